Background: an optimization exercise with open tools, aiming at small area and few clock cycles per item. Do not read the settings as production practice.
At most, simulation tests tie the RTL to the original design; equivalence was not proved.
The runs stand in the order in which they began. Some may have run side by side, so a run need not build on the results above it, and the first need not be the original design.
Not every run is shown, and edits may drop behaviour that the tests do not exercise.
No functional check of the RTL was part of runs 8 to 12, 15 to 17, 19 and 22.

File: flow/config.mk
export PLATFORM = sky130hd
export DESIGN_NAME = vector_mac_pipe
export DESIGN_NICKNAME = vector_mac_pipe
export VERILOG_FILES = /design/flow/design.v
export SDC_FILE = /design/flow/constraint.sdc
export NUM_CORES = 4
export LEC_CHECK = 0
export CAP_MARGIN = 20
export CORE_MARGIN = 2
export CORE_UTILIZATION = 40
export SLEW_MARGIN = 20
File: flow/constraint.sdc
create_clock -name core_clock -period 7.0 [get_ports {clk}]
set_input_delay 1.4000 -clock core_clock [delete_from_list [all_inputs] [get_ports {clk}]]
set_output_delay 1.4000 -clock core_clock [all_outputs]
set_load 0.01 [all_outputs]
File: flow/design.v
module vector_mac_pipe #(
    parameter int DATA_W = 16,
    parameter int FRAC   = 12,
    parameter int LEN    = 3
) (
    input  logic                  clk,
    input  logic                  rst,
    input  logic                  in_valid,
    output logic                  in_ready,
    input  logic [LEN*DATA_W-1:0] in_a,
    input  logic [LEN*DATA_W-1:0] in_b,
    input  logic                  in_first,
    input  logic                  in_last,
    output logic                  out_valid,
    input  logic                  out_ready,
    output logic [DATA_W-1:0]     out_data
);
    localparam int PW = 2 * DATA_W;
    logic                     adv;
    logic signed [PW-1:0]     prod    [LEN];
    logic signed [DATA_W-1:0] lane    [LEN];
    logic signed [DATA_W-1:0] s1_lane [LEN];
    logic                     s1_valid;
    logic                     s1_first;
    logic                     s1_last;
    logic signed [DATA_W-1:0] sum;
    logic signed [DATA_W-1:0] s2_sum;
    logic                     s2_valid;
    logic                     s2_first;
    logic                     s2_last;
    logic signed [DATA_W-1:0] acc;
    logic signed [DATA_W-1:0] base;
    logic signed [DATA_W-1:0] nxt;
    assign adv      = !out_valid || out_ready;
    assign in_ready = adv;
    always_comb begin
        for (int i = 0; i < LEN; i++) begin
            prod[i] = PW'($signed(in_a[i*DATA_W +: DATA_W]))
                    * PW'($signed(in_b[i*DATA_W +: DATA_W]));
            lane[i] = DATA_W'(prod[i] >>> FRAC);
        end
    end
    always_comb begin
        sum = '0;
        for (int i = 0; i < LEN; i++)
            sum = sum + s1_lane[i];
    end
    assign base = s2_first ? '0 : acc;
    assign nxt = base + s2_sum;
    always_ff @(posedge clk) begin
        if (rst) begin
            s1_valid  <= 1'b0;
            s1_first  <= 1'b0;
            s1_last   <= 1'b0;
            for (int i = 0; i < LEN; i++)
                s1_lane[i] <= '0;
            s2_valid  <= 1'b0;
            s2_first  <= 1'b0;
            s2_last   <= 1'b0;
            s2_sum    <= '0;
            acc       <= '0;
            out_valid <= 1'b0;
            out_data  <= '0;
        end else if (adv) begin
            s1_valid <= in_valid;
            s1_first <= in_first;
            s1_last  <= in_last;
            for (int i = 0; i < LEN; i++)
                s1_lane[i] <= lane[i];
            s2_valid  <= s1_valid;
            s2_first  <= s1_first;
            s2_last   <= s1_last;
            s2_sum    <= sum;
            out_valid <= s2_valid && s2_last;
            if (s2_valid) begin
                if (s2_last) begin
                    out_data <= nxt;
                    acc      <= '0;
                end else begin
                    acc <= nxt;
                end
            end
        end
    end
endmodule
File: flow/run.sh
#!/bin/bash
# synth_recipe.tcl (not shown) runs the flow's synth.tcl, then flattens the netlist and writes it again
# the make line also repeats each setting of config.mk as NAME=value (left out here)
make -C /OpenROAD-flow-scripts/flow DESIGN_CONFIG=/design/flow/config.mk WORK_HOME=/design/flow/orfs CLKGATE_MAP_FILE= SYNTH_SCRIPT=/design/flow/synth_recipe.tcl finish
==> results.toml, run 1 <==
[logic_synthesis]
yosys.area.top_type = "fa_1"
yosys.area_share.simple_pct = 16.5
ys_ff_latch = 103
synth_comb_area_leader = "adder cells"
synth_area_mm2 = 0.0306
syn_area_per_cell_um2 = 8.93
synth-xor-area-share_pct = 3.72
yosysWarnings = 4
synth-edff-count = 0
synth_adder_area_share_pct = 56.1
yosys.area.top_type_share_pct = 45.8
syn_inst = 3427
synthMuxAreaShare_pct = 0
synth_flop_cell = "dfxtp_1"
postSynth.asyncResetShare_pct = 0
synth_area_leaders = "fa_1, ha_1, inv_1, and2_1, dfxtp_1"
synth_compound_area_share_pct = 5.23
yosysSeqAreaShare_pct = 6.73
synth_cell_types = 67

[cts]
clock_latency_ns = 0.35
cts_buffers = 9
cts_tree = "built"
cts_max_level = 3
clk_pin_slew_worst_paths_ns = 0.07
cts.sinks = 103
ctsHoldBuffers = 0
cts_buffer_depth = 2
clock-root-buffer = "clkbuf_16"

[sta]
hold_viol = 0
maxSlewHeadroom_pct = 47.0
setup_viol = 0
setup_slack_ns = 0.201
drv_slew = 0
worst_pin_slew_ns = 0.795
clock_skew_ns = 0.00887
hold-worst-slack_ns = 0.450
fin_crit_sh_pct = 97.1
fin_crit_ns = 6.80
max_clock_freq_mhz = 147

[job]
max_cap_violations = 0

[global_route]
grt_pass1_wl_um = 118000
grt_pass1_vias = 24000
grt_max_degree = 75
track_usage_pct = 18.3
antenna_found_initial = 2
gr-total-overflow = 0

[die]
die_h_um = 281
core_area_mm2 = 0.0758
start_util_pct = 40.4
dieArea_mm2 = 0.0788
io_pins = 120
die_width_um = 281
fp-row-count = 101

[detailed_routing]
drtPass1Iterations = 5
wl_per_cell_um = 14.3
drt_iter0_drc = 1007
wirelength_um = 68500
drc = 0
antenna_left = 0
routed_via_density = 4.69
vias = 22500

[critical_path]
rr_startpoint = "s2_first$_SDFFE_PP0N_"
start_kind = "input pin"
arrival_ns = 7.00
r2r_end = "acc[14]$_SDFFE_PP0P_"
crit_path_start = "in_b[22]"
crit_type = "in2reg"
critPathRequiredTime_ns = 7.20
crit_end = "s1_lane[1][15]$_SDFFE_PP0N_"
endpoint_kind = "register"
critical_path_peak_fanout = 15
rrSetupSlack_ns = 3.29
reg2regPathDepth = 13

[outcome]
status = "complete, no violations"

[final_layout]
syn_to_final_growth_pct = 18.9
multi_input_area_mm2 = 0.0254
regArea_mm2 = 0.00206
post-route-util_pct = 48.0
mostFrequentLayoutCells = "inv_1, fa_1, nand2_1, buf_4, and2_1"
drive_gt1_share_pct = 14.0
final_common_cell = "inv_1"
fillCellCount = 7387
nets = 4872

[placement]
gp_congestion = 0.847
pre_cts_ws_ns = -0.766
numPortBuffers = 119
dp_hpwl_um = 59300

[min_path]
worstHoldPathType = "reg2reg"
-- per-stage QoR --
step	setup TNS, ns	area [um^2]	cells
2_1_floorplan	0	30600	3427
4_1_cts	0	36000	4788
3_3_place_gp	-18.21	35300	4748
5_1_grt	-0.0103	36400	4803
6_report	0	36400	4803
3_5_place_dp	-19.49	35300	4748
-- per-layer routing --
layer | vias to the layer above | part of all wire (%) | track usage (%)
li1 | 10800 | - | -
met1 | 11300 | 46 | 25.6
met2 | 378 | 49 | 31.3
met3 | 80 | 3.3 | 1.25
met4 | 0 | 2.2 | 3.69
met5 | - | 0 | 0
-- cell families (layout without fill, tap and decap cells) --
logic type,Yosys count,after routing
AOI/OAI and AO/OA,244,244
other,0,2
adders and majority gates,952,952
xor gates and xnor gates,130,130
buffers and inverters,958,1354
DFF,103,103
and+or+nand+nor,1040,1040
-- sequential cells by signal (all words and copies together), names as in the netlist --
| name | flops |
|---|---|
| s1_last | 1 |
| s1_lane | 48 |
| s1_valid | 1 |
| acc | 16 |
| s2_sum | 16 |
| out_valid | 1 |
| out_data | 16 |
| s2_first | 1 |
| s1_first | 1 |
| s2_valid | 1 |
| s2_last | 1 |
-- worst max-delay path: stages --
cell and delay, ns:
dlygate4sd2_1 0.26, buf_12 0.15, and2_1 0.15, fa_1 0.50, fa_1 0.51, inv_1 0.05
fa_1 0.49, inv_1 0.08, fa_1 0.52, fa_1 0.55, inv_1 0.05, fa_1 0.47
inv_1 0.04, ha_2 0.17, a21o_1 0.17, a21o_1 0.16, a21o_1 0.17, a21o_1 0.16
a21o_1 0.16, a41o_1 0.22, a21o_1 0.19, a21oi_2 0.18, xnor2_2 0.13, a211oi_2 0.07
-- synthesized netlist by cell type, types with 18 or more instances --
master and count:
a211oi_1 20, a21o_1 20, a21oi_1 111, and2_1 340, clkbuf_1 124, dfxtp_1 103, fa_1 701, ha_1 251
inv_1 827, nand2_1 503, nand2b_1 18, nor2_1 83, nor2b_1 25, o21ai_0 21, xnor2_1 106, xor2_1 24
-- how the worst min path moves through the flow --
stage                               start                    endpoint  slack, ns  depth (start not counted)
2_1_floorplan        acc[14]$_SDFFE_PP0P_        acc[14]$_SDFFE_PP0P_       0.43                          2
3_3_place_gp         acc[14]$_SDFFE_PP0P_        acc[14]$_SDFFE_PP0P_       0.43                          2
3_5_place_dp   s1_lane[1][0]$_SDFFE_PP0N_  s1_lane[1][0]$_SDFFE_PP0N_       0.44                          2
4_1_cts        s1_lane[1][0]$_SDFFE_PP0N_  s1_lane[1][0]$_SDFFE_PP0N_       0.45                          2
5_1_grt        s1_lane[1][0]$_SDFFE_PP0N_  s1_lane[1][0]$_SDFFE_PP0N_       0.47                          2
6_report       s1_lane[1][0]$_SDFFE_PP0N_  s1_lane[1][0]$_SDFFE_PP0N_       0.45                          2
-- final cells by class --
cell class	instances	share of cell area, %
Tap cell	978	3.36
Timing Repair Buffer	508	11.8
Multi-Input combinational cell	2366	69.7
Sequential cell	103	5.66
Clock inverter	5	0.285
Inverter	830	8.56
Clock buffer	11	0.694
Antenna cell	2	0.0137
-- timing repair --
action,CTS,global route
hold endpoints to repair,0,0
setup endpoints to repair,33,33
resized for setup,94,162
cloned,5,0
setup buffers,19,16
pin swaps,51,90
Testbench counts, summed over its fixed seeds: cycles 19,891, items 16,000.
Power of run 1 is left out: the tool's default activity adds up to more than one toggle a clock period on the data nets, which glitch-free logic cannot reach.
--- run 2: outline of the changes from run 1 ---
flow/design.v: 85 -> 2253 lines; modules unchanged: 0
  vector_mac_pipe: edited, 85 -> 2243 lines, shown in part
  vmac_fa: new, 10 lines
==> module vector_mac_pipe, changes in run 2, first 50 of 2291 lines <==
@@ -15,71 +15,2229 @@
     input  logic                  out_ready,
     output logic [DATA_W-1:0]     out_data
 );
-    localparam int PW = 2 * DATA_W;
-    logic                     adv;
-    logic signed [PW-1:0]     prod    [LEN];
-    logic signed [DATA_W-1:0] lane    [LEN];
-    logic signed [DATA_W-1:0] s1_lane [LEN];
-    logic                     s1_valid;
-    logic                     s1_first;
-    logic                     s1_last;
-    logic signed [DATA_W-1:0] sum;
-    logic signed [DATA_W-1:0] s2_sum;
-    logic                     s2_valid;
-    logic                     s2_first;
-    logic                     s2_last;
-    logic signed [DATA_W-1:0] acc;
-    logic signed [DATA_W-1:0] base;
-    logic signed [DATA_W-1:0] nxt;
-    assign adv      = !out_valid || out_ready;
-    assign in_ready = adv;
-    always_comb begin
-        for (int i = 0; i < LEN; i++) begin
-            prod[i] = PW'($signed(in_a[i*DATA_W +: DATA_W]))
-                    * PW'($signed(in_b[i*DATA_W +: DATA_W]));
-            lane[i] = DATA_W'(prod[i] >>> FRAC);
-        end
-    end
-    always_comb begin
-        sum = '0;
-        for (int i = 0; i < LEN; i++)
-            sum = sum + s1_lane[i];
-    end
-    assign base = s2_first ? '0 : acc;
-    assign nxt = base + s2_sum;
+    logic [15:0] acc, nxt, base;
+    logic [15:0] hx, s1_hx;    
+    logic [14:0] hy, s1_hy;
+    logic [2:0]  lc, s1_lc;    
+    wire p1 = ~(in_a[0] & in_b[0]);
+    wire p2 = ~(in_a[0] & in_b[1]);
+    wire p3 = ~(in_a[0] & in_b[2]);
+    wire p4 = ~(in_a[0] & in_b[3]);
+    wire p5 = ~(in_a[0] & in_b[4]);
+    wire p6 = ~(in_a[0] & in_b[5]);
+    wire p7 = ~(in_a[0] & in_b[6]);
+    wire p8 = ~(in_a[0] & in_b[7]);
+    wire p9 = ~(in_a[0] & in_b[8]);
+    wire p10 = ~(in_a[0] & in_b[9]);
==> module vmac_fa as of run 2 <==
module vmac_fa (
    input  logic a,
    input  logic b,
    input  logic c,
    output logic s,
    output logic co
);
    assign s  = a ^ b ^ c;
    assign co = (a & b) | (a & c) | (b & c);
endmodule
--- a/flow/config.mk
+++ b/flow/config.mk
@@ -9,3 +9,5 @@
 export CORE_MARGIN = 2
 export CORE_UTILIZATION = 40
 export SLEW_MARGIN = 20
+export SYNTH_HIERARCHICAL = 1
+export SYNTH_MINIMUM_KEEP_SIZE = 0
==> run 2 against run 1 <==
Effect of this change:
- still clean on timing, DRC and antenna
- worst hold slack better by 0.012 ns
- first-iteration DRC count up 22%
- fmax is 2.1% higher
- setup slack improved by 0.14 ns
- flip-flop and latch count fell by 32
- utilization shrank 1.2 points
- synthesized cell count fell by 48%
- largest cell class unchanged
==> results.toml, run 2 <==
[detailed_routing]
vias = 14300
drt_iter0_drc = 1231
antenna_left = 0
wirelength_um = 65300
wl_per_cell_um = 24.9
routed_via_density = 5.42
drtPass1Iterations = 5
drc = 0

[sta]
hold-worst-slack_ns = 0.462
max_clock_freq_mhz = 150
worst_pin_slew_ns = 0.675
maxSlewHeadroom_pct = 54.9
setup_viol = 0
setup_slack_ns = 0.339
fin_crit_ns = 6.66
rsz0062_at_grt = "no"
fin_crit_sh_pct = 95.2
clock_skew_ns = 0.00783
drv_slew = 0
hold_viol = 0

[cts]
clk_pin_slew_worst_paths_ns = 0.05
cts_buffers = 9
ctsHoldBuffers = 0
clock_latency_ns = 0.34
post_cts_buffers = 0
cts.sinks = 71
ctsResizeCount = 0
clock-root-buffer = "clkbuf_16"
cts_buffer_depth = 2
cts_max_level = 3
cts_tree = "built"

[min_path]
worstHoldPathType = "reg2reg"
holdPathStages = 1

[global_route]
antenna_found_initial = 4
track_usage_pct = 25.7
gr-total-overflow = 0
grt_pass1_vias = 16400
grt_pass1_wl_um = 99800
grt_max_degree = 38

[die]
core_area_mm2 = 0.0504
die_width_um = 230
dieArea_mm2 = 0.0530
fp-row-count = 82
start_util_pct = 40.6
io_pins = 120
die_h_um = 230

[final_layout]
syn_to_final_growth_pct = 15.2
drive_gt1_share_pct = 8.39
nets = 2761
final_common_cell = "nand2_1"
antenna_cells = 0
top_regs = "acc (16), out_data (16), s1_hx (16)"
fillCellCount = 4585
fin_area_mm2 = 0.0236
post-route-util_pct = 46.8
mostFrequentLayoutCells = "nand2_1, fa_1, buf_4, clkdlybuf4s50_1, and2_1"

[logic_synthesis]
synth_flop_cell = "edfxtp_1"
synth_area_leaders = "fa_1, nand2_1, edfxtp_1, and2_1, clkbuf_1"
yosys.area_share.simple_pct = 16.5
syn_area_per_cell_um2 = 11.5
yosysSeqAreaShare_pct = 10.2
yosys-top-cells-count = "nand2_1, fa_1, clkbuf_1"
synth-xor-area-share_pct = 0.514
synth_cell_types = 41
yosys.area.top_type_share_pct = 67.9
synth_area_mm2 = 0.0205
yosys.area.top_type = "fa_1"
yosysMostFrequentCell = "nand2_1"
syn_inst = 1786
ys_ff_latch = 71
synth_compound_area_share_pct = 1.14
synth_comb_area_leader = "adder cells"
yosysWarnings = 7
synth-edff-count = 67
synth_adder_area_share_pct = 68.7
postSynth.asyncResetShare_pct = 0
synthMuxAreaShare_pct = 0.440

[critical_path]
crit_type = "in2reg"
start_kind = "input pin"
crit_chain = "clkdlybuf4s50_1 > nand2_1 > fa_1 > fa_1 > fa_1 > fa_1 > fa_1 > fa_1 > fa_1 > fa_1 > fa_1 > nor4_1 > nand4_1 > a21o_1"
rrSetupSlack_ns = 1.24
critPathRequiredTime_ns = 7.06
path_common_cell = "fa_1"
reg2regPathDepth = 16
cpPeakStageDelay_ns = 0.74
crit_slowest_cell = "clkdlybuf4s50_1"
arrival_ns = 6.72
endpoint_kind = "register"
critical_path_peak_fanout = 9

[job]
max_cap_violations = 0

[placement]
dp_hpwl_um = 57300
dpl_cell_area_mm2 = 0.0233
pre_cts_ws_ns = -0.0388
numPortBuffers = 119
gp_congestion = 0.954

[outcome]
status = "complete, no violations"
## run 2: worst max-delay path: cells and delay by family
kind,cells,cell delay (ns)
buf+inv,1,0.74
simple gates,3,0.55
compound gates,1,0.27
fa+ha+maj,9,3.75
## run 2: final cells by class
cell class                 count  area, um^2  share of cell area (%)
timing repair buffer         253        2370                    10.1
multi-input combinational   1584       17900                    75.9
tap                          672         841                    3.57
clock inverter                 5        26.3                   0.111
clock buffer                  10         229                   0.971
inverter                      32         120                   0.509
sequential                    71        2090                    8.87
## run 2: per-module statistics from Yosys (local to each module, per instance)
| module | cells inside | copies in the design | area (um^2) | flip-flops and latches |
|---|---|---|---|---|
| vector_mac_pipe | 1092 | 1 | 6570 | 71 |
| vmac_fa | 1 | 694 | 20.0 | 0 |
## run 2: kinds of logic (layout without fill, tap and decap cells)
group / count (synthesis) / count (layout)
and+or+nand+nor: 823 / 823
adders and majority gates: 708 / 708
buffers and inverters: 132 / 300
DFF: 71 / 71
AOI/OAI and AO/OA: 30 / 30
xor gates and xnor gates: 12 / 12
muxes: 8 / 8
other: 2 / 3
## run 2: final timing paths
kind | start | endpoint
max | in_a[32] | s1_lc[2]$_DFFE_PP_
max reg2reg | s1_first$_DFFE_PP_ | out_data[15]$_DFFE_PP_
min | zb$_SDFFE_PP1N_ | zb$_SDFFE_PP1N_
min reg2reg | zb$_SDFFE_PP1N_ | zb$_SDFFE_PP1N_
## run 2: per-stage QoR
step / cells / setup TNS, ns
after CTS: 2627 / 0
final: 2627 / 0
after detailed placement: 2612 / -0.0388
after floorplan: 1787 / 0
after global placement: 2612 / -0.0440
after global routing: 2627 / 0
## run 2: routing by layer
layer	global-route usage, %	part of all wire (%)	wire, um	vias up
li1	-	-	-	5728
met1	31.4	37	23900	7670
met2	43.6	50	32400	671
met3	3.89	6.6	4290	179
met4	14.9	7.1	4660	2
met5	0	0.028	18	-
Testbench counts for the RTL of run 2, summed over its fixed seeds: cycles 16,639, items 16,000.
Power of run 2 is not shown: the default activity estimate is doubtful for this run.
## Run 3: large edit since run 2, in outline
flow/design.v: 2253 -> 1777 lines; modules unchanged: 1
  vector_mac_pipe: edited, 2243 -> 1734 lines, shown in part
  vmac_bsel: new, 12 lines
  vmac_bseln: new, 12 lines
  vmac_oai: new, 9 lines
==> module vector_mac_pipe as of run 3, first 40 of 1734 lines <==
module vector_mac_pipe #(
    parameter int DATA_W = 16,
    parameter int FRAC   = 12,
    parameter int LEN    = 3
) (
    input  logic                  clk,
    input  logic                  rst,
    input  logic                  in_valid,
    output logic                  in_ready,
    input  logic [LEN*DATA_W-1:0] in_a,
    input  logic [LEN*DATA_W-1:0] in_b,
    input  logic                  in_first,
    input  logic                  in_last,
    output logic                  out_valid,
    input  logic                  out_ready,
    output logic [DATA_W-1:0]     out_data
);
    logic [15:0] acc, nxt, base;
    logic [15:0] hx, s1_hx;    
    logic [14:0] hy, s1_hy;
    logic [2:0]  lc, s1_lc;    
    wire [47:0] an = ~in_a;
    wire e0_0_one = in_b[0] ^ 1'b0;
    wire e0_0_two = (in_b[1] & ~in_b[0] & ~1'b0) | (~in_b[1] & in_b[0] & 1'b0);
    wire e0_0_neg = in_b[1];
    wire p1;
    vmac_bseln u_p1 (.one_n(~e0_0_one), .two_n(~e0_0_two), .neg(e0_0_neg), .a0_n(an[0]), .a1_n(1'b1), .q(p1));
    wire p2;
    vmac_bseln u_p2 (.one_n(~e0_0_one), .two_n(~e0_0_two), .neg(e0_0_neg), .a0_n(an[1]), .a1_n(an[0]), .q(p2));
    wire p3;
    vmac_bseln u_p3 (.one_n(~e0_0_one), .two_n(~e0_0_two), .neg(e0_0_neg), .a0_n(an[2]), .a1_n(an[1]), .q(p3));
    wire p4;
    vmac_bseln u_p4 (.one_n(~e0_0_one), .two_n(~e0_0_two), .neg(e0_0_neg), .a0_n(an[3]), .a1_n(an[2]), .q(p4));
    wire p5;
    vmac_bseln u_p5 (.one_n(~e0_0_one), .two_n(~e0_0_two), .neg(e0_0_neg), .a0_n(an[4]), .a1_n(an[3]), .q(p5));
    wire p6;
    vmac_bseln u_p6 (.one_n(~e0_0_one), .two_n(~e0_0_two), .neg(e0_0_neg), .a0_n(an[5]), .a1_n(an[4]), .q(p6));
    wire p7;
    vmac_bseln u_p7 (.one_n(~e0_0_one), .two_n(~e0_0_two), .neg(e0_0_neg), .a0_n(an[6]), .a1_n(an[5]), .q(p7));
    wire p8;
==> module vmac_bsel as of run 3 <==
module vmac_bsel (
    input  logic one_n,
    input  logic two_n,
    input  logic neg,
    input  logic a0_n,
    input  logic a1_n,
    output logic q
);
    logic sel;
    vmac_oai u_oai (.a(one_n), .b(a0_n), .c(two_n), .d(a1_n), .y(sel));
    assign q = sel ^ neg;
endmodule
==> module vmac_bseln as of run 3 <==
module vmac_bseln (
    input  logic one_n,
    input  logic two_n,
    input  logic neg,
    input  logic a0_n,
    input  logic a1_n,
    output logic q
);
    logic sel;
    vmac_oai u_oai (.a(one_n), .b(a0_n), .c(two_n), .d(a1_n), .y(sel));
    assign q = ~(sel ^ neg);
endmodule
==> module vmac_oai as of run 3 <==
module vmac_oai (
    input  logic a,
    input  logic b,
    input  logic c,
    input  logic d,
    output logic y
);
    assign y = ~((a | b) & (c | d));
endmodule
==> run 3 against run 2 <==
Effect of this change:
- synthesized cell count decreased by 12%
- cell count shrank 6.9%
- fmax shrank 2.0%
- setup slack lost 0.14 ns
- via count hardly changed
- sequential share of layout area grew 1.0 points
- count of clock-buffer cells in the layout increased by 3
- wire length shrank 16%
- utilization grew 1.7 points
- critical path type unchanged
- largest cell class unchanged
- highest routed layer unchanged
==> results.toml, run 3 <==
[logic_synthesis]
ys_ff_latch = 70
synth_area_leaders = "fa_1, xnor2_1, o22ai_1, edfxtp_1, inv_1"
yosys.area.top_type_share_pct = 42.8
yosysSeqAreaShare_pct = 11.9
synth_cell_types = 48
synth_area_mm2 = 0.0174
synth_flop_cell = "edfxtp_1"
yosys.area.top_type = "fa_1"
yosys-top-cells-count = "xnor2_1, o22ai_1, fa_1"
syn_inst = 1563
syn_area_per_cell_um2 = 11.1
yosysWarnings = 7
postSynth.asyncResetShare_pct = 0
synth-edff-count = 66
yosysMostFrequentCell = "xnor2_1"

[final_layout]
top_regs = "acc (16), out_data (16), s1_hx (16)"
syn_to_final_growth_pct = 19.9
final_cells = 2446
fillCellCount = 3990
mostFrequentLayoutCells = "xnor2_1, o22ai_1, fa_1, buf_4, clkdlybuf4s50_1"
final_common_cell = "xnor2_1"
nets = 2341
drive_gt1_share_pct = 9.78
antenna_cells = 0

[job]
max_cap_violations = 0

[critical_path]
crit_slowest_cell = "clkdlybuf4s50_1"
path_common_cell = "fa_1"
reg2regPathDepth = 16
crit_path_start = "in_b[1]"
critical_path_peak_fanout = 5
rr_startpoint = "s1_first$_DFFE_PP_"
critPathRequiredTime_ns = 7.05
cpPeakStageDelay_ns = 0.49
crit_chain = "clkdlybuf4s50_1 > xnor2_1 > o22ai_1 > xnor2_1 > fa_1 > fa_1 > fa_1 > fa_1 > fa_1 > fa_1 > fa_1 > fa_1 > fa_1 > nor4_1 > nand3_1 > a21o_1"
rrSetupSlack_ns = 0.97
endpoint_kind = "register"
crit_type = "in2reg"
arrival_ns = 6.85
start_kind = "input pin"
crit_end = "s1_lc[0]$_DFFE_PP_"
r2r_end = "out_data[12]$_DFFE_PP_"

[global_route]
track_usage_pct = 24.5
grt_pass1_vias = 14800
grt_pass1_wl_um = 84800
gr-total-overflow = 0
antenna_found_initial = 2
grt_max_degree = 37

[detailed_routing]
wirelength_um = 54600
vias = 14200
wl_per_cell_um = 22.3
drc = 0
antenna_left = 0
drt_iter0_drc = 1465
routed_via_density = 5.82
drtPass1Iterations = 5

[cts]
clk_pin_slew_worst_paths_ns = 0.05
cts.sinks = 70
cts_tree = "built"
clock-root-buffer = "clkbuf_16"
post_cts_buffers = 0
cts_buffers = 9
cts_buffer_depth = 2
clock_latency_ns = 0.33
cts_max_level = 3

[sta]
drv_slew = 0
hold-worst-slack_ns = 0.472
fin_crit_ns = 6.80
setup_viol = 0
maxSlewHeadroom_pct = 35.3
max_clock_freq_mhz = 147
fin_crit_sh_pct = 97.1
clock_skew_ns = 0.00808
worst_pin_slew_ns = 0.963
rsz0062_at_grt = "yes"
hold_viol = 0

[die]
dieArea_mm2 = 0.0451
die_h_um = 212
die_width_um = 212
core_area_mm2 = 0.0430
start_util_pct = 40.4
io_pins = 120
fp-row-count = 76

[min_path]
worstHoldPathType = "reg2reg"

[outcome]
status = "complete, no violations"

[placement]
numPortBuffers = 119
gp_congestion = 0.970
place_inst = 2430
dp_hpwl_um = 45100
-- run 3: cell types whose count changed after synthesis, sizes merged, moves of 5 or more --
cell	previous run	this run
nand2	698	36
xnor2	9	412
o22ai	0	396
fa	694	372
clkbuf	99	5
and2	79	1
inv	32	93
a21oi	7	31
nor2b	2	22
nor3	6	23
xor2	3	20
nor2	16	8
a211oi	0	5
-- run 3: worst min-delay path by stage --
| stage | start | end | slack [ns] | cells past startpoint |
|---|---|---|---|---|
| 5_1_grt | zb$_SDFFE_PP1N_ | zb$_SDFFE_PP1N_ | 0.49 | 1 |
| 3_5_place_dp | zb$_SDFFE_PP1N_ | zb$_SDFFE_PP1N_ | 0.46 | 1 |
| 4_1_cts | zb$_SDFFE_PP1N_ | zb$_SDFFE_PP1N_ | 0.47 | 1 |
| 3_3_place_gp | zb$_SDFFE_PP1N_ | zb$_SDFFE_PP1N_ | 0.45 | 1 |
| 6_report | zb$_SDFFE_PP1N_ | zb$_SDFFE_PP1N_ | 0.47 | 1 |
| 2_1_floorplan | zb$_SDFFE_PP1N_ | zb$_SDFFE_PP1N_ | 0.44 | 1 |
-- run 3: cells by family (layout without fill, tap and decap cells) --
| kind of cell | count (synthesis) | count (layout) | synth area share [%] |
|---|---|---|---|
| other | 2 | 27 | 0.0432 |
| flip-flops | 70 | 70 | 11.9 |
| AO/OA/AOI/OAI | 448 | 448 | 16.3 |
| AND/OR/NAND/NOR | 119 | 119 | 3.67 |
| XOR/XNOR | 432 | 432 | 21.8 |
| buffers and inverters | 101 | 374 | 2.23 |
| multiplexers | 8 | 8 | 0.540 |
| adder cells (fa/ha/maj) | 383 | 383 | 43.6 |
-- run 3: per-module statistics from Yosys, one instance, submodules excluded --
module	cell area, um^2	flip-flops and latches	copies in the design	cells
vector_mac_pipe	3990	70	1	399
vmac_oai	6.26	0	396	1
vmac_bsel	8.76	0	18	1
vmac_fa	20.0	0	372	1
vmac_bseln	8.76	0	378	1
-- run 3: timing repair --
action / 4_1_cts / 5_1_grt
hold buffers: 0 / 0
setup endpoints to repair: 0 / 2
gates resized for setup: 0 / 3
-- run 3: layer usage --
layer / track usage, % / share of wire (%) / wire, um
met1: 32.5 / 40 / 21800
met2: 40.8 / 48 / 26100
met3: 4.00 / 8.2 / 4470
met4: 8.66 / 4.0 / 2190
met5: 0 / 0.062 / 34
-- run 3: area by class of cell --
type                    count  area, um^2  share of cell area (%)
clock inverters             3        42.5                   0.204
inverters                  93         349                    1.67
flip-flops and latches     70        2060                    9.89
repair buffers            265        2350                    11.3
multi-input cells        1417       15100                    72.2
clock buffers              13         260                    1.25
well taps                 585         732                    3.51
-- run 3: through the flow --
step	setup TNS (ns)	setup slack [ns]	util, %	instance area, um^2
6_report	0	0.202	48.5	20900
2_1_floorplan	0	0.260	-	17500
4_1_cts	0	0.195	48.5	20800
3_3_place_gp	-0.130	-0.0829	47.8	20500
3_5_place_dp	-0.516	-0.151	47.8	20500
5_1_grt	-0.0820	-0.0820	48.5	20900
-- run 3: critical path, delay by kind of cell --
family                     cells  cell delay, ns
buffers and inverters          1            0.49
adders and majority gates      9            3.76
xor gates and xnor gates       2            0.39
AOI/OAI and AO/OA              2            0.40
and+or+nand+nor                2            0.42
Testbench counts for the RTL of run 3, summed over its fixed seeds: cycles 16,639, items 16,000.
Power of run 3 is not shown: the default activity estimate is doubtful for this run.
==> inputs of run 4 (changes only) <==
--- a/flow/config.mk
+++ b/flow/config.mk
@@ -5,9 +5,9 @@
 export SDC_FILE = /design/flow/constraint.sdc
 export NUM_CORES = 4
 export LEC_CHECK = 0
-export CAP_MARGIN = 20
+export CAP_MARGIN = 0
 export CORE_MARGIN = 2
 export CORE_UTILIZATION = 40
-export SLEW_MARGIN = 20
+export SLEW_MARGIN = 0
 export SYNTH_HIERARCHICAL = 1
 export SYNTH_MINIMUM_KEEP_SIZE = 0
==> run 4 against run 3 <==
Effect of this change:
- global-route usage is the same
- non-clock buffer count is the same
- worst hold slack is essentially flat
- synthesized area is the same
- critical path type unchanged
- critical endpoint unchanged
- synthesized cell count is the same
- utilization is essentially flat
==> results.toml, run 4 <==
[sta]
fin_crit_ns = 6.80
drv_slew = 0
maxSlewHeadroom_pct = 27.3
fin_crit_sh_pct = 97.2
rsz0062_at_grt = "yes"
worst_pin_slew_ns = 1.08
max_clock_freq_mhz = 147
hold_viol = 0
hold-worst-slack_ns = 0.472
clock_skew_ns = 0.00602
setup_viol = 0

[critical_path]
crit_type = "in2reg"
critPathRequiredTime_ns = 7.05
start_kind = "input pin"
critical_path_peak_fanout = 5
arrival_ns = 6.86
endpoint_kind = "register"

[placement]
dp_hpwl_um = 45100
gp_congestion = 0.970
numPortBuffers = 119

[final_layout]
antenna_cells = 0
top_regs = "acc (16), out_data (16), s1_hx (16)"
nets = 2341
syn_to_final_growth_pct = 19.9
mostFrequentLayoutCells = "xnor2_1, o22ai_1, fa_1, buf_4, clkdlybuf4s50_1"
drive_gt1_share_pct = 9.78
final_common_cell = "xnor2_1"

[detailed_routing]
routed_via_density = 5.79
antenna_left = 0
vias = 14200
wirelength_um = 54400
drc = 0
wl_per_cell_um = 22.3
drtPass1Iterations = 5
drt_iter0_drc = 1571

[cts]
cts_buffer_depth = 2
cts.sinks = 70
cts_max_level = 3
clock_latency_ns = 0.33
cts_buffers = 9
cts_tree = "built"
ctsHoldBuffers = 0
clock-root-buffer = "clkbuf_16"
clk_pin_slew_worst_paths_ns = 0.05

[logic_synthesis]
synth_area_leaders = "fa_1, xnor2_1, o22ai_1, edfxtp_1, inv_1"
syn_area_per_cell_um2 = 11.1
synth_area_mm2 = 0.0174
yosysWarnings = 7
postSynth.asyncResetShare_pct = 0
yosys-top-cells-count = "xnor2_1, o22ai_1, fa_1"
yosysMostFrequentCell = "xnor2_1"
ys_ff_latch = 70
syn_inst = 1563
synth_cell_types = 48
yosys.area.top_type = "fa_1"
synth_flop_cell = "edfxtp_1"
yosysSeqAreaShare_pct = 11.9
synth-edff-count = 66
yosys.area.top_type_share_pct = 42.8

[die]
die_width_um = 212
io_pins = 120
fp-row-count = 76
dieArea_mm2 = 0.0451
core_area_mm2 = 0.0430
start_util_pct = 40.4
die_h_um = 212

[global_route]
gr-total-overflow = 0
antenna_found_initial = 2
track_usage_pct = 24.5
grt_max_degree = 37
grt_pass1_vias = 14800
grt_pass1_wl_um = 84800

[job]
max_cap_violations = 0

[min_path]
worstHoldPathType = "reg2reg"

[outcome]
status = "complete, no violations"
## run 4: final cells by class
class	instances	area, um^2
Clock inverter	3	42.5
Tap cell	585	732
Fill cell	3991	22100
Inverter	93	349
Sequential cell	70	2060
Clock buffer	13	260
Multi-Input combinational cell	1417	15000
Timing Repair Buffer	265	2350
## run 4: cells by family after synthesis
family / synth area share, %
compound gates: 16.3
flops: 11.9
mux: 0.540
simple gates: 3.67
buf+inv: 2.23
fa+ha+maj: 43.6
xor+xnor: 21.8
other cells: 0.0432
## run 4: through the flow
| stage | setup WS, ns | std cells | util, % | area (um^2) | TNS [ns] |
|---|---|---|---|---|---|
| floorplan | 0.260 | 1588 | - | 17500 | 0 |
| global placement | -0.0829 | 2430 | 47.8 | 20500 | -0.130 |
| detailed placement | -0.151 | 2430 | 47.8 | 20500 | -0.516 |
| CTS | 0.195 | 2446 | 48.5 | 20800 | 0 |
| global route | -0.0820 | 2446 | 48.5 | 20800 | -0.0820 |
| finish | 0.196 | 2446 | 48.5 | 20800 | 0 |
## run 4: critical path, cell delays in order
cell and delay [ns]:
clkdlybuf4s50_1 0.49, xnor2_1 0.24, o22ai_1 0.13, xnor2_1 0.15, fa_1 0.42, fa_1 0.42, fa_1 0.42, fa_1 0.42
fa_1 0.40, fa_1 0.41, fa_1 0.41, fa_1 0.41, fa_1 0.45, nor4_1 0.28, nand3_1 0.14, a21o_1 0.27
## run 4: path summary, 6_finish.rpt
path	startpoint	endpoint	slack, ns	cells after the start
max	in_b[1]	s1_lc[0]$_DFFE_PP_	0.20	16
min	zb$_SDFFE_PP1N_	zb$_SDFFE_PP1N_	0.47	1
max reg2reg	s1_first$_DFFE_PP_	out_data[12]$_DFFE_PP_	0.97	16
min reg2reg	zb$_SDFFE_PP1N_	zb$_SDFFE_PP1N_	0.47	1
## run 4: repair_timing
| action | CTS | global route |
|---|---|---|
| endpoints found under the setup margin | 0 | 6 |
| setup buffers | 0 | 0 |
| resized for setup | 0 | 4 |
## run 4: routing by layer
metal | GRT usage, % | routed length, um | up-vias
li1 | - | - | 6205
met1 | 32.5 | 22000 | 7133
met2 | 40.8 | 26000 | 700
met3 | 4.00 | 4290 | 111
met4 | 8.66 | 2170 | 4
met5 | 0 | 34 | -
## run 4: modules after synthesis (local to each module, per instance)
module | times used | flops+latches | cells inside
vmac_oai | 396 | 0 | 1
vmac_bsel | 18 | 0 | 1
vmac_bseln | 378 | 0 | 1
vector_mac_pipe | 1 | 70 | 399
vmac_fa | 372 | 0 | 1
Power of run 4 is not shown: the default activity estimate is doubtful for this run.
==> inputs of run 5 (changes only) <==
==> flow/flow/run.sh (new file) <==
#!/bin/bash
# The standard layout, with the port buffers made of the smallest buffer
# cell instead of the one buffer_ports picks by default; repair_design still
# upsizes any that need it.
set -euo pipefail
export BUFFER_PORTS_ARGS="-buffer_cell sky130_fd_sc_hd__buf_1"
bash standard.sh > standard.log 2>&1
==> flow/standard.sh (new file) <==
#!/bin/bash
# synth_recipe.tcl (not shown) runs the flow's synth.tcl, then flattens the netlist and writes it again
# the make line also repeats each setting of config.mk as NAME=value (left out here)
make -C /OpenROAD-flow-scripts/flow DESIGN_CONFIG=/design/flow/config.mk WORK_HOME=/design/flow/orfs CLKGATE_MAP_FILE= SYNTH_SCRIPT=/design/flow/synth_recipe.tcl "${@:-finish}"
--- a/flow/config.mk
+++ b/flow/config.mk
@@ -5,9 +5,9 @@
 export SDC_FILE = /design/flow/constraint.sdc
 export NUM_CORES = 4
 export LEC_CHECK = 0
-export CAP_MARGIN = 0
+export CAP_MARGIN = 20
 export CORE_MARGIN = 2
 export CORE_UTILIZATION = 40
-export SLEW_MARGIN = 0
+export SLEW_MARGIN = 20
 export SYNTH_HIERARCHICAL = 1
 export SYNTH_MINIMUM_KEEP_SIZE = 0
removed: flow/run.sh
==> run 5 against run 4 <==
Effect of this change:
- clock skew fell by 0.00057 ns
- critical path depth up 1
- final area fell by 4.6%
- wire length shrank 2.2%
- sequential share of layout area grew 0.48 points
- critical path type unchanged
- critical endpoint is now s1_lc[2]$_DFFE_PP_
==> results.toml, run 5 <==
[final_layout]
final_cells = 2431
multi_input_area_mm2 = 0.0150
drive_gt1_share_pct = 8.83
final_common_cell = "xnor2_1"
mostFrequentLayoutCells = "xnor2_1, o22ai_1, fa_1, buf_4, buf_1"
antenna_cells = 0
fillCellCount = 4098
syn_to_final_growth_pct = 14.4
regArea_mm2 = 0.00206
top_regs = "acc (16), out_data (16), s1_hx (16)"
nets = 2326

[global_route]
track_usage_pct = 24.2
grt_max_degree = 37
grt_pass1_vias = 14700
antenna_found_initial = 5
gr-total-overflow = 0
grt_pass1_wl_um = 84500

[detailed_routing]
drt_iter0_drc = 1472
wl_per_cell_um = 21.9
drc = 0
drtPass1Iterations = 6
vias = 14100
antenna_left = 0
routed_via_density = 5.78
wirelength_um = 53200

[cts]
ctsResizeCount = 0
cts_buffers = 9
clk_pin_slew_worst_paths_ns = 0.05
ctsHoldBuffers = 0
clock-root-buffer = "clkbuf_16"
cts_max_level = 3
clock_latency_ns = 0.33
post_cts_buffers = 0
cts.sinks = 70
cts_buffer_depth = 2
cts_tree = "built"

[die]
die_h_um = 212
fp-row-count = 76
die_width_um = 212
dieArea_mm2 = 0.0451
io_pins = 120
core_area_mm2 = 0.0430
start_util_pct = 40.4

[critical_path]
cp_num_buf_inv = 2
crit_chain = "buf_1 > buf_4 > nand2_1 > o22ai_1 > xnor2_1 > fa_1 > fa_1 > fa_1 > fa_1 > fa_1 > fa_1 > fa_1 > fa_1 > fa_1 > nor4_1 > nand3_1 > a21o_1"
crit_slowest_cell = "fa_1"
critical_path_peak_fanout = 19
path_common_cell = "fa_1"
critical_path.top_delay_family = "adder cells"
endpoint_kind = "register"
start_kind = "input pin"
cpPeakStageDelay_ns = 0.46
arrival_ns = 6.66
critPathRequiredTime_ns = 7.08
crit_type = "in2reg"

[placement]
gp_congestion = 0.939
numPortBuffers = 119
dp_hpwl_um = 43800
place_inst = 2414

[outcome]
status = "complete, no violations"

[min_path]
worstHoldPathType = "reg2reg"

[logic_synthesis]
synth_compound_area_share_pct = 16.3
synth_cell_types = 48
synthMuxAreaShare_pct = 0.540
yosysSeqAreaShare_pct = 11.9
yosys.area.top_type_share_pct = 42.8
yosys.area.top_type = "fa_1"
ys_ff_latch = 70
yosys-top-cells-count = "xnor2_1, o22ai_1, fa_1"
synth_area_mm2 = 0.0174
yosys.area_share.simple_pct = 3.67
synth_comb_area_leader = "adder cells"
syn_inst = 1563
synth-edff-count = 66
postSynth.asyncResetShare_pct = 0
synth_area_leaders = "fa_1, xnor2_1, o22ai_1, edfxtp_1, inv_1"
synth_flop_cell = "edfxtp_1"
yosysWarnings = 7
yosysMostFrequentCell = "xnor2_1"
synth_adder_area_share_pct = 43.6
syn_area_per_cell_um2 = 11.1
synth-xor-area-share_pct = 21.8

[sta]
clock_skew_ns = 0.00545
hold_viol = 0
drv_slew = 0
setup_viol = 0
fin_crit_sh_pct = 94.0
maxSlewHeadroom_pct = 40.8
worst_pin_slew_ns = 0.887
max_clock_freq_mhz = 152
fin_crit_ns = 6.58
rsz0062_at_grt = "no"

[job]
max_cap_violations = 0
==> run 5: cell counts after synthesis <==
Identical to the previous run, type by type.
==> run 5: per-layer routing <==
| metal | part of all wire (%) | global-route usage [%] | vias up |
|---|---|---|---|
| li1 | - | - | 6167 |
| met1 | 41 | 32.8 | 7145 |
| met2 | 48 | 40.1 | 650 |
| met3 | 7.0 | 3.19 | 92 |
| met4 | 3.2 | 7.89 | 8 |
| met5 | 0.10 | 0 | - |
==> run 5: cell type report <==
cell class	count	area share, %
inverter	93	1.76
sequential	70	10.4
tap	585	3.68
multi-input combinational	1417	75.6
timing repair buffer	250	7.19
clock inverter	1	0.0252
clock buffer	15	1.35
==> run 5: kinds of logic (layout without fill, tap and decap cells) <==
family,after synthesis,after routing
AO/OA/AOI/OAI,448,448
buffers and inverters,101,359
other,2,27
multiplexers,8,8
AND/OR/NAND/NOR,119,119
XOR/XNOR,432,432
flip-flops,70,70
adder cells (fa/ha/maj),383,383
==> run 5: final timing paths <==
kind / to / from / cells after the start / slack (ns)
setup / recovery: s1_lc[2]$_DFFE_PP_ / in_b[33] / 17 / 0.42
setup reg to reg: out_data[12]$_DFFE_PP_ / s1_first$_DFFE_PP_ / 16 / 0.90
hold reg to reg: zb$_SDFFE_PP1N_ / zb$_SDFFE_PP1N_ / 1 / 0.47
hold / removal: zb$_SDFFE_PP1N_ / zb$_SDFFE_PP1N_ / 1 / 0.47
==> run 5: metrics by stage <==
stage | instance area, um^2 | setup TNS (ns) | hold WS [ns] | utilization, % | setup WS [ns]
floorplan | 17500 | 0 | 0.436 | - | 0.260
global placement | 19600 | -0.211 | 0.447 | 45.6 | -0.211
detailed placement | 19600 | 0 | 0.465 | 45.6 | 0.0862
CTS | 19900 | 0 | 0.477 | 46.3 | 0.425
global route | 19900 | 0 | 0.496 | 46.3 | 0.209
finish | 19900 | 0 | 0.473 | 46.3 | 0.421
==> run 5: Yosys stat by module, one instance, submodules excluded <==
| module | flops+latches | copies in the design | cells |
|---|---|---|---|
| vector_mac_pipe | 70 | 1 | 399 |
| vmac_bsel | 0 | 18 | 1 |
| vmac_bseln | 0 | 378 | 1 |
| vmac_fa | 0 | 372 | 1 |
| vmac_oai | 0 | 396 | 1 |
==> run 5: worst reg2reg max path, cell delays in order, from the launching register on <==
cell and delay (ns):
edfxtp_1 0.37, nor2_1 0.11, buf_4 0.23, nand2_1 0.13
fa_1 0.46, fa_1 0.39, fa_1 0.39, fa_1 0.39
fa_1 0.39, fa_1 0.39, fa_1 0.39, fa_1 0.39
fa_1 0.51, or4_4 0.60, a211oi_4 0.31, xnor2_1 0.11
mux2_2 0.27
Power of run 5 is not shown: the default activity estimate is doubtful for this run.
==> inputs of run 6 (changes only) <==
==> flow/run.sh (new file) <==
#!/bin/bash
# synth_recipe.tcl (not shown) runs the flow's synth.tcl, then flattens the netlist and writes it again
# the make line also repeats each setting of config.mk as NAME=value (left out here)
make -C /OpenROAD-flow-scripts/flow DESIGN_CONFIG=/design/flow/config.mk WORK_HOME=/design/flow/orfs CLKGATE_MAP_FILE= SYNTH_SCRIPT=/design/flow/synth_recipe.tcl finish
--- a/flow/config.mk
+++ b/flow/config.mk
@@ -8,6 +8,7 @@
 export CAP_MARGIN = 20
 export CORE_MARGIN = 2
 export CORE_UTILIZATION = 40
+export GPL_TIMING_DRIVEN = 0
 export SLEW_MARGIN = 20
 export SYNTH_HIERARCHICAL = 1
 export SYNTH_MINIMUM_KEEP_SIZE = 0
removed: flow/flow/run.sh
removed: flow/standard.sh
==> run 6 against run 5 <==
Effect of this change:
- setup slack worse by 0.28 ns
- final area is 3.5% higher
- worst hold slack worse by 0.010 ns
- register-to-register slack worse by 0.45 ns
- flip-flop and latch count stayed put
- non-clock buffer count is 61 lower
- critical path type unchanged
==> results.toml, run 6 <==
[critical_path]
path_common_cell = "fa_1"
critical_path_peak_fanout = 17
cpPeakStageDelay_ns = 0.51
crit_slowest_cell = "clkdlybuf4s50_1"
arrival_ns = 6.94
crit_chain = "clkdlybuf4s50_1 > clkinvlp_4 > nand2_8 > o22ai_1 > xnor2_1 > fa_1 > fa_1 > fa_1 > fa_1 > fa_1 > fa_1 > fa_1 > fa_1 > fa_1 > nor4_1 > nand3_1 > a21o_1"
critical_path.top_delay_family = "adder cells"
start_kind = "input pin"
critPathRequiredTime_ns = 7.08
endpoint_kind = "register"
crit_type = "in2reg"
cp_num_buf_inv = 2

[logic_synthesis]
postSynth.asyncResetShare_pct = 0
synth_cell_types = 48
yosys-top-cells-count = "xnor2_1, o22ai_1, fa_1"
yosys.area.top_type = "fa_1"
syn_inst = 1563
synth_area_leaders = "fa_1, xnor2_1, o22ai_1, edfxtp_1, inv_1"
yosysWarnings = 7
ys_ff_latch = 70
synth-edff-count = 66
yosys.area.top_type_share_pct = 42.8
yosysSeqAreaShare_pct = 11.9
synth_flop_cell = "edfxtp_1"
syn_area_per_cell_um2 = 11.1
yosysMostFrequentCell = "xnor2_1"
synth_area_mm2 = 0.0174

[detailed_routing]
wl_met3_um = 4310
antenna_left = 0
drt_iter0_drc = 1359
wirelength_um = 53000
wl_per_cell_um = 22.4
routed_via_density = 5.85
vias = 13900
wl_met1_um = 21300
dr.max_layer_used = "met4"
wl_met2_um = 25800
drtPass1Iterations = 5
drc = 0

[sta]
hold_viol = 0
setup_viol = 0
fin_crit_sh_pct = 98.0
max_clock_freq_mhz = 146
maxSlewHeadroom_pct = 34.2
fin_crit_ns = 6.86
drv_slew = 0
worst_pin_slew_ns = 0.987
rsz0062_at_grt = "yes"
clock_skew_ns = 0.0110

[final_layout]
top_regs = "acc (16), out_data (16), s1_hx (16)"
fillCellCount = 4058
syn_to_final_growth_pct = 18.4
fin_area_mm2 = 0.0206
post-route-util_pct = 47.9
drive_gt1_share_pct = 9.92
final_cells = 2370
final_common_cell = "o22ai_1"
nets = 2265
antenna_cells = 0
mostFrequentLayoutCells = "o22ai_1, xnor2_1, fa_1, clkdlybuf4s50_1, inv_1"

[placement]
numPortBuffers = 119
gp_congestion = 0.905
dp_hpwl_um = 41100
place_inst = 2312
dpl_cell_area_mm2 = 0.0198

[cts]
cts_buffers = 9
cts_max_level = 3
clock-root-buffer = "clkbuf_16"
cts_tree = "built"
clock_latency_ns = 0.33
cts_buffer_depth = 2
cts.sinks = 70
clk_pin_slew_worst_paths_ns = 0.05
ctsHoldBuffers = 0

[job]
max_cap_violations = 0

[die]
die_width_um = 212
fp-row-count = 76
io_pins = 120
dieArea_mm2 = 0.0451
core_area_mm2 = 0.0430
die_h_um = 212
start_util_pct = 40.4

[min_path]
worstHoldPathType = "reg2reg"

[global_route]
antenna_found_initial = 2
track_usage_pct = 23.7
grt_pass1_vias = 14100
grt_max_degree = 33
gr-total-overflow = 0
grt_pass1_wl_um = 81900

[outcome]
status = "complete, no violations"
[run 6: cell count changes in the layout (fill, tap and decap cells not counted), sizes merged]
cell and delta:
buf -170, bufinv +1, clkbuf +10, clkdlybuf4s15 +1, clkdlybuf4s50 +95, clkinvlp +12
dlymetal6s2s +2, inv -12
[run 6: final timing paths]
check / endpoint / slack (ns) / from / cells after the start
setup / recovery: s1_lc[2]$_DFFE_PP_ / 0.14 / in_b[32] / 17
hold / removal: zb$_SDFFE_PP1N_ / 0.46 / zb$_SDFFE_PP1N_ / 1
setup reg to reg: out_data[12]$_DFFE_PP_ / 0.45 / s1_first$_DFFE_PP_ / 16
hold reg to reg: zb$_SDFFE_PP1N_ / 0.46 / zb$_SDFFE_PP1N_ / 1
[run 6: what timing repair did]
item,4_1_cts,5_1_grt
hold endpoints to repair,0,0
endpoints found under the setup margin,17,11
setup buffers,8,34
pin swaps,2,5
gates resized for setup,25,24
[run 6: worst register-to-register path, cell delays in order (launching register included)]
cell	delay [ns]
edfxtp_1	0.37
nor2_1	0.37
clkbuf_1	0.40
nand2_1	0.15
fa_1	0.47
fa_1	0.40
fa_1	0.39
fa_1	0.39
fa_1	0.40
fa_1	0.39
fa_1	0.39
fa_1	0.39
fa_1	0.50
or4_4	0.60
a211oi_4	0.31
xnor2_1	0.12
mux2_2	0.27
[run 6: per-stage QoR]
step	setup slack [ns]	hold slack, ns	TNS [ns]
2_1_floorplan	0.260	0.436	0
3_3_place_gp	-1.99	0.447	-41.80
3_5_place_dp	-1.49	0.453	-11.81
4_1_cts	-0.0114	0.465	-0.0114
5_1_grt	-0.0611	0.481	-0.0704
6_report	0.140	0.463	0
[run 6: layout make-up]
cell class	instances	area, um^2	area share [%]
multi-input cells	1417	15400	74.9
flip-flops and latches	70	2060	10.0
repair buffers	181	1650	8.02
well taps	585	732	3.56
inverters	93	394	1.91
clock buffers	14	254	1.23
plain buffers	8	38.8	0.188
clock inverters	2	35.0	0.170
[run 6: per-module statistics from Yosys (local to each module, per instance)]
module	area [um^2]	times used	cells	flip-flops and latches
vector_mac_pipe	3990	1	399	70
vmac_bseln	8.76	378	1	0
vmac_fa	20.0	372	1	0
vmac_oai	6.26	396	1	0
vmac_bsel	8.76	18	1	0
[run 6: cells by family (layout without fill, tap and decap cells)]
family	count (synthesis)	count (layout)	synth area share, %
flops	70	70	11.9
simple gates	119	119	3.67
mux	8	8	0.540
compound gates	448	448	16.3
buf+inv	101	298	2.23
fa+ha+maj	383	383	43.6
other cells	2	27	0.0432
xor+xnor	432	432	21.8
[run 6: layer usage]
metal  vias up  global-route usage, %
li1       6042                      -
met1      7053                   31.6
met2       690                   39.3
met3        83                   3.74
met4         0                   7.89
met5         -                      0
Power of run 6 is not shown: the default activity estimate is doubtful for this run.
==> run 7: too many edits to list; what changed since run 6 <==
flow/design.v: 1777 -> 2514 lines; modules unchanged: 2
  vector_mac_pipe: edited, 1734 -> 2488 lines, shown in part
  vmac_xnor: new, 7 lines
  removed: vmac_bsel, vmac_bseln
==> module vector_mac_pipe, changes in run 7, first 42 of 2273 lines <==
@@ -16,898 +16,1653 @@
     output logic [DATA_W-1:0]     out_data
 );
     logic [15:0] acc, nxt, base;
-    logic [15:0] hx, s1_hx;    
+    logic [15:0] hx, s1_hx;
     logic [14:0] hy, s1_hy;
     logic [2:0]  lc, s1_lc;    
-    wire [47:0] an = ~in_a;
-    wire e0_0_one = in_b[0] ^ 1'b0;
-    wire e0_0_two = (in_b[1] & ~in_b[0] & ~1'b0) | (~in_b[1] & in_b[0] & 1'b0);
-    wire e0_0_neg = in_b[1];
+    wire e0_0_one_n = ~(in_b[0] ^ 1'b0);
+    wire e0_0_two_n = ~((in_b[1] & ~in_b[0] & ~1'b0) | (~in_b[1] & in_b[0] & 1'b0));
+    wire e0_0_neg = in_b[1] & ~(in_b[0] & 1'b0);
+    wire e0_0_xn0;
+    vmac_xnor u_e0_0_xn0 (.a(in_a[0]), .b(e0_0_neg), .y(e0_0_xn0));
+    wire e0_0_xn1;
+    vmac_xnor u_e0_0_xn1 (.a(in_a[1]), .b(e0_0_neg), .y(e0_0_xn1));
+    wire e0_0_xn2;
+    vmac_xnor u_e0_0_xn2 (.a(in_a[2]), .b(e0_0_neg), .y(e0_0_xn2));
+    wire e0_0_xn3;
+    vmac_xnor u_e0_0_xn3 (.a(in_a[3]), .b(e0_0_neg), .y(e0_0_xn3));
+    wire e0_0_xn4;
+    vmac_xnor u_e0_0_xn4 (.a(in_a[4]), .b(e0_0_neg), .y(e0_0_xn4));
+    wire e0_0_xn5;
+    vmac_xnor u_e0_0_xn5 (.a(in_a[5]), .b(e0_0_neg), .y(e0_0_xn5));
+    wire e0_0_xn6;
+    vmac_xnor u_e0_0_xn6 (.a(in_a[6]), .b(e0_0_neg), .y(e0_0_xn6));
+    wire e0_0_xn7;
+    vmac_xnor u_e0_0_xn7 (.a(in_a[7]), .b(e0_0_neg), .y(e0_0_xn7));
+    wire e0_0_xn8;
+    vmac_xnor u_e0_0_xn8 (.a(in_a[8]), .b(e0_0_neg), .y(e0_0_xn8));
+    wire e0_0_xn9;
+    vmac_xnor u_e0_0_xn9 (.a(in_a[9]), .b(e0_0_neg), .y(e0_0_xn9));
+    wire e0_0_xn10;
+    vmac_xnor u_e0_0_xn10 (.a(in_a[10]), .b(e0_0_neg), .y(e0_0_xn10));
+    wire e0_0_xn11;
+    vmac_xnor u_e0_0_xn11 (.a(in_a[11]), .b(e0_0_neg), .y(e0_0_xn11));
+    wire e0_0_xn12;
+    vmac_xnor u_e0_0_xn12 (.a(in_a[12]), .b(e0_0_neg), .y(e0_0_xn12));
+    wire e0_0_xn13;
==> module vmac_xnor as of run 7 <==
module vmac_xnor (
    input  logic a,
    input  logic b,
    output logic y
);
    assign y = ~(a ^ b);
endmodule
removed: flow/run.sh
==> flow/flow/run.sh (new file) <==
#!/bin/bash
# The standard layout, with the port buffers made of the smallest buffer
# cell instead of the one buffer_ports picks by default; repair_design still
# upsizes any that need it.
set -euo pipefail
export BUFFER_PORTS_ARGS="-buffer_cell sky130_fd_sc_hd__buf_1"
bash standard.sh > standard.log 2>&1
==> flow/standard.sh (new file) <==
#!/bin/bash
# synth_recipe.tcl (not shown) runs the flow's synth.tcl, then flattens the netlist and writes it again
# the make line also repeats each setting of config.mk as NAME=value (left out here)
make -C /OpenROAD-flow-scripts/flow DESIGN_CONFIG=/design/flow/config.mk WORK_HOME=/design/flow/orfs CLKGATE_MAP_FILE= SYNTH_SCRIPT=/design/flow/synth_recipe.tcl "${@:-finish}"
--- a/flow/config.mk
+++ b/flow/config.mk
@@ -8,7 +8,6 @@
 export CAP_MARGIN = 20
 export CORE_MARGIN = 2
 export CORE_UTILIZATION = 40
-export GPL_TIMING_DRIVEN = 0
 export SLEW_MARGIN = 20
 export SYNTH_HIERARCHICAL = 1
 export SYNTH_MINIMUM_KEEP_SIZE = 0
==> run 7 against run 6 <==
Effect of this change:
- highest routed layer unchanged
- synthesized area decreased by 0.90%
- setup slack improved by 0.37 ns
- sequential share of layout area grew 0.52 points
- wire length down 2.2%
- global-route usage fell by 0.086 points
==> results.toml, run 7 <==
[cts]
post_cts_buffers = 0
cts_tree = "built"
cts_buffers = 9
cts_buffer_depth = 2
ctsHoldBuffers = 0
clock_latency_ns = 0.34
ctsResizeCount = 0
clock-root-buffer = "clkbuf_16"
cts.sinks = 70
clk_pin_slew_worst_paths_ns = 0.07
cts_max_level = 3

[sta]
clock_skew_ns = 0.0132
maxSlewHeadroom_pct = 38.5
max_clock_freq_mhz = 154
setup-tns-final_ns = 0
drv_slew = 0
rsz0062_at_grt = "no"
hold_viol = 0
fin_crit_sh_pct = 92.7
fin_crit_ns = 6.49
worst_pin_slew_ns = 0.922
setup_viol = 0

[detailed_routing]
wl_per_cell_um = 22.6
routed_via_density = 5.92
drt_iter0_drc = 1234
vias = 13600
antenna_left = 0
drc = 0
drtPass1Iterations = 5
wirelength_um = 51900

[logic_synthesis]
yosysSeqAreaShare_pct = 12.0
yosys.area.top_type = "fa_1"
syn_area_per_cell_um2 = 11.5
synth-edff-count = 66
ys_ff_latch = 70
syn_inst = 1495
yosys.area.top_type_share_pct = 43.2
synth_area_leaders = "fa_1, xnor2_1, o22ai_1, edfxtp_1, ha_1"
yosys-top-cells-count = "xnor2_1, o22ai_1, fa_1"
yosysMostFrequentCell = "xnor2_1"
synth_cell_types = 39
postSynth.asyncResetShare_pct = 0
synth_flop_cell = "edfxtp_1"
synth_area_mm2 = 0.0172
yosysWarnings = 7

[min_path]
holdPathStages = 1
hold_path_startpoint = "zb$_SDFFE_PP1N_"
worstHoldPathType = "reg2reg"
hold-path-endpoint = "zb$_SDFFE_PP1N_"

[die]
io_pins = 120
fp-row-count = 76
core_area_mm2 = 0.0428
start_util_pct = 40.3
dieArea_mm2 = 0.0447
die_h_um = 212
die_width_um = 212

[global_route]
gr-total-overflow = 0
grt.busiest_layer = "met2"
grt_pass1_wl_um = 80100
grt_util_met1_pct = 31.3
grt_max_degree = 37
grtUsageMet3_pct = 4.17
grt_pass1_vias = 14100
track_usage_pct = 23.6
met2_usage_pct = 39.5
antenna_found_initial = 3

[outcome]
status = "complete, no violations"

[final_layout]
drive_gt1_share_pct = 8.77
fillCellCount = 4026
antenna_cells = 0
multi_input_area_mm2 = 0.0150
regArea_mm2 = 0.00206
mostFrequentLayoutCells = "xnor2_1, o22ai_1, fa_1, buf_1, buf_4"
syn_to_final_growth_pct = 13.6
final_common_cell = "xnor2_1"
nets = 2246
top_regs = "acc (16), out_data (16), s1_hx (16)"

[critical_path]
rrSetupSlack_ns = 1.19
arrival_ns = 6.63
critical_path_peak_fanout = 22
r2r_end = "out_data[15]$_DFFE_PP_"
crit_type = "in2reg"
critPathRequiredTime_ns = 7.14
reg2regPathDepth = 18
rr_startpoint = "zb$_SDFFE_PP1N_"
start_kind = "input pin"
endpoint_kind = "register"

[placement]
numPortBuffers = 119
gp_congestion = 0.949
dp_hpwl_um = 45400

[job]
max_cap_violations = 0
run 7: cell count changes in the layout (fill, tap and decap cells not counted), sizes merged, moves of 21 or more:
cell	previous run	this run
conb	27	3
nand2	36	14
xnor2	412	389
clkdlybuf4s50	95	0
nor3	23	2
buf	80	235
ha	11	32
inv	81	54
run 7: worst max-delay path by stage:
stage	start	slack, ns	to	cells past startpoint
final	in_b[17]	0.51	s1_lc[1]$_DFFE_PP_	17
after global placement	in_b[1]	0.32	s1_lc[0]$_DFFE_PP_	18
after global routing	in_b[17]	0.25	s1_lc[1]$_DFFE_PP_	17
after floorplan	in_b[1]	0.19	s1_lc[0]$_DFFE_PP_	17
after CTS	in_b[17]	0.53	s1_lc[1]$_DFFE_PP_	17
after detailed placement	in_b[17]	0.19	s1_lc[1]$_DFFE_PP_	17
run 7: routing by layer:
layer / part of all wire, % / vias up
met4: 3.1 / 0
li1: - / 5969
met3: 7.9 / 83
met1: 42 / 6915
met2: 47 / 598
met5: 0 / -
run 7: stage by stage:
stage	util (%)	hold slack, ns	area (um^2)	instances	setup WS (ns)
2_1_floorplan	-	0.436	17200	1496	0.189
3_3_place_gp	44.9	0.446	19200	2274	0.323
3_5_place_dp	44.9	0.455	19200	2274	0.189
4_1_cts	45.7	0.469	19500	2290	0.530
5_1_grt	45.7	0.489	19600	2291	0.248
6_report	45.7	0.469	19600	2291	0.510
run 7: kinds of logic after synthesis:
family          count (synthesis)  share of synthesized area, %
compound gates                432                          15.8
xor+xnor                      394                          20.0
fa+ha+maj                     404                          45.6
buf+inv                        54                          1.22
flops                          70                          12.0
mux                            16                          1.07
other cells                     2                        0.0436
simple gates                  123                          4.29
run 7: modules after synthesis (local to each module, per instance):
module | times used | flip-flops and latches | cell area [um^2] | cells inside
vmac_fa | 372 | 0 | 20.0 | 1
vmac_xnor | 378 | 0 | 8.76 | 1
vector_mac_pipe | 1 | 70 | 4110 | 367
vmac_oai | 378 | 0 | 6.26 | 1
run 7: critical path, cell delays in order:
cell,delay [ns]
buf_1,0.11
buf_4,0.32
nor3b_1,0.10
a21oi_1,0.19
o22ai_1,0.14
fa_1,0.42
fa_1,0.42
fa_1,0.41
fa_1,0.42
fa_1,0.40
fa_1,0.40
fa_1,0.40
fa_1,0.39
fa_1,0.38
ha_1,0.29
nand4_1,0.09
o41ai_1,0.34
run 7: layout make-up:
type                    instances  share of cell area [%]
well taps                     546                    3.49
flip-flops and latches         70                    10.5
clock inverters                 7                   0.492
multi-input cells            1372                    76.5
clock buffers                   9                    1.15
inverters                      52                   0.998
repair buffers                235                    6.80
Testbench counts for the RTL of run 7, summed over its fixed seeds: cycles 16,639, items 16,000.
Power of run 7 is not shown: the default activity estimate is doubtful for this run.
==> inputs of run 8 (changes only) <==
--- a/flow/design.v
+++ b/flow/design.v
@@ -1679,8 +1679,8 @@
     vmac_fa u_s433 (.a(p7), .b(p23), .c(p39), .s(s433), .co(c434));
     wire s435, c436;
     vmac_fa u_s435 (.a(p55), .b(p72), .c(c430), .s(s435), .co(c436));
-    wire s437, c438;
-    vmac_fa u_s437 (.a(s433), .b(s435), .c(c432), .s(s437), .co(c438));
+    wire s437 = s433 ^ s435;
+    wire c438 = s433 & s435;
     wire s439, c440;
     vmac_fa u_s439 (.a(p8), .b(p24), .c(p40), .s(s439), .co(c440));
     wire s441, c442;
@@ -1693,8 +1693,8 @@
     vmac_fa u_s447 (.a(p57), .b(p73), .c(p90), .s(s447), .co(c448));
     wire s449, c450;
     vmac_fa u_s449 (.a(c440), .b(s445), .c(s447), .s(s449), .co(c450));
-    wire s451, c452;
-    vmac_fa u_s451 (.a(c442), .b(s449), .c(c444), .s(s451), .co(c452));
+    wire s451 = c442 ^ s449;
+    wire c452 = c442 & s449;
     wire s453, c454;
     vmac_fa u_s453 (.a(p10), .b(p26), .c(p42), .s(s453), .co(c454));
     wire s455, c456;
@@ -1702,7 +1702,7 @@
     wire s457, c458;
     vmac_fa u_s457 (.a(c448), .b(s453), .c(c450), .s(s457), .co(c458));
     wire s459, c460;
-    vmac_fa u_s459 (.a(s455), .b(s457), .c(c452), .s(s459), .co(c460));
+    vmac_fa u_s459 (.a(s455), .b(c452), .c(s457), .s(s459), .co(c460));
     wire s461, c462;
     vmac_fa u_s461 (.a(p11), .b(p27), .c(p43), .s(s461), .co(c462));
     wire s463, c464;
@@ -1711,8 +1711,8 @@
     vmac_fa u_s465 (.a(p108), .b(c454), .c(s461), .s(s465), .co(c466));
     wire s467, c468;
     vmac_fa u_s467 (.a(s463), .b(c456), .c(s465), .s(s467), .co(c468));
-    wire s469, c470;
-    vmac_fa u_s469 (.a(c458), .b(s467), .c(c460), .s(s469), .co(c470));
+    wire s469 = c458 ^ s467;
+    wire c470 = c458 & s467;
     wire s471, c472;
     vmac_fa u_s471 (.a(p12), .b(p28), .c(p44), .s(s471), .co(c472));
     wire s473, c474;
@@ -1739,8 +1739,8 @@
     vmac_fa u_s493 (.a(p147), .b(p163), .c(p179), .s(s493), .co(c494));
     wire s495, c496;
     vmac_fa u_s495 (.a(p195), .b(p212), .c(c490), .s(s495), .co(c496));
-    wire s497, c498;
-    vmac_fa u_s497 (.a(s493), .b(s495), .c(c492), .s(s497), .co(c498));
+    wire s497 = s493 ^ s495;
+    wire c498 = s493 & s495;
     wire s499, c500;
     vmac_fa u_s499 (.a(p148), .b(p164), .c(p180), .s(s499), .co(c500));
     wire s501, c502;
@@ -1753,8 +1753,8 @@
     vmac_fa u_s507 (.a(p197), .b(p213), .c(p230), .s(s507), .co(c508));
     wire s509, c510;
     vmac_fa u_s509 (.a(c500), .b(s505), .c(s507), .s(s509), .co(c510));
-    wire s511, c512;
-    vmac_fa u_s511 (.a(c502), .b(s509), .c(c504), .s(s511), .co(c512));
+    wire s511 = c502 ^ s509;
+    wire c512 = c502 & s509;
     wire s513, c514;
     vmac_fa u_s513 (.a(p150), .b(p166), .c(p182), .s(s513), .co(c514));
     wire s515, c516;
@@ -1762,7 +1762,7 @@
     wire s517, c518;
     vmac_fa u_s517 (.a(c508), .b(s513), .c(c510), .s(s517), .co(c518));
     wire s519, c520;
-    vmac_fa u_s519 (.a(s515), .b(s517), .c(c512), .s(s519), .co(c520));
+    vmac_fa u_s519 (.a(s515), .b(c512), .c(s517), .s(s519), .co(c520));
     wire s521, c522;
     vmac_fa u_s521 (.a(p151), .b(p167), .c(p183), .s(s521), .co(c522));
     wire s523, c524;
@@ -1771,8 +1771,8 @@
     vmac_fa u_s525 (.a(p248), .b(c514), .c(s521), .s(s525), .co(c526));
     wire s527, c528;
     vmac_fa u_s527 (.a(s523), .b(c516), .c(s525), .s(s527), .co(c528));
-    wire s529, c530;
-    vmac_fa u_s529 (.a(c518), .b(s527), .c(c520), .s(s529), .co(c530));
+    wire s529 = c518 ^ s527;
+    wire c530 = c518 & s527;
     wire s531, c532;
     vmac_fa u_s531 (.a(p152), .b(p168), .c(p184), .s(s531), .co(c532));
     wire s533, c534;
@@ -1799,8 +1799,8 @@
     vmac_fa u_s553 (.a(p287), .b(p303), .c(p319), .s(s553), .co(c554));
     wire s555, c556;
     vmac_fa u_s555 (.a(p335), .b(p352), .c(c550), .s(s555), .co(c556));
-    wire s557, c558;
-    vmac_fa u_s557 (.a(s553), .b(s555), .c(c552), .s(s557), .co(c558));
+    wire s557 = s553 ^ s555;
+    wire c558 = s553 & s555;
     wire s559, c560;
     vmac_fa u_s559 (.a(p288), .b(p304), .c(p320), .s(s559), .co(c560));
     wire s561, c562;
@@ -1813,8 +1813,8 @@
     vmac_fa u_s567 (.a(p337), .b(p353), .c(p370), .s(s567), .co(c568));
     wire s569, c570;
     vmac_fa u_s569 (.a(c560), .b(s565), .c(s567), .s(s569), .co(c570));
-    wire s571, c572;
-    vmac_fa u_s571 (.a(c562), .b(s569), .c(c564), .s(s571), .co(c572));
+    wire s571 = c562 ^ s569;
+    wire c572 = c562 & s569;
     wire s573, c574;
     vmac_fa u_s573 (.a(p290), .b(p306), .c(p322), .s(s573), .co(c574));
     wire s575, c576;
@@ -1822,7 +1822,7 @@
     wire s577, c578;
     vmac_fa u_s577 (.a(c568), .b(s573), .c(c570), .s(s577), .co(c578));
     wire s579, c580;
-    vmac_fa u_s579 (.a(s575), .b(s577), .c(c572), .s(s579), .co(c580));
+    vmac_fa u_s579 (.a(s575), .b(c572), .c(s577), .s(s579), .co(c580));
     wire s581, c582;
     vmac_fa u_s581 (.a(p291), .b(p307), .c(p323), .s(s581), .co(c582));
     wire s583, c584;
@@ -1831,8 +1831,8 @@
     vmac_fa u_s585 (.a(p388), .b(c574), .c(s581), .s(s585), .co(c586));
     wire s587, c588;
     vmac_fa u_s587 (.a(s583), .b(c576), .c(s585), .s(s587), .co(c588));
-    wire s589, c590;
-    vmac_fa u_s589 (.a(c578), .b(s587), .c(c580), .s(s589), .co(c590));
+    wire s589 = c578 ^ s587;
+    wire c590 = c578 & s587;
     wire s591, c592;
     vmac_fa u_s591 (.a(p292), .b(p308), .c(p324), .s(s591), .co(c592));
     wire s593, c594;
@@ -2091,8 +2091,8 @@
     vmac_fa u_s845 (.a(s839), .b(c802), .c(s841), .s(s845), .co(c846));
     wire s847, c848;
     vmac_fa u_s847 (.a(c804), .b(s843), .c(s845), .s(s847), .co(c848));
-    wire s849, c850;
-    vmac_fa u_s849 (.a(c806), .b(s847), .c(c808), .s(s849), .co(c850));
+    wire s849 = c806 ^ s847;
+    wire c850 = c806 & s847;
     wire s851, c852;
     vmac_fa u_s851 (.a(p35), .b(p51), .c(p67), .s(s851), .co(c852));
     wire s853, c854;
@@ -2353,20 +2353,20 @@
     vmac_fa u_s1107 (.a(c1092), .b(s1103), .c(c1094), .s(s1107), .co(c1108));
     wire s1109, c1110;
     vmac_fa u_s1109 (.a(s1105), .b(c1096), .c(s1107), .s(s1109), .co(c1110));
-    wire [11:0] lx0 = {c470, s469, s459, s451, s443, s437, s431, s427, s423, s421, p2, p1};
-    wire [11:0] ly0 = {s479, 1'b0, 1'b0, 1'b0, 1'b0, 1'b0, 1'b0, 1'b0, 1'b0, 1'b0, 1'b0, p18};
+    wire [11:0] lx0 = {c470, c460, s459, c444, s443, c432, s431, s427, s423, s421, p2, p1};
+    wire [11:0] ly0 = {s479, s469, 1'b0, s451, 1'b0, s437, 1'b0, 1'b0, 1'b0, 1'b0, 1'b0, p18};
     wire [12:0] lz0 = {1'b0, lx0} + {1'b0, ly0};
     assign lc[0] = lz0[12];
-    wire [11:0] lx1 = {c530, s529, s519, s511, s503, s497, s491, s487, s483, s481, p142, p141};
-    wire [11:0] ly1 = {s539, 1'b0, 1'b0, 1'b0, 1'b0, 1'b0, 1'b0, 1'b0, 1'b0, 1'b0, 1'b0, p158};
+    wire [11:0] lx1 = {c530, c520, s519, c504, s503, c492, s491, s487, s483, s481, p142, p141};
+    wire [11:0] ly1 = {s539, s529, 1'b0, s511, 1'b0, s497, 1'b0, 1'b0, 1'b0, 1'b0, 1'b0, p158};
     wire [12:0] lz1 = {1'b0, lx1} + {1'b0, ly1};
     assign lc[1] = lz1[12];
-    wire [11:0] lx2 = {c590, s589, s579, s571, s563, s557, s551, s547, s543, s541, p282, p281};
-    wire [11:0] ly2 = {s599, 1'b0, 1'b0, 1'b0, 1'b0, 1'b0, 1'b0, 1'b0, 1'b0, 1'b0, 1'b0, p298};
+    wire [11:0] lx2 = {c590, c580, s579, c564, s563, c552, s551, s547, s543, s541, p282, p281};
+    wire [11:0] ly2 = {s599, s589, 1'b0, s571, 1'b0, s557, 1'b0, 1'b0, 1'b0, 1'b0, 1'b0, p298};
     wire [12:0] lz2 = {1'b0, lx2} + {1'b0, ly2};
     assign lc[2] = lz2[12];
-    assign hx = {c1098 ^ s1109, c1082, c1064, c1042, c1018, c990, c960, c926, c890, c850, s849, c764, c720, c676, c638, s637};
-    assign hy = {s1097, s1081, s1063, s1041, s1017, s989, s959, s925, s889, 1'b0, s807, s763, s719, s675, 1'b0};
+    assign hx = {c1098 ^ s1109, c1082, c1064, c1042, c1018, c990, c960, c926, c890, c850, c808, c764, c720, c676, c638, s637};
+    assign hy = {s1097, s1081, s1063, s1041, s1017, s989, s959, s925, s889, s849, s807, s763, s719, s675, 1'b0};
     wire p1111 = base[0];
     wire p1112 = base[1];
     wire p1113 = base[2];
@@ -2425,16 +2425,16 @@
     vmac_fa u_s1165 (.a(c1160), .b(s1163), .c(c1162), .s(s1165), .co(c1166));
     wire s1167, c1168;
     vmac_fa u_s1167 (.a(s1_hx[10]), .b(s1_hy[10]), .c(p1121), .s(s1167), .co(c1168));
-    wire s1169, c1170;
-    vmac_fa u_s1169 (.a(c1164), .b(s1167), .c(c1166), .s(s1169), .co(c1170));
+    wire s1169 = c1164 ^ s1167;
+    wire c1170 = c1164 & s1167;
     wire s1171, c1172;
     vmac_fa u_s1171 (.a(s1_hx[11]), .b(s1_hy[11]), .c(p1122), .s(s1171), .co(c1172));
     wire s1173, c1174;
     vmac_fa u_s1173 (.a(c1168), .b(s1171), .c(c1170), .s(s1173), .co(c1174));
     wire s1175, c1176;
     vmac_fa u_s1175 (.a(s1_hx[12]), .b(s1_hy[12]), .c(p1123), .s(s1175), .co(c1176));
-    wire s1177 = c1172 ^ s1175;
-    wire c1178 = c1172 & s1175;
+    wire s1177, c1178;
+    vmac_fa u_s1177 (.a(c1172), .b(s1175), .c(c1174), .s(s1177), .co(c1178));
     wire s1179, c1180;
     vmac_fa u_s1179 (.a(s1_hx[13]), .b(s1_hy[13]), .c(p1124), .s(s1179), .co(c1180));
     wire s1181, c1182;
@@ -2445,8 +2445,8 @@
     vmac_fa u_s1185 (.a(c1180), .b(s1183), .c(c1182), .s(s1185), .co(c1186));
     wire s1187, c1188;
     vmac_fa u_s1187 (.a(s1_hx[15]), .b(p1126), .c(c1184), .s(s1187), .co(c1188));
-    wire [15:0] zx = {c1186, s1185, s1181, c1174, s1173, s1169, s1165, s1161, s1157, s1153, s1149, c1142, s1141, s1137, s1133, s1127};
-    wire [15:0] zy = {s1187, 1'b0, 1'b0, s1177, 1'b0, 1'b0, 1'b0, 1'b0, 1'b0, 1'b0, 1'b0, s1145, 1'b0, 1'b0, 1'b0, s1129};
+    wire [15:0] zx = {c1186, s1185, s1181, s1177, s1173, c1166, s1165, s1161, s1157, s1153, s1149, c1142, s1141, s1137, s1133, s1127};
+    wire [15:0] zy = {s1187, 1'b0, 1'b0, 1'b0, 1'b0, s1169, 1'b0, 1'b0, 1'b0, 1'b0, 1'b0, s1145, 1'b0, 1'b0, 1'b0, s1129};
     assign nxt = zx + zy;
     logic s1_valid, s1_first, s1_last;
     logic pend, zb, take, can2, out_free, move, direct;
==> run 8 against run 7 <==
Effect of this change:
- sequential share of layout area increased by 0.18 points
- largest cell class unchanged
- critical endpoint is now s1_hy[6]$_DFFE_PP_
- die area increased by 0.86%
- still clean on timing, DRC and antenna
- via count grew 0.41%
==> results.toml, run 8 <==
[outcome]
status = "complete, no violations"

[critical_path]
reg2regPathDepth = 14
critPathRequiredTime_ns = 7.07
crit_type = "in2reg"
start_kind = "input pin"
rr_startpoint = "s1_first$_DFFE_PP_"
cpPeakStageDelay_ns = 0.63
critical_path.top_delay_family = "adder cells"
cp.depth = 13
critical_path_peak_fanout = 17
endpoint_kind = "register"
r2r_end = "out_data[11]$_DFFE_PP_"
path_common_cell = "fa_1"
rrSetupSlack_ns = 1.63
crit_chain = "buf_1 > ha_1 > nand2b_1 > inv_1 > xnor2_1 > o22ai_1 > fa_1 > fa_1 > fa_1 > fa_1 > fa_1 > fa_1 > fa_1"
arrival_ns = 6.27
crit_slowest_cell = "inv_1"
cp_num_buf_inv = 2

[logic_synthesis]
yosysSeqAreaShare_pct = 12.0
synth_area_mm2 = 0.0174
syn_area_per_cell_um2 = 11.3
ys_ff_latch = 71
synth_area_leaders = "fa_1, xnor2_1, o22ai_1, edfxtp_1, ha_1"
postSynth.asyncResetShare_pct = 0
synth-edff-count = 67
syn_inst = 1538
synth_flop_cell = "edfxtp_1"
yosysMostFrequentCell = "xnor2_1"
yosys.area.top_type = "fa_1"
yosys-top-cells-count = "xnor2_1, o22ai_1, fa_1"
yosys.area.top_type_share_pct = 41.7
yosysWarnings = 7
synth_cell_types = 40

[cts]
cts_tree = "built"
clock_latency_ns = 0.34
ctsHoldBuffers = 0
clk_pin_slew_worst_paths_ns = 0.05
cts.sinks = 71
cts_buffers = 9
clock-root-buffer = "clkbuf_16"
ctsResizeCount = 0
cts_buffer_depth = 2
cts_max_level = 3
post_cts_buffers = 0

[placement]
gp_congestion = 0.929
dp_hpwl_um = 45100
numPortBuffers = 119
place_inst = 2325
pre_cts_ws_ns = 0.435

[global_route]
grt_pass1_vias = 14200
grt_pass1_wl_um = 81100
antenna_found_initial = 2
grt_max_degree = 38
track_usage_pct = 23.5
gr-total-overflow = 0

[sta]
clock_skew_ns = 0.00673
fin_crit_ns = 6.20
setup-tns-final_ns = 0
drv_slew = 0
hold_viol = 0
setup_slack_ns = 0.798
setup_viol = 0
max_clock_freq_mhz = 161
rsz0062_at_grt = "no"
fin_crit_sh_pct = 88.6
worst_pin_slew_ns = 0.928
maxSlewHeadroom_pct = 38.2

[min_path]
hold-path-endpoint = "zb$_SDFFE_PP1N_"
holdPathStages = 1
hold_path_startpoint = "zb$_SDFFE_PP1N_"
worstHoldPathType = "reg2reg"

[final_layout]
top_regs = "acc (16), out_data (16), s1_hx (16)"
drive_gt1_share_pct = 6.55
nets = 2266
final_common_cell = "xnor2_1"
final_cells = 2341
antenna_cells = 0
mostFrequentLayoutCells = "xnor2_1, o22ai_1, fa_1, buf_1, buf_4"
syn_to_final_growth_pct = 12.3

[die]
die_width_um = 212
start_util_pct = 40.4
fp-row-count = 76
dieArea_mm2 = 0.0451
io_pins = 120
core_area_mm2 = 0.0430
die_h_um = 212

[detailed_routing]
antenna_left = 0
wl_per_cell_um = 22.1
routed_via_density = 5.82
vias = 13600
wirelength_um = 51600
drc = 0
drtPass1Iterations = 5
drt_iter0_drc = 1155

[job]
max_cap_violations = 0
==> run 8: cell count changes after synthesis, sizes merged, moves of 3 or more <==
| cell | previous run | this run |
|---|---|---|
| a31oi | 1 | 10 |
| a21oi | 25 | 30 |
| or3 | 0 | 3 |
| o21ai | 0 | 6 |
| o21bai | 3 | 6 |
| nand2 | 14 | 22 |
| xnor2 | 389 | 384 |
| fa | 372 | 362 |
| nor2 | 6 | 17 |
| ha | 32 | 51 |
| mux2 | 16 | 6 |
| o41ai | 3 | 0 |
==> run 8: modules after synthesis (local to each module, per instance) <==
module	cells	cell area [um^2]
vector_mac_pipe	420	4460
vmac_oai	1	6.26
vmac_xnor	1	8.76
vmac_fa	1	20.0
==> run 8: per-stage QoR <==
step / util, % / instance area, um^2 / hold slack, ns
floorplan: - / 17400 / 0.436
global placement: 44.7 / 19200 / 0.445
detailed placement: 44.7 / 19200 / 0.455
CTS: 45.4 / 19500 / 0.466
global route: 45.4 / 19500 / 0.499
finish: 45.4 / 19500 / 0.465
==> run 8: layout make-up <==
type                            instances  area, um^2
Clock buffer                           13         270
Fill cell                            4134       23500
Multi-Input combinational cell       1412       15100
Timing Repair Buffer                  205        1090
Clock inverter                          3        40.0
Sequential cell                        71        2090
Tap cell                              585         732
Inverter                               52         195
==> run 8: logic make-up (layout without fill, tap and decap cells) <==
| kind of cell | Yosys count | count (layout) | share of synthesized area, % |
|---|---|---|---|
| other | 2 | 2 | 0.0432 |
| AND/OR/NAND/NOR | 150 | 150 | 5.03 |
| AO/OA/AOI/OAI | 454 | 454 | 16.4 |
| flip-flops | 71 | 71 | 12.0 |
| XOR/XNOR | 387 | 387 | 19.5 |
| adder cells (fa/ha/maj) | 413 | 413 | 45.4 |
| multiplexers | 6 | 6 | 0.389 |
| buffers and inverters | 55 | 273 | 1.19 |
==> run 8: metal layers <==
metal | share of wire [%] | global-route usage (%) | wire, um
met1 | 42 | 31.0 | 21600
met5 | 0.025 | 0 | 13
met4 | 4.0 | 8.71 | 2040
met3 | 6.8 | 3.04 | 3520
met2 | 47 | 39.8 | 24400
==> run 8: worst reg2reg max path, cell delays in order (launching register included) <==
cell and delay, ns:
edfxtp_1 0.37, nor2_1 0.60, and2_1 0.26, fa_1 0.43
fa_1 0.39, fa_1 0.39, fa_1 0.39, fa_1 0.39
fa_1 0.39, fa_1 0.38, ha_1 0.33, and2_1 0.20
a21o_1 0.24, and3_4 0.19, o31ai_2 0.24
==> run 8: how the worst max path moves through the flow <==
stage,endpoint,startpoint,slack (ns)
2_1_floorplan,s1_hy[6]$_DFFE_PP_,in_b[5],0.94
3_3_place_gp,s1_hy[6]$_DFFE_PP_,in_b[41],0.51
3_5_place_dp,s1_hy[6]$_DFFE_PP_,in_b[41],0.44
4_1_cts,s1_hy[6]$_DFFE_PP_,in_b[41],0.79
5_1_grt,s1_hy[9]$_DFFE_PP_,in_b[41],0.62
6_report,s1_hy[6]$_DFFE_PP_,in_b[41],0.80
Power of run 8 is not shown: the default activity estimate is doubtful for this run.
==> inputs of run 9 (changes only) <==
--- a/flow/config.mk
+++ b/flow/config.mk
@@ -8,6 +8,7 @@
 export CAP_MARGIN = 20
 export CORE_MARGIN = 2
 export CORE_UTILIZATION = 40
+export CTS_BUF_LIST = sky130_fd_sc_hd__clkbuf_4
 export SLEW_MARGIN = 20
 export SYNTH_HIERARCHICAL = 1
 export SYNTH_MINIMUM_KEEP_SIZE = 0
==> run 9 against run 8 <==
Effect of this change:
- global-route usage up 0.051 points
- utilization down 0.42 points
- largest cell class unchanged
- still clean
- synthesized cell count unchanged
- first-iteration DRC count unchanged
- register-to-register slack worse by 0.02 ns
- wire length about the same
==> results.toml, run 9 <==
[outcome]
status = "complete, no violations"

[sta]
maxSlewHeadroom_pct = 39.2
setup-tns-final_ns = 0
max_clock_freq_mhz = 163
hold_viol = 0
clock_skew_ns = 0.0179
rsz0062_at_grt = "no"
fin_crit_sh_pct = 87.7
fin_crit_ns = 6.14
worst_pin_slew_ns = 0.911
setup_viol = 0
drv_slew = 0

[die]
fp-row-count = 76
core_area_mm2 = 0.0430
dieArea_mm2 = 0.0451
start_util_pct = 40.4
die_width_um = 212
die_h_um = 212
io_pins = 120

[critical_path]
endpoint_kind = "register"
crit_type = "in2reg"
arrival_ns = 6.30
start_kind = "input pin"
critical_path_peak_fanout = 17
critPathRequiredTime_ns = 7.16

[final_layout]
drive_gt1_share_pct = 6.44
fillCellCount = 4159
syn_to_final_growth_pct = 11.3
mostFrequentLayoutCells = "xnor2_1, o22ai_1, fa_1, buf_1, buf_4"
top_regs = "acc (16), out_data (16), s1_hx (16)"
nets = 2266
final_cells = 2342
final_common_cell = "xnor2_1"

[logic_synthesis]
yosys.area.top_type = "fa_1"
postSynth.asyncResetShare_pct = 0
synth_cell_types = 40
yosysWarnings = 7
syn_area_per_cell_um2 = 11.3
syn_inst = 1538
synth-edff-count = 67
yosysSeqAreaShare_pct = 12.0
synth_area_leaders = "fa_1, xnor2_1, o22ai_1, edfxtp_1, ha_1"
yosysMostFrequentCell = "xnor2_1"
synth_flop_cell = "edfxtp_1"
ys_ff_latch = 71
synth_area_mm2 = 0.0174
yosys.area.top_type_share_pct = 41.7
yosys-top-cells-count = "xnor2_1, o22ai_1, fa_1"

[detailed_routing]
drtPass1Iterations = 5
drt_iter0_drc = 1155
vias = 13600
wirelength_um = 51600
drc = 0
wl_per_cell_um = 22.0
routed_via_density = 5.79
antenna_left = 0

[placement]
place_inst = 2325
numPortBuffers = 119
gp_congestion = 0.929
dp_hpwl_um = 45100

[cts]
ctsHoldBuffers = 0
cts_max_level = 3
cts_buffers = 9
clock-root-buffer = "clkbuf_4"
cts_tree = "built"
clk_pin_slew_worst_paths_ns = 0.11
ctsResizeCount = 0
post_cts_buffers = 0
cts.sinks = 71
cts_buffer_depth = 2
clock_latency_ns = 0.43

[global_route]
grt_max_degree = 38
gr-total-overflow = 0
track_usage_pct = 23.6
grt_pass1_vias = 14200
antenna_found_initial = 2
grt_pass1_wl_um = 81600

[job]
max_cap_violations = 0

[min_path]
worstHoldPathType = "reg2reg"
## run 9: final cells by class
type                    instances  area (um^2)  area share, %
inverters                      52          195           1.01
clock buffers                  10         75.1          0.388
repair buffers                205         1090           5.65
flip-flops and latches         71         2090           10.8
well taps                     585          732           3.79
diodes                          1         2.50         0.0129
clock inverters                 6         51.3          0.265
multi-input cells            1412        15100           78.1
## run 9: worst paths after layout
kind                                         start                     end  slack, ns  cells after the start
worst max-delay path                      in_b[41]      s1_hy[6]$_DFFE_PP_       0.86                     13
worst min-delay path               zb$_SDFFE_PP1N_         zb$_SDFFE_PP1N_       0.48                      1
worst max register to register  s1_first$_DFFE_PP_  out_data[11]$_DFFE_PP_       1.61                     14
worst min register to register     zb$_SDFFE_PP1N_         zb$_SDFFE_PP1N_       0.48                      1
## run 9: per-stage QoR
stage	setup WS [ns]	cell area (um^2)	util, %	hold slack [ns]
after global placement	0.513	19200	44.7	0.445
final	0.864	19300	45.0	0.479
after floorplan	0.936	17400	-	0.436
after CTS	0.912	19300	45.0	0.481
after global routing	0.752	19300	45.0	0.516
after detailed placement	0.435	19200	44.7	0.455
## run 9: logic make-up after synthesis
family                     count (synthesis)  share of synthesized area [%]
buffers and inverters                     55                           1.19
AOI/OAI and AO/OA                        454                           16.4
adders and majority gates                413                           45.4
xor gates and xnor gates                 387                           19.5
other                                      2                         0.0432
muxes                                      6                          0.389
DFF                                       71                           12.0
and+or+nand+nor                          150                           5.03
## run 9: layer usage
| metal | part of all wire [%] | GRT usage [%] | up-vias |
|---|---|---|---|
| met5 | 0.031 | 0 | - |
| met4 | 2.8 | 7.07 | 2 |
| met1 | 43 | 32.0 | 6852 |
| met3 | 5.9 | 1.79 | 72 |
| met2 | 48 | 40.6 | 559 |
| li1 | - | - | 6084 |
## run 9: worst max-delay path: stages
cell,delay (ns)
buf_1,0.14
ha_1,0.22
nand2b_1,0.16
inv_1,0.64
xnor2_1,0.21
o22ai_1,0.31
fa_1,0.49
fa_1,0.44
fa_1,0.46
fa_1,0.42
fa_1,0.42
fa_1,0.57
fa_1,0.41
## run 9: Yosys stat by module (local to each module, per instance)
module           cell area (um^2)  cells inside  copies in the design  flip-flops and latches
vector_mac_pipe              4460           420                     1                      71
vmac_fa                      20.0             1                   362                       0
vmac_oai                     6.26             1                   378                       0
vmac_xnor                    8.76             1                   378                       0
Power of run 9 is not shown: the default activity estimate is doubtful for this run.
==> inputs of run 10 (changes only) <==
--- a/flow/config.mk
+++ b/flow/config.mk
@@ -8,7 +8,7 @@
 export CAP_MARGIN = 20
 export CORE_MARGIN = 2
 export CORE_UTILIZATION = 40
-export CTS_BUF_LIST = sky130_fd_sc_hd__clkbuf_4
+export CTS_BUF_LIST = sky130_fd_sc_hd__clkbuf_8
 export SLEW_MARGIN = 20
 export SYNTH_HIERARCHICAL = 1
 export SYNTH_MINIMUM_KEEP_SIZE = 0
==> run 10 against run 9 <==
Effect of this change:
- flip-flop and latch count unchanged
- synthesized cell count unchanged
- fmax fell by 1.0%
- die area is the same
- critical path depth unchanged
- utilization up 0.19 points
- critical endpoint unchanged
- largest cell class unchanged
==> results.toml, run 10 <==
[global_route]
grt_pass1_vias = 14200
grt_max_degree = 38
grt_pass1_wl_um = 81100
gr-total-overflow = 0
antenna_found_initial = 1
track_usage_pct = 23.6

[sta]
setup_viol = 0
rsz0062_at_grt = "no"
hold_viol = 0
drv_slew = 0
maxSlewHeadroom_pct = 38.5
fin_crit_ns = 6.20
fin_crit_sh_pct = 88.6
max_clock_freq_mhz = 161
clock_skew_ns = 0.00967
worst_pin_slew_ns = 0.922
setup-tns-final_ns = 0

[critical_path]
cp_num_buf_inv = 2
crit_type = "in2reg"
arrival_ns = 6.29
crit_slowest_cell = "inv_1"
endpoint_kind = "register"
critPathRequiredTime_ns = 7.09
cpPeakStageDelay_ns = 0.63
crit_chain = "buf_1 > ha_1 > nand2b_1 > inv_1 > xnor2_1 > o22ai_1 > fa_1 > fa_1 > fa_1 > fa_1 > fa_1 > fa_1 > fa_1"
critical_path_peak_fanout = 17
path_common_cell = "fa_1"
critical_path.top_delay_family = "adder cells"
start_kind = "input pin"

[job]
max_cap_violations = 0

[die]
core_area_mm2 = 0.0430
die_h_um = 212
dieArea_mm2 = 0.0451
start_util_pct = 40.4
fp-row-count = 76
die_width_um = 212
io_pins = 120

[placement]
dp_hpwl_um = 45100
dpl_cell_area_mm2 = 0.0192
numPortBuffers = 119
gp_congestion = 0.929

[cts]
clock-root-buffer = "clkbuf_8"
cts_buffers = 9
cts_buffer_depth = 2
clock_latency_ns = 0.36
post_cts_buffers = 0
clk_pin_slew_worst_paths_ns = 0.07
cts.sinks = 71
cts_tree = "built"
cts_max_level = 3
ctsHoldBuffers = 0
ctsResizeCount = 0

[detailed_routing]
drc = 0
antenna_left = 0
drtPass1Iterations = 5
vias = 13600
drt_iter0_drc = 1131
wl_per_cell_um = 22.0
routed_via_density = 5.80
wirelength_um = 51500

[final_layout]
syn_to_final_growth_pct = 11.7
final_common_cell = "xnor2_1"
top_regs = "acc (16), out_data (16), s1_hx (16)"
mostFrequentLayoutCells = "xnor2_1, o22ai_1, fa_1, buf_1, buf_4"
nets = 2266
antenna_cells = 0
fin_area_mm2 = 0.0194
drive_gt1_share_pct = 6.55

[outcome]
status = "complete, no violations"

[logic_synthesis]
yosys-top-cells-count = "xnor2_1, o22ai_1, fa_1"
yosys.area.top_type = "fa_1"
synth_area_mm2 = 0.0174
yosysSeqAreaShare_pct = 12.0
syn_inst = 1538
syn_area_per_cell_um2 = 11.3
synth_flop_cell = "edfxtp_1"
postSynth.asyncResetShare_pct = 0
yosysWarnings = 7
yosys.area.top_type_share_pct = 41.7
ys_ff_latch = 71
synth_area_leaders = "fa_1, xnor2_1, o22ai_1, edfxtp_1, ha_1"
synth-edff-count = 67
yosysMostFrequentCell = "xnor2_1"
synth_cell_types = 40

[min_path]
worstHoldPathType = "reg2reg"
run 10: cell counts after synthesis:
No cell type changed its count.
run 10: logic make-up after synthesis:
family / count (synthesis) / synth area share, %
AO/OA/AOI/OAI: 454 / 16.4
adder cells (fa/ha/maj): 413 / 45.4
XOR/XNOR: 387 / 19.5
AND/OR/NAND/NOR: 150 / 5.03
flip-flops: 71 / 12.0
buffers and inverters: 55 / 1.19
multiplexers: 6 / 0.389
other: 2 / 0.0432
run 10: area by class of cell:
cell class | instances | area (um^2)
fillers | 4143 | 23600
clock inverters | 4 | 43.8
flip-flops and latches | 71 | 2090
repair buffers | 205 | 1090
well taps | 585 | 732
inverters | 52 | 195
multi-input cells | 1412 | 15100
clock buffers | 12 | 165
run 10: path summary, 6_finish.rpt:
path	startpoint	end	slack (ns)	cells past startpoint
max reg2reg	s1_first$_DFFE_PP_	out_data[11]$_DFFE_PP_	1.64	14
min	zb$_SDFFE_PP1N_	zb$_SDFFE_PP1N_	0.47	1
max	in_b[41]	s1_hy[6]$_DFFE_PP_	0.80	13
min reg2reg	zb$_SDFFE_PP1N_	zb$_SDFFE_PP1N_	0.47	1
run 10: Yosys stat by module (local to each module, per instance):
module / times used / area, um^2 / cells
vector_mac_pipe: 1 / 4460 / 420
vmac_fa: 362 / 20.0 / 1
vmac_xnor: 378 / 8.76 / 1
vmac_oai: 378 / 6.26 / 1
run 10: per-stage QoR:
stage	std cells	setup slack [ns]	utilization (%)	hold WS [ns]
finish	2341	0.800	45.2	0.468
global route	2341	0.656	45.2	0.505
CTS	2341	0.819	45.2	0.471
detailed placement	2325	0.435	44.7	0.455
global placement	2325	0.513	44.7	0.445
floorplan	1538	0.936	-	0.436
run 10: metal layers:
metal	wire length, um	GRT usage [%]	part of all wire, %
met4	1960	8.66	3.8
met2	24500	39.8	48
met5	13	0	0.025
met3	3280	2.73	6.4
met1	21800	31.3	42
run 10: worst register-to-register path, stage by stage (launching register included):
cell	delay, ns
edfxtp_1	0.38
nor2_1	0.59
and2_1	0.26
fa_1	0.43
fa_1	0.39
fa_1	0.39
fa_1	0.39
fa_1	0.39
fa_1	0.39
fa_1	0.38
ha_1	0.33
and2_1	0.20
a21o_1	0.24
and3_4	0.19
o31ai_2	0.24
Power of run 10 is not shown: the default activity estimate is doubtful for this run.
==> inputs of run 11 (changes only) <==
--- a/flow/config.mk
+++ b/flow/config.mk
@@ -8,7 +8,7 @@
 export CAP_MARGIN = 20
 export CORE_MARGIN = 2
 export CORE_UTILIZATION = 40
-export CTS_BUF_LIST = sky130_fd_sc_hd__clkbuf_8
+export GPL_TIMING_DRIVEN = 0
 export SLEW_MARGIN = 20
 export SYNTH_HIERARCHICAL = 1
 export SYNTH_MINIMUM_KEEP_SIZE = 0
==> run 11 against run 10 <==
Effect of this change:
- first-iteration DRC count is 4.4% higher
- die area stayed put
- count of clock-buffer cells in the layout is 1 lower
- register-to-register slack better by 0.21 ns
- fmax is 5.2% lower
- worst hold slack hardly changed
- synthesized area stayed put
- highest routed layer is now met4
- utilization is 1.1 points lower
- largest cell class unchanged
- still clean
- final area is 2.5% lower
- critical endpoint unchanged
- via count is 1.5% lower
==> results.toml, run 11 <==
[detailed_routing]
drt_iter0_drc = 1181
antenna_left = 0
vias = 13400
routed_via_density = 5.92
drtPass1Iterations = 6
wirelength_um = 49400
drc = 0
wl_per_cell_um = 21.8

[global_route]
grt_pass1_wl_um = 77500
antenna_found_initial = 0
grt_max_degree = 33
gr-total-overflow = 0
track_usage_pct = 22.3
grt_pass1_vias = 13700

[logic_synthesis]
synth_cell_types = 40
ys_ff_latch = 71
synth_flop_cell = "edfxtp_1"
yosysMostFrequentCell = "xnor2_1"
yosys.area.top_type_share_pct = 41.7
postSynth.asyncResetShare_pct = 0
synth_area_leaders = "fa_1, xnor2_1, o22ai_1, edfxtp_1, ha_1"
yosysSeqAreaShare_pct = 12.0
yosys.area.top_type = "fa_1"
syn_area_per_cell_um2 = 11.3
yosysWarnings = 7
syn_inst = 1538
synth_area_mm2 = 0.0174
yosys-top-cells-count = "xnor2_1, o22ai_1, fa_1"
synth-edff-count = 67

[sta]
rsz0062_at_grt = "no"
hold_viol = 0
max_clock_freq_mhz = 153
clock_skew_ns = 0.00809
drv_slew = 0
fin_crit_ns = 6.54
setup_viol = 0
maxSlewHeadroom_pct = 31.9
fin_crit_sh_pct = 93.5
worst_pin_slew_ns = 1.02

[final_layout]
nets = 2186
drive_gt1_share_pct = 3.10
final_common_cell = "xnor2_1"
top_regs = "acc (16), out_data (16), s1_hx (16)"
mostFrequentLayoutCells = "xnor2_1, o22ai_1, fa_1, buf_1, edfxtp_1"
final_cells = 2261
syn_to_final_growth_pct = 8.97
antenna_cells = 0

[critical_path]
arrival_ns = 6.61
critical_path_peak_fanout = 23
reg2regPathDepth = 14
critPathRequiredTime_ns = 7.06
endpoint_kind = "register"
crit_type = "in2reg"
start_kind = "input pin"

[die]
core_area_mm2 = 0.0430
die_width_um = 212
fp-row-count = 76
die_h_um = 212
start_util_pct = 40.4
io_pins = 120
dieArea_mm2 = 0.0451

[cts]
cts_buffer_depth = 2
post_cts_buffers = 0
cts_buffers = 9
ctsResizeCount = 0
clock-root-buffer = "clkbuf_16"
clk_pin_slew_worst_paths_ns = 0.05
ctsHoldBuffers = 0
cts_max_level = 3
cts.sinks = 71
cts_tree = "built"
clock_latency_ns = 0.33

[job]
max_cap_violations = 0

[min_path]
holdPathStages = 1
worstHoldPathType = "reg2reg"

[placement]
numPortBuffers = 119
dp_hpwl_um = 42400
gp_congestion = 0.928
place_inst = 2245

[outcome]
status = "complete, no violations"
run 11: cell count changes in the layout (fill, tap and decap cells not counted), sizes merged:
cell      delta
clkinv       +2
clkbuf       +1
bufinv       -1
clkinvlp     +1
buf         -82
inv          -1
run 11: layer usage:
layer	up-vias	routed length [um]	GRT usage, %
met1	6775	20400	30.2
met3	72	4010	3.25
li1	5946	-	-
met4	0	1650	7.84
met2	594	23300	36.8
met5	-	0	0
run 11: layout make-up:
type	count	area, um^2
Timing Repair Buffer	122	485
Inverter	52	195
Clock buffer	11	233
Tap cell	585	732
Sequential cell	71	2090
Clock inverter	5	25.0
Multi-Input combinational cell	1412	15200
Buffer	3	11.3
Fill cell	4175	24000
run 11: per-module statistics from Yosys (local to each module, per instance):
module	cells	cell area, um^2	copies in the design
vector_mac_pipe	420	4460	1
vmac_oai	1	6.26	378
vmac_xnor	1	8.76	378
vmac_fa	1	20.0	362
run 11: through the flow:
stage | hold slack, ns | instance area (um^2) | setup TNS [ns] | setup WS (ns) | util (%)
2_1_floorplan | 0.436 | 17400 | 0 | 0.936 | -
3_3_place_gp | 0.444 | 18600 | -4.80 | -0.384 | 43.2
3_5_place_dp | 0.455 | 18700 | 0 | 0.115 | 43.4
4_1_cts | 0.468 | 18900 | 0 | 0.457 | 44.0
5_1_grt | 0.489 | 18900 | 0 | 0.260 | 44.1
6_report | 0.467 | 18900 | 0 | 0.458 | 44.1
run 11: cells by family (layout without fill, tap and decap cells):
group / Yosys count / after routing / synth area share (%)
AO/OA/AOI/OAI: 454 / 454 / 16.4
XOR/XNOR: 387 / 387 / 19.5
adder cells (fa/ha/maj): 413 / 413 / 45.4
buffers and inverters: 55 / 193 / 1.19
flip-flops: 71 / 71 / 12.0
multiplexers: 6 / 6 / 0.389
other: 2 / 2 / 0.0432
AND/OR/NAND/NOR: 150 / 150 / 5.03
run 11: worst paths after layout:
path                                         start                     end  slack, ns
worst max-delay path                       in_b[1]      s1_hy[6]$_DFFE_PP_       0.46
worst min-delay path               zb$_SDFFE_PP1N_         zb$_SDFFE_PP1N_       0.47
worst max register to register  s1_first$_DFFE_PP_  out_data[11]$_DFFE_PP_       1.85
worst min register to register     zb$_SDFFE_PP1N_         zb$_SDFFE_PP1N_       0.47
run 11: worst max-delay path, cell delays in order:
cell	delay [ns]
buf_2	0.29
ha_1	0.28
nand2b_1	0.15
inv_1	0.60
xnor2_1	0.20
o22ai_1	0.28
fa_1	0.57
fa_1	0.47
fa_1	0.44
fa_1	0.46
fa_1	0.44
fa_1	0.58
fa_1	0.42
Power of run 11 is not shown: the default activity estimate is doubtful for this run.
==> inputs of run 12 (changes only) <==
--- a/flow/design.v
+++ b/flow/design.v
@@ -1843,611 +1843,678 @@
     vmac_fa u_s597 (.a(s593), .b(c586), .c(s595), .s(s597), .co(c598));
     wire s599 = c588 ^ s597;
     wire c600 = c588 & s597;
-    wire s601, c602;
-    vmac_fa u_s601 (.a(p13), .b(p29), .c(p45), .s(s601), .co(c602));
-    wire s603, c604;
-    vmac_fa u_s603 (.a(p61), .b(p77), .c(p93), .s(s603), .co(c604));
-    wire s605, c606;
-    vmac_fa u_s605 (.a(p109), .b(p125), .c(p153), .s(s605), .co(c606));
-    wire s607, c608;
-    vmac_fa u_s607 (.a(p169), .b(p185), .c(p201), .s(s607), .co(c608));
-    wire s609, c610;
-    vmac_fa u_s609 (.a(p217), .b(p233), .c(p249), .s(s609), .co(c610));
-    wire s611, c612;
-    vmac_fa u_s611 (.a(p265), .b(p293), .c(p309), .s(s611), .co(c612));
-    wire s613, c614;
-    vmac_fa u_s613 (.a(p325), .b(p341), .c(p357), .s(s613), .co(c614));
-    wire s615, c616;
-    vmac_fa u_s615 (.a(p373), .b(p389), .c(p405), .s(s615), .co(c616));
-    wire s617, c618;
-    vmac_fa u_s617 (.a(c472), .b(c474), .c(c532), .s(s617), .co(c618));
-    wire s619, c620;
-    vmac_fa u_s619 (.a(c534), .b(c592), .c(c594), .s(s619), .co(c620));
-    wire s621, c622;
-    vmac_fa u_s621 (.a(s601), .b(s603), .c(s605), .s(s621), .co(c622));
-    wire s623, c624;
-    vmac_fa u_s623 (.a(s607), .b(s609), .c(s611), .s(s623), .co(c624));
-    wire s625, c626;
-    vmac_fa u_s625 (.a(s613), .b(s615), .c(c476), .s(s625), .co(c626));
-    wire s627, c628;
-    vmac_fa u_s627 (.a(c536), .b(c596), .c(s617), .s(s627), .co(c628));
-    wire s629, c630;
-    vmac_fa u_s629 (.a(s619), .b(s621), .c(s623), .s(s629), .co(c630));
-    wire s631, c632;
-    vmac_fa u_s631 (.a(c478), .b(c538), .c(c598), .s(s631), .co(c632));
-    wire s633, c634;
-    vmac_fa u_s633 (.a(s625), .b(s627), .c(s629), .s(s633), .co(c634));
-    wire s635, c636;
-    vmac_fa u_s635 (.a(c480), .b(c540), .c(c600), .s(s635), .co(c636));
+    wire k601 = p1 & p18;
+    wire k602 = p2 & k601;
+    wire k603 = s421 & k602;
+    wire k604 = s423 & k603;
+    wire k605 = s427 & k604;
+    wire k606 = s431 & k605;
+    wire k607 = (c432 & s437) | (c432 & k606) | (s437 & k606);
+    wire k608 = s443 & k607;
+    wire k609 = (c444 & s451) | (c444 & k608) | (s451 & k608);
+    wire k610 = s459 & k609;
+    wire k611 = (c460 & s469) | (c460 & k610) | (s469 & k610);
+    wire k612 = (c470 & s479) | (c470 & k611) | (s479 & k611);
+    assign lc[0] = k612;
+    wire k613 = p141 & p158;
+    wire k614 = p142 & k613;
+    wire k615 = s481 & k614;
+    wire k616 = s483 & k615;
+    wire k617 = s487 & k616;
+    wire k618 = s491 & k617;
+    wire k619 = (c492 & s497) | (c492 & k618) | (s497 & k618);
+    wire k620 = s503 & k619;
+    wire k621 = (c504 & s511) | (c504 & k620) | (s511 & k620);
+    wire k622 = s519 & k621;
+    wire k623 = (c520 & s529) | (c520 & k622) | (s529 & k622);
+    wire k624 = (c530 & s539) | (c530 & k623) | (s539 & k623);
+    assign lc[1] = k624;
+    wire k625 = p281 & p298;
+    wire k626 = p282 & k625;
+    wire k627 = s541 & k626;
+    wire k628 = s543 & k627;
+    wire k629 = s547 & k628;
+    wire k630 = s551 & k629;
+    wire k631 = (c552 & s557) | (c552 & k630) | (s557 & k630);
+    wire k632 = s563 & k631;
+    wire k633 = (c564 & s571) | (c564 & k632) | (s571 & k632);
+    wire k634 = s579 & k633;
+    wire k635 = (c580 & s589) | (c580 & k634) | (s589 & k634);
+    wire k636 = (c590 & s599) | (c590 & k635) | (s599 & k635);
+    assign lc[2] = k636;
     wire s637, c638;
-    vmac_fa u_s637 (.a(s631), .b(s633), .c(s635), .s(s637), .co(c638));
+    vmac_fa u_s637 (.a(p13), .b(p29), .c(p45), .s(s637), .co(c638));
     wire s639, c640;
-    vmac_fa u_s639 (.a(p14), .b(p30), .c(p46), .s(s639), .co(c640));
+    vmac_fa u_s639 (.a(p61), .b(p77), .c(p93), .s(s639), .co(c640));
     wire s641, c642;
-    vmac_fa u_s641 (.a(p62), .b(p78), .c(p94), .s(s641), .co(c642));
+    vmac_fa u_s641 (.a(p109), .b(p125), .c(p153), .s(s641), .co(c642));
     wire s643, c644;
-    vmac_fa u_s643 (.a(p110), .b(p154), .c(p170), .s(s643), .co(c644));
+    vmac_fa u_s643 (.a(p169), .b(p185), .c(p201), .s(s643), .co(c644));
     wire s645, c646;
-    vmac_fa u_s645 (.a(p186), .b(p202), .c(p218), .s(s645), .co(c646));
+    vmac_fa u_s645 (.a(p217), .b(p233), .c(p249), .s(s645), .co(c646));
     wire s647, c648;
-    vmac_fa u_s647 (.a(p234), .b(p250), .c(p294), .s(s647), .co(c648));
+    vmac_fa u_s647 (.a(p265), .b(p293), .c(p309), .s(s647), .co(c648));
     wire s649, c650;
-    vmac_fa u_s649 (.a(p310), .b(p326), .c(p342), .s(s649), .co(c650));
+    vmac_fa u_s649 (.a(p325), .b(p341), .c(p357), .s(s649), .co(c650));
     wire s651, c652;
-    vmac_fa u_s651 (.a(p358), .b(p374), .c(p390), .s(s651), .co(c652));
+    vmac_fa u_s651 (.a(p373), .b(p389), .c(p405), .s(s651), .co(c652));
     wire s653, c654;
-    vmac_fa u_s653 (.a(c602), .b(c604), .c(c606), .s(s653), .co(c654));
+    vmac_fa u_s653 (.a(c472), .b(c474), .c(c532), .s(s653), .co(c654));
     wire s655, c656;
-    vmac_fa u_s655 (.a(c608), .b(c610), .c(c612), .s(s655), .co(c656));
+    vmac_fa u_s655 (.a(c534), .b(c592), .c(c594), .s(s655), .co(c656));
     wire s657, c658;
-    vmac_fa u_s657 (.a(c614), .b(c616), .c(s639), .s(s657), .co(c658));
+    vmac_fa u_s657 (.a(s637), .b(s639), .c(s641), .s(s657), .co(c658));
     wire s659, c660;
-    vmac_fa u_s659 (.a(s641), .b(s643), .c(s645), .s(s659), .co(c660));
+    vmac_fa u_s659 (.a(s643), .b(s645), .c(s647), .s(s659), .co(c660));
     wire s661, c662;
-    vmac_fa u_s661 (.a(s647), .b(s649), .c(s651), .s(s661), .co(c662));
+    vmac_fa u_s661 (.a(s649), .b(s651), .c(c476), .s(s661), .co(c662));
     wire s663, c664;
-    vmac_fa u_s663 (.a(c618), .b(c620), .c(c622), .s(s663), .co(c664));
+    vmac_fa u_s663 (.a(c536), .b(c596), .c(s653), .s(s663), .co(c664));
     wire s665, c666;
-    vmac_fa u_s665 (.a(c624), .b(s653), .c(s655), .s(s665), .co(c666));
+    vmac_fa u_s665 (.a(s655), .b(s657), .c(s659), .s(s665), .co(c666));
     wire s667, c668;
-    vmac_fa u_s667 (.a(s657), .b(s659), .c(s661), .s(s667), .co(c668));
+    vmac_fa u_s667 (.a(c478), .b(c538), .c(c598), .s(s667), .co(c668));
     wire s669, c670;
-    vmac_fa u_s669 (.a(c626), .b(c628), .c(c630), .s(s669), .co(c670));
+    vmac_fa u_s669 (.a(s661), .b(s663), .c(s665), .s(s669), .co(c670));
     wire s671, c672;
-    vmac_fa u_s671 (.a(s663), .b(s665), .c(s667), .s(s671), .co(c672));
+    vmac_fa u_s671 (.a(c480), .b(c540), .c(c600), .s(s671), .co(c672));
     wire s673, c674;
-    vmac_fa u_s673 (.a(c632), .b(c634), .c(s669), .s(s673), .co(c674));
+    vmac_fa u_s673 (.a(s667), .b(s669), .c(s671), .s(s673), .co(c674));
     wire s675, c676;
-    vmac_fa u_s675 (.a(s671), .b(c636), .c(s673), .s(s675), .co(c676));
+    vmac_fa u_s675 (.a(p14), .b(p30), .c(p46), .s(s675), .co(c676));
     wire s677, c678;
-    vmac_fa u_s677 (.a(p15), .b(p31), .c(p47), .s(s677), .co(c678));
+    vmac_fa u_s677 (.a(p62), .b(p78), .c(p94), .s(s677), .co(c678));
     wire s679, c680;
-    vmac_fa u_s679 (.a(p63), .b(p79), .c(p95), .s(s679), .co(c680));
+    vmac_fa u_s679 (.a(p110), .b(p154), .c(p170), .s(s679), .co(c680));
     wire s681, c682;
-    vmac_fa u_s681 (.a(p111), .b(p126), .c(p140), .s(s681), .co(c682));
+    vmac_fa u_s681 (.a(p186), .b(p202), .c(p218), .s(s681), .co(c682));
     wire s683, c684;
-    vmac_fa u_s683 (.a(p155), .b(p171), .c(p187), .s(s683), .co(c684));
+    vmac_fa u_s683 (.a(p234), .b(p250), .c(p294), .s(s683), .co(c684));
     wire s685, c686;
-    vmac_fa u_s685 (.a(p203), .b(p219), .c(p235), .s(s685), .co(c686));
+    vmac_fa u_s685 (.a(p310), .b(p326), .c(p342), .s(s685), .co(c686));
     wire s687, c688;
-    vmac_fa u_s687 (.a(p251), .b(p266), .c(p280), .s(s687), .co(c688));
+    vmac_fa u_s687 (.a(p358), .b(p374), .c(p390), .s(s687), .co(c688));
     wire s689, c690;
-    vmac_fa u_s689 (.a(p295), .b(p311), .c(p327), .s(s689), .co(c690));
+    vmac_fa u_s689 (.a(c638), .b(c640), .c(c642), .s(s689), .co(c690));
     wire s691, c692;
-    vmac_fa u_s691 (.a(p343), .b(p359), .c(p375), .s(s691), .co(c692));
+    vmac_fa u_s691 (.a(c644), .b(c646), .c(c648), .s(s691), .co(c692));
     wire s693, c694;
-    vmac_fa u_s693 (.a(p391), .b(p406), .c(p420), .s(s693), .co(c694));
+    vmac_fa u_s693 (.a(c650), .b(c652), .c(s675), .s(s693), .co(c694));
     wire s695, c696;
-    vmac_fa u_s695 (.a(c640), .b(c642), .c(c644), .s(s695), .co(c696));
+    vmac_fa u_s695 (.a(s677), .b(s679), .c(s681), .s(s695), .co(c696));
     wire s697, c698;
-    vmac_fa u_s697 (.a(c646), .b(c648), .c(c650), .s(s697), .co(c698));
+    vmac_fa u_s697 (.a(s683), .b(s685), .c(s687), .s(s697), .co(c698));
     wire s699, c700;
-    vmac_fa u_s699 (.a(c652), .b(s677), .c(s679), .s(s699), .co(c700));
+    vmac_fa u_s699 (.a(c654), .b(c656), .c(c658), .s(s699), .co(c700));
     wire s701, c702;
-    vmac_fa u_s701 (.a(s681), .b(s683), .c(s685), .s(s701), .co(c702));
+    vmac_fa u_s701 (.a(c660), .b(s689), .c(s691), .s(s701), .co(c702));
     wire s703, c704;
-    vmac_fa u_s703 (.a(s687), .b(s689), .c(s691), .s(s703), .co(c704));
+    vmac_fa u_s703 (.a(s693), .b(s695), .c(s697), .s(s703), .co(c704));
     wire s705, c706;
-    vmac_fa u_s705 (.a(s693), .b(c654), .c(c656), .s(s705), .co(c706));
+    vmac_fa u_s705 (.a(c662), .b(c664), .c(c666), .s(s705), .co(c706));
     wire s707, c708;
-    vmac_fa u_s707 (.a(c658), .b(c660), .c(c662), .s(s707), .co(c708));
+    vmac_fa u_s707 (.a(s699), .b(s701), .c(s703), .s(s707), .co(c708));
     wire s709, c710;
-    vmac_fa u_s709 (.a(s695), .b(s697), .c(s699), .s(s709), .co(c710));
+    vmac_fa u_s709 (.a(c668), .b(c670), .c(s705), .s(s709), .co(c710));
     wire s711, c712;
-    vmac_fa u_s711 (.a(s701), .b(s703), .c(c664), .s(s711), .co(c712));
+    vmac_fa u_s711 (.a(s707), .b(c672), .c(s709), .s(s711), .co(c712));
     wire s713, c714;
-    vmac_fa u_s713 (.a(c666), .b(s705), .c(c668), .s(s713), .co(c714));
+    vmac_fa u_s713 (.a(p15), .b(p31), .c(p47), .s(s713), .co(c714));
     wire s715, c716;
-    vmac_fa u_s715 (.a(s707), .b(s709), .c(c670), .s(s715), .co(c716));
+    vmac_fa u_s715 (.a(p63), .b(p79), .c(p95), .s(s715), .co(c716));
     wire s717, c718;
-    vmac_fa u_s717 (.a(s711), .b(c672), .c(s713), .s(s717), .co(c718));
+    vmac_fa u_s717 (.a(p111), .b(p126), .c(p140), .s(s717), .co(c718));
     wire s719, c720;
-    vmac_fa u_s719 (.a(c674), .b(s715), .c(s717), .s(s719), .co(c720));
+    vmac_fa u_s719 (.a(p155), .b(p171), .c(p187), .s(s719), .co(c720));
     wire s721, c722;
-    vmac_fa u_s721 (.a(p16), .b(p32), .c(p48), .s(s721), .co(c722));
+    vmac_fa u_s721 (.a(p203), .b(p219), .c(p235), .s(s721), .co(c722));
     wire s723, c724;
-    vmac_fa u_s723 (.a(p64), .b(p80), .c(p96), .s(s723), .co(c724));
+    vmac_fa u_s723 (.a(p251), .b(p266), .c(p280), .s(s723), .co(c724));
     wire s725, c726;
-    vmac_fa u_s725 (.a(p112), .b(p127), .c(p156), .s(s725), .co(c726));
+    vmac_fa u_s725 (.a(p295), .b(p311), .c(p327), .s(s725), .co(c726));
     wire s727, c728;
-    vmac_fa u_s727 (.a(p172), .b(p188), .c(p204), .s(s727), .co(c728));
+    vmac_fa u_s727 (.a(p343), .b(p359), .c(p375), .s(s727), .co(c728));
     wire s729, c730;
-    vmac_fa u_s729 (.a(p220), .b(p236), .c(p252), .s(s729), .co(c730));
+    vmac_fa u_s729 (.a(p391), .b(p406), .c(p420), .s(s729), .co(c730));
     wire s731, c732;
-    vmac_fa u_s731 (.a(p267), .b(p296), .c(p312), .s(s731), .co(c732));
+    vmac_fa u_s731 (.a(c676), .b(c678), .c(c680), .s(s731), .co(c732));
     wire s733, c734;
-    vmac_fa u_s733 (.a(p328), .b(p344), .c(p360), .s(s733), .co(c734));
+    vmac_fa u_s733 (.a(c682), .b(c684), .c(c686), .s(s733), .co(c734));
     wire s735, c736;
-    vmac_fa u_s735 (.a(p376), .b(p392), .c(p407), .s(s735), .co(c736));
+    vmac_fa u_s735 (.a(c688), .b(s713), .c(s715), .s(s735), .co(c736));
     wire s737, c738;
-    vmac_fa u_s737 (.a(c678), .b(c680), .c(c682), .s(s737), .co(c738));
+    vmac_fa u_s737 (.a(s717), .b(s719), .c(s721), .s(s737), .co(c738));
     wire s739, c740;
-    vmac_fa u_s739 (.a(c684), .b(c686), .c(c688), .s(s739), .co(c740));
+    vmac_fa u_s739 (.a(s723), .b(s725), .c(s727), .s(s739), .co(c740));
     wire s741, c742;
-    vmac_fa u_s741 (.a(c690), .b(c692), .c(c694), .s(s741), .co(c742));
+    vmac_fa u_s741 (.a(s729), .b(c690), .c(c692), .s(s741), .co(c742));
     wire s743, c744;
-    vmac_fa u_s743 (.a(s721), .b(s723), .c(s725), .s(s743), .co(c744));
+    vmac_fa u_s743 (.a(c694), .b(c696), .c(c698), .s(s743), .co(c744));
     wire s745, c746;
-    vmac_fa u_s745 (.a(s727), .b(s729), .c(s731), .s(s745), .co(c746));
+    vmac_fa u_s745 (.a(s731), .b(s733), .c(s735), .s(s745), .co(c746));
     wire s747, c748;
-    vmac_fa u_s747 (.a(s733), .b(s735), .c(c696), .s(s747), .co(c748));
+    vmac_fa u_s747 (.a(s737), .b(s739), .c(c700), .s(s747), .co(c748));
     wire s749, c750;
-    vmac_fa u_s749 (.a(c698), .b(c700), .c(c702), .s(s749), .co(c750));
+    vmac_fa u_s749 (.a(c702), .b(s741), .c(c704), .s(s749), .co(c750));
     wire s751, c752;
-    vmac_fa u_s751 (.a(c704), .b(s737), .c(s739), .s(s751), .co(c752));
+    vmac_fa u_s751 (.a(s743), .b(s745), .c(c706), .s(s751), .co(c752));
     wire s753, c754;
-    vmac_fa u_s753 (.a(s741), .b(s743), .c(s745), .s(s753), .co(c754));
+    vmac_fa u_s753 (.a(s747), .b(c708), .c(s749), .s(s753), .co(c754));
     wire s755, c756;
-    vmac_fa u_s755 (.a(c706), .b(c708), .c(s747), .s(s755), .co(c756));
+    vmac_fa u_s755 (.a(c710), .b(s751), .c(s753), .s(s755), .co(c756));
     wire s757, c758;
-    vmac_fa u_s757 (.a(c710), .b(s749), .c(s751), .s(s757), .co(c758));
+    vmac_fa u_s757 (.a(p16), .b(p32), .c(p48), .s(s757), .co(c758));
     wire s759, c760;
-    vmac_fa u_s759 (.a(s753), .b(c712), .c(c714), .s(s759), .co(c760));
+    vmac_fa u_s759 (.a(p64), .b(p80), .c(p96), .s(s759), .co(c760));
     wire s761, c762;
-    vmac_fa u_s761 (.a(s755), .b(s757), .c(c716), .s(s761), .co(c762));
+    vmac_fa u_s761 (.a(p112), .b(p127), .c(p156), .s(s761), .co(c762));
     wire s763, c764;
-    vmac_fa u_s763 (.a(c718), .b(s759), .c(s761), .s(s763), .co(c764));
+    vmac_fa u_s763 (.a(p172), .b(p188), .c(p204), .s(s763), .co(c764));
     wire s765, c766;
-    vmac_fa u_s765 (.a(p17), .b(p33), .c(p49), .s(s765), .co(c766));
+    vmac_fa u_s765 (.a(p220), .b(p236), .c(p252), .s(s765), .co(c766));
     wire s767, c768;
-    vmac_fa u_s767 (.a(p65), .b(p81), .c(p97), .s(s767), .co(c768));
+    vmac_fa u_s767 (.a(p267), .b(p296), .c(p312), .s(s767), .co(c768));
     wire s769, c770;
-    vmac_fa u_s769 (.a(p113), .b(p128), .c(p157), .s(s769), .co(c770));
+    vmac_fa u_s769 (.a(p328), .b(p344), .c(p360), .s(s769), .co(c770));
     wire s771, c772;
-    vmac_fa u_s771 (.a(p173), .b(p189), .c(p205), .s(s771), .co(c772));
+    vmac_fa u_s771 (.a(p376), .b(p392), .c(p407), .s(s771), .co(c772));
     wire s773, c774;
-    vmac_fa u_s773 (.a(p221), .b(p237), .c(p253), .s(s773), .co(c774));
+    vmac_fa u_s773 (.a(c714), .b(c716), .c(c718), .s(s773), .co(c774));
     wire s775, c776;
-    vmac_fa u_s775 (.a(p268), .b(p297), .c(p313), .s(s775), .co(c776));
+    vmac_fa u_s775 (.a(c720), .b(c722), .c(c724), .s(s775), .co(c776));
     wire s777, c778;
-    vmac_fa u_s777 (.a(p329), .b(p345), .c(p361), .s(s777), .co(c778));
+    vmac_fa u_s777 (.a(c726), .b(c728), .c(c730), .s(s777), .co(c778));
     wire s779, c780;
-    vmac_fa u_s779 (.a(p377), .b(p393), .c(p408), .s(s779), .co(c780));
+    vmac_fa u_s779 (.a(s757), .b(s759), .c(s761), .s(s779), .co(c780));
     wire s781, c782;
-    vmac_fa u_s781 (.a(c722), .b(c724), .c(c726), .s(s781), .co(c782));
+    vmac_fa u_s781 (.a(s763), .b(s765), .c(s767), .s(s781), .co(c782));
     wire s783, c784;
-    vmac_fa u_s783 (.a(c728), .b(c730), .c(c732), .s(s783), .co(c784));
+    vmac_fa u_s783 (.a(s769), .b(s771), .c(c732), .s(s783), .co(c784));
     wire s785, c786;
-    vmac_fa u_s785 (.a(c734), .b(c736), .c(s765), .s(s785), .co(c786));
+    vmac_fa u_s785 (.a(c734), .b(c736), .c(c738), .s(s785), .co(c786));
     wire s787, c788;
-    vmac_fa u_s787 (.a(s767), .b(s769), .c(s771), .s(s787), .co(c788));
+    vmac_fa u_s787 (.a(c740), .b(s773), .c(s775), .s(s787), .co(c788));
     wire s789, c790;
-    vmac_fa u_s789 (.a(s773), .b(s775), .c(s777), .s(s789), .co(c790));
+    vmac_fa u_s789 (.a(s777), .b(s779), .c(s781), .s(s789), .co(c790));
     wire s791, c792;
-    vmac_fa u_s791 (.a(s779), .b(c738), .c(c740), .s(s791), .co(c792));
+    vmac_fa u_s791 (.a(c742), .b(c744), .c(s783), .s(s791), .co(c792));
     wire s793, c794;
-    vmac_fa u_s793 (.a(c742), .b(c744), .c(c746), .s(s793), .co(c794));
+    vmac_fa u_s793 (.a(c746), .b(s785), .c(s787), .s(s793), .co(c794));
     wire s795, c796;
-    vmac_fa u_s795 (.a(s781), .b(s783), .c(s785), .s(s795), .co(c796));
+    vmac_fa u_s795 (.a(s789), .b(c748), .c(c750), .s(s795), .co(c796));
     wire s797, c798;
-    vmac_fa u_s797 (.a(s787), .b(s789), .c(c748), .s(s797), .co(c798));
+    vmac_fa u_s797 (.a(s791), .b(s793), .c(c752), .s(s797), .co(c798));
     wire s799, c800;
-    vmac_fa u_s799 (.a(c750), .b(c752), .c(s791), .s(s799), .co(c800));
+    vmac_fa u_s799 (.a(c754), .b(s795), .c(s797), .s(s799), .co(c800));
     wire s801, c802;
-    vmac_fa u_s801 (.a(c754), .b(s793), .c(s795), .s(s801), .co(c802));
+    vmac_fa u_s801 (.a(p17), .b(p33), .c(p49), .s(s801), .co(c802));
     wire s803, c804;
-    vmac_fa u_s803 (.a(c756), .b(s797), .c(c758), .s(s803), .co(c804));
+    vmac_fa u_s803 (.a(p65), .b(p81), .c(p97), .s(s803), .co(c804));
     wire s805, c806;
-    vmac_fa u_s805 (.a(s799), .b(s801), .c(c760), .s(s805), .co(c806));
+    vmac_fa u_s805 (.a(p113), .b(p128), .c(p157), .s(s805), .co(c806));
     wire s807, c808;
-    vmac_fa u_s807 (.a(s803), .b(c762), .c(s805), .s(s807), .co(c808));
+    vmac_fa u_s807 (.a(p173), .b(p189), .c(p205), .s(s807), .co(c808));
     wire s809, c810;
-    vmac_fa u_s809 (.a(p34), .b(p50), .c(p66), .s(s809), .co(c810));
+    vmac_fa u_s809 (.a(p221), .b(p237), .c(p253), .s(s809), .co(c810));
     wire s811, c812;
-    vmac_fa u_s811 (.a(p82), .b(p98), .c(p114), .s(s811), .co(c812));
+    vmac_fa u_s811 (.a(p268), .b(p297), .c(p313), .s(s811), .co(c812));
     wire s813, c814;
-    vmac_fa u_s813 (.a(p129), .b(p174), .c(p190), .s(s813), .co(c814));
+    vmac_fa u_s813 (.a(p329), .b(p345), .c(p361), .s(s813), .co(c814));
     wire s815, c816;
-    vmac_fa u_s815 (.a(p206), .b(p222), .c(p238), .s(s815), .co(c816));
+    vmac_fa u_s815 (.a(p377), .b(p393), .c(p408), .s(s815), .co(c816));
     wire s817, c818;
-    vmac_fa u_s817 (.a(p254), .b(p269), .c(p314), .s(s817), .co(c818));
+    vmac_fa u_s817 (.a(c758), .b(c760), .c(c762), .s(s817), .co(c818));
     wire s819, c820;
-    vmac_fa u_s819 (.a(p330), .b(p346), .c(p362), .s(s819), .co(c820));
+    vmac_fa u_s819 (.a(c764), .b(c766), .c(c768), .s(s819), .co(c820));
     wire s821, c822;
-    vmac_fa u_s821 (.a(p378), .b(p394), .c(p409), .s(s821), .co(c822));
+    vmac_fa u_s821 (.a(c770), .b(c772), .c(s801), .s(s821), .co(c822));
     wire s823, c824;
-    vmac_fa u_s823 (.a(c766), .b(c768), .c(c770), .s(s823), .co(c824));
+    vmac_fa u_s823 (.a(s803), .b(s805), .c(s807), .s(s823), .co(c824));
     wire s825, c826;
-    vmac_fa u_s825 (.a(c772), .b(c774), .c(c776), .s(s825), .co(c826));
+    vmac_fa u_s825 (.a(s809), .b(s811), .c(s813), .s(s825), .co(c826));
     wire s827, c828;
-    vmac_fa u_s827 (.a(c778), .b(c780), .c(s809), .s(s827), .co(c828));
+    vmac_fa u_s827 (.a(s815), .b(c774), .c(c776), .s(s827), .co(c828));
     wire s829, c830;
-    vmac_fa u_s829 (.a(s811), .b(s813), .c(s815), .s(s829), .co(c830));
+    vmac_fa u_s829 (.a(c778), .b(c780), .c(c782), .s(s829), .co(c830));
     wire s831, c832;
     vmac_fa u_s831 (.a(s817), .b(s819), .c(s821), .s(s831), .co(c832));
     wire s833, c834;
-    vmac_fa u_s833 (.a(c782), .b(c784), .c(c786), .s(s833), .co(c834));
+    vmac_fa u_s833 (.a(s823), .b(s825), .c(c784), .s(s833), .co(c834));
     wire s835, c836;
-    vmac_fa u_s835 (.a(c788), .b(c790), .c(s823), .s(s835), .co(c836));
+    vmac_fa u_s835 (.a(c786), .b(c788), .c(s827), .s(s835), .co(c836));
     wire s837, c838;
-    vmac_fa u_s837 (.a(s825), .b(s827), .c(s829), .s(s837), .co(c838));
+    vmac_fa u_s837 (.a(c790), .b(s829), .c(s831), .s(s837), .co(c838));
     wire s839, c840;
-    vmac_fa u_s839 (.a(s831), .b(c792), .c(c794), .s(s839), .co(c840));
+    vmac_fa u_s839 (.a(c792), .b(s833), .c(c794), .s(s839), .co(c840));
     wire s841, c842;
-    vmac_fa u_s841 (.a(c796), .b(s833), .c(s835), .s(s841), .co(c842));
+    vmac_fa u_s841 (.a(s835), .b(s837), .c(c796), .s(s841), .co(c842));
     wire s843, c844;
-    vmac_fa u_s843 (.a(s837), .b(c798), .c(c800), .s(s843), .co(c844));
+    vmac_fa u_s843 (.a(s839), .b(c798), .c(s841), .s(s843), .co(c844));
     wire s845, c846;
-    vmac_fa u_s845 (.a(s839), .b(c802), .c(s841), .s(s845), .co(c846));
+    vmac_fa u_s845 (.a(p34), .b(p50), .c(p66), .s(s845), .co(c846));
     wire s847, c848;
-    vmac_fa u_s847 (.a(c804), .b(s843), .c(s845), .s(s847), .co(c848));
-    wire s849 = c806 ^ s847;
-    wire c850 = c806 & s847;
+    vmac_fa u_s847 (.a(p82), .b(p98), .c(p114), .s(s847), .co(c848));
+    wire s849, c850;
+    vmac_fa u_s849 (.a(p129), .b(p174), .c(p190), .s(s849), .co(c850));
     wire s851, c852;
-    vmac_fa u_s851 (.a(p35), .b(p51), .c(p67), .s(s851), .co(c852));
+    vmac_fa u_s851 (.a(p206), .b(p222), .c(p238), .s(s851), .co(c852));
     wire s853, c854;
-    vmac_fa u_s853 (.a(p83), .b(p99), .c(p115), .s(s853), .co(c854));
+    vmac_fa u_s853 (.a(p254), .b(p269), .c(p314), .s(s853), .co(c854));
     wire s855, c856;
-    vmac_fa u_s855 (.a(p130), .b(p175), .c(p191), .s(s855), .co(c856));
+    vmac_fa u_s855 (.a(p330), .b(p346), .c(p362), .s(s855), .co(c856));
     wire s857, c858;
-    vmac_fa u_s857 (.a(p207), .b(p223), .c(p239), .s(s857), .co(c858));
+    vmac_fa u_s857 (.a(p378), .b(p394), .c(p409), .s(s857), .co(c858));
     wire s859, c860;
-    vmac_fa u_s859 (.a(p255), .b(p270), .c(p315), .s(s859), .co(c860));
+    vmac_fa u_s859 (.a(c802), .b(c804), .c(c806), .s(s859), .co(c860));
     wire s861, c862;
-    vmac_fa u_s861 (.a(p331), .b(p347), .c(p363), .s(s861), .co(c862));
+    vmac_fa u_s861 (.a(c808), .b(c810), .c(c812), .s(s861), .co(c862));
     wire s863, c864;
-    vmac_fa u_s863 (.a(p379), .b(p395), .c(p410), .s(s863), .co(c864));
+    vmac_fa u_s863 (.a(c814), .b(c816), .c(s845), .s(s863), .co(c864));
     wire s865, c866;
-    vmac_fa u_s865 (.a(c810), .b(c812), .c(c814), .s(s865), .co(c866));
+    vmac_fa u_s865 (.a(s847), .b(s849), .c(s851), .s(s865), .co(c866));
     wire s867, c868;
-    vmac_fa u_s867 (.a(c816), .b(c818), .c(c820), .s(s867), .co(c868));
+    vmac_fa u_s867 (.a(s853), .b(s855), .c(s857), .s(s867), .co(c868));
     wire s869, c870;
-    vmac_fa u_s869 (.a(c822), .b(s851), .c(s853), .s(s869), .co(c870));
+    vmac_fa u_s869 (.a(c818), .b(c820), .c(c822), .s(s869), .co(c870));
     wire s871, c872;
-    vmac_fa u_s871 (.a(s855), .b(s857), .c(s859), .s(s871), .co(c872));
+    vmac_fa u_s871 (.a(c824), .b(c826), .c(s859), .s(s871), .co(c872));
     wire s873, c874;
-    vmac_fa u_s873 (.a(s861), .b(s863), .c(c824), .s(s873), .co(c874));
+    vmac_fa u_s873 (.a(s861), .b(s863), .c(s865), .s(s873), .co(c874));
     wire s875, c876;
-    vmac_fa u_s875 (.a(c826), .b(c828), .c(c830), .s(s875), .co(c876));
+    vmac_fa u_s875 (.a(s867), .b(c828), .c(c830), .s(s875), .co(c876));
     wire s877, c878;
-    vmac_fa u_s877 (.a(c832), .b(s865), .c(s867), .s(s877), .co(c878));
+    vmac_fa u_s877 (.a(c832), .b(s869), .c(s871), .s(s877), .co(c878));
     wire s879, c880;
-    vmac_fa u_s879 (.a(s869), .b(s871), .c(c834), .s(s879), .co(c880));
+    vmac_fa u_s879 (.a(s873), .b(c834), .c(c836), .s(s879), .co(c880));
     wire s881, c882;
-    vmac_fa u_s881 (.a(c836), .b(s873), .c(c838), .s(s881), .co(c882));
+    vmac_fa u_s881 (.a(s875), .b(c838), .c(s877), .s(s881), .co(c882));
     wire s883, c884;
-    vmac_fa u_s883 (.a(s875), .b(s877), .c(c840), .s(s883), .co(c884));
-    wire s885, c886;
-    vmac_fa u_s885 (.a(c842), .b(s879), .c(s881), .s(s885), .co(c886));
+    vmac_fa u_s883 (.a(c840), .b(s879), .c(s881), .s(s883), .co(c884));
+    wire s885 = c842 ^ s883;
+    wire c886 = c842 & s883;
     wire s887, c888;
-    vmac_fa u_s887 (.a(c844), .b(s883), .c(c846), .s(s887), .co(c888));
+    vmac_fa u_s887 (.a(p35), .b(p51), .c(p67), .s(s887), .co(c888));
     wire s889, c890;
-    vmac_fa u_s889 (.a(s885), .b(c848), .c(s887), .s(s889), .co(c890));
+    vmac_fa u_s889 (.a(p83), .b(p99), .c(p115), .s(s889), .co(c890));
     wire s891, c892;
-    vmac_fa u_s891 (.a(p52), .b(p68), .c(p84), .s(s891), .co(c892));
+    vmac_fa u_s891 (.a(p130), .b(p175), .c(p191), .s(s891), .co(c892));
     wire s893, c894;
-    vmac_fa u_s893 (.a(p100), .b(p116), .c(p131), .s(s893), .co(c894));
+    vmac_fa u_s893 (.a(p207), .b(p223), .c(p239), .s(s893), .co(c894));
     wire s895, c896;
-    vmac_fa u_s895 (.a(p192), .b(p208), .c(p224), .s(s895), .co(c896));
+    vmac_fa u_s895 (.a(p255), .b(p270), .c(p315), .s(s895), .co(c896));
     wire s897, c898;
-    vmac_fa u_s897 (.a(p240), .b(p256), .c(p271), .s(s897), .co(c898));
+    vmac_fa u_s897 (.a(p331), .b(p347), .c(p363), .s(s897), .co(c898));
     wire s899, c900;
-    vmac_fa u_s899 (.a(p332), .b(p348), .c(p364), .s(s899), .co(c900));
+    vmac_fa u_s899 (.a(p379), .b(p395), .c(p410), .s(s899), .co(c900));
     wire s901, c902;
-    vmac_fa u_s901 (.a(p380), .b(p396), .c(p411), .s(s901), .co(c902));
+    vmac_fa u_s901 (.a(c846), .b(c848), .c(c850), .s(s901), .co(c902));
     wire s903, c904;
     vmac_fa u_s903 (.a(c852), .b(c854), .c(c856), .s(s903), .co(c904));
     wire s905, c906;
-    vmac_fa u_s905 (.a(c858), .b(c860), .c(c862), .s(s905), .co(c906));
+    vmac_fa u_s905 (.a(c858), .b(s887), .c(s889), .s(s905), .co(c906));
     wire s907, c908;
-    vmac_fa u_s907 (.a(c864), .b(s891), .c(s893), .s(s907), .co(c908));
+    vmac_fa u_s907 (.a(s891), .b(s893), .c(s895), .s(s907), .co(c908));
     wire s909, c910;
-    vmac_fa u_s909 (.a(s895), .b(s897), .c(s899), .s(s909), .co(c910));
+    vmac_fa u_s909 (.a(s897), .b(s899), .c(c860), .s(s909), .co(c910));
     wire s911, c912;
-    vmac_fa u_s911 (.a(s901), .b(c866), .c(c868), .s(s911), .co(c912));
+    vmac_fa u_s911 (.a(c862), .b(c864), .c(c866), .s(s911), .co(c912));
     wire s913, c914;
-    vmac_fa u_s913 (.a(c870), .b(c872), .c(s903), .s(s913), .co(c914));
+    vmac_fa u_s913 (.a(c868), .b(s901), .c(s903), .s(s913), .co(c914));
     wire s915, c916;
-    vmac_fa u_s915 (.a(s905), .b(s907), .c(s909), .s(s915), .co(c916));
+    vmac_fa u_s915 (.a(s905), .b(s907), .c(c870), .s(s915), .co(c916));
     wire s917, c918;
-    vmac_fa u_s917 (.a(c874), .b(c876), .c(c878), .s(s917), .co(c918));
+    vmac_fa u_s917 (.a(c872), .b(s909), .c(c874), .s(s917), .co(c918));
     wire s919, c920;
-    vmac_fa u_s919 (.a(s911), .b(s913), .c(s915), .s(s919), .co(c920));
+    vmac_fa u_s919 (.a(s911), .b(s913), .c(c876), .s(s919), .co(c920));
     wire s921, c922;
-    vmac_fa u_s921 (.a(c880), .b(c882), .c(s917), .s(s921), .co(c922));
+    vmac_fa u_s921 (.a(c878), .b(s915), .c(s917), .s(s921), .co(c922));
     wire s923, c924;
-    vmac_fa u_s923 (.a(s919), .b(c884), .c(c886), .s(s923), .co(c924));
+    vmac_fa u_s923 (.a(c880), .b(s919), .c(c882), .s(s923), .co(c924));
     wire s925, c926;
-    vmac_fa u_s925 (.a(s921), .b(c888), .c(s923), .s(s925), .co(c926));
+    vmac_fa u_s925 (.a(s921), .b(c884), .c(s923), .s(s925), .co(c926));
     wire s927, c928;
-    vmac_fa u_s927 (.a(p53), .b(p69), .c(p85), .s(s927), .co(c928));
+    vmac_fa u_s927 (.a(p52), .b(p68), .c(p84), .s(s927), .co(c928));
     wire s929, c930;
-    vmac_fa u_s929 (.a(p101), .b(p117), .c(p132), .s(s929), .co(c930));
+    vmac_fa u_s929 (.a(p100), .b(p116), .c(p131), .s(s929), .co(c930));
     wire s931, c932;
-    vmac_fa u_s931 (.a(p193), .b(p209), .c(p225), .s(s931), .co(c932));
+    vmac_fa u_s931 (.a(p192), .b(p208), .c(p224), .s(s931), .co(c932));
     wire s933, c934;
-    vmac_fa u_s933 (.a(p241), .b(p257), .c(p272), .s(s933), .co(c934));
+    vmac_fa u_s933 (.a(p240), .b(p256), .c(p271), .s(s933), .co(c934));
     wire s935, c936;
-    vmac_fa u_s935 (.a(p333), .b(p349), .c(p365), .s(s935), .co(c936));
+    vmac_fa u_s935 (.a(p332), .b(p348), .c(p364), .s(s935), .co(c936));
     wire s937, c938;
-    vmac_fa u_s937 (.a(p381), .b(p397), .c(p412), .s(s937), .co(c938));
+    vmac_fa u_s937 (.a(p380), .b(p396), .c(p411), .s(s937), .co(c938));
     wire s939, c940;
-    vmac_fa u_s939 (.a(c892), .b(c894), .c(c896), .s(s939), .co(c940));
+    vmac_fa u_s939 (.a(c888), .b(c890), .c(c892), .s(s939), .co(c940));
     wire s941, c942;
-    vmac_fa u_s941 (.a(c898), .b(c900), .c(c902), .s(s941), .co(c942));
+    vmac_fa u_s941 (.a(c894), .b(c896), .c(c898), .s(s941), .co(c942));
     wire s943, c944;
-    vmac_fa u_s943 (.a(s927), .b(s929), .c(s931), .s(s943), .co(c944));
+    vmac_fa u_s943 (.a(c900), .b(s927), .c(s929), .s(s943), .co(c944));
     wire s945, c946;
-    vmac_fa u_s945 (.a(s933), .b(s935), .c(s937), .s(s945), .co(c946));
+    vmac_fa u_s945 (.a(s931), .b(s933), .c(s935), .s(s945), .co(c946));
     wire s947, c948;
-    vmac_fa u_s947 (.a(c904), .b(c906), .c(c908), .s(s947), .co(c948));
+    vmac_fa u_s947 (.a(s937), .b(c902), .c(c904), .s(s947), .co(c948));
     wire s949, c950;
-    vmac_fa u_s949 (.a(c910), .b(s939), .c(s941), .s(s949), .co(c950));
+    vmac_fa u_s949 (.a(c906), .b(c908), .c(s939), .s(s949), .co(c950));
     wire s951, c952;
-    vmac_fa u_s951 (.a(s943), .b(s945), .c(c912), .s(s951), .co(c952));
+    vmac_fa u_s951 (.a(s941), .b(s943), .c(s945), .s(s951), .co(c952));
     wire s953, c954;
-    vmac_fa u_s953 (.a(c914), .b(c916), .c(s947), .s(s953), .co(c954));
+    vmac_fa u_s953 (.a(c910), .b(c912), .c(c914), .s(s953), .co(c954));
     wire s955, c956;
-    vmac_fa u_s955 (.a(s949), .b(c918), .c(s951), .s(s955), .co(c956));
+    vmac_fa u_s955 (.a(s947), .b(s949), .c(s951), .s(s955), .co(c956));
     wire s957, c958;
-    vmac_fa u_s957 (.a(c920), .b(s953), .c(c922), .s(s957), .co(c958));
+    vmac_fa u_s957 (.a(c916), .b(c918), .c(s953), .s(s957), .co(c958));
     wire s959, c960;
-    vmac_fa u_s959 (.a(s955), .b(c924), .c(s957), .s(s959), .co(c960));
+    vmac_fa u_s959 (.a(s955), .b(c920), .c(c922), .s(s959), .co(c960));
     wire s961, c962;
-    vmac_fa u_s961 (.a(p70), .b(p86), .c(p102), .s(s961), .co(c962));
+    vmac_fa u_s961 (.a(s957), .b(c924), .c(s959), .s(s961), .co(c962));
     wire s963, c964;
-    vmac_fa u_s963 (.a(p118), .b(p133), .c(p210), .s(s963), .co(c964));
+    vmac_fa u_s963 (.a(p53), .b(p69), .c(p85), .s(s963), .co(c964));
     wire s965, c966;
-    vmac_fa u_s965 (.a(p226), .b(p242), .c(p258), .s(s965), .co(c966));
+    vmac_fa u_s965 (.a(p101), .b(p117), .c(p132), .s(s965), .co(c966));
     wire s967, c968;
-    vmac_fa u_s967 (.a(p273), .b(p350), .c(p366), .s(s967), .co(c968));
+    vmac_fa u_s967 (.a(p193), .b(p209), .c(p225), .s(s967), .co(c968));
     wire s969, c970;
-    vmac_fa u_s969 (.a(p382), .b(p398), .c(p413), .s(s969), .co(c970));
+    vmac_fa u_s969 (.a(p241), .b(p257), .c(p272), .s(s969), .co(c970));
     wire s971, c972;
-    vmac_fa u_s971 (.a(c928), .b(c930), .c(c932), .s(s971), .co(c972));
+    vmac_fa u_s971 (.a(p333), .b(p349), .c(p365), .s(s971), .co(c972));
     wire s973, c974;
-    vmac_fa u_s973 (.a(c934), .b(c936), .c(c938), .s(s973), .co(c974));
+    vmac_fa u_s973 (.a(p381), .b(p397), .c(p412), .s(s973), .co(c974));
     wire s975, c976;
-    vmac_fa u_s975 (.a(s961), .b(s963), .c(s965), .s(s975), .co(c976));
+    vmac_fa u_s975 (.a(c928), .b(c930), .c(c932), .s(s975), .co(c976));
     wire s977, c978;
-    vmac_fa u_s977 (.a(s967), .b(s969), .c(c940), .s(s977), .co(c978));
+    vmac_fa u_s977 (.a(c934), .b(c936), .c(c938), .s(s977), .co(c978));
     wire s979, c980;
-    vmac_fa u_s979 (.a(c942), .b(c944), .c(c946), .s(s979), .co(c980));
+    vmac_fa u_s979 (.a(s963), .b(s965), .c(s967), .s(s979), .co(c980));
     wire s981, c982;
-    vmac_fa u_s981 (.a(s971), .b(s973), .c(s975), .s(s981), .co(c982));
+    vmac_fa u_s981 (.a(s969), .b(s971), .c(s973), .s(s981), .co(c982));
     wire s983, c984;
-    vmac_fa u_s983 (.a(c948), .b(c950), .c(s977), .s(s983), .co(c984));
+    vmac_fa u_s983 (.a(c940), .b(c942), .c(c944), .s(s983), .co(c984));
     wire s985, c986;
-    vmac_fa u_s985 (.a(s979), .b(s981), .c(c952), .s(s985), .co(c986));
+    vmac_fa u_s985 (.a(c946), .b(s975), .c(s977), .s(s985), .co(c986));
     wire s987, c988;
-    vmac_fa u_s987 (.a(c954), .b(s983), .c(c956), .s(s987), .co(c988));
+    vmac_fa u_s987 (.a(s979), .b(s981), .c(c948), .s(s987), .co(c988));
     wire s989, c990;
-    vmac_fa u_s989 (.a(s985), .b(c958), .c(s987), .s(s989), .co(c990));
+    vmac_fa u_s989 (.a(c950), .b(c952), .c(s983), .s(s989), .co(c990));
     wire s991, c992;
-    vmac_fa u_s991 (.a(p71), .b(p87), .c(p103), .s(s991), .co(c992));
+    vmac_fa u_s991 (.a(s985), .b(c954), .c(s987), .s(s991), .co(c992));
     wire s993, c994;
-    vmac_fa u_s993 (.a(p119), .b(p134), .c(p211), .s(s993), .co(c994));
+    vmac_fa u_s993 (.a(c956), .b(s989), .c(c958), .s(s993), .co(c994));
     wire s995, c996;
-    vmac_fa u_s995 (.a(p227), .b(p243), .c(p259), .s(s995), .co(c996));
+    vmac_fa u_s995 (.a(s991), .b(c960), .c(s993), .s(s995), .co(c996));
     wire s997, c998;
-    vmac_fa u_s997 (.a(p274), .b(p351), .c(p367), .s(s997), .co(c998));
+    vmac_fa u_s997 (.a(p70), .b(p86), .c(p102), .s(s997), .co(c998));
     wire s999, c1000;
-    vmac_fa u_s999 (.a(p383), .b(p399), .c(p414), .s(s999), .co(c1000));
+    vmac_fa u_s999 (.a(p118), .b(p133), .c(p210), .s(s999), .co(c1000));
     wire s1001, c1002;
-    vmac_fa u_s1001 (.a(c962), .b(c964), .c(c966), .s(s1001), .co(c1002));
+    vmac_fa u_s1001 (.a(p226), .b(p242), .c(p258), .s(s1001), .co(c1002));
     wire s1003, c1004;
-    vmac_fa u_s1003 (.a(c968), .b(c970), .c(s991), .s(s1003), .co(c1004));
+    vmac_fa u_s1003 (.a(p273), .b(p350), .c(p366), .s(s1003), .co(c1004));
     wire s1005, c1006;
-    vmac_fa u_s1005 (.a(s993), .b(s995), .c(s997), .s(s1005), .co(c1006));
+    vmac_fa u_s1005 (.a(p382), .b(p398), .c(p413), .s(s1005), .co(c1006));
     wire s1007, c1008;
-    vmac_fa u_s1007 (.a(s999), .b(c972), .c(c974), .s(s1007), .co(c1008));
+    vmac_fa u_s1007 (.a(c964), .b(c966), .c(c968), .s(s1007), .co(c1008));
     wire s1009, c1010;
-    vmac_fa u_s1009 (.a(c976), .b(s1001), .c(s1003), .s(s1009), .co(c1010));
+    vmac_fa u_s1009 (.a(c970), .b(c972), .c(c974), .s(s1009), .co(c1010));
     wire s1011, c1012;
-    vmac_fa u_s1011 (.a(s1005), .b(c978), .c(c980), .s(s1011), .co(c1012));
+    vmac_fa u_s1011 (.a(s997), .b(s999), .c(s1001), .s(s1011), .co(c1012));
     wire s1013, c1014;
-    vmac_fa u_s1013 (.a(s1007), .b(c982), .c(s1009), .s(s1013), .co(c1014));
+    vmac_fa u_s1013 (.a(s1003), .b(s1005), .c(c976), .s(s1013), .co(c1014));
     wire s1015, c1016;
-    vmac_fa u_s1015 (.a(c984), .b(s1011), .c(c986), .s(s1015), .co(c1016));
+    vmac_fa u_s1015 (.a(c978), .b(c980), .c(c982), .s(s1015), .co(c1016));
     wire s1017, c1018;
-    vmac_fa u_s1017 (.a(s1013), .b(c988), .c(s1015), .s(s1017), .co(c1018));
+    vmac_fa u_s1017 (.a(s1007), .b(s1009), .c(s1011), .s(s1017), .co(c1018));
     wire s1019, c1020;
-    vmac_fa u_s1019 (.a(p88), .b(p104), .c(p120), .s(s1019), .co(c1020));
+    vmac_fa u_s1019 (.a(c984), .b(c986), .c(s1013), .s(s1019), .co(c1020));
     wire s1021, c1022;
-    vmac_fa u_s1021 (.a(p135), .b(p228), .c(p244), .s(s1021), .co(c1022));
+    vmac_fa u_s1021 (.a(s1015), .b(s1017), .c(c988), .s(s1021), .co(c1022));
     wire s1023, c1024;
-    vmac_fa u_s1023 (.a(p260), .b(p275), .c(p368), .s(s1023), .co(c1024));
+    vmac_fa u_s1023 (.a(c990), .b(s1019), .c(c992), .s(s1023), .co(c1024));
     wire s1025, c1026;
-    vmac_fa u_s1025 (.a(p384), .b(p400), .c(p415), .s(s1025), .co(c1026));
+    vmac_fa u_s1025 (.a(s1021), .b(c994), .c(s1023), .s(s1025), .co(c1026));
     wire s1027, c1028;
-    vmac_fa u_s1027 (.a(c992), .b(c994), .c(c996), .s(s1027), .co(c1028));
+    vmac_fa u_s1027 (.a(p71), .b(p87), .c(p103), .s(s1027), .co(c1028));
     wire s1029, c1030;
-    vmac_fa u_s1029 (.a(c998), .b(c1000), .c(s1019), .s(s1029), .co(c1030));
+    vmac_fa u_s1029 (.a(p119), .b(p134), .c(p211), .s(s1029), .co(c1030));
     wire s1031, c1032;
-    vmac_fa u_s1031 (.a(s1021), .b(s1023), .c(s1025), .s(s1031), .co(c1032));
+    vmac_fa u_s1031 (.a(p227), .b(p243), .c(p259), .s(s1031), .co(c1032));
     wire s1033, c1034;
-    vmac_fa u_s1033 (.a(c1002), .b(c1004), .c(c1006), .s(s1033), .co(c1034));
+    vmac_fa u_s1033 (.a(p274), .b(p351), .c(p367), .s(s1033), .co(c1034));
     wire s1035, c1036;
-    vmac_fa u_s1035 (.a(s1027), .b(s1029), .c(s1031), .s(s1035), .co(c1036));
+    vmac_fa u_s1035 (.a(p383), .b(p399), .c(p414), .s(s1035), .co(c1036));
     wire s1037, c1038;
-    vmac_fa u_s1037 (.a(c1008), .b(c1010), .c(s1033), .s(s1037), .co(c1038));
+    vmac_fa u_s1037 (.a(c998), .b(c1000), .c(c1002), .s(s1037), .co(c1038));
     wire s1039, c1040;
-    vmac_fa u_s1039 (.a(s1035), .b(c1012), .c(c1014), .s(s1039), .co(c1040));
+    vmac_fa u_s1039 (.a(c1004), .b(c1006), .c(s1027), .s(s1039), .co(c1040));
     wire s1041, c1042;
-    vmac_fa u_s1041 (.a(s1037), .b(c1016), .c(s1039), .s(s1041), .co(c1042));
+    vmac_fa u_s1041 (.a(s1029), .b(s1031), .c(s1033), .s(s1041), .co(c1042));
     wire s1043, c1044;
-    vmac_fa u_s1043 (.a(p89), .b(p105), .c(p121), .s(s1043), .co(c1044));
+    vmac_fa u_s1043 (.a(s1035), .b(c1008), .c(c1010), .s(s1043), .co(c1044));
     wire s1045, c1046;
-    vmac_fa u_s1045 (.a(p136), .b(p229), .c(p245), .s(s1045), .co(c1046));
+    vmac_fa u_s1045 (.a(c1012), .b(s1037), .c(s1039), .s(s1045), .co(c1046));
     wire s1047, c1048;
-    vmac_fa u_s1047 (.a(p261), .b(p276), .c(p369), .s(s1047), .co(c1048));
+    vmac_fa u_s1047 (.a(s1041), .b(c1014), .c(c1016), .s(s1047), .co(c1048));
     wire s1049, c1050;
-    vmac_fa u_s1049 (.a(p385), .b(p401), .c(p416), .s(s1049), .co(c1050));
+    vmac_fa u_s1049 (.a(s1043), .b(c1018), .c(s1045), .s(s1049), .co(c1050));
     wire s1051, c1052;
-    vmac_fa u_s1051 (.a(c1020), .b(c1022), .c(c1024), .s(s1051), .co(c1052));
+    vmac_fa u_s1051 (.a(c1020), .b(s1047), .c(c1022), .s(s1051), .co(c1052));
     wire s1053, c1054;
-    vmac_fa u_s1053 (.a(c1026), .b(s1043), .c(s1045), .s(s1053), .co(c1054));
+    vmac_fa u_s1053 (.a(s1049), .b(c1024), .c(s1051), .s(s1053), .co(c1054));
     wire s1055, c1056;
-    vmac_fa u_s1055 (.a(s1047), .b(s1049), .c(c1028), .s(s1055), .co(c1056));
+    vmac_fa u_s1055 (.a(p88), .b(p104), .c(p120), .s(s1055), .co(c1056));
     wire s1057, c1058;
-    vmac_fa u_s1057 (.a(c1030), .b(c1032), .c(s1051), .s(s1057), .co(c1058));
+    vmac_fa u_s1057 (.a(p135), .b(p228), .c(p244), .s(s1057), .co(c1058));
     wire s1059, c1060;
-    vmac_fa u_s1059 (.a(s1053), .b(c1034), .c(s1055), .s(s1059), .co(c1060));
+    vmac_fa u_s1059 (.a(p260), .b(p275), .c(p368), .s(s1059), .co(c1060));
     wire s1061, c1062;
-    vmac_fa u_s1061 (.a(c1036), .b(s1057), .c(c1038), .s(s1061), .co(c1062));
+    vmac_fa u_s1061 (.a(p384), .b(p400), .c(p415), .s(s1061), .co(c1062));
     wire s1063, c1064;
-    vmac_fa u_s1063 (.a(s1059), .b(c1040), .c(s1061), .s(s1063), .co(c1064));
+    vmac_fa u_s1063 (.a(c1028), .b(c1030), .c(c1032), .s(s1063), .co(c1064));
     wire s1065, c1066;
-    vmac_fa u_s1065 (.a(p106), .b(p122), .c(p137), .s(s1065), .co(c1066));
+    vmac_fa u_s1065 (.a(c1034), .b(c1036), .c(s1055), .s(s1065), .co(c1066));
     wire s1067, c1068;
-    vmac_fa u_s1067 (.a(p246), .b(p262), .c(p277), .s(s1067), .co(c1068));
+    vmac_fa u_s1067 (.a(s1057), .b(s1059), .c(s1061), .s(s1067), .co(c1068));
     wire s1069, c1070;
-    vmac_fa u_s1069 (.a(p386), .b(p402), .c(p417), .s(s1069), .co(c1070));
+    vmac_fa u_s1069 (.a(c1038), .b(c1040), .c(c1042), .s(s1069), .co(c1070));
     wire s1071, c1072;
-    vmac_fa u_s1071 (.a(c1044), .b(c1046), .c(c1048), .s(s1071), .co(c1072));
+    vmac_fa u_s1071 (.a(s1063), .b(s1065), .c(s1067), .s(s1071), .co(c1072));
     wire s1073, c1074;
-    vmac_fa u_s1073 (.a(c1050), .b(s1065), .c(s1067), .s(s1073), .co(c1074));
+    vmac_fa u_s1073 (.a(c1044), .b(c1046), .c(s1069), .s(s1073), .co(c1074));
     wire s1075, c1076;
-    vmac_fa u_s1075 (.a(s1069), .b(c1052), .c(c1054), .s(s1075), .co(c1076));
+    vmac_fa u_s1075 (.a(s1071), .b(c1048), .c(c1050), .s(s1075), .co(c1076));
     wire s1077, c1078;
-    vmac_fa u_s1077 (.a(s1071), .b(s1073), .c(c1056), .s(s1077), .co(c1078));
+    vmac_fa u_s1077 (.a(s1073), .b(c1052), .c(s1075), .s(s1077), .co(c1078));
     wire s1079, c1080;
-    vmac_fa u_s1079 (.a(c1058), .b(s1075), .c(c1060), .s(s1079), .co(c1080));
+    vmac_fa u_s1079 (.a(p89), .b(p105), .c(p121), .s(s1079), .co(c1080));
     wire s1081, c1082;
-    vmac_fa u_s1081 (.a(s1077), .b(c1062), .c(s1079), .s(s1081), .co(c1082));
+    vmac_fa u_s1081 (.a(p136), .b(p229), .c(p245), .s(s1081), .co(c1082));
     wire s1083, c1084;
-    vmac_fa u_s1083 (.a(p107), .b(p123), .c(p138), .s(s1083), .co(c1084));
+    vmac_fa u_s1083 (.a(p261), .b(p276), .c(p369), .s(s1083), .co(c1084));
     wire s1085, c1086;
-    vmac_fa u_s1085 (.a(p247), .b(p263), .c(p278), .s(s1085), .co(c1086));
+    vmac_fa u_s1085 (.a(p385), .b(p401), .c(p416), .s(s1085), .co(c1086));
     wire s1087, c1088;
-    vmac_fa u_s1087 (.a(p387), .b(p403), .c(p418), .s(s1087), .co(c1088));
+    vmac_fa u_s1087 (.a(c1056), .b(c1058), .c(c1060), .s(s1087), .co(c1088));
     wire s1089, c1090;
-    vmac_fa u_s1089 (.a(c1066), .b(c1068), .c(c1070), .s(s1089), .co(c1090));
+    vmac_fa u_s1089 (.a(c1062), .b(s1079), .c(s1081), .s(s1089), .co(c1090));
     wire s1091, c1092;
-    vmac_fa u_s1091 (.a(s1083), .b(s1085), .c(s1087), .s(s1091), .co(c1092));
+    vmac_fa u_s1091 (.a(s1083), .b(s1085), .c(c1064), .s(s1091), .co(c1092));
     wire s1093, c1094;
-    vmac_fa u_s1093 (.a(c1072), .b(c1074), .c(s1089), .s(s1093), .co(c1094));
+    vmac_fa u_s1093 (.a(c1066), .b(c1068), .c(s1087), .s(s1093), .co(c1094));
     wire s1095, c1096;
-    vmac_fa u_s1095 (.a(s1091), .b(c1076), .c(s1093), .s(s1095), .co(c1096));
+    vmac_fa u_s1095 (.a(s1089), .b(c1070), .c(s1091), .s(s1095), .co(c1096));
     wire s1097, c1098;
-    vmac_fa u_s1097 (.a(c1078), .b(s1095), .c(c1080), .s(s1097), .co(c1098));
+    vmac_fa u_s1097 (.a(c1072), .b(s1093), .c(c1074), .s(s1097), .co(c1098));
     wire s1099, c1100;
-    vmac_fa u_s1099 (.a(p124), .b(p139), .c(p264), .s(s1099), .co(c1100));
+    vmac_fa u_s1099 (.a(s1095), .b(c1076), .c(s1097), .s(s1099), .co(c1100));
     wire s1101, c1102;
-    vmac_fa u_s1101 (.a(p279), .b(p404), .c(p419), .s(s1101), .co(c1102));
+    vmac_fa u_s1101 (.a(p106), .b(p122), .c(p137), .s(s1101), .co(c1102));
     wire s1103, c1104;
-    vmac_fa u_s1103 (.a(c1084), .b(c1086), .c(c1088), .s(s1103), .co(c1104));
+    vmac_fa u_s1103 (.a(p246), .b(p262), .c(p277), .s(s1103), .co(c1104));
     wire s1105, c1106;
-    vmac_fa u_s1105 (.a(s1099), .b(s1101), .c(c1090), .s(s1105), .co(c1106));
+    vmac_fa u_s1105 (.a(p386), .b(p402), .c(p417), .s(s1105), .co(c1106));
     wire s1107, c1108;
-    vmac_fa u_s1107 (.a(c1092), .b(s1103), .c(c1094), .s(s1107), .co(c1108));
+    vmac_fa u_s1107 (.a(c1080), .b(c1082), .c(c1084), .s(s1107), .co(c1108));
     wire s1109, c1110;
-    vmac_fa u_s1109 (.a(s1105), .b(c1096), .c(s1107), .s(s1109), .co(c1110));
-    wire [11:0] lx0 = {c470, c460, s459, c444, s443, c432, s431, s427, s423, s421, p2, p1};
-    wire [11:0] ly0 = {s479, s469, 1'b0, s451, 1'b0, s437, 1'b0, 1'b0, 1'b0, 1'b0, 1'b0, p18};
-    wire [12:0] lz0 = {1'b0, lx0} + {1'b0, ly0};
-    assign lc[0] = lz0[12];
-    wire [11:0] lx1 = {c530, c520, s519, c504, s503, c492, s491, s487, s483, s481, p142, p141};
-    wire [11:0] ly1 = {s539, s529, 1'b0, s511, 1'b0, s497, 1'b0, 1'b0, 1'b0, 1'b0, 1'b0, p158};
-    wire [12:0] lz1 = {1'b0, lx1} + {1'b0, ly1};
-    assign lc[1] = lz1[12];
-    wire [11:0] lx2 = {c590, c580, s579, c564, s563, c552, s551, s547, s543, s541, p282, p281};
-    wire [11:0] ly2 = {s599, s589, 1'b0, s571, 1'b0, s557, 1'b0, 1'b0, 1'b0, 1'b0, 1'b0, p298};
-    wire [12:0] lz2 = {1'b0, lx2} + {1'b0, ly2};
-    assign lc[2] = lz2[12];
-    assign hx = {c1098 ^ s1109, c1082, c1064, c1042, c1018, c990, c960, c926, c890, c850, c808, c764, c720, c676, c638, s637};
-    assign hy = {s1097, s1081, s1063, s1041, s1017, s989, s959, s925, s889, s849, s807, s763, s719, s675, 1'b0};
-    wire p1111 = base[0];
-    wire p1112 = base[1];
-    wire p1113 = base[2];
-    wire p1114 = base[3];
-    wire p1115 = base[4];
-    wire p1116 = base[5];
-    wire p1117 = base[6];
-    wire p1118 = base[7];
-    wire p1119 = base[8];
-    wire p1120 = base[9];
-    wire p1121 = base[10];
-    wire p1122 = base[11];
-    wire p1123 = base[12];
-    wire p1124 = base[13];
-    wire p1125 = base[14];
-    wire p1126 = base[15];
+    vmac_fa u_s1109 (.a(c1086), .b(s1101), .c(s1103), .s(s1109), .co(c1110));
+    wire s1111, c1112;
+    vmac_fa u_s1111 (.a(s1105), .b(c1088), .c(c1090), .s(s1111), .co(c1112));
+    wire s1113, c1114;
+    vmac_fa u_s1113 (.a(s1107), .b(s1109), .c(c1092), .s(s1113), .co(c1114));
+    wire s1115, c1116;
+    vmac_fa u_s1115 (.a(c1094), .b(s1111), .c(c1096), .s(s1115), .co(c1116));
+    wire s1117, c1118;
+    vmac_fa u_s1117 (.a(s1113), .b(c1098), .c(s1115), .s(s1117), .co(c1118));
+    wire s1119, c1120;
+    vmac_fa u_s1119 (.a(p107), .b(p123), .c(p138), .s(s1119), .co(c1120));
+    wire s1121, c1122;
+    vmac_fa u_s1121 (.a(p247), .b(p263), .c(p278), .s(s1121), .co(c1122));
+    wire s1123, c1124;
+    vmac_fa u_s1123 (.a(p387), .b(p403), .c(p418), .s(s1123), .co(c1124));
+    wire s1125, c1126;
+    vmac_fa u_s1125 (.a(c1102), .b(c1104), .c(c1106), .s(s1125), .co(c1126));
     wire s1127, c1128;
-    vmac_fa u_s1127 (.a(s1_hx[0]), .b(s1_hy[0]), .c(p1111), .s(s1127), .co(c1128));
+    vmac_fa u_s1127 (.a(s1119), .b(s1121), .c(s1123), .s(s1127), .co(c1128));
     wire s1129, c1130;
-    vmac_fa u_s1129 (.a(s1_lc[0]), .b(s1_lc[1]), .c(s1_lc[2]), .s(s1129), .co(c1130));
+    vmac_fa u_s1129 (.a(c1108), .b(c1110), .c(s1125), .s(s1129), .co(c1130));
     wire s1131, c1132;
-    vmac_fa u_s1131 (.a(s1_hx[1]), .b(s1_hy[1]), .c(p1112), .s(s1131), .co(c1132));
+    vmac_fa u_s1131 (.a(s1127), .b(c1112), .c(s1129), .s(s1131), .co(c1132));
     wire s1133, c1134;
-    vmac_fa u_s1133 (.a(c1128), .b(c1130), .c(s1131), .s(s1133), .co(c1134));
+    vmac_fa u_s1133 (.a(c1114), .b(s1131), .c(c1116), .s(s1133), .co(c1134));
     wire s1135, c1136;
-    vmac_fa u_s1135 (.a(s1_hx[2]), .b(s1_hy[2]), .c(p1113), .s(s1135), .co(c1136));
+    vmac_fa u_s1135 (.a(p124), .b(p139), .c(p264), .s(s1135), .co(c1136));
     wire s1137, c1138;
-    vmac_fa u_s1137 (.a(c1132), .b(s1135), .c(c1134), .s(s1137), .co(c1138));
+    vmac_fa u_s1137 (.a(p279), .b(p404), .c(p419), .s(s1137), .co(c1138));
     wire s1139, c1140;
-    vmac_fa u_s1139 (.a(s1_hx[3]), .b(s1_hy[3]), .c(p1114), .s(s1139), .co(c1140));
+    vmac_fa u_s1139 (.a(c1120), .b(c1122), .c(c1124), .s(s1139), .co(c1140));
     wire s1141, c1142;
-    vmac_fa u_s1141 (.a(c1136), .b(s1139), .c(c1138), .s(s1141), .co(c1142));
+    vmac_fa u_s1141 (.a(s1135), .b(s1137), .c(c1126), .s(s1141), .co(c1142));
     wire s1143, c1144;
-    vmac_fa u_s1143 (.a(s1_hx[4]), .b(s1_hy[4]), .c(p1115), .s(s1143), .co(c1144));
+    vmac_fa u_s1143 (.a(c1128), .b(s1139), .c(c1130), .s(s1143), .co(c1144));
     wire s1145, c1146;
-    vmac_fa u_s1145 (.a(1'b1), .b(c1140), .c(s1143), .s(s1145), .co(c1146));
-    wire s1147, c1148;
-    vmac_fa u_s1147 (.a(s1_hx[5]), .b(s1_hy[5]), .c(p1116), .s(s1147), .co(c1148));
-    wire s1149, c1150;
-    vmac_fa u_s1149 (.a(c1144), .b(s1147), .c(c1146), .s(s1149), .co(c1150));
-    wire s1151, c1152;
-    vmac_fa u_s1151 (.a(s1_hx[6]), .b(s1_hy[6]), .c(p1117), .s(s1151), .co(c1152));
-    wire s1153, c1154;
-    vmac_fa u_s1153 (.a(c1148), .b(s1151), .c(c1150), .s(s1153), .co(c1154));
-    wire s1155, c1156;
-    vmac_fa u_s1155 (.a(s1_hx[7]), .b(s1_hy[7]), .c(p1118), .s(s1155), .co(c1156));
-    wire s1157, c1158;
-    vmac_fa u_s1157 (.a(c1152), .b(s1155), .c(c1154), .s(s1157), .co(c1158));
-    wire s1159, c1160;
-    vmac_fa u_s1159 (.a(s1_hx[8]), .b(s1_hy[8]), .c(p1119), .s(s1159), .co(c1160));
-    wire s1161, c1162;
-    vmac_fa u_s1161 (.a(c1156), .b(s1159), .c(c1158), .s(s1161), .co(c1162));
+    vmac_fa u_s1145 (.a(s1141), .b(c1132), .c(s1143), .s(s1145), .co(c1146));
+    assign hx = {c1134 ^ s1145, c1118, c1100, c1078, c1054, c1026, c996, c962, c926, c886, c844, c800, c756, c712, c674, s673};
+    assign hy = {s1133, s1117, s1099, s1077, s1053, s1025, s995, s961, s925, s885, s843, s799, s755, s711, 1'b0};
+    wire p1147 = base[0];
+    wire p1148 = base[1];
+    wire p1149 = base[2];
+    wire p1150 = base[3];
+    wire p1151 = base[4];
+    wire p1152 = base[5];
+    wire p1153 = base[6];
+    wire p1154 = base[7];
+    wire p1155 = base[8];
+    wire p1156 = base[9];
+    wire p1157 = base[10];
+    wire p1158 = base[11];
+    wire p1159 = base[12];
+    wire p1160 = base[13];
+    wire p1161 = base[14];
+    wire p1162 = base[15];
     wire s1163, c1164;
-    vmac_fa u_s1163 (.a(s1_hx[9]), .b(s1_hy[9]), .c(p1120), .s(s1163), .co(c1164));
+    vmac_fa u_s1163 (.a(s1_hx[0]), .b(s1_hy[0]), .c(p1147), .s(s1163), .co(c1164));
     wire s1165, c1166;
-    vmac_fa u_s1165 (.a(c1160), .b(s1163), .c(c1162), .s(s1165), .co(c1166));
+    vmac_fa u_s1165 (.a(s1_lc[0]), .b(s1_lc[1]), .c(s1_lc[2]), .s(s1165), .co(c1166));
     wire s1167, c1168;
-    vmac_fa u_s1167 (.a(s1_hx[10]), .b(s1_hy[10]), .c(p1121), .s(s1167), .co(c1168));
-    wire s1169 = c1164 ^ s1167;
-    wire c1170 = c1164 & s1167;
+    vmac_fa u_s1167 (.a(s1_hx[1]), .b(s1_hy[1]), .c(p1148), .s(s1167), .co(c1168));
+    wire s1169, c1170;
+    vmac_fa u_s1169 (.a(c1164), .b(c1166), .c(s1167), .s(s1169), .co(c1170));
     wire s1171, c1172;
-    vmac_fa u_s1171 (.a(s1_hx[11]), .b(s1_hy[11]), .c(p1122), .s(s1171), .co(c1172));
+    vmac_fa u_s1171 (.a(s1_hx[2]), .b(s1_hy[2]), .c(p1149), .s(s1171), .co(c1172));
     wire s1173, c1174;
     vmac_fa u_s1173 (.a(c1168), .b(s1171), .c(c1170), .s(s1173), .co(c1174));
     wire s1175, c1176;
-    vmac_fa u_s1175 (.a(s1_hx[12]), .b(s1_hy[12]), .c(p1123), .s(s1175), .co(c1176));
+    vmac_fa u_s1175 (.a(s1_hx[3]), .b(s1_hy[3]), .c(p1150), .s(s1175), .co(c1176));
     wire s1177, c1178;
     vmac_fa u_s1177 (.a(c1172), .b(s1175), .c(c1174), .s(s1177), .co(c1178));
     wire s1179, c1180;
-    vmac_fa u_s1179 (.a(s1_hx[13]), .b(s1_hy[13]), .c(p1124), .s(s1179), .co(c1180));
+    vmac_fa u_s1179 (.a(s1_hx[4]), .b(s1_hy[4]), .c(p1151), .s(s1179), .co(c1180));
     wire s1181, c1182;
-    vmac_fa u_s1181 (.a(c1176), .b(s1179), .c(c1178), .s(s1181), .co(c1182));
+    vmac_fa u_s1181 (.a(1'b1), .b(c1176), .c(s1179), .s(s1181), .co(c1182));
     wire s1183, c1184;
-    vmac_fa u_s1183 (.a(s1_hx[14]), .b(s1_hy[14]), .c(p1125), .s(s1183), .co(c1184));
+    vmac_fa u_s1183 (.a(s1_hx[5]), .b(s1_hy[5]), .c(p1152), .s(s1183), .co(c1184));
     wire s1185, c1186;
     vmac_fa u_s1185 (.a(c1180), .b(s1183), .c(c1182), .s(s1185), .co(c1186));
     wire s1187, c1188;
-    vmac_fa u_s1187 (.a(s1_hx[15]), .b(p1126), .c(c1184), .s(s1187), .co(c1188));
-    wire [15:0] zx = {c1186, s1185, s1181, s1177, s1173, c1166, s1165, s1161, s1157, s1153, s1149, c1142, s1141, s1137, s1133, s1127};
-    wire [15:0] zy = {s1187, 1'b0, 1'b0, 1'b0, 1'b0, s1169, 1'b0, 1'b0, 1'b0, 1'b0, 1'b0, s1145, 1'b0, 1'b0, 1'b0, s1129};
-    assign nxt = zx + zy;
+    vmac_fa u_s1187 (.a(s1_hx[6]), .b(s1_hy[6]), .c(p1153), .s(s1187), .co(c1188));
+    wire s1189, c1190;
+    vmac_fa u_s1189 (.a(c1184), .b(s1187), .c(c1186), .s(s1189), .co(c1190));
+    wire s1191, c1192;
+    vmac_fa u_s1191 (.a(s1_hx[7]), .b(s1_hy[7]), .c(p1154), .s(s1191), .co(c1192));
+    wire s1193, c1194;
+    vmac_fa u_s1193 (.a(c1188), .b(s1191), .c(c1190), .s(s1193), .co(c1194));
+    wire s1195, c1196;
+    vmac_fa u_s1195 (.a(s1_hx[8]), .b(s1_hy[8]), .c(p1155), .s(s1195), .co(c1196));
+    wire s1197, c1198;
+    vmac_fa u_s1197 (.a(c1192), .b(s1195), .c(c1194), .s(s1197), .co(c1198));
+    wire s1199, c1200;
+    vmac_fa u_s1199 (.a(s1_hx[9]), .b(s1_hy[9]), .c(p1156), .s(s1199), .co(c1200));
+    wire s1201, c1202;
+    vmac_fa u_s1201 (.a(c1196), .b(s1199), .c(c1198), .s(s1201), .co(c1202));
+    wire s1203, c1204;
+    vmac_fa u_s1203 (.a(s1_hx[10]), .b(s1_hy[10]), .c(p1157), .s(s1203), .co(c1204));
+    wire s1205 = c1200 ^ s1203;
+    wire c1206 = c1200 & s1203;
+    wire s1207, c1208;
+    vmac_fa u_s1207 (.a(s1_hx[11]), .b(s1_hy[11]), .c(p1158), .s(s1207), .co(c1208));
+    wire s1209, c1210;
+    vmac_fa u_s1209 (.a(c1204), .b(s1207), .c(c1206), .s(s1209), .co(c1210));
+    wire s1211, c1212;
+    vmac_fa u_s1211 (.a(s1_hx[12]), .b(s1_hy[12]), .c(p1159), .s(s1211), .co(c1212));
+    wire s1213, c1214;
+    vmac_fa u_s1213 (.a(c1208), .b(s1211), .c(c1210), .s(s1213), .co(c1214));
+    wire s1215, c1216;
+    vmac_fa u_s1215 (.a(s1_hx[13]), .b(s1_hy[13]), .c(p1160), .s(s1215), .co(c1216));
+    wire s1217, c1218;
+    vmac_fa u_s1217 (.a(c1212), .b(s1215), .c(c1214), .s(s1217), .co(c1218));
+    wire s1219, c1220;
+    vmac_fa u_s1219 (.a(s1_hx[14]), .b(s1_hy[14]), .c(p1161), .s(s1219), .co(c1220));
+    wire s1221, c1222;
+    vmac_fa u_s1221 (.a(c1216), .b(s1219), .c(c1218), .s(s1221), .co(c1222));
+    wire s1223, c1224;
+    vmac_fa u_s1223 (.a(s1_hx[15]), .b(p1162), .c(c1220), .s(s1223), .co(c1224));
+    wire q1225 = s1163 ^ s1165;
+    wire k1226 = s1163 & s1165;
+    wire q1227 = s1169 ^ k1226;
+    wire k1228 = s1169 & k1226;
+    wire q1229 = s1173 ^ k1228;
+    wire k1230 = s1173 & k1228;
+    wire q1231 = s1177 ^ k1230;
+    wire k1232 = s1177 & k1230;
+    wire q1233, k1234;
+    vmac_fa u_q1233 (.a(c1178), .b(s1181), .c(k1232), .s(q1233), .co(k1234));
+    wire q1235 = s1185 ^ k1234;
+    wire k1236 = s1185 & k1234;
+    wire q1237 = s1189 ^ k1236;
+    wire k1238 = s1189 & k1236;
+    wire q1239 = s1193 ^ k1238;
+    wire k1240 = s1193 & k1238;
+    wire q1245 = c1202 ^ s1205;
+    wire k1246 = c1202 & s1205;
+    wire q1247 = s1209 ^ k1246;
+    wire k1248 = s1209 & k1246;
+    wire q1249 = s1213 ^ k1248;
+    wire k1250 = s1213 & k1248;
+    wire q1251 = s1217 ^ k1250;
+    wire k1252 = s1217 & k1250;
+    wire q1253 = s1221 ^ k1252;
+    wire k1254 = s1221 & k1252;
+    wire q1255, k1256;
+    vmac_fa u_q1255 (.a(c1222), .b(s1223), .c(k1254), .s(q1255), .co(k1256));
+    wire q1257 = s1197 ^ k1240;
+    wire q1258 = s1201 ^ (k1240 & s1197);
+    wire k1259 = s1197 & s1201;
+    wire q1260 = q1245 ^ (k1240 & k1259);
+    wire k1261 = k1259 & q1245;
+    wire q1262 = q1247 ^ (k1240 & k1261);
+    wire k1263 = k1261 & q1247;
+    wire q1264 = q1249 ^ (k1240 & k1263);
+    wire k1265 = k1263 & q1249;
+    wire q1266 = q1251 ^ (k1240 & k1265);
+    wire k1267 = k1265 & q1251;
+    wire q1268 = q1253 ^ (k1240 & k1267);
+    wire k1269 = k1267 & q1253;
+    wire q1270 = q1255 ^ (k1240 & k1269);
+    assign nxt = {q1270, q1268, q1266, q1264, q1262, q1260, q1258, q1257, q1239, q1237, q1235, q1233, q1231, q1229, q1227, q1225};
     logic s1_valid, s1_first, s1_last;
     logic pend, zb, take, can2, out_free, move, direct;
     assign out_free = !out_valid || out_ready;
--- a/flow/config.mk
+++ b/flow/config.mk
@@ -8,6 +8,7 @@
 export CAP_MARGIN = 20
 export CORE_MARGIN = 2
 export CORE_UTILIZATION = 40
+export CTS_BUF_LIST = sky130_fd_sc_hd__clkbuf_8
 export GPL_TIMING_DRIVEN = 0
 export SLEW_MARGIN = 20
 export SYNTH_HIERARCHICAL = 1
==> run 12 against run 11 <==
Effect of this change:
- global-route usage hardly changed
- register-to-register slack lost 0.71 ns
- still clean on timing, DRC and antenna
- utilization shrank 0.11 points
- via count fell by 1.8%
- first-iteration DRC count is 3.4% lower
- count of clock-buffer cells in the layout fell by 2
- critical path depth unchanged
- cell count shrank 1.4%
- flip-flop and latch count unchanged
- final area is 0.47% lower
- highest routed layer is now met5
- synthesized area fell by 0.33%
- non-clock buffer count is 2 higher
==> results.toml, run 12 <==
[critical_path]
cp.depth = 13
arrival_ns = 6.61
crit_chain = "buf_2 > ha_1 > nand2b_1 > inv_1 > xnor2_1 > o22ai_1 > fa_1 > fa_1 > fa_1 > fa_1 > fa_1 > fa_1 > fa_1"
rrSetupSlack_ns = 1.14
critPathRequiredTime_ns = 7.08
rr_startpoint = "s1_first$_DFFE_PP_"
r2r_end = "out_data[15]$_DFFE_PP_"
endpoint_kind = "register"
start_kind = "input pin"
cp_num_buf_inv = 2
critical_path.top_delay_family = "adder cells"
crit_type = "in2reg"
crit_slowest_cell = "inv_1"
critical_path_peak_fanout = 23
reg2regPathDepth = 17
path_common_cell = "fa_1"
cpPeakStageDelay_ns = 0.60

[logic_synthesis]
synth-edff-count = 67
ys_ff_latch = 71
yosysSeqAreaShare_pct = 12.1
synth_cell_types = 46
yosys-top-cells-count = "xnor2_1, o22ai_1, fa_1"
synth_area_leaders = "fa_1, xnor2_1, o22ai_1, edfxtp_1, ha_1"
synth_area_mm2 = 0.0173
yosys.area.top_type_share_pct = 42.1
yosysWarnings = 7
yosysMostFrequentCell = "xnor2_1"
postSynth.asyncResetShare_pct = 0
synth_flop_cell = "edfxtp_1"
syn_inst = 1503
syn_area_per_cell_um2 = 11.5
yosys.area.top_type = "fa_1"

[sta]
setup_viol = 0
worst_pin_slew_ns = 0.984
hold-worst-slack_ns = 0.476
maxSlewHeadroom_pct = 34.4
clock_skew_ns = 0.0100
rsz0062_at_grt = "no"
fin_crit_ns = 6.53
hold_viol = 0
drv_slew = 0
fin_crit_sh_pct = 93.2
max_clock_freq_mhz = 153

[cts]
clock_latency_ns = 0.34
cts_max_level = 3
clock-root-buffer = "clkbuf_8"
ctsHoldBuffers = 0
ctsResizeCount = 0
post_cts_buffers = 0
cts_tree = "built"
cts_buffer_depth = 2
cts_buffers = 9
cts.sinks = 71
clk_pin_slew_worst_paths_ns = 0.08

[placement]
numPortBuffers = 119
gp_congestion = 0.926
dp_hpwl_um = 42300

[final_layout]
drive_gt1_share_pct = 3.95
nets = 2153
fillCellCount = 4097
regArea_mm2 = 0.00209
top_regs = "acc (16), out_data (16), s1_hx (16)"
mostFrequentLayoutCells = "xnor2_1, o22ai_1, fa_1, buf_1, edfxtp_1"
multi_input_area_mm2 = 0.0151
syn_to_final_growth_pct = 8.82
final_common_cell = "xnor2_1"

[min_path]
worstHoldPathType = "reg2reg"
holdPathStages = 1
hold-path-endpoint = "zb$_SDFFE_PP1P_"
hold_path_startpoint = "zb$_SDFFE_PP1P_"

[global_route]
grt_pass1_vias = 13600
track_usage_pct = 22.4
antenna_found_initial = 2
grt_max_degree = 32
gr-total-overflow = 0
grt_pass1_wl_um = 77700

[die]
dieArea_mm2 = 0.0450
core_area_mm2 = 0.0429
die_h_um = 212
die_width_um = 212
fp-row-count = 76
start_util_pct = 40.4
io_pins = 120

[outcome]
status = "complete, no violations"

[job]
max_cap_violations = 0

[detailed_routing]
wl_per_cell_um = 22.0
wirelength_um = 49200
drtPass1Iterations = 6
drt_iter0_drc = 1141
drc = 0
routed_via_density = 5.90
antenna_left = 0
vias = 13100
-- run 12: changes by cell type after synthesis, moves of 3 or more --
cell      previous run  this run
o21bai_1             6         3
nor2_2               0         4
nand3_2              0         3
nand2_1             22        10
or3_1                3         0
nor2_1              17         7
nand3_1              8         5
o21ai_0              6         2
a31oi_1             10         1
xnor2_2              0         3
xnor2_1            384       380
mux2_1               0        10
ha_1                51        48
nand4_1              9         3
-- run 12: cell families (layout without fill, tap and decap cells) --
group | Yosys count | after routing | share of synthesized area [%]
buffers and inverters | 52 | 193 | 1.15
other | 2 | 3 | 0.0434
muxes | 16 | 16 | 1.04
adders and majority gates | 415 | 415 | 45.7
DFF | 71 | 71 | 12.1
xor gates and xnor gates | 386 | 386 | 19.6
and+or+nand+nor | 118 | 118 | 4.22
AOI/OAI and AO/OA | 443 | 443 | 16.1
-- run 12: worst max path at each step --
stage	from	end	slack, ns
after global placement	in_b[1]	s1_hy[6]$_DFFE_PP_	-0.42
after global routing	in_b[1]	s1_hy[6]$_DFFE_PP_	0.25
after detailed placement	in_b[17]	s1_hy[6]$_DFFE_PP_	0.11
final	in_b[1]	s1_hy[6]$_DFFE_PP_	0.47
after floorplan	in_b[5]	s1_hy[6]$_DFFE_PP_	0.94
after CTS	in_b[17]	s1_hy[6]$_DFFE_PP_	0.49
-- run 12: layout make-up --
cell class              count  share of cell area (%)
repair buffers            125                    2.69
plain buffers               2                  0.0597
well taps                 585                    3.88
inverters                  50                   0.996
flip-flops and latches     71                    11.1
clock buffers               9                   0.657
multi-input cells        1380                    80.1
diodes                      1                  0.0133
clock inverters             7                   0.471
-- run 12: metrics by stage --
stage	instances	utilization, %	area [um^2]	setup TNS [ns]	worst slack [ns]
after global routing	2229	43.9	18800	0	0.251
after detailed placement	2213	43.4	18600	0	0.112
after CTS	2229	43.9	18800	0	0.490
after global placement	2207	43.1	18500	-5.32	-0.425
after floorplan	1503	-	17300	0	0.936
final	2230	44.0	18800	0	0.473
-- run 12: per-layer routing --
layer	vias up	global-route usage [%]	routed length [um]	part of all wire [%]
met3	74	3.09	3850	7.8
met2	564	37.7	23500	48
met4	2	6.10	1270	2.6
li1	5804	-	-	-
met1	6704	30.3	20500	42
met5	-	0	13	0.026
-- run 12: Yosys stat by module (local to each module, per instance) --
module | cell area [um^2] | times used | flip-flops and latches
vector_mac_pipe | 4360 | 1 | 71
vmac_fa | 20.0 | 364 | 0
vmac_oai | 6.26 | 378 | 0
vmac_xnor | 8.76 | 378 | 0
Power of run 12 is not shown: the default activity estimate is doubtful for this run.
==> inputs of run 13 (changes only) <==
--- a/flow/design.v
+++ b/flow/design.v
@@ -1843,678 +1843,611 @@
     vmac_fa u_s597 (.a(s593), .b(c586), .c(s595), .s(s597), .co(c598));
     wire s599 = c588 ^ s597;
     wire c600 = c588 & s597;
-    wire k601 = p1 & p18;
-    wire k602 = p2 & k601;
-    wire k603 = s421 & k602;
-    wire k604 = s423 & k603;
-    wire k605 = s427 & k604;
-    wire k606 = s431 & k605;
-    wire k607 = (c432 & s437) | (c432 & k606) | (s437 & k606);
-    wire k608 = s443 & k607;
-    wire k609 = (c444 & s451) | (c444 & k608) | (s451 & k608);
-    wire k610 = s459 & k609;
-    wire k611 = (c460 & s469) | (c460 & k610) | (s469 & k610);
-    wire k612 = (c470 & s479) | (c470 & k611) | (s479 & k611);
-    assign lc[0] = k612;
-    wire k613 = p141 & p158;
-    wire k614 = p142 & k613;
-    wire k615 = s481 & k614;
-    wire k616 = s483 & k615;
-    wire k617 = s487 & k616;
-    wire k618 = s491 & k617;
-    wire k619 = (c492 & s497) | (c492 & k618) | (s497 & k618);
-    wire k620 = s503 & k619;
-    wire k621 = (c504 & s511) | (c504 & k620) | (s511 & k620);
-    wire k622 = s519 & k621;
-    wire k623 = (c520 & s529) | (c520 & k622) | (s529 & k622);
-    wire k624 = (c530 & s539) | (c530 & k623) | (s539 & k623);
-    assign lc[1] = k624;
-    wire k625 = p281 & p298;
-    wire k626 = p282 & k625;
-    wire k627 = s541 & k626;
-    wire k628 = s543 & k627;
-    wire k629 = s547 & k628;
-    wire k630 = s551 & k629;
-    wire k631 = (c552 & s557) | (c552 & k630) | (s557 & k630);
-    wire k632 = s563 & k631;
-    wire k633 = (c564 & s571) | (c564 & k632) | (s571 & k632);
-    wire k634 = s579 & k633;
-    wire k635 = (c580 & s589) | (c580 & k634) | (s589 & k634);
-    wire k636 = (c590 & s599) | (c590 & k635) | (s599 & k635);
-    assign lc[2] = k636;
+    wire [11:0] lx0 = {c470, c460, s459, c444, s443, c432, s431, s427, s423, s421, p2, p1};
+    wire [11:0] ly0 = {s479, s469, 1'b0, s451, 1'b0, s437, 1'b0, 1'b0, 1'b0, 1'b0, 1'b0, p18};
+    wire [12:0] lz0 = {1'b0, lx0} + {1'b0, ly0};
+    assign lc[0] = lz0[12];
+    wire [11:0] lx1 = {c530, c520, s519, c504, s503, c492, s491, s487, s483, s481, p142, p141};
+    wire [11:0] ly1 = {s539, s529, 1'b0, s511, 1'b0, s497, 1'b0, 1'b0, 1'b0, 1'b0, 1'b0, p158};
+    wire [12:0] lz1 = {1'b0, lx1} + {1'b0, ly1};
+    assign lc[1] = lz1[12];
+    wire [11:0] lx2 = {c590, c580, s579, c564, s563, c552, s551, s547, s543, s541, p282, p281};
+    wire [11:0] ly2 = {s599, s589, 1'b0, s571, 1'b0, s557, 1'b0, 1'b0, 1'b0, 1'b0, 1'b0, p298};
+    wire [12:0] lz2 = {1'b0, lx2} + {1'b0, ly2};
+    assign lc[2] = lz2[12];
+    wire s601, c602;
+    vmac_fa u_s601 (.a(p13), .b(p29), .c(p45), .s(s601), .co(c602));
+    wire s603, c604;
+    vmac_fa u_s603 (.a(p61), .b(p77), .c(p93), .s(s603), .co(c604));
+    wire s605, c606;
+    vmac_fa u_s605 (.a(p109), .b(p125), .c(p153), .s(s605), .co(c606));
+    wire s607, c608;
+    vmac_fa u_s607 (.a(p169), .b(p185), .c(p201), .s(s607), .co(c608));
+    wire s609, c610;
+    vmac_fa u_s609 (.a(p217), .b(p233), .c(p249), .s(s609), .co(c610));
+    wire s611, c612;
+    vmac_fa u_s611 (.a(p265), .b(p293), .c(p309), .s(s611), .co(c612));
+    wire s613, c614;
+    vmac_fa u_s613 (.a(p325), .b(p341), .c(p357), .s(s613), .co(c614));
+    wire s615, c616;
+    vmac_fa u_s615 (.a(p373), .b(p389), .c(p405), .s(s615), .co(c616));
+    wire s617, c618;
+    vmac_fa u_s617 (.a(c472), .b(c474), .c(c532), .s(s617), .co(c618));
+    wire s619, c620;
+    vmac_fa u_s619 (.a(c534), .b(c592), .c(c594), .s(s619), .co(c620));
+    wire s621, c622;
+    vmac_fa u_s621 (.a(s601), .b(s603), .c(s605), .s(s621), .co(c622));
+    wire s623, c624;
+    vmac_fa u_s623 (.a(s607), .b(s609), .c(s611), .s(s623), .co(c624));
+    wire s625, c626;
+    vmac_fa u_s625 (.a(s613), .b(s615), .c(c476), .s(s625), .co(c626));
+    wire s627, c628;
+    vmac_fa u_s627 (.a(c536), .b(c596), .c(s617), .s(s627), .co(c628));
+    wire s629, c630;
+    vmac_fa u_s629 (.a(s619), .b(s621), .c(s623), .s(s629), .co(c630));
+    wire s631, c632;
+    vmac_fa u_s631 (.a(c478), .b(c538), .c(c598), .s(s631), .co(c632));
+    wire s633, c634;
+    vmac_fa u_s633 (.a(s625), .b(s627), .c(s629), .s(s633), .co(c634));
+    wire s635, c636;
+    vmac_fa u_s635 (.a(c480), .b(c540), .c(c600), .s(s635), .co(c636));
     wire s637, c638;
-    vmac_fa u_s637 (.a(p13), .b(p29), .c(p45), .s(s637), .co(c638));
+    vmac_fa u_s637 (.a(s631), .b(s633), .c(s635), .s(s637), .co(c638));
     wire s639, c640;
-    vmac_fa u_s639 (.a(p61), .b(p77), .c(p93), .s(s639), .co(c640));
+    vmac_fa u_s639 (.a(p14), .b(p30), .c(p46), .s(s639), .co(c640));
     wire s641, c642;
-    vmac_fa u_s641 (.a(p109), .b(p125), .c(p153), .s(s641), .co(c642));
+    vmac_fa u_s641 (.a(p62), .b(p78), .c(p94), .s(s641), .co(c642));
     wire s643, c644;
-    vmac_fa u_s643 (.a(p169), .b(p185), .c(p201), .s(s643), .co(c644));
+    vmac_fa u_s643 (.a(p110), .b(p154), .c(p170), .s(s643), .co(c644));
     wire s645, c646;
-    vmac_fa u_s645 (.a(p217), .b(p233), .c(p249), .s(s645), .co(c646));
+    vmac_fa u_s645 (.a(p186), .b(p202), .c(p218), .s(s645), .co(c646));
     wire s647, c648;
-    vmac_fa u_s647 (.a(p265), .b(p293), .c(p309), .s(s647), .co(c648));
+    vmac_fa u_s647 (.a(p234), .b(p250), .c(p294), .s(s647), .co(c648));
     wire s649, c650;
-    vmac_fa u_s649 (.a(p325), .b(p341), .c(p357), .s(s649), .co(c650));
+    vmac_fa u_s649 (.a(p310), .b(p326), .c(p342), .s(s649), .co(c650));
     wire s651, c652;
-    vmac_fa u_s651 (.a(p373), .b(p389), .c(p405), .s(s651), .co(c652));
+    vmac_fa u_s651 (.a(p358), .b(p374), .c(p390), .s(s651), .co(c652));
     wire s653, c654;
-    vmac_fa u_s653 (.a(c472), .b(c474), .c(c532), .s(s653), .co(c654));
+    vmac_fa u_s653 (.a(c602), .b(c604), .c(c606), .s(s653), .co(c654));
     wire s655, c656;
-    vmac_fa u_s655 (.a(c534), .b(c592), .c(c594), .s(s655), .co(c656));
+    vmac_fa u_s655 (.a(c608), .b(c610), .c(c612), .s(s655), .co(c656));
     wire s657, c658;
-    vmac_fa u_s657 (.a(s637), .b(s639), .c(s641), .s(s657), .co(c658));
+    vmac_fa u_s657 (.a(c614), .b(c616), .c(s639), .s(s657), .co(c658));
     wire s659, c660;
-    vmac_fa u_s659 (.a(s643), .b(s645), .c(s647), .s(s659), .co(c660));
+    vmac_fa u_s659 (.a(s641), .b(s643), .c(s645), .s(s659), .co(c660));
     wire s661, c662;
-    vmac_fa u_s661 (.a(s649), .b(s651), .c(c476), .s(s661), .co(c662));
+    vmac_fa u_s661 (.a(s647), .b(s649), .c(s651), .s(s661), .co(c662));
     wire s663, c664;
-    vmac_fa u_s663 (.a(c536), .b(c596), .c(s653), .s(s663), .co(c664));
+    vmac_fa u_s663 (.a(c618), .b(c620), .c(c622), .s(s663), .co(c664));
     wire s665, c666;
-    vmac_fa u_s665 (.a(s655), .b(s657), .c(s659), .s(s665), .co(c666));
+    vmac_fa u_s665 (.a(c624), .b(s653), .c(s655), .s(s665), .co(c666));
     wire s667, c668;
-    vmac_fa u_s667 (.a(c478), .b(c538), .c(c598), .s(s667), .co(c668));
+    vmac_fa u_s667 (.a(s657), .b(s659), .c(s661), .s(s667), .co(c668));
     wire s669, c670;
-    vmac_fa u_s669 (.a(s661), .b(s663), .c(s665), .s(s669), .co(c670));
+    vmac_fa u_s669 (.a(c626), .b(c628), .c(c630), .s(s669), .co(c670));
     wire s671, c672;
-    vmac_fa u_s671 (.a(c480), .b(c540), .c(c600), .s(s671), .co(c672));
+    vmac_fa u_s671 (.a(s663), .b(s665), .c(s667), .s(s671), .co(c672));
     wire s673, c674;
-    vmac_fa u_s673 (.a(s667), .b(s669), .c(s671), .s(s673), .co(c674));
+    vmac_fa u_s673 (.a(c632), .b(c634), .c(s669), .s(s673), .co(c674));
     wire s675, c676;
-    vmac_fa u_s675 (.a(p14), .b(p30), .c(p46), .s(s675), .co(c676));
+    vmac_fa u_s675 (.a(s671), .b(c636), .c(s673), .s(s675), .co(c676));
     wire s677, c678;
-    vmac_fa u_s677 (.a(p62), .b(p78), .c(p94), .s(s677), .co(c678));
+    vmac_fa u_s677 (.a(p15), .b(p31), .c(p47), .s(s677), .co(c678));
     wire s679, c680;
-    vmac_fa u_s679 (.a(p110), .b(p154), .c(p170), .s(s679), .co(c680));
+    vmac_fa u_s679 (.a(p63), .b(p79), .c(p95), .s(s679), .co(c680));
     wire s681, c682;
-    vmac_fa u_s681 (.a(p186), .b(p202), .c(p218), .s(s681), .co(c682));
+    vmac_fa u_s681 (.a(p111), .b(p126), .c(p140), .s(s681), .co(c682));
     wire s683, c684;
-    vmac_fa u_s683 (.a(p234), .b(p250), .c(p294), .s(s683), .co(c684));
+    vmac_fa u_s683 (.a(p155), .b(p171), .c(p187), .s(s683), .co(c684));
     wire s685, c686;
-    vmac_fa u_s685 (.a(p310), .b(p326), .c(p342), .s(s685), .co(c686));
+    vmac_fa u_s685 (.a(p203), .b(p219), .c(p235), .s(s685), .co(c686));
     wire s687, c688;
-    vmac_fa u_s687 (.a(p358), .b(p374), .c(p390), .s(s687), .co(c688));
+    vmac_fa u_s687 (.a(p251), .b(p266), .c(p280), .s(s687), .co(c688));
     wire s689, c690;
-    vmac_fa u_s689 (.a(c638), .b(c640), .c(c642), .s(s689), .co(c690));
+    vmac_fa u_s689 (.a(p295), .b(p311), .c(p327), .s(s689), .co(c690));
     wire s691, c692;
-    vmac_fa u_s691 (.a(c644), .b(c646), .c(c648), .s(s691), .co(c692));
+    vmac_fa u_s691 (.a(p343), .b(p359), .c(p375), .s(s691), .co(c692));
     wire s693, c694;
-    vmac_fa u_s693 (.a(c650), .b(c652), .c(s675), .s(s693), .co(c694));
+    vmac_fa u_s693 (.a(p391), .b(p406), .c(p420), .s(s693), .co(c694));
     wire s695, c696;
-    vmac_fa u_s695 (.a(s677), .b(s679), .c(s681), .s(s695), .co(c696));
+    vmac_fa u_s695 (.a(c640), .b(c642), .c(c644), .s(s695), .co(c696));
     wire s697, c698;
-    vmac_fa u_s697 (.a(s683), .b(s685), .c(s687), .s(s697), .co(c698));
+    vmac_fa u_s697 (.a(c646), .b(c648), .c(c650), .s(s697), .co(c698));
     wire s699, c700;
-    vmac_fa u_s699 (.a(c654), .b(c656), .c(c658), .s(s699), .co(c700));
+    vmac_fa u_s699 (.a(c652), .b(s677), .c(s679), .s(s699), .co(c700));
     wire s701, c702;
-    vmac_fa u_s701 (.a(c660), .b(s689), .c(s691), .s(s701), .co(c702));
+    vmac_fa u_s701 (.a(s681), .b(s683), .c(s685), .s(s701), .co(c702));
     wire s703, c704;
-    vmac_fa u_s703 (.a(s693), .b(s695), .c(s697), .s(s703), .co(c704));
+    vmac_fa u_s703 (.a(s687), .b(s689), .c(s691), .s(s703), .co(c704));
     wire s705, c706;
-    vmac_fa u_s705 (.a(c662), .b(c664), .c(c666), .s(s705), .co(c706));
+    vmac_fa u_s705 (.a(s693), .b(c654), .c(c656), .s(s705), .co(c706));
     wire s707, c708;
-    vmac_fa u_s707 (.a(s699), .b(s701), .c(s703), .s(s707), .co(c708));
+    vmac_fa u_s707 (.a(c658), .b(c660), .c(c662), .s(s707), .co(c708));
     wire s709, c710;
-    vmac_fa u_s709 (.a(c668), .b(c670), .c(s705), .s(s709), .co(c710));
+    vmac_fa u_s709 (.a(s695), .b(s697), .c(s699), .s(s709), .co(c710));
     wire s711, c712;
-    vmac_fa u_s711 (.a(s707), .b(c672), .c(s709), .s(s711), .co(c712));
+    vmac_fa u_s711 (.a(s701), .b(s703), .c(c664), .s(s711), .co(c712));
     wire s713, c714;
-    vmac_fa u_s713 (.a(p15), .b(p31), .c(p47), .s(s713), .co(c714));
+    vmac_fa u_s713 (.a(c666), .b(s705), .c(c668), .s(s713), .co(c714));
     wire s715, c716;
-    vmac_fa u_s715 (.a(p63), .b(p79), .c(p95), .s(s715), .co(c716));
+    vmac_fa u_s715 (.a(s707), .b(s709), .c(c670), .s(s715), .co(c716));
     wire s717, c718;
-    vmac_fa u_s717 (.a(p111), .b(p126), .c(p140), .s(s717), .co(c718));
+    vmac_fa u_s717 (.a(s711), .b(c672), .c(s713), .s(s717), .co(c718));
     wire s719, c720;
-    vmac_fa u_s719 (.a(p155), .b(p171), .c(p187), .s(s719), .co(c720));
+    vmac_fa u_s719 (.a(c674), .b(s715), .c(s717), .s(s719), .co(c720));
     wire s721, c722;
-    vmac_fa u_s721 (.a(p203), .b(p219), .c(p235), .s(s721), .co(c722));
+    vmac_fa u_s721 (.a(p16), .b(p32), .c(p48), .s(s721), .co(c722));
     wire s723, c724;
-    vmac_fa u_s723 (.a(p251), .b(p266), .c(p280), .s(s723), .co(c724));
+    vmac_fa u_s723 (.a(p64), .b(p80), .c(p96), .s(s723), .co(c724));
     wire s725, c726;
-    vmac_fa u_s725 (.a(p295), .b(p311), .c(p327), .s(s725), .co(c726));
+    vmac_fa u_s725 (.a(p112), .b(p127), .c(p156), .s(s725), .co(c726));
     wire s727, c728;
-    vmac_fa u_s727 (.a(p343), .b(p359), .c(p375), .s(s727), .co(c728));
+    vmac_fa u_s727 (.a(p172), .b(p188), .c(p204), .s(s727), .co(c728));
     wire s729, c730;
-    vmac_fa u_s729 (.a(p391), .b(p406), .c(p420), .s(s729), .co(c730));
+    vmac_fa u_s729 (.a(p220), .b(p236), .c(p252), .s(s729), .co(c730));
     wire s731, c732;
-    vmac_fa u_s731 (.a(c676), .b(c678), .c(c680), .s(s731), .co(c732));
+    vmac_fa u_s731 (.a(p267), .b(p296), .c(p312), .s(s731), .co(c732));
     wire s733, c734;
-    vmac_fa u_s733 (.a(c682), .b(c684), .c(c686), .s(s733), .co(c734));
+    vmac_fa u_s733 (.a(p328), .b(p344), .c(p360), .s(s733), .co(c734));
     wire s735, c736;
-    vmac_fa u_s735 (.a(c688), .b(s713), .c(s715), .s(s735), .co(c736));
+    vmac_fa u_s735 (.a(p376), .b(p392), .c(p407), .s(s735), .co(c736));
     wire s737, c738;
-    vmac_fa u_s737 (.a(s717), .b(s719), .c(s721), .s(s737), .co(c738));
+    vmac_fa u_s737 (.a(c678), .b(c680), .c(c682), .s(s737), .co(c738));
     wire s739, c740;
-    vmac_fa u_s739 (.a(s723), .b(s725), .c(s727), .s(s739), .co(c740));
+    vmac_fa u_s739 (.a(c684), .b(c686), .c(c688), .s(s739), .co(c740));
     wire s741, c742;
-    vmac_fa u_s741 (.a(s729), .b(c690), .c(c692), .s(s741), .co(c742));
+    vmac_fa u_s741 (.a(c690), .b(c692), .c(c694), .s(s741), .co(c742));
     wire s743, c744;
-    vmac_fa u_s743 (.a(c694), .b(c696), .c(c698), .s(s743), .co(c744));
+    vmac_fa u_s743 (.a(s721), .b(s723), .c(s725), .s(s743), .co(c744));
     wire s745, c746;
-    vmac_fa u_s745 (.a(s731), .b(s733), .c(s735), .s(s745), .co(c746));
+    vmac_fa u_s745 (.a(s727), .b(s729), .c(s731), .s(s745), .co(c746));
     wire s747, c748;
-    vmac_fa u_s747 (.a(s737), .b(s739), .c(c700), .s(s747), .co(c748));
+    vmac_fa u_s747 (.a(s733), .b(s735), .c(c696), .s(s747), .co(c748));
     wire s749, c750;
-    vmac_fa u_s749 (.a(c702), .b(s741), .c(c704), .s(s749), .co(c750));
+    vmac_fa u_s749 (.a(c698), .b(c700), .c(c702), .s(s749), .co(c750));
     wire s751, c752;
-    vmac_fa u_s751 (.a(s743), .b(s745), .c(c706), .s(s751), .co(c752));
+    vmac_fa u_s751 (.a(c704), .b(s737), .c(s739), .s(s751), .co(c752));
     wire s753, c754;
-    vmac_fa u_s753 (.a(s747), .b(c708), .c(s749), .s(s753), .co(c754));
+    vmac_fa u_s753 (.a(s741), .b(s743), .c(s745), .s(s753), .co(c754));
     wire s755, c756;
-    vmac_fa u_s755 (.a(c710), .b(s751), .c(s753), .s(s755), .co(c756));
+    vmac_fa u_s755 (.a(c706), .b(c708), .c(s747), .s(s755), .co(c756));
     wire s757, c758;
-    vmac_fa u_s757 (.a(p16), .b(p32), .c(p48), .s(s757), .co(c758));
+    vmac_fa u_s757 (.a(c710), .b(s749), .c(s751), .s(s757), .co(c758));
     wire s759, c760;
-    vmac_fa u_s759 (.a(p64), .b(p80), .c(p96), .s(s759), .co(c760));
+    vmac_fa u_s759 (.a(s753), .b(c712), .c(c714), .s(s759), .co(c760));
     wire s761, c762;
-    vmac_fa u_s761 (.a(p112), .b(p127), .c(p156), .s(s761), .co(c762));
+    vmac_fa u_s761 (.a(s755), .b(s757), .c(c716), .s(s761), .co(c762));
     wire s763, c764;
-    vmac_fa u_s763 (.a(p172), .b(p188), .c(p204), .s(s763), .co(c764));
+    vmac_fa u_s763 (.a(c718), .b(s759), .c(s761), .s(s763), .co(c764));
     wire s765, c766;
-    vmac_fa u_s765 (.a(p220), .b(p236), .c(p252), .s(s765), .co(c766));
+    vmac_fa u_s765 (.a(p17), .b(p33), .c(p49), .s(s765), .co(c766));
     wire s767, c768;
-    vmac_fa u_s767 (.a(p267), .b(p296), .c(p312), .s(s767), .co(c768));
+    vmac_fa u_s767 (.a(p65), .b(p81), .c(p97), .s(s767), .co(c768));
     wire s769, c770;
-    vmac_fa u_s769 (.a(p328), .b(p344), .c(p360), .s(s769), .co(c770));
+    vmac_fa u_s769 (.a(p113), .b(p128), .c(p157), .s(s769), .co(c770));
     wire s771, c772;
-    vmac_fa u_s771 (.a(p376), .b(p392), .c(p407), .s(s771), .co(c772));
+    vmac_fa u_s771 (.a(p173), .b(p189), .c(p205), .s(s771), .co(c772));
     wire s773, c774;
-    vmac_fa u_s773 (.a(c714), .b(c716), .c(c718), .s(s773), .co(c774));
+    vmac_fa u_s773 (.a(p221), .b(p237), .c(p253), .s(s773), .co(c774));
     wire s775, c776;
-    vmac_fa u_s775 (.a(c720), .b(c722), .c(c724), .s(s775), .co(c776));
+    vmac_fa u_s775 (.a(p268), .b(p297), .c(p313), .s(s775), .co(c776));
     wire s777, c778;
-    vmac_fa u_s777 (.a(c726), .b(c728), .c(c730), .s(s777), .co(c778));
+    vmac_fa u_s777 (.a(p329), .b(p345), .c(p361), .s(s777), .co(c778));
     wire s779, c780;
-    vmac_fa u_s779 (.a(s757), .b(s759), .c(s761), .s(s779), .co(c780));
+    vmac_fa u_s779 (.a(p377), .b(p393), .c(p408), .s(s779), .co(c780));
     wire s781, c782;
-    vmac_fa u_s781 (.a(s763), .b(s765), .c(s767), .s(s781), .co(c782));
+    vmac_fa u_s781 (.a(c722), .b(c724), .c(c726), .s(s781), .co(c782));
     wire s783, c784;
-    vmac_fa u_s783 (.a(s769), .b(s771), .c(c732), .s(s783), .co(c784));
+    vmac_fa u_s783 (.a(c728), .b(c730), .c(c732), .s(s783), .co(c784));
     wire s785, c786;
-    vmac_fa u_s785 (.a(c734), .b(c736), .c(c738), .s(s785), .co(c786));
+    vmac_fa u_s785 (.a(c734), .b(c736), .c(s765), .s(s785), .co(c786));
     wire s787, c788;
-    vmac_fa u_s787 (.a(c740), .b(s773), .c(s775), .s(s787), .co(c788));
+    vmac_fa u_s787 (.a(s767), .b(s769), .c(s771), .s(s787), .co(c788));
     wire s789, c790;
-    vmac_fa u_s789 (.a(s777), .b(s779), .c(s781), .s(s789), .co(c790));
+    vmac_fa u_s789 (.a(s773), .b(s775), .c(s777), .s(s789), .co(c790));
     wire s791, c792;
-    vmac_fa u_s791 (.a(c742), .b(c744), .c(s783), .s(s791), .co(c792));
+    vmac_fa u_s791 (.a(s779), .b(c738), .c(c740), .s(s791), .co(c792));
     wire s793, c794;
-    vmac_fa u_s793 (.a(c746), .b(s785), .c(s787), .s(s793), .co(c794));
+    vmac_fa u_s793 (.a(c742), .b(c744), .c(c746), .s(s793), .co(c794));
     wire s795, c796;
-    vmac_fa u_s795 (.a(s789), .b(c748), .c(c750), .s(s795), .co(c796));
+    vmac_fa u_s795 (.a(s781), .b(s783), .c(s785), .s(s795), .co(c796));
     wire s797, c798;
-    vmac_fa u_s797 (.a(s791), .b(s793), .c(c752), .s(s797), .co(c798));
+    vmac_fa u_s797 (.a(s787), .b(s789), .c(c748), .s(s797), .co(c798));
     wire s799, c800;
-    vmac_fa u_s799 (.a(c754), .b(s795), .c(s797), .s(s799), .co(c800));
+    vmac_fa u_s799 (.a(c750), .b(c752), .c(s791), .s(s799), .co(c800));
     wire s801, c802;
-    vmac_fa u_s801 (.a(p17), .b(p33), .c(p49), .s(s801), .co(c802));
+    vmac_fa u_s801 (.a(c754), .b(s793), .c(s795), .s(s801), .co(c802));
     wire s803, c804;
-    vmac_fa u_s803 (.a(p65), .b(p81), .c(p97), .s(s803), .co(c804));
+    vmac_fa u_s803 (.a(c756), .b(s797), .c(c758), .s(s803), .co(c804));
     wire s805, c806;
-    vmac_fa u_s805 (.a(p113), .b(p128), .c(p157), .s(s805), .co(c806));
+    vmac_fa u_s805 (.a(s799), .b(s801), .c(c760), .s(s805), .co(c806));
     wire s807, c808;
-    vmac_fa u_s807 (.a(p173), .b(p189), .c(p205), .s(s807), .co(c808));
+    vmac_fa u_s807 (.a(s803), .b(c762), .c(s805), .s(s807), .co(c808));
     wire s809, c810;
-    vmac_fa u_s809 (.a(p221), .b(p237), .c(p253), .s(s809), .co(c810));
+    vmac_fa u_s809 (.a(p34), .b(p50), .c(p66), .s(s809), .co(c810));
     wire s811, c812;
-    vmac_fa u_s811 (.a(p268), .b(p297), .c(p313), .s(s811), .co(c812));
+    vmac_fa u_s811 (.a(p82), .b(p98), .c(p114), .s(s811), .co(c812));
     wire s813, c814;
-    vmac_fa u_s813 (.a(p329), .b(p345), .c(p361), .s(s813), .co(c814));
+    vmac_fa u_s813 (.a(p129), .b(p174), .c(p190), .s(s813), .co(c814));
     wire s815, c816;
-    vmac_fa u_s815 (.a(p377), .b(p393), .c(p408), .s(s815), .co(c816));
+    vmac_fa u_s815 (.a(p206), .b(p222), .c(p238), .s(s815), .co(c816));
     wire s817, c818;
-    vmac_fa u_s817 (.a(c758), .b(c760), .c(c762), .s(s817), .co(c818));
+    vmac_fa u_s817 (.a(p254), .b(p269), .c(p314), .s(s817), .co(c818));
     wire s819, c820;
-    vmac_fa u_s819 (.a(c764), .b(c766), .c(c768), .s(s819), .co(c820));
+    vmac_fa u_s819 (.a(p330), .b(p346), .c(p362), .s(s819), .co(c820));
     wire s821, c822;
-    vmac_fa u_s821 (.a(c770), .b(c772), .c(s801), .s(s821), .co(c822));
+    vmac_fa u_s821 (.a(p378), .b(p394), .c(p409), .s(s821), .co(c822));
     wire s823, c824;
-    vmac_fa u_s823 (.a(s803), .b(s805), .c(s807), .s(s823), .co(c824));
+    vmac_fa u_s823 (.a(c766), .b(c768), .c(c770), .s(s823), .co(c824));
     wire s825, c826;
-    vmac_fa u_s825 (.a(s809), .b(s811), .c(s813), .s(s825), .co(c826));
+    vmac_fa u_s825 (.a(c772), .b(c774), .c(c776), .s(s825), .co(c826));
     wire s827, c828;
-    vmac_fa u_s827 (.a(s815), .b(c774), .c(c776), .s(s827), .co(c828));
+    vmac_fa u_s827 (.a(c778), .b(c780), .c(s809), .s(s827), .co(c828));
     wire s829, c830;
-    vmac_fa u_s829 (.a(c778), .b(c780), .c(c782), .s(s829), .co(c830));
+    vmac_fa u_s829 (.a(s811), .b(s813), .c(s815), .s(s829), .co(c830));
     wire s831, c832;
     vmac_fa u_s831 (.a(s817), .b(s819), .c(s821), .s(s831), .co(c832));
     wire s833, c834;
-    vmac_fa u_s833 (.a(s823), .b(s825), .c(c784), .s(s833), .co(c834));
+    vmac_fa u_s833 (.a(c782), .b(c784), .c(c786), .s(s833), .co(c834));
     wire s835, c836;
-    vmac_fa u_s835 (.a(c786), .b(c788), .c(s827), .s(s835), .co(c836));
+    vmac_fa u_s835 (.a(c788), .b(c790), .c(s823), .s(s835), .co(c836));
     wire s837, c838;
-    vmac_fa u_s837 (.a(c790), .b(s829), .c(s831), .s(s837), .co(c838));
+    vmac_fa u_s837 (.a(s825), .b(s827), .c(s829), .s(s837), .co(c838));
     wire s839, c840;
-    vmac_fa u_s839 (.a(c792), .b(s833), .c(c794), .s(s839), .co(c840));
+    vmac_fa u_s839 (.a(s831), .b(c792), .c(c794), .s(s839), .co(c840));
     wire s841, c842;
-    vmac_fa u_s841 (.a(s835), .b(s837), .c(c796), .s(s841), .co(c842));
+    vmac_fa u_s841 (.a(c796), .b(s833), .c(s835), .s(s841), .co(c842));
     wire s843, c844;
-    vmac_fa u_s843 (.a(s839), .b(c798), .c(s841), .s(s843), .co(c844));
+    vmac_fa u_s843 (.a(s837), .b(c798), .c(c800), .s(s843), .co(c844));
     wire s845, c846;
-    vmac_fa u_s845 (.a(p34), .b(p50), .c(p66), .s(s845), .co(c846));
+    vmac_fa u_s845 (.a(s839), .b(c802), .c(s841), .s(s845), .co(c846));
     wire s847, c848;
-    vmac_fa u_s847 (.a(p82), .b(p98), .c(p114), .s(s847), .co(c848));
-    wire s849, c850;
-    vmac_fa u_s849 (.a(p129), .b(p174), .c(p190), .s(s849), .co(c850));
+    vmac_fa u_s847 (.a(c804), .b(s843), .c(s845), .s(s847), .co(c848));
+    wire s849 = c806 ^ s847;
+    wire c850 = c806 & s847;
     wire s851, c852;
-    vmac_fa u_s851 (.a(p206), .b(p222), .c(p238), .s(s851), .co(c852));
+    vmac_fa u_s851 (.a(p35), .b(p51), .c(p67), .s(s851), .co(c852));
     wire s853, c854;
-    vmac_fa u_s853 (.a(p254), .b(p269), .c(p314), .s(s853), .co(c854));
+    vmac_fa u_s853 (.a(p83), .b(p99), .c(p115), .s(s853), .co(c854));
     wire s855, c856;
-    vmac_fa u_s855 (.a(p330), .b(p346), .c(p362), .s(s855), .co(c856));
+    vmac_fa u_s855 (.a(p130), .b(p175), .c(p191), .s(s855), .co(c856));
     wire s857, c858;
-    vmac_fa u_s857 (.a(p378), .b(p394), .c(p409), .s(s857), .co(c858));
+    vmac_fa u_s857 (.a(p207), .b(p223), .c(p239), .s(s857), .co(c858));
     wire s859, c860;
-    vmac_fa u_s859 (.a(c802), .b(c804), .c(c806), .s(s859), .co(c860));
+    vmac_fa u_s859 (.a(p255), .b(p270), .c(p315), .s(s859), .co(c860));
     wire s861, c862;
-    vmac_fa u_s861 (.a(c808), .b(c810), .c(c812), .s(s861), .co(c862));
+    vmac_fa u_s861 (.a(p331), .b(p347), .c(p363), .s(s861), .co(c862));
     wire s863, c864;
-    vmac_fa u_s863 (.a(c814), .b(c816), .c(s845), .s(s863), .co(c864));
+    vmac_fa u_s863 (.a(p379), .b(p395), .c(p410), .s(s863), .co(c864));
     wire s865, c866;
-    vmac_fa u_s865 (.a(s847), .b(s849), .c(s851), .s(s865), .co(c866));
+    vmac_fa u_s865 (.a(c810), .b(c812), .c(c814), .s(s865), .co(c866));
     wire s867, c868;
-    vmac_fa u_s867 (.a(s853), .b(s855), .c(s857), .s(s867), .co(c868));
+    vmac_fa u_s867 (.a(c816), .b(c818), .c(c820), .s(s867), .co(c868));
     wire s869, c870;
-    vmac_fa u_s869 (.a(c818), .b(c820), .c(c822), .s(s869), .co(c870));
+    vmac_fa u_s869 (.a(c822), .b(s851), .c(s853), .s(s869), .co(c870));
     wire s871, c872;
-    vmac_fa u_s871 (.a(c824), .b(c826), .c(s859), .s(s871), .co(c872));
+    vmac_fa u_s871 (.a(s855), .b(s857), .c(s859), .s(s871), .co(c872));
     wire s873, c874;
-    vmac_fa u_s873 (.a(s861), .b(s863), .c(s865), .s(s873), .co(c874));
+    vmac_fa u_s873 (.a(s861), .b(s863), .c(c824), .s(s873), .co(c874));
     wire s875, c876;
-    vmac_fa u_s875 (.a(s867), .b(c828), .c(c830), .s(s875), .co(c876));
+    vmac_fa u_s875 (.a(c826), .b(c828), .c(c830), .s(s875), .co(c876));
     wire s877, c878;
-    vmac_fa u_s877 (.a(c832), .b(s869), .c(s871), .s(s877), .co(c878));
+    vmac_fa u_s877 (.a(c832), .b(s865), .c(s867), .s(s877), .co(c878));
     wire s879, c880;
-    vmac_fa u_s879 (.a(s873), .b(c834), .c(c836), .s(s879), .co(c880));
+    vmac_fa u_s879 (.a(s869), .b(s871), .c(c834), .s(s879), .co(c880));
     wire s881, c882;
-    vmac_fa u_s881 (.a(s875), .b(c838), .c(s877), .s(s881), .co(c882));
+    vmac_fa u_s881 (.a(c836), .b(s873), .c(c838), .s(s881), .co(c882));
     wire s883, c884;
-    vmac_fa u_s883 (.a(c840), .b(s879), .c(s881), .s(s883), .co(c884));
-    wire s885 = c842 ^ s883;
-    wire c886 = c842 & s883;
+    vmac_fa u_s883 (.a(s875), .b(s877), .c(c840), .s(s883), .co(c884));
+    wire s885, c886;
+    vmac_fa u_s885 (.a(c842), .b(s879), .c(s881), .s(s885), .co(c886));
     wire s887, c888;
-    vmac_fa u_s887 (.a(p35), .b(p51), .c(p67), .s(s887), .co(c888));
+    vmac_fa u_s887 (.a(c844), .b(s883), .c(c846), .s(s887), .co(c888));
     wire s889, c890;
-    vmac_fa u_s889 (.a(p83), .b(p99), .c(p115), .s(s889), .co(c890));
+    vmac_fa u_s889 (.a(s885), .b(c848), .c(s887), .s(s889), .co(c890));
     wire s891, c892;
-    vmac_fa u_s891 (.a(p130), .b(p175), .c(p191), .s(s891), .co(c892));
+    vmac_fa u_s891 (.a(p52), .b(p68), .c(p84), .s(s891), .co(c892));
     wire s893, c894;
-    vmac_fa u_s893 (.a(p207), .b(p223), .c(p239), .s(s893), .co(c894));
+    vmac_fa u_s893 (.a(p100), .b(p116), .c(p131), .s(s893), .co(c894));
     wire s895, c896;
-    vmac_fa u_s895 (.a(p255), .b(p270), .c(p315), .s(s895), .co(c896));
+    vmac_fa u_s895 (.a(p192), .b(p208), .c(p224), .s(s895), .co(c896));
     wire s897, c898;
-    vmac_fa u_s897 (.a(p331), .b(p347), .c(p363), .s(s897), .co(c898));
+    vmac_fa u_s897 (.a(p240), .b(p256), .c(p271), .s(s897), .co(c898));
     wire s899, c900;
-    vmac_fa u_s899 (.a(p379), .b(p395), .c(p410), .s(s899), .co(c900));
+    vmac_fa u_s899 (.a(p332), .b(p348), .c(p364), .s(s899), .co(c900));
     wire s901, c902;
-    vmac_fa u_s901 (.a(c846), .b(c848), .c(c850), .s(s901), .co(c902));
+    vmac_fa u_s901 (.a(p380), .b(p396), .c(p411), .s(s901), .co(c902));
     wire s903, c904;
     vmac_fa u_s903 (.a(c852), .b(c854), .c(c856), .s(s903), .co(c904));
     wire s905, c906;
-    vmac_fa u_s905 (.a(c858), .b(s887), .c(s889), .s(s905), .co(c906));
+    vmac_fa u_s905 (.a(c858), .b(c860), .c(c862), .s(s905), .co(c906));
     wire s907, c908;
-    vmac_fa u_s907 (.a(s891), .b(s893), .c(s895), .s(s907), .co(c908));
+    vmac_fa u_s907 (.a(c864), .b(s891), .c(s893), .s(s907), .co(c908));
     wire s909, c910;
-    vmac_fa u_s909 (.a(s897), .b(s899), .c(c860), .s(s909), .co(c910));
+    vmac_fa u_s909 (.a(s895), .b(s897), .c(s899), .s(s909), .co(c910));
     wire s911, c912;
-    vmac_fa u_s911 (.a(c862), .b(c864), .c(c866), .s(s911), .co(c912));
+    vmac_fa u_s911 (.a(s901), .b(c866), .c(c868), .s(s911), .co(c912));
     wire s913, c914;
-    vmac_fa u_s913 (.a(c868), .b(s901), .c(s903), .s(s913), .co(c914));
+    vmac_fa u_s913 (.a(c870), .b(c872), .c(s903), .s(s913), .co(c914));
     wire s915, c916;
-    vmac_fa u_s915 (.a(s905), .b(s907), .c(c870), .s(s915), .co(c916));
+    vmac_fa u_s915 (.a(s905), .b(s907), .c(s909), .s(s915), .co(c916));
     wire s917, c918;
-    vmac_fa u_s917 (.a(c872), .b(s909), .c(c874), .s(s917), .co(c918));
+    vmac_fa u_s917 (.a(c874), .b(c876), .c(c878), .s(s917), .co(c918));
     wire s919, c920;
-    vmac_fa u_s919 (.a(s911), .b(s913), .c(c876), .s(s919), .co(c920));
+    vmac_fa u_s919 (.a(s911), .b(s913), .c(s915), .s(s919), .co(c920));
     wire s921, c922;
-    vmac_fa u_s921 (.a(c878), .b(s915), .c(s917), .s(s921), .co(c922));
+    vmac_fa u_s921 (.a(c880), .b(c882), .c(s917), .s(s921), .co(c922));
     wire s923, c924;
-    vmac_fa u_s923 (.a(c880), .b(s919), .c(c882), .s(s923), .co(c924));
+    vmac_fa u_s923 (.a(s919), .b(c884), .c(c886), .s(s923), .co(c924));
     wire s925, c926;
-    vmac_fa u_s925 (.a(s921), .b(c884), .c(s923), .s(s925), .co(c926));
+    vmac_fa u_s925 (.a(s921), .b(c888), .c(s923), .s(s925), .co(c926));
     wire s927, c928;
-    vmac_fa u_s927 (.a(p52), .b(p68), .c(p84), .s(s927), .co(c928));
+    vmac_fa u_s927 (.a(p53), .b(p69), .c(p85), .s(s927), .co(c928));
     wire s929, c930;
-    vmac_fa u_s929 (.a(p100), .b(p116), .c(p131), .s(s929), .co(c930));
+    vmac_fa u_s929 (.a(p101), .b(p117), .c(p132), .s(s929), .co(c930));
     wire s931, c932;
-    vmac_fa u_s931 (.a(p192), .b(p208), .c(p224), .s(s931), .co(c932));
+    vmac_fa u_s931 (.a(p193), .b(p209), .c(p225), .s(s931), .co(c932));
     wire s933, c934;
-    vmac_fa u_s933 (.a(p240), .b(p256), .c(p271), .s(s933), .co(c934));
+    vmac_fa u_s933 (.a(p241), .b(p257), .c(p272), .s(s933), .co(c934));
     wire s935, c936;
-    vmac_fa u_s935 (.a(p332), .b(p348), .c(p364), .s(s935), .co(c936));
+    vmac_fa u_s935 (.a(p333), .b(p349), .c(p365), .s(s935), .co(c936));
     wire s937, c938;
-    vmac_fa u_s937 (.a(p380), .b(p396), .c(p411), .s(s937), .co(c938));
+    vmac_fa u_s937 (.a(p381), .b(p397), .c(p412), .s(s937), .co(c938));
     wire s939, c940;
-    vmac_fa u_s939 (.a(c888), .b(c890), .c(c892), .s(s939), .co(c940));
+    vmac_fa u_s939 (.a(c892), .b(c894), .c(c896), .s(s939), .co(c940));
     wire s941, c942;
-    vmac_fa u_s941 (.a(c894), .b(c896), .c(c898), .s(s941), .co(c942));
+    vmac_fa u_s941 (.a(c898), .b(c900), .c(c902), .s(s941), .co(c942));
     wire s943, c944;
-    vmac_fa u_s943 (.a(c900), .b(s927), .c(s929), .s(s943), .co(c944));
+    vmac_fa u_s943 (.a(s927), .b(s929), .c(s931), .s(s943), .co(c944));
     wire s945, c946;
-    vmac_fa u_s945 (.a(s931), .b(s933), .c(s935), .s(s945), .co(c946));
+    vmac_fa u_s945 (.a(s933), .b(s935), .c(s937), .s(s945), .co(c946));
     wire s947, c948;
-    vmac_fa u_s947 (.a(s937), .b(c902), .c(c904), .s(s947), .co(c948));
+    vmac_fa u_s947 (.a(c904), .b(c906), .c(c908), .s(s947), .co(c948));
     wire s949, c950;
-    vmac_fa u_s949 (.a(c906), .b(c908), .c(s939), .s(s949), .co(c950));
+    vmac_fa u_s949 (.a(c910), .b(s939), .c(s941), .s(s949), .co(c950));
     wire s951, c952;
-    vmac_fa u_s951 (.a(s941), .b(s943), .c(s945), .s(s951), .co(c952));
+    vmac_fa u_s951 (.a(s943), .b(s945), .c(c912), .s(s951), .co(c952));
     wire s953, c954;
-    vmac_fa u_s953 (.a(c910), .b(c912), .c(c914), .s(s953), .co(c954));
+    vmac_fa u_s953 (.a(c914), .b(c916), .c(s947), .s(s953), .co(c954));
     wire s955, c956;
-    vmac_fa u_s955 (.a(s947), .b(s949), .c(s951), .s(s955), .co(c956));
+    vmac_fa u_s955 (.a(s949), .b(c918), .c(s951), .s(s955), .co(c956));
     wire s957, c958;
-    vmac_fa u_s957 (.a(c916), .b(c918), .c(s953), .s(s957), .co(c958));
+    vmac_fa u_s957 (.a(c920), .b(s953), .c(c922), .s(s957), .co(c958));
     wire s959, c960;
-    vmac_fa u_s959 (.a(s955), .b(c920), .c(c922), .s(s959), .co(c960));
+    vmac_fa u_s959 (.a(s955), .b(c924), .c(s957), .s(s959), .co(c960));
     wire s961, c962;
-    vmac_fa u_s961 (.a(s957), .b(c924), .c(s959), .s(s961), .co(c962));
+    vmac_fa u_s961 (.a(p70), .b(p86), .c(p102), .s(s961), .co(c962));
     wire s963, c964;
-    vmac_fa u_s963 (.a(p53), .b(p69), .c(p85), .s(s963), .co(c964));
+    vmac_fa u_s963 (.a(p118), .b(p133), .c(p210), .s(s963), .co(c964));
     wire s965, c966;
-    vmac_fa u_s965 (.a(p101), .b(p117), .c(p132), .s(s965), .co(c966));
+    vmac_fa u_s965 (.a(p226), .b(p242), .c(p258), .s(s965), .co(c966));
     wire s967, c968;
-    vmac_fa u_s967 (.a(p193), .b(p209), .c(p225), .s(s967), .co(c968));
+    vmac_fa u_s967 (.a(p273), .b(p350), .c(p366), .s(s967), .co(c968));
     wire s969, c970;
-    vmac_fa u_s969 (.a(p241), .b(p257), .c(p272), .s(s969), .co(c970));
+    vmac_fa u_s969 (.a(p382), .b(p398), .c(p413), .s(s969), .co(c970));
     wire s971, c972;
-    vmac_fa u_s971 (.a(p333), .b(p349), .c(p365), .s(s971), .co(c972));
+    vmac_fa u_s971 (.a(c928), .b(c930), .c(c932), .s(s971), .co(c972));
     wire s973, c974;
-    vmac_fa u_s973 (.a(p381), .b(p397), .c(p412), .s(s973), .co(c974));
+    vmac_fa u_s973 (.a(c934), .b(c936), .c(c938), .s(s973), .co(c974));
     wire s975, c976;
-    vmac_fa u_s975 (.a(c928), .b(c930), .c(c932), .s(s975), .co(c976));
+    vmac_fa u_s975 (.a(s961), .b(s963), .c(s965), .s(s975), .co(c976));
     wire s977, c978;
-    vmac_fa u_s977 (.a(c934), .b(c936), .c(c938), .s(s977), .co(c978));
+    vmac_fa u_s977 (.a(s967), .b(s969), .c(c940), .s(s977), .co(c978));
     wire s979, c980;
-    vmac_fa u_s979 (.a(s963), .b(s965), .c(s967), .s(s979), .co(c980));
+    vmac_fa u_s979 (.a(c942), .b(c944), .c(c946), .s(s979), .co(c980));
     wire s981, c982;
-    vmac_fa u_s981 (.a(s969), .b(s971), .c(s973), .s(s981), .co(c982));
+    vmac_fa u_s981 (.a(s971), .b(s973), .c(s975), .s(s981), .co(c982));
     wire s983, c984;
-    vmac_fa u_s983 (.a(c940), .b(c942), .c(c944), .s(s983), .co(c984));
+    vmac_fa u_s983 (.a(c948), .b(c950), .c(s977), .s(s983), .co(c984));
     wire s985, c986;
-    vmac_fa u_s985 (.a(c946), .b(s975), .c(s977), .s(s985), .co(c986));
+    vmac_fa u_s985 (.a(s979), .b(s981), .c(c952), .s(s985), .co(c986));
     wire s987, c988;
-    vmac_fa u_s987 (.a(s979), .b(s981), .c(c948), .s(s987), .co(c988));
+    vmac_fa u_s987 (.a(c954), .b(s983), .c(c956), .s(s987), .co(c988));
     wire s989, c990;
-    vmac_fa u_s989 (.a(c950), .b(c952), .c(s983), .s(s989), .co(c990));
+    vmac_fa u_s989 (.a(s985), .b(c958), .c(s987), .s(s989), .co(c990));
     wire s991, c992;
-    vmac_fa u_s991 (.a(s985), .b(c954), .c(s987), .s(s991), .co(c992));
+    vmac_fa u_s991 (.a(p71), .b(p87), .c(p103), .s(s991), .co(c992));
     wire s993, c994;
-    vmac_fa u_s993 (.a(c956), .b(s989), .c(c958), .s(s993), .co(c994));
+    vmac_fa u_s993 (.a(p119), .b(p134), .c(p211), .s(s993), .co(c994));
     wire s995, c996;
-    vmac_fa u_s995 (.a(s991), .b(c960), .c(s993), .s(s995), .co(c996));
+    vmac_fa u_s995 (.a(p227), .b(p243), .c(p259), .s(s995), .co(c996));
     wire s997, c998;
-    vmac_fa u_s997 (.a(p70), .b(p86), .c(p102), .s(s997), .co(c998));
+    vmac_fa u_s997 (.a(p274), .b(p351), .c(p367), .s(s997), .co(c998));
     wire s999, c1000;
-    vmac_fa u_s999 (.a(p118), .b(p133), .c(p210), .s(s999), .co(c1000));
+    vmac_fa u_s999 (.a(p383), .b(p399), .c(p414), .s(s999), .co(c1000));
     wire s1001, c1002;
-    vmac_fa u_s1001 (.a(p226), .b(p242), .c(p258), .s(s1001), .co(c1002));
+    vmac_fa u_s1001 (.a(c962), .b(c964), .c(c966), .s(s1001), .co(c1002));
     wire s1003, c1004;
-    vmac_fa u_s1003 (.a(p273), .b(p350), .c(p366), .s(s1003), .co(c1004));
+    vmac_fa u_s1003 (.a(c968), .b(c970), .c(s991), .s(s1003), .co(c1004));
     wire s1005, c1006;
-    vmac_fa u_s1005 (.a(p382), .b(p398), .c(p413), .s(s1005), .co(c1006));
+    vmac_fa u_s1005 (.a(s993), .b(s995), .c(s997), .s(s1005), .co(c1006));
     wire s1007, c1008;
-    vmac_fa u_s1007 (.a(c964), .b(c966), .c(c968), .s(s1007), .co(c1008));
+    vmac_fa u_s1007 (.a(s999), .b(c972), .c(c974), .s(s1007), .co(c1008));
     wire s1009, c1010;
-    vmac_fa u_s1009 (.a(c970), .b(c972), .c(c974), .s(s1009), .co(c1010));
+    vmac_fa u_s1009 (.a(c976), .b(s1001), .c(s1003), .s(s1009), .co(c1010));
     wire s1011, c1012;
-    vmac_fa u_s1011 (.a(s997), .b(s999), .c(s1001), .s(s1011), .co(c1012));
+    vmac_fa u_s1011 (.a(s1005), .b(c978), .c(c980), .s(s1011), .co(c1012));
     wire s1013, c1014;
-    vmac_fa u_s1013 (.a(s1003), .b(s1005), .c(c976), .s(s1013), .co(c1014));
+    vmac_fa u_s1013 (.a(s1007), .b(c982), .c(s1009), .s(s1013), .co(c1014));
     wire s1015, c1016;
-    vmac_fa u_s1015 (.a(c978), .b(c980), .c(c982), .s(s1015), .co(c1016));
+    vmac_fa u_s1015 (.a(c984), .b(s1011), .c(c986), .s(s1015), .co(c1016));
     wire s1017, c1018;
-    vmac_fa u_s1017 (.a(s1007), .b(s1009), .c(s1011), .s(s1017), .co(c1018));
+    vmac_fa u_s1017 (.a(s1013), .b(c988), .c(s1015), .s(s1017), .co(c1018));
     wire s1019, c1020;
-    vmac_fa u_s1019 (.a(c984), .b(c986), .c(s1013), .s(s1019), .co(c1020));
+    vmac_fa u_s1019 (.a(p88), .b(p104), .c(p120), .s(s1019), .co(c1020));
     wire s1021, c1022;
-    vmac_fa u_s1021 (.a(s1015), .b(s1017), .c(c988), .s(s1021), .co(c1022));
+    vmac_fa u_s1021 (.a(p135), .b(p228), .c(p244), .s(s1021), .co(c1022));
     wire s1023, c1024;
-    vmac_fa u_s1023 (.a(c990), .b(s1019), .c(c992), .s(s1023), .co(c1024));
+    vmac_fa u_s1023 (.a(p260), .b(p275), .c(p368), .s(s1023), .co(c1024));
     wire s1025, c1026;
-    vmac_fa u_s1025 (.a(s1021), .b(c994), .c(s1023), .s(s1025), .co(c1026));
+    vmac_fa u_s1025 (.a(p384), .b(p400), .c(p415), .s(s1025), .co(c1026));
     wire s1027, c1028;
-    vmac_fa u_s1027 (.a(p71), .b(p87), .c(p103), .s(s1027), .co(c1028));
+    vmac_fa u_s1027 (.a(c992), .b(c994), .c(c996), .s(s1027), .co(c1028));
     wire s1029, c1030;
-    vmac_fa u_s1029 (.a(p119), .b(p134), .c(p211), .s(s1029), .co(c1030));
+    vmac_fa u_s1029 (.a(c998), .b(c1000), .c(s1019), .s(s1029), .co(c1030));
     wire s1031, c1032;
-    vmac_fa u_s1031 (.a(p227), .b(p243), .c(p259), .s(s1031), .co(c1032));
+    vmac_fa u_s1031 (.a(s1021), .b(s1023), .c(s1025), .s(s1031), .co(c1032));
     wire s1033, c1034;
-    vmac_fa u_s1033 (.a(p274), .b(p351), .c(p367), .s(s1033), .co(c1034));
+    vmac_fa u_s1033 (.a(c1002), .b(c1004), .c(c1006), .s(s1033), .co(c1034));
     wire s1035, c1036;
-    vmac_fa u_s1035 (.a(p383), .b(p399), .c(p414), .s(s1035), .co(c1036));
+    vmac_fa u_s1035 (.a(s1027), .b(s1029), .c(s1031), .s(s1035), .co(c1036));
     wire s1037, c1038;
-    vmac_fa u_s1037 (.a(c998), .b(c1000), .c(c1002), .s(s1037), .co(c1038));
+    vmac_fa u_s1037 (.a(c1008), .b(c1010), .c(s1033), .s(s1037), .co(c1038));
     wire s1039, c1040;
-    vmac_fa u_s1039 (.a(c1004), .b(c1006), .c(s1027), .s(s1039), .co(c1040));
+    vmac_fa u_s1039 (.a(s1035), .b(c1012), .c(c1014), .s(s1039), .co(c1040));
     wire s1041, c1042;
-    vmac_fa u_s1041 (.a(s1029), .b(s1031), .c(s1033), .s(s1041), .co(c1042));
+    vmac_fa u_s1041 (.a(s1037), .b(c1016), .c(s1039), .s(s1041), .co(c1042));
     wire s1043, c1044;
-    vmac_fa u_s1043 (.a(s1035), .b(c1008), .c(c1010), .s(s1043), .co(c1044));
+    vmac_fa u_s1043 (.a(p89), .b(p105), .c(p121), .s(s1043), .co(c1044));
     wire s1045, c1046;
-    vmac_fa u_s1045 (.a(c1012), .b(s1037), .c(s1039), .s(s1045), .co(c1046));
+    vmac_fa u_s1045 (.a(p136), .b(p229), .c(p245), .s(s1045), .co(c1046));
     wire s1047, c1048;
-    vmac_fa u_s1047 (.a(s1041), .b(c1014), .c(c1016), .s(s1047), .co(c1048));
+    vmac_fa u_s1047 (.a(p261), .b(p276), .c(p369), .s(s1047), .co(c1048));
     wire s1049, c1050;
-    vmac_fa u_s1049 (.a(s1043), .b(c1018), .c(s1045), .s(s1049), .co(c1050));
+    vmac_fa u_s1049 (.a(p385), .b(p401), .c(p416), .s(s1049), .co(c1050));
     wire s1051, c1052;
-    vmac_fa u_s1051 (.a(c1020), .b(s1047), .c(c1022), .s(s1051), .co(c1052));
+    vmac_fa u_s1051 (.a(c1020), .b(c1022), .c(c1024), .s(s1051), .co(c1052));
     wire s1053, c1054;
-    vmac_fa u_s1053 (.a(s1049), .b(c1024), .c(s1051), .s(s1053), .co(c1054));
+    vmac_fa u_s1053 (.a(c1026), .b(s1043), .c(s1045), .s(s1053), .co(c1054));
     wire s1055, c1056;
-    vmac_fa u_s1055 (.a(p88), .b(p104), .c(p120), .s(s1055), .co(c1056));
+    vmac_fa u_s1055 (.a(s1047), .b(s1049), .c(c1028), .s(s1055), .co(c1056));
     wire s1057, c1058;
-    vmac_fa u_s1057 (.a(p135), .b(p228), .c(p244), .s(s1057), .co(c1058));
+    vmac_fa u_s1057 (.a(c1030), .b(c1032), .c(s1051), .s(s1057), .co(c1058));
     wire s1059, c1060;
-    vmac_fa u_s1059 (.a(p260), .b(p275), .c(p368), .s(s1059), .co(c1060));
+    vmac_fa u_s1059 (.a(s1053), .b(c1034), .c(s1055), .s(s1059), .co(c1060));
     wire s1061, c1062;
-    vmac_fa u_s1061 (.a(p384), .b(p400), .c(p415), .s(s1061), .co(c1062));
+    vmac_fa u_s1061 (.a(c1036), .b(s1057), .c(c1038), .s(s1061), .co(c1062));
     wire s1063, c1064;
-    vmac_fa u_s1063 (.a(c1028), .b(c1030), .c(c1032), .s(s1063), .co(c1064));
+    vmac_fa u_s1063 (.a(s1059), .b(c1040), .c(s1061), .s(s1063), .co(c1064));
     wire s1065, c1066;
-    vmac_fa u_s1065 (.a(c1034), .b(c1036), .c(s1055), .s(s1065), .co(c1066));
+    vmac_fa u_s1065 (.a(p106), .b(p122), .c(p137), .s(s1065), .co(c1066));
     wire s1067, c1068;
-    vmac_fa u_s1067 (.a(s1057), .b(s1059), .c(s1061), .s(s1067), .co(c1068));
+    vmac_fa u_s1067 (.a(p246), .b(p262), .c(p277), .s(s1067), .co(c1068));
     wire s1069, c1070;
-    vmac_fa u_s1069 (.a(c1038), .b(c1040), .c(c1042), .s(s1069), .co(c1070));
+    vmac_fa u_s1069 (.a(p386), .b(p402), .c(p417), .s(s1069), .co(c1070));
     wire s1071, c1072;
-    vmac_fa u_s1071 (.a(s1063), .b(s1065), .c(s1067), .s(s1071), .co(c1072));
+    vmac_fa u_s1071 (.a(c1044), .b(c1046), .c(c1048), .s(s1071), .co(c1072));
     wire s1073, c1074;
-    vmac_fa u_s1073 (.a(c1044), .b(c1046), .c(s1069), .s(s1073), .co(c1074));
+    vmac_fa u_s1073 (.a(c1050), .b(s1065), .c(s1067), .s(s1073), .co(c1074));
     wire s1075, c1076;
-    vmac_fa u_s1075 (.a(s1071), .b(c1048), .c(c1050), .s(s1075), .co(c1076));
+    vmac_fa u_s1075 (.a(s1069), .b(c1052), .c(c1054), .s(s1075), .co(c1076));
     wire s1077, c1078;
-    vmac_fa u_s1077 (.a(s1073), .b(c1052), .c(s1075), .s(s1077), .co(c1078));
+    vmac_fa u_s1077 (.a(s1071), .b(s1073), .c(c1056), .s(s1077), .co(c1078));
     wire s1079, c1080;
-    vmac_fa u_s1079 (.a(p89), .b(p105), .c(p121), .s(s1079), .co(c1080));
+    vmac_fa u_s1079 (.a(c1058), .b(s1075), .c(c1060), .s(s1079), .co(c1080));
     wire s1081, c1082;
-    vmac_fa u_s1081 (.a(p136), .b(p229), .c(p245), .s(s1081), .co(c1082));
+    vmac_fa u_s1081 (.a(s1077), .b(c1062), .c(s1079), .s(s1081), .co(c1082));
     wire s1083, c1084;
-    vmac_fa u_s1083 (.a(p261), .b(p276), .c(p369), .s(s1083), .co(c1084));
+    vmac_fa u_s1083 (.a(p107), .b(p123), .c(p138), .s(s1083), .co(c1084));
     wire s1085, c1086;
-    vmac_fa u_s1085 (.a(p385), .b(p401), .c(p416), .s(s1085), .co(c1086));
+    vmac_fa u_s1085 (.a(p247), .b(p263), .c(p278), .s(s1085), .co(c1086));
     wire s1087, c1088;
-    vmac_fa u_s1087 (.a(c1056), .b(c1058), .c(c1060), .s(s1087), .co(c1088));
+    vmac_fa u_s1087 (.a(p387), .b(p403), .c(p418), .s(s1087), .co(c1088));
     wire s1089, c1090;
-    vmac_fa u_s1089 (.a(c1062), .b(s1079), .c(s1081), .s(s1089), .co(c1090));
+    vmac_fa u_s1089 (.a(c1066), .b(c1068), .c(c1070), .s(s1089), .co(c1090));
     wire s1091, c1092;
-    vmac_fa u_s1091 (.a(s1083), .b(s1085), .c(c1064), .s(s1091), .co(c1092));
+    vmac_fa u_s1091 (.a(s1083), .b(s1085), .c(s1087), .s(s1091), .co(c1092));
     wire s1093, c1094;
-    vmac_fa u_s1093 (.a(c1066), .b(c1068), .c(s1087), .s(s1093), .co(c1094));
+    vmac_fa u_s1093 (.a(c1072), .b(c1074), .c(s1089), .s(s1093), .co(c1094));
     wire s1095, c1096;
-    vmac_fa u_s1095 (.a(s1089), .b(c1070), .c(s1091), .s(s1095), .co(c1096));
+    vmac_fa u_s1095 (.a(s1091), .b(c1076), .c(s1093), .s(s1095), .co(c1096));
     wire s1097, c1098;
-    vmac_fa u_s1097 (.a(c1072), .b(s1093), .c(c1074), .s(s1097), .co(c1098));
+    vmac_fa u_s1097 (.a(c1078), .b(s1095), .c(c1080), .s(s1097), .co(c1098));
     wire s1099, c1100;
-    vmac_fa u_s1099 (.a(s1095), .b(c1076), .c(s1097), .s(s1099), .co(c1100));
+    vmac_fa u_s1099 (.a(p124), .b(p139), .c(p264), .s(s1099), .co(c1100));
     wire s1101, c1102;
-    vmac_fa u_s1101 (.a(p106), .b(p122), .c(p137), .s(s1101), .co(c1102));
+    vmac_fa u_s1101 (.a(p279), .b(p404), .c(p419), .s(s1101), .co(c1102));
     wire s1103, c1104;
-    vmac_fa u_s1103 (.a(p246), .b(p262), .c(p277), .s(s1103), .co(c1104));
+    vmac_fa u_s1103 (.a(c1084), .b(c1086), .c(c1088), .s(s1103), .co(c1104));
     wire s1105, c1106;
-    vmac_fa u_s1105 (.a(p386), .b(p402), .c(p417), .s(s1105), .co(c1106));
+    vmac_fa u_s1105 (.a(s1099), .b(s1101), .c(c1090), .s(s1105), .co(c1106));
     wire s1107, c1108;
-    vmac_fa u_s1107 (.a(c1080), .b(c1082), .c(c1084), .s(s1107), .co(c1108));
+    vmac_fa u_s1107 (.a(c1092), .b(s1103), .c(c1094), .s(s1107), .co(c1108));
     wire s1109, c1110;
-    vmac_fa u_s1109 (.a(c1086), .b(s1101), .c(s1103), .s(s1109), .co(c1110));
-    wire s1111, c1112;
-    vmac_fa u_s1111 (.a(s1105), .b(c1088), .c(c1090), .s(s1111), .co(c1112));
-    wire s1113, c1114;
-    vmac_fa u_s1113 (.a(s1107), .b(s1109), .c(c1092), .s(s1113), .co(c1114));
-    wire s1115, c1116;
-    vmac_fa u_s1115 (.a(c1094), .b(s1111), .c(c1096), .s(s1115), .co(c1116));
-    wire s1117, c1118;
-    vmac_fa u_s1117 (.a(s1113), .b(c1098), .c(s1115), .s(s1117), .co(c1118));
-    wire s1119, c1120;
-    vmac_fa u_s1119 (.a(p107), .b(p123), .c(p138), .s(s1119), .co(c1120));
-    wire s1121, c1122;
-    vmac_fa u_s1121 (.a(p247), .b(p263), .c(p278), .s(s1121), .co(c1122));
-    wire s1123, c1124;
-    vmac_fa u_s1123 (.a(p387), .b(p403), .c(p418), .s(s1123), .co(c1124));
-    wire s1125, c1126;
-    vmac_fa u_s1125 (.a(c1102), .b(c1104), .c(c1106), .s(s1125), .co(c1126));
+    vmac_fa u_s1109 (.a(s1105), .b(c1096), .c(s1107), .s(s1109), .co(c1110));
+    assign hx = {c1098 ^ s1109, c1082, c1064, c1042, c1018, c990, c960, c926, c890, c850, c808, c764, c720, c676, c638, s637};
+    assign hy = {s1097, s1081, s1063, s1041, s1017, s989, s959, s925, s889, s849, s807, s763, s719, s675, 1'b0};
+    wire p1111 = base[0];
+    wire p1112 = base[1];
+    wire p1113 = base[2];
+    wire p1114 = base[3];
+    wire p1115 = base[4];
+    wire p1116 = base[5];
+    wire p1117 = base[6];
+    wire p1118 = base[7];
+    wire p1119 = base[8];
+    wire p1120 = base[9];
+    wire p1121 = base[10];
+    wire p1122 = base[11];
+    wire p1123 = base[12];
+    wire p1124 = base[13];
+    wire p1125 = base[14];
+    wire p1126 = base[15];
     wire s1127, c1128;
-    vmac_fa u_s1127 (.a(s1119), .b(s1121), .c(s1123), .s(s1127), .co(c1128));
+    vmac_fa u_s1127 (.a(s1_hx[0]), .b(s1_hy[0]), .c(p1111), .s(s1127), .co(c1128));
     wire s1129, c1130;
-    vmac_fa u_s1129 (.a(c1108), .b(c1110), .c(s1125), .s(s1129), .co(c1130));
+    vmac_fa u_s1129 (.a(s1_lc[0]), .b(s1_lc[1]), .c(s1_lc[2]), .s(s1129), .co(c1130));
     wire s1131, c1132;
-    vmac_fa u_s1131 (.a(s1127), .b(c1112), .c(s1129), .s(s1131), .co(c1132));
+    vmac_fa u_s1131 (.a(s1_hx[1]), .b(s1_hy[1]), .c(p1112), .s(s1131), .co(c1132));
     wire s1133, c1134;
-    vmac_fa u_s1133 (.a(c1114), .b(s1131), .c(c1116), .s(s1133), .co(c1134));
+    vmac_fa u_s1133 (.a(c1128), .b(c1130), .c(s1131), .s(s1133), .co(c1134));
     wire s1135, c1136;
-    vmac_fa u_s1135 (.a(p124), .b(p139), .c(p264), .s(s1135), .co(c1136));
+    vmac_fa u_s1135 (.a(s1_hx[2]), .b(s1_hy[2]), .c(p1113), .s(s1135), .co(c1136));
     wire s1137, c1138;
-    vmac_fa u_s1137 (.a(p279), .b(p404), .c(p419), .s(s1137), .co(c1138));
+    vmac_fa u_s1137 (.a(c1132), .b(s1135), .c(c1134), .s(s1137), .co(c1138));
     wire s1139, c1140;
-    vmac_fa u_s1139 (.a(c1120), .b(c1122), .c(c1124), .s(s1139), .co(c1140));
+    vmac_fa u_s1139 (.a(s1_hx[3]), .b(s1_hy[3]), .c(p1114), .s(s1139), .co(c1140));
     wire s1141, c1142;
-    vmac_fa u_s1141 (.a(s1135), .b(s1137), .c(c1126), .s(s1141), .co(c1142));
+    vmac_fa u_s1141 (.a(c1136), .b(s1139), .c(c1138), .s(s1141), .co(c1142));
     wire s1143, c1144;
-    vmac_fa u_s1143 (.a(c1128), .b(s1139), .c(c1130), .s(s1143), .co(c1144));
+    vmac_fa u_s1143 (.a(s1_hx[4]), .b(s1_hy[4]), .c(p1115), .s(s1143), .co(c1144));
     wire s1145, c1146;
-    vmac_fa u_s1145 (.a(s1141), .b(c1132), .c(s1143), .s(s1145), .co(c1146));
-    assign hx = {c1134 ^ s1145, c1118, c1100, c1078, c1054, c1026, c996, c962, c926, c886, c844, c800, c756, c712, c674, s673};
-    assign hy = {s1133, s1117, s1099, s1077, s1053, s1025, s995, s961, s925, s885, s843, s799, s755, s711, 1'b0};
-    wire p1147 = base[0];
-    wire p1148 = base[1];
-    wire p1149 = base[2];
-    wire p1150 = base[3];
-    wire p1151 = base[4];
-    wire p1152 = base[5];
-    wire p1153 = base[6];
-    wire p1154 = base[7];
-    wire p1155 = base[8];
-    wire p1156 = base[9];
-    wire p1157 = base[10];
-    wire p1158 = base[11];
-    wire p1159 = base[12];
-    wire p1160 = base[13];
-    wire p1161 = base[14];
-    wire p1162 = base[15];
+    vmac_fa u_s1145 (.a(1'b1), .b(c1140), .c(s1143), .s(s1145), .co(c1146));
+    wire s1147, c1148;
+    vmac_fa u_s1147 (.a(s1_hx[5]), .b(s1_hy[5]), .c(p1116), .s(s1147), .co(c1148));
+    wire s1149, c1150;
+    vmac_fa u_s1149 (.a(c1144), .b(s1147), .c(c1146), .s(s1149), .co(c1150));
+    wire s1151, c1152;
+    vmac_fa u_s1151 (.a(s1_hx[6]), .b(s1_hy[6]), .c(p1117), .s(s1151), .co(c1152));
+    wire s1153, c1154;
+    vmac_fa u_s1153 (.a(c1148), .b(s1151), .c(c1150), .s(s1153), .co(c1154));
+    wire s1155, c1156;
+    vmac_fa u_s1155 (.a(s1_hx[7]), .b(s1_hy[7]), .c(p1118), .s(s1155), .co(c1156));
+    wire s1157, c1158;
+    vmac_fa u_s1157 (.a(c1152), .b(s1155), .c(c1154), .s(s1157), .co(c1158));
+    wire s1159, c1160;
+    vmac_fa u_s1159 (.a(s1_hx[8]), .b(s1_hy[8]), .c(p1119), .s(s1159), .co(c1160));
+    wire s1161, c1162;
+    vmac_fa u_s1161 (.a(c1156), .b(s1159), .c(c1158), .s(s1161), .co(c1162));
     wire s1163, c1164;
-    vmac_fa u_s1163 (.a(s1_hx[0]), .b(s1_hy[0]), .c(p1147), .s(s1163), .co(c1164));
+    vmac_fa u_s1163 (.a(s1_hx[9]), .b(s1_hy[9]), .c(p1120), .s(s1163), .co(c1164));
     wire s1165, c1166;
-    vmac_fa u_s1165 (.a(s1_lc[0]), .b(s1_lc[1]), .c(s1_lc[2]), .s(s1165), .co(c1166));
+    vmac_fa u_s1165 (.a(c1160), .b(s1163), .c(c1162), .s(s1165), .co(c1166));
     wire s1167, c1168;
-    vmac_fa u_s1167 (.a(s1_hx[1]), .b(s1_hy[1]), .c(p1148), .s(s1167), .co(c1168));
-    wire s1169, c1170;
-    vmac_fa u_s1169 (.a(c1164), .b(c1166), .c(s1167), .s(s1169), .co(c1170));
+    vmac_fa u_s1167 (.a(s1_hx[10]), .b(s1_hy[10]), .c(p1121), .s(s1167), .co(c1168));
+    wire s1169 = c1164 ^ s1167;
+    wire c1170 = c1164 & s1167;
     wire s1171, c1172;
-    vmac_fa u_s1171 (.a(s1_hx[2]), .b(s1_hy[2]), .c(p1149), .s(s1171), .co(c1172));
+    vmac_fa u_s1171 (.a(s1_hx[11]), .b(s1_hy[11]), .c(p1122), .s(s1171), .co(c1172));
     wire s1173, c1174;
     vmac_fa u_s1173 (.a(c1168), .b(s1171), .c(c1170), .s(s1173), .co(c1174));
     wire s1175, c1176;
-    vmac_fa u_s1175 (.a(s1_hx[3]), .b(s1_hy[3]), .c(p1150), .s(s1175), .co(c1176));
+    vmac_fa u_s1175 (.a(s1_hx[12]), .b(s1_hy[12]), .c(p1123), .s(s1175), .co(c1176));
     wire s1177, c1178;
     vmac_fa u_s1177 (.a(c1172), .b(s1175), .c(c1174), .s(s1177), .co(c1178));
     wire s1179, c1180;
-    vmac_fa u_s1179 (.a(s1_hx[4]), .b(s1_hy[4]), .c(p1151), .s(s1179), .co(c1180));
+    vmac_fa u_s1179 (.a(s1_hx[13]), .b(s1_hy[13]), .c(p1124), .s(s1179), .co(c1180));
     wire s1181, c1182;
-    vmac_fa u_s1181 (.a(1'b1), .b(c1176), .c(s1179), .s(s1181), .co(c1182));
+    vmac_fa u_s1181 (.a(c1176), .b(s1179), .c(c1178), .s(s1181), .co(c1182));
     wire s1183, c1184;
-    vmac_fa u_s1183 (.a(s1_hx[5]), .b(s1_hy[5]), .c(p1152), .s(s1183), .co(c1184));
+    vmac_fa u_s1183 (.a(s1_hx[14]), .b(s1_hy[14]), .c(p1125), .s(s1183), .co(c1184));
     wire s1185, c1186;
     vmac_fa u_s1185 (.a(c1180), .b(s1183), .c(c1182), .s(s1185), .co(c1186));
     wire s1187, c1188;
-    vmac_fa u_s1187 (.a(s1_hx[6]), .b(s1_hy[6]), .c(p1153), .s(s1187), .co(c1188));
-    wire s1189, c1190;
-    vmac_fa u_s1189 (.a(c1184), .b(s1187), .c(c1186), .s(s1189), .co(c1190));
-    wire s1191, c1192;
-    vmac_fa u_s1191 (.a(s1_hx[7]), .b(s1_hy[7]), .c(p1154), .s(s1191), .co(c1192));
-    wire s1193, c1194;
-    vmac_fa u_s1193 (.a(c1188), .b(s1191), .c(c1190), .s(s1193), .co(c1194));
-    wire s1195, c1196;
-    vmac_fa u_s1195 (.a(s1_hx[8]), .b(s1_hy[8]), .c(p1155), .s(s1195), .co(c1196));
-    wire s1197, c1198;
-    vmac_fa u_s1197 (.a(c1192), .b(s1195), .c(c1194), .s(s1197), .co(c1198));
-    wire s1199, c1200;
-    vmac_fa u_s1199 (.a(s1_hx[9]), .b(s1_hy[9]), .c(p1156), .s(s1199), .co(c1200));
-    wire s1201, c1202;
-    vmac_fa u_s1201 (.a(c1196), .b(s1199), .c(c1198), .s(s1201), .co(c1202));
-    wire s1203, c1204;
-    vmac_fa u_s1203 (.a(s1_hx[10]), .b(s1_hy[10]), .c(p1157), .s(s1203), .co(c1204));
-    wire s1205 = c1200 ^ s1203;
-    wire c1206 = c1200 & s1203;
-    wire s1207, c1208;
-    vmac_fa u_s1207 (.a(s1_hx[11]), .b(s1_hy[11]), .c(p1158), .s(s1207), .co(c1208));
-    wire s1209, c1210;
-    vmac_fa u_s1209 (.a(c1204), .b(s1207), .c(c1206), .s(s1209), .co(c1210));
-    wire s1211, c1212;
-    vmac_fa u_s1211 (.a(s1_hx[12]), .b(s1_hy[12]), .c(p1159), .s(s1211), .co(c1212));
-    wire s1213, c1214;
-    vmac_fa u_s1213 (.a(c1208), .b(s1211), .c(c1210), .s(s1213), .co(c1214));
-    wire s1215, c1216;
-    vmac_fa u_s1215 (.a(s1_hx[13]), .b(s1_hy[13]), .c(p1160), .s(s1215), .co(c1216));
-    wire s1217, c1218;
-    vmac_fa u_s1217 (.a(c1212), .b(s1215), .c(c1214), .s(s1217), .co(c1218));
-    wire s1219, c1220;
-    vmac_fa u_s1219 (.a(s1_hx[14]), .b(s1_hy[14]), .c(p1161), .s(s1219), .co(c1220));
-    wire s1221, c1222;
-    vmac_fa u_s1221 (.a(c1216), .b(s1219), .c(c1218), .s(s1221), .co(c1222));
-    wire s1223, c1224;
-    vmac_fa u_s1223 (.a(s1_hx[15]), .b(p1162), .c(c1220), .s(s1223), .co(c1224));
-    wire q1225 = s1163 ^ s1165;
-    wire k1226 = s1163 & s1165;
-    wire q1227 = s1169 ^ k1226;
-    wire k1228 = s1169 & k1226;
-    wire q1229 = s1173 ^ k1228;
-    wire k1230 = s1173 & k1228;
-    wire q1231 = s1177 ^ k1230;
-    wire k1232 = s1177 & k1230;
-    wire q1233, k1234;
-    vmac_fa u_q1233 (.a(c1178), .b(s1181), .c(k1232), .s(q1233), .co(k1234));
-    wire q1235 = s1185 ^ k1234;
-    wire k1236 = s1185 & k1234;
-    wire q1237 = s1189 ^ k1236;
-    wire k1238 = s1189 & k1236;
-    wire q1239 = s1193 ^ k1238;
-    wire k1240 = s1193 & k1238;
-    wire q1245 = c1202 ^ s1205;
-    wire k1246 = c1202 & s1205;
-    wire q1247 = s1209 ^ k1246;
-    wire k1248 = s1209 & k1246;
-    wire q1249 = s1213 ^ k1248;
-    wire k1250 = s1213 & k1248;
-    wire q1251 = s1217 ^ k1250;
-    wire k1252 = s1217 & k1250;
-    wire q1253 = s1221 ^ k1252;
-    wire k1254 = s1221 & k1252;
-    wire q1255, k1256;
-    vmac_fa u_q1255 (.a(c1222), .b(s1223), .c(k1254), .s(q1255), .co(k1256));
-    wire q1257 = s1197 ^ k1240;
-    wire q1258 = s1201 ^ (k1240 & s1197);
-    wire k1259 = s1197 & s1201;
-    wire q1260 = q1245 ^ (k1240 & k1259);
-    wire k1261 = k1259 & q1245;
-    wire q1262 = q1247 ^ (k1240 & k1261);
-    wire k1263 = k1261 & q1247;
-    wire q1264 = q1249 ^ (k1240 & k1263);
-    wire k1265 = k1263 & q1249;
-    wire q1266 = q1251 ^ (k1240 & k1265);
-    wire k1267 = k1265 & q1251;
-    wire q1268 = q1253 ^ (k1240 & k1267);
-    wire k1269 = k1267 & q1253;
-    wire q1270 = q1255 ^ (k1240 & k1269);
-    assign nxt = {q1270, q1268, q1266, q1264, q1262, q1260, q1258, q1257, q1239, q1237, q1235, q1233, q1231, q1229, q1227, q1225};
+    vmac_fa u_s1187 (.a(s1_hx[15]), .b(p1126), .c(c1184), .s(s1187), .co(c1188));
+    wire [15:0] zx = {c1186, s1185, s1181, s1177, s1173, c1166, s1165, s1161, s1157, s1153, s1149, c1142, s1141, s1137, s1133, s1127};
+    wire [15:0] zy = {s1187, 1'b0, 1'b0, 1'b0, 1'b0, s1169, 1'b0, 1'b0, 1'b0, 1'b0, 1'b0, s1145, 1'b0, 1'b0, 1'b0, s1129};
+    assign nxt = zx + zy;
     logic s1_valid, s1_first, s1_last;
     logic pend, zb, take, can2, out_free, move, direct;
     assign out_free = !out_valid || out_ready;
==> run 13 against run 12 <==
Effect of this change:
- still clean
- cell count grew 1.4%
- first-iteration DRC count grew 3.0%
- sequential share of layout area is essentially flat
- die area up 0.33%
- critical endpoint unchanged
==> results.toml, run 13 <==
[detailed_routing]
drt_iter0_drc = 1175
wirelength_um = 49400
drc = 0
antenna_left = 0
routed_via_density = 5.89
vias = 13300
wl_per_cell_um = 21.8
drtPass1Iterations = 7

[critical_path]
endpoint_kind = "register"
rr_startpoint = "s1_first$_DFFE_PP_"
crit_end = "s1_hy[6]$_DFFE_PP_"
crit_type = "in2reg"
crit_chain = "buf_2 > ha_1 > nand2b_1 > inv_1 > xnor2_1 > o22ai_1 > fa_1 > fa_1 > fa_1 > fa_1 > fa_1 > fa_1 > fa_1"
crit_slowest_cell = "inv_1"
r2r_end = "out_data[11]$_DFFE_PP_"
start_kind = "input pin"
reg2regPathDepth = 14
rrSetupSlack_ns = 1.85
critPathRequiredTime_ns = 7.08
arrival_ns = 6.59
cpPeakStageDelay_ns = 0.65
path_common_cell = "fa_1"
crit_path_start = "in_b[33]"
critical_path_peak_fanout = 23

[die]
dieArea_mm2 = 0.0451
fp-row-count = 76
die_h_um = 212
core_area_mm2 = 0.0430
io_pins = 120
die_width_um = 212
start_util_pct = 40.4

[final_layout]
final_cells = 2261
drive_gt1_share_pct = 3.10
nets = 2186
fillCellCount = 4189
antenna_cells = 0
final_common_cell = "xnor2_1"
mostFrequentLayoutCells = "xnor2_1, o22ai_1, fa_1, buf_1, edfxtp_1"
syn_to_final_growth_pct = 8.39
post-route-util_pct = 43.8
top_regs = "acc (16), out_data (16), s1_hx (16)"

[logic_synthesis]
synth_adder_area_share_pct = 45.4
yosysWarnings = 7
yosysSeqAreaShare_pct = 12.0
synth_cell_types = 40
synth_compound_area_share_pct = 16.4
synth_area_leaders = "fa_1, xnor2_1, o22ai_1, edfxtp_1, ha_1"
synth-xor-area-share_pct = 19.5
yosys.area.top_type = "fa_1"
synth_comb_area_leader = "adder cells"
postSynth.asyncResetShare_pct = 0
synth-edff-count = 67
syn_inst = 1538
yosys.area_share.simple_pct = 5.03
synth_flop_cell = "edfxtp_1"
yosys-top-cells-count = "xnor2_1, o22ai_1, fa_1"
ys_ff_latch = 71
synthMuxAreaShare_pct = 0.389
yosys.area.top_type_share_pct = 41.7
synth_area_mm2 = 0.0174
syn_area_per_cell_um2 = 11.3
yosysMostFrequentCell = "xnor2_1"

[global_route]
grt_pass1_wl_um = 77400
gr-total-overflow = 0
track_usage_pct = 22.3
grt_max_degree = 33
grt_pass1_vias = 13700
antenna_found_initial = 0

[sta]
fin_crit_ns = 6.51
maxSlewHeadroom_pct = 32.0
max_clock_freq_mhz = 154
setup-tns-final_ns = 0
setup_viol = 0
clock_skew_ns = 0.0111
worst_pin_slew_ns = 1.02
hold_viol = 0
fin_crit_sh_pct = 93.0
rsz0062_at_grt = "no"
drv_slew = 0

[cts]
ctsResizeCount = 0
clock_latency_ns = 0.35
clock-root-buffer = "clkbuf_8"
post_cts_buffers = 0
ctsHoldBuffers = 0
clk_pin_slew_worst_paths_ns = 0.07
cts_tree = "built"
cts_max_level = 3
cts_buffer_depth = 2
cts.sinks = 71
cts_buffers = 9

[placement]
gp_congestion = 0.928
dp_hpwl_um = 42400
place_inst = 2245
numPortBuffers = 119

[min_path]
worstHoldPathType = "reg2reg"
hold_path_startpoint = "zb$_SDFFE_PP1N_"

[outcome]
status = "complete, no violations"

[job]
max_cap_violations = 0
run 13: cell count changes after synthesis, sizes merged, moves of 4 or more:
cell,delta
a31oi,+9
o21ai,+4
mux2,-10
nand2,+11
nor2,+6
nand4,+5
run 13: worst min-delay path by stage:
stage	cells after the start	slack [ns]	endpoint
final	1	0.47	zb$_SDFFE_PP1N_
after global routing	1	0.49	zb$_SDFFE_PP1N_
after CTS	1	0.47	zb$_SDFFE_PP1N_
after detailed placement	1	0.46	zb$_SDFFE_PP1N_
after global placement	1	0.44	zb$_SDFFE_PP1N_
after floorplan	1	0.44	zb$_SDFFE_PP1N_
run 13: final cells by class:
type                            instances  area (um^2)  area share [%]
Buffer                                  3         11.3          0.0598
Clock buffer                            9          124           0.658
Clock inverter                          7         32.5           0.173
Inverter                               52          195            1.04
Multi-Input combinational cell       1412        15200            80.5
Sequential cell                        71         2090            11.1
Tap cell                              585          732            3.89
Timing Repair Buffer                  122          485            2.58
run 13: layer usage:
layer / track usage [%] / wire length (um) / share of wire (%) / vias to the layer above
met5: 0 / 0 / 0 / -
met4: 7.98 / 1620 / 3.3 / 0
met3: 3.29 / 3630 / 7.3 / 65
met2: 36.7 / 23300 / 47 / 536
met1: 30.1 / 20800 / 42 / 6774
li1: - / - / - / 5942
run 13: cells by family (layout without fill, tap and decap cells):
family,count (synthesis),in the layout
AO/OA/AOI/OAI,454,454
adder cells (fa/ha/maj),413,413
XOR/XNOR,387,387
AND/OR/NAND/NOR,150,150
flip-flops,71,71
buffers and inverters,55,193
multiplexers,6,6
other,2,2
run 13: through the flow:
step                      cell area (um^2)  hold WS (ns)  setup WS, ns
final                                18800         0.470         0.492
after floorplan                      17400         0.436         0.936
after CTS                            18800         0.473         0.483
after global routing                 18800         0.494         0.296
after global placement               18600         0.444        -0.384
after detailed placement             18700         0.455         0.115
run 13: critical path: cells and delay by family:
family,cells,cell delay [ns]
adder cells (fa/ha/maj),8,3.58
buffers and inverters,2,0.95
AND/OR/NAND/NOR,1,0.15
AO/OA/AOI/OAI,1,0.27
XOR/XNOR,1,0.23
run 13: Yosys stat by module (local to each module, per instance):
module           times used  area, um^2
vmac_xnor               378        8.76
vmac_oai                378        6.26
vmac_fa                 362        20.0
vector_mac_pipe           1        4460
Testbench counts for the RTL of run 13, summed over its fixed seeds: cycles 16,639, items 16,000.
Power of run 13 is not shown: the default activity estimate is doubtful for this run.
==> inputs of run 14 (changes only) <==
--- a/flow/config.mk
+++ b/flow/config.mk
@@ -8,7 +8,9 @@
 export CAP_MARGIN = 20
 export CORE_MARGIN = 2
 export CORE_UTILIZATION = 40
-export CTS_BUF_LIST = sky130_fd_sc_hd__clkbuf_8
+export CTS_BUF_LIST = sky130_fd_sc_hd__clkbuf_16
+export CTS_CLUSTER_DIAMETER = 200
+export CTS_CLUSTER_SIZE = 36
 export GPL_TIMING_DRIVEN = 0
 export SLEW_MARGIN = 20
 export SYNTH_HIERARCHICAL = 1
==> run 14 against run 13 <==
Effect of this change:
- still clean
- register-to-register slack hardly changed
- clock skew is 0.0029 ns lower
- cell count stayed put
- count of clock-buffer cells in the layout stayed put
- first-iteration DRC count is 1.0% higher
- fmax is 0.43% lower
- sequential share of layout area is 0.059 points lower
- synthesized cell count stayed put
==> results.toml, run 14 <==
[global_route]
track_usage_pct = 22.3
grt_max_degree = 33
grt_pass1_vias = 13700
antenna_found_initial = 0
grt_pass1_wl_um = 77500
gr-total-overflow = 0

[cts]
post_cts_buffers = 0
cts_buffer_depth = 2
clk_pin_slew_worst_paths_ns = 0.05
cts_buffers = 9
cts.sinks = 71
clock-root-buffer = "clkbuf_16"
cts_max_level = 3
ctsResizeCount = 0
clock_latency_ns = 0.33
cts_tree = "built"
ctsHoldBuffers = 0

[die]
start_util_pct = 40.4
dieArea_mm2 = 0.0451
die_h_um = 212
die_width_um = 212
io_pins = 120
core_area_mm2 = 0.0430
fp-row-count = 76

[detailed_routing]
wirelength_um = 49400
wl_per_cell_um = 21.8
wl_met1_um = 20300
drt_iter0_drc = 1187
drc = 0
wl_met3_um = 4150
drtPass1Iterations = 6
vias = 13400
dr.max_layer_used = "met4"
wl_met2_um = 23300
routed_via_density = 5.93
antenna_left = 0

[sta]
setup-tns-final_ns = 0
clock_skew_ns = 0.00817
hold_viol = 0
worst_pin_slew_ns = 1.02
setup_viol = 0
fin_crit_ns = 6.54
drv_slew = 0
rsz0062_at_grt = "no"
maxSlewHeadroom_pct = 31.8
max_clock_freq_mhz = 153
fin_crit_sh_pct = 93.4

[critical_path]
start_kind = "input pin"
critPathRequiredTime_ns = 7.06
arrival_ns = 6.60
endpoint_kind = "register"
crit_type = "in2reg"
critical_path_peak_fanout = 23

[final_layout]
final_cells = 2261
fin_area_mm2 = 0.0189
mostFrequentLayoutCells = "xnor2_1, o22ai_1, fa_1, buf_1, edfxtp_1"
multi_input_area_mm2 = 0.0152
top_regs = "acc (16), out_data (16), s1_hx (16)"
post-route-util_pct = 44.1
nets = 2186
syn_to_final_growth_pct = 8.97
antenna_cells = 0
drive_gt1_share_pct = 3.10
final_common_cell = "xnor2_1"
regArea_mm2 = 0.00209
fillCellCount = 4175

[job]
max_cap_violations = 0

[placement]
gp_congestion = 0.928
dpl_cell_area_mm2 = 0.0187
dp_hpwl_um = 42400
numPortBuffers = 119
place_inst = 2245

[logic_synthesis]
yosysMostFrequentCell = "xnor2_1"
synth_area_leaders = "fa_1, xnor2_1, o22ai_1, edfxtp_1, ha_1"
syn_area_per_cell_um2 = 11.3
yosys.area.top_type = "fa_1"
yosysWarnings = 7
yosysSeqAreaShare_pct = 12.0
yosys.area.top_type_share_pct = 41.7
synth-edff-count = 67
syn_inst = 1538
synth_area_mm2 = 0.0174
ys_ff_latch = 71
yosys-top-cells-count = "xnor2_1, o22ai_1, fa_1"
synth_cell_types = 40
synth_flop_cell = "edfxtp_1"
postSynth.asyncResetShare_pct = 0

[min_path]
worstHoldPathType = "reg2reg"

[outcome]
status = "complete, no violations"
## run 14: stage by stage
stage / hold WS [ns] / worst slack, ns
detailed placement: 0.455 / 0.115
CTS: 0.468 / 0.457
global route: 0.489 / 0.259
floorplan: 0.436 / 0.936
finish: 0.467 / 0.464
global placement: 0.444 / -0.384
## run 14: path summary, 6_finish.rpt
path                           start                     end  slack (ns)  cells after the start
setup / recovery            in_b[33]      s1_hy[6]$_DFFE_PP_        0.46                     13
setup reg to reg  s1_first$_DFFE_PP_  out_data[11]$_DFFE_PP_        1.86                     14
hold / removal       zb$_SDFFE_PP1N_         zb$_SDFFE_PP1N_        0.47                      1
hold reg to reg      zb$_SDFFE_PP1N_         zb$_SDFFE_PP1N_        0.47                      1
## run 14: Yosys stat by module, one instance, submodules excluded
| module | flip-flops and latches | cells |
|---|---|---|
| vector_mac_pipe | 71 | 420 |
| vmac_fa | 0 | 1 |
| vmac_xnor | 0 | 1 |
| vmac_oai | 0 | 1 |
## run 14: area by class of cell
type,instances,area share (%)
Inverter,52,1.03
Tap cell,585,3.86
Sequential cell,71,11.0
Clock inverter,7,0.172
Timing Repair Buffer,122,2.56
Multi-Input combinational cell,1412,80.1
Clock buffer,9,1.19
Buffer,3,0.0595
## run 14: logic make-up (layout without fill, tap and decap cells)
logic type / after synthesis / count (layout) / synth area share, %
adders and majority gates: 413 / 413 / 45.4
other: 2 / 2 / 0.0432
DFF: 71 / 71 / 12.0
AOI/OAI and AO/OA: 454 / 454 / 16.4
and+or+nand+nor: 150 / 150 / 5.03
muxes: 6 / 6 / 0.389
buffers and inverters: 55 / 193 / 1.19
xor gates and xnor gates: 387 / 387 / 19.5
## run 14: per-layer routing
metal | GRT usage [%] | vias up
met1 | 30.2 | 6783
met2 | 36.8 | 607
met4 | 7.84 | 0
li1 | - | 5946
met3 | 3.25 | 74
met5 | 0 | -
## run 14: worst max-delay path: stages
cell and delay (ns):
buf_2 0.30, ha_1 0.29, nand2b_1 0.16, inv_1 0.65
xnor2_1 0.23, o22ai_1 0.27, fa_1 0.50, fa_1 0.46
fa_1 0.46, fa_1 0.43, fa_1 0.44, fa_1 0.58
fa_1 0.42
Power of run 14 is not shown: the default activity estimate is doubtful for this run.
## Run 15: large edit since run 14, in outline
flow/design.v: 2514 -> 2511 lines; modules unchanged: 3
  vector_mac_pipe: edited, 2488 -> 2464 lines, shown in part
  vmac_xor: new, 7 lines
  vmac_enc: new, 14 lines
==> module vector_mac_pipe, changes in run 15, first 34 of 1494 lines <==
@@ -19,43 +19,42 @@
     logic [15:0] hx, s1_hx;
     logic [14:0] hy, s1_hy;
     logic [2:0]  lc, s1_lc;    
-    wire e0_0_one_n = ~(in_b[0] ^ 1'b0);
-    wire e0_0_two_n = ~((in_b[1] & ~in_b[0] & ~1'b0) | (~in_b[1] & in_b[0] & 1'b0));
-    wire e0_0_neg = in_b[1] & ~(in_b[0] & 1'b0);
+    wire e0_0_one_n, e0_0_two_n, e0_0_neg, e0_0_neg_n;
+    vmac_enc u_e0_0 (.b2(in_b[1]), .b1(in_b[0]), .b0(1'b0), .one_n(e0_0_one_n), .two_n(e0_0_two_n), .neg(e0_0_neg), .neg_n(e0_0_neg_n));
     wire e0_0_xn0;
-    vmac_xnor u_e0_0_xn0 (.a(in_a[0]), .b(e0_0_neg), .y(e0_0_xn0));
+    vmac_xor u_e0_0_xn0 (.a(in_a[0]), .b(e0_0_neg_n), .y(e0_0_xn0));
     wire e0_0_xn1;
-    vmac_xnor u_e0_0_xn1 (.a(in_a[1]), .b(e0_0_neg), .y(e0_0_xn1));
+    vmac_xor u_e0_0_xn1 (.a(in_a[1]), .b(e0_0_neg_n), .y(e0_0_xn1));
     wire e0_0_xn2;
-    vmac_xnor u_e0_0_xn2 (.a(in_a[2]), .b(e0_0_neg), .y(e0_0_xn2));
+    vmac_xor u_e0_0_xn2 (.a(in_a[2]), .b(e0_0_neg_n), .y(e0_0_xn2));
     wire e0_0_xn3;
-    vmac_xnor u_e0_0_xn3 (.a(in_a[3]), .b(e0_0_neg), .y(e0_0_xn3));
+    vmac_xor u_e0_0_xn3 (.a(in_a[3]), .b(e0_0_neg_n), .y(e0_0_xn3));
     wire e0_0_xn4;
-    vmac_xnor u_e0_0_xn4 (.a(in_a[4]), .b(e0_0_neg), .y(e0_0_xn4));
+    vmac_xor u_e0_0_xn4 (.a(in_a[4]), .b(e0_0_neg_n), .y(e0_0_xn4));
     wire e0_0_xn5;
-    vmac_xnor u_e0_0_xn5 (.a(in_a[5]), .b(e0_0_neg), .y(e0_0_xn5));
+    vmac_xor u_e0_0_xn5 (.a(in_a[5]), .b(e0_0_neg_n), .y(e0_0_xn5));
     wire e0_0_xn6;
-    vmac_xnor u_e0_0_xn6 (.a(in_a[6]), .b(e0_0_neg), .y(e0_0_xn6));
+    vmac_xor u_e0_0_xn6 (.a(in_a[6]), .b(e0_0_neg_n), .y(e0_0_xn6));
     wire e0_0_xn7;
-    vmac_xnor u_e0_0_xn7 (.a(in_a[7]), .b(e0_0_neg), .y(e0_0_xn7));
+    vmac_xor u_e0_0_xn7 (.a(in_a[7]), .b(e0_0_neg_n), .y(e0_0_xn7));
     wire e0_0_xn8;
==> module vmac_xor as of run 15 <==
module vmac_xor (
    input  logic a,
    input  logic b,
    output logic y
);
    assign y = a ^ b;
endmodule
==> module vmac_enc as of run 15 <==
module vmac_enc (
    input  logic b2,
    input  logic b1,
    input  logic b0,
    output logic one_n,
    output logic two_n,
    output logic neg,
    output logic neg_n
);
    vmac_xnor u_one (.a(b1), .b(b0), .y(one_n));
    assign two_n = ~((b2 ^ b1) & one_n);
    assign neg_n = ~(b2 & ~(one_n & b1));
    assign neg   = ~neg_n;
endmodule
--- a/flow/config.mk
+++ b/flow/config.mk
@@ -8,9 +8,7 @@
 export CAP_MARGIN = 20
 export CORE_MARGIN = 2
 export CORE_UTILIZATION = 40
-export CTS_BUF_LIST = sky130_fd_sc_hd__clkbuf_16
-export CTS_CLUSTER_DIAMETER = 200
-export CTS_CLUSTER_SIZE = 36
+export CTS_BUF_LIST = sky130_fd_sc_hd__clkbuf_8
 export GPL_TIMING_DRIVEN = 0
 export SLEW_MARGIN = 20
 export SYNTH_HIERARCHICAL = 1
==> run 15 against run 14 <==
Effect of this change:
- still clean on timing, DRC and antenna
- sequential share of layout area about the same
- global-route usage up 0.41 points
- non-clock buffer count up 11
- synthesized area down 0.78%
- worst hold slack worse by 0.0019 ns
==> results.toml, run 15 <==
[outcome]
status = "complete, no violations"

[logic_synthesis]
synth_flop_cell = "edfxtp_1"
yosys.area.top_type = "fa_1"
synth_area_mm2 = 0.0172
yosysMostFrequentCell = "xor2_1"
synth_compound_area_share_pct = 15.9
yosys.area_share.simple_pct = 5.03
syn_area_per_cell_um2 = 11.3
synth-xor-area-share_pct = 22.1
synth_cell_types = 40
synthMuxAreaShare_pct = 0.392
synth-edff-count = 67
yosysSeqAreaShare_pct = 12.1
synth_area_leaders = "fa_1, xor2_1, o22ai_1, edfxtp_1, ha_1"
postSynth.asyncResetShare_pct = 0
ys_ff_latch = 71
yosysWarnings = 7
synth_comb_area_leader = "adder cells"
syn_inst = 1525
yosys.area.top_type_share_pct = 42.0
synth_adder_area_share_pct = 44.2
yosys-top-cells-count = "xor2_1, o22ai_1, fa_1"

[sta]
setup_viol = 0
hold_viol = 0
setup_slack_ns = 0.214
hold-worst-slack_ns = 0.465
worst_pin_slew_ns = 0.939
fin_crit_ns = 6.79
clock_skew_ns = 0.00582
drv_slew = 0
fin_crit_sh_pct = 96.9
maxSlewHeadroom_pct = 37.2
rsz0062_at_grt = "no"
max_clock_freq_mhz = 147

[cts]
cts_buffers = 9
clock_latency_ns = 0.35
cts_tree = "built"
clk_pin_slew_worst_paths_ns = 0.07
cts.sinks = 71
ctsHoldBuffers = 0
cts_buffer_depth = 2
clock-root-buffer = "clkbuf_8"
cts_max_level = 3

[detailed_routing]
wl_met3_um = 3550
drtPass1Iterations = 5
wirelength_um = 50000
drc = 0
routed_via_density = 6.05
wl_met2_um = 24400
vias = 13500
wl_per_cell_um = 22.5
wl_met1_um = 20700
drt_iter0_drc = 1137
dr.max_layer_used = "met4"
antenna_left = 0

[die]
dieArea_mm2 = 0.0448
fp-row-count = 76
io_pins = 120
die_h_um = 212
start_util_pct = 40.3
core_area_mm2 = 0.0428
die_width_um = 212

[final_layout]
mostFrequentLayoutCells = "xor2_1, o22ai_1, fa_1, buf_1, nand2_1"
syn_to_final_growth_pct = 10.1
fillCellCount = 4077
nets = 2166
drive_gt1_share_pct = 4.23
top_regs = "acc (16), out_data (16), s1_hx (16)"
final_cells = 2224
post-route-util_pct = 44.4
final_common_cell = "xor2_1"

[placement]
gp_congestion = 0.913
dp_hpwl_um = 42800
numPortBuffers = 119
pre_cts_ws_ns = -0.220
place_inst = 2207

[critical_path]
critPathRequiredTime_ns = 7.09
start_kind = "input pin"
arrival_ns = 6.88
endpoint_kind = "register"
critical_path_peak_fanout = 19
crit_type = "in2reg"

[job]
max_cap_violations = 0

[global_route]
antenna_found_initial = 2
track_usage_pct = 22.7
grt_pass1_wl_um = 78700
gr-total-overflow = 0
grt_pass1_vias = 14000
grt_max_degree = 33

[min_path]
worstHoldPathType = "reg2reg"
## run 15: what timing repair did
action | CTS | global route
gates resized for setup | 0 | 7
endpoints found under the setup margin | 0 | 7
hold endpoints to repair | 0 | 0
setup buffers | 0 | 0
## run 15: path summary, 6_finish.rpt
path,from,end,slack [ns],cells after the start
setup reg to reg,s1_first$_DFFE_PP_,out_data[15]$_DFFE_PP_,1.83,14
hold reg to reg,zb$_SDFFE_PP1N_,zb$_SDFFE_PP1N_,0.47,1
setup / recovery,in_b[41],s1_hy[6]$_DFFE_PP_,0.21,13
hold / removal,zb$_SDFFE_PP1N_,zb$_SDFFE_PP1N_,0.47,1
## run 15: critical path, stage by stage
cell,delay (ns)
buf_1,0.15
xnor2_2,0.71
nand2_1,0.15
nand2_1,0.67
xor2_1,0.20
o22ai_1,0.29
fa_1,0.55
fa_1,0.44
fa_1,0.46
fa_1,0.44
fa_1,0.43
fa_1,0.58
fa_1,0.40
## run 15: per-module statistics from Yosys, one instance, submodules excluded
module	copies in the design	cell area (um^2)
vector_mac_pipe	1	3480
vmac_enc	24	26.3
vmac_fa	362	20.0
vmac_xnor	24	8.76
vmac_xor	378	8.76
vmac_oai	378	6.26
## run 15: cells by family (layout without fill, tap and decap cells)
logic type | after synthesis | count (layout)
buf+inv | 7 | 156
other cells | 2 | 6
flops | 71 | 71
simple gates | 179 | 179
mux | 6 | 6
compound gates | 433 | 433
fa+ha+maj | 392 | 392
xor+xnor | 435 | 435
## run 15: final cells by class
| cell class | instances | area (um^2) | share of cell area (%) |
|---|---|---|---|
| multi-input cells | 1450 | 15400 | 81.0 |
| diodes | 1 | 2.50 | 0.0132 |
| well taps | 546 | 683 | 3.60 |
| inverters | 4 | 15.0 | 0.0791 |
| flip-flops and latches | 71 | 2090 | 11.0 |
| clock buffers | 9 | 124 | 0.652 |
| plain buffers | 3 | 11.3 | 0.0593 |
| repair buffers | 133 | 609 | 3.21 |
| clock inverters | 7 | 63.8 | 0.336 |
## run 15: per-stage QoR
step	area, um^2	TNS, ns
final	19000	0
after global routing	19000	0
after CTS	18900	0
after detailed placement	18700	-1.55
after global placement	18400	-15.33
after floorplan	17300	0
## run 15: per-layer routing
| layer | global-route usage (%) | up-vias |
|---|---|---|
| li1 | - | 5897 |
| met1 | 30.0 | 6866 |
| met2 | 39.1 | 599 |
| met3 | 3.40 | 88 |
| met4 | 6.27 | 0 |
| met5 | 0 | - |
Power of run 15 is not shown: the default activity estimate is doubtful for this run.
==> inputs of run 16 (changes only) <==
--- a/flow/design.v
+++ b/flow/design.v
@@ -2506,6 +2506,6 @@
 );
     vmac_xnor u_one (.a(b1), .b(b0), .y(one_n));
     assign two_n = ~((b2 ^ b1) & one_n);
-    assign neg_n = ~(b2 & ~(one_n & b1));
+    assign neg_n = ~(b2 & ~(b1 & b0));
     assign neg   = ~neg_n;
 endmodule
==> run 16 against run 15 <==
Effect of this change:
- non-clock buffer count is 8 lower
- clock skew is 0.0041 ns higher
- critical endpoint is now s1_hy[7]$_DFFE_PP_
- flip-flop and latch count stayed put
- via count is 0.48% lower
- utilization is 0.42 points lower
- critical path depth is 2 lower
- first-iteration DRC count is 11% higher
- worst hold slack hardly changed
- setup slack better by 0.12 ns
- die area stayed put
- global-route usage is 0.53 points lower
==> results.toml, run 16 <==
[outcome]
status = "complete, no violations"

[global_route]
gr-total-overflow = 0
track_usage_pct = 22.2
antenna_found_initial = 1
grt_pass1_vias = 13600
grt_max_degree = 32
grt_pass1_wl_um = 77200

[cts]
clock-root-buffer = "clkbuf_8"
clock_latency_ns = 0.34
cts_buffers = 9
ctsHoldBuffers = 0
clk_pin_slew_worst_paths_ns = 0.07
cts.sinks = 71
cts_buffer_depth = 2
cts_max_level = 3
ctsResizeCount = 0
cts_tree = "built"
post_cts_buffers = 0

[detailed_routing]
dr.max_layer_used = "met4"
wl_met1_um = 20900
wl_met3_um = 3410
routed_via_density = 6.04
drtPass1Iterations = 5
wirelength_um = 49300
antenna_left = 0
wl_met2_um = 23700
vias = 13400
wl_per_cell_um = 22.2
drc = 0
drt_iter0_drc = 1262

[sta]
rsz0062_at_grt = "no"
drv_slew = 0
clock_skew_ns = 0.00995
setup_slack_ns = 0.335
setup-tns-final_ns = 0
hold_viol = 0
max_clock_freq_mhz = 150
maxSlewHeadroom_pct = 35.0
setup_viol = 0
fin_crit_sh_pct = 95.2
fin_crit_ns = 6.66
worst_pin_slew_ns = 0.972

[final_layout]
nets = 2161
syn_to_final_growth_pct = 9.09
top_regs = "acc (16), out_data (16), s1_hx (16)"
fillCellCount = 4112
regArea_mm2 = 0.00209
antenna_cells = 0
final_cells = 2218
fin_area_mm2 = 0.0188
multi_input_area_mm2 = 0.0153
final_common_cell = "xor2_1"
drive_gt1_share_pct = 3.29
mostFrequentLayoutCells = "xor2_1, o22ai_1, fa_1, buf_1, nand2_1"

[logic_synthesis]
yosys.area.top_type_share_pct = 42.0
yosys-top-cells-count = "xor2_1, o22ai_1, fa_1"
postSynth.asyncResetShare_pct = 0
synth_cell_types = 40
yosysMostFrequentCell = "xor2_1"
synth_flop_cell = "edfxtp_1"
yosys.area.top_type = "fa_1"
ys_ff_latch = 71
syn_inst = 1525
yosysSeqAreaShare_pct = 12.1
syn_area_per_cell_um2 = 11.3
synth_area_mm2 = 0.0172
synth-edff-count = 67
synth_area_leaders = "fa_1, xor2_1, o22ai_1, edfxtp_1, ha_1"
yosysWarnings = 7

[critical_path]
rr_startpoint = "s1_first$_DFFE_PP_"
path_common_cell = "fa_1"
rrSetupSlack_ns = 1.81
arrival_ns = 6.74
crit_slowest_cell = "xnor2_2"
reg2regPathDepth = 14
crit_type = "in2reg"
critPathRequiredTime_ns = 7.07
r2r_end = "out_data[15]$_DFFE_PP_"
critical_path_peak_fanout = 18
cpPeakStageDelay_ns = 0.77
crit_chain = "buf_1 > xnor2_2 > nand2_1 > o22ai_1 > fa_1 > fa_1 > fa_1 > fa_1 > fa_1 > fa_1 > fa_1"
start_kind = "input pin"
endpoint_kind = "register"

[placement]
dpl_cell_area_mm2 = 0.0187
gp_congestion = 0.914
numPortBuffers = 119
place_inst = 2202
pre_cts_ws_ns = 0.0477
dp_hpwl_um = 42000

[die]
fp-row-count = 76
die_h_um = 212
start_util_pct = 40.3
core_area_mm2 = 0.0428
io_pins = 120
dieArea_mm2 = 0.0448
die_width_um = 212

[min_path]
hold_path_startpoint = "zb$_SDFFE_PP1N_"
holdPathStages = 1
worstHoldPathType = "reg2reg"
hold-path-endpoint = "zb$_SDFFE_PP1N_"

[job]
max_cap_violations = 0
## run 16: metal layers
layer / global-route usage [%] / up-vias
met5: 0 / -
met4: 5.97 / 0
met3: 2.77 / 85
met2: 37.7 / 618
met1: 30.1 / 6801
li1: - / 5882
## run 16: kinds of logic after synthesis
family                     after synthesis  share of synthesized area [%]
xor gates and xnor gates               435                           22.1
AOI/OAI and AO/OA                      433                           15.9
adders and majority gates              392                           44.2
and+or+nand+nor                        179                           5.03
DFF                                     71                           12.1
buffers and inverters                    7                          0.152
muxes                                    6                          0.392
other                                    2                         0.0436
## run 16: cell type report
type                       count  share of cell area [%]
buffer                         3                  0.0599
clock buffer                   9                   0.659
clock inverter                 7                   0.140
inverter                       4                  0.0798
multi-input combinational   1453                    81.5
sequential                    71                    11.1
tap                          546                    3.63
timing repair buffer         125                    2.76
## run 16: metrics by stage
step	utilization (%)	hold WS, ns
after floorplan	-	0.436
after detailed placement	43.6	0.450
final	44.0	0.466
after CTS	43.9	0.469
after global placement	43.0	0.443
after global routing	44.0	0.510
## run 16: worst max-delay path: cells and delay by family
family / cells / cell delay, ns
adders and majority gates: 7 / 3.37
xor gates and xnor gates: 1 / 0.77
and+or+nand+nor: 1 / 0.67
AOI/OAI and AO/OA: 1 / 0.35
buffers and inverters: 1 / 0.17
## run 16: how the worst max path moves through the flow
| stage | to | cells past startpoint | from | slack (ns) |
|---|---|---|---|---|
| floorplan | s1_hy[6]$_DFFE_PP_ | 10 | in_b[7] | 0.62 |
| global placement | s1_hy[6]$_DFFE_PP_ | 11 | in_b[35] | -0.61 |
| detailed placement | s1_hy[6]$_DFFE_PP_ | 11 | in_b[7] | 0.05 |
| CTS | s1_hy[6]$_DFFE_PP_ | 11 | in_b[7] | 0.43 |
| global route | s1_hy[7]$_DFFE_PP_ | 11 | in_b[5] | 0.1 |
| finish | s1_hy[7]$_DFFE_PP_ | 11 | in_b[7] | 0.34 |
## run 16: Yosys stat by module, one instance, submodules excluded
module,cell area (um^2),times used
vector_mac_pipe,3480,1
vmac_enc,26.3,24
vmac_fa,20.0,362
vmac_oai,6.26,378
vmac_xnor,8.76,24
vmac_xor,8.76,378
Power of run 16 is not shown: the default activity estimate is doubtful for this run.
==> inputs of run 17 (changes only) <==
--- a/flow/design.v
+++ b/flow/design.v
@@ -2505,7 +2505,7 @@
     output logic neg_n
 );
     vmac_xnor u_one (.a(b1), .b(b0), .y(one_n));
-    assign two_n = ~((b2 ^ b1) & one_n);
+    assign two_n = ~((b2 & ~b1 & ~b0) | (~b2 & b1 & b0));
     assign neg_n = ~(b2 & ~(b1 & b0));
     assign neg   = ~neg_n;
 endmodule
==> run 17 against run 16 <==
Effect of this change:
- setup slack improved by 0.25 ns
- global-route usage rose by 0.30 points
- wire length is 0.28% higher
- synthesized area up 0.35%
- synthesized cell count unchanged
- sequential share of layout area hardly changed
- cell count rose by 1.7%
- count of clock-buffer cells in the layout unchanged
- largest cell class unchanged
- highest routed layer unchanged
==> results.toml, run 17 <==
[outcome]
status = "complete, no violations"

[global_route]
grt_pass1_wl_um = 78200
grt_pass1_vias = 13600
grt_max_degree = 32
gr-total-overflow = 0
antenna_found_initial = 1
track_usage_pct = 22.5

[cts]
clock-root-buffer = "clkbuf_8"
ctsHoldBuffers = 0
ctsResizeCount = 0
cts.sinks = 71
cts_buffer_depth = 2
clock_latency_ns = 0.35
cts_buffers = 9
clk_pin_slew_worst_paths_ns = 0.07
post_cts_buffers = 0
cts_max_level = 3
cts_tree = "built"

[sta]
max_clock_freq_mhz = 156
setup-tns-final_ns = 0
maxSlewHeadroom_pct = 29.5
setup_viol = 0
worst_pin_slew_ns = 1.05
drv_slew = 0
rsz0062_at_grt = "no"
hold_viol = 0
fin_crit_sh_pct = 91.6
clock_skew_ns = 0.00889
fin_crit_ns = 6.42

[placement]
dp_hpwl_um = 42300
numPortBuffers = 119
gp_congestion = 0.908

[critical_path]
crit_type = "in2reg"
rrSetupSlack_ns = 1.80
crit_slowest_cell = "nand2_1"
endpoint_kind = "register"
path_common_cell = "fa_1"
critPathRequiredTime_ns = 7.09
critical_path_peak_fanout = 17
r2r_end = "out_data[15]$_DFFE_PP_"
cp_num_buf_inv = 1
crit_chain = "buf_1 > nand2_1 > nand2_1 > xor2_1 > o22ai_1 > fa_1 > fa_1 > fa_1 > fa_1 > fa_1 > fa_1 > fa_1"
arrival_ns = 6.50
critical_path.top_delay_family = "adder cells"
cpPeakStageDelay_ns = 0.74
rr_startpoint = "s1_first$_DFFE_PP_"
crit_path_start = "in_b[7]"
start_kind = "input pin"
reg2regPathDepth = 14

[logic_synthesis]
syn_area_per_cell_um2 = 11.3
yosysSeqAreaShare_pct = 12.1
postSynth.asyncResetShare_pct = 0
synth_area_leaders = "fa_1, xor2_1, o22ai_1, edfxtp_1, ha_1"
yosys.area.top_type_share_pct = 41.9
synth-xor-area-share_pct = 20.8
yosysMostFrequentCell = "xor2_1"
synth_comb_area_leader = "adder cells"
ys_ff_latch = 71
synthMuxAreaShare_pct = 0.390
syn_inst = 1525
yosys.area_share.simple_pct = 5.36
synth_compound_area_share_pct = 17.1
synth_adder_area_share_pct = 44.1
yosys.area.top_type = "fa_1"
synth-edff-count = 67
synth_flop_cell = "edfxtp_1"
yosysWarnings = 7
yosys-top-cells-count = "xor2_1, o22ai_1, fa_1"
synth_area_mm2 = 0.0173
synth_cell_types = 41

[min_path]
worstHoldPathType = "reg2reg"
holdPathStages = 1
hold_path_startpoint = "zb$_SDFFE_PP1N_"
hold-path-endpoint = "zb$_SDFFE_PP1N_"

[die]
io_pins = 120
fp-row-count = 76
die_width_um = 212
start_util_pct = 40.3
dieArea_mm2 = 0.0449
core_area_mm2 = 0.0429
die_h_um = 212

[final_layout]
top_regs = "acc (16), out_data (16), s1_hx (16)"
antenna_cells = 0
mostFrequentLayoutCells = "xor2_1, o22ai_1, fa_1, buf_1, edfxtp_1"
drive_gt1_share_pct = 3.29
nets = 2160
syn_to_final_growth_pct = 9.14
final_common_cell = "xor2_1"

[detailed_routing]
vias = 13500
drtPass1Iterations = 8
wl_per_cell_um = 21.9
wirelength_um = 49400
drt_iter0_drc = 1076
drc = 0
antenna_left = 0
routed_via_density = 5.96

[job]
max_cap_violations = 0
==> run 17: cell count changes after synthesis, sizes merged <==
cell / previous run / this run
nand2: 90 / 66
o22a: 0 / 24
xor2: 405 / 381
nand2b: 1 / 25
==> run 17: worst reg2reg max path, delay by kind of cell, from the launching register on <==
family / cells / cell delay, ns
AO/OA/AOI/OAI: 3 / 0.63
flip-flops: 1 / 0.36
adder cells (fa/ha/maj): 8 / 3.10
AND/OR/NAND/NOR: 3 / 0.84
==> run 17: final cells by class <==
type	instances	area, um^2
plain buffers	3	11.3
clock buffers	9	124
clock inverters	7	32.5
fillers	4086	24000
inverters	4	15.0
multi-input cells	1456	15400
flip-flops and latches	71	2090
well taps	585	732
repair buffers	121	474
==> run 17: metal layers <==
layer | share of wire [%] | global-route usage [%] | wire [um]
met1 | 43 | 31.1 | 21100
met3 | 6.3 | 2.33 | 3120
met4 | 2.3 | 5.29 | 1160
met2 | 49 | 38.3 | 24000
met5 | 0 | 0 | 0
==> run 17: how the worst max path moves through the flow <==
stage | to | slack (ns) | cells after the start
after CTS | s1_hy[6]$_DFFE_PP_ | 0.65 | 12
after global placement | s1_hy[6]$_DFFE_PP_ | 0.33 | 10
after global routing | s1_hy[7]$_DFFE_PP_ | 0.44 | 12
final | s1_hy[6]$_DFFE_PP_ | 0.58 | 12
after floorplan | s1_hy[6]$_DFFE_PP_ | 1.14 | 11
after detailed placement | s1_hy[6]$_DFFE_PP_ | 0.25 | 12
==> run 17: metrics by stage <==
| step | worst slack (ns) | std cells | cell area, um^2 | util [%] | hold slack (ns) |
|---|---|---|---|---|---|
| 3_5_place_dp | 0.253 | 2240 | 18700 | 43.7 | 0.455 |
| 2_1_floorplan | 1.14 | 1534 | 17300 | - | 0.436 |
| 6_report | 0.585 | 2256 | 18900 | 44.0 | 0.469 |
| 5_1_grt | 0.437 | 2256 | 18900 | 44.0 | 0.506 |
| 3_3_place_gp | 0.334 | 2238 | 18500 | 43.2 | 0.444 |
| 4_1_cts | 0.650 | 2256 | 18900 | 44.0 | 0.473 |
==> run 17: cells by family (layout without fill, tap and decap cells) <==
logic type	Yosys count	count (layout)
compound gates	457	457
xor+xnor	411	411
fa+ha+maj	392	392
buf+inv	7	144
flops	71	71
mux	6	6
other cells	2	11
simple gates	179	179
==> run 17: Yosys stat by module, one instance, submodules excluded <==
module           area [um^2]  flip-flops and latches  cells inside
vmac_xor                8.76                       0             1
vmac_oai                6.26                       0             1
vector_mac_pipe         3480                      71           263
vmac_xnor               8.76                       0             1
vmac_fa                 20.0                       0             1
vmac_enc                28.8                       0             5
Power of run 17 is not shown: the default activity estimate is doubtful for this run.
==> inputs of run 18 (changes only) <==
==> flow/design.v: back to that of run 13 <==
--- a/flow/config.mk
+++ b/flow/config.mk
@@ -5,11 +5,11 @@
 export SDC_FILE = /design/flow/constraint.sdc
 export NUM_CORES = 4
 export LEC_CHECK = 0
-export CAP_MARGIN = 20
+export CAP_MARGIN = 0
 export CORE_MARGIN = 2
 export CORE_UTILIZATION = 40
 export CTS_BUF_LIST = sky130_fd_sc_hd__clkbuf_8
 export GPL_TIMING_DRIVEN = 0
-export SLEW_MARGIN = 20
+export SLEW_MARGIN = 0
 export SYNTH_HIERARCHICAL = 1
 export SYNTH_MINIMUM_KEEP_SIZE = 0
==> run 18 against run 17 <==
Effect of this change:
- global-route usage decreased by 0.21 points
- cell count grew 0.13%
- non-clock buffer count unchanged
- final area fell by 0.47%
- clock skew increased by 0.0011 ns
- wire length hardly changed
- largest cell class unchanged
- still clean on timing, DRC and antenna
- first-iteration DRC count is 22% higher
- setup slack lost 0.37 ns
- critical path type unchanged
- utilization down 0.30 points
==> results.toml, run 18 <==
[min_path]
hold-path-endpoint = "zb$_SDFFE_PP1N_"
hold_path_startpoint = "zb$_SDFFE_PP1N_"
holdPathStages = 1
worstHoldPathType = "reg2reg"

[logic_synthesis]
syn_area_per_cell_um2 = 11.3
yosys-top-cells-count = "xnor2_1, o22ai_1, fa_1"
synth_flop_cell = "edfxtp_1"
synth_area_mm2 = 0.0174
synth-edff-count = 67
yosysMostFrequentCell = "xnor2_1"
synth_area_leaders = "fa_1, xnor2_1, o22ai_1, edfxtp_1, ha_1"
yosys.area.top_type = "fa_1"
synth_cell_types = 40
yosysWarnings = 7
yosysSeqAreaShare_pct = 12.0
syn_inst = 1538
ys_ff_latch = 71
postSynth.asyncResetShare_pct = 0
yosys.area.top_type_share_pct = 41.7

[cts]
post_cts_buffers = 0
cts_max_level = 3
cts_tree = "built"
cts_buffer_depth = 2
cts.sinks = 71
clk_pin_slew_worst_paths_ns = 0.07
clock_latency_ns = 0.35
clock-root-buffer = "clkbuf_8"
ctsHoldBuffers = 0
cts_buffers = 9

[final_layout]
mostFrequentLayoutCells = "xnor2_1, o22ai_1, fa_1, buf_1, edfxtp_1"
drive_gt1_share_pct = 2.63
nets = 2185
post-route-util_pct = 43.7
syn_to_final_growth_pct = 8.15
fillCellCount = 4242
top_regs = "acc (16), out_data (16), s1_hx (16)"
final_common_cell = "xnor2_1"
antenna_cells = 0

[sta]
rsz0062_at_grt = "no"
maxSlewHeadroom_pct = 11.5
worst_pin_slew_ns = 1.33
setup_slack_ns = 0.211
setup_viol = 0
clock_skew_ns = 0.00995
setup-tns-final_ns = 0
hold_viol = 0
drv_slew = 0
fin_crit_sh_pct = 97.0
fin_crit_ns = 6.79
max_clock_freq_mhz = 147
hold-worst-slack_ns = 0.472

[global_route]
gr-total-overflow = 0
antenna_found_initial = 1
track_usage_pct = 22.3
grt_max_degree = 38
grt_pass1_vias = 13600
grt_pass1_wl_um = 77300

[detailed_routing]
wl_per_cell_um = 21.9
drc = 0
wirelength_um = 49500
vias = 13300
routed_via_density = 5.89
drt_iter0_drc = 1317
drtPass1Iterations = 8
antenna_left = 0

[die]
die_width_um = 212
start_util_pct = 40.4
fp-row-count = 76
core_area_mm2 = 0.0430
die_h_um = 212
dieArea_mm2 = 0.0451
io_pins = 120

[job]
max_cap_violations = 0

[critical_path]
start_kind = "input pin"
crit_type = "in2reg"
critical_path_peak_fanout = 23
reg2regPathDepth = 14
r2r_end = "out_data[11]$_DFFE_PP_"
rr_startpoint = "s1_first$_DFFE_PP_"
critPathRequiredTime_ns = 7.09
endpoint_kind = "register"
arrival_ns = 6.88
rrSetupSlack_ns = 1.84

[placement]
numPortBuffers = 119
dp_hpwl_um = 42300
pre_cts_ws_ns = -0.458
gp_congestion = 0.928

[outcome]
status = "complete, no violations"
## run 18: layer usage
layer	track usage (%)	wire length, um	vias to the layer above
li1	-	-	5924
met1	30.4	20900	6768
met2	36.9	23500	545
met3	3.23	3720	66
met4	6.85	1420	0
met5	0	0	-
## run 18: worst max path at each step
stage	depth (start not counted)	from	slack (ns)	to
global placement	11	in_b[1]	-0.38	s1_hy[6]$_DFFE_PP_
CTS	13	in_b[33]	0.06	s1_hy[6]$_DFFE_PP_
floorplan	12	in_b[5]	0.94	s1_hy[6]$_DFFE_PP_
detailed placement	11	in_b[1]	-0.46	s1_hy[6]$_DFFE_PP_
finish	13	in_b[1]	0.21	s1_hy[7]$_DFFE_PP_
global route	13	in_b[1]	0.001	s1_hy[7]$_DFFE_PP_
## run 18: cell type report
| type | instances | area, um^2 | share of cell area (%) |
|---|---|---|---|
| clock buffers | 9 | 124 | 0.659 |
| repair buffers | 121 | 482 | 2.56 |
| well taps | 585 | 732 | 3.89 |
| flip-flops and latches | 71 | 2090 | 11.1 |
| plain buffers | 3 | 11.3 | 0.0599 |
| multi-input cells | 1412 | 15100 | 80.5 |
| clock inverters | 6 | 28.8 | 0.153 |
| inverters | 52 | 199 | 1.06 |
## run 18: logic make-up (layout without fill, tap and decap cells)
kind of cell,Yosys count,count (layout),share of synthesized area [%]
buf+inv,55,191,1.19
fa+ha+maj,413,413,45.4
compound gates,454,454,16.4
flops,71,71,12.0
xor+xnor,387,387,19.5
mux,6,6,0.389
simple gates,150,150,5.03
other cells,2,2,0.0432
## run 18: Yosys stat by module (local to each module, per instance)
module	flip-flops and latches	copies in the design	cell area [um^2]	cells inside
vector_mac_pipe	71	1	4460	420
vmac_fa	0	362	20.0	1
vmac_oai	0	378	6.26	1
vmac_xnor	0	378	8.76	1
## run 18: worst max-delay path, cell delays in order
cell,delay [ns]
clkdlybuf4s15_2,0.48
ha_1,0.35
nand2b_1,0.15
inv_1,0.59
xnor2_1,0.23
o22ai_1,0.15
fa_1,0.74
fa_1,0.48
fa_1,0.41
fa_1,0.47
fa_1,0.46
fa_1,0.52
fa_1,0.43
## run 18: timing repair
item	in CTS	in global routing
endpoints found under the hold margin	0	0
resized for setup	5	3
pin swaps	0	0
endpoints found under the setup margin	6	14
## run 18: per-stage QoR
| stage | area, um^2 | instances |
|---|---|---|
| final | 18800 | 2259 |
| after global routing | 18800 | 2259 |
| after CTS | 18800 | 2258 |
| after global placement | 18600 | 2242 |
| after detailed placement | 18600 | 2243 |
| after floorplan | 17400 | 1538 |
Testbench counts for the RTL of run 18, summed over its fixed seeds: cycles 16,639, items 16,000.
Power of run 18 is not shown: the default activity estimate is doubtful for this run.
==> inputs of run 19 (changes only) <==
--- a/flow/design.v
+++ b/flow/design.v
@@ -2449,40 +2449,49 @@
     wire [15:0] zy = {s1187, 1'b0, 1'b0, 1'b0, 1'b0, s1169, 1'b0, 1'b0, 1'b0, 1'b0, 1'b0, s1145, 1'b0, 1'b0, 1'b0, s1129};
     assign nxt = zx + zy;
     logic s1_valid, s1_first, s1_last;
-    logic pend, zb, take, can2, out_free, move, direct;
+    logic zb, bq_valid, out_free, xfer, done;
+    logic [15:0] bq;
+    logic [1:0] occ_nx;
     assign out_free = !out_valid || out_ready;
-    assign can2     = !pend || out_free;
-    assign in_ready = !s1_valid || can2;
-    assign take     = s1_valid && can2;
-    assign move     = pend && out_free;
-    assign direct   = take && s1_last && !pend && out_free;
+    assign xfer     = out_valid && out_ready;
+    assign done     = s1_valid && s1_last;
+    assign occ_nx   = 2'(out_valid) + 2'(bq_valid) + 2'(done) - 2'(xfer);
+    assign in_ready = !in_last || !occ_nx[1];
     assign base     = (s1_first || zb) ? '0 : acc;
     always_ff @(posedge clk) begin
-        if (in_ready) begin
-            s1_hx    <= hx;
-            s1_hy    <= hy;
-            s1_lc    <= lc;
-            s1_first <= in_first;
-            s1_last  <= in_last;
-        end
+        s1_hx    <= hx;
+        s1_hy    <= hy;
+        s1_lc    <= lc;
+        s1_first <= in_first;
+        s1_last  <= in_last;
         if (rst) begin
             s1_valid  <= 1'b0;
-            pend      <= 1'b0;
             zb        <= 1'b1;
+            bq_valid  <= 1'b0;
             out_valid <= 1'b0;
         end else begin
-            if (in_ready)
-                s1_valid <= in_valid;
-            if (move)
-                out_data <= acc;
-            else if (direct)
-                out_data <= nxt;
-            out_valid <= move || direct || (out_valid && !out_ready);
-            if (take)
+            s1_valid <= in_valid && in_ready;
+            if (s1_valid) begin
                 acc <= nxt;
-            pend <= (take && s1_last && !direct) || (pend && !move);
-            if (take)
-                zb <= s1_last;
+                zb  <= s1_last;
+            end
+            if (out_free) begin
+                if (bq_valid) begin
+                    out_data  <= bq;
+                    out_valid <= 1'b1;
+                    if (done)
+                        bq <= nxt;
+                    else
+                        bq_valid <= 1'b0;
+                end else begin
+                    if (done)
+                        out_data <= nxt;
+                    out_valid <= done;
+                end
+            end else if (done) begin
+                bq       <= nxt;
+                bq_valid <= 1'b1;
+            end
         end
     end
 endmodule
--- a/flow/config.mk
+++ b/flow/config.mk
@@ -5,11 +5,11 @@
 export SDC_FILE = /design/flow/constraint.sdc
 export NUM_CORES = 4
 export LEC_CHECK = 0
-export CAP_MARGIN = 0
+export CAP_MARGIN = 20
 export CORE_MARGIN = 2
 export CORE_UTILIZATION = 40
 export CTS_BUF_LIST = sky130_fd_sc_hd__clkbuf_8
 export GPL_TIMING_DRIVEN = 0
-export SLEW_MARGIN = 0
+export SLEW_MARGIN = 20
 export SYNTH_HIERARCHICAL = 1
 export SYNTH_MINIMUM_KEEP_SIZE = 0
==> run 19 against run 18 <==
Effect of this change:
- count of clock-buffer cells in the layout stayed put
- register-to-register slack worse by 0.10 ns
- highest routed layer unchanged
- wire length is 0.12% higher
==> results.toml, run 19 <==
[critical_path]
arrival_ns = 6.57
crit_chain = "buf_2 > ha_1 > nand2b_1 > inv_1 > xnor2_1 > o22ai_1 > fa_1 > fa_1 > fa_1 > fa_1 > fa_1 > fa_1 > fa_1"
cpPeakStageDelay_ns = 0.60
path_common_cell = "fa_1"
critical_path_peak_fanout = 23
crit_path_start = "in_b[1]"
start_kind = "input pin"
critPathRequiredTime_ns = 7.23
rr_startpoint = "zb$_SDFFE_PP1P_"
endpoint_kind = "register"
crit_slowest_cell = "inv_1"
crit_type = "in2reg"

[cts]
post_cts_buffers = 0
cts.sinks = 87
ctsHoldBuffers = 0
clock-root-buffer = "clkbuf_8"
clock_latency_ns = 0.35
clk_pin_slew_worst_paths_ns = 0.08
cts_tree = "built"
cts_buffer_depth = 2
cts_max_level = 3
cts_buffers = 9
ctsResizeCount = 0

[logic_synthesis]
syn_area_per_cell_um2 = 11.3
synth-edff-count = 48
ys_ff_latch = 87
syn_inst = 1553
synth_area_mm2 = 0.0176
yosys-top-cells-count = "xnor2_1, o22ai_1, fa_1"
yosys.area.top_type_share_pct = 41.2
synth_cell_types = 42
yosys.area.top_type = "fa_1"
synth-xor-area-share_pct = 19.4
synth_comb_area_leader = "adder cells"
synth_adder_area_share_pct = 45.0
yosysSeqAreaShare_pct = 12.6
synthMuxAreaShare_pct = 0.640
yosysMostFrequentCell = "xnor2_1"
synth_flop_cell = "edfxtp_1"
yosys.area_share.simple_pct = 4.75
synth_area_leaders = "fa_1, xnor2_1, o22ai_1, edfxtp_1, dfxtp_1"
postSynth.asyncResetShare_pct = 0
yosysWarnings = 7
synth_compound_area_share_pct = 16.3

[placement]
dpl_cell_area_mm2 = 0.0189
dp_hpwl_um = 42300
numPortBuffers = 119
pre_cts_ws_ns = 0.302
gp_congestion = 0.919

[detailed_routing]
vias = 13400
drtPass1Iterations = 5
drt_iter0_drc = 1180
wl_per_cell_um = 21.7
drc = 0
wirelength_um = 49500
routed_via_density = 5.90
antenna_left = 0

[final_layout]
fillCellCount = 4109
syn_to_final_growth_pct = 8.55
fin_area_mm2 = 0.0191
drive_gt1_share_pct = 3.37
nets = 2203
final_common_cell = "xnor2_1"
mostFrequentLayoutCells = "xnor2_1, o22ai_1, fa_1, buf_1"

[min_path]
worstHoldPathType = "reg2reg"
hold_path_startpoint = "zb$_SDFFE_PP1P_"

[die]
start_util_pct = 40.6
dieArea_mm2 = 0.0457
core_area_mm2 = 0.0433
die_h_um = 214
fp-row-count = 76
die_width_um = 214
io_pins = 120

[sta]
maxSlewHeadroom_pct = 36.2
hold-worst-slack_ns = 0.503
drv_slew = 0
worst_pin_slew_ns = 0.955
setup_viol = 0
max_clock_freq_mhz = 158
hold_viol = 0
rsz0062_at_grt = "no"
clock_skew_ns = 0.0111
setup-tns-final_ns = 0
fin_crit_ns = 6.34
fin_crit_sh_pct = 90.6
setup_slack_ns = 0.656

[global_route]
track_usage_pct = 22.2
gr-total-overflow = 0
grt_pass1_vias = 13500
grt_pass1_wl_um = 77500
grt_max_degree = 24
antenna_found_initial = 3

[outcome]
status = "complete, no violations"

[job]
max_cap_violations = 0
==> run 19: cell count changes after synthesis, moves of 3 or more <==
cell	before	now
nand2_1	22	18
dfxtp_1	4	39
edfxtp_1	67	48
nor2_1	17	9
xor2_1	3	6
mux2_2	6	10
nor3b_1	20	24
or4_1	0	3
a31oi_1	10	7
==> run 19: layer usage <==
metal	share of wire, %	track usage (%)	vias to the layer above
met5	0	0	-
met4	2.8	6.30	0
met3	7.3	3.37	75
met2	47	36.9	593
met1	43	30.4	6810
li1	-	-	5963
==> run 19: per-module statistics from Yosys, one instance, submodules excluded <==
module | area (um^2) | cells
vmac_xnor | 8.76 | 1
vmac_oai | 6.26 | 1
vector_mac_pipe | 4660 | 435
vmac_fa | 20.0 | 1
==> run 19: final cells by class <==
| cell class | count | area (um^2) | share of cell area [%] |
|---|---|---|---|
| clock inverters | 7 | 88.8 | 0.465 |
| diodes | 1 | 2.50 | 0.0131 |
| plain buffers | 4 | 16.3 | 0.0852 |
| repair buffers | 122 | 473 | 2.48 |
| clock buffers | 9 | 124 | 0.649 |
| flip-flops and latches | 87 | 2220 | 11.6 |
| inverters | 53 | 199 | 1.04 |
| multi-input cells | 1409 | 15200 | 79.8 |
| well taps | 585 | 732 | 3.83 |
==> run 19: path summary, 6_finish.rpt <==
check                                         endpoint  slack [ns]  cells after the start
worst max-delay path                  s1_hy[6]$_DFF_P_        0.66                     13
worst min-delay path                   zb$_SDFFE_PP1P_        0.50                      2
worst max register to register  out_data[11]$_DFFE_PP_        1.74                     14
worst min register to register         zb$_SDFFE_PP1P_        0.50                      2
==> run 19: stage by stage <==
stage	cells	util [%]
floorplan	1553	-
global placement	2257	43.4
detailed placement	2260	43.6
CTS	2276	44.1
global route	2276	44.1
finish	2277	44.1
==> run 19: critical path: cells and delay by family <==
| family | cells | cell delay, ns |
|---|---|---|
| buffers and inverters | 2 | 0.89 |
| and+or+nand+nor | 1 | 0.15 |
| xor gates and xnor gates | 1 | 0.21 |
| AOI/OAI and AO/OA | 1 | 0.25 |
| adders and majority gates | 8 | 3.65 |
==> run 19: logic make-up after synthesis <==
kind of cell | count (synthesis)
compound gates | 453
other cells | 2
flops | 87
xor+xnor | 390
mux | 10
buf+inv | 57
simple gates | 139
fa+ha+maj | 415
Power of run 19 is not shown: the default activity estimate is doubtful for this run.
==> inputs of run 20 (changes only) <==
==> flow/design.v: back to that of run 13 <==
--- a/flow/config.mk
+++ b/flow/config.mk
@@ -7,7 +7,7 @@
 export LEC_CHECK = 0
 export CAP_MARGIN = 20
 export CORE_MARGIN = 2
-export CORE_UTILIZATION = 40
+export CORE_UTILIZATION = 50
 export CTS_BUF_LIST = sky130_fd_sc_hd__clkbuf_8
 export GPL_TIMING_DRIVEN = 0
 export SLEW_MARGIN = 20
==> run 20 against run 19 <==
Effect of this change:
- global-route usage grew 5.2 points
- flip-flop and latch count shrank 16
- fmax shrank 2.4%
- setup slack lost 0.15 ns
- clock skew shrank 0.00088 ns
- worst hold slack lost 0.034 ns
- largest cell class unchanged
- highest routed layer is now met5
==> results.toml, run 20 <==
[sta]
worst_pin_slew_ns = 1.01
rsz0062_at_grt = "no"
clock_skew_ns = 0.0102
setup-tns-final_ns = 0
maxSlewHeadroom_pct = 32.4
max_clock_freq_mhz = 154
drv_slew = 0
hold_viol = 0
fin_crit_sh_pct = 92.8
setup_viol = 0
fin_crit_ns = 6.50

[cts]
ctsHoldBuffers = 0
clk_pin_slew_worst_paths_ns = 0.07
post_cts_buffers = 0
ctsResizeCount = 0
clock-root-buffer = "clkbuf_8"
cts_buffers = 9
clock_latency_ns = 0.34
cts_tree = "built"
cts_max_level = 3
cts.sinks = 71
cts_buffer_depth = 2

[final_layout]
final_common_cell = "xnor2_1"
syn_to_final_growth_pct = 7.67
drive_gt1_share_pct = 3.28
antenna_cells = 0
final_cells = 2131
nets = 2186
top_regs = "acc (16), out_data (16), s1_hx (16)"
mostFrequentLayoutCells = "xnor2_1, o22ai_1, fa_1, buf_1, edfxtp_1"
fillCellCount = 3122

[job]
max_cap_violations = 0

[logic_synthesis]
yosys.area.top_type = "fa_1"
synth_area_mm2 = 0.0174
synth_cell_types = 40
yosysMostFrequentCell = "xnor2_1"
ys_ff_latch = 71
synth_area_leaders = "fa_1, xnor2_1, o22ai_1, edfxtp_1, ha_1"
yosys-top-cells-count = "xnor2_1, o22ai_1, fa_1"
syn_inst = 1538
postSynth.asyncResetShare_pct = 0
synth_flop_cell = "edfxtp_1"
synth-edff-count = 67
yosysSeqAreaShare_pct = 12.0
syn_area_per_cell_um2 = 11.3
yosysWarnings = 7
yosys.area.top_type_share_pct = 41.7

[detailed_routing]
drt_iter0_drc = 1136
drtPass1Iterations = 5
drc = 0
wirelength_um = 48400
routed_via_density = 6.28
wl_per_cell_um = 22.7
antenna_left = 0
vias = 13400

[outcome]
status = "complete, no violations"

[critical_path]
rrSetupSlack_ns = 1.77
rr_startpoint = "s1_first$_DFFE_PP_"
critPathRequiredTime_ns = 7.08
endpoint_kind = "register"
start_kind = "input pin"
r2r_end = "out_data[11]$_DFFE_PP_"
arrival_ns = 6.58
crit_path_start = "in_b[25]"
crit_end = "s1_hy[7]$_DFFE_PP_"
reg2regPathDepth = 14
crit_type = "in2reg"
critical_path_peak_fanout = 17

[min_path]
worstHoldPathType = "reg2reg"

[die]
fp-row-count = 68
die_h_um = 190
die_width_um = 190
io_pins = 120
dieArea_mm2 = 0.0363
core_area_mm2 = 0.0344
start_util_pct = 50.6

[global_route]
grt_pass1_wl_um = 76900
track_usage_pct = 27.4
grt_max_degree = 31
antenna_found_initial = 4
grt_pass1_vias = 13600
gr-total-overflow = 0

[placement]
place_inst = 2115
gp_congestion = 0.937
numPortBuffers = 119
dp_hpwl_um = 41500
-- run 20: cell count changes in the layout (fill, tap and decap cells not counted), moves of 4 or more --
cell      change
dfxtp_1      -35
edfxtp_1     +19
mux2_2        -4
nand2_1       +4
nor2_1        +8
nor3b_1       -4
-- run 20: kinds of logic after synthesis --
kind of cell	count (synthesis)	synth area share [%]
compound gates	454	16.4
fa+ha+maj	413	45.4
xor+xnor	387	19.5
simple gates	150	5.03
flops	71	12.0
buf+inv	55	1.19
mux	6	0.389
other cells	2	0.0432
-- run 20: final cells by class --
class,instances,area [um^2],area share [%]
timing repair buffer,122,489,2.61
sequential,71,2090,11.2
clock buffer,9,124,0.662
multi-input combinational,1412,15200,81.1
buffer,3,11.3,0.0602
tap,455,569,3.04
clock inverter,7,63.8,0.341
inverter,52,195,1.04
-- run 20: per-stage QoR --
stage | cell area, um^2 | hold slack [ns] | utilization [%] | setup WS [ns]
4_1_cts | 18700 | 0.472 | 54.4 | 0.517
5_1_grt | 18700 | 0.504 | 54.4 | 0.289
3_5_place_dp | 18500 | 0.455 | 53.8 | 0.132
2_1_floorplan | 17400 | 0.436 | - | 0.936
3_3_place_gp | 18400 | 0.444 | 53.5 | -0.373
6_report | 18700 | 0.468 | 54.4 | 0.502
-- run 20: worst min-delay path by stage --
| stage | from | end | slack (ns) | cells past startpoint |
|---|---|---|---|---|
| detailed placement | zb$_SDFFE_PP1N_ | zb$_SDFFE_PP1N_ | 0.45 | 1 |
| global placement | zb$_SDFFE_PP1N_ | zb$_SDFFE_PP1N_ | 0.44 | 1 |
| finish | zb$_SDFFE_PP1N_ | zb$_SDFFE_PP1N_ | 0.47 | 1 |
| floorplan | zb$_SDFFE_PP1N_ | zb$_SDFFE_PP1N_ | 0.44 | 1 |
| CTS | zb$_SDFFE_PP1N_ | zb$_SDFFE_PP1N_ | 0.47 | 1 |
| global route | zb$_SDFFE_PP1N_ | zb$_SDFFE_PP1N_ | 0.50 | 1 |
-- run 20: metal layers --
layer | up-vias | wire length [um] | track usage (%)
li1 | 5940 | - | -
met2 | 555 | 22900 | 45.0
met5 | - | 33 | 0
met4 | 4 | 1670 | 9.09
met3 | 85 | 3490 | 3.18
met1 | 6797 | 20300 | 38.1
-- run 20: critical path, stage by stage --
cell      delay, ns
buf_1          0.19
ha_1           0.24
nand2b_1       0.20
inv_1          0.72
xnor2_1        0.22
o22ai_1        0.31
fa_1           0.49
fa_1           0.48
fa_1           0.44
fa_1           0.51
fa_1           0.40
fa_1           0.53
fa_1           0.43
-- run 20: per-module statistics from Yosys, one instance, submodules excluded --
module,flip-flops and latches,cells,cell area (um^2),copies in the design
vmac_fa,0,1,20.0,362
vmac_oai,0,1,6.26,378
vmac_xnor,0,1,8.76,378
vector_mac_pipe,71,420,4460,1
Testbench counts for the RTL of run 20, summed over its fixed seeds: cycles 16,639, items 16,000.
Power of run 20 is not shown: the default activity estimate is doubtful for this run.
==> inputs of run 21 (changes only) <==
--- a/flow/config.mk
+++ b/flow/config.mk
@@ -7,7 +7,7 @@
 export LEC_CHECK = 0
 export CAP_MARGIN = 20
 export CORE_MARGIN = 2
-export CORE_UTILIZATION = 50
+export CORE_UTILIZATION = 58
 export CTS_BUF_LIST = sky130_fd_sc_hd__clkbuf_8
 export GPL_TIMING_DRIVEN = 0
 export SLEW_MARGIN = 20
==> run 21 against run 20 <==
Effect of this change:
- still clean on timing, DRC and antenna
- sequential share of layout area about the same
- global-route usage increased by 6.6 points
- fmax is 2.9% lower
- register-to-register slack barely moved
- setup slack got worse by 0.19 ns
- wire length up 4.2%
- critical endpoint is now s1_hy[4]$_DFFE_PP_
- highest routed layer is now met4
==> results.toml, run 21 <==
[outcome]
status = "complete, no violations"

[detailed_routing]
dr.max_layer_used = "met4"
drtPass1Iterations = 5
drt_iter0_drc = 1247
wl_met3_um = 5150
wl_met2_um = 22300
drc = 0
wl_met1_um = 21200
wirelength_um = 50400
antenna_left = 0
routed_via_density = 6.46
vias = 13400
wl_per_cell_um = 24.3

[cts]
clock_latency_ns = 0.36
clk_pin_slew_worst_paths_ns = 0.09
cts_buffer_depth = 2
cts_tree = "built"
post_cts_buffers = 0
cts_buffers = 9
cts.sinks = 71
clock-root-buffer = "clkbuf_8"
ctsHoldBuffers = 0
ctsResizeCount = 0
cts_max_level = 3

[die]
core_area_mm2 = 0.0296
die_h_um = 177
fp-row-count = 63
dieArea_mm2 = 0.0314
io_pins = 120
start_util_pct = 58.8
die_width_um = 177

[logic_synthesis]
syn_area_per_cell_um2 = 11.3
synth_flop_cell = "edfxtp_1"
synth_area_leaders = "fa_1, xnor2_1, o22ai_1, edfxtp_1, ha_1"
synth_area_mm2 = 0.0174
yosysWarnings = 7
yosys-top-cells-count = "xnor2_1, o22ai_1, fa_1"
yosys.area.top_type_share_pct = 41.7
yosysMostFrequentCell = "xnor2_1"
yosysSeqAreaShare_pct = 12.0
postSynth.asyncResetShare_pct = 0
synth_cell_types = 40
syn_inst = 1538
synth-edff-count = 67
ys_ff_latch = 71
yosys.area.top_type = "fa_1"

[final_layout]
fillCellCount = 2493
nets = 2190
drive_gt1_share_pct = 3.51
syn_to_final_growth_pct = 7.57
post-route-util_pct = 63.2
mostFrequentLayoutCells = "xnor2_1, o22ai_1, fa_1, buf_1, edfxtp_1"
multi_input_area_mm2 = 0.0152
top_regs = "acc (16), out_data (16), s1_hx (16)"
regArea_mm2 = 0.00209
antenna_cells = 0
final_common_cell = "xnor2_1"
final_cells = 2070

[sta]
fin_crit_ns = 6.69
max_clock_freq_mhz = 149
hold_viol = 0
fin_crit_sh_pct = 95.6
clock_skew_ns = 0.0173
rsz0062_at_grt = "no"
drv_slew = 0
hold-worst-slack_ns = 0.483
maxSlewHeadroom_pct = 35.5
setup_viol = 0
worst_pin_slew_ns = 0.967

[critical_path]
critPathRequiredTime_ns = 7.09
start_kind = "input pin"
crit_slowest_cell = "inv_1"
crit_chain = "buf_2 > ha_1 > nand2b_1 > inv_1 > xnor2_1 > o22ai_1 > fa_1 > fa_1 > fa_1 > fa_1 > fa_1 > fa_1 > fa_1"
path_common_cell = "fa_1"
cpPeakStageDelay_ns = 0.65
critical_path_peak_fanout = 23
crit_type = "in2reg"
critical_path.top_delay_family = "adder cells"
cp_num_buf_inv = 2
arrival_ns = 6.78
endpoint_kind = "register"
rrSetupSlack_ns = 1.77

[placement]
dp_hpwl_um = 42700
gp_congestion = 0.953
place_inst = 2054
numPortBuffers = 119

[global_route]
track_usage_pct = 34.0
grt_max_degree = 24
antenna_found_initial = 0
gr-total-overflow = 0
grt_pass1_vias = 13700
grt_pass1_wl_um = 79600

[min_path]
worstHoldPathType = "reg2reg"

[job]
max_cap_violations = 0
==> run 21: worst register-to-register path, stage by stage (launching register included) <==
cell      delay, ns
edfxtp_1       0.37
nor2_1         0.43
clkbuf_1       0.40
and2_1         0.21
fa_1           0.43
fa_1           0.42
fa_1           0.39
fa_1           0.40
fa_1           0.39
fa_1           0.38
ha_1           0.33
and2_1         0.21
a21o_1         0.25
and4_4         0.17
o31ai_1        0.25
==> run 21: stage by stage <==
| stage | cell area [um^2] | setup slack [ns] | TNS (ns) |
|---|---|---|---|
| global route | 18700 | 0.169 | 0 |
| finish | 18700 | 0.309 | 0 |
| detailed placement | 18500 | 0.0561 | 0 |
| floorplan | 17400 | 0.936 | 0 |
| global placement | 18300 | -0.579 | -8.12 |
| CTS | 18700 | 0.431 | 0 |
==> run 21: cells by family (layout without fill, tap and decap cells) <==
group | count (synthesis) | in the layout | share of synthesized area (%)
compound gates | 454 | 454 | 16.4
fa+ha+maj | 413 | 413 | 45.4
xor+xnor | 387 | 387 | 19.5
simple gates | 150 | 150 | 5.03
flops | 71 | 71 | 12.0
buf+inv | 55 | 197 | 1.19
mux | 6 | 6 | 0.389
other cells | 2 | 2 | 0.0432
==> run 21: routing by layer <==
metal | global-route usage [%] | up-vias
li1 | - | 5955
met5 | 0 | -
met4 | 10.1 | 0
met2 | 51.3 | 647
met1 | 48.2 | 6707
met3 | 9.45 | 67
==> run 21: cell type report <==
cell class	instances	area share [%]
clock buffers	9	0.663
well taps	390	2.61
inverters	52	1.04
flip-flops and latches	71	11.2
repair buffers	126	2.88
plain buffers	3	0.0602
clock inverters	7	0.455
multi-input cells	1412	81.1
==> run 21: worst paths after layout <==
kind	start	endpoint	cells after the start
setup / recovery	in_b[33]	s1_hy[4]$_DFFE_PP_	13
hold / removal	zb$_SDFFE_PP1N_	zb$_SDFFE_PP1N_	1
hold reg to reg	zb$_SDFFE_PP1N_	zb$_SDFFE_PP1N_	1
setup reg to reg	s1_first$_DFFE_PP_	out_data[15]$_DFFE_PP_	14
==> run 21: per-module statistics from Yosys, one instance, submodules excluded <==
module,cells inside,area [um^2]
vmac_xnor,1,8.76
vmac_fa,1,20.0
vector_mac_pipe,420,4460
vmac_oai,1,6.26
Power of run 21 is not shown: the default activity estimate is doubtful for this run.
==> inputs of run 22 (changes only) <==
--- a/flow/design.v
+++ b/flow/design.v
@@ -18,7 +18,6 @@
     logic [15:0] acc, nxt, base;
     logic [15:0] hx, s1_hx;
     logic [14:0] hy, s1_hy;
-    logic [2:0]  lc, s1_lc;    
     wire e0_0_one_n = ~(in_b[0] ^ 1'b0);
     wire e0_0_two_n = ~((in_b[1] & ~in_b[0] & ~1'b0) | (~in_b[1] & in_b[0] & 1'b0));
     wire e0_0_neg = in_b[1] & ~(in_b[0] & 1'b0);
@@ -1846,15 +1845,12 @@
     wire [11:0] lx0 = {c470, c460, s459, c444, s443, c432, s431, s427, s423, s421, p2, p1};
     wire [11:0] ly0 = {s479, s469, 1'b0, s451, 1'b0, s437, 1'b0, 1'b0, 1'b0, 1'b0, 1'b0, p18};
     wire [12:0] lz0 = {1'b0, lx0} + {1'b0, ly0};
-    assign lc[0] = lz0[12];
     wire [11:0] lx1 = {c530, c520, s519, c504, s503, c492, s491, s487, s483, s481, p142, p141};
     wire [11:0] ly1 = {s539, s529, 1'b0, s511, 1'b0, s497, 1'b0, 1'b0, 1'b0, 1'b0, 1'b0, p158};
     wire [12:0] lz1 = {1'b0, lx1} + {1'b0, ly1};
-    assign lc[1] = lz1[12];
     wire [11:0] lx2 = {c590, c580, s579, c564, s563, c552, s551, s547, s543, s541, p282, p281};
     wire [11:0] ly2 = {s599, s589, 1'b0, s571, 1'b0, s557, 1'b0, 1'b0, 1'b0, 1'b0, 1'b0, p298};
     wire [12:0] lz2 = {1'b0, lx2} + {1'b0, ly2};
-    assign lc[2] = lz2[12];
     wire s601, c602;
     vmac_fa u_s601 (.a(p13), .b(p29), .c(p45), .s(s601), .co(c602));
     wire s603, c604;
@@ -1894,559 +1890,561 @@
     wire s637, c638;
     vmac_fa u_s637 (.a(s631), .b(s633), .c(s635), .s(s637), .co(c638));
     wire s639, c640;
-    vmac_fa u_s639 (.a(p14), .b(p30), .c(p46), .s(s639), .co(c640));
+    vmac_fa u_s639 (.a(s637), .b(lz0[12]), .c(lz1[12]), .s(s639), .co(c640));
     wire s641, c642;
-    vmac_fa u_s641 (.a(p62), .b(p78), .c(p94), .s(s641), .co(c642));
+    vmac_fa u_s641 (.a(p14), .b(p30), .c(p46), .s(s641), .co(c642));
     wire s643, c644;
-    vmac_fa u_s643 (.a(p110), .b(p154), .c(p170), .s(s643), .co(c644));
+    vmac_fa u_s643 (.a(p62), .b(p78), .c(p94), .s(s643), .co(c644));
     wire s645, c646;
-    vmac_fa u_s645 (.a(p186), .b(p202), .c(p218), .s(s645), .co(c646));
+    vmac_fa u_s645 (.a(p110), .b(p154), .c(p170), .s(s645), .co(c646));
     wire s647, c648;
-    vmac_fa u_s647 (.a(p234), .b(p250), .c(p294), .s(s647), .co(c648));
+    vmac_fa u_s647 (.a(p186), .b(p202), .c(p218), .s(s647), .co(c648));
     wire s649, c650;
-    vmac_fa u_s649 (.a(p310), .b(p326), .c(p342), .s(s649), .co(c650));
+    vmac_fa u_s649 (.a(p234), .b(p250), .c(p294), .s(s649), .co(c650));
     wire s651, c652;
-    vmac_fa u_s651 (.a(p358), .b(p374), .c(p390), .s(s651), .co(c652));
+    vmac_fa u_s651 (.a(p310), .b(p326), .c(p342), .s(s651), .co(c652));
     wire s653, c654;
-    vmac_fa u_s653 (.a(c602), .b(c604), .c(c606), .s(s653), .co(c654));
+    vmac_fa u_s653 (.a(p358), .b(p374), .c(p390), .s(s653), .co(c654));
     wire s655, c656;
-    vmac_fa u_s655 (.a(c608), .b(c610), .c(c612), .s(s655), .co(c656));
+    vmac_fa u_s655 (.a(c602), .b(c604), .c(c606), .s(s655), .co(c656));
     wire s657, c658;
-    vmac_fa u_s657 (.a(c614), .b(c616), .c(s639), .s(s657), .co(c658));
+    vmac_fa u_s657 (.a(c608), .b(c610), .c(c612), .s(s657), .co(c658));
     wire s659, c660;
-    vmac_fa u_s659 (.a(s641), .b(s643), .c(s645), .s(s659), .co(c660));
+    vmac_fa u_s659 (.a(c614), .b(c616), .c(s641), .s(s659), .co(c660));
     wire s661, c662;
-    vmac_fa u_s661 (.a(s647), .b(s649), .c(s651), .s(s661), .co(c662));
+    vmac_fa u_s661 (.a(s643), .b(s645), .c(s647), .s(s661), .co(c662));
     wire s663, c664;
-    vmac_fa u_s663 (.a(c618), .b(c620), .c(c622), .s(s663), .co(c664));
+    vmac_fa u_s663 (.a(s649), .b(s651), .c(s653), .s(s663), .co(c664));
     wire s665, c666;
-    vmac_fa u_s665 (.a(c624), .b(s653), .c(s655), .s(s665), .co(c666));
+    vmac_fa u_s665 (.a(c618), .b(c620), .c(c622), .s(s665), .co(c666));
     wire s667, c668;
-    vmac_fa u_s667 (.a(s657), .b(s659), .c(s661), .s(s667), .co(c668));
+    vmac_fa u_s667 (.a(c624), .b(s655), .c(s657), .s(s667), .co(c668));
     wire s669, c670;
-    vmac_fa u_s669 (.a(c626), .b(c628), .c(c630), .s(s669), .co(c670));
+    vmac_fa u_s669 (.a(s659), .b(s661), .c(s663), .s(s669), .co(c670));
     wire s671, c672;
-    vmac_fa u_s671 (.a(s663), .b(s665), .c(s667), .s(s671), .co(c672));
+    vmac_fa u_s671 (.a(c626), .b(c628), .c(c630), .s(s671), .co(c672));
     wire s673, c674;
-    vmac_fa u_s673 (.a(c632), .b(c634), .c(s669), .s(s673), .co(c674));
+    vmac_fa u_s673 (.a(s665), .b(s667), .c(s669), .s(s673), .co(c674));
     wire s675, c676;
-    vmac_fa u_s675 (.a(s671), .b(c636), .c(s673), .s(s675), .co(c676));
+    vmac_fa u_s675 (.a(c632), .b(c634), .c(s671), .s(s675), .co(c676));
     wire s677, c678;
-    vmac_fa u_s677 (.a(p15), .b(p31), .c(p47), .s(s677), .co(c678));
-    wire s679, c680;
-    vmac_fa u_s679 (.a(p63), .b(p79), .c(p95), .s(s679), .co(c680));
+    vmac_fa u_s677 (.a(s673), .b(c636), .c(s675), .s(s677), .co(c678));
+    wire s679 = c638 ^ s677;
+    wire c680 = c638 & s677;
     wire s681, c682;
-    vmac_fa u_s681 (.a(p111), .b(p126), .c(p140), .s(s681), .co(c682));
+    vmac_fa u_s681 (.a(p15), .b(p31), .c(p47), .s(s681), .co(c682));
     wire s683, c684;
-    vmac_fa u_s683 (.a(p155), .b(p171), .c(p187), .s(s683), .co(c684));
+    vmac_fa u_s683 (.a(p63), .b(p79), .c(p95), .s(s683), .co(c684));
     wire s685, c686;
-    vmac_fa u_s685 (.a(p203), .b(p219), .c(p235), .s(s685), .co(c686));
+    vmac_fa u_s685 (.a(p111), .b(p126), .c(p140), .s(s685), .co(c686));
     wire s687, c688;
-    vmac_fa u_s687 (.a(p251), .b(p266), .c(p280), .s(s687), .co(c688));
+    vmac_fa u_s687 (.a(p155), .b(p171), .c(p187), .s(s687), .co(c688));
     wire s689, c690;
-    vmac_fa u_s689 (.a(p295), .b(p311), .c(p327), .s(s689), .co(c690));
+    vmac_fa u_s689 (.a(p203), .b(p219), .c(p235), .s(s689), .co(c690));
     wire s691, c692;
-    vmac_fa u_s691 (.a(p343), .b(p359), .c(p375), .s(s691), .co(c692));
+    vmac_fa u_s691 (.a(p251), .b(p266), .c(p280), .s(s691), .co(c692));
     wire s693, c694;
-    vmac_fa u_s693 (.a(p391), .b(p406), .c(p420), .s(s693), .co(c694));
+    vmac_fa u_s693 (.a(p295), .b(p311), .c(p327), .s(s693), .co(c694));
     wire s695, c696;
-    vmac_fa u_s695 (.a(c640), .b(c642), .c(c644), .s(s695), .co(c696));
+    vmac_fa u_s695 (.a(p343), .b(p359), .c(p375), .s(s695), .co(c696));
     wire s697, c698;
-    vmac_fa u_s697 (.a(c646), .b(c648), .c(c650), .s(s697), .co(c698));
+    vmac_fa u_s697 (.a(p391), .b(p406), .c(p420), .s(s697), .co(c698));
     wire s699, c700;
-    vmac_fa u_s699 (.a(c652), .b(s677), .c(s679), .s(s699), .co(c700));
+    vmac_fa u_s699 (.a(c642), .b(c644), .c(c646), .s(s699), .co(c700));
     wire s701, c702;
-    vmac_fa u_s701 (.a(s681), .b(s683), .c(s685), .s(s701), .co(c702));
+    vmac_fa u_s701 (.a(c648), .b(c650), .c(c652), .s(s701), .co(c702));
     wire s703, c704;
-    vmac_fa u_s703 (.a(s687), .b(s689), .c(s691), .s(s703), .co(c704));
+    vmac_fa u_s703 (.a(c654), .b(s681), .c(s683), .s(s703), .co(c704));
     wire s705, c706;
-    vmac_fa u_s705 (.a(s693), .b(c654), .c(c656), .s(s705), .co(c706));
+    vmac_fa u_s705 (.a(s685), .b(s687), .c(s689), .s(s705), .co(c706));
     wire s707, c708;
-    vmac_fa u_s707 (.a(c658), .b(c660), .c(c662), .s(s707), .co(c708));
+    vmac_fa u_s707 (.a(s691), .b(s693), .c(s695), .s(s707), .co(c708));
     wire s709, c710;
-    vmac_fa u_s709 (.a(s695), .b(s697), .c(s699), .s(s709), .co(c710));
+    vmac_fa u_s709 (.a(s697), .b(c656), .c(c658), .s(s709), .co(c710));
     wire s711, c712;
-    vmac_fa u_s711 (.a(s701), .b(s703), .c(c664), .s(s711), .co(c712));
+    vmac_fa u_s711 (.a(c660), .b(c662), .c(c664), .s(s711), .co(c712));
     wire s713, c714;
-    vmac_fa u_s713 (.a(c666), .b(s705), .c(c668), .s(s713), .co(c714));
+    vmac_fa u_s713 (.a(s699), .b(s701), .c(s703), .s(s713), .co(c714));
     wire s715, c716;
-    vmac_fa u_s715 (.a(s707), .b(s709), .c(c670), .s(s715), .co(c716));
+    vmac_fa u_s715 (.a(s705), .b(s707), .c(c666), .s(s715), .co(c716));
     wire s717, c718;
-    vmac_fa u_s717 (.a(s711), .b(c672), .c(s713), .s(s717), .co(c718));
+    vmac_fa u_s717 (.a(c668), .b(s709), .c(c670), .s(s717), .co(c718));
     wire s719, c720;
-    vmac_fa u_s719 (.a(c674), .b(s715), .c(s717), .s(s719), .co(c720));
+    vmac_fa u_s719 (.a(s711), .b(s713), .c(c672), .s(s719), .co(c720));
     wire s721, c722;
-    vmac_fa u_s721 (.a(p16), .b(p32), .c(p48), .s(s721), .co(c722));
+    vmac_fa u_s721 (.a(s715), .b(c674), .c(s717), .s(s721), .co(c722));
     wire s723, c724;
-    vmac_fa u_s723 (.a(p64), .b(p80), .c(p96), .s(s723), .co(c724));
-    wire s725, c726;
-    vmac_fa u_s725 (.a(p112), .b(p127), .c(p156), .s(s725), .co(c726));
+    vmac_fa u_s723 (.a(c676), .b(s719), .c(s721), .s(s723), .co(c724));
+    wire s725 = c678 ^ s723;
+    wire c726 = c678 & s723;
     wire s727, c728;
-    vmac_fa u_s727 (.a(p172), .b(p188), .c(p204), .s(s727), .co(c728));
+    vmac_fa u_s727 (.a(p16), .b(p32), .c(p48), .s(s727), .co(c728));
     wire s729, c730;
-    vmac_fa u_s729 (.a(p220), .b(p236), .c(p252), .s(s729), .co(c730));
+    vmac_fa u_s729 (.a(p64), .b(p80), .c(p96), .s(s729), .co(c730));
     wire s731, c732;
-    vmac_fa u_s731 (.a(p267), .b(p296), .c(p312), .s(s731), .co(c732));
+    vmac_fa u_s731 (.a(p112), .b(p127), .c(p156), .s(s731), .co(c732));
     wire s733, c734;
-    vmac_fa u_s733 (.a(p328), .b(p344), .c(p360), .s(s733), .co(c734));
+    vmac_fa u_s733 (.a(p172), .b(p188), .c(p204), .s(s733), .co(c734));
     wire s735, c736;
-    vmac_fa u_s735 (.a(p376), .b(p392), .c(p407), .s(s735), .co(c736));
+    vmac_fa u_s735 (.a(p220), .b(p236), .c(p252), .s(s735), .co(c736));
     wire s737, c738;
-    vmac_fa u_s737 (.a(c678), .b(c680), .c(c682), .s(s737), .co(c738));
+    vmac_fa u_s737 (.a(p267), .b(p296), .c(p312), .s(s737), .co(c738));
     wire s739, c740;
-    vmac_fa u_s739 (.a(c684), .b(c686), .c(c688), .s(s739), .co(c740));
+    vmac_fa u_s739 (.a(p328), .b(p344), .c(p360), .s(s739), .co(c740));
     wire s741, c742;
-    vmac_fa u_s741 (.a(c690), .b(c692), .c(c694), .s(s741), .co(c742));
+    vmac_fa u_s741 (.a(p376), .b(p392), .c(p407), .s(s741), .co(c742));
     wire s743, c744;
-    vmac_fa u_s743 (.a(s721), .b(s723), .c(s725), .s(s743), .co(c744));
+    vmac_fa u_s743 (.a(c682), .b(c684), .c(c686), .s(s743), .co(c744));
     wire s745, c746;
-    vmac_fa u_s745 (.a(s727), .b(s729), .c(s731), .s(s745), .co(c746));
+    vmac_fa u_s745 (.a(c688), .b(c690), .c(c692), .s(s745), .co(c746));
     wire s747, c748;
-    vmac_fa u_s747 (.a(s733), .b(s735), .c(c696), .s(s747), .co(c748));
+    vmac_fa u_s747 (.a(c694), .b(c696), .c(c698), .s(s747), .co(c748));
     wire s749, c750;
-    vmac_fa u_s749 (.a(c698), .b(c700), .c(c702), .s(s749), .co(c750));
+    vmac_fa u_s749 (.a(s727), .b(s729), .c(s731), .s(s749), .co(c750));
     wire s751, c752;
-    vmac_fa u_s751 (.a(c704), .b(s737), .c(s739), .s(s751), .co(c752));
+    vmac_fa u_s751 (.a(s733), .b(s735), .c(s737), .s(s751), .co(c752));
     wire s753, c754;
-    vmac_fa u_s753 (.a(s741), .b(s743), .c(s745), .s(s753), .co(c754));
+    vmac_fa u_s753 (.a(s739), .b(s741), .c(c700), .s(s753), .co(c754));
     wire s755, c756;
-    vmac_fa u_s755 (.a(c706), .b(c708), .c(s747), .s(s755), .co(c756));
+    vmac_fa u_s755 (.a(c702), .b(c704), .c(c706), .s(s755), .co(c756));
     wire s757, c758;
-    vmac_fa u_s757 (.a(c710), .b(s749), .c(s751), .s(s757), .co(c758));
+    vmac_fa u_s757 (.a(c708), .b(s743), .c(s745), .s(s757), .co(c758));
     wire s759, c760;
-    vmac_fa u_s759 (.a(s753), .b(c712), .c(c714), .s(s759), .co(c760));
+    vmac_fa u_s759 (.a(s747), .b(s749), .c(s751), .s(s759), .co(c760));
     wire s761, c762;
-    vmac_fa u_s761 (.a(s755), .b(s757), .c(c716), .s(s761), .co(c762));
+    vmac_fa u_s761 (.a(c710), .b(c712), .c(s753), .s(s761), .co(c762));
     wire s763, c764;
-    vmac_fa u_s763 (.a(c718), .b(s759), .c(s761), .s(s763), .co(c764));
+    vmac_fa u_s763 (.a(c714), .b(s755), .c(s757), .s(s763), .co(c764));
     wire s765, c766;
-    vmac_fa u_s765 (.a(p17), .b(p33), .c(p49), .s(s765), .co(c766));
+    vmac_fa u_s765 (.a(s759), .b(c716), .c(c718), .s(s765), .co(c766));
     wire s767, c768;
-    vmac_fa u_s767 (.a(p65), .b(p81), .c(p97), .s(s767), .co(c768));
+    vmac_fa u_s767 (.a(s761), .b(s763), .c(c720), .s(s767), .co(c768));
     wire s769, c770;
-    vmac_fa u_s769 (.a(p113), .b(p128), .c(p157), .s(s769), .co(c770));
-    wire s771, c772;
-    vmac_fa u_s771 (.a(p173), .b(p189), .c(p205), .s(s771), .co(c772));
+    vmac_fa u_s769 (.a(c722), .b(s765), .c(s767), .s(s769), .co(c770));
+    wire s771 = c724 ^ c726;
+    wire c772 = c724 & c726;
     wire s773, c774;
-    vmac_fa u_s773 (.a(p221), .b(p237), .c(p253), .s(s773), .co(c774));
+    vmac_fa u_s773 (.a(p17), .b(p33), .c(p49), .s(s773), .co(c774));
     wire s775, c776;
-    vmac_fa u_s775 (.a(p268), .b(p297), .c(p313), .s(s775), .co(c776));
+    vmac_fa u_s775 (.a(p65), .b(p81), .c(p97), .s(s775), .co(c776));
     wire s777, c778;
-    vmac_fa u_s777 (.a(p329), .b(p345), .c(p361), .s(s777), .co(c778));
+    vmac_fa u_s777 (.a(p113), .b(p128), .c(p157), .s(s777), .co(c778));
     wire s779, c780;
-    vmac_fa u_s779 (.a(p377), .b(p393), .c(p408), .s(s779), .co(c780));
+    vmac_fa u_s779 (.a(p173), .b(p189), .c(p205), .s(s779), .co(c780));
     wire s781, c782;
-    vmac_fa u_s781 (.a(c722), .b(c724), .c(c726), .s(s781), .co(c782));
+    vmac_fa u_s781 (.a(p221), .b(p237), .c(p253), .s(s781), .co(c782));
     wire s783, c784;
-    vmac_fa u_s783 (.a(c728), .b(c730), .c(c732), .s(s783), .co(c784));
+    vmac_fa u_s783 (.a(p268), .b(p297), .c(p313), .s(s783), .co(c784));
     wire s785, c786;
-    vmac_fa u_s785 (.a(c734), .b(c736), .c(s765), .s(s785), .co(c786));
+    vmac_fa u_s785 (.a(p329), .b(p345), .c(p361), .s(s785), .co(c786));
     wire s787, c788;
-    vmac_fa u_s787 (.a(s767), .b(s769), .c(s771), .s(s787), .co(c788));
+    vmac_fa u_s787 (.a(p377), .b(p393), .c(p408), .s(s787), .co(c788));
     wire s789, c790;
-    vmac_fa u_s789 (.a(s773), .b(s775), .c(s777), .s(s789), .co(c790));
+    vmac_fa u_s789 (.a(c728), .b(c730), .c(c732), .s(s789), .co(c790));
     wire s791, c792;
-    vmac_fa u_s791 (.a(s779), .b(c738), .c(c740), .s(s791), .co(c792));
+    vmac_fa u_s791 (.a(c734), .b(c736), .c(c738), .s(s791), .co(c792));
     wire s793, c794;
-    vmac_fa u_s793 (.a(c742), .b(c744), .c(c746), .s(s793), .co(c794));
+    vmac_fa u_s793 (.a(c740), .b(c742), .c(s773), .s(s793), .co(c794));
     wire s795, c796;
-    vmac_fa u_s795 (.a(s781), .b(s783), .c(s785), .s(s795), .co(c796));
+    vmac_fa u_s795 (.a(s775), .b(s777), .c(s779), .s(s795), .co(c796));
     wire s797, c798;
-    vmac_fa u_s797 (.a(s787), .b(s789), .c(c748), .s(s797), .co(c798));
+    vmac_fa u_s797 (.a(s781), .b(s783), .c(s785), .s(s797), .co(c798));
     wire s799, c800;
-    vmac_fa u_s799 (.a(c750), .b(c752), .c(s791), .s(s799), .co(c800));
+    vmac_fa u_s799 (.a(s787), .b(c744), .c(c746), .s(s799), .co(c800));
     wire s801, c802;
-    vmac_fa u_s801 (.a(c754), .b(s793), .c(s795), .s(s801), .co(c802));
+    vmac_fa u_s801 (.a(c748), .b(c750), .c(c752), .s(s801), .co(c802));
     wire s803, c804;
-    vmac_fa u_s803 (.a(c756), .b(s797), .c(c758), .s(s803), .co(c804));
+    vmac_fa u_s803 (.a(s789), .b(s791), .c(s793), .s(s803), .co(c804));
     wire s805, c806;
-    vmac_fa u_s805 (.a(s799), .b(s801), .c(c760), .s(s805), .co(c806));
+    vmac_fa u_s805 (.a(s795), .b(s797), .c(c754), .s(s805), .co(c806));
     wire s807, c808;
-    vmac_fa u_s807 (.a(s803), .b(c762), .c(s805), .s(s807), .co(c808));
+    vmac_fa u_s807 (.a(c756), .b(c758), .c(s799), .s(s807), .co(c808));
     wire s809, c810;
-    vmac_fa u_s809 (.a(p34), .b(p50), .c(p66), .s(s809), .co(c810));
+    vmac_fa u_s809 (.a(c760), .b(s801), .c(s803), .s(s809), .co(c810));
     wire s811, c812;
-    vmac_fa u_s811 (.a(p82), .b(p98), .c(p114), .s(s811), .co(c812));
+    vmac_fa u_s811 (.a(c762), .b(s805), .c(c764), .s(s811), .co(c812));
     wire s813, c814;
-    vmac_fa u_s813 (.a(p129), .b(p174), .c(p190), .s(s813), .co(c814));
+    vmac_fa u_s813 (.a(s807), .b(s809), .c(c766), .s(s813), .co(c814));
     wire s815, c816;
-    vmac_fa u_s815 (.a(p206), .b(p222), .c(p238), .s(s815), .co(c816));
-    wire s817, c818;
-    vmac_fa u_s817 (.a(p254), .b(p269), .c(p314), .s(s817), .co(c818));
+    vmac_fa u_s815 (.a(s811), .b(c768), .c(s813), .s(s815), .co(c816));
+    wire s817 = c770 ^ s815;
+    wire c818 = c770 & s815;
     wire s819, c820;
-    vmac_fa u_s819 (.a(p330), .b(p346), .c(p362), .s(s819), .co(c820));
+    vmac_fa u_s819 (.a(p34), .b(p50), .c(p66), .s(s819), .co(c820));
     wire s821, c822;
-    vmac_fa u_s821 (.a(p378), .b(p394), .c(p409), .s(s821), .co(c822));
+    vmac_fa u_s821 (.a(p82), .b(p98), .c(p114), .s(s821), .co(c822));
     wire s823, c824;
-    vmac_fa u_s823 (.a(c766), .b(c768), .c(c770), .s(s823), .co(c824));
+    vmac_fa u_s823 (.a(p129), .b(p174), .c(p190), .s(s823), .co(c824));
     wire s825, c826;
-    vmac_fa u_s825 (.a(c772), .b(c774), .c(c776), .s(s825), .co(c826));
+    vmac_fa u_s825 (.a(p206), .b(p222), .c(p238), .s(s825), .co(c826));
     wire s827, c828;
-    vmac_fa u_s827 (.a(c778), .b(c780), .c(s809), .s(s827), .co(c828));
+    vmac_fa u_s827 (.a(p254), .b(p269), .c(p314), .s(s827), .co(c828));
     wire s829, c830;
-    vmac_fa u_s829 (.a(s811), .b(s813), .c(s815), .s(s829), .co(c830));
+    vmac_fa u_s829 (.a(p330), .b(p346), .c(p362), .s(s829), .co(c830));
     wire s831, c832;
-    vmac_fa u_s831 (.a(s817), .b(s819), .c(s821), .s(s831), .co(c832));
+    vmac_fa u_s831 (.a(p378), .b(p394), .c(p409), .s(s831), .co(c832));
     wire s833, c834;
-    vmac_fa u_s833 (.a(c782), .b(c784), .c(c786), .s(s833), .co(c834));
+    vmac_fa u_s833 (.a(c774), .b(c776), .c(c778), .s(s833), .co(c834));
     wire s835, c836;
-    vmac_fa u_s835 (.a(c788), .b(c790), .c(s823), .s(s835), .co(c836));
+    vmac_fa u_s835 (.a(c780), .b(c782), .c(c784), .s(s835), .co(c836));
     wire s837, c838;
-    vmac_fa u_s837 (.a(s825), .b(s827), .c(s829), .s(s837), .co(c838));
+    vmac_fa u_s837 (.a(c786), .b(c788), .c(s819), .s(s837), .co(c838));
     wire s839, c840;
-    vmac_fa u_s839 (.a(s831), .b(c792), .c(c794), .s(s839), .co(c840));
+    vmac_fa u_s839 (.a(s821), .b(s823), .c(s825), .s(s839), .co(c840));
     wire s841, c842;
-    vmac_fa u_s841 (.a(c796), .b(s833), .c(s835), .s(s841), .co(c842));
+    vmac_fa u_s841 (.a(s827), .b(s829), .c(s831), .s(s841), .co(c842));
     wire s843, c844;
-    vmac_fa u_s843 (.a(s837), .b(c798), .c(c800), .s(s843), .co(c844));
+    vmac_fa u_s843 (.a(c790), .b(c792), .c(c794), .s(s843), .co(c844));
     wire s845, c846;
-    vmac_fa u_s845 (.a(s839), .b(c802), .c(s841), .s(s845), .co(c846));
+    vmac_fa u_s845 (.a(c796), .b(c798), .c(s833), .s(s845), .co(c846));
     wire s847, c848;
-    vmac_fa u_s847 (.a(c804), .b(s843), .c(s845), .s(s847), .co(c848));
-    wire s849 = c806 ^ s847;
-    wire c850 = c806 & s847;
+    vmac_fa u_s847 (.a(s835), .b(s837), .c(s839), .s(s847), .co(c848));
+    wire s849, c850;
+    vmac_fa u_s849 (.a(s841), .b(c800), .c(c802), .s(s849), .co(c850));
     wire s851, c852;
-    vmac_fa u_s851 (.a(p35), .b(p51), .c(p67), .s(s851), .co(c852));
+    vmac_fa u_s851 (.a(c804), .b(s843), .c(s845), .s(s851), .co(c852));
     wire s853, c854;
-    vmac_fa u_s853 (.a(p83), .b(p99), .c(p115), .s(s853), .co(c854));
+    vmac_fa u_s853 (.a(s847), .b(c806), .c(c808), .s(s853), .co(c854));
     wire s855, c856;
-    vmac_fa u_s855 (.a(p130), .b(p175), .c(p191), .s(s855), .co(c856));
+    vmac_fa u_s855 (.a(s849), .b(c810), .c(s851), .s(s855), .co(c856));
     wire s857, c858;
-    vmac_fa u_s857 (.a(p207), .b(p223), .c(p239), .s(s857), .co(c858));
+    vmac_fa u_s857 (.a(c812), .b(s853), .c(s855), .s(s857), .co(c858));
     wire s859, c860;
-    vmac_fa u_s859 (.a(p255), .b(p270), .c(p315), .s(s859), .co(c860));
+    vmac_fa u_s859 (.a(c814), .b(s857), .c(c816), .s(s859), .co(c860));
     wire s861, c862;
-    vmac_fa u_s861 (.a(p331), .b(p347), .c(p363), .s(s861), .co(c862));
+    vmac_fa u_s861 (.a(p35), .b(p51), .c(p67), .s(s861), .co(c862));
     wire s863, c864;
-    vmac_fa u_s863 (.a(p379), .b(p395), .c(p410), .s(s863), .co(c864));
+    vmac_fa u_s863 (.a(p83), .b(p99), .c(p115), .s(s863), .co(c864));
     wire s865, c866;
-    vmac_fa u_s865 (.a(c810), .b(c812), .c(c814), .s(s865), .co(c866));
+    vmac_fa u_s865 (.a(p130), .b(p175), .c(p191), .s(s865), .co(c866));
     wire s867, c868;
-    vmac_fa u_s867 (.a(c816), .b(c818), .c(c820), .s(s867), .co(c868));
+    vmac_fa u_s867 (.a(p207), .b(p223), .c(p239), .s(s867), .co(c868));
     wire s869, c870;
-    vmac_fa u_s869 (.a(c822), .b(s851), .c(s853), .s(s869), .co(c870));
+    vmac_fa u_s869 (.a(p255), .b(p270), .c(p315), .s(s869), .co(c870));
     wire s871, c872;
-    vmac_fa u_s871 (.a(s855), .b(s857), .c(s859), .s(s871), .co(c872));
+    vmac_fa u_s871 (.a(p331), .b(p347), .c(p363), .s(s871), .co(c872));
     wire s873, c874;
-    vmac_fa u_s873 (.a(s861), .b(s863), .c(c824), .s(s873), .co(c874));
+    vmac_fa u_s873 (.a(p379), .b(p395), .c(p410), .s(s873), .co(c874));
     wire s875, c876;
-    vmac_fa u_s875 (.a(c826), .b(c828), .c(c830), .s(s875), .co(c876));
+    vmac_fa u_s875 (.a(c820), .b(c822), .c(c824), .s(s875), .co(c876));
     wire s877, c878;
-    vmac_fa u_s877 (.a(c832), .b(s865), .c(s867), .s(s877), .co(c878));
+    vmac_fa u_s877 (.a(c826), .b(c828), .c(c830), .s(s877), .co(c878));
     wire s879, c880;
-    vmac_fa u_s879 (.a(s869), .b(s871), .c(c834), .s(s879), .co(c880));
+    vmac_fa u_s879 (.a(c832), .b(s861), .c(s863), .s(s879), .co(c880));
     wire s881, c882;
-    vmac_fa u_s881 (.a(c836), .b(s873), .c(c838), .s(s881), .co(c882));
+    vmac_fa u_s881 (.a(s865), .b(s867), .c(s869), .s(s881), .co(c882));
     wire s883, c884;
-    vmac_fa u_s883 (.a(s875), .b(s877), .c(c840), .s(s883), .co(c884));
+    vmac_fa u_s883 (.a(s871), .b(s873), .c(c834), .s(s883), .co(c884));
     wire s885, c886;
-    vmac_fa u_s885 (.a(c842), .b(s879), .c(s881), .s(s885), .co(c886));
+    vmac_fa u_s885 (.a(c836), .b(c838), .c(c840), .s(s885), .co(c886));
     wire s887, c888;
-    vmac_fa u_s887 (.a(c844), .b(s883), .c(c846), .s(s887), .co(c888));
+    vmac_fa u_s887 (.a(c842), .b(s875), .c(s877), .s(s887), .co(c888));
     wire s889, c890;
-    vmac_fa u_s889 (.a(s885), .b(c848), .c(s887), .s(s889), .co(c890));
+    vmac_fa u_s889 (.a(s879), .b(s881), .c(c844), .s(s889), .co(c890));
     wire s891, c892;
-    vmac_fa u_s891 (.a(p52), .b(p68), .c(p84), .s(s891), .co(c892));
+    vmac_fa u_s891 (.a(c846), .b(s883), .c(c848), .s(s891), .co(c892));
     wire s893, c894;
-    vmac_fa u_s893 (.a(p100), .b(p116), .c(p131), .s(s893), .co(c894));
+    vmac_fa u_s893 (.a(s885), .b(s887), .c(c850), .s(s893), .co(c894));
     wire s895, c896;
-    vmac_fa u_s895 (.a(p192), .b(p208), .c(p224), .s(s895), .co(c896));
+    vmac_fa u_s895 (.a(c852), .b(s889), .c(s891), .s(s895), .co(c896));
     wire s897, c898;
-    vmac_fa u_s897 (.a(p240), .b(p256), .c(p271), .s(s897), .co(c898));
+    vmac_fa u_s897 (.a(c854), .b(s893), .c(c856), .s(s897), .co(c898));
     wire s899, c900;
-    vmac_fa u_s899 (.a(p332), .b(p348), .c(p364), .s(s899), .co(c900));
+    vmac_fa u_s899 (.a(s895), .b(c858), .c(s897), .s(s899), .co(c900));
     wire s901, c902;
-    vmac_fa u_s901 (.a(p380), .b(p396), .c(p411), .s(s901), .co(c902));
+    vmac_fa u_s901 (.a(p52), .b(p68), .c(p84), .s(s901), .co(c902));
     wire s903, c904;
-    vmac_fa u_s903 (.a(c852), .b(c854), .c(c856), .s(s903), .co(c904));
+    vmac_fa u_s903 (.a(p100), .b(p116), .c(p131), .s(s903), .co(c904));
     wire s905, c906;
-    vmac_fa u_s905 (.a(c858), .b(c860), .c(c862), .s(s905), .co(c906));
+    vmac_fa u_s905 (.a(p192), .b(p208), .c(p224), .s(s905), .co(c906));
     wire s907, c908;
-    vmac_fa u_s907 (.a(c864), .b(s891), .c(s893), .s(s907), .co(c908));
+    vmac_fa u_s907 (.a(p240), .b(p256), .c(p271), .s(s907), .co(c908));
     wire s909, c910;
-    vmac_fa u_s909 (.a(s895), .b(s897), .c(s899), .s(s909), .co(c910));
+    vmac_fa u_s909 (.a(p332), .b(p348), .c(p364), .s(s909), .co(c910));
     wire s911, c912;
-    vmac_fa u_s911 (.a(s901), .b(c866), .c(c868), .s(s911), .co(c912));
+    vmac_fa u_s911 (.a(p380), .b(p396), .c(p411), .s(s911), .co(c912));
     wire s913, c914;
-    vmac_fa u_s913 (.a(c870), .b(c872), .c(s903), .s(s913), .co(c914));
+    vmac_fa u_s913 (.a(c862), .b(c864), .c(c866), .s(s913), .co(c914));
     wire s915, c916;
-    vmac_fa u_s915 (.a(s905), .b(s907), .c(s909), .s(s915), .co(c916));
+    vmac_fa u_s915 (.a(c868), .b(c870), .c(c872), .s(s915), .co(c916));
     wire s917, c918;
-    vmac_fa u_s917 (.a(c874), .b(c876), .c(c878), .s(s917), .co(c918));
+    vmac_fa u_s917 (.a(c874), .b(s901), .c(s903), .s(s917), .co(c918));
     wire s919, c920;
-    vmac_fa u_s919 (.a(s911), .b(s913), .c(s915), .s(s919), .co(c920));
+    vmac_fa u_s919 (.a(s905), .b(s907), .c(s909), .s(s919), .co(c920));
     wire s921, c922;
-    vmac_fa u_s921 (.a(c880), .b(c882), .c(s917), .s(s921), .co(c922));
+    vmac_fa u_s921 (.a(s911), .b(c876), .c(c878), .s(s921), .co(c922));
     wire s923, c924;
-    vmac_fa u_s923 (.a(s919), .b(c884), .c(c886), .s(s923), .co(c924));
+    vmac_fa u_s923 (.a(c880), .b(c882), .c(s913), .s(s923), .co(c924));
     wire s925, c926;
-    vmac_fa u_s925 (.a(s921), .b(c888), .c(s923), .s(s925), .co(c926));
+    vmac_fa u_s925 (.a(s915), .b(s917), .c(s919), .s(s925), .co(c926));
     wire s927, c928;
-    vmac_fa u_s927 (.a(p53), .b(p69), .c(p85), .s(s927), .co(c928));
+    vmac_fa u_s927 (.a(c884), .b(c886), .c(c888), .s(s927), .co(c928));
     wire s929, c930;
-    vmac_fa u_s929 (.a(p101), .b(p117), .c(p132), .s(s929), .co(c930));
+    vmac_fa u_s929 (.a(s921), .b(s923), .c(s925), .s(s929), .co(c930));
     wire s931, c932;
-    vmac_fa u_s931 (.a(p193), .b(p209), .c(p225), .s(s931), .co(c932));
+    vmac_fa u_s931 (.a(c890), .b(c892), .c(s927), .s(s931), .co(c932));
     wire s933, c934;
-    vmac_fa u_s933 (.a(p241), .b(p257), .c(p272), .s(s933), .co(c934));
+    vmac_fa u_s933 (.a(s929), .b(c894), .c(c896), .s(s933), .co(c934));
     wire s935, c936;
-    vmac_fa u_s935 (.a(p333), .b(p349), .c(p365), .s(s935), .co(c936));
+    vmac_fa u_s935 (.a(s931), .b(c898), .c(s933), .s(s935), .co(c936));
     wire s937, c938;
-    vmac_fa u_s937 (.a(p381), .b(p397), .c(p412), .s(s937), .co(c938));
+    vmac_fa u_s937 (.a(p53), .b(p69), .c(p85), .s(s937), .co(c938));
     wire s939, c940;
-    vmac_fa u_s939 (.a(c892), .b(c894), .c(c896), .s(s939), .co(c940));
+    vmac_fa u_s939 (.a(p101), .b(p117), .c(p132), .s(s939), .co(c940));
     wire s941, c942;
-    vmac_fa u_s941 (.a(c898), .b(c900), .c(c902), .s(s941), .co(c942));
+    vmac_fa u_s941 (.a(p193), .b(p209), .c(p225), .s(s941), .co(c942));
     wire s943, c944;
-    vmac_fa u_s943 (.a(s927), .b(s929), .c(s931), .s(s943), .co(c944));
+    vmac_fa u_s943 (.a(p241), .b(p257), .c(p272), .s(s943), .co(c944));
     wire s945, c946;
-    vmac_fa u_s945 (.a(s933), .b(s935), .c(s937), .s(s945), .co(c946));
+    vmac_fa u_s945 (.a(p333), .b(p349), .c(p365), .s(s945), .co(c946));
     wire s947, c948;
-    vmac_fa u_s947 (.a(c904), .b(c906), .c(c908), .s(s947), .co(c948));
+    vmac_fa u_s947 (.a(p381), .b(p397), .c(p412), .s(s947), .co(c948));
     wire s949, c950;
-    vmac_fa u_s949 (.a(c910), .b(s939), .c(s941), .s(s949), .co(c950));
+    vmac_fa u_s949 (.a(c902), .b(c904), .c(c906), .s(s949), .co(c950));
     wire s951, c952;
-    vmac_fa u_s951 (.a(s943), .b(s945), .c(c912), .s(s951), .co(c952));
+    vmac_fa u_s951 (.a(c908), .b(c910), .c(c912), .s(s951), .co(c952));
     wire s953, c954;
-    vmac_fa u_s953 (.a(c914), .b(c916), .c(s947), .s(s953), .co(c954));
+    vmac_fa u_s953 (.a(s937), .b(s939), .c(s941), .s(s953), .co(c954));
     wire s955, c956;
-    vmac_fa u_s955 (.a(s949), .b(c918), .c(s951), .s(s955), .co(c956));
+    vmac_fa u_s955 (.a(s943), .b(s945), .c(s947), .s(s955), .co(c956));
     wire s957, c958;
-    vmac_fa u_s957 (.a(c920), .b(s953), .c(c922), .s(s957), .co(c958));
+    vmac_fa u_s957 (.a(c914), .b(c916), .c(c918), .s(s957), .co(c958));
     wire s959, c960;
-    vmac_fa u_s959 (.a(s955), .b(c924), .c(s957), .s(s959), .co(c960));
+    vmac_fa u_s959 (.a(c920), .b(s949), .c(s951), .s(s959), .co(c960));
     wire s961, c962;
-    vmac_fa u_s961 (.a(p70), .b(p86), .c(p102), .s(s961), .co(c962));
+    vmac_fa u_s961 (.a(s953), .b(s955), .c(c922), .s(s961), .co(c962));
     wire s963, c964;
-    vmac_fa u_s963 (.a(p118), .b(p133), .c(p210), .s(s963), .co(c964));
+    vmac_fa u_s963 (.a(c924), .b(c926), .c(s957), .s(s963), .co(c964));
     wire s965, c966;
-    vmac_fa u_s965 (.a(p226), .b(p242), .c(p258), .s(s965), .co(c966));
+    vmac_fa u_s965 (.a(s959), .b(c928), .c(s961), .s(s965), .co(c966));
     wire s967, c968;
-    vmac_fa u_s967 (.a(p273), .b(p350), .c(p366), .s(s967), .co(c968));
+    vmac_fa u_s967 (.a(c930), .b(s963), .c(c932), .s(s967), .co(c968));
     wire s969, c970;
-    vmac_fa u_s969 (.a(p382), .b(p398), .c(p413), .s(s969), .co(c970));
+    vmac_fa u_s969 (.a(s965), .b(c934), .c(s967), .s(s969), .co(c970));
     wire s971, c972;
-    vmac_fa u_s971 (.a(c928), .b(c930), .c(c932), .s(s971), .co(c972));
+    vmac_fa u_s971 (.a(p70), .b(p86), .c(p102), .s(s971), .co(c972));
     wire s973, c974;
-    vmac_fa u_s973 (.a(c934), .b(c936), .c(c938), .s(s973), .co(c974));
+    vmac_fa u_s973 (.a(p118), .b(p133), .c(p210), .s(s973), .co(c974));
     wire s975, c976;
-    vmac_fa u_s975 (.a(s961), .b(s963), .c(s965), .s(s975), .co(c976));
+    vmac_fa u_s975 (.a(p226), .b(p242), .c(p258), .s(s975), .co(c976));
     wire s977, c978;
-    vmac_fa u_s977 (.a(s967), .b(s969), .c(c940), .s(s977), .co(c978));
+    vmac_fa u_s977 (.a(p273), .b(p350), .c(p366), .s(s977), .co(c978));
     wire s979, c980;
-    vmac_fa u_s979 (.a(c942), .b(c944), .c(c946), .s(s979), .co(c980));
+    vmac_fa u_s979 (.a(p382), .b(p398), .c(p413), .s(s979), .co(c980));
     wire s981, c982;
-    vmac_fa u_s981 (.a(s971), .b(s973), .c(s975), .s(s981), .co(c982));
+    vmac_fa u_s981 (.a(c938), .b(c940), .c(c942), .s(s981), .co(c982));
     wire s983, c984;
-    vmac_fa u_s983 (.a(c948), .b(c950), .c(s977), .s(s983), .co(c984));
+    vmac_fa u_s983 (.a(c944), .b(c946), .c(c948), .s(s983), .co(c984));
     wire s985, c986;
-    vmac_fa u_s985 (.a(s979), .b(s981), .c(c952), .s(s985), .co(c986));
+    vmac_fa u_s985 (.a(s971), .b(s973), .c(s975), .s(s985), .co(c986));
     wire s987, c988;
-    vmac_fa u_s987 (.a(c954), .b(s983), .c(c956), .s(s987), .co(c988));
+    vmac_fa u_s987 (.a(s977), .b(s979), .c(c950), .s(s987), .co(c988));
     wire s989, c990;
-    vmac_fa u_s989 (.a(s985), .b(c958), .c(s987), .s(s989), .co(c990));
+    vmac_fa u_s989 (.a(c952), .b(c954), .c(c956), .s(s989), .co(c990));
     wire s991, c992;
-    vmac_fa u_s991 (.a(p71), .b(p87), .c(p103), .s(s991), .co(c992));
+    vmac_fa u_s991 (.a(s981), .b(s983), .c(s985), .s(s991), .co(c992));
     wire s993, c994;
-    vmac_fa u_s993 (.a(p119), .b(p134), .c(p211), .s(s993), .co(c994));
+    vmac_fa u_s993 (.a(c958), .b(c960), .c(s987), .s(s993), .co(c994));
     wire s995, c996;
-    vmac_fa u_s995 (.a(p227), .b(p243), .c(p259), .s(s995), .co(c996));
+    vmac_fa u_s995 (.a(s989), .b(s991), .c(c962), .s(s995), .co(c996));
     wire s997, c998;
-    vmac_fa u_s997 (.a(p274), .b(p351), .c(p367), .s(s997), .co(c998));
+    vmac_fa u_s997 (.a(c964), .b(s993), .c(c966), .s(s997), .co(c998));
     wire s999, c1000;
-    vmac_fa u_s999 (.a(p383), .b(p399), .c(p414), .s(s999), .co(c1000));
+    vmac_fa u_s999 (.a(s995), .b(c968), .c(s997), .s(s999), .co(c1000));
     wire s1001, c1002;
-    vmac_fa u_s1001 (.a(c962), .b(c964), .c(c966), .s(s1001), .co(c1002));
+    vmac_fa u_s1001 (.a(p71), .b(p87), .c(p103), .s(s1001), .co(c1002));
     wire s1003, c1004;
-    vmac_fa u_s1003 (.a(c968), .b(c970), .c(s991), .s(s1003), .co(c1004));
+    vmac_fa u_s1003 (.a(p119), .b(p134), .c(p211), .s(s1003), .co(c1004));
     wire s1005, c1006;
-    vmac_fa u_s1005 (.a(s993), .b(s995), .c(s997), .s(s1005), .co(c1006));
+    vmac_fa u_s1005 (.a(p227), .b(p243), .c(p259), .s(s1005), .co(c1006));
     wire s1007, c1008;
-    vmac_fa u_s1007 (.a(s999), .b(c972), .c(c974), .s(s1007), .co(c1008));
+    vmac_fa u_s1007 (.a(p274), .b(p351), .c(p367), .s(s1007), .co(c1008));
     wire s1009, c1010;
-    vmac_fa u_s1009 (.a(c976), .b(s1001), .c(s1003), .s(s1009), .co(c1010));
+    vmac_fa u_s1009 (.a(p383), .b(p399), .c(p414), .s(s1009), .co(c1010));
     wire s1011, c1012;
-    vmac_fa u_s1011 (.a(s1005), .b(c978), .c(c980), .s(s1011), .co(c1012));
+    vmac_fa u_s1011 (.a(c972), .b(c974), .c(c976), .s(s1011), .co(c1012));
     wire s1013, c1014;
-    vmac_fa u_s1013 (.a(s1007), .b(c982), .c(s1009), .s(s1013), .co(c1014));
+    vmac_fa u_s1013 (.a(c978), .b(c980), .c(s1001), .s(s1013), .co(c1014));
     wire s1015, c1016;
-    vmac_fa u_s1015 (.a(c984), .b(s1011), .c(c986), .s(s1015), .co(c1016));
+    vmac_fa u_s1015 (.a(s1003), .b(s1005), .c(s1007), .s(s1015), .co(c1016));
     wire s1017, c1018;
-    vmac_fa u_s1017 (.a(s1013), .b(c988), .c(s1015), .s(s1017), .co(c1018));
+    vmac_fa u_s1017 (.a(s1009), .b(c982), .c(c984), .s(s1017), .co(c1018));
     wire s1019, c1020;
-    vmac_fa u_s1019 (.a(p88), .b(p104), .c(p120), .s(s1019), .co(c1020));
+    vmac_fa u_s1019 (.a(c986), .b(s1011), .c(s1013), .s(s1019), .co(c1020));
     wire s1021, c1022;
-    vmac_fa u_s1021 (.a(p135), .b(p228), .c(p244), .s(s1021), .co(c1022));
+    vmac_fa u_s1021 (.a(s1015), .b(c988), .c(c990), .s(s1021), .co(c1022));
     wire s1023, c1024;
-    vmac_fa u_s1023 (.a(p260), .b(p275), .c(p368), .s(s1023), .co(c1024));
+    vmac_fa u_s1023 (.a(s1017), .b(c992), .c(s1019), .s(s1023), .co(c1024));
     wire s1025, c1026;
-    vmac_fa u_s1025 (.a(p384), .b(p400), .c(p415), .s(s1025), .co(c1026));
+    vmac_fa u_s1025 (.a(c994), .b(s1021), .c(c996), .s(s1025), .co(c1026));
     wire s1027, c1028;
-    vmac_fa u_s1027 (.a(c992), .b(c994), .c(c996), .s(s1027), .co(c1028));
+    vmac_fa u_s1027 (.a(s1023), .b(c998), .c(s1025), .s(s1027), .co(c1028));
     wire s1029, c1030;
-    vmac_fa u_s1029 (.a(c998), .b(c1000), .c(s1019), .s(s1029), .co(c1030));
+    vmac_fa u_s1029 (.a(p88), .b(p104), .c(p120), .s(s1029), .co(c1030));
     wire s1031, c1032;
-    vmac_fa u_s1031 (.a(s1021), .b(s1023), .c(s1025), .s(s1031), .co(c1032));
+    vmac_fa u_s1031 (.a(p135), .b(p228), .c(p244), .s(s1031), .co(c1032));
     wire s1033, c1034;
-    vmac_fa u_s1033 (.a(c1002), .b(c1004), .c(c1006), .s(s1033), .co(c1034));
+    vmac_fa u_s1033 (.a(p260), .b(p275), .c(p368), .s(s1033), .co(c1034));
     wire s1035, c1036;
-    vmac_fa u_s1035 (.a(s1027), .b(s1029), .c(s1031), .s(s1035), .co(c1036));
+    vmac_fa u_s1035 (.a(p384), .b(p400), .c(p415), .s(s1035), .co(c1036));
     wire s1037, c1038;
-    vmac_fa u_s1037 (.a(c1008), .b(c1010), .c(s1033), .s(s1037), .co(c1038));
+    vmac_fa u_s1037 (.a(c1002), .b(c1004), .c(c1006), .s(s1037), .co(c1038));
     wire s1039, c1040;
-    vmac_fa u_s1039 (.a(s1035), .b(c1012), .c(c1014), .s(s1039), .co(c1040));
+    vmac_fa u_s1039 (.a(c1008), .b(c1010), .c(s1029), .s(s1039), .co(c1040));
     wire s1041, c1042;
-    vmac_fa u_s1041 (.a(s1037), .b(c1016), .c(s1039), .s(s1041), .co(c1042));
+    vmac_fa u_s1041 (.a(s1031), .b(s1033), .c(s1035), .s(s1041), .co(c1042));
     wire s1043, c1044;
-    vmac_fa u_s1043 (.a(p89), .b(p105), .c(p121), .s(s1043), .co(c1044));
+    vmac_fa u_s1043 (.a(c1012), .b(c1014), .c(c1016), .s(s1043), .co(c1044));
     wire s1045, c1046;
-    vmac_fa u_s1045 (.a(p136), .b(p229), .c(p245), .s(s1045), .co(c1046));
+    vmac_fa u_s1045 (.a(s1037), .b(s1039), .c(s1041), .s(s1045), .co(c1046));
     wire s1047, c1048;
-    vmac_fa u_s1047 (.a(p261), .b(p276), .c(p369), .s(s1047), .co(c1048));
+    vmac_fa u_s1047 (.a(c1018), .b(c1020), .c(s1043), .s(s1047), .co(c1048));
     wire s1049, c1050;
-    vmac_fa u_s1049 (.a(p385), .b(p401), .c(p416), .s(s1049), .co(c1050));
+    vmac_fa u_s1049 (.a(s1045), .b(c1022), .c(c1024), .s(s1049), .co(c1050));
     wire s1051, c1052;
-    vmac_fa u_s1051 (.a(c1020), .b(c1022), .c(c1024), .s(s1051), .co(c1052));
+    vmac_fa u_s1051 (.a(s1047), .b(c1026), .c(s1049), .s(s1051), .co(c1052));
     wire s1053, c1054;
-    vmac_fa u_s1053 (.a(c1026), .b(s1043), .c(s1045), .s(s1053), .co(c1054));
+    vmac_fa u_s1053 (.a(p89), .b(p105), .c(p121), .s(s1053), .co(c1054));
     wire s1055, c1056;
-    vmac_fa u_s1055 (.a(s1047), .b(s1049), .c(c1028), .s(s1055), .co(c1056));
+    vmac_fa u_s1055 (.a(p136), .b(p229), .c(p245), .s(s1055), .co(c1056));
     wire s1057, c1058;
-    vmac_fa u_s1057 (.a(c1030), .b(c1032), .c(s1051), .s(s1057), .co(c1058));
+    vmac_fa u_s1057 (.a(p261), .b(p276), .c(p369), .s(s1057), .co(c1058));
     wire s1059, c1060;
-    vmac_fa u_s1059 (.a(s1053), .b(c1034), .c(s1055), .s(s1059), .co(c1060));
+    vmac_fa u_s1059 (.a(p385), .b(p401), .c(p416), .s(s1059), .co(c1060));
     wire s1061, c1062;
-    vmac_fa u_s1061 (.a(c1036), .b(s1057), .c(c1038), .s(s1061), .co(c1062));
+    vmac_fa u_s1061 (.a(c1030), .b(c1032), .c(c1034), .s(s1061), .co(c1062));
     wire s1063, c1064;
-    vmac_fa u_s1063 (.a(s1059), .b(c1040), .c(s1061), .s(s1063), .co(c1064));
+    vmac_fa u_s1063 (.a(c1036), .b(s1053), .c(s1055), .s(s1063), .co(c1064));
     wire s1065, c1066;
-    vmac_fa u_s1065 (.a(p106), .b(p122), .c(p137), .s(s1065), .co(c1066));
+    vmac_fa u_s1065 (.a(s1057), .b(s1059), .c(c1038), .s(s1065), .co(c1066));
     wire s1067, c1068;
-    vmac_fa u_s1067 (.a(p246), .b(p262), .c(p277), .s(s1067), .co(c1068));
+    vmac_fa u_s1067 (.a(c1040), .b(c1042), .c(s1061), .s(s1067), .co(c1068));
     wire s1069, c1070;
-    vmac_fa u_s1069 (.a(p386), .b(p402), .c(p417), .s(s1069), .co(c1070));
+    vmac_fa u_s1069 (.a(s1063), .b(c1044), .c(s1065), .s(s1069), .co(c1070));
     wire s1071, c1072;
-    vmac_fa u_s1071 (.a(c1044), .b(c1046), .c(c1048), .s(s1071), .co(c1072));
+    vmac_fa u_s1071 (.a(c1046), .b(s1067), .c(c1048), .s(s1071), .co(c1072));
     wire s1073, c1074;
-    vmac_fa u_s1073 (.a(c1050), .b(s1065), .c(s1067), .s(s1073), .co(c1074));
+    vmac_fa u_s1073 (.a(s1069), .b(c1050), .c(s1071), .s(s1073), .co(c1074));
     wire s1075, c1076;
-    vmac_fa u_s1075 (.a(s1069), .b(c1052), .c(c1054), .s(s1075), .co(c1076));
+    vmac_fa u_s1075 (.a(p106), .b(p122), .c(p137), .s(s1075), .co(c1076));
     wire s1077, c1078;
-    vmac_fa u_s1077 (.a(s1071), .b(s1073), .c(c1056), .s(s1077), .co(c1078));
+    vmac_fa u_s1077 (.a(p246), .b(p262), .c(p277), .s(s1077), .co(c1078));
     wire s1079, c1080;
-    vmac_fa u_s1079 (.a(c1058), .b(s1075), .c(c1060), .s(s1079), .co(c1080));
+    vmac_fa u_s1079 (.a(p386), .b(p402), .c(p417), .s(s1079), .co(c1080));
     wire s1081, c1082;
-    vmac_fa u_s1081 (.a(s1077), .b(c1062), .c(s1079), .s(s1081), .co(c1082));
+    vmac_fa u_s1081 (.a(c1054), .b(c1056), .c(c1058), .s(s1081), .co(c1082));
     wire s1083, c1084;
-    vmac_fa u_s1083 (.a(p107), .b(p123), .c(p138), .s(s1083), .co(c1084));
+    vmac_fa u_s1083 (.a(c1060), .b(s1075), .c(s1077), .s(s1083), .co(c1084));
     wire s1085, c1086;
-    vmac_fa u_s1085 (.a(p247), .b(p263), .c(p278), .s(s1085), .co(c1086));
+    vmac_fa u_s1085 (.a(s1079), .b(c1062), .c(c1064), .s(s1085), .co(c1086));
     wire s1087, c1088;
-    vmac_fa u_s1087 (.a(p387), .b(p403), .c(p418), .s(s1087), .co(c1088));
+    vmac_fa u_s1087 (.a(s1081), .b(s1083), .c(c1066), .s(s1087), .co(c1088));
     wire s1089, c1090;
-    vmac_fa u_s1089 (.a(c1066), .b(c1068), .c(c1070), .s(s1089), .co(c1090));
+    vmac_fa u_s1089 (.a(c1068), .b(s1085), .c(c1070), .s(s1089), .co(c1090));
     wire s1091, c1092;
-    vmac_fa u_s1091 (.a(s1083), .b(s1085), .c(s1087), .s(s1091), .co(c1092));
+    vmac_fa u_s1091 (.a(s1087), .b(c1072), .c(s1089), .s(s1091), .co(c1092));
     wire s1093, c1094;
-    vmac_fa u_s1093 (.a(c1072), .b(c1074), .c(s1089), .s(s1093), .co(c1094));
+    vmac_fa u_s1093 (.a(p107), .b(p123), .c(p138), .s(s1093), .co(c1094));
     wire s1095, c1096;
-    vmac_fa u_s1095 (.a(s1091), .b(c1076), .c(s1093), .s(s1095), .co(c1096));
+    vmac_fa u_s1095 (.a(p247), .b(p263), .c(p278), .s(s1095), .co(c1096));
     wire s1097, c1098;
-    vmac_fa u_s1097 (.a(c1078), .b(s1095), .c(c1080), .s(s1097), .co(c1098));
+    vmac_fa u_s1097 (.a(p387), .b(p403), .c(p418), .s(s1097), .co(c1098));
     wire s1099, c1100;
-    vmac_fa u_s1099 (.a(p124), .b(p139), .c(p264), .s(s1099), .co(c1100));
+    vmac_fa u_s1099 (.a(c1076), .b(c1078), .c(c1080), .s(s1099), .co(c1100));
     wire s1101, c1102;
-    vmac_fa u_s1101 (.a(p279), .b(p404), .c(p419), .s(s1101), .co(c1102));
+    vmac_fa u_s1101 (.a(s1093), .b(s1095), .c(s1097), .s(s1101), .co(c1102));
     wire s1103, c1104;
-    vmac_fa u_s1103 (.a(c1084), .b(c1086), .c(c1088), .s(s1103), .co(c1104));
+    vmac_fa u_s1103 (.a(c1082), .b(c1084), .c(s1099), .s(s1103), .co(c1104));
     wire s1105, c1106;
-    vmac_fa u_s1105 (.a(s1099), .b(s1101), .c(c1090), .s(s1105), .co(c1106));
+    vmac_fa u_s1105 (.a(s1101), .b(c1086), .c(s1103), .s(s1105), .co(c1106));
     wire s1107, c1108;
-    vmac_fa u_s1107 (.a(c1092), .b(s1103), .c(c1094), .s(s1107), .co(c1108));
+    vmac_fa u_s1107 (.a(c1088), .b(s1105), .c(c1090), .s(s1107), .co(c1108));
     wire s1109, c1110;
-    vmac_fa u_s1109 (.a(s1105), .b(c1096), .c(s1107), .s(s1109), .co(c1110));
-    assign hx = {c1098 ^ s1109, c1082, c1064, c1042, c1018, c990, c960, c926, c890, c850, c808, c764, c720, c676, c638, s637};
-    assign hy = {s1097, s1081, s1063, s1041, s1017, s989, s959, s925, s889, s849, s807, s763, s719, s675, 1'b0};
-    wire p1111 = base[0];
-    wire p1112 = base[1];
-    wire p1113 = base[2];
-    wire p1114 = base[3];
-    wire p1115 = base[4];
-    wire p1116 = base[5];
-    wire p1117 = base[6];
-    wire p1118 = base[7];
-    wire p1119 = base[8];
-    wire p1120 = base[9];
-    wire p1121 = base[10];
-    wire p1122 = base[11];
-    wire p1123 = base[12];
-    wire p1124 = base[13];
-    wire p1125 = base[14];
-    wire p1126 = base[15];
-    wire s1127, c1128;
-    vmac_fa u_s1127 (.a(s1_hx[0]), .b(s1_hy[0]), .c(p1111), .s(s1127), .co(c1128));
-    wire s1129, c1130;
-    vmac_fa u_s1129 (.a(s1_lc[0]), .b(s1_lc[1]), .c(s1_lc[2]), .s(s1129), .co(c1130));
-    wire s1131, c1132;
-    vmac_fa u_s1131 (.a(s1_hx[1]), .b(s1_hy[1]), .c(p1112), .s(s1131), .co(c1132));
-    wire s1133, c1134;
-    vmac_fa u_s1133 (.a(c1128), .b(c1130), .c(s1131), .s(s1133), .co(c1134));
-    wire s1135, c1136;
-    vmac_fa u_s1135 (.a(s1_hx[2]), .b(s1_hy[2]), .c(p1113), .s(s1135), .co(c1136));
+    vmac_fa u_s1109 (.a(p124), .b(p139), .c(p264), .s(s1109), .co(c1110));
+    wire s1111, c1112;
+    vmac_fa u_s1111 (.a(p279), .b(p404), .c(p419), .s(s1111), .co(c1112));
+    wire s1113, c1114;
+    vmac_fa u_s1113 (.a(c1094), .b(c1096), .c(c1098), .s(s1113), .co(c1114));
+    wire s1115, c1116;
+    vmac_fa u_s1115 (.a(s1109), .b(s1111), .c(c1100), .s(s1115), .co(c1116));
+    wire s1117, c1118;
+    vmac_fa u_s1117 (.a(c1102), .b(s1113), .c(c1104), .s(s1117), .co(c1118));
+    wire s1119, c1120;
+    vmac_fa u_s1119 (.a(s1115), .b(c1106), .c(s1117), .s(s1119), .co(c1120));
+    assign hx = {c1108 ^ s1119, c1092, c1074, c1052, c1028, c1000, c970, c936, c900, c860, c818, c772, s769, c680, c640, lz2[12]};
+    assign hy = {s1107, s1091, s1073, s1051, s1027, s999, s969, s935, s899, s859, s817, s771, s725, s679, s639};
+    wire p1121 = base[0];
+    wire p1122 = base[1];
+    wire p1123 = base[2];
+    wire p1124 = base[3];
+    wire p1125 = base[4];
+    wire p1126 = base[5];
+    wire p1127 = base[6];
+    wire p1128 = base[7];
+    wire p1129 = base[8];
+    wire p1130 = base[9];
+    wire p1131 = base[10];
+    wire p1132 = base[11];
+    wire p1133 = base[12];
+    wire p1134 = base[13];
+    wire p1135 = base[14];
+    wire p1136 = base[15];
     wire s1137, c1138;
-    vmac_fa u_s1137 (.a(c1132), .b(s1135), .c(c1134), .s(s1137), .co(c1138));
+    vmac_fa u_s1137 (.a(s1_hx[0]), .b(s1_hy[0]), .c(p1121), .s(s1137), .co(c1138));
     wire s1139, c1140;
-    vmac_fa u_s1139 (.a(s1_hx[3]), .b(s1_hy[3]), .c(p1114), .s(s1139), .co(c1140));
+    vmac_fa u_s1139 (.a(s1_hx[1]), .b(s1_hy[1]), .c(p1122), .s(s1139), .co(c1140));
     wire s1141, c1142;
-    vmac_fa u_s1141 (.a(c1136), .b(s1139), .c(c1138), .s(s1141), .co(c1142));
+    vmac_fa u_s1141 (.a(s1_hx[2]), .b(s1_hy[2]), .c(p1123), .s(s1141), .co(c1142));
     wire s1143, c1144;
-    vmac_fa u_s1143 (.a(s1_hx[4]), .b(s1_hy[4]), .c(p1115), .s(s1143), .co(c1144));
+    vmac_fa u_s1143 (.a(s1_hx[3]), .b(s1_hy[3]), .c(p1124), .s(s1143), .co(c1144));
     wire s1145, c1146;
-    vmac_fa u_s1145 (.a(1'b1), .b(c1140), .c(s1143), .s(s1145), .co(c1146));
+    vmac_fa u_s1145 (.a(s1_hx[4]), .b(s1_hy[4]), .c(p1125), .s(s1145), .co(c1146));
     wire s1147, c1148;
-    vmac_fa u_s1147 (.a(s1_hx[5]), .b(s1_hy[5]), .c(p1116), .s(s1147), .co(c1148));
+    vmac_fa u_s1147 (.a(1'b1), .b(c1144), .c(s1145), .s(s1147), .co(c1148));
     wire s1149, c1150;
-    vmac_fa u_s1149 (.a(c1144), .b(s1147), .c(c1146), .s(s1149), .co(c1150));
+    vmac_fa u_s1149 (.a(s1_hx[5]), .b(s1_hy[5]), .c(p1126), .s(s1149), .co(c1150));
     wire s1151, c1152;
-    vmac_fa u_s1151 (.a(s1_hx[6]), .b(s1_hy[6]), .c(p1117), .s(s1151), .co(c1152));
+    vmac_fa u_s1151 (.a(c1146), .b(s1149), .c(c1148), .s(s1151), .co(c1152));
     wire s1153, c1154;
-    vmac_fa u_s1153 (.a(c1148), .b(s1151), .c(c1150), .s(s1153), .co(c1154));
+    vmac_fa u_s1153 (.a(s1_hx[6]), .b(s1_hy[6]), .c(p1127), .s(s1153), .co(c1154));
     wire s1155, c1156;
-    vmac_fa u_s1155 (.a(s1_hx[7]), .b(s1_hy[7]), .c(p1118), .s(s1155), .co(c1156));
+    vmac_fa u_s1155 (.a(c1150), .b(s1153), .c(c1152), .s(s1155), .co(c1156));
     wire s1157, c1158;
-    vmac_fa u_s1157 (.a(c1152), .b(s1155), .c(c1154), .s(s1157), .co(c1158));
+    vmac_fa u_s1157 (.a(s1_hx[7]), .b(s1_hy[7]), .c(p1128), .s(s1157), .co(c1158));
     wire s1159, c1160;
-    vmac_fa u_s1159 (.a(s1_hx[8]), .b(s1_hy[8]), .c(p1119), .s(s1159), .co(c1160));
+    vmac_fa u_s1159 (.a(c1154), .b(s1157), .c(c1156), .s(s1159), .co(c1160));
     wire s1161, c1162;
-    vmac_fa u_s1161 (.a(c1156), .b(s1159), .c(c1158), .s(s1161), .co(c1162));
+    vmac_fa u_s1161 (.a(s1_hx[8]), .b(s1_hy[8]), .c(p1129), .s(s1161), .co(c1162));
     wire s1163, c1164;
-    vmac_fa u_s1163 (.a(s1_hx[9]), .b(s1_hy[9]), .c(p1120), .s(s1163), .co(c1164));
+    vmac_fa u_s1163 (.a(c1158), .b(s1161), .c(c1160), .s(s1163), .co(c1164));
     wire s1165, c1166;
-    vmac_fa u_s1165 (.a(c1160), .b(s1163), .c(c1162), .s(s1165), .co(c1166));
+    vmac_fa u_s1165 (.a(s1_hx[9]), .b(s1_hy[9]), .c(p1130), .s(s1165), .co(c1166));
     wire s1167, c1168;
-    vmac_fa u_s1167 (.a(s1_hx[10]), .b(s1_hy[10]), .c(p1121), .s(s1167), .co(c1168));
-    wire s1169 = c1164 ^ s1167;
-    wire c1170 = c1164 & s1167;
-    wire s1171, c1172;
-    vmac_fa u_s1171 (.a(s1_hx[11]), .b(s1_hy[11]), .c(p1122), .s(s1171), .co(c1172));
+    vmac_fa u_s1167 (.a(c1162), .b(s1165), .c(c1164), .s(s1167), .co(c1168));
+    wire s1169, c1170;
+    vmac_fa u_s1169 (.a(s1_hx[10]), .b(s1_hy[10]), .c(p1131), .s(s1169), .co(c1170));
+    wire s1171 = c1166 ^ s1169;
+    wire c1172 = c1166 & s1169;
     wire s1173, c1174;
-    vmac_fa u_s1173 (.a(c1168), .b(s1171), .c(c1170), .s(s1173), .co(c1174));
+    vmac_fa u_s1173 (.a(s1_hx[11]), .b(s1_hy[11]), .c(p1132), .s(s1173), .co(c1174));
     wire s1175, c1176;
-    vmac_fa u_s1175 (.a(s1_hx[12]), .b(s1_hy[12]), .c(p1123), .s(s1175), .co(c1176));
+    vmac_fa u_s1175 (.a(c1170), .b(s1173), .c(c1172), .s(s1175), .co(c1176));
     wire s1177, c1178;
-    vmac_fa u_s1177 (.a(c1172), .b(s1175), .c(c1174), .s(s1177), .co(c1178));
+    vmac_fa u_s1177 (.a(s1_hx[12]), .b(s1_hy[12]), .c(p1133), .s(s1177), .co(c1178));
     wire s1179, c1180;
-    vmac_fa u_s1179 (.a(s1_hx[13]), .b(s1_hy[13]), .c(p1124), .s(s1179), .co(c1180));
+    vmac_fa u_s1179 (.a(c1174), .b(s1177), .c(c1176), .s(s1179), .co(c1180));
     wire s1181, c1182;
-    vmac_fa u_s1181 (.a(c1176), .b(s1179), .c(c1178), .s(s1181), .co(c1182));
+    vmac_fa u_s1181 (.a(s1_hx[13]), .b(s1_hy[13]), .c(p1134), .s(s1181), .co(c1182));
     wire s1183, c1184;
-    vmac_fa u_s1183 (.a(s1_hx[14]), .b(s1_hy[14]), .c(p1125), .s(s1183), .co(c1184));
+    vmac_fa u_s1183 (.a(c1178), .b(s1181), .c(c1180), .s(s1183), .co(c1184));
     wire s1185, c1186;
-    vmac_fa u_s1185 (.a(c1180), .b(s1183), .c(c1182), .s(s1185), .co(c1186));
+    vmac_fa u_s1185 (.a(s1_hx[14]), .b(s1_hy[14]), .c(p1135), .s(s1185), .co(c1186));
     wire s1187, c1188;
-    vmac_fa u_s1187 (.a(s1_hx[15]), .b(p1126), .c(c1184), .s(s1187), .co(c1188));
-    wire [15:0] zx = {c1186, s1185, s1181, s1177, s1173, c1166, s1165, s1161, s1157, s1153, s1149, c1142, s1141, s1137, s1133, s1127};
-    wire [15:0] zy = {s1187, 1'b0, 1'b0, 1'b0, 1'b0, s1169, 1'b0, 1'b0, 1'b0, 1'b0, 1'b0, s1145, 1'b0, 1'b0, 1'b0, s1129};
+    vmac_fa u_s1187 (.a(c1182), .b(s1185), .c(c1184), .s(s1187), .co(c1188));
+    wire s1189, c1190;
+    vmac_fa u_s1189 (.a(s1_hx[15]), .b(p1136), .c(c1186), .s(s1189), .co(c1190));
+    wire [15:0] zx = {c1188, s1187, s1183, s1179, s1175, c1168, s1167, s1163, s1159, s1155, s1151, s1147, c1142, c1140, c1138, s1137};
+    wire [15:0] zy = {s1189, 1'b0, 1'b0, 1'b0, 1'b0, s1171, 1'b0, 1'b0, 1'b0, 1'b0, 1'b0, 1'b0, s1143, s1141, s1139, 1'b0};
     assign nxt = zx + zy;
     logic s1_valid, s1_first, s1_last;
     logic pend, zb, take, can2, out_free, move, direct;
@@ -2461,7 +2459,6 @@
         if (in_ready) begin
             s1_hx    <= hx;
             s1_hy    <= hy;
-            s1_lc    <= lc;
             s1_first <= in_first;
             s1_last  <= in_last;
         end
--- a/flow/config.mk
+++ b/flow/config.mk
@@ -7,7 +7,7 @@
 export LEC_CHECK = 0
 export CAP_MARGIN = 20
 export CORE_MARGIN = 2
-export CORE_UTILIZATION = 58
+export CORE_UTILIZATION = 40
 export CTS_BUF_LIST = sky130_fd_sc_hd__clkbuf_8
 export GPL_TIMING_DRIVEN = 0
 export SLEW_MARGIN = 20
==> run 22 against run 21 <==
Effect of this change:
- final area increased by 0.97%
- setup slack got worse by 0.090 ns
- flip-flop and latch count down 2
- count of clock-buffer cells in the layout stayed put
- die area increased by 44%
- register-to-register slack worse by 0.16 ns
- first-iteration DRC count shrank 9.5%
- clock skew decreased by 0.0046 ns
- wire length decreased by 2.6%
- largest cell class unchanged
==> results.toml, run 22 <==
[logic_synthesis]
yosys.area.top_type = "fa_1"
yosysMostFrequentCell = "xnor2_1"
yosys.area.top_type_share_pct = 41.6
yosysSeqAreaShare_pct = 11.7
syn_area_per_cell_um2 = 11.3
postSynth.asyncResetShare_pct = 0
synth_cell_types = 43
ys_ff_latch = 69
synth_area_mm2 = 0.0174
synth-edff-count = 65
syn_inst = 1531
synth_area_leaders = "fa_1, xnor2_1, o22ai_1, edfxtp_1, ha_1"
yosys-top-cells-count = "xnor2_1, o22ai_1, fa_1"
synth_flop_cell = "edfxtp_1"
yosysWarnings = 7

[detailed_routing]
antenna_left = 0
drtPass1Iterations = 5
wirelength_um = 49100
wl_per_cell_um = 21.8
drc = 0
routed_via_density = 5.90
vias = 13300
drt_iter0_drc = 1128

[die]
dieArea_mm2 = 0.0451
die_h_um = 212
start_util_pct = 40.4
io_pins = 120
die_width_um = 212
core_area_mm2 = 0.0430
fp-row-count = 76

[global_route]
grt_pass1_vias = 13800
grt_pass1_wl_um = 77600
met2_usage_pct = 36.9
track_usage_pct = 22.4
gr-total-overflow = 0
antenna_found_initial = 0
grt_max_degree = 32
grtUsageMet3_pct = 3.57
grt_util_met1_pct = 30.0
grt.busiest_layer = "met2"

[placement]
dp_hpwl_um = 42400
place_inst = 2239
numPortBuffers = 119
gp_congestion = 0.933

[sta]
max_clock_freq_mhz = 147
setup-tns-final_ns = 0
worst_pin_slew_ns = 1.00
clock_skew_ns = 0.0127
setup_viol = 0
maxSlewHeadroom_pct = 33.2
drv_slew = 0
fin_crit_ns = 6.78
hold_viol = 0
fin_crit_sh_pct = 96.9
hold-worst-slack_ns = 0.472
rsz0062_at_grt = "no"

[cts]
cts_buffers = 9
cts_max_level = 3
cts_tree = "built"
ctsResizeCount = 0
clock_latency_ns = 0.35
post_cts_buffers = 0
clk_pin_slew_worst_paths_ns = 0.07
clock-root-buffer = "clkbuf_8"
ctsHoldBuffers = 0
cts.sinks = 69
cts_buffer_depth = 2

[critical_path]
critical_path_peak_fanout = 23
start_kind = "input pin"
critPathRequiredTime_ns = 7.08
arrival_ns = 6.86
crit_type = "in2reg"
endpoint_kind = "register"

[final_layout]
nets = 2182
top_regs = "acc (16), out_data (16), s1_hx (16)"
final_cells = 2255
fillCellCount = 4171
final_common_cell = "xnor2_1"
antenna_cells = 0
syn_to_final_growth_pct = 8.76
drive_gt1_share_pct = 3.65
mostFrequentLayoutCells = "xnor2_1, o22ai_1, fa_1, buf_1, edfxtp_1"

[job]
max_cap_violations = 0

[outcome]
status = "complete, no violations"

[min_path]
worstHoldPathType = "reg2reg"
## run 22: cell types whose count changed after synthesis, sizes merged, moves of 3 or more
| cell | previous run | this run |
|---|---|---|
| ha | 51 | 54 |
| a31oi | 10 | 6 |
| xor2 | 3 | 6 |
| nor2 | 17 | 10 |
| mux2 | 6 | 9 |
## run 22: metrics by stage
| stage | cell area, um^2 | worst slack [ns] | util (%) |
|---|---|---|---|
| floorplan | 17400 | 0.682 | - |
| global placement | 18500 | -0.651 | 43.1 |
| detailed placement | 18600 | -0.0831 | 43.4 |
| CTS | 18900 | 0.282 | 43.9 |
| global route | 18900 | 0.0982 | 43.9 |
| finish | 18900 | 0.219 | 43.9 |
## run 22: cells by family (layout without fill, tap and decap cells)
| kind of cell | Yosys count | in the layout | synth area share, % |
|---|---|---|---|
| compound gates | 449 | 449 | 16.3 |
| xor+xnor | 390 | 390 | 19.7 |
| fa+ha+maj | 415 | 415 | 45.5 |
| buf+inv | 53 | 192 | 1.15 |
| flops | 69 | 69 | 11.7 |
| mux | 10 | 10 | 0.642 |
| other cells | 1 | 1 | 0.0216 |
| simple gates | 144 | 144 | 4.94 |
## run 22: cell type report
type                       count  area (um^2)  area share, %
buffer                         3         12.5         0.0663
clock buffer                   9          124          0.656
clock inverter                 7         91.3          0.484
inverter                      50          188          0.994
multi-input combinational   1409        15200           80.5
sequential                    69         2030           10.8
tap                          585          732           3.88
timing repair buffer         123          493           2.61
## run 22: final timing paths
kind	start	end	slack [ns]	cells after the start
max	in_b[1]	s1_hy[5]$_DFFE_PP_	0.22	14
min	zb$_SDFFE_PP1N_	zb$_SDFFE_PP1N_	0.47	1
max reg2reg	s1_first$_DFFE_PP_	out_data[14]$_DFFE_PP_	1.61	14
min reg2reg	zb$_SDFFE_PP1N_	zb$_SDFFE_PP1N_	0.47	1
## run 22: critical path, stage by stage
cell      delay [ns]
buf_2           0.29
ha_1            0.28
nand2b_1        0.15
inv_1           0.60
xnor2_1         0.21
o22ai_1         0.26
fa_1            0.51
fa_1            0.61
fa_1            0.45
fa_1            0.42
fa_1            0.41
fa_1            0.41
fa_1            0.42
fa_1            0.42
## run 22: metal layers
metal | share of wire [%] | wire, um
met1 | 42 | 20800
met2 | 47 | 23000
met3 | 7.2 | 3540
met4 | 3.5 | 1720
met5 | 0 | 0
## run 22: per-module statistics from Yosys (local to each module, per instance)
module | cells inside | cell area [um^2]
vmac_oai | 1 | 6.26
vmac_xnor | 1 | 8.76
vmac_fa | 1 | 20.0
vector_mac_pipe | 415 | 4470
Power of run 22 is not shown: the default activity estimate is doubtful for this run.

## port drivers added, routing unchanged
How much do the figures lean on ideal ports? The routed layouts below were timed once more, with nothing changed but the port constraints.
Step 1: set_driving_cell puts a clkbuf_16 on clk and a buf_2 on each other input, an assumption about the parent block.
Step 2 also shifts input and output timing later by t, the mid clock arrival at the registers, as if the neighbouring blocks saw the same clock.
Slacks: no drivers / after step 1 / after step 2; pairs: no drivers / after step 1.
run	t (ns)	slack for setup (ns)	worst setup path after step 2	clock arrival spread, ns	worst data-port slew with drivers (ns)
run 1	0.383	0.201 / 0.209 / -0.174	input to register	0.010 / 0.010	0.11
run 2	0.374	0.339 / 0.353 / -0.021	input to register	0.009 / 0.008	0.05
run 3	0.359	0.202 / 0.216 / -0.143	input to register	0.008 / 0.008	0.07
run 4	0.360	0.196 / 0.210 / -0.150	input to register	0.006 / 0.006	0.07
run 5	0.367	0.421 / 0.438 / 0.070	input to register	0.005 / 0.005	0.10
run 6	0.362	0.140 / 0.153 / -0.209	input to register	0.011 / 0.011	0.07
run 7	0.377	0.510 / 0.536 / 0.159	input to register	0.016 / 0.016	0.07
run 8	0.368	0.798 / 0.814 / 0.446	input to register	0.007 / 0.007	0.09
run 9	0.460	0.864 / 0.882 / 0.422	input to register	0.023 / 0.023	0.08
run 10	0.394	0.800 / 0.819 / 0.425	input to register	0.013 / 0.013	0.10
run 11	0.364	0.458 / 0.478 / 0.114	input to register	0.008 / 0.008	0.08
run 12	0.369	0.473 / 0.486 / 0.117	input to register	0.010 / 0.010	0.07
run 13	0.373	0.492 / 0.503 / 0.130	input to register	0.011 / 0.012	0.07
run 14	0.364	0.464 / 0.481 / 0.117	input to register	0.008 / 0.009	0.08
run 15	0.377	0.214 / 0.223 / -0.154	input to register	0.006 / 0.006	0.06
run 16	0.364	0.335 / 0.336 / -0.028	input to register	0.010 / 0.010	0.06
run 17	0.381	0.585 / 0.596 / 0.215	input to register	0.010 / 0.010	0.07
run 18	0.381	0.211 / 0.225 / -0.156	input to register	0.010 / 0.010	0.08
run 19	0.382	0.656 / 0.670 / 0.289	input to register	0.011 / 0.011	0.09
run 20	0.370	0.502 / 0.513 / 0.143	input to register	0.010 / 0.010	0.07
run 21	0.384	0.309 / 0.322 / -0.061	input to register	0.017 / 0.017	0.04
run 22	0.371	0.219 / 0.232 / -0.140	input to register	0.014 / 0.013	0.08
With both steps, setup timing fails in 10 of these runs, where it was met with ideal ports. The setup slack of run 9, which loses most, moves by +0.018 ns with the drivers and by -0.442 ns with both steps.
